This design comes from an exercise in tuning for small area, a short achievable clock period and few clock cycles on the open sky130 flow, not from production work.
RTL that was checked went through simulation tests only; none was proved equivalent to the original.
The runs stand in the order in which they began. Some may have run side by side, so a run need not build on the results above it, and the first need not be the original design.
Some runs may be left out. An edit can pass the tests and still lose a function that they never use.
Only the layout flow was run in runs 2 to 5, 7 to 11, 17 and 18; the RTL was not checked for function there.
No activity file was given, so power comes from the tool's default toggle rates.

<file path="flow/config.mk">
export PLATFORM = sky130hd
export DESIGN_NAME = xyolo_lanes
export DESIGN_NICKNAME = xyolo_lanes
export VERILOG_FILES = /design/flow/design.v
export SDC_FILE = /design/flow/constraint.sdc
export NUM_CORES = 4
export LEC_CHECK = 0
export CAP_MARGIN = 20
export CORE_MARGIN = 2
export CORE_UTILIZATION = 40
export SLEW_MARGIN = 20
</file>
<file path="flow/constraint.sdc">
create_clock -name core_clock -period 10.0 [get_ports {clk}]
set_input_delay 2.0000 -clock core_clock [delete_from_list [all_inputs] [get_ports {clk}]]
set_output_delay 2.0000 -clock core_clock [all_outputs]
set_load 0.01 [all_outputs]
</file>
<file path="flow/design.v">
`default_nettype none
package xyolo_lanes_pkg;
  localparam int c_DATA_W   = 16;
  localparam int c_N_LANES  = 4;
  localparam int c_SHIFT_W  = 5;
  localparam int c_CNT_W    = 12;
  localparam int c_LEAKY_SH = 3;
  localparam int c_MP_MAX   = 4;
  typedef enum logic [2:0] {
    S_IDLE  = 3'd0,
    S_ACC   = 3'd1,
    S_DRAIN = 3'd2,
    S_POST  = 3'd3,
    S_OUT   = 3'd4
  } state_t;
endpackage
`default_nettype wire
`default_nettype none
module xyolo_lane
#(
  parameter int DATA_W   = xyolo_lanes_pkg::c_DATA_W,
  parameter int SHIFT_W  = xyolo_lanes_pkg::c_SHIFT_W,
  parameter int CNT_W    = xyolo_lanes_pkg::c_CNT_W,
  parameter int LEAKY_SH = xyolo_lanes_pkg::c_LEAKY_SH
) (
  input  logic               clk,
  input  logic               rst,
  input  logic               beat_en,
  input  logic               beat_first,
  input  logic [DATA_W-1:0]  pixel,
  input  logic [DATA_W-1:0]  weight,
  input  logic [DATA_W-1:0]  bias,
  input  logic               cfg_bias,
  input  logic               cfg_leaky,
  input  logic               cfg_bypass,
  input  logic [SHIFT_W-1:0] cfg_shift,
  input  logic               post_en,
  input  logic               pool_first,
  output logic [DATA_W-1:0]  result
);
  localparam int c_PROD_W = 2 * DATA_W;
  localparam int c_ACC_W  = c_PROD_W + CNT_W;
  logic signed [c_PROD_W-1:0] w_pix_ext, w_wt_ext, w_prod;
  logic signed [c_ACC_W-1:0]  w_bias_ext, w_seed, w_prod_ext, w_shifted;
  logic        [c_ACC_W-DATA_W:0] w_hi;
  logic                       w_fits;
  logic signed [DATA_W-1:0]   w_sat, w_leak, w_value;
  logic                       r_p1_vld, r_p1_first;
  logic signed [c_PROD_W-1:0] r_prod;
  logic signed [c_ACC_W-1:0]  r_seed, r_acc;
  logic signed [DATA_W-1:0]   r_last_pix, r_pool;
  assign w_pix_ext  = {{DATA_W{pixel[DATA_W-1]}}, pixel};
  assign w_wt_ext   = {{DATA_W{weight[DATA_W-1]}}, weight};
  assign w_prod     = w_pix_ext * w_wt_ext;
  assign w_bias_ext = {{(c_ACC_W-DATA_W){bias[DATA_W-1]}}, bias};
  assign w_seed     = cfg_bias ? (w_bias_ext <<< cfg_shift) : '0;
  assign w_prod_ext = {{CNT_W{r_prod[c_PROD_W-1]}}, r_prod};
  assign w_shifted = r_acc >>> cfg_shift;
  assign w_hi      = w_shifted[c_ACC_W-1:DATA_W-1];
  assign w_fits    = (&w_hi) | ~(|w_hi);
  assign w_sat     = w_fits ? w_shifted[DATA_W-1:0] :
                     (w_shifted[c_ACC_W-1] ? {1'b1, {(DATA_W-1){1'b0}}}
                                           : {1'b0, {(DATA_W-1){1'b1}}});
  assign w_leak    = (cfg_leaky && w_sat[DATA_W-1]) ? (w_sat >>> LEAKY_SH) : w_sat;
  assign w_value   = cfg_bypass ? r_last_pix : w_leak;
  always_ff @(posedge clk) begin
    if (rst) begin
      r_p1_vld   <= 1'b0;
      r_p1_first <= 1'b0;
      r_prod     <= '0;
      r_seed     <= '0;
      r_acc      <= '0;
      r_last_pix <= '0;
      r_pool     <= '0;
    end else begin
      r_p1_vld <= beat_en;
      if (beat_en) begin
        r_prod     <= w_prod;
        r_p1_first <= beat_first;
        r_seed     <= w_seed;
        r_last_pix <= pixel;
      end
      if (r_p1_vld) begin
        r_acc <= (r_p1_first ? r_seed : r_acc) + w_prod_ext;
      end
      if (post_en && (pool_first || (w_value > r_pool))) begin
        r_pool <= w_value;
      end
    end
  end
  assign result = r_pool;
endmodule
`default_nettype wire
`default_nettype none
module xyolo_lanes
#(
  parameter int DATA_W   = xyolo_lanes_pkg::c_DATA_W,
  parameter int N_LANES  = xyolo_lanes_pkg::c_N_LANES,
  parameter int SHIFT_W  = xyolo_lanes_pkg::c_SHIFT_W,
  parameter int CNT_W    = xyolo_lanes_pkg::c_CNT_W,
  parameter int LEAKY_SH = xyolo_lanes_pkg::c_LEAKY_SH
) (
  input  logic                      clk,
  input  logic                      rst,
  input  logic                      start,
  input  logic [CNT_W-1:0]          cfg_n_acc,
  input  logic [CNT_W-1:0]          cfg_n_out,
  input  logic [2:0]                cfg_mp_win,
  input  logic                      cfg_bias,
  input  logic                      cfg_leaky,
  input  logic                      cfg_maxpool,
  input  logic                      cfg_bypass,
  input  logic [SHIFT_W-1:0]        cfg_shift,
  input  logic                      in_valid,
  output logic                      in_ready,
  input  logic [N_LANES*DATA_W-1:0] in_pixel,
  input  logic [N_LANES*DATA_W-1:0] in_weight,
  input  logic [N_LANES*DATA_W-1:0] in_bias,
  output logic                      out_valid,
  input  logic                      out_ready,
  output logic [N_LANES*DATA_W-1:0] out_data,
  output logic                      busy,
  output logic                      done
);
  xyolo_lanes_pkg::state_t r_state, w_next;
  logic [CNT_W-1:0]   r_n_acc, r_n_out, r_beat_cnt, r_out_cnt;
  logic [2:0]         r_mp_win, r_mp_cnt;
  logic               r_bias, r_leaky, r_maxpool, r_bypass;
  logic [SHIFT_W-1:0] r_shift;
  logic               r_drain, r_done;
  logic w_accept, w_last_beat, w_last_pool, w_last_out, w_pool_first;
  assign w_accept     = in_valid && (r_state == xyolo_lanes_pkg::S_ACC);
  assign w_last_beat  = (r_beat_cnt == r_n_acc - CNT_W'(1));
  assign w_last_pool  = (r_mp_cnt == r_mp_win - 3'd1);
  assign w_last_out   = (r_out_cnt == r_n_out - CNT_W'(1));
  assign w_pool_first = !r_maxpool || (r_mp_cnt == 3'd0);
  always_ff @(posedge clk) begin
    if (rst) r_state <= xyolo_lanes_pkg::S_IDLE;
    else     r_state <= w_next;
  end
  always_comb begin
    w_next    = r_state;
    in_ready  = 1'b0;
    out_valid = 1'b0;
    busy      = (r_state != xyolo_lanes_pkg::S_IDLE);
    case (r_state)
      xyolo_lanes_pkg::S_IDLE:  if (start) w_next = xyolo_lanes_pkg::S_ACC;
      xyolo_lanes_pkg::S_ACC: begin
        in_ready = 1'b1;
        if (in_valid && w_last_beat) w_next = xyolo_lanes_pkg::S_DRAIN;
      end
      xyolo_lanes_pkg::S_DRAIN: if (r_drain) w_next = xyolo_lanes_pkg::S_POST;
      xyolo_lanes_pkg::S_POST:  w_next = (!r_maxpool || w_last_pool) ? xyolo_lanes_pkg::S_OUT : xyolo_lanes_pkg::S_ACC;
      xyolo_lanes_pkg::S_OUT: begin
        out_valid = 1'b1;
        if (out_ready) w_next = w_last_out ? xyolo_lanes_pkg::S_IDLE : xyolo_lanes_pkg::S_ACC;
      end
      default: w_next = xyolo_lanes_pkg::S_IDLE;
    endcase
  end
  always_ff @(posedge clk) begin
    if (rst) begin
      r_n_acc    <= '0;
      r_n_out    <= '0;
      r_mp_win   <= '0;
      r_bias     <= 1'b0;
      r_leaky    <= 1'b0;
      r_maxpool  <= 1'b0;
      r_bypass   <= 1'b0;
      r_shift    <= '0;
      r_beat_cnt <= '0;
      r_out_cnt  <= '0;
      r_mp_cnt   <= '0;
      r_drain    <= 1'b0;
      r_done     <= 1'b0;
    end else begin
      r_done  <= 1'b0;
      r_drain <= (r_state == xyolo_lanes_pkg::S_DRAIN) ? ~r_drain : 1'b0;
      if (r_state == xyolo_lanes_pkg::S_IDLE && start) begin
        r_n_acc    <= (cfg_n_acc == '0) ? CNT_W'(1) : cfg_n_acc;
        r_n_out    <= (cfg_n_out == '0) ? CNT_W'(1) : cfg_n_out;
        r_mp_win   <= (cfg_mp_win == 3'd0) ? 3'd1 :
                      ((cfg_mp_win > 3'(xyolo_lanes_pkg::c_MP_MAX)) ? 3'(xyolo_lanes_pkg::c_MP_MAX) : cfg_mp_win);
        r_bias     <= cfg_bias;
        r_leaky    <= cfg_leaky;
        r_maxpool  <= cfg_maxpool;
        r_bypass   <= cfg_bypass;
        r_shift    <= cfg_shift;
        r_beat_cnt <= '0;
        r_out_cnt  <= '0;
        r_mp_cnt   <= '0;
      end
      if (w_accept) begin
        r_beat_cnt <= w_last_beat ? '0 : r_beat_cnt + CNT_W'(1);
      end
      if (r_state == xyolo_lanes_pkg::S_POST && r_maxpool) begin
        r_mp_cnt <= w_last_pool ? 3'd0 : r_mp_cnt + 3'd1;
      end
      if (r_state == xyolo_lanes_pkg::S_OUT && out_ready) begin
        r_out_cnt <= r_out_cnt + CNT_W'(1);
        if (w_last_out) r_done <= 1'b1;
      end
    end
  end
  assign done = r_done;
  for (genvar g = 0; g < N_LANES; g++) begin : g_lane
    xyolo_lane #(
      .DATA_W   (DATA_W),
      .SHIFT_W  (SHIFT_W),
      .CNT_W    (CNT_W),
      .LEAKY_SH (LEAKY_SH)
    ) u_lane (
      .clk        (clk),
      .rst        (rst),
      .beat_en    (w_accept),
      .beat_first (r_beat_cnt == '0),
      .pixel      (in_pixel[g*DATA_W +: DATA_W]),
      .weight     (in_weight[g*DATA_W +: DATA_W]),
      .bias       (in_bias[g*DATA_W +: DATA_W]),
      .cfg_bias   (r_bias),
      .cfg_leaky  (r_leaky),
      .cfg_bypass (r_bypass),
      .cfg_shift  (r_shift),
      .post_en    (r_state == xyolo_lanes_pkg::S_POST),
      .pool_first (w_pool_first),
      .result     (out_data[g*DATA_W +: DATA_W])
    );
  end
endmodule
`default_nettype wire
</file>
<file path="flow/run.sh">
#!/bin/bash
# synth_recipe.tcl (not shown) runs the flow's synth.tcl, then flattens the netlist and writes it again
# the make line also repeats each setting of config.mk as NAME=value (left out here)
make -C /OpenROAD-flow-scripts/flow DESIGN_CONFIG=/design/flow/config.mk WORK_HOME=/design/flow/orfs CLKGATE_MAP_FILE= SYNTH_SCRIPT=/design/flow/synth_recipe.tcl finish
</file>
==> run notes, run 1 <==
- The fmax is 117.6 MHz.
- The largest vdd supply drop is 0.5660 mV.
- The overall routed net length is around 320,000 um.
- The sum of negative setup slack is 0 ns.
- Post-CTS timing repair inserted 0 buffers for setup.
- The TritonCTS sink count is 678.
- The post-cts sizing count is 0.
- The wire length of the first global-routing pass is ~490,000 um.
- TritonCTS built the clock tree.
- Setup repair after global routing left no endpoint under its margin.
- The tree is rooted in a sky130_fd_sc_hd__clkbuf_16.
- The switching portion of total power is roughly half.
- Yosys mapped a number of flops with a built-in enable equal to 0.
- The number of violations of the max-capacitance limit is 0.
- Sequential cells were found to cover 14.64% of the synthesized design area.
- The number of hold-repair buffers added at the cts stage is 0.
- The number of hold violations in the final report is 0.
- Counting every instance in the synthesized netlist gives 10,920.
- Counting stages on the worst path, the most repeated cell is sky130_fd_sc_hd__fa_1.
- The endpoint class of the critical path is a flip-flop.
- The number of global-route vias before repair came to approximately 80,000.
- The floorplan has 176 rows.
- The largest total area in the synthesized netlist belongs to sky130_fd_sc_hd__fa_1.
- The count of distinct cell types in the synthesized netlist is 102.
- The clock-pin slew on the worst setup and hold paths is 0.06 ns.
- Power spread over the standard cell area amounts to ~320 nW/um^2.
- Buffers inserted during clock tree synthesis total 83.
- The number of vias per cell is 5.753.
- The final hold slack is 0.4533 ns.
- The endpoint required time on the critical path is 10.57 ns.
- The average cell area after synthesis is 8.492 um^2.
- The total placed cells including tap cells is approximately 14,000.
- The critical path in this run is classified as in2reg.
- No sink is reached through more buffers than the 3 on the longest clock path.
- Cell internal power was estimated by the tool at between 15 and 20 mW.
- STA puts the critical path data arrival time at 9.08 ns.
- The DRC marker count from the first detailed-route iteration is just over 7,000.
- During I/O placement, the number of pins put on the boundary was approximately 300.
- The proportion of register bits with asynchronous set or reset after synthesis is 0%.
- The largest fanout on the critical path is 17.
- Routability-driven placement finished with a final weighted congestion of 0.9623.
- Fill cells in the final layout number ~23,000.
- The post-layout instance area is 100,800 um^2.
- Walking the worst path, the cells encountered are clkdlybuf4s50_1 -> nand2_1 -> fa_1 -> inv_1 -> fa_1 -> inv_1 -> fa_1 -> inv_1 -> fa_1 -> fa_1 -> inv_1 -> fa_1 -> inv_1 -> ha_1 -> a21o_1 -> a21o_1 -> a21o_1 -> a211oi_1 -> o21ai_0 -> a221oi_1 -> o21ai_0 -> a21oi_1 -> mux2i_1 -> o21ai_0.
- The number of antenna violations at the first check in global routing is 29.
- The final HPWL from detailed placement is 244,100 um.
- The overflow left after global routing is 0.
- At the pin with the least slew margin, the transition time is 1.145 ns.
- The leakage power is 44.15 nW.
- Synthesis inferred 678 register bits.
- The number of synthesis warnings is 2.
- The analysis attributes to net switching a power of 16.53 mW.
- In this run the horizontal extent of the chip is 485.5 um.
- Dividing the final minimum period by the clock period gives about 85%.
- The overall power after layout is 32.11 mW.
- For this run, design rule violations remaining after detail routing come to 0.
- The count of buffers from port buffering is 300.
- The final count of pins violating max slew was 0.
- For this run, the post-layout net count is roughly 13,000.
- The vertical die dimension is 485.5 um.
- The portion of total power attributed to sequential cells is 9.9%.
- For this run, the slowest stage of the critical path takes between 0.9 and 1 ns.
- The core box area is 230,300 um^2.
- The area share of the leading cell type in the synthesized netlist is 22.71%.
- Global routing used about a quarter of the available tracks.
- The clock network is responsible for roughly a tenth of the overall power.
- The pin count of the biggest net entering global routing is roughly 160.
- The worst setup path is launched from an input port.
- The synthesized netlist occupies a cell area of 92,740 um^2.
- The class of the tightest hold or removal check is reg2reg.
- Sorting the synthesized cells by area gives the leading types as sky130_fd_sc_hd__fa_1 (23%), sky130_fd_sc_hd__dfxtp_1 (15%), sky130_fd_sc_hd__ha_1 (7.7%).
- The post-layout minimum cycle time is 8.507 ns.
- The slowest library cell on the worst path is sky130_fd_sc_hd__clkdlybuf4s50_1.
- The area growth from synthesis to final layout is 8.686%.
- The post-route netlist has under 10% of its cells at a drive strength greater than 1.
- The total via count in the routed design is about 80,000.
- The combinational share of power is about four fifths.
- The initial utilization of the core area, before any placement, comes to 40.26%.
- The final worst slack is 1.493 ns.
- The setup clock skew after layout is 0.03508 ns.
- The non-filler instance count after layout is 13,890.
- In the synthesized netlist the dominant register cell turns out to be sky130_fd_sc_hd__dfxtp_1.
- The utilization after layout is 43.76%.
- The setup slack after placement is approximately 0.82 ns.
- The run finished with no timing, DRC or antenna violations.
- The average routed wire per standard cell is 22.70 um.
- The net count after synthesis is 12,780.
- The number of failing setup endpoints in the final timing report is 0.
- The clock reaches the later pin of the worst-skew pair after around 0.73 ns.
- After detailed placement, the total cell area comes to 97,800 um^2.
- The H-tree was split into 3 levels.
- The residual antenna-violating net count after detailed routing is 0.
- The total die area is 235,700 um^2.
- Headroom to the max-slew limit came out at 23.58%.
- The first TritonRoute pass finished after 6 iterations.
-- registers in the layout (all words and copies together) (netlist names), 3 cells and up --
signal and cells:
g_lane.u_lane.r_acc 176, g_lane.u_lane.r_seed 176, g_lane.u_lane.r_prod 128, g_lane.u_lane.r_last_pix 64, g_lane.u_lane.r_pool 64, r_beat_cnt 12
r_n_acc 12, r_n_out 12, r_out_cnt 12, r_shift 5, r_mp_cnt 3, r_mp_win 3
r_state 3
-- synth_stat cells, drive strengths merged, types with 15 or more instances --
library cell,number
fa,1052
nand2,1480
nand2b,86
a211o,16
nand3b,19
o31ai,34
o22ai,31
a22oi,81
mux2i,327
o211ai,42
buf,188
nand4,51
nor2b,77
dfxtp,678
a21boi,15
a32oi,17
a31oi,55
ha,572
nand3,118
inv,1315
and3,58
xor2,104
a311oi,24
o21a,56
or2,22
o2bb2ai,16
o21bai,37
xnor2,209
a221oi,63
clkbuf,459
o31a,23
a211oi,126
mux4,225
a222oi,25
nor2,781
nor3,92
and2,529
a21oi,687
mux2,248
a21o,201
or3,37
o21ai,404
nor4,24
-- worst max-delay path, delay by kind of cell --
family          cells  cell delay, ns
simple gates        1            0.17
buf+inv             6            1.19
fa+ha+maj           7            3.35
mux                 1            0.21
compound gates      9            2.15
-- worst paths after layout --
path                            slack, ns  depth (start not counted)                         endpoint                             from
worst min register to register       0.45                          2  g_lane[3].u_lane.r_last_pix[15]  g_lane[3].u_lane.r_last_pix[15]
worst min-delay path                 0.45                          2  g_lane[3].u_lane.r_last_pix[15]  g_lane[3].u_lane.r_last_pix[15]
worst max-delay path                 1.49                         24      g_lane[0].u_lane.r_prod[30]                      in_pixel[7]
worst max register to register       1.82                         23       g_lane[2].u_lane.r_pool[9]                       r_shift[3]
-- metal layers --
layer	global-route usage (%)	vias to the layer above	part of all wire, %
met5	0	-	0.0051
met4	10.71	4	4.3
met3	4.779	500	8.3
met2	40.09	3162	43
met1	36.85	39920	44
li1	-	36350	-
-- final cells by class --
class	instances	area [um^2]	area share, %
diodes	25	62.56	0.06207
well taps	3026	3786	3.756
multi-input cells	8277	71470	70.91
flip-flops and latches	678	13600	13.50
inverters	1318	4959	4.919
clock inverters	41	535.5	0.5313
clock buffers	111	2375	2.356
repair buffers	418	4001	3.970
-- logic make-up (layout without fill, tap and decap cells) --
logic type,after synthesis,count (layout),synth area share [%]
AOI/OAI and AO/OA,2107,2107,14.62
xor gates and xnor gates,313,313,2.956
adders and majority gates,1624,1624,30.43
buffers and inverters,1965,1888,8.376
DFF,678,678,14.64
muxes,800,800,12.01
other,0,25,0
and+or+nand+nor,3433,3433,16.97
-- placed cells by master, fill, tap and decap left out, types with 56 or more instances in the layout --
cell type	count
sky130_fd_sc_hd__a211oi_1	126
sky130_fd_sc_hd__a21o_1	201
sky130_fd_sc_hd__a21oi_1	685
sky130_fd_sc_hd__a221oi_1	62
sky130_fd_sc_hd__a22oi_1	80
sky130_fd_sc_hd__and2_1	525
sky130_fd_sc_hd__and3_1	58
sky130_fd_sc_hd__buf_4	108
sky130_fd_sc_hd__clkbuf_16	85
sky130_fd_sc_hd__clkdlybuf4s50_1	299
sky130_fd_sc_hd__dfxtp_1	670
sky130_fd_sc_hd__fa_1	1052
sky130_fd_sc_hd__ha_1	572
sky130_fd_sc_hd__inv_1	1309
sky130_fd_sc_hd__mux2_2	245
sky130_fd_sc_hd__mux2i_1	325
sky130_fd_sc_hd__mux4_2	225
sky130_fd_sc_hd__nand2_1	1478
sky130_fd_sc_hd__nand2b_1	86
sky130_fd_sc_hd__nand3_1	118
sky130_fd_sc_hd__nor2_1	775
sky130_fd_sc_hd__nor2b_1	77
sky130_fd_sc_hd__nor3_1	90
sky130_fd_sc_hd__o21a_1	56
sky130_fd_sc_hd__o21ai_0	396
sky130_fd_sc_hd__xnor2_1	209
sky130_fd_sc_hd__xor2_1	104
-- power groups by stage --
stage	clock (mW)	sequential, mW	combinational [mW]
6_report	3.29	3.18	25.6
5_1_grt	3.44	3.20	28.9
4_1_cts	3.34	3.17	25.5
3_5_place_dp	0	3.23	25.4
3_3_place_gp	0	3.23	25.0
2_1_floorplan	0	3.06	19.1
Testbench counts, summed over its fixed seeds: cycles 45,578.
==> run 2, diff against run 1 <==
==> flow/design.v (replaced) <==
`default_nettype none
package xyolo_lanes_pkg;
  localparam int c_DATA_W   = 16;
  localparam int c_N_LANES  = 4;
  localparam int c_SHIFT_W  = 5;
  localparam int c_CNT_W    = 12;
  localparam int c_LEAKY_SH = 3;
  localparam int c_MP_MAX   = 4;
  typedef enum logic [2:0] {
    S_IDLE  = 3'd0,
    S_ACC   = 3'd1,
    S_DRAIN = 3'd2,
    S_POST  = 3'd3,
    S_OUT   = 3'd4
  } state_t;
endpackage
`default_nettype wire
`default_nettype none
module xyolo_lane
#(
  parameter int DATA_W   = xyolo_lanes_pkg::c_DATA_W,
  parameter int SHIFT_W  = xyolo_lanes_pkg::c_SHIFT_W,
  parameter int CNT_W    = xyolo_lanes_pkg::c_CNT_W,
  parameter int LEAKY_SH = xyolo_lanes_pkg::c_LEAKY_SH
) (
  input  logic               clk,
  input  logic               beat_en,     
  input  logic               bypass,      
  input  logic               bias_en,     
  input  logic [DATA_W-1:0]  pixel,
  input  logic [DATA_W-1:0]  weight,
  input  logic [DATA_W-1:0]  bias,
  input  logic [SHIFT_W-1:0] cfg_shift,
  input  logic               cfg_leaky,
  input  logic [27:0]        fit_mask,    
  input  logic               acc_load,    
  input  logic               pool_en,     
  input  logic               pool_first,  
  output logic [DATA_W-1:0]  result
);
  logic [15:0] r_x, r_y, r_b;
  always_ff @(posedge clk) begin
    r_x <= pixel;
    r_y <= beat_en ? (bypass ? 16'd1 : weight) : 16'd0;
    r_b <= bias_en ? bias : 16'd0;
  end
  logic [16:0] w_xe;
  logic [7:0]  w_one, w_two, w_neg;
  logic [16:0] w_r0, w_r1, w_r2, w_r3, w_r4, w_r5, w_r6, w_r7;
  assign w_xe = {r_x[15], r_x};
  for (genvar j = 0; j < 8; j++) begin : g_enc
    logic yl, ym, yh;
    assign yl = (j == 0) ? 1'b0 : r_y[2*j-1];
    assign ym = r_y[2*j];
    assign yh = r_y[2*j+1];
    assign w_one[j] = ym ^ yl;
    assign w_two[j] = (yh & ~ym & ~yl) | (~yh & ym & yl);
    assign w_neg[j] = yh;
  end
  assign w_r0 = ({17{w_one[0]}} & w_xe | {17{w_two[0]}} & {w_xe[15:0], 1'b0}) ^ {17{w_neg[0]}};
  assign w_r1 = ({17{w_one[1]}} & w_xe | {17{w_two[1]}} & {w_xe[15:0], 1'b0}) ^ {17{w_neg[1]}};
  assign w_r2 = ({17{w_one[2]}} & w_xe | {17{w_two[2]}} & {w_xe[15:0], 1'b0}) ^ {17{w_neg[2]}};
  assign w_r3 = ({17{w_one[3]}} & w_xe | {17{w_two[3]}} & {w_xe[15:0], 1'b0}) ^ {17{w_neg[3]}};
  assign w_r4 = ({17{w_one[4]}} & w_xe | {17{w_two[4]}} & {w_xe[15:0], 1'b0}) ^ {17{w_neg[4]}};
  assign w_r5 = ({17{w_one[5]}} & w_xe | {17{w_two[5]}} & {w_xe[15:0], 1'b0}) ^ {17{w_neg[5]}};
  assign w_r6 = ({17{w_one[6]}} & w_xe | {17{w_two[6]}} & {w_xe[15:0], 1'b0}) ^ {17{w_neg[6]}};
  assign w_r7 = ({17{w_one[7]}} & w_xe | {17{w_two[7]}} & {w_xe[15:0], 1'b0}) ^ {17{w_neg[7]}};
  wire hs0, hc0;
  xyolo_ha u_ha0 (.a(w_r0[10]), .b(w_r1[8]), .s(hs0), .co(hc0));
  wire hs1, hc1;
  xyolo_ha u_ha1 (.a(w_r0[11]), .b(w_r1[9]), .s(hs1), .co(hc1));
  wire fs0, fc0;
  xyolo_fa u_fa0 (.a(w_r0[12]), .b(w_r1[10]), .c(w_r2[8]), .s(fs0), .co(fc0));
  wire hs2, hc2;
  xyolo_ha u_ha2 (.a(w_r3[6]), .b(w_r4[4]), .s(hs2), .co(hc2));
  wire fs1, fc1;
  xyolo_fa u_fa1 (.a(w_r0[13]), .b(w_r1[11]), .c(w_r2[9]), .s(fs1), .co(fc1));
  wire hs3, hc3;
  xyolo_ha u_ha3 (.a(w_r3[7]), .b(w_r4[5]), .s(hs3), .co(hc3));
  wire fs2, fc2;
  xyolo_fa u_fa2 (.a(w_r0[14]), .b(w_r1[12]), .c(w_r2[10]), .s(fs2), .co(fc2));
  wire fs3, fc3;
  xyolo_fa u_fa3 (.a(w_r3[8]), .b(w_r4[6]), .c(w_r5[4]), .s(fs3), .co(fc3));
  wire hs4, hc4;
  xyolo_ha u_ha4 (.a(w_r6[2]), .b(w_r7[0]), .s(hs4), .co(hc4));
  wire fs4, fc4;
  xyolo_fa u_fa4 (.a(w_r0[15]), .b(w_r1[13]), .c(w_r2[11]), .s(fs4), .co(fc4));
  wire fs5, fc5;
  xyolo_fa u_fa5 (.a(w_r3[9]), .b(w_r4[7]), .c(w_r5[5]), .s(fs5), .co(fc5));
  wire hs5, hc5;
  xyolo_ha u_ha5 (.a(w_r6[3]), .b(w_r7[1]), .s(hs5), .co(hc5));
  wire fs6, fc6;
  xyolo_fa u_fa6 (.a(~w_r0[16]), .b(w_r1[14]), .c(w_r2[12]), .s(fs6), .co(fc6));
  wire fs7, fc7;
  xyolo_fa u_fa7 (.a(w_r3[10]), .b(w_r4[8]), .c(w_r5[6]), .s(fs7), .co(fc7));
  wire fs8, fc8;
  assign fs8 = w_r6[4] ^ w_r7[2] ^ 1'b1;
  assign fc8 = (w_r6[4] & w_r7[2]) | (1'b1 & (w_r6[4] ^ w_r7[2]));
  wire fs9, fc9;
  xyolo_fa u_fa9 (.a(w_r1[15]), .b(w_r2[13]), .c(w_r3[11]), .s(fs9), .co(fc9));
  wire fs10, fc10;
  xyolo_fa u_fa10 (.a(w_r4[9]), .b(w_r5[7]), .c(w_r6[5]), .s(fs10), .co(fc10));
  wire hs6, hc6;
  assign hs6 = w_r7[3] ^ 1'b1;
  assign hc6 = w_r7[3] & 1'b1;
  wire fs11, fc11;
  xyolo_fa u_fa11 (.a(~w_r1[16]), .b(w_r2[14]), .c(w_r3[12]), .s(fs11), .co(fc11));
  wire fs12, fc12;
  xyolo_fa u_fa12 (.a(w_r4[10]), .b(w_r5[8]), .c(w_r6[6]), .s(fs12), .co(fc12));
  wire fs13, fc13;
  xyolo_fa u_fa13 (.a(w_r2[15]), .b(w_r3[13]), .c(w_r4[11]), .s(fs13), .co(fc13));
  wire hs7, hc7;
  xyolo_ha u_ha7 (.a(w_r5[9]), .b(w_r6[7]), .s(hs7), .co(hc7));
  wire fs14, fc14;
  xyolo_fa u_fa14 (.a(~w_r2[16]), .b(w_r3[14]), .c(w_r4[12]), .s(fs14), .co(fc14));
  wire hs8, hc8;
  xyolo_ha u_ha8 (.a(w_r3[15]), .b(w_r4[13]), .s(hs8), .co(hc8));
  wire hs9, hc9;
  xyolo_ha u_ha9 (.a(w_r0[6]), .b(w_r1[4]), .s(hs9), .co(hc9));
  wire hs10, hc10;
  xyolo_ha u_ha10 (.a(w_r0[7]), .b(w_r1[5]), .s(hs10), .co(hc10));
  wire fs15, fc15;
  xyolo_fa u_fa15 (.a(w_r0[8]), .b(w_r1[6]), .c(w_r2[4]), .s(fs15), .co(fc15));
  wire hs11, hc11;
  xyolo_ha u_ha11 (.a(w_r3[2]), .b(w_r4[0]), .s(hs11), .co(hc11));
  wire fs16, fc16;
  xyolo_fa u_fa16 (.a(w_r0[9]), .b(w_r1[7]), .c(w_r2[5]), .s(fs16), .co(fc16));
  wire hs12, hc12;
  xyolo_ha u_ha12 (.a(w_r3[3]), .b(w_r4[1]), .s(hs12), .co(hc12));
  wire fs17, fc17;
  xyolo_fa u_fa17 (.a(w_r2[6]), .b(w_r3[4]), .c(w_r4[2]), .s(fs17), .co(fc17));
  wire fs18, fc18;
  xyolo_fa u_fa18 (.a(w_r5[0]), .b(w_neg[5]), .c(hs0), .s(fs18), .co(fc18));
  wire fs19, fc19;
  xyolo_fa u_fa19 (.a(w_r2[7]), .b(w_r3[5]), .c(w_r4[3]), .s(fs19), .co(fc19));
  wire fs20, fc20;
  xyolo_fa u_fa20 (.a(w_r5[1]), .b(hc0), .c(hs1), .s(fs20), .co(fc20));
  wire fs21, fc21;
  xyolo_fa u_fa21 (.a(w_r5[2]), .b(w_r6[0]), .c(w_neg[6]), .s(fs21), .co(fc21));
  wire fs22, fc22;
  xyolo_fa u_fa22 (.a(hc1), .b(fs0), .c(hs2), .s(fs22), .co(fc22));
  wire fs23, fc23;
  xyolo_fa u_fa23 (.a(w_r5[3]), .b(w_r6[1]), .c(fc0), .s(fs23), .co(fc23));
  wire fs24, fc24;
  xyolo_fa u_fa24 (.a(hc2), .b(fs1), .c(hs3), .s(fs24), .co(fc24));
  wire fs25, fc25;
  xyolo_fa u_fa25 (.a(w_neg[7]), .b(fc1), .c(hc3), .s(fs25), .co(fc25));
  wire fs26, fc26;
  xyolo_fa u_fa26 (.a(fs2), .b(fs3), .c(hs4), .s(fs26), .co(fc26));
  wire fs27, fc27;
  xyolo_fa u_fa27 (.a(fc2), .b(fc3), .c(hc4), .s(fs27), .co(fc27));
  wire fs28, fc28;
  xyolo_fa u_fa28 (.a(fs4), .b(fs5), .c(hs5), .s(fs28), .co(fc28));
  wire fs29, fc29;
  xyolo_fa u_fa29 (.a(fc4), .b(fc5), .c(hc5), .s(fs29), .co(fc29));
  wire fs30, fc30;
  xyolo_fa u_fa30 (.a(fs6), .b(fs7), .c(fs8), .s(fs30), .co(fc30));
  wire fs31, fc31;
  xyolo_fa u_fa31 (.a(fc6), .b(fc7), .c(fc8), .s(fs31), .co(fc31));
  wire fs32, fc32;
  xyolo_fa u_fa32 (.a(fs9), .b(fs10), .c(hs6), .s(fs32), .co(fc32));
  wire fs33, fc33;
  xyolo_fa u_fa33 (.a(w_r7[4]), .b(fc9), .c(fc10), .s(fs33), .co(fc33));
  wire fs34, fc34;
  xyolo_fa u_fa34 (.a(hc6), .b(fs11), .c(fs12), .s(fs34), .co(fc34));
  wire fs35, fc35;
  xyolo_fa u_fa35 (.a(w_r7[5]), .b(fc11), .c(fc12), .s(fs35), .co(fc35));
  wire fs36, fc36;
  assign fs36 = fs13 ^ hs7 ^ 1'b1;
  assign fc36 = (fs13 & hs7) | (1'b1 & (fs13 ^ hs7));
  wire fs37, fc37;
  xyolo_fa u_fa37 (.a(w_r5[10]), .b(w_r6[8]), .c(w_r7[6]), .s(fs37), .co(fc37));
  wire fs38, fc38;
  xyolo_fa u_fa38 (.a(fc13), .b(hc7), .c(fs14), .s(fs38), .co(fc38));
  wire fs39, fc39;
  xyolo_fa u_fa39 (.a(w_r5[11]), .b(w_r6[9]), .c(w_r7[7]), .s(fs39), .co(fc39));
  wire fs40, fc40;
  assign fs40 = fc14 ^ hs8 ^ 1'b1;
  assign fc40 = (fc14 & hs8) | (1'b1 & (fc14 ^ hs8));
  wire fs41, fc41;
  xyolo_fa u_fa41 (.a(~w_r3[16]), .b(w_r4[14]), .c(w_r5[12]), .s(fs41), .co(fc41));
  wire fs42, fc42;
  xyolo_fa u_fa42 (.a(w_r6[10]), .b(w_r7[8]), .c(hc8), .s(fs42), .co(fc42));
  wire fs43, fc43;
  xyolo_fa u_fa43 (.a(w_r4[15]), .b(w_r5[13]), .c(w_r6[11]), .s(fs43), .co(fc43));
  wire hs13, hc13;
  assign hs13 = w_r7[9] ^ 1'b1;
  assign hc13 = w_r7[9] & 1'b1;
  wire fs44, fc44;
  xyolo_fa u_fa44 (.a(~w_r4[16]), .b(w_r5[14]), .c(w_r6[12]), .s(fs44), .co(fc44));
  wire hs14, hc14;
  xyolo_ha u_ha14 (.a(w_r5[15]), .b(w_r6[13]), .s(hs14), .co(hc14));
  wire hs15, hc15;
  xyolo_ha u_ha15 (.a(w_r0[4]), .b(w_r1[2]), .s(hs15), .co(hc15));
  wire hs16, hc16;
  xyolo_ha u_ha16 (.a(w_r0[5]), .b(w_r1[3]), .s(hs16), .co(hc16));
  wire fs45, fc45;
  xyolo_fa u_fa45 (.a(w_r2[2]), .b(w_r3[0]), .c(w_neg[3]), .s(fs45), .co(fc45));
  wire fs46, fc46;
  xyolo_fa u_fa46 (.a(w_r2[3]), .b(w_r3[1]), .c(hc9), .s(fs46), .co(fc46));
  wire fs47, fc47;
  xyolo_fa u_fa47 (.a(w_neg[4]), .b(hc10), .c(fs15), .s(fs47), .co(fc47));
  wire fs48, fc48;
  xyolo_fa u_fa48 (.a(fc15), .b(hc11), .c(fs16), .s(fs48), .co(fc48));
  wire fs49, fc49;
  xyolo_fa u_fa49 (.a(fc16), .b(hc12), .c(fs17), .s(fs49), .co(fc49));
  wire fs50, fc50;
  xyolo_fa u_fa50 (.a(fc17), .b(fc18), .c(fs19), .s(fs50), .co(fc50));
  wire fs51, fc51;
  xyolo_fa u_fa51 (.a(fc19), .b(fc20), .c(fs21), .s(fs51), .co(fc51));
  wire fs52, fc52;
  xyolo_fa u_fa52 (.a(fc21), .b(fc22), .c(fs23), .s(fs52), .co(fc52));
  wire fs53, fc53;
  xyolo_fa u_fa53 (.a(fc23), .b(fc24), .c(fs25), .s(fs53), .co(fc53));
  wire fs54, fc54;
  xyolo_fa u_fa54 (.a(fc25), .b(fc26), .c(fs27), .s(fs54), .co(fc54));
  wire fs55, fc55;
  xyolo_fa u_fa55 (.a(fc27), .b(fc28), .c(fs29), .s(fs55), .co(fc55));
  wire fs56, fc56;
  xyolo_fa u_fa56 (.a(fc29), .b(fc30), .c(fs31), .s(fs56), .co(fc56));
  wire fs57, fc57;
  xyolo_fa u_fa57 (.a(fc31), .b(fc32), .c(fs33), .s(fs57), .co(fc57));
  wire fs58, fc58;
  xyolo_fa u_fa58 (.a(fc33), .b(fc34), .c(fs35), .s(fs58), .co(fc58));
  wire fs59, fc59;
  xyolo_fa u_fa59 (.a(fc35), .b(fc36), .c(fs37), .s(fs59), .co(fc59));
  wire fs60, fc60;
  xyolo_fa u_fa60 (.a(fc37), .b(fc38), .c(fs39), .s(fs60), .co(fc60));
  wire fs61, fc61;
  xyolo_fa u_fa61 (.a(fc39), .b(fc40), .c(fs41), .s(fs61), .co(fc61));
  wire fs62, fc62;
  xyolo_fa u_fa62 (.a(fc41), .b(fc42), .c(fs43), .s(fs62), .co(fc62));
  wire fs63, fc63;
  xyolo_fa u_fa63 (.a(w_r7[10]), .b(fc43), .c(hc13), .s(fs63), .co(fc63));
  wire fs64, fc64;
  xyolo_fa u_fa64 (.a(w_r7[11]), .b(fc44), .c(hs14), .s(fs64), .co(fc64));
  wire fs65, fc65;
  xyolo_fa u_fa65 (.a(~w_r5[16]), .b(w_r6[14]), .c(w_r7[12]), .s(fs65), .co(fc65));
  wire hs17, hc17;
  xyolo_ha u_ha17 (.a(w_r6[15]), .b(w_r7[13]), .s(hs17), .co(hc17));
  wire hs18, hc18;
  xyolo_ha u_ha18 (.a(w_r0[2]), .b(w_r1[0]), .s(hs18), .co(hc18));
  wire hs19, hc19;
  xyolo_ha u_ha19 (.a(w_r0[3]), .b(w_r1[1]), .s(hs19), .co(hc19));
  wire fs66, fc66;
  xyolo_fa u_fa66 (.a(w_r2[0]), .b(w_neg[2]), .c(hs15), .s(fs66), .co(fc66));
  wire fs67, fc67;
  xyolo_fa u_fa67 (.a(w_r2[1]), .b(hc15), .c(hs16), .s(fs67), .co(fc67));
  wire fs68, fc68;
  xyolo_fa u_fa68 (.a(hs9), .b(hc16), .c(fs45), .s(fs68), .co(fc68));
  wire fs69, fc69;
  xyolo_fa u_fa69 (.a(hs10), .b(fc45), .c(fs46), .s(fs69), .co(fc69));
  wire fs70, fc70;
  xyolo_fa u_fa70 (.a(hs11), .b(fc46), .c(fs47), .s(fs70), .co(fc70));
  wire fs71, fc71;
  xyolo_fa u_fa71 (.a(hs12), .b(fc47), .c(fs48), .s(fs71), .co(fc71));
  wire fs72, fc72;
  xyolo_fa u_fa72 (.a(fs18), .b(fc48), .c(fs49), .s(fs72), .co(fc72));
  wire fs73, fc73;
  xyolo_fa u_fa73 (.a(fs20), .b(fc49), .c(fs50), .s(fs73), .co(fc73));
  wire fs74, fc74;
  xyolo_fa u_fa74 (.a(fs22), .b(fc50), .c(fs51), .s(fs74), .co(fc74));
  wire fs75, fc75;
  xyolo_fa u_fa75 (.a(fs24), .b(fc51), .c(fs52), .s(fs75), .co(fc75));
  wire fs76, fc76;
  xyolo_fa u_fa76 (.a(fs26), .b(fc52), .c(fs53), .s(fs76), .co(fc76));
  wire fs77, fc77;
  xyolo_fa u_fa77 (.a(fs28), .b(fc53), .c(fs54), .s(fs77), .co(fc77));
  wire fs78, fc78;
  xyolo_fa u_fa78 (.a(fs30), .b(fc54), .c(fs55), .s(fs78), .co(fc78));
  wire fs79, fc79;
  xyolo_fa u_fa79 (.a(fs32), .b(fc55), .c(fs56), .s(fs79), .co(fc79));
  wire fs80, fc80;
  xyolo_fa u_fa80 (.a(fs34), .b(fc56), .c(fs57), .s(fs80), .co(fc80));
  wire fs81, fc81;
  xyolo_fa u_fa81 (.a(fs36), .b(fc57), .c(fs58), .s(fs81), .co(fc81));
  wire fs82, fc82;
  xyolo_fa u_fa82 (.a(fs38), .b(fc58), .c(fs59), .s(fs82), .co(fc82));
  wire fs83, fc83;
  xyolo_fa u_fa83 (.a(fs40), .b(fc59), .c(fs60), .s(fs83), .co(fc83));
  wire fs84, fc84;
  xyolo_fa u_fa84 (.a(fs42), .b(fc60), .c(fs61), .s(fs84), .co(fc84));
  wire fs85, fc85;
  xyolo_fa u_fa85 (.a(hs13), .b(fc61), .c(fs62), .s(fs85), .co(fc85));
  wire fs86, fc86;
  xyolo_fa u_fa86 (.a(fs44), .b(fc62), .c(fs63), .s(fs86), .co(fc86));
  wire fs87, fc87;
  assign fs87 = fc63 ^ fs64 ^ 1'b1;
  assign fc87 = (fc63 & fs64) | (1'b1 & (fc63 ^ fs64));
  wire fs88, fc88;
  xyolo_fa u_fa88 (.a(hc14), .b(fc64), .c(fs65), .s(fs88), .co(fc88));
  wire fs89, fc89;
  assign fs89 = fc65 ^ hs17 ^ 1'b1;
  assign fc89 = (fc65 & hs17) | (1'b1 & (fc65 ^ hs17));
  wire fs90, fc90;
  xyolo_fa u_fa90 (.a(~w_r6[16]), .b(w_r7[14]), .c(hc17), .s(fs90), .co(fc90));
  wire hs20, hc20;
  assign hs20 = w_r7[15] ^ 1'b1;
  assign hc20 = w_r7[15] & 1'b1;
  logic [43:0] w_seed;
  assign w_seed = {{28{r_b[15]}}, r_b} << cfg_shift;
  logic [30:0] r_t0;
  logic [30:0] r_t1;
  logic [43:0] r_seed;
  always_ff @(posedge clk) begin
    r_t0[0] <= w_r0[0];
    r_t1[0] <= w_neg[0];
    r_t0[1] <= w_r0[1];
    r_t0[2] <= w_neg[1];
    r_t1[2] <= hs18;
    r_t0[3] <= hc18;
    r_t1[3] <= hs19;
    r_t0[4] <= hc19;
    r_t1[4] <= fs66;
    r_t0[5] <= fc66;
    r_t1[5] <= fs67;
    r_t0[6] <= fc67;
    r_t1[6] <= fs68;
    r_t0[7] <= fc68;
    r_t1[7] <= fs69;
    r_t0[8] <= fc69;
    r_t1[8] <= fs70;
    r_t0[9] <= fc70;
    r_t1[9] <= fs71;
    r_t0[10] <= fc71;
    r_t1[10] <= fs72;
    r_t0[11] <= fc72;
    r_t1[11] <= fs73;
    r_t0[12] <= fc73;
    r_t1[12] <= fs74;
    r_t0[13] <= fc74;
    r_t1[13] <= fs75;
    r_t0[14] <= fc75;
    r_t1[14] <= fs76;
    r_t0[15] <= fc76;
    r_t1[15] <= fs77;
    r_t0[16] <= fc77;
    r_t1[16] <= fs78;
    r_t0[17] <= fc78;
    r_t1[17] <= fs79;
    r_t0[18] <= fc79;
    r_t1[18] <= fs80;
    r_t0[19] <= fc80;
    r_t1[19] <= fs81;
    r_t0[20] <= fc81;
    r_t1[20] <= fs82;
    r_t0[21] <= fc82;
    r_t1[21] <= fs83;
    r_t0[22] <= fc83;
    r_t1[22] <= fs84;
    r_t0[23] <= fc84;
    r_t1[23] <= fs85;
    r_t0[24] <= fc85;
    r_t1[24] <= fs86;
    r_t0[25] <= fc86;
    r_t1[25] <= fs87;
    r_t0[26] <= fc87;
    r_t1[26] <= fs88;
    r_t0[27] <= fc88;
    r_t1[27] <= fs89;
    r_t0[28] <= fc89;
    r_t1[28] <= fs90;
    r_t0[29] <= fc90;
    r_t1[29] <= hs20;
    r_t0[30] <= ~w_r7[16];
    r_t1[30] <= hc20;
    r_seed <= w_seed;
  end
  logic [43:0] w_row0, w_row1, w_x, w_cs_s, w_cs_c, w_acc_n;
  logic [43:0] r_acc;
  assign w_row0 = {1'b1, 1'b1, 1'b1, 1'b1, 1'b1, 1'b1, 1'b1, 1'b1, 1'b1, 1'b1, 1'b1, 1'b1, 1'b1, r_t0[30], r_t0[29], r_t0[28], r_t0[27], r_t0[26], r_t0[25], r_t0[24], r_t0[23], r_t0[22], r_t0[21], r_t0[20], r_t0[19], r_t0[18], r_t0[17], r_t0[16], r_t0[15], r_t0[14], r_t0[13], r_t0[12], r_t0[11], r_t0[10], r_t0[9], r_t0[8], r_t0[7], r_t0[6], r_t0[5], r_t0[4], r_t0[3], r_t0[2], r_t0[1], r_t0[0]};
  assign w_row1 = {1'b0, 1'b0, 1'b0, 1'b0, 1'b0, 1'b0, 1'b0, 1'b0, 1'b0, 1'b0, 1'b0, 1'b0, 1'b0, r_t1[30], r_t1[29], r_t1[28], r_t1[27], r_t1[26], r_t1[25], r_t1[24], r_t1[23], r_t1[22], r_t1[21], r_t1[20], r_t1[19], r_t1[18], r_t1[17], r_t1[16], r_t1[15], r_t1[14], r_t1[13], r_t1[12], r_t1[11], r_t1[10], r_t1[9], r_t1[8], r_t1[7], r_t1[6], r_t1[5], r_t1[4], r_t1[3], r_t1[2], 1'b0, r_t1[0]};
  assign w_x     = acc_load ? r_seed : r_acc;
  assign w_cs_s  = w_x ^ w_row0 ^ w_row1;
  assign w_cs_c  = (w_x & w_row0) | (w_row1 & (w_x ^ w_row0));
  wire [43:0] ca_p0, ca_g0, ca_sum;
  assign ca_p0 = w_cs_s ^ {w_cs_c[42:0], 1'b0};
  assign ca_g0 = w_cs_s & {w_cs_c[42:0], 1'b0};
  wire ca_G0, ca_P0;
  assign ca_G0 = ca_g0[1] | (ca_p0[1] & ca_g0[0]);
  assign ca_P0 = ca_p0[1] & ca_p0[0];
  wire ca_G1, ca_P1;
  assign ca_G1 = ca_g0[3] | (ca_p0[3] & ca_g0[2]);
  assign ca_P1 = ca_p0[3] & ca_p0[2];
  wire ca_G2, ca_P2;
  assign ca_G2 = ca_g0[5] | (ca_p0[5] & ca_g0[4]);
  assign ca_P2 = ca_p0[5] & ca_p0[4];
  wire ca_G3, ca_P3;
  assign ca_G3 = ca_g0[7] | (ca_p0[7] & ca_g0[6]);
  assign ca_P3 = ca_p0[7] & ca_p0[6];
  wire ca_G4, ca_P4;
  assign ca_G4 = ca_g0[9] | (ca_p0[9] & ca_g0[8]);
  assign ca_P4 = ca_p0[9] & ca_p0[8];
  wire ca_G5, ca_P5;
  assign ca_G5 = ca_g0[11] | (ca_p0[11] & ca_g0[10]);
  assign ca_P5 = ca_p0[11] & ca_p0[10];
  wire ca_G6, ca_P6;
  assign ca_G6 = ca_g0[13] | (ca_p0[13] & ca_g0[12]);
  assign ca_P6 = ca_p0[13] & ca_p0[12];
  wire ca_G7, ca_P7;
  assign ca_G7 = ca_g0[15] | (ca_p0[15] & ca_g0[14]);
  assign ca_P7 = ca_p0[15] & ca_p0[14];
  wire ca_G8, ca_P8;
  assign ca_G8 = ca_g0[17] | (ca_p0[17] & ca_g0[16]);
  assign ca_P8 = ca_p0[17] & ca_p0[16];
  wire ca_G9, ca_P9;
  assign ca_G9 = ca_g0[19] | (ca_p0[19] & ca_g0[18]);
  assign ca_P9 = ca_p0[19] & ca_p0[18];
  wire ca_G10, ca_P10;
  assign ca_G10 = ca_g0[21] | (ca_p0[21] & ca_g0[20]);
  assign ca_P10 = ca_p0[21] & ca_p0[20];
  wire ca_G11, ca_P11;
  assign ca_G11 = ca_g0[23] | (ca_p0[23] & ca_g0[22]);
  assign ca_P11 = ca_p0[23] & ca_p0[22];
  wire ca_G12, ca_P12;
  assign ca_G12 = ca_g0[25] | (ca_p0[25] & ca_g0[24]);
  assign ca_P12 = ca_p0[25] & ca_p0[24];
  wire ca_G13, ca_P13;
  assign ca_G13 = ca_g0[27] | (ca_p0[27] & ca_g0[26]);
  assign ca_P13 = ca_p0[27] & ca_p0[26];
  wire ca_G14, ca_P14;
  assign ca_G14 = ca_g0[29] | (ca_p0[29] & ca_g0[28]);
  assign ca_P14 = ca_p0[29] & ca_p0[28];
  wire ca_G15, ca_P15;
  assign ca_G15 = ca_g0[31] | (ca_p0[31] & ca_g0[30]);
  assign ca_P15 = ca_p0[31] & ca_p0[30];
  wire ca_G16, ca_P16;
  assign ca_G16 = ca_g0[33] | (ca_p0[33] & ca_g0[32]);
  assign ca_P16 = ca_p0[33] & ca_p0[32];
  wire ca_G17, ca_P17;
  assign ca_G17 = ca_g0[35] | (ca_p0[35] & ca_g0[34]);
  assign ca_P17 = ca_p0[35] & ca_p0[34];
  wire ca_G18, ca_P18;
  assign ca_G18 = ca_g0[37] | (ca_p0[37] & ca_g0[36]);
  assign ca_P18 = ca_p0[37] & ca_p0[36];
  wire ca_G19, ca_P19;
  assign ca_G19 = ca_g0[39] | (ca_p0[39] & ca_g0[38]);
  assign ca_P19 = ca_p0[39] & ca_p0[38];
  wire ca_G20, ca_P20;
  assign ca_G20 = ca_g0[41] | (ca_p0[41] & ca_g0[40]);
  assign ca_P20 = ca_p0[41] & ca_p0[40];
  wire ca_G21, ca_P21;
  assign ca_G21 = ca_g0[43] | (ca_p0[43] & ca_g0[42]);
  assign ca_P21 = ca_p0[43] & ca_p0[42];
  wire ca_G22, ca_P22;
  assign ca_G22 = ca_G1 | (ca_P1 & ca_G0);
  assign ca_P22 = ca_P1 & ca_P0;
  wire ca_G23, ca_P23;
  assign ca_G23 = ca_G3 | (ca_P3 & ca_G2);
  assign ca_P23 = ca_P3 & ca_P2;
  wire ca_G24, ca_P24;
  assign ca_G24 = ca_G5 | (ca_P5 & ca_G4);
  assign ca_P24 = ca_P5 & ca_P4;
  wire ca_G25, ca_P25;
  assign ca_G25 = ca_G7 | (ca_P7 & ca_G6);
  assign ca_P25 = ca_P7 & ca_P6;
  wire ca_G26, ca_P26;
  assign ca_G26 = ca_G9 | (ca_P9 & ca_G8);
  assign ca_P26 = ca_P9 & ca_P8;
  wire ca_G27, ca_P27;
  assign ca_G27 = ca_G11 | (ca_P11 & ca_G10);
  assign ca_P27 = ca_P11 & ca_P10;
  wire ca_G28, ca_P28;
  assign ca_G28 = ca_G13 | (ca_P13 & ca_G12);
  assign ca_P28 = ca_P13 & ca_P12;
  wire ca_G29, ca_P29;
  assign ca_G29 = ca_G15 | (ca_P15 & ca_G14);
  assign ca_P29 = ca_P15 & ca_P14;
  wire ca_G30, ca_P30;
  assign ca_G30 = ca_G17 | (ca_P17 & ca_G16);
  assign ca_P30 = ca_P17 & ca_P16;
  wire ca_G31, ca_P31;
  assign ca_G31 = ca_G19 | (ca_P19 & ca_G18);
  assign ca_P31 = ca_P19 & ca_P18;
  wire ca_G32, ca_P32;
  assign ca_G32 = ca_G21 | (ca_P21 & ca_G20);
  assign ca_P32 = ca_P21 & ca_P20;
  wire ca_G33, ca_P33;
  assign ca_G33 = ca_G23 | (ca_P23 & ca_G22);
  assign ca_P33 = ca_P23 & ca_P22;
  wire ca_G34, ca_P34;
  assign ca_G34 = ca_G25 | (ca_P25 & ca_G24);
  assign ca_P34 = ca_P25 & ca_P24;
  wire ca_G35, ca_P35;
  assign ca_G35 = ca_G27 | (ca_P27 & ca_G26);
  assign ca_P35 = ca_P27 & ca_P26;
  wire ca_G36, ca_P36;
  assign ca_G36 = ca_G29 | (ca_P29 & ca_G28);
  assign ca_P36 = ca_P29 & ca_P28;
  wire ca_G37, ca_P37;
  assign ca_G37 = ca_G31 | (ca_P31 & ca_G30);
  assign ca_P37 = ca_P31 & ca_P30;
  wire ca_G38, ca_P38;
  assign ca_G38 = ca_G34 | (ca_P34 & ca_G33);
  assign ca_P38 = ca_P34 & ca_P33;
  wire ca_G39, ca_P39;
  assign ca_G39 = ca_G36 | (ca_P36 & ca_G35);
  assign ca_P39 = ca_P36 & ca_P35;
  wire ca_G40, ca_P40;
  assign ca_G40 = ca_G39 | (ca_P39 & ca_G38);
  assign ca_P40 = ca_P39 & ca_P38;
  wire ca_G41, ca_P41;
  assign ca_G41 = ca_G35 | (ca_P35 & ca_G38);
  assign ca_P41 = ca_P35 & ca_P38;
  wire ca_G42, ca_P42;
  assign ca_G42 = ca_G37 | (ca_P37 & ca_G40);
  assign ca_P42 = ca_P37 & ca_P40;
  wire ca_G43, ca_P43;
  assign ca_G43 = ca_G24 | (ca_P24 & ca_G33);
  assign ca_P43 = ca_P24 & ca_P33;
  wire ca_G44, ca_P44;
  assign ca_G44 = ca_G26 | (ca_P26 & ca_G38);
  assign ca_P44 = ca_P26 & ca_P38;
  wire ca_G45, ca_P45;
  assign ca_G45 = ca_G28 | (ca_P28 & ca_G41);
  assign ca_P45 = ca_P28 & ca_P41;
  wire ca_G46, ca_P46;
  assign ca_G46 = ca_G30 | (ca_P30 & ca_G40);
  assign ca_P46 = ca_P30 & ca_P40;
  wire ca_G47, ca_P47;
  assign ca_G47 = ca_G32 | (ca_P32 & ca_G42);
  assign ca_P47 = ca_P32 & ca_P42;
  wire ca_G48, ca_P48;
  assign ca_G48 = ca_G2 | (ca_P2 & ca_G22);
  assign ca_P48 = ca_P2 & ca_P22;
  wire ca_G49, ca_P49;
  assign ca_G49 = ca_G4 | (ca_P4 & ca_G33);
  assign ca_P49 = ca_P4 & ca_P33;
  wire ca_G50, ca_P50;
  assign ca_G50 = ca_G6 | (ca_P6 & ca_G43);
  assign ca_P50 = ca_P6 & ca_P43;
  wire ca_G51, ca_P51;
  assign ca_G51 = ca_G8 | (ca_P8 & ca_G38);
  assign ca_P51 = ca_P8 & ca_P38;
  wire ca_G52, ca_P52;
  assign ca_G52 = ca_G10 | (ca_P10 & ca_G44);
  assign ca_P52 = ca_P10 & ca_P44;
  wire ca_G53, ca_P53;
  assign ca_G53 = ca_G12 | (ca_P12 & ca_G41);
  assign ca_P53 = ca_P12 & ca_P41;
  wire ca_G54, ca_P54;
  assign ca_G54 = ca_G14 | (ca_P14 & ca_G45);
  assign ca_P54 = ca_P14 & ca_P45;
  wire ca_G55, ca_P55;
  assign ca_G55 = ca_G16 | (ca_P16 & ca_G40);
  assign ca_P55 = ca_P16 & ca_P40;
  wire ca_G56, ca_P56;
  assign ca_G56 = ca_G18 | (ca_P18 & ca_G46);
  assign ca_P56 = ca_P18 & ca_P46;
  wire ca_G57, ca_P57;
  assign ca_G57 = ca_G20 | (ca_P20 & ca_G42);
  assign ca_P57 = ca_P20 & ca_P42;
  wire ca_G58, ca_P58;
  assign ca_G58 = ca_g0[2] | (ca_p0[2] & ca_G0);
  assign ca_P58 = ca_p0[2] & ca_P0;
  wire ca_G59, ca_P59;
  assign ca_G59 = ca_g0[4] | (ca_p0[4] & ca_G22);
  assign ca_P59 = ca_p0[4] & ca_P22;
  wire ca_G60, ca_P60;
  assign ca_G60 = ca_g0[6] | (ca_p0[6] & ca_G48);
  assign ca_P60 = ca_p0[6] & ca_P48;
  wire ca_G61, ca_P61;
  assign ca_G61 = ca_g0[8] | (ca_p0[8] & ca_G33);
  assign ca_P61 = ca_p0[8] & ca_P33;
  wire ca_G62, ca_P62;
  assign ca_G62 = ca_g0[10] | (ca_p0[10] & ca_G49);
  assign ca_P62 = ca_p0[10] & ca_P49;
  wire ca_G63, ca_P63;
  assign ca_G63 = ca_g0[12] | (ca_p0[12] & ca_G43);
  assign ca_P63 = ca_p0[12] & ca_P43;
  wire ca_G64, ca_P64;
  assign ca_G64 = ca_g0[14] | (ca_p0[14] & ca_G50);
  assign ca_P64 = ca_p0[14] & ca_P50;
  wire ca_G65, ca_P65;
  assign ca_G65 = ca_g0[16] | (ca_p0[16] & ca_G38);
  assign ca_P65 = ca_p0[16] & ca_P38;
  wire ca_G66, ca_P66;
  assign ca_G66 = ca_g0[18] | (ca_p0[18] & ca_G51);
  assign ca_P66 = ca_p0[18] & ca_P51;
  wire ca_G67, ca_P67;
  assign ca_G67 = ca_g0[20] | (ca_p0[20] & ca_G44);
  assign ca_P67 = ca_p0[20] & ca_P44;
  wire ca_G68, ca_P68;
  assign ca_G68 = ca_g0[22] | (ca_p0[22] & ca_G52);
  assign ca_P68 = ca_p0[22] & ca_P52;
  wire ca_G69, ca_P69;
  assign ca_G69 = ca_g0[24] | (ca_p0[24] & ca_G41);
  assign ca_P69 = ca_p0[24] & ca_P41;
  wire ca_G70, ca_P70;
  assign ca_G70 = ca_g0[26] | (ca_p0[26] & ca_G53);
  assign ca_P70 = ca_p0[26] & ca_P53;
  wire ca_G71, ca_P71;
  assign ca_G71 = ca_g0[28] | (ca_p0[28] & ca_G45);
  assign ca_P71 = ca_p0[28] & ca_P45;
  wire ca_G72, ca_P72;
  assign ca_G72 = ca_g0[30] | (ca_p0[30] & ca_G54);
  assign ca_P72 = ca_p0[30] & ca_P54;
  wire ca_G73, ca_P73;
  assign ca_G73 = ca_g0[32] | (ca_p0[32] & ca_G40);
  assign ca_P73 = ca_p0[32] & ca_P40;
  wire ca_G74, ca_P74;
  assign ca_G74 = ca_g0[34] | (ca_p0[34] & ca_G55);
  assign ca_P74 = ca_p0[34] & ca_P55;
  wire ca_G75, ca_P75;
  assign ca_G75 = ca_g0[36] | (ca_p0[36] & ca_G46);
  assign ca_P75 = ca_p0[36] & ca_P46;
  wire ca_G76, ca_P76;
  assign ca_G76 = ca_g0[38] | (ca_p0[38] & ca_G56);
  assign ca_P76 = ca_p0[38] & ca_P56;
  wire ca_G77, ca_P77;
  assign ca_G77 = ca_g0[40] | (ca_p0[40] & ca_G42);
  assign ca_P77 = ca_p0[40] & ca_P42;
  wire ca_G78, ca_P78;
  assign ca_G78 = ca_g0[42] | (ca_p0[42] & ca_G57);
  assign ca_P78 = ca_p0[42] & ca_P57;
  assign ca_sum[0] = ca_p0[0] ^ 1'b0;
  assign ca_sum[1] = ca_p0[1] ^ ca_g0[0];
  assign ca_sum[2] = ca_p0[2] ^ ca_G0;
  assign ca_sum[3] = ca_p0[3] ^ ca_G58;
  assign ca_sum[4] = ca_p0[4] ^ ca_G22;
  assign ca_sum[5] = ca_p0[5] ^ ca_G59;
  assign ca_sum[6] = ca_p0[6] ^ ca_G48;
  assign ca_sum[7] = ca_p0[7] ^ ca_G60;
  assign ca_sum[8] = ca_p0[8] ^ ca_G33;
  assign ca_sum[9] = ca_p0[9] ^ ca_G61;
  assign ca_sum[10] = ca_p0[10] ^ ca_G49;
  assign ca_sum[11] = ca_p0[11] ^ ca_G62;
  assign ca_sum[12] = ca_p0[12] ^ ca_G43;
  assign ca_sum[13] = ca_p0[13] ^ ca_G63;
  assign ca_sum[14] = ca_p0[14] ^ ca_G50;
  assign ca_sum[15] = ca_p0[15] ^ ca_G64;
  assign ca_sum[16] = ca_p0[16] ^ ca_G38;
  assign ca_sum[17] = ca_p0[17] ^ ca_G65;
  assign ca_sum[18] = ca_p0[18] ^ ca_G51;
  assign ca_sum[19] = ca_p0[19] ^ ca_G66;
  assign ca_sum[20] = ca_p0[20] ^ ca_G44;
  assign ca_sum[21] = ca_p0[21] ^ ca_G67;
  assign ca_sum[22] = ca_p0[22] ^ ca_G52;
  assign ca_sum[23] = ca_p0[23] ^ ca_G68;
  assign ca_sum[24] = ca_p0[24] ^ ca_G41;
  assign ca_sum[25] = ca_p0[25] ^ ca_G69;
  assign ca_sum[26] = ca_p0[26] ^ ca_G53;
  assign ca_sum[27] = ca_p0[27] ^ ca_G70;
  assign ca_sum[28] = ca_p0[28] ^ ca_G45;
  assign ca_sum[29] = ca_p0[29] ^ ca_G71;
  assign ca_sum[30] = ca_p0[30] ^ ca_G54;
  assign ca_sum[31] = ca_p0[31] ^ ca_G72;
  assign ca_sum[32] = ca_p0[32] ^ ca_G40;
  assign ca_sum[33] = ca_p0[33] ^ ca_G73;
  assign ca_sum[34] = ca_p0[34] ^ ca_G55;
  assign ca_sum[35] = ca_p0[35] ^ ca_G74;
  assign ca_sum[36] = ca_p0[36] ^ ca_G46;
  assign ca_sum[37] = ca_p0[37] ^ ca_G75;
  assign ca_sum[38] = ca_p0[38] ^ ca_G56;
  assign ca_sum[39] = ca_p0[39] ^ ca_G76;
  assign ca_sum[40] = ca_p0[40] ^ ca_G42;
  assign ca_sum[41] = ca_p0[41] ^ ca_G77;
  assign ca_sum[42] = ca_p0[42] ^ ca_G57;
  assign ca_sum[43] = ca_p0[43] ^ ca_G78;
  assign w_acc_n = ca_sum;
  always_ff @(posedge clk) r_acc <= w_acc_n;
  logic [43:0] w_shr;
  logic        w_ovf;
  logic [15:0] w_sat, w_v, r_pool;
  assign w_shr = $signed(r_acc) >>> cfg_shift;
  assign w_ovf = |((r_acc[42:15] ^ {28{r_acc[43]}}) & fit_mask);
  assign w_sat = w_ovf ? {r_acc[43], {15{~r_acc[43]}}} : w_shr[15:0];
  assign w_v   = (cfg_leaky && w_sat[15]) ? {{LEAKY_SH{1'b1}}, w_sat[15:LEAKY_SH]} : w_sat;
  always_ff @(posedge clk) begin
    if (pool_en && (pool_first || ($signed(w_v) > $signed(r_pool)))) r_pool <= w_v;
  end
  assign result = r_pool;
endmodule
module xyolo_fa (input  logic a, b, c, output logic s, co);
  assign s  = a ^ b ^ c;
  assign co = (a & b) | (c & (a ^ b));
endmodule
module xyolo_ha (input  logic a, b, output logic s, co);
  assign s  = a ^ b;
  assign co = a & b;
endmodule
`default_nettype wire
`default_nettype none
module xyolo_lanes
#(
  parameter int DATA_W   = xyolo_lanes_pkg::c_DATA_W,
  parameter int N_LANES  = xyolo_lanes_pkg::c_N_LANES,
  parameter int SHIFT_W  = xyolo_lanes_pkg::c_SHIFT_W,
  parameter int CNT_W    = xyolo_lanes_pkg::c_CNT_W,
  parameter int LEAKY_SH = xyolo_lanes_pkg::c_LEAKY_SH
) (
  input  logic                      clk,
  input  logic                      rst,
  input  logic                      start,
  input  logic [CNT_W-1:0]          cfg_n_acc,
  input  logic [CNT_W-1:0]          cfg_n_out,
  input  logic [2:0]                cfg_mp_win,
  input  logic                      cfg_bias,
  input  logic                      cfg_leaky,
  input  logic                      cfg_maxpool,
  input  logic                      cfg_bypass,
  input  logic [SHIFT_W-1:0]        cfg_shift,
  input  logic                      in_valid,
  output logic                      in_ready,
  input  logic [N_LANES*DATA_W-1:0] in_pixel,
  input  logic [N_LANES*DATA_W-1:0] in_weight,
  input  logic [N_LANES*DATA_W-1:0] in_bias,
  output logic                      out_valid,
  input  logic                      out_ready,
  output logic [N_LANES*DATA_W-1:0] out_data,
  output logic                      busy,
  output logic                      done
);
  logic [CNT_W-1:0]   r_n_acc;           
  logic [2:0]         r_n_win;           
  logic               r_acc_le1, r_win_le1;
  logic               r_bypass, r_bias_en, r_leaky;
  logic [SHIFT_W-1:0] r_shift;
  logic [CNT_W-1:0]   r_bc;              
  logic [2:0]         r_wc;              
  logic [CNT_W-1:0]   r_oc;              
  logic               r_wl, r_wcl, r_ocl;    
  logic               r_wf, r_gf;        
  logic               r_run;             
  logic               r_busy, r_done, r_in_ready, r_out_valid, r_out_last, r_pend;
  logic               w_st, w_acc, w_xfer;
  logic [2:0]         w_cfg_win;
  assign w_st   = start && !r_busy;
  assign w_acc  = in_valid && r_in_ready;
  assign w_xfer = r_out_valid && out_ready;
  assign w_cfg_win = !cfg_maxpool ? 3'd1 : (cfg_mp_win[2] ? 3'd4 : cfg_mp_win);
  logic e_ld, e_wl, e_gf, e_gl, e_jl;
  assign e_ld = w_acc && (r_wf || r_bypass);
  assign e_wl = w_acc && r_wl;
  assign e_gf = r_gf;
  assign e_gl = e_wl && r_wcl;
  assign e_jl = e_gl && r_ocl;
  logic [CNT_W-1:0] n_bc, n_oc;
  logic [2:0]       n_wc;
  logic             n_wl, n_wcl, n_ocl, n_wf, n_gf, n_run, n_pend;
  always_comb begin
    n_bc = r_bc; n_wc = r_wc; n_oc = r_oc;
    n_wl = r_wl; n_wcl = r_wcl; n_ocl = r_ocl;
    n_wf = r_wf; n_gf = r_gf; n_run = r_run;
    if (w_st) begin
      n_bc  = cfg_n_acc;
      n_wl  = (cfg_n_acc[CNT_W-1:1] == '0);
      n_wc  = w_cfg_win;
      n_wcl = (w_cfg_win[2:1] == 2'd0);
      n_oc  = cfg_n_out;
      n_ocl = (cfg_n_out[CNT_W-1:1] == '0);
      n_wf  = 1'b1;
      n_gf  = 1'b1;
      n_run = 1'b1;
    end else if (w_acc) begin
      if (r_wl) begin
        n_bc = r_n_acc;
        n_wl = r_acc_le1;
        n_wf = 1'b1;
        if (r_wcl) begin
          n_wc  = r_n_win;
          n_wcl = r_win_le1;
          n_gf  = 1'b1;
          n_oc  = r_oc - CNT_W'(1);
          n_ocl = (r_oc == CNT_W'(2));
          if (r_ocl) n_run = 1'b0;
        end else begin
          n_wc  = r_wc - 3'd1;
          n_wcl = (r_wc == 3'd2);
          n_gf  = 1'b0;
        end
      end else begin
        n_bc = r_bc - CNT_W'(1);
        n_wl = (r_bc == CNT_W'(2));
        n_wf = 1'b0;
      end
    end
  end
  assign n_pend = e_gl || (r_pend && !w_xfer);
  always_ff @(posedge clk) begin
    r_bc <= n_bc; r_wc <= n_wc; r_oc <= n_oc;
    r_wl <= n_wl; r_wcl <= n_wcl; r_ocl <= n_ocl;
    r_wf <= n_wf; r_gf <= n_gf;
    if (w_st) begin
      r_n_acc   <= cfg_n_acc;
      r_acc_le1 <= (cfg_n_acc[CNT_W-1:1] == '0);
      r_n_win   <= w_cfg_win;
      r_win_le1 <= (w_cfg_win[2:1] == 2'd0);
      r_bypass  <= cfg_bypass;
      r_bias_en <= cfg_bias && !cfg_bypass;
      r_leaky   <= cfg_leaky && !cfg_bypass;
      r_shift   <= cfg_bypass ? '0 : cfg_shift;
    end
  end
  logic f0_ld, f0_wl, f0_gf, f0_gl, f0_jl;    
  logic f1_ld, f1_wl, f1_gf, f1_gl, f1_jl;    
  logic f2_wl, f2_gf, f2_gl, f2_jl;           
  always_ff @(posedge clk) begin
    if (rst) begin
      r_run <= 1'b0; r_busy <= 1'b0; r_done <= 1'b0; r_in_ready <= 1'b0;
      r_out_valid <= 1'b0; r_out_last <= 1'b0; r_pend <= 1'b0;
      {f0_ld, f0_wl, f0_gf, f0_gl, f0_jl} <= '0;
      {f1_ld, f1_wl, f1_gf, f1_gl, f1_jl} <= '0;
      {f2_wl, f2_gf, f2_gl, f2_jl} <= '0;
    end else begin
      r_run      <= n_run;
      r_pend     <= n_pend;
      r_in_ready <= n_run && !(n_pend && n_gf && n_wl);
      r_done     <= w_xfer && r_out_last;
      r_busy     <= w_st || (r_busy && !(w_xfer && r_out_last));
      if (f2_wl && f2_gl) begin
        r_out_valid <= 1'b1;
        r_out_last  <= f2_jl;
      end else if (w_xfer) begin
        r_out_valid <= 1'b0;
      end
      {f0_ld, f0_wl, f0_gf, f0_gl, f0_jl} <= {e_ld, e_wl, e_gf, e_gl, e_jl};
      {f1_ld, f1_wl, f1_gf, f1_gl, f1_jl} <= {f0_ld, f0_wl, f0_gf, f0_gl, f0_jl};
      {f2_wl, f2_gf, f2_gl, f2_jl}        <= {f1_wl, f1_gf, f1_gl, f1_jl};
    end
  end
  assign in_ready  = r_in_ready;
  assign out_valid = r_out_valid;
  assign busy      = r_busy;
  assign done      = r_done;
  logic [27:0] w_fit_mask;
  for (genvar t = 0; t < 28; t++) begin : g_mask
    assign w_fit_mask[t] = (5'(t) >= r_shift);
  end
  for (genvar g = 0; g < N_LANES; g++) begin : g_lane
    xyolo_lane #(
      .DATA_W   (DATA_W),
      .SHIFT_W  (SHIFT_W),
      .CNT_W    (CNT_W),
      .LEAKY_SH (LEAKY_SH)
    ) u_lane (
      .clk        (clk),
      .beat_en    (w_acc),
      .bypass     (r_bypass),
      .bias_en    (r_bias_en),
      .pixel      (in_pixel[g*DATA_W +: DATA_W]),
      .weight     (in_weight[g*DATA_W +: DATA_W]),
      .bias       (in_bias[g*DATA_W +: DATA_W]),
      .cfg_shift  (r_shift),
      .cfg_leaky  (r_leaky),
      .fit_mask   (w_fit_mask),
      .acc_load   (f1_ld),
      .pool_en    (f2_wl),
      .pool_first (f2_gf),
      .result     (out_data[g*DATA_W +: DATA_W])
    );
  end
endmodule
`default_nettype wire
==> flow/flow/run.sh (new file) <==
#!/bin/bash
# Standard synthesis unchanged, then the standard layout steps with the
# timing repair asked to leave extra setup margin, so that it sizes the
# critical paths for a period well below the 10 ns constraint.
set -euo pipefail
MARGIN=$(cat flow/margin.txt)
bash standard.sh synth > synth.log 2>&1
bash standard.sh SETUP_SLACK_MARGIN=$MARGIN finish > layout.log 2>&1
==> flow/flow/margin.txt (new file) <==
6.5
==> flow/standard.sh (new file) <==
#!/bin/bash
# synth_recipe.tcl (not shown) runs the flow's synth.tcl, then flattens the netlist and writes it again
# the make line also repeats each setting of config.mk as NAME=value (left out here)
make -C /OpenROAD-flow-scripts/flow DESIGN_CONFIG=/design/flow/config.mk WORK_HOME=/design/flow/orfs CLKGATE_MAP_FILE= SYNTH_SCRIPT=/design/flow/synth_recipe.tcl "${@:-finish}"
--- a/flow/config.mk
+++ b/flow/config.mk
@@ -6,6 +6,8 @@
 export NUM_CORES = 4
 export LEC_CHECK = 0
+export ABC_AREA = 1
 export CAP_MARGIN = 20
 export CORE_MARGIN = 2
 export CORE_UTILIZATION = 40
 export SLEW_MARGIN = 20
+export SYNTH_HIERARCHICAL = 1
removed: flow/run.sh
==> run notes, run 2 <==
- The top routing layer in use is met4 (was met5).
- The CTS root buffer was sky130_fd_sc_hd__clkbuf_16 (unchanged).
- The most frequent standard cell in the layout excluding fill and tap cells was sky130_fd_sc_hd__nand2_1 (unchanged).
- The met3 layer wire length in the routed design is 19,180 um (was 26,140 um).
- The internal power summed over all cells is 13.07 mW (was 15.57 mW).
- The wire length of the first global-routing pass is 366,800 um (was 486,000 um).
- The number of buffers created by CTS is 109 (was 83).
- Most area-consuming cells after synthesis: sky130_fd_sc_hd__dfxtp_1 (23%), sky130_fd_sc_hd__fa_1 (15%), sky130_fd_sc_hd__nand2_1 (11%) (was sky130_fd_sc_hd__fa_1 (23%), sky130_fd_sc_hd__dfxtp_1 (15%), sky130_fd_sc_hd__ha_1 (7.7%)).
- The initial core utilization is 40.32% (was 40.26%).
- The final weighted congestion in routability-driven placement came to 0.9425 (was 0.9623).
- The row count is 154 (was 176).
- The netlist area before placement came to 71,160 um^2 (was 92,740 um^2).
- Commonest cells after routing, fill and taps aside: sky130_fd_sc_hd__nand2_1 (1,896), sky130_fd_sc_hd__nand3_1 (1,018), sky130_fd_sc_hd__inv_1 (955), sky130_fd_sc_hd__dfxtp_1 (785), sky130_fd_sc_hd__xor2_1 (563) (was sky130_fd_sc_hd__nand2_1 (1,478), sky130_fd_sc_hd__inv_1 (1,309), sky130_fd_sc_hd__fa_1 (1,052), sky130_fd_sc_hd__nor2_1 (775), sky130_fd_sc_hd__a21oi_1 (685)).
- The total track usage is 25.75% (was 26.35%).
- The total via count in the routed design is 65,570 (was 79,940).
- The switching power is 10.04 mW (was 16.53 mW).
- The proportion of register bits with asynchronous set or reset after synthesis is 0% (unchanged).
- The most instantiated flip-flop cell in the synthesis netlist is sky130_fd_sc_hd__dfxtp_1 (unchanged).
- The top-level port count came to 301 (unchanged).
- The power density of the placed cells is 258.4 nW/um^2 (was 318.6 nW/um^2).
- The average cell area after synthesis came to 7.796 um^2 (was 8.492 um^2).
- The overflow left after global routing is 0 (unchanged).
- The clock share of power is 18.7% (was 10.2%).
- The combinational share of power came to 56.4% (was 79.9%).
- The overall power after layout was 23.11 mW (was 32.11 mW).
- The largest vdd supply drop is 0.1936 mV (was 0.5660 mV).
- The cell count after synthesis was 9,128 (was 10,920).
- The area growth from synthesis to final layout is 25.69% (was 8.686%).
- The TritonCTS sink count was 930 (was 678).
- The fmax is 242.6 MHz (was 117.6 MHz).
- Unrepaired setup endpoints after global routing: yes (was no).
- Most frequent cells after synthesis: sky130_fd_sc_hd__nand2_1 (2,053), sky130_fd_sc_hd__nand3_1 (1,040), sky130_fd_sc_hd__inv_1 (1,036), sky130_fd_sc_hd__dfxtp_1 (812), sky130_fd_sc_hd__xor2_1 (568) (was sky130_fd_sc_hd__nand2_1 (1,480), sky130_fd_sc_hd__inv_1 (1,312), sky130_fd_sc_hd__fa_1 (1,052), sky130_fd_sc_hd__nor2_1 (781), sky130_fd_sc_hd__a21oi_1 (687)).
- The data arrival at the endpoint of the critical path is 4.59 ns (was 9.08 ns).
- The H-tree depth reported by CTS is 3 (unchanged).
- The switching portion of total power is 43.45% (was 51.49%).
- The sequential element share of the synthesized area is 27.82% (was 14.64%).
- The clock-pin slew on the worst setup and hold paths was 0.07 ns (was 0.06 ns).
- The number of detailed-routing iterations run before antenna repair was 6 (unchanged).
- The clock latency of the later-clocked register in the worst-skew pair is 0.77 ns (was 0.73 ns).
- The non-filler instance count after layout came to 11,970 (was 13,890).
- The final net count is 10,650 (was 12,630).
- The final HPWL from detailed placement was 162,500 um (was 244,100 um).
- The overall routed net length is 244,800 um (was 315,400 um).
- The count of distinct cell types in the synthesized netlist is 53 (was 102).
- The met2 routed wirelength was 112,200 um (was 136,400 um).
- The cell with the most instances after synthesis is sky130_fd_sc_hd__nand2_1 (unchanged).
- Largest registers in the final layout: g_lane.u_lane.r_acc x176, g_lane.u_lane.r_seed x176, g_lane.u_lane.r_t0 x124 (was g_lane.u_lane.r_acc x176, g_lane.u_lane.r_seed x176, g_lane.u_lane.r_prod x128).
- The sum of negative setup slack is 0 ns (unchanged).
- The endpoint class of the critical path is a flip-flop (unchanged).
- The CTS tree is built (unchanged).
- The portion of total power attributed to sequential cells is 24.9% (was 9.9%).
- The cell taking the most area after synthesis was sky130_fd_sc_hd__dfxtp_1 (was sky130_fd_sc_hd__fa_1).
- The antenna diode instance count came to 0 (was 25).
- The largest fanout on the critical path is 31 (was 17).
- The pin count of the biggest net entering global routing came to 78 (was 158).
- The number of synthesized register bits came to 930 (was 678).
- The vertical die dimension is 425.8 um (was 485.5 um).
- The leakage power is 43.96 nW (was 44.15 nW).
- The number of hold violations in the final report is 0 (unchanged).
- The setup clock skew after layout is 0.04430 ns (was 0.03508 ns).
- The net count after synthesis came to 10,240 (was 12,780).
- The post-layout minimum cycle time came to 4.123 ns (was 8.507 ns).
- The average routed wire per standard cell is 20.45 um (was 22.70 um).
- The transition time of the tightest slew-check pin is 1.069 ns (was 1.145 ns).
- The worst slew margin relative to its limit was 28.61% (was 23.58%).
- The fraction of layout instances using a drive strength above 1 is 16.62% (was 7.609%).
- The number of violations of the max-capacitance limit is 0 (unchanged).
- Result of the run: no timing/DRC/antenna violations (unchanged).
- The number of antenna violations at the first check in global routing came to 5 (was 29).
- The maximum count of clock buffers along a single path came to 3 (unchanged).
- The number of global-route vias before repair was 63,830 (was 79,990).
- The DRC marker count from the first detailed-route iteration was 6,521 (was 7,259).
- The start-to-end type of the worst setup path was reg2reg (was in2reg).
- The number of failing setup endpoints in the final timing report is 0 (unchanged).
- The detailed-route wire length on metal 1 is 101,200 um (was 139,300 um).
- The area share of the leading cell type in the synthesized netlist came to 22.84% (was 22.71%).
- The ratio of final minimum period to clock period is 41.23% (was 85.07%).
- The class of the tightest hold or removal check is reg2reg (unchanged).
- The number of vias per cell is 5.476 (was 5.753).
- The die extent in x is 425.8 um (was 485.5 um).
- The count of buffers from port buffering is 300 (unchanged).
- The number of synthesized flops with an enable pin is 118 (was 0).
- The element type at the critical path start is a flip-flop (was input port).
- The residual antenna-violating net count after detailed routing is 0 (unchanged).
- The total DRC errors in the routed layout is 0 (unchanged).
- The total die area is 181,300 um^2 (was 235,700 um^2).
- The endpoint required time on the critical path was 10.47 ns (was 10.57 ns).
- The final count of pins violating max slew is 0 (unchanged).
- The total placed cells including tap cells came to 11,330 (was 13,720).
- The core box area came to 176,500 um^2 (was 230,300 um^2).
- The number of synthesis warnings is 8 (was 2).
run 2: logic make-up (layout without fill, tap and decap cells):
group	count (synthesis)	in the layout	share of synthesized area, %
AOI/OAI and AO/OA	1295	1295	10.46
xor gates and xnor gates	603	603	7.422
adders and majority gates	878	878	21.22
buffers and inverters	1605	2095	9.175
DFF	930	930	27.82
muxes	108	108	1.597
and+or+nand+nor	3709	3725	22.30
run 2: per-layer routing:
layer | vias up | global-route usage, %
li1 | 30670 | -
met1 | 31250 | 34.45
met2 | 3014 | 41.28
met3 | 628 | 3.597
met4 | 0 | 11.61
met5 | - | 0
run 2: Yosys stat by module (local to each module, per instance), a selection:
module,cells inside,flip-flops and latches,cell area [um^2],copies in the design
xyolo_lanes,452,78,3890,1
xyolo_fa,1,0,20.02,344
xyolo_ha,1,0,12.51,72
run 2: area by class of cell:
cell class | instances | area (um^2)
Timing Repair inverter | 4 | 26.28
Fill cell | 16570 | 87060
Tap cell | 2340 | 2928
Sequential cell | 930 | 19860
Clock inverter | 68 | 907.1
Multi-Input combinational cell | 6609 | 48900
Timing Repair Buffer | 814 | 9565
Clock buffer | 137 | 3037
Inverter | 1072 | 4219
run 2: critical path, cell delays in order, from the launching register on:
cell and delay, ns:
sky130_fd_sc_hd__edfxtp_1 0.43, sky130_fd_sc_hd__buf_12 0.21, sky130_fd_sc_hd__buf_4 0.23, sky130_fd_sc_hd__buf_16 0.21
sky130_fd_sc_hd__nand2_1 0.09, sky130_fd_sc_hd__nand3_1 0.14, sky130_fd_sc_hd__nand3_1 0.12, sky130_fd_sc_hd__nand3_1 0.10
sky130_fd_sc_hd__nand2_1 0.06, sky130_fd_sc_hd__nand2_1 0.13, sky130_fd_sc_hd__nand2_1 0.18, sky130_fd_sc_hd__nand2_8 0.17
sky130_fd_sc_hd__nand3_4 0.15, sky130_fd_sc_hd__nand2_2 0.15, sky130_fd_sc_hd__nand2_2 0.08, sky130_fd_sc_hd__ha_4 0.23
sky130_fd_sc_hd__a21oi_2 0.13, sky130_fd_sc_hd__nor2_1 0.05, sky130_fd_sc_hd__nor3_1 0.19, sky130_fd_sc_hd__nand2_1 0.07
sky130_fd_sc_hd__nand2_1 0.07, sky130_fd_sc_hd__nand2_1 0.05, sky130_fd_sc_hd__nand2_1 0.07, sky130_fd_sc_hd__nand3_2 0.09
sky130_fd_sc_hd__a21boi_4 0.20, sky130_fd_sc_hd__buf_6 0.17
run 2: power by group through the flow:
| stage | sequential, mW | clock [mW] | combinational [mW] |
|---|---|---|---|
| 5_1_grt | 5.79 | 4.57 | 14.5 |
| 2_1_floorplan | 5.23 | 0 | 7.47 |
| 6_report | 5.75 | 4.33 | 13.0 |
| 4_1_cts | 5.69 | 4.43 | 11.5 |
| 3_5_place_dp | 5.76 | 0 | 9.70 |
| 3_3_place_gp | 5.76 | 0 | 9.41 |
run 2: per-stage QoR:
| step | hold slack [ns] | util [%] | cell area, um^2 | worst slack [ns] |
|---|---|---|---|---|
| finish | 0.4012 | 50.68 | 89440 | 5.877 |
| CTS | 0.4044 | 48.53 | 85650 | 6.012 |
| global route | 0.4191 | 50.68 | 89440 | 5.703 |
| global placement | 0.3894 | 42.77 | 75490 | 4.546 |
| floorplan | 0.3258 | - | 71370 | 6.224 |
| detailed placement | 0.3960 | 42.78 | 75510 | 4.472 |
run 2: worst paths after layout:
| kind | startpoint | to | slack [ns] | depth (start not counted) |
|---|---|---|---|---|
| worst max-delay path | r_shift[0] | g_lane[1].u_lane.r_pool[9] | 5.88 | 25 |
| worst min-delay path | f0_wl | f1_wl | 0.40 | 2 |
| worst max register to register | r_shift[0] | g_lane[1].u_lane.r_pool[9] | 5.88 | 25 |
| worst min register to register | f0_wl | f1_wl | 0.40 | 2 |
run 2: what timing repair did:
action | 4_1_cts | 5_1_grt
cloned | 57 | 27
gates resized for setup | 924 | 524
setup endpoints to repair | 509 | 288
pin swaps | 208 | 256
endpoints found under the hold margin | 0 | 0
hold buffers | 0 | 0
setup buffers | 218 | 142
==> run 3, diff against run 2 <==
==> flow/flow/margin.txt (replaced) <==
7.0
==> run notes, run 3 <==
- Result of the run: no timing/DRC/antenna violations (unchanged).
- The cell family contributing the most delay on the critical path is simple AND/OR/NAND/NOR gates (unchanged).
- The top-level port count was 301 (unchanged).
- The number of vias per cell is 5.499 (was 5.476).
- The element type at the critical path start is a flip-flop (unchanged).
- The wire length of the first global-routing pass is 381,900 um (was 366,800 um).
- The TritonCTS sink count is 930 (unchanged).
- The sum of negative setup slack is 0 ns (unchanged).
- The total track usage is 26.79% (was 25.75%).
- The total placed cells including tap cells came to 11,290 (was 11,330).
- The leakage power came to 45.80 nW (was 43.96 nW).
- The post-layout minimum cycle time is 4.054 ns (was 4.123 ns).
- The storage element area is 19,950 um^2 (was 19,860 um^2).
- The residual antenna-violating net count after detailed routing is 0 (unchanged).
- The endpoint class of the critical path is a flip-flop (unchanged).
- The net count after synthesis is 10,240 (unchanged).
- Most area-consuming cells after synthesis: sky130_fd_sc_hd__dfxtp_1 (23%), sky130_fd_sc_hd__fa_1 (15%), sky130_fd_sc_hd__nand2_1 (11%) (unchanged).
- The final HPWL from detailed placement was 163,500 um (was 162,500 um).
- The most instantiated flip-flop cell in the synthesis netlist is sky130_fd_sc_hd__dfxtp_1 (unchanged).
- The average cell area after synthesis is 7.796 um^2 (unchanged).
- The number of synthesis warnings is 8 (unchanged).
- The number of buffers created by CTS was 108 (was 109).
- The power density of the placed cells is 240.2 nW/um^2 (was 258.4 nW/um^2).
- The non-filler instance count after layout is 12,320 (was 11,970).
- The core box area is 176,500 um^2 (unchanged).
- Most frequent cells after synthesis: sky130_fd_sc_hd__nand2_1 (2,053), sky130_fd_sc_hd__nand3_1 (1,040), sky130_fd_sc_hd__inv_1 (1,036), sky130_fd_sc_hd__dfxtp_1 (812), sky130_fd_sc_hd__xor2_1 (568) (unchanged).
- The number of failing setup endpoints in the final timing report is 0 (unchanged).
- The cell count after synthesis is 9,128 (unchanged).
- The count of buffers from port buffering is 300 (unchanged).
- Commonest cells after routing, fill and taps aside: sky130_fd_sc_hd__nand2_1 (1,875), sky130_fd_sc_hd__nand3_1 (1,022), sky130_fd_sc_hd__inv_1 (868), sky130_fd_sc_hd__dfxtp_1 (755), sky130_fd_sc_hd__buf_4 (538) (was sky130_fd_sc_hd__nand2_1 (1,896), sky130_fd_sc_hd__nand3_1 (1,018), sky130_fd_sc_hd__inv_1 (955), sky130_fd_sc_hd__dfxtp_1 (785), sky130_fd_sc_hd__xor2_1 (563)).
- The cell with the most instances after synthesis is sky130_fd_sc_hd__nand2_1 (unchanged).
- The final count of pins violating max slew was 0 (unchanged).
- The setup slack after placement is 4.333 ns (was 4.472 ns).
- The proportion of register bits with asynchronous set or reset after synthesis came to 0% (unchanged).
- The clock-pin slew on the worst setup and hold paths is 0.07 ns (about the same).
- The total via count in the routed design came to 67,750 (was 65,570).
- The utilization after layout is 54.15% (was 50.68%).
- The overall routed net length is 255,500 um (was 244,800 um).
- The class of the tightest hold or removal check was reg2reg (unchanged).
- The start-to-end type of the worst setup path is reg2reg (unchanged).
- The sequential element share of the synthesized area is 27.82% (unchanged).
- The maximum count of clock buffers along a single path was 3 (unchanged).
- The critical path's most frequent cell is sky130_fd_sc_hd__nand2_1 (unchanged).
- Unrepaired setup endpoints after global routing: yes (unchanged).
- The CTS root buffer is sky130_fd_sc_hd__clkbuf_16 (unchanged).
- The number of synthesized flops with an enable pin is 118 (unchanged).
- The average routed wire per standard cell is 20.74 um (was 20.45 um).
- The pin count of the biggest net entering global routing is 87 (was 78).
- The vertical die dimension is 425.8 um (unchanged).
- The netlist area before placement is 71,160 um^2 (unchanged).
- The fraction of layout instances using a drive strength above 1 was 25.70% (was 16.62%).
- Largest registers in the final layout: g_lane.u_lane.r_acc x176, g_lane.u_lane.r_seed x176, g_lane.u_lane.r_t0 x124 (unchanged).
- The CTS tree is built (unchanged).
- The slowest library cell on the worst path is sky130_fd_sc_hd__edfxtp_1 (unchanged).
- The count of distinct cell types in the synthesized netlist is 53 (unchanged).
- The final worst slack was 5.946 ns (was 5.877 ns).
- The total DRC errors in the routed layout was 0 (unchanged).
- The stage delay of the slowest cell on the critical path is 0.45 ns (was 0.43 ns).
- The fill cell instance count of the final layout is 15,810 (was 16,570).
- The setup clock skew after layout came to 0.02996 ns (was 0.04430 ns).
- The overall power after layout was 22.96 mW (was 23.11 mW).
- The endpoint required time on the critical path is 10.43 ns (was 10.47 ns).
- The number of global-route vias before repair came to 66,790 (was 63,830).
- The number of detailed-routing iterations run before antenna repair is 7 (was 6).
- The final weighted congestion in routability-driven placement is 0.9422 (was 0.9425).
- The ratio of final minimum period to clock period is 40.54% (was 41.23%).
- The fmax is 246.7 MHz (was 242.6 MHz).
- The data arrival at the endpoint of the critical path is 4.49 ns (was 4.59 ns).
- The H-tree depth reported by CTS is 3 (unchanged).
- The total die area was 181,300 um^2 (unchanged).
- The number of hold violations in the final report is 0 (unchanged).
- The number of buffer and inverter stages on the critical path came to 4 (unchanged).
- The final net count is 11,000 (was 10,650).
- The largest fanout on the critical path was 8 (was 31).
- The cell taking the most area after synthesis is sky130_fd_sc_hd__dfxtp_1 (unchanged).
- The initial core utilization is 40.32% (unchanged).
- The most frequent standard cell in the layout excluding fill and tap cells is sky130_fd_sc_hd__nand2_1 (unchanged).
- The number of violations of the max-capacitance limit is 0 (unchanged).
- The largest vdd supply drop is 0.1932 mV (was 0.1936 mV).
- The area share of the leading cell type in the synthesized netlist is 22.84% (unchanged).
- The number of synthesized register bits is 930 (unchanged).
- The number of antenna violations at the first check in global routing is 3 (was 5).
- The multi-input gate area in the final layout is 51,690 um^2 (was 48,900 um^2).
- The area growth from synthesis to final layout is 34.31% (was 25.69%).
- The die extent in x came to 425.8 um (unchanged).
- The transition time of the tightest slew-check pin is 1.047 ns (was 1.069 ns).
- The DRC marker count from the first detailed-route iteration came to 6,817 (was 6,521).
- The clock latency of the later-clocked register in the worst-skew pair is 0.74 ns (was 0.77 ns).
- The worst slew margin relative to its limit came to 30.08% (was 28.61%).
- The row count is 154 (unchanged).
- The overflow left after global routing is 0 (unchanged).
## run 3: routing by layer
layer  global-route usage (%)  wire length (um)  up-vias  part of all wire (%)
met5                        0                 0        -                     0
li1                         -                 -    31320                     -
met4                    12.81             14000        0                   5.5
met1                    34.84            103200    32460                    40
met2                    43.58            118100     3256                    46
met3                    4.026             20220      723                   7.9
## run 3: stage by stage
stage                     area, um^2  hold WS (ns)
after floorplan                74360        0.3507
after global placement         77350        0.3913
after detailed placement       77350        0.3891
after CTS                      91540        0.4012
after global routing           95570        0.4190
final                          95570        0.3944
## run 3: worst paths after layout
check | start | to | slack, ns | depth (start not counted)
worst max register to register | r_shift[3] | g_lane[3].u_lane.r_pool[3] | 5.95 | 25
worst min register to register | f0_jl | f1_jl | 0.39 | 2
worst max-delay path | r_shift[3] | g_lane[3].u_lane.r_pool[3] | 5.95 | 25
worst min-delay path | f0_jl | f1_jl | 0.39 | 2
## run 3: final cells by class
cell class,instances,area share [%]
multi-input combinational,6610,54.08
sequential,930,20.87
timing repair buffer,1155,13.09
inverter,1072,4.778
clock buffer,150,3.425
tap,2340,3.063
clock inverter,50,0.5930
timing repair inverter,11,0.09033
antenna,3,0.007855
## run 3: where the power goes
part | internal (mW) | total [mW] | switching, mW
registers | 4.75 | 5.71 | 0.960
logic | 5.78 | 13.0 | 7.24
clock network | 2.54 | 4.23 | 1.69
total | 13.1 | 23.0 | 9.89
## run 3: repair_timing
action	in CTS	in global routing
pin swaps	381	316
setup endpoints to repair	796	492
setup buffers	574	171
cloned	71	10
hold buffers	0	0
gates resized for setup	1238	542
## run 3: logic make-up (layout without fill, tap and decap cells)
logic type	count (synthesis)	in the layout	synth area share, %
and+or+nand+nor	3709	3726	22.30
buffers and inverters	1605	2438	9.175
AOI/OAI and AO/OA	1295	1295	10.46
DFF	930	930	27.82
adders and majority gates	878	878	21.22
xor gates and xnor gates	603	603	7.422
muxes	108	108	1.597
other	0	3	0
## run 3: worst min-delay path, stage by stage, from the launching register on
cell and delay (ns):
sky130_fd_sc_hd__dfxtp_1 0.29, sky130_fd_sc_hd__inv_1 0.04, sky130_fd_sc_hd__nor2_1 0.03
## run 3: modules after synthesis (local to each module, per instance), excerpt
module / area [um^2] / flops+latches / copies in the design / cells inside
xyolo_fa: 20.02 / 0 / 344 / 1
xyolo_ha: 12.51 / 0 / 72 / 1
xyolo_lanes: 3890 / 78 / 1 / 452
==> run 4, diff against run 3 <==
--- a/flow/design.v
+++ b/flow/design.v
@@ -31,12 +31,20 @@
   input  logic [DATA_W-1:0]  weight,
   input  logic [DATA_W-1:0]  bias,
-  input  logic [SHIFT_W-1:0] cfg_shift,
+  input  logic               sh_load,     
+  input  logic [SHIFT_W-1:0] sh_d,
   input  logic               cfg_leaky,
   input  logic [27:0]        fit_mask,    
-  input  logic               acc_load,    
+  input  logic               ld_beat,     
   input  logic               pool_en,     
   input  logic               pool_first,  
   output logic [DATA_W-1:0]  result
 );
+  logic [SHIFT_W-1:0] r_sh;
+  logic               r_ld0, r_ld1;
+  always_ff @(posedge clk) begin
+    if (sh_load) r_sh <= sh_d;
+    r_ld0 <= ld_beat;
+    r_ld1 <= r_ld0;
+  end
   logic [15:0] r_x, r_y, r_b;
   always_ff @(posedge clk) begin
@@ -299,5 +307,5 @@
   assign hc20 = w_r7[15] & 1'b1;
   logic [43:0] w_seed;
-  assign w_seed = {{28{r_b[15]}}, r_b} << cfg_shift;
+  assign w_seed = {{28{r_b[15]}}, r_b} << r_sh;
   logic [30:0] r_t0;
   logic [30:0] r_t1;
@@ -371,5 +379,5 @@
   assign w_row0 = {1'b1, 1'b1, 1'b1, 1'b1, 1'b1, 1'b1, 1'b1, 1'b1, 1'b1, 1'b1, 1'b1, 1'b1, 1'b1, r_t0[30], r_t0[29], r_t0[28], r_t0[27], r_t0[26], r_t0[25], r_t0[24], r_t0[23], r_t0[22], r_t0[21], r_t0[20], r_t0[19], r_t0[18], r_t0[17], r_t0[16], r_t0[15], r_t0[14], r_t0[13], r_t0[12], r_t0[11], r_t0[10], r_t0[9], r_t0[8], r_t0[7], r_t0[6], r_t0[5], r_t0[4], r_t0[3], r_t0[2], r_t0[1], r_t0[0]};
   assign w_row1 = {1'b0, 1'b0, 1'b0, 1'b0, 1'b0, 1'b0, 1'b0, 1'b0, 1'b0, 1'b0, 1'b0, 1'b0, 1'b0, r_t1[30], r_t1[29], r_t1[28], r_t1[27], r_t1[26], r_t1[25], r_t1[24], r_t1[23], r_t1[22], r_t1[21], r_t1[20], r_t1[19], r_t1[18], r_t1[17], r_t1[16], r_t1[15], r_t1[14], r_t1[13], r_t1[12], r_t1[11], r_t1[10], r_t1[9], r_t1[8], r_t1[7], r_t1[6], r_t1[5], r_t1[4], r_t1[3], r_t1[2], 1'b0, r_t1[0]};
-  assign w_x     = acc_load ? r_seed : r_acc;
+  assign w_x     = r_ld1 ? r_seed : r_acc;
   assign w_cs_s  = w_x ^ w_row0 ^ w_row1;
   assign w_cs_c  = (w_x & w_row0) | (w_row1 & (w_x ^ w_row0));
@@ -662,11 +670,13 @@
   logic [43:0] w_shr;
   logic        w_ovf;
-  logic [15:0] w_sat, w_v, r_pool;
-  assign w_shr = $signed(r_acc) >>> cfg_shift;
+  logic [15:0] w_sat, w_v, r_v;
+  assign w_shr = $signed(r_acc) >>> r_sh;
   assign w_ovf = |((r_acc[42:15] ^ {28{r_acc[43]}}) & fit_mask);
   assign w_sat = w_ovf ? {r_acc[43], {15{~r_acc[43]}}} : w_shr[15:0];
   assign w_v   = (cfg_leaky && w_sat[15]) ? {{LEAKY_SH{1'b1}}, w_sat[15:LEAKY_SH]} : w_sat;
+  always_ff @(posedge clk) r_v <= w_v;
+  logic [15:0] r_pool;
   always_ff @(posedge clk) begin
-    if (pool_en && (pool_first || ($signed(w_v) > $signed(r_pool)))) r_pool <= w_v;
+    if (pool_en && (pool_first || ($signed(r_v) > $signed(r_pool)))) r_pool <= r_v;
   end
   assign result = r_pool;
@@ -729,57 +739,49 @@
   assign w_acc  = in_valid && r_in_ready;
   assign w_xfer = r_out_valid && out_ready;
+  logic [SHIFT_W-1:0] w_cfg_shift;
+  assign w_cfg_shift = cfg_bypass ? '0 : cfg_shift;
   assign w_cfg_win = !cfg_maxpool ? 3'd1 : (cfg_mp_win[2] ? 3'd4 : cfg_mp_win);
+  logic w_gl_nx, w_jl_nx, w_wl1, w_gf1, w_x1, w_k0a, w_k0b, w_k1a, w_k1b;
+  assign w_gl_nx = r_wl && r_wcl;                       
+  assign w_jl_nx = w_gl_nx && r_ocl;                    
+  assign w_wl1   = r_wl ? r_acc_le1 : (r_bc == CNT_W'(2));   
+  assign w_gf1   = r_wl ? r_wcl : r_gf;                 
+  assign w_x1    = w_gf1 && w_wl1;
+  assign w_k0a = r_run && !(r_gf && r_wl && r_pend);
+  assign w_k0b = r_run && r_pend && r_out_valid;
+  assign w_k1a = !w_jl_nx && !(w_x1 && (w_gl_nx || r_pend));
+  assign w_k1b = !w_jl_nx && !(w_x1 && w_gl_nx) && r_out_valid;
   logic e_ld, e_wl, e_gf, e_gl, e_jl;
   assign e_ld = w_acc && (r_wf || r_bypass);
   assign e_wl = w_acc && r_wl;
   assign e_gf = r_gf;
-  assign e_gl = e_wl && r_wcl;
-  assign e_jl = e_gl && r_ocl;
-  logic [CNT_W-1:0] n_bc, n_oc;
-  logic [2:0]       n_wc;
-  logic             n_wl, n_wcl, n_ocl, n_wf, n_gf, n_run, n_pend;
-  always_comb begin
-    n_bc = r_bc; n_wc = r_wc; n_oc = r_oc;
-    n_wl = r_wl; n_wcl = r_wcl; n_ocl = r_ocl;
-    n_wf = r_wf; n_gf = r_gf; n_run = r_run;
+  assign e_gl = w_acc && w_gl_nx;
+  assign e_jl = w_acc && w_jl_nx;
+  always_ff @(posedge clk) begin
     if (w_st) begin
-      n_bc  = cfg_n_acc;
-      n_wl  = (cfg_n_acc[CNT_W-1:1] == '0);
-      n_wc  = w_cfg_win;
-      n_wcl = (w_cfg_win[2:1] == 2'd0);
-      n_oc  = cfg_n_out;
-      n_ocl = (cfg_n_out[CNT_W-1:1] == '0);
-      n_wf  = 1'b1;
-      n_gf  = 1'b1;
-      n_run = 1'b1;
+      r_bc  <= cfg_n_acc;
+      r_wl  <= (cfg_n_acc[CNT_W-1:1] == '0);
+      r_wf  <= 1'b1;
     end else if (w_acc) begin
-      if (r_wl) begin
-        n_bc = r_n_acc;
-        n_wl = r_acc_le1;
-        n_wf = 1'b1;
-        if (r_wcl) begin
-          n_wc  = r_n_win;
-          n_wcl = r_win_le1;
-          n_gf  = 1'b1;
-          n_oc  = r_oc - CNT_W'(1);
-          n_ocl = (r_oc == CNT_W'(2));
-          if (r_ocl) n_run = 1'b0;
-        end else begin
-          n_wc  = r_wc - 3'd1;
-          n_wcl = (r_wc == 3'd2);
-          n_gf  = 1'b0;
-        end
-      end else begin
-        n_bc = r_bc - CNT_W'(1);
-        n_wl = (r_bc == CNT_W'(2));
-        n_wf = 1'b0;
-      end
+      r_bc  <= r_wl ? r_n_acc : r_bc - CNT_W'(1);
+      r_wl  <= w_wl1;
+      r_wf  <= r_wl;
+    end
+    if (w_st) begin
+      r_wc  <= w_cfg_win;
+      r_wcl <= (w_cfg_win[2:1] == 2'd0);
+      r_gf  <= 1'b1;
+    end else if (e_wl) begin
+      r_wc  <= r_wcl ? r_n_win : r_wc - 3'd1;
+      r_wcl <= r_wcl ? r_win_le1 : (r_wc == 3'd2);
+      r_gf  <= r_wcl;
+    end
+    if (w_st) begin
+      r_oc  <= cfg_n_out;
+      r_ocl <= (cfg_n_out[CNT_W-1:1] == '0);
+    end else if (e_gl) begin
+      r_oc  <= r_oc - CNT_W'(1);
+      r_ocl <= (r_oc == CNT_W'(2));
     end
-  end
-  assign n_pend = e_gl || (r_pend && !w_xfer);
-  always_ff @(posedge clk) begin
-    r_bc <= n_bc; r_wc <= n_wc; r_oc <= n_oc;
-    r_wl <= n_wl; r_wcl <= n_wcl; r_ocl <= n_ocl;
-    r_wf <= n_wf; r_gf <= n_gf;
     if (w_st) begin
       r_n_acc   <= cfg_n_acc;
@@ -790,32 +792,36 @@
       r_bias_en <= cfg_bias && !cfg_bypass;
       r_leaky   <= cfg_leaky && !cfg_bypass;
-      r_shift   <= cfg_bypass ? '0 : cfg_shift;
+      r_shift   <= w_cfg_shift;
     end
   end
-  logic f0_ld, f0_wl, f0_gf, f0_gl, f0_jl;    
-  logic f1_ld, f1_wl, f1_gf, f1_gl, f1_jl;    
+  logic f0_wl, f0_gf, f0_gl, f0_jl;           
+  logic f1_wl, f1_gf, f1_gl, f1_jl;           
   logic f2_wl, f2_gf, f2_gl, f2_jl;           
+  logic f3_wl, f3_gf, f3_gl, f3_jl;           
   always_ff @(posedge clk) begin
     if (rst) begin
       r_run <= 1'b0; r_busy <= 1'b0; r_done <= 1'b0; r_in_ready <= 1'b0;
       r_out_valid <= 1'b0; r_out_last <= 1'b0; r_pend <= 1'b0;
-      {f0_ld, f0_wl, f0_gf, f0_gl, f0_jl} <= '0;
-      {f1_ld, f1_wl, f1_gf, f1_gl, f1_jl} <= '0;
+      {f0_wl, f0_gf, f0_gl, f0_jl} <= '0;
+      {f1_wl, f1_gf, f1_gl, f1_jl} <= '0;
       {f2_wl, f2_gf, f2_gl, f2_jl} <= '0;
+      {f3_wl, f3_gf, f3_gl, f3_jl} <= '0;
     end else begin
-      r_run      <= n_run;
-      r_pend     <= n_pend;
-      r_in_ready <= n_run && !(n_pend && n_gf && n_wl);
+      r_run      <= w_st || (r_run && !e_jl);
+      r_pend     <= e_gl || (r_pend && !w_xfer);
+      r_in_ready <= w_st || (w_acc ? (w_k1a || (w_k1b && out_ready))
+                                   : (w_k0a || (w_k0b && out_ready)));
       r_done     <= w_xfer && r_out_last;
       r_busy     <= w_st || (r_busy && !(w_xfer && r_out_last));
-      if (f2_wl && f2_gl) begin
+      if (f3_wl && f3_gl) begin
         r_out_valid <= 1'b1;
-        r_out_last  <= f2_jl;
+        r_out_last  <= f3_jl;
       end else if (w_xfer) begin
         r_out_valid <= 1'b0;
       end
-      {f0_ld, f0_wl, f0_gf, f0_gl, f0_jl} <= {e_ld, e_wl, e_gf, e_gl, e_jl};
-      {f1_ld, f1_wl, f1_gf, f1_gl, f1_jl} <= {f0_ld, f0_wl, f0_gf, f0_gl, f0_jl};
-      {f2_wl, f2_gf, f2_gl, f2_jl}        <= {f1_wl, f1_gf, f1_gl, f1_jl};
+      {f0_wl, f0_gf, f0_gl, f0_jl} <= {e_wl, e_gf, e_gl, e_jl};
+      {f1_wl, f1_gf, f1_gl, f1_jl} <= {f0_wl, f0_gf, f0_gl, f0_jl};
+      {f2_wl, f2_gf, f2_gl, f2_jl} <= {f1_wl, f1_gf, f1_gl, f1_jl};
+      {f3_wl, f3_gf, f3_gl, f3_jl} <= {f2_wl, f2_gf, f2_gl, f2_jl};
     end
   end
@@ -842,10 +848,11 @@
       .weight     (in_weight[g*DATA_W +: DATA_W]),
       .bias       (in_bias[g*DATA_W +: DATA_W]),
-      .cfg_shift  (r_shift),
+      .sh_load    (w_st),
+      .sh_d       (w_cfg_shift),
       .cfg_leaky  (r_leaky),
       .fit_mask   (w_fit_mask),
-      .acc_load   (f1_ld),
-      .pool_en    (f2_wl),
-      .pool_first (f2_gf),
+      .ld_beat    (e_ld),
+      .pool_en    (f3_wl),
+      .pool_first (f3_gf),
       .result     (out_data[g*DATA_W +: DATA_W])
     );
==> flow/flow/run.sh (replaced) <==
#!/bin/bash
# Standard synthesis unchanged, then the standard layout steps with the
# timing repair asked to leave extra setup margin (so that it sizes the
# critical paths for a period well below the 10 ns constraint) and with
# plain buffers, rather than delay cells, on the ports.
set -euo pipefail
MARGIN=$(cat flow/margin.txt)
bash standard.sh synth > synth.log 2>&1
bash standard.sh SETUP_SLACK_MARGIN=$MARGIN \
  BUFFER_PORTS_ARGS="-buffer_cell sky130_fd_sc_hd__buf_2" finish > layout.log 2>&1
==> flow/flow/margin.txt (replaced) <==
6.5
==> run notes, run 4 <==
- Result of the run: no timing/DRC/antenna violations (unchanged).
- The cell family contributing the most delay on the critical path is adder cells (was simple AND/OR/NAND/NOR gates).
- The data arrival at the endpoint of the critical path is 4.07 ns (was 4.49 ns).
- The capture point of the worst reg-to-reg path is g_lane[2].u_lane.r_t1[15] (was g_lane[3].u_lane.r_pool[3]).
- The netlist area before placement was 73,530 um^2 (was 71,160 um^2).
- The overflow left after global routing is 0 (unchanged).
- The critical path launch point is g_lane[2].u_lane.r_y[9] (was r_shift[3]).
- The initial core utilization came to 40.21% (was 40.32%).
- The origin of the worst min-delay path is g_lane[0].u_lane.r_ld0 (was f0_jl).
- The CTS tree is built (unchanged).
- The setup clock skew after layout is 0.02759 ns (was 0.02996 ns).
- The sequential element share of the synthesized area is 29.77% (was 27.82%).
- The final HPWL from detailed placement came to 164,500 um (was 163,500 um).
- The signal on the critical path passes through buf_12 -> nand2_1 -> inv_1 -> nor2_4 -> clkinvlp_4 -> o22ai_2 -> xor2_1 -> fa_1 -> fa_2 -> fa_1 -> fa_1.
- The number of synthesis warnings is 8 (unchanged).
- The reg-to-reg critical path startpoint is g_lane[2].u_lane.r_y[9] (was r_shift[3]).
- The number of cell instances on the worst register-to-register path is 11 (was 25).
- Largest registers in the final layout: g_lane.u_lane.r_acc x176, g_lane.u_lane.r_seed x176, g_lane.u_lane.r_t0 x124 (unchanged).
- The number of hold violations in the final report is 0 (unchanged).
- The start-to-end type of the worst setup path is reg2reg (unchanged).
- The critical path's most frequent cell is sky130_fd_sc_hd__fa_1 (was sky130_fd_sc_hd__nand2_1).
- The CTS root buffer is sky130_fd_sc_hd__clkbuf_16 (unchanged).
- The switching power is 8.855 mW (was 9.885 mW).
- Most frequent cells after synthesis: sky130_fd_sc_hd__nand2_1 (2,094), sky130_fd_sc_hd__inv_1 (1,180), sky130_fd_sc_hd__nand3_1 (1,095), sky130_fd_sc_hd__dfxtp_1 (885), sky130_fd_sc_hd__xor2_1 (563) (was sky130_fd_sc_hd__nand2_1 (2,053), sky130_fd_sc_hd__nand3_1 (1,040), sky130_fd_sc_hd__inv_1 (1,036), sky130_fd_sc_hd__dfxtp_1 (812), sky130_fd_sc_hd__xor2_1 (568)).
- The TritonCTS sink count is 1,024 (was 930).
- The count of buffers from port buffering came to 300 (unchanged).
- The number of antenna violations at the first check in global routing came to 4 (was 3).
- The worst setup path endpoint is g_lane[2].u_lane.r_t1[15] (was g_lane[3].u_lane.r_pool[3]).
- The slowest library cell on the worst path was sky130_fd_sc_hd__fa_1 (was sky130_fd_sc_hd__edfxtp_1).
- The post-layout instance area is 84,560 um^2 (was 95,570 um^2).
- The power density of the placed cells is 248.3 nW/um^2 (was 240.2 nW/um^2).
- The cell with the most instances after synthesis is sky130_fd_sc_hd__nand2_1 (unchanged).
- The proportion of register bits with asynchronous set or reset after synthesis is 0% (unchanged).
- The average cell area after synthesis is 7.849 um^2 (was 7.796 um^2).
- The storage element area is 21,990 um^2 (was 19,950 um^2).
- The average routed wire per standard cell came to 18.88 um (was 20.74 um).
- The multi-input gate area in the final layout is 46,110 um^2 (was 51,690 um^2).
- The post-layout minimum cycle time is 3.445 ns (was 4.054 ns).
- The transition time of the tightest slew-check pin came to 1.231 ns (was 1.047 ns).
- Commonest cells after routing, fill and taps aside: sky130_fd_sc_hd__nand2_1 (2,062), sky130_fd_sc_hd__inv_1 (1,132), sky130_fd_sc_hd__nand3_1 (1,092), sky130_fd_sc_hd__dfxtp_1 (853), sky130_fd_sc_hd__xor2_1 (555) (was sky130_fd_sc_hd__nand2_1 (1,875), sky130_fd_sc_hd__nand3_1 (1,022), sky130_fd_sc_hd__inv_1 (868), sky130_fd_sc_hd__dfxtp_1 (755), sky130_fd_sc_hd__buf_4 (538)).
- The die extent in x is 432.8 um (was 425.8 um).
- The final weighted congestion in routability-driven placement is 0.9315 (was 0.9422).
- The core box area is 182,900 um^2 (was 176,500 um^2).
- The element type at the critical path start is a flip-flop (unchanged).
- The final hold slack is 0.3235 ns (was 0.3944 ns).
- The number of global-route vias before repair is 61,570 (was 66,790).
- The number of failing setup endpoints in the final timing report is 0 (unchanged).
- The number of hold-repair buffers added at the cts stage is 0 (unchanged).
- The top-level port count is 301 (unchanged).
- The placement-stage cell area is 76,310 um^2 (was 77,350 um^2).
- The combinational share of power is 48.2% (was 56.7%).
- The flop-to-flop setup slack is 6.56 ns (was 5.95 ns).
- The ratio of final minimum period to clock period is 34.45% (was 40.54%).
- The overall power after layout is 21.00 mW (was 22.96 mW).
- The total die area was 187,300 um^2 (was 181,300 um^2).
- The stage delay of the slowest cell on the critical path is 0.52 ns (was 0.45 ns).
- The most frequent standard cell in the layout excluding fill and tap cells was sky130_fd_sc_hd__nand2_1 (unchanged).
- The total track usage came to 23.36% (was 26.79%).
- The most instantiated flip-flop cell in the synthesis netlist is sky130_fd_sc_hd__dfxtp_1 (unchanged).
- The fill cell instance count of the final layout is 18,140 (was 15,810).
- The number of violations of the max-capacitance limit is 0 (unchanged).
- The setup slack after placement is 5.293 ns (was 4.333 ns).
- The total DRC errors in the routed layout came to 0 (unchanged).
- The internal power summed over all cells is 12.14 mW (was 13.08 mW).
- The number of cells on the critical path is 11 (was 25).
- The area growth from synthesis to final layout was 15.00% (was 34.31%).
- The worst slew margin relative to its limit is 17.91% (was 30.08%).
- The row count is 157 (was 154).
- The endpoint required time on the critical path came to 10.62 ns (was 10.43 ns).
- The class of the tightest hold or removal check is reg2reg (unchanged).
- The overall routed net length came to 228,600 um (was 255,500 um).
- The final count of pins violating max slew is 0 (unchanged).
- The clock-pin slew on the worst setup and hold paths is 0.06 ns (was 0.07 ns).
- The cell taking the most area after synthesis is sky130_fd_sc_hd__dfxtp_1 (unchanged).
- The fmax is 290.3 MHz (was 246.7 MHz).
- Unrepaired setup endpoints after global routing: yes (unchanged).
- The number of synthesized flops with an enable pin is 139 (was 118).
- The wire length of the first global-routing pass is 346,800 um (was 381,900 um).
- The maximum count of clock buffers along a single path came to 3 (unchanged).
- The vertical die dimension is 432.8 um (was 425.8 um).
- The largest fanout on the critical path was 11 (was 8).
- The number of buffers created by CTS is 117 (was 108).
- The switching portion of total power is 42.17% (was 43.05%).
- The sum of negative setup slack was 0 ns (unchanged).
- The number of buffer and inverter stages on the critical path is 3 (was 4).
- The largest vdd supply drop is 0.1856 mV (was 0.1932 mV).
- The DRC marker count from the first detailed-route iteration is 5,803 (was 6,817).
- The total via count in the routed design is 63,890 (was 67,750).
- The number of detailed-routing iterations run before antenna repair was 8 (was 7).
- The clock latency of the later-clocked register in the worst-skew pair came to 0.76 ns (was 0.74 ns).
- The pin count of the biggest net entering global routing is 69 (was 87).
- The fraction of layout instances using a drive strength above 1 was 13.10% (was 25.70%).
- Most area-consuming cells after synthesis: sky130_fd_sc_hd__dfxtp_1 (24%), sky130_fd_sc_hd__fa_1 (15%), sky130_fd_sc_hd__nand2_1 (11%) (was sky130_fd_sc_hd__dfxtp_1 (23%), sky130_fd_sc_hd__fa_1 (15%), sky130_fd_sc_hd__nand2_1 (11%)).
- The area share of the leading cell type in the synthesized netlist is 24.09% (was 22.84%).
- The endpoint class of the critical path is a flip-flop (unchanged).
- The number of vias per cell is 5.278 (was 5.499).
- The clock share of power is 21.8% (was 18.4%).
- The net count after synthesis is 10,480 (was 10,240).
- The final net count came to 10,640 (was 11,000).
- The portion of total power attributed to sequential cells was 30.0% (was 24.9%).
- The number of synthesized register bits is 1,024 (was 930).
- The H-tree depth reported by CTS is 3 (unchanged).
- The count of distinct cell types in the synthesized netlist is 48 (was 53).
- The residual antenna-violating net count after detailed routing is 0 (unchanged).
- The cell count after synthesis is 9,368 (was 9,128).
- The leakage power was 42.75 nW (was 45.80 nW).
- The final worst slack is 6.555 ns (was 5.946 ns).
run 4: kinds of logic after synthesis:
family          count (synthesis)  share of synthesized area, %
compound gates               1280                         9.971
xor+xnor                      603                         7.182
fa+ha+maj                     878                         20.53
buf+inv                      1740                         9.541
flops                        1024                         29.77
mux                            96                         1.368
simple gates                 3747                         21.63
run 4: worst min path at each step:
stage | cells past startpoint | end
after floorplan | 0 | g_lane[0].u_lane.r_ld1
after global placement | 0 | g_lane[1].u_lane.r_ld1
after detailed placement | 0 | g_lane[1].u_lane.r_ld1
after CTS | 0 | g_lane[0].u_lane.r_ld1
after global routing | 0 | g_lane[1].u_lane.r_ld1
final | 0 | g_lane[0].u_lane.r_ld1
run 4: layer usage:
layer / wire (um) / vias up / track usage (%)
met2: 105800 / 2283 / 38.05
met1: 98920 / 30520 / 31.56
li1: - / 30640 / -
met4: 9270 / 0 / 9.137
met3: 14570 / 441 / 2.744
met5: 0 / - / 0
run 4: per-stage QoR:
step | util [%] | std cells
2_1_floorplan | - | 9368
3_3_place_gp | 41.72 | 11680
3_5_place_dp | 41.73 | 11680
4_1_cts | 44.74 | 11970
5_1_grt | 46.24 | 12100
6_report | 46.24 | 12100
run 4: modules after synthesis (local to each module, per instance), a selection:
module / area (um^2) / cells inside / flops+latches / copies in the design
xyolo_fa: 20.02 / 1 / 0 / 344
xyolo_ha: 12.51 / 1 / 0 / 72
xyolo_lanes: 3960 / 468 / 80 / 1
run 4: repair_timing:
| item | in CTS | in global routing |
|---|---|---|
| pin swaps | 19 | 128 |
| setup buffers | 49 | 111 |
| gates resized for setup | 188 | 347 |
| gates cloned | 14 | 23 |
| setup endpoints to repair | 338 | 165 |
run 4: power by group through the flow:
stage | Sequential, mW | Clock, mW | Combinational (mW)
final | 6.29 | 4.58 | 10.1
after global routing | 6.39 | 4.84 | 11.7
after CTS | 6.27 | 4.69 | 9.68
after detailed placement | 6.35 | 0 | 9.52
after global placement | 6.35 | 0 | 9.14
after floorplan | 5.83 | 0 | 7.52
run 4: cell type report:
type / count / area share [%]
Multi-Input combinational cell: 6604 / 54.53
Sequential cell: 1024 / 26.00
Inverter: 1203 / 5.504
Timing Repair Buffer: 575 / 5.363
Clock buffer: 158 / 3.945
Tap cell: 2464 / 3.646
Clock inverter: 65 / 0.9499
Timing Repair inverter: 7 / 0.04735
Antenna cell: 4 / 0.01184
==> run 5, diff against run 4 <==
--- a/flow/design.v
+++ b/flow/design.v
@@ -34,5 +34,5 @@
   input  logic [SHIFT_W-1:0] sh_d,
   input  logic               cfg_leaky,
-  input  logic [27:0]        fit_mask,    
+  input  logic [25:0]        fit_mask,    
   input  logic               ld_beat,     
   input  logic               pool_en,     
@@ -306,9 +306,7 @@
   assign hs20 = w_r7[15] ^ 1'b1;
   assign hc20 = w_r7[15] & 1'b1;
-  logic [43:0] w_seed;
-  assign w_seed = {{28{r_b[15]}}, r_b} << r_sh;
   logic [30:0] r_t0;
   logic [30:0] r_t1;
-  logic [43:0] r_seed;
+  logic [15:0] r_b1;
   always_ff @(posedge clk) begin
     r_t0[0] <= w_r0[0];
@@ -373,16 +371,17 @@
     r_t0[30] <= ~w_r7[16];
     r_t1[30] <= hc20;
-    r_seed <= w_seed;
+    r_b1 <= r_b;
   end
-  logic [43:0] w_row0, w_row1, w_x, w_cs_s, w_cs_c, w_acc_n;
-  logic [43:0] r_acc;
-  assign w_row0 = {1'b1, 1'b1, 1'b1, 1'b1, 1'b1, 1'b1, 1'b1, 1'b1, 1'b1, 1'b1, 1'b1, 1'b1, 1'b1, r_t0[30], r_t0[29], r_t0[28], r_t0[27], r_t0[26], r_t0[25], r_t0[24], r_t0[23], r_t0[22], r_t0[21], r_t0[20], r_t0[19], r_t0[18], r_t0[17], r_t0[16], r_t0[15], r_t0[14], r_t0[13], r_t0[12], r_t0[11], r_t0[10], r_t0[9], r_t0[8], r_t0[7], r_t0[6], r_t0[5], r_t0[4], r_t0[3], r_t0[2], r_t0[1], r_t0[0]};
-  assign w_row1 = {1'b0, 1'b0, 1'b0, 1'b0, 1'b0, 1'b0, 1'b0, 1'b0, 1'b0, 1'b0, 1'b0, 1'b0, 1'b0, r_t1[30], r_t1[29], r_t1[28], r_t1[27], r_t1[26], r_t1[25], r_t1[24], r_t1[23], r_t1[22], r_t1[21], r_t1[20], r_t1[19], r_t1[18], r_t1[17], r_t1[16], r_t1[15], r_t1[14], r_t1[13], r_t1[12], r_t1[11], r_t1[10], r_t1[9], r_t1[8], r_t1[7], r_t1[6], r_t1[5], r_t1[4], r_t1[3], r_t1[2], 1'b0, r_t1[0]};
-  assign w_x     = r_ld1 ? r_seed : r_acc;
+  logic [42:0] w_row0, w_row1, w_x, w_cs_s, w_cs_c, w_acc_n;
+  logic [42:0] r_acc;
+  logic [15:0] r_bh;     
+  assign w_row0 = {1'b1, 1'b1, 1'b1, 1'b1, 1'b1, 1'b1, 1'b1, 1'b1, 1'b1, 1'b1, 1'b1, 1'b1, r_t0[30], r_t0[29], r_t0[28], r_t0[27], r_t0[26], r_t0[25], r_t0[24], r_t0[23], r_t0[22], r_t0[21], r_t0[20], r_t0[19], r_t0[18], r_t0[17], r_t0[16], r_t0[15], r_t0[14], r_t0[13], r_t0[12], r_t0[11], r_t0[10], r_t0[9], r_t0[8], r_t0[7], r_t0[6], r_t0[5], r_t0[4], r_t0[3], r_t0[2], r_t0[1], r_t0[0]};
+  assign w_row1 = {1'b0, 1'b0, 1'b0, 1'b0, 1'b0, 1'b0, 1'b0, 1'b0, 1'b0, 1'b0, 1'b0, 1'b0, r_t1[30], r_t1[29], r_t1[28], r_t1[27], r_t1[26], r_t1[25], r_t1[24], r_t1[23], r_t1[22], r_t1[21], r_t1[20], r_t1[19], r_t1[18], r_t1[17], r_t1[16], r_t1[15], r_t1[14], r_t1[13], r_t1[12], r_t1[11], r_t1[10], r_t1[9], r_t1[8], r_t1[7], r_t1[6], r_t1[5], r_t1[4], r_t1[3], r_t1[2], 1'b0, r_t1[0]};
+  assign w_x     = r_acc & {43{~r_ld1}};
   assign w_cs_s  = w_x ^ w_row0 ^ w_row1;
   assign w_cs_c  = (w_x & w_row0) | (w_row1 & (w_x ^ w_row0));
-  wire [43:0] ca_p0, ca_g0, ca_sum;
-  assign ca_p0 = w_cs_s ^ {w_cs_c[42:0], 1'b0};
-  assign ca_g0 = w_cs_s & {w_cs_c[42:0], 1'b0};
+  wire [42:0] ca_p0, ca_g0, ca_sum;
+  assign ca_p0 = w_cs_s ^ {w_cs_c[41:0], 1'b0};
+  assign ca_g0 = w_cs_s & {w_cs_c[41:0], 1'b0};
   wire ca_G0, ca_P0;
   assign ca_G0 = ca_g0[1] | (ca_p0[1] & ca_g0[0]);
@@ -449,234 +448,253 @@
   assign ca_P20 = ca_p0[41] & ca_p0[40];
   wire ca_G21, ca_P21;
-  assign ca_G21 = ca_g0[43] | (ca_p0[43] & ca_g0[42]);
-  assign ca_P21 = ca_p0[43] & ca_p0[42];
+  assign ca_G21 = ca_G1 | (ca_P1 & ca_G0);
+  assign ca_P21 = ca_P1 & ca_P0;
   wire ca_G22, ca_P22;
-  assign ca_G22 = ca_G1 | (ca_P1 & ca_G0);
-  assign ca_P22 = ca_P1 & ca_P0;
+  assign ca_G22 = ca_G3 | (ca_P3 & ca_G2);
+  assign ca_P22 = ca_P3 & ca_P2;
   wire ca_G23, ca_P23;
-  assign ca_G23 = ca_G3 | (ca_P3 & ca_G2);
-  assign ca_P23 = ca_P3 & ca_P2;
+  assign ca_G23 = ca_G5 | (ca_P5 & ca_G4);
+  assign ca_P23 = ca_P5 & ca_P4;
   wire ca_G24, ca_P24;
-  assign ca_G24 = ca_G5 | (ca_P5 & ca_G4);
-  assign ca_P24 = ca_P5 & ca_P4;
+  assign ca_G24 = ca_G7 | (ca_P7 & ca_G6);
+  assign ca_P24 = ca_P7 & ca_P6;
   wire ca_G25, ca_P25;
-  assign ca_G25 = ca_G7 | (ca_P7 & ca_G6);
-  assign ca_P25 = ca_P7 & ca_P6;
+  assign ca_G25 = ca_G9 | (ca_P9 & ca_G8);
+  assign ca_P25 = ca_P9 & ca_P8;
   wire ca_G26, ca_P26;
-  assign ca_G26 = ca_G9 | (ca_P9 & ca_G8);
-  assign ca_P26 = ca_P9 & ca_P8;
+  assign ca_G26 = ca_G11 | (ca_P11 & ca_G10);
+  assign ca_P26 = ca_P11 & ca_P10;
   wire ca_G27, ca_P27;
-  assign ca_G27 = ca_G11 | (ca_P11 & ca_G10);
-  assign ca_P27 = ca_P11 & ca_P10;
+  assign ca_G27 = ca_G13 | (ca_P13 & ca_G12);
+  assign ca_P27 = ca_P13 & ca_P12;
   wire ca_G28, ca_P28;
-  assign ca_G28 = ca_G13 | (ca_P13 & ca_G12);
-  assign ca_P28 = ca_P13 & ca_P12;
+  assign ca_G28 = ca_G15 | (ca_P15 & ca_G14);
+  assign ca_P28 = ca_P15 & ca_P14;
   wire ca_G29, ca_P29;
-  assign ca_G29 = ca_G15 | (ca_P15 & ca_G14);
-  assign ca_P29 = ca_P15 & ca_P14;
+  assign ca_G29 = ca_G17 | (ca_P17 & ca_G16);
+  assign ca_P29 = ca_P17 & ca_P16;
   wire ca_G30, ca_P30;
-  assign ca_G30 = ca_G17 | (ca_P17 & ca_G16);
-  assign ca_P30 = ca_P17 & ca_P16;
+  assign ca_G30 = ca_G19 | (ca_P19 & ca_G18);
+  assign ca_P30 = ca_P19 & ca_P18;
   wire ca_G31, ca_P31;
-  assign ca_G31 = ca_G19 | (ca_P19 & ca_G18);
-  assign ca_P31 = ca_P19 & ca_P18;
+  assign ca_G31 = ca_G22 | (ca_P22 & ca_G21);
+  assign ca_P31 = ca_P22 & ca_P21;
   wire ca_G32, ca_P32;
-  assign ca_G32 = ca_G21 | (ca_P21 & ca_G20);
-  assign ca_P32 = ca_P21 & ca_P20;
+  assign ca_G32 = ca_G24 | (ca_P24 & ca_G23);
+  assign ca_P32 = ca_P24 & ca_P23;
   wire ca_G33, ca_P33;
-  assign ca_G33 = ca_G23 | (ca_P23 & ca_G22);
-  assign ca_P33 = ca_P23 & ca_P22;
+  assign ca_G33 = ca_G26 | (ca_P26 & ca_G25);
+  assign ca_P33 = ca_P26 & ca_P25;
   wire ca_G34, ca_P34;
-  assign ca_G34 = ca_G25 | (ca_P25 & ca_G24);
-  assign ca_P34 = ca_P25 & ca_P24;
+  assign ca_G34 = ca_G28 | (ca_P28 & ca_G27);
+  assign ca_P34 = ca_P28 & ca_P27;
   wire ca_G35, ca_P35;
-  assign ca_G35 = ca_G27 | (ca_P27 & ca_G26);
-  assign ca_P35 = ca_P27 & ca_P26;
+  assign ca_G35 = ca_G30 | (ca_P30 & ca_G29);
+  assign ca_P35 = ca_P30 & ca_P29;
   wire ca_G36, ca_P36;
-  assign ca_G36 = ca_G29 | (ca_P29 & ca_G28);
-  assign ca_P36 = ca_P29 & ca_P28;
+  assign ca_G36 = ca_G32 | (ca_P32 & ca_G31);
+  assign ca_P36 = ca_P32 & ca_P31;
   wire ca_G37, ca_P37;
-  assign ca_G37 = ca_G31 | (ca_P31 & ca_G30);
-  assign ca_P37 = ca_P31 & ca_P30;
+  assign ca_G37 = ca_G34 | (ca_P34 & ca_G33);
+  assign ca_P37 = ca_P34 & ca_P33;
   wire ca_G38, ca_P38;
-  assign ca_G38 = ca_G34 | (ca_P34 & ca_G33);
-  assign ca_P38 = ca_P34 & ca_P33;
+  assign ca_G38 = ca_G37 | (ca_P37 & ca_G36);
+  assign ca_P38 = ca_P37 & ca_P36;
   wire ca_G39, ca_P39;
-  assign ca_G39 = ca_G36 | (ca_P36 & ca_G35);
-  assign ca_P39 = ca_P36 & ca_P35;
+  assign ca_G39 = ca_G33 | (ca_P33 & ca_G36);
+  assign ca_P39 = ca_P33 & ca_P36;
   wire ca_G40, ca_P40;
-  assign ca_G40 = ca_G39 | (ca_P39 & ca_G38);
-  assign ca_P40 = ca_P39 & ca_P38;
+  assign ca_G40 = ca_G35 | (ca_P35 & ca_G38);
+  assign ca_P40 = ca_P35 & ca_P38;
   wire ca_G41, ca_P41;
-  assign ca_G41 = ca_G35 | (ca_P35 & ca_G38);
-  assign ca_P41 = ca_P35 & ca_P38;
+  assign ca_G41 = ca_G23 | (ca_P23 & ca_G31);
+  assign ca_P41 = ca_P23 & ca_P31;
   wire ca_G42, ca_P42;
-  assign ca_G42 = ca_G37 | (ca_P37 & ca_G40);
-  assign ca_P42 = ca_P37 & ca_P40;
+  assign ca_G42 = ca_G25 | (ca_P25 & ca_G36);
+  assign ca_P42 = ca_P25 & ca_P36;
   wire ca_G43, ca_P43;
-  assign ca_G43 = ca_G24 | (ca_P24 & ca_G33);
-  assign ca_P43 = ca_P24 & ca_P33;
+  assign ca_G43 = ca_G27 | (ca_P27 & ca_G39);
+  assign ca_P43 = ca_P27 & ca_P39;
   wire ca_G44, ca_P44;
-  assign ca_G44 = ca_G26 | (ca_P26 & ca_G38);
-  assign ca_P44 = ca_P26 & ca_P38;
+  assign ca_G44 = ca_G29 | (ca_P29 & ca_G38);
+  assign ca_P44 = ca_P29 & ca_P38;
   wire ca_G45, ca_P45;
-  assign ca_G45 = ca_G28 | (ca_P28 & ca_G41);
-  assign ca_P45 = ca_P28 & ca_P41;
+  assign ca_G45 = ca_G2 | (ca_P2 & ca_G21);
+  assign ca_P45 = ca_P2 & ca_P21;
   wire ca_G46, ca_P46;
-  assign ca_G46 = ca_G30 | (ca_P30 & ca_G40);
-  assign ca_P46 = ca_P30 & ca_P40;
+  assign ca_G46 = ca_G4 | (ca_P4 & ca_G31);
+  assign ca_P46 = ca_P4 & ca_P31;
   wire ca_G47, ca_P47;
-  assign ca_G47 = ca_G32 | (ca_P32 & ca_G42);
-  assign ca_P47 = ca_P32 & ca_P42;
+  assign ca_G47 = ca_G6 | (ca_P6 & ca_G41);
+  assign ca_P47 = ca_P6 & ca_P41;
   wire ca_G48, ca_P48;
-  assign ca_G48 = ca_G2 | (ca_P2 & ca_G22);
-  assign ca_P48 = ca_P2 & ca_P22;
+  assign ca_G48 = ca_G8 | (ca_P8 & ca_G36);
+  assign ca_P48 = ca_P8 & ca_P36;
   wire ca_G49, ca_P49;
-  assign ca_G49 = ca_G4 | (ca_P4 & ca_G33);
-  assign ca_P49 = ca_P4 & ca_P33;
+  assign ca_G49 = ca_G10 | (ca_P10 & ca_G42);
+  assign ca_P49 = ca_P10 & ca_P42;
   wire ca_G50, ca_P50;
-  assign ca_G50 = ca_G6 | (ca_P6 & ca_G43);
-  assign ca_P50 = ca_P6 & ca_P43;
+  assign ca_G50 = ca_G12 | (ca_P12 & ca_G39);
+  assign ca_P50 = ca_P12 & ca_P39;
   wire ca_G51, ca_P51;
-  assign ca_G51 = ca_G8 | (ca_P8 & ca_G38);
-  assign ca_P51 = ca_P8 & ca_P38;
+  assign ca_G51 = ca_G14 | (ca_P14 & ca_G43);
+  assign ca_P51 = ca_P14 & ca_P43;
   wire ca_G52, ca_P52;
-  assign ca_G52 = ca_G10 | (ca_P10 & ca_G44);
-  assign ca_P52 = ca_P10 & ca_P44;
+  assign ca_G52 = ca_G16 | (ca_P16 & ca_G38);
+  assign ca_P52 = ca_P16 & ca_P38;
   wire ca_G53, ca_P53;
-  assign ca_G53 = ca_G12 | (ca_P12 & ca_G41);
-  assign ca_P53 = ca_P12 & ca_P41;
+  assign ca_G53 = ca_G18 | (ca_P18 & ca_G44);
+  assign ca_P53 = ca_P18 & ca_P44;
   wire ca_G54, ca_P54;
-  assign ca_G54 = ca_G14 | (ca_P14 & ca_G45);
-  assign ca_P54 = ca_P14 & ca_P45;
+  assign ca_G54 = ca_G20 | (ca_P20 & ca_G40);
+  assign ca_P54 = ca_P20 & ca_P40;
   wire ca_G55, ca_P55;
-  assign ca_G55 = ca_G16 | (ca_P16 & ca_G40);
-  assign ca_P55 = ca_P16 & ca_P40;
+  assign ca_G55 = ca_g0[2] | (ca_p0[2] & ca_G0);
+  assign ca_P55 = ca_p0[2] & ca_P0;
   wire ca_G56, ca_P56;
-  assign ca_G56 = ca_G18 | (ca_P18 & ca_G46);
-  assign ca_P56 = ca_P18 & ca_P46;
+  assign ca_G56 = ca_g0[4] | (ca_p0[4] & ca_G21);
+  assign ca_P56 = ca_p0[4] & ca_P21;
   wire ca_G57, ca_P57;
-  assign ca_G57 = ca_G20 | (ca_P20 & ca_G42);
-  assign ca_P57 = ca_P20 & ca_P42;
+  assign ca_G57 = ca_g0[6] | (ca_p0[6] & ca_G45);
+  assign ca_P57 = ca_p0[6] & ca_P45;
   wire ca_G58, ca_P58;
-  assign ca_G58 = ca_g0[2] | (ca_p0[2] & ca_G0);
-  assign ca_P58 = ca_p0[2] & ca_P0;
+  assign ca_G58 = ca_g0[8] | (ca_p0[8] & ca_G31);
+  assign ca_P58 = ca_p0[8] & ca_P31;
   wire ca_G59, ca_P59;
-  assign ca_G59 = ca_g0[4] | (ca_p0[4] & ca_G22);
-  assign ca_P59 = ca_p0[4] & ca_P22;
+  assign ca_G59 = ca_g0[10] | (ca_p0[10] & ca_G46);
+  assign ca_P59 = ca_p0[10] & ca_P46;
   wire ca_G60, ca_P60;
-  assign ca_G60 = ca_g0[6] | (ca_p0[6] & ca_G48);
-  assign ca_P60 = ca_p0[6] & ca_P48;
+  assign ca_G60 = ca_g0[12] | (ca_p0[12] & ca_G41);
+  assign ca_P60 = ca_p0[12] & ca_P41;
   wire ca_G61, ca_P61;
-  assign ca_G61 = ca_g0[8] | (ca_p0[8] & ca_G33);
-  assign ca_P61 = ca_p0[8] & ca_P33;
+  assign ca_G61 = ca_g0[14] | (ca_p0[14] & ca_G47);
+  assign ca_P61 = ca_p0[14] & ca_P47;
   wire ca_G62, ca_P62;
-  assign ca_G62 = ca_g0[10] | (ca_p0[10] & ca_G49);
-  assign ca_P62 = ca_p0[10] & ca_P49;
+  assign ca_G62 = ca_g0[16] | (ca_p0[16] & ca_G36);
+  assign ca_P62 = ca_p0[16] & ca_P36;
   wire ca_G63, ca_P63;
-  assign ca_G63 = ca_g0[12] | (ca_p0[12] & ca_G43);
-  assign ca_P63 = ca_p0[12] & ca_P43;
+  assign ca_G63 = ca_g0[18] | (ca_p0[18] & ca_G48);
+  assign ca_P63 = ca_p0[18] & ca_P48;
   wire ca_G64, ca_P64;
-  assign ca_G64 = ca_g0[14] | (ca_p0[14] & ca_G50);
-  assign ca_P64 = ca_p0[14] & ca_P50;
+  assign ca_G64 = ca_g0[20] | (ca_p0[20] & ca_G42);
+  assign ca_P64 = ca_p0[20] & ca_P42;
   wire ca_G65, ca_P65;
-  assign ca_G65 = ca_g0[16] | (ca_p0[16] & ca_G38);
-  assign ca_P65 = ca_p0[16] & ca_P38;
+  assign ca_G65 = ca_g0[22] | (ca_p0[22] & ca_G49);
+  assign ca_P65 = ca_p0[22] & ca_P49;
   wire ca_G66, ca_P66;
-  assign ca_G66 = ca_g0[18] | (ca_p0[18] & ca_G51);
-  assign ca_P66 = ca_p0[18] & ca_P51;
+  assign ca_G66 = ca_g0[24] | (ca_p0[24] & ca_G39);
+  assign ca_P66 = ca_p0[24] & ca_P39;
   wire ca_G67, ca_P67;
-  assign ca_G67 = ca_g0[20] | (ca_p0[20] & ca_G44);
-  assign ca_P67 = ca_p0[20] & ca_P44;
+  assign ca_G67 = ca_g0[26] | (ca_p0[26] & ca_G50);
+  assign ca_P67 = ca_p0[26] & ca_P50;
   wire ca_G68, ca_P68;
-  assign ca_G68 = ca_g0[22] | (ca_p0[22] & ca_G52);
-  assign ca_P68 = ca_p0[22] & ca_P52;
+  assign ca_G68 = ca_g0[28] | (ca_p0[28] & ca_G43);
+  assign ca_P68 = ca_p0[28] & ca_P43;
   wire ca_G69, ca_P69;
-  assign ca_G69 = ca_g0[24] | (ca_p0[24] & ca_G41);
-  assign ca_P69 = ca_p0[24] & ca_P41;
+  assign ca_G69 = ca_g0[30] | (ca_p0[30] & ca_G51);
+  assign ca_P69 = ca_p0[30] & ca_P51;
   wire ca_G70, ca_P70;
-  assign ca_G70 = ca_g0[26] | (ca_p0[26] & ca_G53);
-  assign ca_P70 = ca_p0[26] & ca_P53;
+  assign ca_G70 = ca_g0[32] | (ca_p0[32] & ca_G38);
+  assign ca_P70 = ca_p0[32] & ca_P38;
   wire ca_G71, ca_P71;
-  assign ca_G71 = ca_g0[28] | (ca_p0[28] & ca_G45);
-  assign ca_P71 = ca_p0[28] & ca_P45;
+  assign ca_G71 = ca_g0[34] | (ca_p0[34] & ca_G52);
+  assign ca_P71 = ca_p0[34] & ca_P52;
   wire ca_G72, ca_P72;
-  assign ca_G72 = ca_g0[30] | (ca_p0[30] & ca_G54);
-  assign ca_P72 = ca_p0[30] & ca_P54;
+  assign ca_G72 = ca_g0[36] | (ca_p0[36] & ca_G44);
+  assign ca_P72 = ca_p0[36] & ca_P44;
   wire ca_G73, ca_P73;
-  assign ca_G73 = ca_g0[32] | (ca_p0[32] & ca_G40);
-  assign ca_P73 = ca_p0[32] & ca_P40;
+  assign ca_G73 = ca_g0[38] | (ca_p0[38] & ca_G53);
+  assign ca_P73 = ca_p0[38] & ca_P53;
   wire ca_G74, ca_P74;
-  assign ca_G74 = ca_g0[34] | (ca_p0[34] & ca_G55);
-  assign ca_P74 = ca_p0[34] & ca_P55;
+  assign ca_G74 = ca_g0[40] | (ca_p0[40] & ca_G40);
+  assign ca_P74 = ca_p0[40] & ca_P40;
   wire ca_G75, ca_P75;
-  assign ca_G75 = ca_g0[36] | (ca_p0[36] & ca_G46);
-  assign ca_P75 = ca_p0[36] & ca_P46;
-  wire ca_G76, ca_P76;
-  assign ca_G76 = ca_g0[38] | (ca_p0[38] & ca_G56);
-  assign ca_P76 = ca_p0[38] & ca_P56;
-  wire ca_G77, ca_P77;
-  assign ca_G77 = ca_g0[40] | (ca_p0[40] & ca_G42);
-  assign ca_P77 = ca_p0[40] & ca_P42;
-  wire ca_G78, ca_P78;
-  assign ca_G78 = ca_g0[42] | (ca_p0[42] & ca_G57);
-  assign ca_P78 = ca_p0[42] & ca_P57;
+  assign ca_G75 = ca_g0[42] | (ca_p0[42] & ca_G54);
+  assign ca_P75 = ca_p0[42] & ca_P54;
   assign ca_sum[0] = ca_p0[0] ^ 1'b0;
   assign ca_sum[1] = ca_p0[1] ^ ca_g0[0];
   assign ca_sum[2] = ca_p0[2] ^ ca_G0;
-  assign ca_sum[3] = ca_p0[3] ^ ca_G58;
-  assign ca_sum[4] = ca_p0[4] ^ ca_G22;
-  assign ca_sum[5] = ca_p0[5] ^ ca_G59;
-  assign ca_sum[6] = ca_p0[6] ^ ca_G48;
-  assign ca_sum[7] = ca_p0[7] ^ ca_G60;
-  assign ca_sum[8] = ca_p0[8] ^ ca_G33;
-  assign ca_sum[9] = ca_p0[9] ^ ca_G61;
-  assign ca_sum[10] = ca_p0[10] ^ ca_G49;
-  assign ca_sum[11] = ca_p0[11] ^ ca_G62;
-  assign ca_sum[12] = ca_p0[12] ^ ca_G43;
-  assign ca_sum[13] = ca_p0[13] ^ ca_G63;
-  assign ca_sum[14] = ca_p0[14] ^ ca_G50;
-  assign ca_sum[15] = ca_p0[15] ^ ca_G64;
-  assign ca_sum[16] = ca_p0[16] ^ ca_G38;
-  assign ca_sum[17] = ca_p0[17] ^ ca_G65;
-  assign ca_sum[18] = ca_p0[18] ^ ca_G51;
-  assign ca_sum[19] = ca_p0[19] ^ ca_G66;
-  assign ca_sum[20] = ca_p0[20] ^ ca_G44;
-  assign ca_sum[21] = ca_p0[21] ^ ca_G67;
-  assign ca_sum[22] = ca_p0[22] ^ ca_G52;
-  assign ca_sum[23] = ca_p0[23] ^ ca_G68;
-  assign ca_sum[24] = ca_p0[24] ^ ca_G41;
-  assign ca_sum[25] = ca_p0[25] ^ ca_G69;
-  assign ca_sum[26] = ca_p0[26] ^ ca_G53;
-  assign ca_sum[27] = ca_p0[27] ^ ca_G70;
-  assign ca_sum[28] = ca_p0[28] ^ ca_G45;
-  assign ca_sum[29] = ca_p0[29] ^ ca_G71;
-  assign ca_sum[30] = ca_p0[30] ^ ca_G54;
-  assign ca_sum[31] = ca_p0[31] ^ ca_G72;
-  assign ca_sum[32] = ca_p0[32] ^ ca_G40;
-  assign ca_sum[33] = ca_p0[33] ^ ca_G73;
-  assign ca_sum[34] = ca_p0[34] ^ ca_G55;
-  assign ca_sum[35] = ca_p0[35] ^ ca_G74;
-  assign ca_sum[36] = ca_p0[36] ^ ca_G46;
-  assign ca_sum[37] = ca_p0[37] ^ ca_G75;
-  assign ca_sum[38] = ca_p0[38] ^ ca_G56;
-  assign ca_sum[39] = ca_p0[39] ^ ca_G76;
-  assign ca_sum[40] = ca_p0[40] ^ ca_G42;
-  assign ca_sum[41] = ca_p0[41] ^ ca_G77;
-  assign ca_sum[42] = ca_p0[42] ^ ca_G57;
-  assign ca_sum[43] = ca_p0[43] ^ ca_G78;
+  assign ca_sum[3] = ca_p0[3] ^ ca_G55;
+  assign ca_sum[4] = ca_p0[4] ^ ca_G21;
+  assign ca_sum[5] = ca_p0[5] ^ ca_G56;
+  assign ca_sum[6] = ca_p0[6] ^ ca_G45;
+  assign ca_sum[7] = ca_p0[7] ^ ca_G57;
+  assign ca_sum[8] = ca_p0[8] ^ ca_G31;
+  assign ca_sum[9] = ca_p0[9] ^ ca_G58;
+  assign ca_sum[10] = ca_p0[10] ^ ca_G46;
+  assign ca_sum[11] = ca_p0[11] ^ ca_G59;
+  assign ca_sum[12] = ca_p0[12] ^ ca_G41;
+  assign ca_sum[13] = ca_p0[13] ^ ca_G60;
+  assign ca_sum[14] = ca_p0[14] ^ ca_G47;
+  assign ca_sum[15] = ca_p0[15] ^ ca_G61;
+  assign ca_sum[16] = ca_p0[16] ^ ca_G36;
+  assign ca_sum[17] = ca_p0[17] ^ ca_G62;
+  assign ca_sum[18] = ca_p0[18] ^ ca_G48;
+  assign ca_sum[19] = ca_p0[19] ^ ca_G63;
+  assign ca_sum[20] = ca_p0[20] ^ ca_G42;
+  assign ca_sum[21] = ca_p0[21] ^ ca_G64;
+  assign ca_sum[22] = ca_p0[22] ^ ca_G49;
+  assign ca_sum[23] = ca_p0[23] ^ ca_G65;
+  assign ca_sum[24] = ca_p0[24] ^ ca_G39;
+  assign ca_sum[25] = ca_p0[25] ^ ca_G66;
+  assign ca_sum[26] = ca_p0[26] ^ ca_G50;
+  assign ca_sum[27] = ca_p0[27] ^ ca_G67;
+  assign ca_sum[28] = ca_p0[28] ^ ca_G43;
+  assign ca_sum[29] = ca_p0[29] ^ ca_G68;
+  assign ca_sum[30] = ca_p0[30] ^ ca_G51;
+  assign ca_sum[31] = ca_p0[31] ^ ca_G69;
+  assign ca_sum[32] = ca_p0[32] ^ ca_G38;
+  assign ca_sum[33] = ca_p0[33] ^ ca_G70;
+  assign ca_sum[34] = ca_p0[34] ^ ca_G52;
+  assign ca_sum[35] = ca_p0[35] ^ ca_G71;
+  assign ca_sum[36] = ca_p0[36] ^ ca_G44;
+  assign ca_sum[37] = ca_p0[37] ^ ca_G72;
+  assign ca_sum[38] = ca_p0[38] ^ ca_G53;
+  assign ca_sum[39] = ca_p0[39] ^ ca_G73;
+  assign ca_sum[40] = ca_p0[40] ^ ca_G40;
+  assign ca_sum[41] = ca_p0[41] ^ ca_G74;
+  assign ca_sum[42] = ca_p0[42] ^ ca_G54;
   assign w_acc_n = ca_sum;
-  always_ff @(posedge clk) r_acc <= w_acc_n;
-  logic [43:0] w_shr;
-  logic        w_ovf;
-  logic [15:0] w_sat, w_v, r_v;
-  assign w_shr = $signed(r_acc) >>> r_sh;
-  assign w_ovf = |((r_acc[42:15] ^ {28{r_acc[43]}}) & fit_mask);
-  assign w_sat = w_ovf ? {r_acc[43], {15{~r_acc[43]}}} : w_shr[15:0];
+  always_ff @(posedge clk) begin
+    r_acc <= w_acc_n;
+    if (r_ld1) r_bh <= r_b1;
+  end
+  logic [47:0] w_a0;
+  logic [31:0] w_s16;
+  logic [23:0] w_s8;
+  logic [19:0] w_s4;
+  logic [17:0] w_s2;
+  logic [16:0] w_t;
+  logic [17:0] w_vs, w_vw;
+  logic        w_big, w_ge28;
+  assign w_a0  = {{(48-43){r_acc[42]}}, r_acc};
+  assign w_s16 = r_sh[4] ? w_a0[47:16] : w_a0[31:0];
+  assign w_s8  = r_sh[3] ? w_s16[31:8] : w_s16[23:0];
+  assign w_s4  = r_sh[2] ? w_s8[23:4]  : w_s8[19:0];
+  assign w_s2  = r_sh[1] ? w_s4[19:2]  : w_s4[17:0];
+  assign w_t   = r_sh[0] ? w_s2[17:1]  : w_s2[16:0];
+  assign w_big = |((r_acc[41:16] ^ {26{r_acc[42]}}) & fit_mask[25:0]);
+  assign w_vs  = {w_t[16], w_t} + {{2{r_bh[15]}}, r_bh};
+  assign w_ge28 = &r_sh[4:2];
+  assign w_vw[12:0] = w_vs[12:0];
+  assign w_vw[13] = (r_sh[1] & r_sh[0]) ? w_vs[12] : w_vs[13];
+  assign w_vw[14] = r_sh[1] ? (r_sh[0] ? w_vs[12] : w_vs[13]) : w_vs[14];
+  assign w_vw[15] = r_sh[1] ? (r_sh[0] ? w_vs[12] : w_vs[13]) : (r_sh[0] ? w_vs[14] : w_vs[15]);
+  assign w_vw[17:16] = {2{w_vw[15]}};
+  logic [17:0] r_y18;
+  logic        r_big, r_bsg;
+  always_ff @(posedge clk) begin
+    r_y18 <= w_ge28 ? w_vw : w_vs;
+    r_big <= w_big;
+    r_bsg <= r_acc[42];
+  end
+  logic        w_fit, w_sgn;
+  logic [15:0] w_sat, w_v, r_pool;
+  assign w_fit = !r_big && ((r_y18[17:15] == 3'b000) || (r_y18[17:15] == 3'b111));
+  assign w_sgn = r_big ? r_bsg : r_y18[17];
+  assign w_sat = w_fit ? r_y18[15:0] : {w_sgn, {15{~w_sgn}}};
   assign w_v   = (cfg_leaky && w_sat[15]) ? {{LEAKY_SH{1'b1}}, w_sat[15:LEAKY_SH]} : w_sat;
-  always_ff @(posedge clk) r_v <= w_v;
-  logic [15:0] r_pool;
   always_ff @(posedge clk) begin
-    if (pool_en && (pool_first || ($signed(r_v) > $signed(r_pool)))) r_pool <= r_v;
+    if (pool_en && (pool_first || ($signed(w_v) > $signed(r_pool)))) r_pool <= w_v;
   end
   assign result = r_pool;
@@ -830,6 +848,6 @@
   assign busy      = r_busy;
   assign done      = r_done;
-  logic [27:0] w_fit_mask;
-  for (genvar t = 0; t < 28; t++) begin : g_mask
+  logic [25:0] w_fit_mask;
+  for (genvar t = 0; t < 26; t++) begin : g_mask
     assign w_fit_mask[t] = (5'(t) >= r_shift);
   end
==> run notes, run 5 <==
- Result of the run: no timing/DRC/antenna violations (unchanged).
- Most frequent cells after synthesis: sky130_fd_sc_hd__nand2_1 (1,494), sky130_fd_sc_hd__inv_1 (1,140), sky130_fd_sc_hd__dfxtp_1 (785), sky130_fd_sc_hd__nor2_1 (553), sky130_fd_sc_hd__fa_1 (548) (was sky130_fd_sc_hd__nand2_1 (2,094), sky130_fd_sc_hd__inv_1 (1,180), sky130_fd_sc_hd__nand3_1 (1,095), sky130_fd_sc_hd__dfxtp_1 (885), sky130_fd_sc_hd__xor2_1 (563)).
- The number of detailed-routing iterations run before antenna repair was 6 (was 8).
- The DRC marker count from the first detailed-route iteration is 4,141 (was 5,803).
- The final count of pins violating max slew is 0 (unchanged).
- The fmax was 284.0 MHz (was 290.3 MHz).
- The number of synthesized register bits came to 988 (was 1,024).
- The vertical die dimension is 414.6 um (was 432.8 um).
- The endpoint class of the critical path is a primary output (was flip-flop).
- The data arrival at the endpoint of the critical path is 1.52 ns (was 4.07 ns).
- The overall routed net length is 204,100 um (was 228,600 um).
- The netlist area before placement came to 67,440 um^2 (was 73,530 um^2).
- The number of buffers created by CTS is 115 (was 117).
- The CTS root buffer is sky130_fd_sc_hd__clkbuf_16 (unchanged).
- Largest registers in the final layout: g_lane.u_lane.r_acc x172, g_lane.u_lane.r_t0 x124, g_lane.u_lane.r_t1 x120 (was g_lane.u_lane.r_acc x176, g_lane.u_lane.r_seed x176, g_lane.u_lane.r_t0 x124).
- The initial core utilization is 40.33% (was 40.21%).
- The clock-pin slew on the worst setup and hold paths is 0.06 ns (about the same).
- The capture point of the worst reg-to-reg path is g_lane[2].u_lane.r_t1[19] (was g_lane[2].u_lane.r_t1[15]).
- Unrepaired setup endpoints after global routing: yes (unchanged).
- The leakage power was 39.30 nW (was 42.75 nW).
- The fraction of layout instances using a drive strength above 1 is 14.21% (was 13.10%).
- The sequential element share of the synthesized area is 32.34% (was 29.77%).
- The area growth from synthesis to final layout is 16.41% (was 15.00%).
- The core box area was 167,200 um^2 (was 182,900 um^2).
- The placement-stage cell area is 70,410 um^2 (was 76,310 um^2).
- The proportion of register bits with asynchronous set or reset after synthesis was 0% (unchanged).
- The number of vias per cell is 5.183 (was 5.278).
- The setup clock skew after layout was 0.03672 ns (was 0.02759 ns).
- The H-tree depth reported by CTS is 3 (unchanged).
- The slowest library cell on the worst path is sky130_fd_sc_hd__edfxtp_1 (was sky130_fd_sc_hd__fa_1).
- Sequence of cells on the critical path: buf_2 (was buf_12 -> nand2_1 -> inv_1 -> nor2_4 -> clkinvlp_4 -> o22ai_2 -> xor2_1 -> fa_1 -> fa_2 -> fa_1 -> fa_1).
- The cell with the most instances after synthesis is sky130_fd_sc_hd__nand2_1 (unchanged).
- The total track usage is 22.59% (was 23.36%).
- The final weighted congestion in routability-driven placement is 0.9270 (was 0.9315).
- The maximum count of clock buffers along a single path is 3 (unchanged).
- The net count after synthesis was 9,089 (was 10,480).
- The reg-to-reg critical path startpoint is g_lane[2].u_lane.r_y[9] (unchanged).
- The sum of negative setup slack is 0 ns (unchanged).
- The most frequent standard cell in the layout excluding fill and tap cells was sky130_fd_sc_hd__nand2_1 (unchanged).
- The transition time of the tightest slew-check pin is 1.211 ns (was 1.231 ns).
- The flop-to-flop setup slack was 6.55 ns (was 6.56 ns).
- The cell taking the most area after synthesis was sky130_fd_sc_hd__dfxtp_1 (unchanged).
- The class of the tightest hold or removal check is reg2reg (unchanged).
- The die extent in x came to 414.6 um (was 432.8 um).
- The cell depth of the worst hold path is 0 (unchanged).
- The power density of the placed cells is 255.8 nW/um^2 (was 248.3 nW/um^2).
- The most instantiated flip-flop cell in the synthesis netlist is sky130_fd_sc_hd__dfxtp_1 (unchanged).
- The worst slew margin relative to its limit is 18.98% (was 17.91%).
- The count of buffers from port buffering is 300 (unchanged).
- The area share of the leading cell type in the synthesized netlist is 23.30% (was 24.09%).
- The final HPWL from detailed placement was 150,100 um (was 164,500 um).
- The count of distinct cell types in the synthesized netlist was 54 (was 48).
- The element type at the critical path start is a flip-flop (unchanged).
- The cell family contributing the most delay on the critical path is flip-flops (was adder cells).
- Counting flops per register, the top entry is g_lane.u_lane.r_acc.
- The number of failing setup endpoints in the final timing report was 0 (unchanged).
- The post-layout minimum cycle time was 3.521 ns (was 3.445 ns).
- The number of antenna violations at the first check in global routing was 5 (was 4).
- The endpoint required time on the critical path is 8.00 ns (was 10.62 ns).
- The total DRC errors in the routed layout is 0 (unchanged).
- The average cell area after synthesis is 8.525 um^2 (was 7.849 um^2).
- The final net count is 9,439 (was 10,640).
- The number of violations of the max-capacitance limit is 0 (unchanged).
- The row count is 150 (was 157).
- The origin of the worst min-delay path is g_lane[3].u_lane.r_ld0 (was g_lane[0].u_lane.r_ld0).
- The number of synthesized flops with an enable pin was 203 (was 139).
- The average routed wire per standard cell came to 19.31 um (was 18.88 um).
- The largest vdd supply drop is 0.1718 mV (was 0.1856 mV).
- The total via count in the routed design is 54,770 (was 63,890).
- The worst min-delay path endpoint is g_lane[3].u_lane.r_ld1 (was g_lane[0].u_lane.r_ld1).
- The total die area was 171,900 um^2 (was 187,300 um^2).
- The number of global-route vias before repair came to 53,780 (was 61,570).
- The top-level port count is 301 (unchanged).
- The start-to-end type of the worst setup path is reg2out (was reg2reg).
- The overflow left after global routing came to 0 (unchanged).
- The stage delay of the slowest cell on the critical path was 0.54 ns (was 0.52 ns).
- The wire length of the first global-routing pass is 305,600 um (was 346,800 um).
- The CTS tree is built (unchanged).
- The number of synthesis warnings is 8 (unchanged).
- The cell count after synthesis is 7,910 (was 9,368).
- The TritonCTS sink count is 988 (was 1,024).
- The number of buffer and inverter stages on the critical path is 1 (was 3).
- The ratio of final minimum period to clock period came to 35.21% (was 34.45%).
- Most area-consuming cells after synthesis: sky130_fd_sc_hd__dfxtp_1 (23%), sky130_fd_sc_hd__fa_1 (16%), sky130_fd_sc_hd__edfxtp_1 (9.0%) (was sky130_fd_sc_hd__dfxtp_1 (24%), sky130_fd_sc_hd__fa_1 (15%), sky130_fd_sc_hd__nand2_1 (11%)).
- The flip-flop count of the largest register, all copies and words added is 172.
- The residual antenna-violating net count after detailed routing was 0 (unchanged).
- The largest fanout on the critical path is 2 (was 11).
- The pin count of the biggest net entering global routing came to 81 (was 69).
- The number of cell instances on the worst register-to-register path came to 12 (was 11).
- Commonest cells after routing, fill and taps aside: sky130_fd_sc_hd__nand2_1 (1,467), sky130_fd_sc_hd__inv_1 (1,088), sky130_fd_sc_hd__dfxtp_1 (753), sky130_fd_sc_hd__fa_1 (523), sky130_fd_sc_hd__xor2_1 (515) (was sky130_fd_sc_hd__nand2_1 (2,062), sky130_fd_sc_hd__inv_1 (1,132), sky130_fd_sc_hd__nand3_1 (1,092), sky130_fd_sc_hd__dfxtp_1 (853), sky130_fd_sc_hd__xor2_1 (555)).
- The clock latency of the later-clocked register in the worst-skew pair was 0.77 ns (was 0.76 ns).
- The post-layout instance area was 78,500 um^2 (was 84,560 um^2).
- The number of hold violations in the final report is 0 (unchanged).
## run 5: cell count changes in the layout (fill, tap and decap cells not counted), sizes merged, moves of 36 or more
cell    delta
a21oi    +100
a22oi     +37
dfxtp    -100
edfxtp    +64
ha        +68
mux2      -36
mux2i     -36
nand2    -611
nand3    -833
nor2     +139
o211ai    +40
o21ai     -39
o22ai     -52
## run 5: cells by family after synthesis
| family | synth area share [%] |
|---|---|
| muxes | 0.3562 |
| and+or+nand+nor | 14.72 |
| AOI/OAI and AO/OA | 12.14 |
| buffers and inverters | 9.225 |
| DFF | 32.34 |
| xor gates and xnor gates | 7.559 |
| adders and majority gates | 23.65 |
## run 5: stage by stage
| step | worst slack (ns) | utilization (%) | instances | hold slack (ns) | power [mW] |
|---|---|---|---|---|---|
| final | 6.479 | 46.95 | 10570 | 0.3139 | 20.08 |
| after global routing | 6.415 | 46.94 | 10560 | 0.3263 | 21.86 |
| after CTS | 6.414 | 45.43 | 10430 | 0.3119 | 19.81 |
| after detailed placement | 5.311 | 42.11 | 10120 | 0.3120 | 15.11 |
| after global placement | 5.318 | 42.09 | 10120 | 0.3105 | 14.74 |
| after floorplan | 6.528 | - | 7910 | 0.3095 | 12.64 |
## run 5: per-module statistics from Yosys, one instance, submodules excluded, excerpt
module       flip-flops and latches  cells  copies in the design  cell area, um^2
xyolo_fa                          0      1                   344            20.02
xyolo_ha                          0      1                    72            12.51
xyolo_lanes                      80    462                     1             3915
## run 5: worst max path at each step
| stage | start | end | cells past startpoint |
|---|---|---|---|
| global route | g_lane[1].u_lane.r_ld1 | g_lane[1].u_lane.r_acc[30] | 21 |
| CTS | g_lane[3].u_lane.r_pool[2] | out_data[50] | 1 |
| floorplan | g_lane[0].u_lane.r_ld1 | g_lane[0].u_lane.r_acc[31] | 18 |
| global placement | g_lane[3].u_lane.r_y[7] | g_lane[3].u_lane.r_t1[15] | 8 |
| detailed placement | g_lane[1].u_lane.r_y[7] | g_lane[1].u_lane.r_t1[16] | 8 |
| finish | g_lane[3].u_lane.r_pool[1] | out_data[49] | 1 |
## run 5: power breakdown
group	internal (mW)	switching, mW	leakage [nW]	total, mW
sequential	5.16	0.652	8.47	5.81
combinational	3.88	5.88	28.8	9.76
clock	2.66	1.85	2.00	4.51
## run 5: what timing repair did
item	CTS	global route
setup endpoints to repair	329	218
pin swaps	15	129
gates resized for setup	164	345
setup buffers	80	103
hold buffers	0	0
gates cloned	8	32
## run 5: routing by layer
metal	wire, um	part of all wire, %	vias up	GRT usage (%)
li1	-	-	26280	-
met1	86680	42	26230	28.99
met2	95460	47	1829	37.43
met3	12090	5.9	425	3.111
met4	9843	4.8	0	10.98
met5	0	0	-	0
## run 5: area by class of cell
| cell class | instances | area [um^2] |
|---|---|---|
| flip-flops and latches | 988 | 21900 |
| clock inverters | 75 | 912.1 |
| clock buffers | 142 | 3206 |
| multi-input cells | 5391 | 40540 |
| diodes | 3 | 7.507 |
| well taps | 2204 | 2758 |
| repair inverters | 8 | 40.04 |
| repair buffers | 581 | 4587 |
| inverters | 1175 | 4552 |
| fillers | 16060 | 88720 |
==> run 6, diff against run 5 <==
--- a/flow/design.v
+++ b/flow/design.v
@@ -695,6 +695,8 @@
   assign w_sat = w_fit ? r_y18[15:0] : {w_sgn, {15{~w_sgn}}};
   assign w_v   = (cfg_leaky && w_sat[15]) ? {{LEAKY_SH{1'b1}}, w_sat[15:LEAKY_SH]} : w_sat;
+  logic        w_gt;
+  assign w_gt  = {~w_v[15], w_v[14:0]} > {~r_pool[15], r_pool[14:0]};
   always_ff @(posedge clk) begin
-    if (pool_en && (pool_first || ($signed(w_v) > $signed(r_pool)))) r_pool <= w_v;
+    if (pool_en && (pool_first || w_gt)) r_pool <= w_v;
   end
   assign result = r_pool;
==> run notes, run 6 <==
- The number of antenna violations at the first check in global routing is 3 (was 5).
- The number of buffers created by CTS came to 112 (was 115).
- The total die area is 173,300 um^2 (was 171,900 um^2).
- The clock share of power came to 22.2% (was 22.5%).
- The fill cell instance count of the final layout was 16,100 (was 16,060).
- The netlist area before placement is 67,990 um^2 (was 67,440 um^2).
- The TritonCTS sink count is 988 (unchanged).
- The met3 track demand over resource in global routing is 3.505% (was 3.111%).
- The DRC marker count from the first detailed-route iteration is 4,640 (was 4,141).
- The cell family contributing the most delay on the critical path is flip-flops (unchanged).
- The origin of the worst min-delay path is g_lane[1].u_lane.r_ld0 (was g_lane[3].u_lane.r_ld0).
- The setup clock skew after layout is 0.04766 ns (was 0.03672 ns).
- The power density of the placed cells is 255.5 nW/um^2 (was 255.8 nW/um^2).
- The net count after synthesis is 9,149 (was 9,089).
- The number of synthesized register bits was 988 (unchanged).
- The area growth from synthesis to final layout is 16.77% (was 16.41%).
- The switching portion of total power is 41.81% (was 41.76%).
- The number of detailed-routing iterations run before antenna repair was 6 (unchanged).
- The average cell area after synthesis is 8.530 um^2 (was 8.525 um^2).
- The number of hold-repair buffers added at the cts stage is 0 (unchanged).
- The most instantiated flip-flop cell in the synthesis netlist is sky130_fd_sc_hd__dfxtp_1 (unchanged).
- The CTS tree is built (unchanged).
- The die extent in x came to 416.3 um (was 414.6 um).
- The leakage power is 39.66 nW (was 39.30 nW).
- The overall routed net length is 203,700 um (was 204,100 um).
- The row count was 151 (was 150).
- The count of distinct cell types in the synthesized netlist is 57 (was 54).
- The compound-cell area share of the yosys netlist came to 12.38% (was 12.14%).
- The worst slew margin relative to its limit is 19.28% (was 18.98%).
- The final net count is 9,484 (was 9,439).
- The cell with the most instances after synthesis is sky130_fd_sc_hd__nand2_1 (unchanged).
- The core box area is 169,100 um^2 (was 167,200 um^2).
- The most frequent standard cell in the layout excluding fill and tap cells is sky130_fd_sc_hd__nand2_1 (unchanged).
- The fraction of layout instances using a drive strength above 1 is 15.23% (was 14.21%).
- The register with the most flip-flops was g_lane.u_lane.r_acc (unchanged).
- The largest fanout on the critical path is 2 (unchanged).
- The area share of the leading cell type in the synthesized netlist came to 23.12% (was 23.30%).
- The residual antenna-violating net count after detailed routing is 0 (unchanged).
- The cell taking the most area after synthesis is sky130_fd_sc_hd__dfxtp_1 (unchanged).
- The area share of fa/ha/maj cells after synthesis is 23.46% (was 23.65%).
- The endpoint required time on the critical path is 8.00 ns (about the same).
- The number of synthesis warnings came to 8 (unchanged).
- The post-layout minimum cycle time is 3.554 ns (was 3.521 ns).
- The initial core utilization is 40.21% (was 40.33%).
- The ratio of final minimum period to clock period came to 35.54% (was 35.21%).
- The portion of total power attributed to sequential cells is 28.6% (was 28.9%).
- The total DRC errors in the routed layout is 0 (unchanged).
- The class of the tightest hold or removal check is reg2reg (unchanged).
- The count of buffers from port buffering is 300 (unchanged).
- The combinational share of power came to 49.2% (was 48.6%).
- The sequential element share of the synthesized area is 32.08% (was 32.34%).
- The post-layout instance area is 79,390 um^2 (was 78,500 um^2).
- The number of buffer and inverter stages on the critical path is 1 (unchanged).
- The switching power was 8.480 mW (was 8.387 mW).
- The reg-to-reg critical path startpoint is g_lane[2].u_lane.r_x[15] (was g_lane[2].u_lane.r_y[9]).
- The cell count after synthesis was 7,970 (was 7,910).
- The storage element area came to 21,890 um^2 (was 21,900 um^2).
- The clock latency of the later-clocked register in the worst-skew pair is 0.77 ns (about the same).
- The number of vias per cell is 5.204 (was 5.183).
- The number of global-route vias before repair is 53,310 (was 53,780).
- The met1 track demand over resource is 29.76% (was 28.99%).
- The endpoint class of the critical path is a primary output (unchanged).
- The total via count in the routed design is 55,280 (was 54,770).
- The internal power summed over all cells is 11.80 mW (was 11.70 mW).
- The non-filler instance count after layout was 10,620 (was 10,570).
- The proportion of register bits with asynchronous set or reset after synthesis is 0% (unchanged).
- The clock-pin slew on the worst setup and hold paths was 0.06 ns (about the same).
- The flip-flop count of the largest register, all copies and words added is 172 (unchanged).
- The CTS root buffer is sky130_fd_sc_hd__clkbuf_16 (unchanged).
- The fmax is 281.4 MHz (was 284.0 MHz).
- Sequence of cells on the critical path: buf_2 (unchanged).
- The largest vdd supply drop is 0.1639 mV (was 0.1718 mV).
- The busiest layer in global routing was met2 (unchanged).
- Unrepaired setup endpoints after global routing: yes (unchanged).
- The vertical die dimension was 416.3 um (was 414.6 um).
- The element type at the critical path start is a flip-flop (unchanged).
- The multiplexer area fraction after synthesis is 0.5300% (was 0.3562%).
- The number of synthesized flops with an enable pin is 203 (unchanged).
- The final hold slack is 0.3208 ns (was 0.3139 ns).
- Commonest cells after routing, fill and taps aside: sky130_fd_sc_hd__nand2_1 (1,450), sky130_fd_sc_hd__inv_1 (1,077), sky130_fd_sc_hd__dfxtp_1 (758), sky130_fd_sc_hd__fa_1 (536), sky130_fd_sc_hd__xor2_1 (529) (was sky130_fd_sc_hd__nand2_1 (1,467), sky130_fd_sc_hd__inv_1 (1,088), sky130_fd_sc_hd__dfxtp_1 (753), sky130_fd_sc_hd__fa_1 (523), sky130_fd_sc_hd__xor2_1 (515)).
- The simple-gate share of the synthesized area is 14.68% (was 14.72%).
- The H-tree depth reported by CTS is 3 (unchanged).
- Result of the run: no timing/DRC/antenna violations (unchanged).
- The start-to-end type of the worst setup path is reg2out (unchanged).
- The final HPWL from detailed placement is 148,800 um (was 150,100 um).
- The stage delay of the slowest cell on the critical path is 0.58 ns (was 0.54 ns).
- The maximum count of clock buffers along a single path is 3 (unchanged).
- The xor-xnor portion of the synthesized cell area came to 7.498% (was 7.559%).
- The multi-input gate area in the final layout is 41,230 um^2 (was 40,540 um^2).
- The final weighted congestion in routability-driven placement came to 0.9568 (was 0.9270).
- The wire length of the first global-routing pass is 302,600 um (was 305,600 um).
- The critical path launch point was g_lane[3].u_lane.r_pool[8] (was g_lane[3].u_lane.r_pool[1]).
- Most area-consuming cells after synthesis: sky130_fd_sc_hd__dfxtp_1 (23%), sky130_fd_sc_hd__fa_1 (16%), sky130_fd_sc_hd__edfxtp_1 (9.0%) (unchanged).
- The number of violations of the max-capacitance limit was 0 (unchanged).
- Largest registers in the final layout: g_lane.u_lane.r_acc x172, g_lane.u_lane.r_t0 x124, g_lane.u_lane.r_t1 x120 (unchanged).
- The number of failing setup endpoints in the final timing report was 0 (unchanged).
- The slowest library cell on the worst path is sky130_fd_sc_hd__edfxtp_1 (unchanged).
- The total placed cells including tap cells came to 10,180 (was 10,120).
- The transition time of the tightest slew-check pin is 1.206 ns (was 1.211 ns).
- The number of hold violations in the final report is 0 (unchanged).
- The sum of negative setup slack is 0 ns (unchanged).
- The final count of pins violating max slew came to 0 (unchanged).
- The data arrival at the endpoint of the critical path was 1.55 ns (was 1.52 ns).
- The pin count of the biggest net entering global routing is 82 (was 81).
- The top-level port count is 301 (unchanged).
- Most frequent cells after synthesis: sky130_fd_sc_hd__nand2_1 (1,486), sky130_fd_sc_hd__inv_1 (1,100), sky130_fd_sc_hd__dfxtp_1 (785), sky130_fd_sc_hd__fa_1 (548), sky130_fd_sc_hd__nor2_1 (533) (was sky130_fd_sc_hd__nand2_1 (1,494), sky130_fd_sc_hd__inv_1 (1,140), sky130_fd_sc_hd__dfxtp_1 (785), sky130_fd_sc_hd__nor2_1 (553), sky130_fd_sc_hd__fa_1 (548)).
- The average routed wire per standard cell is 19.18 um (was 19.31 um).
- The overflow left after global routing is 0 (unchanged).
- The dominant combinational cell family by area after synthesis is adder cells (unchanged).
- The total track usage came to 22.21% (was 22.59%).
- The met2 track demand over resource in global routing was 35.69% (was 37.43%).
- The placement-stage cell area is 70,820 um^2 (was 70,410 um^2).
[run 6: worst paths after layout]
check                              endpoint  slack [ns]  cells after the start
hold reg to reg      g_lane[1].u_lane.r_ld1        0.32                      0
hold / removal       g_lane[1].u_lane.r_ld1        0.32                      0
setup reg to reg  g_lane[2].u_lane.r_t1[17]        6.57                      6
setup / recovery               out_data[56]        6.45                      1
[run 6: logic make-up after synthesis]
kind of cell    after synthesis
simple gates               2440
compound gates             1423
xor+xnor                    582
flops                       988
mux                          36
fa+ha+maj                   946
buf+inv                    1555
[run 6: metrics by stage]
step	worst slack, ns	total power [mW]	utilization, %
6_report	6.446	20.28	46.95
5_1_grt	6.442	22.10	46.95
4_1_cts	6.394	19.93	45.04
3_5_place_dp	5.468	15.27	41.88
3_3_place_gp	5.470	14.93	41.88
2_1_floorplan	6.580	12.84	-
[run 6: power groups by stage]
stage                     clock [mW]  combinational, mW  sequential (mW)
after floorplan                    0               7.27             5.57
after global placement             0               9.05             5.88
after detailed placement           0               9.38             5.89
after CTS                       4.63               9.50             5.80
after global routing            4.78               11.4             5.88
final                           4.50               9.98             5.80
[run 6: metal layers]
layer	part of all wire, %	vias to the layer above
met1	43	26390
met5	0	-
met4	4.1	0
li1	-	26410
met2	46	2053
met3	7.1	428
[run 6: per-module statistics from Yosys (local to each module, per instance), excerpt]
module	cells inside	times used	area, um^2
xyolo_fa	1	344	20.02
xyolo_ha	1	72	12.51
xyolo_lanes	462	1	3915
[run 6: layout make-up]
class,count,share of cell area [%]
repair inverters,7,0.04413
repair buffers,582,5.967
flip-flops and latches,988,27.58
well taps,2218,3.496
clock inverters,64,1.110
diodes,2,0.006304
inverters,1187,5.804
multi-input cells,5427,51.93
clock buffers,147,4.069
[run 6: what timing repair did]
action                                  4_1_cts  5_1_grt
endpoints found under the hold margin         0        0
endpoints found under the setup margin      354      255
gates cloned                                  3       35
pin swaps                                    20      121
setup buffers                                80      112
gates resized for setup                     116      390
Testbench counts for the RTL of run 6, summed over its fixed seeds: cycles 40,439.
==> run 7, diff against run 6 <==
--- a/flow/design.v
+++ b/flow/design.v
@@ -25,4 +25,5 @@
 ) (
   input  logic               clk,
+  input  logic               rst,
   input  logic               beat_en,     
   input  logic               bypass,      
@@ -698,5 +699,6 @@
   assign w_gt  = {~w_v[15], w_v[14:0]} > {~r_pool[15], r_pool[14:0]};
   always_ff @(posedge clk) begin
-    if (pool_en && (pool_first || w_gt)) r_pool <= w_v;
+    if (rst) r_pool <= '0;
+    else if (pool_en && (pool_first || w_gt)) r_pool <= w_v;
   end
   assign result = r_pool;
@@ -862,4 +864,5 @@
     ) u_lane (
       .clk        (clk),
+      .rst        (rst),
       .beat_en    (w_acc),
       .bypass     (r_bypass),
==> run notes, run 7 <==
- The total placed cells including tap cells is 10,440 (was 10,180).
- The CTS tree is built (unchanged).
- The worst setup path endpoint is g_lane[2].u_lane.r_t1[21] (was out_data[56]).
- The start-to-end type of the worst setup path was reg2reg (was reg2out).
- The number of failing setup endpoints in the final timing report was 0 (unchanged).
- The ratio of final minimum period to clock period is 34.58% (was 35.54%).
- The class of the tightest hold or removal check is reg2reg (unchanged).
- The residual antenna-violating net count after detailed routing is 0 (unchanged).
- The total die area is 174,600 um^2 (was 173,300 um^2).
- The average routed wire per standard cell is 19.07 um (was 19.18 um).
- The number of synthesized register bits was 988 (unchanged).
- The area share of the leading cell type in the synthesized netlist is 24.81% (was 23.12%).
- The multi-input gate area in the final layout was 42,580 um^2 (was 41,230 um^2).
- The total DRC errors in the routed layout came to 0 (unchanged).
- The proportion of register bits with asynchronous set or reset after synthesis is 0% (unchanged).
- The number of synthesized flops with an enable pin came to 139 (was 203).
- The net count after synthesis is 9,401 (was 9,149).
- The number of antenna violations at the first check in global routing came to 0 (was 3).
- The cell count after synthesis is 8,222 (was 7,970).
- The total track usage is 22.78% (was 22.21%).
- The switching portion of total power is 42.34% (was 41.81%).
- The non-filler instance count after layout came to 10,940 (was 10,620).
- The number of global-route vias before repair is 55,060 (was 53,310).
- The fraction of layout instances using a drive strength above 1 is 16.53% (was 15.23%).
- The cell taking the most area after synthesis is sky130_fd_sc_hd__dfxtp_1 (unchanged).
- The combinational share of power was 50.2% (was 49.2%).
- The area growth from synthesis to final layout is 18.08% (was 16.77%).
- The most frequent standard cell in the layout excluding fill and tap cells was sky130_fd_sc_hd__nand2_1 (unchanged).
- The fmax is 289.2 MHz (was 281.4 MHz).
- The flop-to-flop setup slack was 6.54 ns (was 6.57 ns).
- Largest registers in the final layout: g_lane.u_lane.r_acc x172, g_lane.u_lane.r_t0 x124, g_lane.u_lane.r_t1 x120 (unchanged).
- The critical path launch point is g_lane[2].u_lane.r_y[9] (was g_lane[3].u_lane.r_pool[8]).
- The portion of total power attributed to sequential cells came to 27.6% (was 28.6%).
- The final weighted congestion in routability-driven placement is 0.9187 (was 0.9568).
- The total via count in the routed design is 56,730 (was 55,280).
- The number of synthesis warnings is 8 (unchanged).
- The cell that appears most often on the critical path is sky130_fd_sc_hd__fa_1.
- The maximum count of clock buffers along a single path came to 3 (unchanged).
- The flip-flop count of the largest register, all copies and words added is 172 (unchanged).
- The register with the most flip-flops is g_lane.u_lane.r_acc (unchanged).
- The final count of pins violating max slew came to 0 (unchanged).
- The overall routed net length is 208,700 um (was 203,700 um).
- The final net count is 9,804 (was 9,484).
- The endpoint required time on the critical path is 10.60 ns (was 8.00 ns).
- The transition time of the tightest slew-check pin is 1.243 ns (was 1.206 ns).
- Most area-consuming cells after synthesis: sky130_fd_sc_hd__dfxtp_1 (25%), sky130_fd_sc_hd__fa_1 (16%), sky130_fd_sc_hd__nand2_1 (8.6%) (was sky130_fd_sc_hd__dfxtp_1 (23%), sky130_fd_sc_hd__fa_1 (16%), sky130_fd_sc_hd__edfxtp_1 (9.0%)).
- The internal power summed over all cells was 12.07 mW (was 11.80 mW).
- The count of buffers from port buffering is 300 (unchanged).
- The endpoint class of the critical path is a flip-flop (was primary output).
- The leakage power came to 41.07 nW (was 39.66 nW).
- The netlist area before placement came to 68,520 um^2 (was 67,990 um^2).
- The overflow left after global routing was 0 (unchanged).
- The initial core utilization is 40.34% (was 40.21%).
- The clock latency of the later-clocked register in the worst-skew pair is 0.76 ns (was 0.77 ns).
- The stage delay of the slowest cell on the critical path is 0.56 ns (was 0.58 ns).
- The vertical die dimension is 417.9 um (was 416.3 um).
- The clock-pin slew on the worst setup and hold paths is 0.06 ns (about the same).
- The power density of the placed cells came to 258.7 nW/um^2 (was 255.5 nW/um^2).
- The storage element area came to 21,260 um^2 (was 21,890 um^2).
- The switching power came to 8.863 mW (was 8.480 mW).
- The row count is 151 (unchanged).
- The number of violations of the max-capacitance limit is 0 (unchanged).
- The capture point of the worst reg-to-reg path is g_lane[2].u_lane.r_t1[21] (was g_lane[2].u_lane.r_t1[17]).
- The number of hold-repair buffers added at the cts stage came to 0 (unchanged).
- The antenna diode instance count is 0 (was 2).
- The number of detailed-routing iterations run before antenna repair came to 6 (unchanged).
- The cell depth of the worst hold path is 0 (unchanged).
- The element type at the critical path start is a flip-flop (unchanged).
- The top-level port count was 301 (unchanged).
- The number of vias per cell is 5.184 (was 5.204).
- The reg-to-reg critical path startpoint is g_lane[2].u_lane.r_y[9] (was g_lane[2].u_lane.r_x[15]).
- The CTS root buffer is sky130_fd_sc_hd__clkbuf_16 (unchanged).
- Result of the run: no timing/DRC/antenna violations (unchanged).
- The H-tree depth reported by CTS was 3 (unchanged).
- The most instantiated flip-flop cell in the synthesis netlist is sky130_fd_sc_hd__dfxtp_1 (unchanged).
- The sequential element share of the synthesized area was 30.90% (was 32.08%).
- The die extent in x was 417.9 um (was 416.3 um).
- The data arrival at the endpoint of the critical path came to 4.06 ns (was 1.55 ns).
- The largest fanout on the critical path is 11 (was 2).
- The count of distinct cell types in the synthesized netlist is 55 (was 57).
- Unrepaired setup endpoints after global routing: yes (unchanged).
- The worst slew margin relative to its limit is 16.85% (was 19.28%).
- The clock share of power is 22.2% (about the same).
- The average cell area after synthesis is 8.333 um^2 (was 8.530 um^2).
- Commonest cells after routing, fill and taps aside: sky130_fd_sc_hd__nand2_1 (1,514), sky130_fd_sc_hd__inv_1 (1,138), sky130_fd_sc_hd__dfxtp_1 (817), sky130_fd_sc_hd__nor2_1 (584), sky130_fd_sc_hd__xor2_1 (573) (was sky130_fd_sc_hd__nand2_1 (1,450), sky130_fd_sc_hd__inv_1 (1,077), sky130_fd_sc_hd__dfxtp_1 (758), sky130_fd_sc_hd__fa_1 (536), sky130_fd_sc_hd__xor2_1 (529)).
- The sum of negative setup slack is 0 ns (unchanged).
- The slowest library cell on the worst path was sky130_fd_sc_hd__fa_2 (was sky130_fd_sc_hd__edfxtp_1).
- The number of hold violations in the final report came to 0 (unchanged).
- The DRC marker count from the first detailed-route iteration is 4,956 (was 4,640).
- Most frequent cells after synthesis: sky130_fd_sc_hd__nand2_1 (1,566), sky130_fd_sc_hd__inv_1 (1,208), sky130_fd_sc_hd__dfxtp_1 (849), sky130_fd_sc_hd__nor2_1 (637), sky130_fd_sc_hd__xor2_1 (585) (was sky130_fd_sc_hd__nand2_1 (1,486), sky130_fd_sc_hd__inv_1 (1,100), sky130_fd_sc_hd__dfxtp_1 (785), sky130_fd_sc_hd__fa_1 (548), sky130_fd_sc_hd__nor2_1 (533)).
- The pin count of the biggest net entering global routing is 81 (was 82).
- The cell with the most instances after synthesis is sky130_fd_sc_hd__nand2_1 (unchanged).
- The post-layout minimum cycle time is 3.458 ns (was 3.554 ns).
- The largest vdd supply drop was 0.1763 mV (was 0.1639 mV).
- The number of cell instances on the worst register-to-register path came to 11 (was 6).
- The setup clock skew after layout is 0.03883 ns (was 0.04766 ns).
- The wire length of the first global-routing pass is 312,800 um (was 302,600 um).
- The final HPWL from detailed placement is 150,100 um (was 148,800 um).
- The core box area is 169,800 um^2 (was 169,100 um^2).
- Sequence of cells on the critical path: buf_12 -> inv_1 -> nand2_1 -> o21ai_4 -> buf_4 -> o22ai_1 -> xor2_1 -> fa_1 -> fa_1 -> fa_2 -> fa_1 (was buf_2).
- The fill cell instance count of the final layout came to 16,300 (was 16,100).
- The overall power after layout is 20.93 mW (was 20.28 mW).
- The TritonCTS sink count is 988 (unchanged).
- The number of buffers created by CTS is 112 (unchanged).
-- run 7: what timing repair did --
action,CTS,global route
pin swaps,18,172
setup buffers,91,150
gates cloned,17,29
hold endpoints to repair,0,0
endpoints found under the setup margin,326,228
resized for setup,197,482
-- run 7: cells by family after synthesis --
logic type                 Yosys count  synth area share [%]
and+or+nand+nor                   2676                 15.91
buffers and inverters             1603                 9.525
AOI/OAI and AO/OA                 1335                 11.70
DFF                                988                 30.90
adders and majority gates          946                 23.28
xor gates and xnor gates           638                 8.155
muxes                               36                0.5259
-- run 7: modules after synthesis (local to each module, per instance), a selection --
module       area, um^2  copies in the design
xyolo_ha          12.51                    72
xyolo_lanes        3915                     1
xyolo_fa          20.02                   344
-- run 7: layout make-up --
cell class,instances,area share [%]
clock inverter,67,1.103
timing repair inverter,11,0.08351
tap,2218,3.430
multi-input combinational,5631,52.62
timing repair buffer,638,6.452
inverter,1243,5.948
sequential,988,26.28
clock buffer,146,4.081
-- run 7: power groups by stage --
stage	logic (mW)	clock network, mW	registers, mW
3_3_place_gp	9.31	0	5.86
2_1_floorplan	7.46	0	5.50
5_1_grt	12.0	4.90	5.86
6_report	10.5	4.64	5.77
3_5_place_dp	9.65	0	5.85
4_1_cts	9.81	4.77	5.76
-- run 7: how the worst min path moves through the flow --
stage,startpoint,to
detailed placement,g_lane[1].u_lane.r_ld0,g_lane[1].u_lane.r_ld1
floorplan,g_lane[0].u_lane.r_ld0,g_lane[0].u_lane.r_ld1
global placement,g_lane[2].u_lane.r_ld0,g_lane[2].u_lane.r_ld1
CTS,g_lane[3].u_lane.r_b[4],g_lane[3].u_lane.r_b1[4]
finish,g_lane[3].u_lane.r_b[4],g_lane[3].u_lane.r_b1[4]
global route,g_lane[1].u_lane.r_ld0,g_lane[1].u_lane.r_ld1
-- run 7: critical path, delay by kind of cell (launching register included) --
kind | cells | cell delay, ns
buffers and inverters | 3 | 0.41
AOI/OAI and AO/OA | 2 | 0.26
xor gates and xnor gates | 1 | 0.23
and+or+nand+nor | 1 | 0.13
adders and majority gates | 4 | 1.91
DFF | 1 | 0.40
-- run 7: per-stage QoR --
step                hold WS [ns]  worst slack, ns  utilization (%)  area [um^2]
floorplan                 0.3095            6.549                -        68520
global placement          0.3100            5.437            42.04        71400
detailed placement        0.3120            5.331            42.06        71430
CTS                       0.3129            6.498            45.56        77390
global route              0.3291            6.342            47.63        80910
finish                    0.3025            6.542            47.63        80910
-- run 7: routing by layer --
metal,vias to the layer above,wire length (um),global-route usage (%)
met2,2093,93130,35.94
met4,0,9967,10.12
met5,-,0,0
li1,27170,-,-
met1,27030,91070,30.86
met3,437,14490,3.483
==> run 8, diff against run 7 <==
--- a/flow/design.v
+++ b/flow/design.v
@@ -48,23 +48,29 @@
     r_ld1 <= r_ld0;
   end
-  logic [15:0] r_x, r_y, r_b;
+  logic [15:0] w_y, r_x, r_b;
+  logic [7:0]  r_one, r_two, r_neg;
+  assign w_y = beat_en ? (bypass ? 16'd1 : weight) : 16'd0;
   always_ff @(posedge clk) begin
     r_x <= pixel;
-    r_y <= beat_en ? (bypass ? 16'd1 : weight) : 16'd0;
     r_b <= bias_en ? bias : 16'd0;
   end
-  logic [16:0] w_xe;
-  logic [7:0]  w_one, w_two, w_neg;
-  logic [16:0] w_r0, w_r1, w_r2, w_r3, w_r4, w_r5, w_r6, w_r7;
-  assign w_xe = {r_x[15], r_x};
   for (genvar j = 0; j < 8; j++) begin : g_enc
     logic yl, ym, yh;
-    assign yl = (j == 0) ? 1'b0 : r_y[2*j-1];
-    assign ym = r_y[2*j];
-    assign yh = r_y[2*j+1];
-    assign w_one[j] = ym ^ yl;
-    assign w_two[j] = (yh & ~ym & ~yl) | (~yh & ym & yl);
-    assign w_neg[j] = yh;
+    assign yl = (j == 0) ? 1'b0 : w_y[2*j-1];
+    assign ym = w_y[2*j];
+    assign yh = w_y[2*j+1];
+    always_ff @(posedge clk) begin
+      r_one[j] <= ym ^ yl;
+      r_two[j] <= (yh & ~ym & ~yl) | (~yh & ym & yl);
+      r_neg[j] <= yh;
+    end
   end
+  logic [16:0] w_xe;
+  logic [7:0]  w_one, w_two, w_neg;
+  logic [16:0] w_r0, w_r1, w_r2, w_r3, w_r4, w_r5, w_r6, w_r7;
+  assign w_xe  = {r_x[15], r_x};
+  assign w_one = r_one;
+  assign w_two = r_two;
+  assign w_neg = r_neg;
   assign w_r0 = ({17{w_one[0]}} & w_xe | {17{w_two[0]}} & {w_xe[15:0], 1'b0}) ^ {17{w_neg[0]}};
   assign w_r1 = ({17{w_one[1]}} & w_xe | {17{w_two[1]}} & {w_xe[15:0], 1'b0}) ^ {17{w_neg[1]}};
==> flow/flow/margin.txt (replaced) <==
6.7
==> run notes, run 8 <==
- Result of the run: no timing/DRC/antenna violations (unchanged).
- The number of failing setup endpoints in the final timing report was 0 (unchanged).
- The number of hold violations in the final report is 0 (unchanged).
- The number of buffer and inverter stages on the critical path came to 4 (was 3).
- The average cell area after synthesis is 8.388 um^2 (was 8.333 um^2).
- The total placed cells including tap cells is 10,400 (was 10,440).
- The largest vdd supply drop came to 0.2268 mV (was 0.1763 mV).
- The cell family contributing the most delay on the critical path is compound AO/OA/AOI/OAI gates (was adder cells).
- The class of the tightest hold or removal check is reg2reg (unchanged).
- The largest fanout on the critical path was 13 (was 11).
- The number of synthesized flops with an enable pin came to 139 (unchanged).
- The final count of pins violating max slew is 0 (unchanged).
- The total track usage is 22.52% (was 22.78%).
- The area growth from synthesis to final layout came to 19.60% (was 18.08%).
- Most frequent cells after synthesis: sky130_fd_sc_hd__nand2_1 (1,573), sky130_fd_sc_hd__inv_1 (1,198), sky130_fd_sc_hd__dfxtp_1 (881), sky130_fd_sc_hd__nor2_1 (608), sky130_fd_sc_hd__xor2_1 (598) (was sky130_fd_sc_hd__nand2_1 (1,566), sky130_fd_sc_hd__inv_1 (1,208), sky130_fd_sc_hd__dfxtp_1 (849), sky130_fd_sc_hd__nor2_1 (637), sky130_fd_sc_hd__xor2_1 (585)).
- The proportion of register bits with asynchronous set or reset after synthesis is 0% (unchanged).
- The number of synthesis warnings is 8 (unchanged).
- The non-filler instance count after layout was 10,970 (was 10,940).
- The transition time of the tightest slew-check pin is 1.321 ns (was 1.243 ns).
- The overflow left after global routing was 0 (unchanged).
- The residual antenna-violating net count after detailed routing was 0 (unchanged).
- The most frequent standard cell in the layout excluding fill and tap cells is sky130_fd_sc_hd__nand2_1 (unchanged).
- The number of vias per cell is 5.211 (was 5.184).
- The capture point of the worst reg-to-reg path is g_lane[3].u_lane.r_y18[13] (was g_lane[2].u_lane.r_t1[21]).
- The final weighted congestion in routability-driven placement is 0.9304 (was 0.9187).
- The number of cells on the critical path is 18 (was 11).
- The netlist area before placement is 68,720 um^2 (was 68,520 um^2).
- Sequence of cells on the critical path: buf_8 -> buf_16 -> o21ai_0 -> o21ai_0 -> o21ai_0 -> mux2i_1 -> mux2i_1 -> ha_1 -> buf_4 -> nand2_1 -> inv_1 -> nand2_1 -> nand2_1 -> a21oi_2 -> nand2_1 -> nand2_1 -> nand2_1 -> o21ai_0 (was buf_12 -> inv_1 -> nand2_1 -> o21ai_4 -> buf_4 -> o22ai_1 -> xor2_1 -> fa_1 -> fa_1 -> fa_2 -> fa_1).
- The register with the most flip-flops is g_lane.u_lane.r_acc (unchanged).
- The die extent in x came to 418.5 um (was 417.9 um).
- The clock latency of the later-clocked register in the worst-skew pair is 0.77 ns (was 0.76 ns).
- The TritonCTS sink count is 1,020 (was 988).
- The stage delay of the slowest cell on the critical path is 0.40 ns (was 0.56 ns).
- The count of buffers from port buffering is 300 (unchanged).
- The worst min-delay path endpoint is g_lane[2].u_lane.r_b1[10] (was g_lane[3].u_lane.r_b1[4]).
- The slowest library cell on the worst path is sky130_fd_sc_hd__edfxtp_1 (was sky130_fd_sc_hd__fa_2).
- The total die area is 175,100 um^2 (was 174,600 um^2).
- The post-layout minimum cycle time is 3.383 ns (was 3.458 ns).
- The origin of the worst min-delay path is g_lane[2].u_lane.r_b[10] (was g_lane[3].u_lane.r_b[4]).
- The endpoint class of the critical path is a flip-flop (unchanged).
- The pin count of the biggest net entering global routing is 78 (was 81).
- The leakage power is 41.08 nW (was 41.07 nW).
- The cell depth of the worst hold path is 0 (unchanged).
- The total DRC errors in the routed layout is 0 (unchanged).
- The core box area is 171,200 um^2 (was 169,800 um^2).
- The top-level port count is 301 (unchanged).
- Largest registers in the final layout: g_lane.u_lane.r_acc x172, g_lane.u_lane.r_t0 x124, g_lane.u_lane.r_t1 x120 (unchanged).
- The fmax is 295.6 MHz (was 289.2 MHz).
- The flip-flop count of the largest register, all copies and words added is 172 (unchanged).
- The cell taking the most area after synthesis is sky130_fd_sc_hd__dfxtp_1 (unchanged).
- The DRC marker count from the first detailed-route iteration is 4,835 (was 4,956).
- The fraction of layout instances using a drive strength above 1 is 18.44% (was 16.53%).
- The maximum count of clock buffers along a single path is 3 (unchanged).
- The CTS root buffer is sky130_fd_sc_hd__clkbuf_16 (unchanged).
- The ratio of final minimum period to clock period is 33.83% (was 34.58%).
- The number of synthesized register bits came to 1,020 (was 988).
- The row count came to 152 (was 151).
- The power density of the placed cells was 259.7 nW/um^2 (was 258.7 nW/um^2).
- Most area-consuming cells after synthesis: sky130_fd_sc_hd__dfxtp_1 (26%), sky130_fd_sc_hd__fa_1 (16%), sky130_fd_sc_hd__nand2_1 (8.6%) (was sky130_fd_sc_hd__dfxtp_1 (25%), sky130_fd_sc_hd__fa_1 (16%), sky130_fd_sc_hd__nand2_1 (8.6%)).
- The final HPWL from detailed placement is 149,100 um (was 150,100 um).
- The wire length of the first global-routing pass is 310,900 um (was 312,800 um).
- The worst slew margin relative to its limit is 11.59% (was 16.85%).
- The reg-to-reg critical path startpoint is g_lane[3].u_lane.r_sh[4] (was g_lane[2].u_lane.r_y[9]).
- The endpoint required time on the critical path is 10.63 ns (was 10.60 ns).
- The vertical die dimension came to 418.5 um (was 417.9 um).
- The cell count after synthesis was 8,192 (was 8,222).
- The sequential element share of the synthesized area came to 31.74% (was 30.90%).
- Commonest cells after routing, fill and taps aside: sky130_fd_sc_hd__nand2_1 (1,457), sky130_fd_sc_hd__inv_1 (1,099), sky130_fd_sc_hd__dfxtp_1 (789), sky130_fd_sc_hd__xor2_1 (597), sky130_fd_sc_hd__nor2_1 (554) (was sky130_fd_sc_hd__nand2_1 (1,514), sky130_fd_sc_hd__inv_1 (1,138), sky130_fd_sc_hd__dfxtp_1 (817), sky130_fd_sc_hd__nor2_1 (584), sky130_fd_sc_hd__xor2_1 (573)).
- The net count after synthesis is 9,371 (was 9,401).
- The number of violations of the max-capacitance limit is 0 (unchanged).
- The setup clock skew after layout was 0.04261 ns (was 0.03883 ns).
- The overall routed net length is 206,600 um (was 208,700 um).
- The flop-to-flop setup slack was 6.62 ns (was 6.54 ns).
- The total via count in the routed design came to 57,180 (was 56,730).
- The count of distinct cell types in the synthesized netlist is 54 (was 55).
- The H-tree depth reported by CTS is 3 (unchanged).
- The number of global-route vias before repair is 55,630 (was 55,060).
- Unrepaired setup endpoints after global routing: yes (unchanged).
- The initial core utilization is 40.15% (was 40.34%).
- The data arrival at the endpoint of the critical path came to 4.01 ns (was 4.06 ns).
- The critical path's most frequent cell is sky130_fd_sc_hd__nand2_1 (was sky130_fd_sc_hd__fa_1).
- The utilization after layout is 48.02% (was 47.63%).
- The most instantiated flip-flop cell in the synthesis netlist is sky130_fd_sc_hd__dfxtp_1 (unchanged).
- The number of antenna violations at the first check in global routing came to 5 (was 0).
- The CTS tree is built (unchanged).
- The sum of negative setup slack is 0 ns (unchanged).
- The start-to-end type of the worst setup path is reg2reg (unchanged).
- The cell with the most instances after synthesis is sky130_fd_sc_hd__nand2_1 (unchanged).
- The number of cell instances on the worst register-to-register path came to 18 (was 11).
- The area share of the leading cell type in the synthesized netlist was 25.67% (was 24.81%).
- The final net count was 9,809 (was 9,804).
- The element type at the critical path start is a flip-flop (unchanged).
- The average routed wire per standard cell is 18.83 um (was 19.07 um).
- The number of buffers created by CTS is 118 (was 112).
- The clock-pin slew on the worst setup and hold paths is 0.07 ns (was 0.06 ns).
- The number of detailed-routing iterations run before antenna repair is 8 (was 6).
-- run 8: what timing repair did --
| item | CTS | global route |
|---|---|---|
| hold buffers | 0 | 0 |
| gates cloned | 11 | 15 |
| resized for setup | 329 | 674 |
| endpoints found under the setup margin | 335 | 266 |
| setup buffers | 107 | 208 |
| pin swaps | 34 | 169 |
-- run 8: where the power goes --
part           internal [mW]  switching [mW]  total (mW)
Clock                   2.68            1.86        4.54
Combinational           4.46            6.37        10.8
Sequential              5.19           0.770        5.96
Total                   12.3            9.00        21.3
-- run 8: cell type report --
class	instances	area (um^2)
diodes	6	15.01
clock buffers	149	3284
clock inverters	74	852.1
fillers	16360	88980
inverters	1234	4925
multi-input cells	5586	42960
flip-flops and latches	1020	21970
well taps	2233	2794
repair buffers	666	5365
repair inverters	4	20.02
-- run 8: cell families after synthesis --
group | count (synthesis) | synth area share [%]
compound gates | 1367 | 11.90
mux | 24 | 0.3496
buf+inv | 1586 | 9.058
flops | 1020 | 31.74
fa+ha+maj | 946 | 23.21
simple gates | 2574 | 15.14
xor+xnor | 675 | 8.603
-- run 8: metal layers --
metal,vias up,global-route usage [%],wire [um]
met1,27320,29.18,86080
met3,488,3.106,14260
li1,27210,-,-
met4,0,11.34,11030
met5,-,0,0
met2,2166,36.74,95200
-- run 8: worst max path at each step --
stage,start,endpoint
after floorplan,in_valid,g_lane[0].u_lane.r_two[6]
after global placement,in_valid,g_lane[0].u_lane.r_two[4]
after detailed placement,in_valid,g_lane[0].u_lane.r_two[4]
after CTS,g_lane[1].u_lane.r_pool[5],out_data[21]
after global routing,g_lane[3].u_lane.r_sh[4],g_lane[3].u_lane.r_y18[16]
final,g_lane[3].u_lane.r_sh[4],g_lane[3].u_lane.r_y18[13]
-- run 8: Yosys stat by module, one instance, submodules excluded, excerpt --
module | times used | cell area (um^2)
xyolo_lanes | 1 | 3916
xyolo_ha | 72 | 12.51
xyolo_fa | 344 | 20.02
-- run 8: worst register-to-register path, cell delays in order (launching register included) --
cell and delay, ns:
sky130_fd_sc_hd__edfxtp_1 0.40, sky130_fd_sc_hd__buf_8 0.17, sky130_fd_sc_hd__buf_16 0.16, sky130_fd_sc_hd__o21ai_0 0.21, sky130_fd_sc_hd__o21ai_0 0.16, sky130_fd_sc_hd__o21ai_0 0.32
sky130_fd_sc_hd__mux2i_1 0.16, sky130_fd_sc_hd__mux2i_1 0.28, sky130_fd_sc_hd__ha_1 0.32, sky130_fd_sc_hd__buf_4 0.15, sky130_fd_sc_hd__nand2_1 0.10, sky130_fd_sc_hd__inv_1 0.05
sky130_fd_sc_hd__nand2_1 0.06, sky130_fd_sc_hd__nand2_1 0.08, sky130_fd_sc_hd__a21oi_2 0.17, sky130_fd_sc_hd__nand2_1 0.07, sky130_fd_sc_hd__nand2_1 0.07, sky130_fd_sc_hd__nand2_1 0.05
sky130_fd_sc_hd__o21ai_0 0.28
-- run 8: stage by stage --
| stage | total power, mW | instance area (um^2) | worst slack, ns | hold WS [ns] |
|---|---|---|---|---|
| finish | 21.34 | 82190 | 6.617 | 0.3230 |
| global route | 23.11 | 82190 | 6.488 | 0.3299 |
| CTS | 20.06 | 77770 | 6.656 | 0.3235 |
| detailed placement | 15.20 | 71680 | 5.733 | 0.3121 |
| global placement | 14.87 | 71670 | 5.807 | 0.3097 |
| floorplan | 12.69 | 68750 | 6.718 | 0.3089 |
==> run 9, diff against run 8 <==
--- a/flow/design.v
+++ b/flow/design.v
@@ -25,5 +25,4 @@
 ) (
   input  logic               clk,
-  input  logic               rst,
   input  logic               beat_en,     
   input  logic               bypass,      
@@ -48,29 +47,23 @@
     r_ld1 <= r_ld0;
   end
-  logic [15:0] w_y, r_x, r_b;
-  logic [7:0]  r_one, r_two, r_neg;
-  assign w_y = beat_en ? (bypass ? 16'd1 : weight) : 16'd0;
+  logic [15:0] r_x, r_y, r_b;
   always_ff @(posedge clk) begin
     r_x <= pixel;
+    r_y <= beat_en ? (bypass ? 16'd1 : weight) : 16'd0;
     r_b <= bias_en ? bias : 16'd0;
   end
-  for (genvar j = 0; j < 8; j++) begin : g_enc
-    logic yl, ym, yh;
-    assign yl = (j == 0) ? 1'b0 : w_y[2*j-1];
-    assign ym = w_y[2*j];
-    assign yh = w_y[2*j+1];
-    always_ff @(posedge clk) begin
-      r_one[j] <= ym ^ yl;
-      r_two[j] <= (yh & ~ym & ~yl) | (~yh & ym & yl);
-      r_neg[j] <= yh;
-    end
-  end
   logic [16:0] w_xe;
   logic [7:0]  w_one, w_two, w_neg;
   logic [16:0] w_r0, w_r1, w_r2, w_r3, w_r4, w_r5, w_r6, w_r7;
-  assign w_xe  = {r_x[15], r_x};
-  assign w_one = r_one;
-  assign w_two = r_two;
-  assign w_neg = r_neg;
+  assign w_xe = {r_x[15], r_x};
+  for (genvar j = 0; j < 8; j++) begin : g_enc
+    logic yl, ym, yh;
+    assign yl = (j == 0) ? 1'b0 : r_y[2*j-1];
+    assign ym = r_y[2*j];
+    assign yh = r_y[2*j+1];
+    assign w_one[j] = ym ^ yl;
+    assign w_two[j] = (yh & ~ym & ~yl) | (~yh & ym & yl);
+    assign w_neg[j] = yh;
+  end
   assign w_r0 = ({17{w_one[0]}} & w_xe | {17{w_two[0]}} & {w_xe[15:0], 1'b0}) ^ {17{w_neg[0]}};
   assign w_r1 = ({17{w_one[1]}} & w_xe | {17{w_two[1]}} & {w_xe[15:0], 1'b0}) ^ {17{w_neg[1]}};
@@ -386,6 +379,59 @@
   assign w_row1 = {1'b0, 1'b0, 1'b0, 1'b0, 1'b0, 1'b0, 1'b0, 1'b0, 1'b0, 1'b0, 1'b0, 1'b0, r_t1[30], r_t1[29], r_t1[28], r_t1[27], r_t1[26], r_t1[25], r_t1[24], r_t1[23], r_t1[22], r_t1[21], r_t1[20], r_t1[19], r_t1[18], r_t1[17], r_t1[16], r_t1[15], r_t1[14], r_t1[13], r_t1[12], r_t1[11], r_t1[10], r_t1[9], r_t1[8], r_t1[7], r_t1[6], r_t1[5], r_t1[4], r_t1[3], r_t1[2], 1'b0, r_t1[0]};
   assign w_x     = r_acc & {43{~r_ld1}};
-  assign w_cs_s  = w_x ^ w_row0 ^ w_row1;
-  assign w_cs_c  = (w_x & w_row0) | (w_row1 & (w_x ^ w_row0));
+  xyolo_fa u_cs0 (.a(w_x[0]), .b(r_t0[0]), .c(r_t1[0]), .s(w_cs_s[0]), .co(w_cs_c[0]));
+  xyolo_ha u_cs1 (.a(w_x[1]), .b(r_t0[1]), .s(w_cs_s[1]), .co(w_cs_c[1]));
+  xyolo_fa u_cs2 (.a(w_x[2]), .b(r_t0[2]), .c(r_t1[2]), .s(w_cs_s[2]), .co(w_cs_c[2]));
+  xyolo_fa u_cs3 (.a(w_x[3]), .b(r_t0[3]), .c(r_t1[3]), .s(w_cs_s[3]), .co(w_cs_c[3]));
+  xyolo_fa u_cs4 (.a(w_x[4]), .b(r_t0[4]), .c(r_t1[4]), .s(w_cs_s[4]), .co(w_cs_c[4]));
+  xyolo_fa u_cs5 (.a(w_x[5]), .b(r_t0[5]), .c(r_t1[5]), .s(w_cs_s[5]), .co(w_cs_c[5]));
+  xyolo_fa u_cs6 (.a(w_x[6]), .b(r_t0[6]), .c(r_t1[6]), .s(w_cs_s[6]), .co(w_cs_c[6]));
+  xyolo_fa u_cs7 (.a(w_x[7]), .b(r_t0[7]), .c(r_t1[7]), .s(w_cs_s[7]), .co(w_cs_c[7]));
+  xyolo_fa u_cs8 (.a(w_x[8]), .b(r_t0[8]), .c(r_t1[8]), .s(w_cs_s[8]), .co(w_cs_c[8]));
+  xyolo_fa u_cs9 (.a(w_x[9]), .b(r_t0[9]), .c(r_t1[9]), .s(w_cs_s[9]), .co(w_cs_c[9]));
+  xyolo_fa u_cs10 (.a(w_x[10]), .b(r_t0[10]), .c(r_t1[10]), .s(w_cs_s[10]), .co(w_cs_c[10]));
+  xyolo_fa u_cs11 (.a(w_x[11]), .b(r_t0[11]), .c(r_t1[11]), .s(w_cs_s[11]), .co(w_cs_c[11]));
+  xyolo_fa u_cs12 (.a(w_x[12]), .b(r_t0[12]), .c(r_t1[12]), .s(w_cs_s[12]), .co(w_cs_c[12]));
+  xyolo_fa u_cs13 (.a(w_x[13]), .b(r_t0[13]), .c(r_t1[13]), .s(w_cs_s[13]), .co(w_cs_c[13]));
+  xyolo_fa u_cs14 (.a(w_x[14]), .b(r_t0[14]), .c(r_t1[14]), .s(w_cs_s[14]), .co(w_cs_c[14]));
+  xyolo_fa u_cs15 (.a(w_x[15]), .b(r_t0[15]), .c(r_t1[15]), .s(w_cs_s[15]), .co(w_cs_c[15]));
+  xyolo_fa u_cs16 (.a(w_x[16]), .b(r_t0[16]), .c(r_t1[16]), .s(w_cs_s[16]), .co(w_cs_c[16]));
+  xyolo_fa u_cs17 (.a(w_x[17]), .b(r_t0[17]), .c(r_t1[17]), .s(w_cs_s[17]), .co(w_cs_c[17]));
+  xyolo_fa u_cs18 (.a(w_x[18]), .b(r_t0[18]), .c(r_t1[18]), .s(w_cs_s[18]), .co(w_cs_c[18]));
+  xyolo_fa u_cs19 (.a(w_x[19]), .b(r_t0[19]), .c(r_t1[19]), .s(w_cs_s[19]), .co(w_cs_c[19]));
+  xyolo_fa u_cs20 (.a(w_x[20]), .b(r_t0[20]), .c(r_t1[20]), .s(w_cs_s[20]), .co(w_cs_c[20]));
+  xyolo_fa u_cs21 (.a(w_x[21]), .b(r_t0[21]), .c(r_t1[21]), .s(w_cs_s[21]), .co(w_cs_c[21]));
+  xyolo_fa u_cs22 (.a(w_x[22]), .b(r_t0[22]), .c(r_t1[22]), .s(w_cs_s[22]), .co(w_cs_c[22]));
+  xyolo_fa u_cs23 (.a(w_x[23]), .b(r_t0[23]), .c(r_t1[23]), .s(w_cs_s[23]), .co(w_cs_c[23]));
+  xyolo_fa u_cs24 (.a(w_x[24]), .b(r_t0[24]), .c(r_t1[24]), .s(w_cs_s[24]), .co(w_cs_c[24]));
+  xyolo_fa u_cs25 (.a(w_x[25]), .b(r_t0[25]), .c(r_t1[25]), .s(w_cs_s[25]), .co(w_cs_c[25]));
+  xyolo_fa u_cs26 (.a(w_x[26]), .b(r_t0[26]), .c(r_t1[26]), .s(w_cs_s[26]), .co(w_cs_c[26]));
+  xyolo_fa u_cs27 (.a(w_x[27]), .b(r_t0[27]), .c(r_t1[27]), .s(w_cs_s[27]), .co(w_cs_c[27]));
+  xyolo_fa u_cs28 (.a(w_x[28]), .b(r_t0[28]), .c(r_t1[28]), .s(w_cs_s[28]), .co(w_cs_c[28]));
+  xyolo_fa u_cs29 (.a(w_x[29]), .b(r_t0[29]), .c(r_t1[29]), .s(w_cs_s[29]), .co(w_cs_c[29]));
+  xyolo_fa u_cs30 (.a(w_x[30]), .b(r_t0[30]), .c(r_t1[30]), .s(w_cs_s[30]), .co(w_cs_c[30]));
+  assign w_cs_s[31] = ~w_x[31];
+  assign w_cs_c[31] = w_x[31];
+  assign w_cs_s[32] = ~w_x[32];
+  assign w_cs_c[32] = w_x[32];
+  assign w_cs_s[33] = ~w_x[33];
+  assign w_cs_c[33] = w_x[33];
+  assign w_cs_s[34] = ~w_x[34];
+  assign w_cs_c[34] = w_x[34];
+  assign w_cs_s[35] = ~w_x[35];
+  assign w_cs_c[35] = w_x[35];
+  assign w_cs_s[36] = ~w_x[36];
+  assign w_cs_c[36] = w_x[36];
+  assign w_cs_s[37] = ~w_x[37];
+  assign w_cs_c[37] = w_x[37];
+  assign w_cs_s[38] = ~w_x[38];
+  assign w_cs_c[38] = w_x[38];
+  assign w_cs_s[39] = ~w_x[39];
+  assign w_cs_c[39] = w_x[39];
+  assign w_cs_s[40] = ~w_x[40];
+  assign w_cs_c[40] = w_x[40];
+  assign w_cs_s[41] = ~w_x[41];
+  assign w_cs_c[41] = w_x[41];
+  assign w_cs_s[42] = ~w_x[42];
+  assign w_cs_c[42] = w_x[42];
   wire [42:0] ca_p0, ca_g0, ca_sum;
   assign ca_p0 = w_cs_s ^ {w_cs_c[41:0], 1'b0};
@@ -705,6 +751,5 @@
   assign w_gt  = {~w_v[15], w_v[14:0]} > {~r_pool[15], r_pool[14:0]};
   always_ff @(posedge clk) begin
-    if (rst) r_pool <= '0;
-    else if (pool_en && (pool_first || w_gt)) r_pool <= w_v;
+    if (pool_en && (pool_first || w_gt)) r_pool <= w_v;
   end
   assign result = r_pool;
@@ -831,8 +876,5 @@
       r_run <= 1'b0; r_busy <= 1'b0; r_done <= 1'b0; r_in_ready <= 1'b0;
       r_out_valid <= 1'b0; r_out_last <= 1'b0; r_pend <= 1'b0;
-      {f0_wl, f0_gf, f0_gl, f0_jl} <= '0;
-      {f1_wl, f1_gf, f1_gl, f1_jl} <= '0;
-      {f2_wl, f2_gf, f2_gl, f2_jl} <= '0;
-      {f3_wl, f3_gf, f3_gl, f3_jl} <= '0;
+      {f0_wl, f1_wl, f2_wl, f3_wl} <= '0;
     end else begin
       r_run      <= w_st || (r_run && !e_jl);
@@ -848,10 +890,13 @@
         r_out_valid <= 1'b0;
       end
-      {f0_wl, f0_gf, f0_gl, f0_jl} <= {e_wl, e_gf, e_gl, e_jl};
-      {f1_wl, f1_gf, f1_gl, f1_jl} <= {f0_wl, f0_gf, f0_gl, f0_jl};
-      {f2_wl, f2_gf, f2_gl, f2_jl} <= {f1_wl, f1_gf, f1_gl, f1_jl};
-      {f3_wl, f3_gf, f3_gl, f3_jl} <= {f2_wl, f2_gf, f2_gl, f2_jl};
+      {f0_wl, f1_wl, f2_wl, f3_wl} <= {e_wl, f0_wl, f1_wl, f2_wl};
     end
   end
+  always_ff @(posedge clk) begin
+    {f0_gf, f0_gl, f0_jl} <= {r_gf, w_gl_nx, w_jl_nx};
+    {f1_gf, f1_gl, f1_jl} <= {f0_gf, f0_gl, f0_jl};
+    {f2_gf, f2_gl, f2_jl} <= {f1_gf, f1_gl, f1_jl};
+    {f3_gf, f3_gl, f3_jl} <= {f2_gf, f2_gl, f2_jl};
+  end
   assign in_ready  = r_in_ready;
   assign out_valid = r_out_valid;
@@ -870,5 +915,4 @@
     ) u_lane (
       .clk        (clk),
-      .rst        (rst),
       .beat_en    (w_acc),
       .bypass     (r_bypass),
==> flow/flow/margin.txt (replaced) <==
6.5
==> run notes, run 9 <==
- The number of synthesized flops with an enable pin is 203 (was 139).
- The cell with the most instances after synthesis is sky130_fd_sc_hd__nand2_1 (unchanged).
- The post-layout minimum cycle time is 3.476 ns (was 3.383 ns).
- The number of vias per cell came to 5.265 (was 5.211).
- The number of violations of the max-capacitance limit is 0 (unchanged).
- The wire length of the first global-routing pass is 298,800 um (was 310,900 um).
- The final HPWL from detailed placement is 145,500 um (was 149,100 um).
- Largest registers in the final layout: g_lane.u_lane.r_acc x172, g_lane.u_lane.r_t0 x124, g_lane.u_lane.r_t1 x120 (unchanged).
- The net count after synthesis was 8,743 (was 9,371).
- The utilization after layout came to 46.81% (was 48.02%).
- The final net count was 9,071 (was 9,809).
- The average routed wire per standard cell is 19.60 um (was 18.83 um).
- The number of antenna violations at the first check in global routing was 6 (was 5).
- The largest vdd supply drop is 0.1634 mV (was 0.2268 mV).
- The final hold slack is 0.3152 ns (was 0.3230 ns).
- The register with the most flip-flops is g_lane.u_lane.r_acc (unchanged).
- The CTS root buffer is sky130_fd_sc_hd__clkbuf_16 (unchanged).
- The number of detailed-routing iterations run before antenna repair came to 6 (was 8).
- The number of buffer and inverter stages on the critical path was 6 (was 4).
- The sequential element share of the synthesized area is 32.80% (was 31.74%).
- The cell taking the most area after synthesis is sky130_fd_sc_hd__dfxtp_1 (unchanged).
- The combinational share of power came to 49.0% (was 50.8%).
- The leakage power is 38.66 nW (was 41.08 nW).
- The power density of the placed cells is 260.4 nW/um^2 (was 259.7 nW/um^2).
- The switching portion of total power came to 41.86% (was 42.19%).
- The total DRC errors in the routed layout was 0 (unchanged).
- The average cell area after synthesis is 8.792 um^2 (was 8.388 um^2).
- The die extent in x was 411.7 um (was 418.5 um).
- The cell family contributing the most delay on the critical path is adder cells (was compound AO/OA/AOI/OAI gates).
- The clock share of power is 22.1% (was 21.3%).
- The storage element area is 21,900 um^2 (was 21,970 um^2).
- The cell count after synthesis is 7,564 (was 8,192).
- The CTS tree is built (unchanged).
- The endpoint class of the critical path is a flip-flop (unchanged).
- The largest fanout on the critical path is 11 (was 13).
- The portion of total power attributed to sequential cells is 28.9% (was 27.9%).
- The overall power after layout came to 20.11 mW (was 21.34 mW).
- The flip-flop count of the largest register, all copies and words added came to 172 (unchanged).
- The clock-pin slew on the worst setup and hold paths was 0.06 ns (was 0.07 ns).
- The residual antenna-violating net count after detailed routing is 0 (unchanged).
- The overflow left after global routing is 0 (unchanged).
- The endpoint required time on the critical path is 10.59 ns (was 10.63 ns).
- The total track usage came to 22.53% (was 22.52%).
- The element type at the critical path start was a flip-flop (unchanged).
- Most area-consuming cells after synthesis: sky130_fd_sc_hd__dfxtp_1 (24%), sky130_fd_sc_hd__fa_1 (16%), sky130_fd_sc_hd__edfxtp_1 (9.2%) (was sky130_fd_sc_hd__dfxtp_1 (26%), sky130_fd_sc_hd__fa_1 (16%), sky130_fd_sc_hd__nand2_1 (8.6%)).
- The clock latency of the later-clocked register in the worst-skew pair is 0.76 ns (was 0.77 ns).
- The number of buffers created by CTS was 114 (was 118).
- The vertical die dimension is 411.7 um (was 418.5 um).
- The internal power summed over all cells is 11.69 mW (was 12.34 mW).
- The start-to-end type of the worst setup path is reg2reg (unchanged).
- The overall routed net length is 199,800 um (was 206,600 um).
- The fmax is 287.7 MHz (was 295.6 MHz).
- The final count of pins violating max slew is 0 (unchanged).
- The pin count of the biggest net entering global routing came to 66 (was 78).
- The maximum count of clock buffers along a single path was 3 (unchanged).
- The number of synthesis warnings came to 8 (unchanged).
- The count of buffers from port buffering was 300 (unchanged).
- Commonest cells after routing, fill and taps aside: sky130_fd_sc_hd__nand2_1 (1,295), sky130_fd_sc_hd__inv_1 (895), sky130_fd_sc_hd__dfxtp_1 (754), sky130_fd_sc_hd__xor2_1 (574), sky130_fd_sc_hd__fa_1 (535) (was sky130_fd_sc_hd__nand2_1 (1,457), sky130_fd_sc_hd__inv_1 (1,099), sky130_fd_sc_hd__dfxtp_1 (789), sky130_fd_sc_hd__xor2_1 (597), sky130_fd_sc_hd__nor2_1 (554)).
- The total via count in the routed design is 53,640 (was 57,180).
- The proportion of register bits with asynchronous set or reset after synthesis came to 0% (unchanged).
- The sum of negative setup slack is 0 ns (unchanged).
- The worst slew margin relative to its limit is 18.88% (was 11.59%).
- The data arrival at the endpoint of the critical path is 4.07 ns (was 4.01 ns).
- The core box area is 165,000 um^2 (was 171,200 um^2).
- The setup clock skew after layout is 0.03728 ns (was 0.04261 ns).
- Most frequent cells after synthesis: sky130_fd_sc_hd__nand2_1 (1,314), sky130_fd_sc_hd__inv_1 (924), sky130_fd_sc_hd__dfxtp_1 (785), sky130_fd_sc_hd__xor2_1 (576), sky130_fd_sc_hd__fa_1 (548) (was sky130_fd_sc_hd__nand2_1 (1,573), sky130_fd_sc_hd__inv_1 (1,198), sky130_fd_sc_hd__dfxtp_1 (881), sky130_fd_sc_hd__nor2_1 (608), sky130_fd_sc_hd__xor2_1 (598)).
- The total die area is 169,500 um^2 (was 175,100 um^2).
- The multi-input gate area in the final layout is 40,230 um^2 (was 42,960 um^2).
- The fraction of layout instances using a drive strength above 1 is 14.09% (was 18.44%).
- The initial core utilization is 40.31% (was 40.15%).
- The number of synthesized register bits is 988 (was 1,020).
- The slowest library cell on the worst path is sky130_fd_sc_hd__fa_1 (was sky130_fd_sc_hd__edfxtp_1).
- The area share of the leading cell type in the synthesized netlist is 23.63% (was 25.67%).
- The netlist area before placement is 66,500 um^2 (was 68,720 um^2).
- The fill cell instance count of the final layout came to 15,840 (was 16,360).
- The row count is 149 (was 152).
- The switching power is 8.419 mW (was 9.004 mW).
- The final weighted congestion in routability-driven placement is 0.9068 (was 0.9304).
- The number of failing setup endpoints in the final timing report is 0 (unchanged).
- The number of hold violations in the final report was 0 (unchanged).
- Unrepaired setup endpoints after global routing: yes (unchanged).
- Sequence of cells on the critical path: buf_12 -> nand2_1 -> inv_1 -> nor2_4 -> clkinvlp_4 -> buf_4 -> buf_4 -> buf_4 -> o22ai_1 -> xor2_1 -> fa_1 -> fa_1 -> fa_1 (was buf_8 -> buf_16 -> o21ai_0 -> o21ai_0 -> o21ai_0 -> mux2i_1 -> mux2i_1 -> ha_1 -> buf_4 -> nand2_1 -> inv_1 -> nand2_1 -> nand2_1 -> a21oi_2 -> nand2_1 -> nand2_1 -> nand2_1 -> o21ai_0).
- The transition time of the tightest slew-check pin was 1.212 ns (was 1.321 ns).
- The most instantiated flip-flop cell in the synthesis netlist is sky130_fd_sc_hd__dfxtp_1 (unchanged).
- Result of the run: no timing/DRC/antenna violations (unchanged).
- The number of global-route vias before repair was 52,310 (was 55,630).
- The most frequent standard cell in the layout excluding fill and tap cells is sky130_fd_sc_hd__nand2_1 (unchanged).
- The TritonCTS sink count is 988 (was 1,020).
- The class of the tightest hold or removal check is reg2reg (unchanged).
- The ratio of final minimum period to clock period came to 34.76% (was 33.83%).
- The stage delay of the slowest cell on the critical path was 0.60 ns (was 0.40 ns).
- The count of distinct cell types in the synthesized netlist is 52 (was 54).
- The area growth from synthesis to final layout is 16.14% (was 19.60%).
- The H-tree depth reported by CTS came to 3 (unchanged).
- The top-level port count is 301 (unchanged).
- The DRC marker count from the first detailed-route iteration is 4,666 (was 4,835).
==> run 9: changes by cell type after synthesis, sizes merged, moves of 20 or more <==
cell    previous run  this run
inv             1225       988
a21oi            271       294
dfxtp            881       785
xor2             598       576
a22o              28         0
a211oi             0        41
nand2           1584      1329
edfxtp           139       203
clkbuf           162       142
nor2             615       538
==> run 9: cell families after synthesis <==
kind of cell	after synthesis	synth area share, %
and+or+nand+nor	2236	13.66
xor gates and xnor gates	640	8.429
buffers and inverters	1331	8.045
adders and majority gates	946	23.98
DFF	988	32.80
AOI/OAI and AO/OA	1387	12.54
muxes	36	0.5419
==> run 9: area by class of cell <==
cell class,instances,area share (%)
clock inverter,74,1.153
multi-input combinational,5245,52.09
antenna,7,0.02268
clock buffer,143,4.047
sequential,988,28.36
inverter,988,4.943
tap,2189,3.546
timing repair inverter,6,0.04536
timing repair buffer,549,5.788
==> run 9: power by group through the flow <==
stage               registers, mW  clock network (mW)  logic, mW
CTS                          5.81                4.57       9.69
detailed placement           5.89                   0       9.58
global route                 5.89                4.72       11.4
global placement             5.88                   0       9.25
finish                       5.80                4.44       9.86
floorplan                    5.61                   0       7.31
==> run 9: per-module statistics from Yosys, one instance, submodules excluded, excerpt <==
module	flops+latches	cell area (um^2)	cells
xyolo_lanes	80	3807	432
xyolo_fa	0	20.02	1
xyolo_ha	0	12.51	1
==> run 9: worst paths after layout <==
kind / startpoint / end / slack (ns) / cells past startpoint
worst max-delay path: g_lane[3].u_lane.r_y[3] / g_lane[3].u_lane.r_t1[11] / 6.52 / 13
worst min-delay path: g_lane[3].u_lane.r_b[5] / g_lane[3].u_lane.r_b1[5] / 0.32 / 0
worst max register to register: g_lane[3].u_lane.r_y[3] / g_lane[3].u_lane.r_t1[11] / 6.52 / 13
worst min register to register: g_lane[3].u_lane.r_b[5] / g_lane[3].u_lane.r_b1[5] / 0.32 / 0
==> run 9: repair_timing <==
| action | in CTS | in global routing |
|---|---|---|
| pin swaps | 23 | 96 |
| hold buffers | 0 | 0 |
| gates cloned | 4 | 33 |
| hold endpoints to repair | 0 | 0 |
| setup endpoints to repair | 289 | 189 |
| gates resized for setup | 149 | 283 |
| setup buffers | 77 | 88 |
==> run 9: routing by layer <==
metal	track usage (%)	routed length [um]	part of all wire, %	vias up
met1	31.26	87760	44	25830
met3	3.781	15300	7.7	390
li1	-	-	-	25430
met2	34.84	89230	45	1982
met5	0	33	0.017	-
met4	9.044	7431	3.7	6
==> run 9: worst register-to-register path, cell delays in order, from the launching register on <==
cell,delay (ns)
sky130_fd_sc_hd__dfxtp_2,0.35
sky130_fd_sc_hd__buf_12,0.16
sky130_fd_sc_hd__nand2_1,0.12
sky130_fd_sc_hd__inv_1,0.08
sky130_fd_sc_hd__nor2_4,0.17
sky130_fd_sc_hd__clkinvlp_4,0.18
sky130_fd_sc_hd__buf_4,0.17
sky130_fd_sc_hd__buf_4,0.12
sky130_fd_sc_hd__buf_4,0.15
sky130_fd_sc_hd__o22ai_1,0.19
sky130_fd_sc_hd__xor2_1,0.13
sky130_fd_sc_hd__fa_1,0.47
sky130_fd_sc_hd__fa_1,0.60
sky130_fd_sc_hd__fa_1,0.46
==> run 9: stage by stage <==
step | setup slack, ns | cells | area [um^2]
detailed placement | 5.402 | 9762 | 69510
finish | 6.524 | 10190 | 77240
global placement | 5.458 | 9762 | 69510
floorplan | 6.541 | 7564 | 66510
CTS | 6.461 | 10060 | 74960
global route | 6.309 | 10180 | 77220
==> run 10, diff against run 9 <==
--- a/flow/design.v
+++ b/flow/design.v
@@ -728,5 +728,113 @@
   assign w_t   = r_sh[0] ? w_s2[17:1]  : w_s2[16:0];
   assign w_big = |((r_acc[41:16] ^ {26{r_acc[42]}}) & fit_mask[25:0]);
-  assign w_vs  = {w_t[16], w_t} + {{2{r_bh[15]}}, r_bh};
+  wire [17:0] pa_p0, pa_g0, pa_sum;
+  assign pa_p0 = {w_t[16], w_t} ^ {{2{r_bh[15]}}, r_bh};
+  assign pa_g0 = {w_t[16], w_t} & {{2{r_bh[15]}}, r_bh};
+  wire pa_G0, pa_P0;
+  assign pa_G0 = pa_g0[1] | (pa_p0[1] & pa_g0[0]);
+  assign pa_P0 = pa_p0[1] & pa_p0[0];
+  wire pa_G1, pa_P1;
+  assign pa_G1 = pa_g0[3] | (pa_p0[3] & pa_g0[2]);
+  assign pa_P1 = pa_p0[3] & pa_p0[2];
+  wire pa_G2, pa_P2;
+  assign pa_G2 = pa_g0[5] | (pa_p0[5] & pa_g0[4]);
+  assign pa_P2 = pa_p0[5] & pa_p0[4];
+  wire pa_G3, pa_P3;
+  assign pa_G3 = pa_g0[7] | (pa_p0[7] & pa_g0[6]);
+  assign pa_P3 = pa_p0[7] & pa_p0[6];
+  wire pa_G4, pa_P4;
+  assign pa_G4 = pa_g0[9] | (pa_p0[9] & pa_g0[8]);
+  assign pa_P4 = pa_p0[9] & pa_p0[8];
+  wire pa_G5, pa_P5;
+  assign pa_G5 = pa_g0[11] | (pa_p0[11] & pa_g0[10]);
+  assign pa_P5 = pa_p0[11] & pa_p0[10];
+  wire pa_G6, pa_P6;
+  assign pa_G6 = pa_g0[13] | (pa_p0[13] & pa_g0[12]);
+  assign pa_P6 = pa_p0[13] & pa_p0[12];
+  wire pa_G7, pa_P7;
+  assign pa_G7 = pa_g0[15] | (pa_p0[15] & pa_g0[14]);
+  assign pa_P7 = pa_p0[15] & pa_p0[14];
+  wire pa_G8, pa_P8;
+  assign pa_G8 = pa_g0[17] | (pa_p0[17] & pa_g0[16]);
+  assign pa_P8 = pa_p0[17] & pa_p0[16];
+  wire pa_G9, pa_P9;
+  assign pa_G9 = pa_G1 | (pa_P1 & pa_G0);
+  assign pa_P9 = pa_P1 & pa_P0;
+  wire pa_G10, pa_P10;
+  assign pa_G10 = pa_G3 | (pa_P3 & pa_G2);
+  assign pa_P10 = pa_P3 & pa_P2;
+  wire pa_G11, pa_P11;
+  assign pa_G11 = pa_G5 | (pa_P5 & pa_G4);
+  assign pa_P11 = pa_P5 & pa_P4;
+  wire pa_G12, pa_P12;
+  assign pa_G12 = pa_G7 | (pa_P7 & pa_G6);
+  assign pa_P12 = pa_P7 & pa_P6;
+  wire pa_G13, pa_P13;
+  assign pa_G13 = pa_G10 | (pa_P10 & pa_G9);
+  assign pa_P13 = pa_P10 & pa_P9;
+  wire pa_G14, pa_P14;
+  assign pa_G14 = pa_G12 | (pa_P12 & pa_G11);
+  assign pa_P14 = pa_P12 & pa_P11;
+  wire pa_G15, pa_P15;
+  assign pa_G15 = pa_G14 | (pa_P14 & pa_G13);
+  assign pa_P15 = pa_P14 & pa_P13;
+  wire pa_G16, pa_P16;
+  assign pa_G16 = pa_G11 | (pa_P11 & pa_G13);
+  assign pa_P16 = pa_P11 & pa_P13;
+  wire pa_G17, pa_P17;
+  assign pa_G17 = pa_G2 | (pa_P2 & pa_G9);
+  assign pa_P17 = pa_P2 & pa_P9;
+  wire pa_G18, pa_P18;
+  assign pa_G18 = pa_G4 | (pa_P4 & pa_G13);
+  assign pa_P18 = pa_P4 & pa_P13;
+  wire pa_G19, pa_P19;
+  assign pa_G19 = pa_G6 | (pa_P6 & pa_G16);
+  assign pa_P19 = pa_P6 & pa_P16;
+  wire pa_G20, pa_P20;
+  assign pa_G20 = pa_G8 | (pa_P8 & pa_G15);
+  assign pa_P20 = pa_P8 & pa_P15;
+  wire pa_G21, pa_P21;
+  assign pa_G21 = pa_g0[2] | (pa_p0[2] & pa_G0);
+  assign pa_P21 = pa_p0[2] & pa_P0;
+  wire pa_G22, pa_P22;
+  assign pa_G22 = pa_g0[4] | (pa_p0[4] & pa_G9);
+  assign pa_P22 = pa_p0[4] & pa_P9;
+  wire pa_G23, pa_P23;
+  assign pa_G23 = pa_g0[6] | (pa_p0[6] & pa_G17);
+  assign pa_P23 = pa_p0[6] & pa_P17;
+  wire pa_G24, pa_P24;
+  assign pa_G24 = pa_g0[8] | (pa_p0[8] & pa_G13);
+  assign pa_P24 = pa_p0[8] & pa_P13;
+  wire pa_G25, pa_P25;
+  assign pa_G25 = pa_g0[10] | (pa_p0[10] & pa_G18);
+  assign pa_P25 = pa_p0[10] & pa_P18;
+  wire pa_G26, pa_P26;
+  assign pa_G26 = pa_g0[12] | (pa_p0[12] & pa_G16);
+  assign pa_P26 = pa_p0[12] & pa_P16;
+  wire pa_G27, pa_P27;
+  assign pa_G27 = pa_g0[14] | (pa_p0[14] & pa_G19);
+  assign pa_P27 = pa_p0[14] & pa_P19;
+  wire pa_G28, pa_P28;
+  assign pa_G28 = pa_g0[16] | (pa_p0[16] & pa_G15);
+  assign pa_P28 = pa_p0[16] & pa_P15;
+  assign pa_sum[0] = pa_p0[0] ^ 1'b0;
+  assign pa_sum[1] = pa_p0[1] ^ pa_g0[0];
+  assign pa_sum[2] = pa_p0[2] ^ pa_G0;
+  assign pa_sum[3] = pa_p0[3] ^ pa_G21;
+  assign pa_sum[4] = pa_p0[4] ^ pa_G9;
+  assign pa_sum[5] = pa_p0[5] ^ pa_G22;
+  assign pa_sum[6] = pa_p0[6] ^ pa_G17;
+  assign pa_sum[7] = pa_p0[7] ^ pa_G23;
+  assign pa_sum[8] = pa_p0[8] ^ pa_G13;
+  assign pa_sum[9] = pa_p0[9] ^ pa_G24;
+  assign pa_sum[10] = pa_p0[10] ^ pa_G18;
+  assign pa_sum[11] = pa_p0[11] ^ pa_G25;
+  assign pa_sum[12] = pa_p0[12] ^ pa_G16;
+  assign pa_sum[13] = pa_p0[13] ^ pa_G26;
+  assign pa_sum[14] = pa_p0[14] ^ pa_G19;
+  assign pa_sum[15] = pa_p0[15] ^ pa_G27;
+  assign pa_sum[16] = pa_p0[16] ^ pa_G15;
+  assign pa_sum[17] = pa_p0[17] ^ pa_G28;
+  assign w_vs = pa_sum;
   assign w_ge28 = &r_sh[4:2];
   assign w_vw[12:0] = w_vs[12:0];
==> run notes, run 10 <==
- Result of the run: no timing/DRC/antenna violations (unchanged).
- The final weighted congestion in routability-driven placement is 0.9125 (was 0.9068).
- The number of hold violations in the final report is 0 (unchanged).
- The largest fanout on the critical path is 7 (was 11).
- The number of buffers created by CTS came to 115 (was 114).
- The final count of pins violating max slew is 0 (unchanged).
- The multiplexer area fraction after synthesis is 0.3033% (was 0.5419%).
- The number of detailed-routing iterations run before antenna repair is 6 (unchanged).
- The CTS tree is built (unchanged).
- The number of failing setup endpoints in the final timing report is 0 (unchanged).
- The cell count after synthesis is 7,323 (was 7,564).
- The core box area is 164,400 um^2 (was 165,000 um^2).
- The compound-cell area share of the yosys netlist was 11.79% (was 12.54%).
- The number of synthesis warnings is 8 (unchanged).
- The number of synthesized register bits came to 988 (unchanged).
- The clock-pin slew on the worst setup and hold paths is 0.07 ns (was 0.06 ns).
- The class of the tightest hold or removal check is reg2reg (unchanged).
- The endpoint class of the critical path is a flip-flop (unchanged).
- The xor-xnor portion of the synthesized cell area is 8.254% (was 8.429%).
- The total via count in the routed design is 52,590 (was 53,640).
- The CTS root buffer is sky130_fd_sc_hd__clkbuf_16 (unchanged).
- The simple-gate share of the synthesized area is 12.86% (was 13.66%).
- The final net count is 9,004 (was 9,071).
- The leakage power is 39.38 nW (was 38.66 nW).
- The average routed wire per standard cell is 19.82 um (was 19.60 um).
- The endpoint required time on the critical path is 10.65 ns (was 10.59 ns).
- The pin count of the biggest net entering global routing is 66 (unchanged).
- The ratio of final minimum period to clock period is 40.30% (was 34.76%).
- Largest registers in the final layout: g_lane.u_lane.r_acc x172, g_lane.u_lane.r_t0 x124, g_lane.u_lane.r_t1 x120 (unchanged).
- The initial core utilization is 40.14% (was 40.31%).
- The register with the most flip-flops is g_lane.u_lane.r_acc (unchanged).
- The total die area was 168,300 um^2 (was 169,500 um^2).
- The fraction of layout instances using a drive strength above 1 is 19.68% (was 14.09%).
- The wire length of the first global-routing pass is 299,700 um (was 298,800 um).
- The proportion of register bits with asynchronous set or reset after synthesis came to 0% (unchanged).
- The count of distinct cell types in the synthesized netlist is 59 (was 52).
- The post-layout minimum cycle time is 4.030 ns (was 3.476 ns).
- The number of synthesized flops with an enable pin is 203 (unchanged).
- The DRC marker count from the first detailed-route iteration is 4,204 (was 4,666).
- The transition time of the tightest slew-check pin is 1.122 ns (was 1.212 ns).
- The setup clock skew after layout came to 0.06513 ns (was 0.03728 ns).
- The worst slew margin relative to its limit is 24.68% (was 18.88%).
- The TritonCTS sink count is 988 (unchanged).
- The sequential element share of the synthesized area was 33.05% (was 32.80%).
- The vertical die dimension came to 410.2 um (was 411.7 um).
- The most frequent standard cell in the layout excluding fill and tap cells is sky130_fd_sc_hd__nand2_1 (unchanged).
- Most area-consuming cells after synthesis: sky130_fd_sc_hd__dfxtp_1 (24%), sky130_fd_sc_hd__fa_1 (18%), sky130_fd_sc_hd__edfxtp_1 (9.2%) (was sky130_fd_sc_hd__dfxtp_1 (24%), sky130_fd_sc_hd__fa_1 (16%), sky130_fd_sc_hd__edfxtp_1 (9.2%)).
- The start-to-end type of the worst setup path is reg2reg (unchanged).
- The fmax is 248.2 MHz (was 287.7 MHz).
- The overflow left after global routing is 0 (unchanged).
- The cell taking the most area after synthesis was sky130_fd_sc_hd__dfxtp_1 (unchanged).
- Most frequent cells after synthesis: sky130_fd_sc_hd__nand2_1 (1,319), sky130_fd_sc_hd__inv_1 (953), sky130_fd_sc_hd__dfxtp_1 (785), sky130_fd_sc_hd__fa_1 (584), sky130_fd_sc_hd__xor2_1 (569) (was sky130_fd_sc_hd__nand2_1 (1,314), sky130_fd_sc_hd__inv_1 (924), sky130_fd_sc_hd__dfxtp_1 (785), sky130_fd_sc_hd__xor2_1 (576), sky130_fd_sc_hd__fa_1 (548)).
- The element type at the critical path start is a flip-flop (unchanged).
- The area growth from synthesis to final layout is 20.12% (was 16.14%).
- The total track usage is 22.81% (was 22.53%).
- The dominant combinational cell family by area after synthesis is adder cells (unchanged).
- The number of vias per cell is 5.215 (was 5.265).
- The clock latency of the later-clocked register in the worst-skew pair came to 0.78 ns (was 0.76 ns).
- The stage delay of the slowest cell on the critical path came to 0.42 ns (was 0.60 ns).
- The row count is 149 (unchanged).
- The data arrival at the endpoint of the critical path is 4.68 ns (was 4.07 ns).
- Sequence of cells on the critical path: buf_6 -> buf_6 -> buf_16 -> o21ai_1 -> o21ai_2 -> o21ai_1 -> nand2_1 -> o21ai_2 -> mux2i_1 -> ha_1 -> nand2_2 -> nand3_4 -> a31oi_4 -> o21ai_4 -> nand2_1 -> nand2_2 -> fa_2 -> xor2_2 -> nand3_1 -> and2_4 -> inv_4 -> a31oi_4 -> o21ai_1 (was buf_12 -> nand2_1 -> inv_1 -> nor2_4 -> clkinvlp_4 -> buf_4 -> buf_4 -> buf_4 -> o22ai_1 -> xor2_1 -> fa_1 -> fa_1 -> fa_1).
- The sum of negative setup slack was 0 ns (unchanged).
- The number of buffer and inverter stages on the critical path came to 4 (was 6).
- The number of antenna violations at the first check in global routing came to 6 (unchanged).
- The maximum count of clock buffers along a single path is 3 (unchanged).
- The net count after synthesis was 8,530 (was 8,743).
- The overall routed net length is 199,900 um (was 199,800 um).
- The area share of the leading cell type in the synthesized netlist is 23.81% (was 23.63%).
- The H-tree depth reported by CTS is 3 (unchanged).
- The number of global-route vias before repair is 51,750 (was 52,310).
- The final HPWL from detailed placement was 142,000 um (was 145,500 um).
- The power density of the placed cells came to 258.9 nW/um^2 (was 260.4 nW/um^2).
- The utilization after layout is 48.21% (was 46.81%).
- The flip-flop count of the largest register, all copies and words added is 172 (unchanged).
- The cell with the most instances after synthesis is sky130_fd_sc_hd__nand2_1 (unchanged).
- The critical path's most frequent cell is sky130_fd_sc_hd__o21ai_1.
- The largest vdd supply drop is 0.1512 mV (was 0.1634 mV).
- The average cell area after synthesis is 9.013 um^2 (was 8.792 um^2).
- The netlist area before placement is 66,000 um^2 (was 66,500 um^2).
- The cell family contributing the most delay on the critical path is compound AO/OA/AOI/OAI gates (was adder cells).
- Commonest cells after routing, fill and taps aside: sky130_fd_sc_hd__nand2_1 (1,255), sky130_fd_sc_hd__inv_1 (896), sky130_fd_sc_hd__dfxtp_1 (758), sky130_fd_sc_hd__xor2_1 (559), sky130_fd_sc_hd__fa_1 (554) (was sky130_fd_sc_hd__nand2_1 (1,295), sky130_fd_sc_hd__inv_1 (895), sky130_fd_sc_hd__dfxtp_1 (754), sky130_fd_sc_hd__xor2_1 (574), sky130_fd_sc_hd__fa_1 (535)).
- The count of buffers from port buffering came to 300 (unchanged).
- The die extent in x was 410.2 um (was 411.7 um).
- The most instantiated flip-flop cell in the synthesis netlist is sky130_fd_sc_hd__dfxtp_1 (unchanged).
- The number of violations of the max-capacitance limit came to 0 (unchanged).
- The top-level port count is 301 (unchanged).
- The area share of fa/ha/maj cells after synthesis is 25.11% (was 23.98%).
- The residual antenna-violating net count after detailed routing is 0 (unchanged).
- Unrepaired setup endpoints after global routing: yes (unchanged).
- The total DRC errors in the routed layout was 0 (unchanged).
- The number of hold-repair buffers added at the cts stage is 0 (unchanged).
- The slowest library cell on the worst path is sky130_fd_sc_hd__edfxtp_1 (was sky130_fd_sc_hd__fa_1).
[run 10: changes by cell type in the layout (fill, tap and decap cells not counted), sizes merged, moves of 29 or more]
cell | before | now
buf | 519 | 671
a21oi | 294 | 167
fa | 548 | 584
nand3 | 258 | 203
nor2 | 538 | 483
a22oi | 21 | 50
[run 10: area by class of cell]
type,instances,area (um^2)
tap,2189,2739
timing repair inverter,11,62.56
timing repair buffer,696,5773
clock inverter,50,711.9
multi-input combinational,4978,40790
clock buffer,163,3354
antenna,3,7.507
fill,15490,85150
inverter,1007,3949
sequential,988,21890
[run 10: worst paths after layout]
check,start,slack [ns],endpoint,depth (start not counted)
worst max-delay path,g_lane[3].u_lane.r_sh[4],5.97,g_lane[3].u_lane.r_y18[15],23
worst min-delay path,f2_gl,0.31,f3_gl,0
worst max register to register,g_lane[3].u_lane.r_sh[4],5.97,g_lane[3].u_lane.r_y18[15],23
worst min register to register,f2_gl,0.31,f3_gl,0
[run 10: cells by family after synthesis]
kind of cell,count (synthesis)
flip-flops,988
buffers and inverters,1359
multiplexers,20
XOR/XNOR,622
AO/OA/AOI/OAI,1267
adder cells (fa/ha/maj),974
AND/OR/NAND/NOR,2093
[run 10: timing repair]
item / 4_1_cts / 5_1_grt
resized for setup: 410 / 391
cloned: 22 / 31
setup endpoints to repair: 335 / 234
pin swaps: 94 / 167
endpoints found under the hold margin: 0 / 0
setup buffers: 156 / 134
[run 10: modules after synthesis (local to each module, per instance), a selection]
| module | cell area [um^2] | flip-flops and latches |
|---|---|---|
| xyolo_ha | 12.51 | 0 |
| xyolo_lanes | 3882 | 80 |
| xyolo_fa | 20.02 | 0 |
[run 10: stage by stage]
step / hold slack (ns) / worst slack [ns] / cells / area, um^2 / total power [mW]
2_1_floorplan: 0.3095 / 6.432 / 7323 / 66260 / 12.73
3_3_place_gp: 0.3114 / 5.373 / 9526 / 69100 / 14.87
3_5_place_dp: 0.3120 / 5.236 / 9526 / 69100 / 15.18
4_1_cts: 0.3210 / 6.065 / 9917 / 76190 / 20.10
5_1_grt: 0.3234 / 5.795 / 10080 / 79270 / 22.32
6_report: 0.3148 / 5.970 / 10090 / 79280 / 20.53
[run 10: metal layers]
metal	track usage, %	part of all wire [%]	up-vias
met1	32.85	45	25440
met3	3.483	7.3	373
met2	34.81	44	1999
met4	7.708	3.3	2
li1	-	-	24780
met5	0	0.0060	-
[run 10: power breakdown]
| part | switching [mW] | total, mW | internal (mW) |
|---|---|---|---|
| clock network | 1.82 | 4.48 | 2.66 |
| logic | 5.99 | 10.2 | 4.23 |
| registers | 0.647 | 5.84 | 5.19 |
| total | 8.45 | 20.5 | 12.1 |
==> run 11, diff against run 10 <==
==> flow/design.v: back to that of run 9 <==
--- a/flow/config.mk
+++ b/flow/config.mk
@@ -6,5 +6,5 @@
 export NUM_CORES = 4
 export LEC_CHECK = 0
-export ABC_AREA = 1
+export ABC_AREA = 0
 export CAP_MARGIN = 20
 export CORE_MARGIN = 2
==> run notes, run 11 <==
- The transition time of the tightest slew-check pin came to 1.267 ns (was 1.122 ns).
- The overall routed net length is 217,400 um (was 199,900 um).
- The internal power summed over all cells is 12.68 mW (was 12.08 mW).
- Largest registers in the final layout: g_lane.u_lane.r_acc x172, g_lane.u_lane.r_t0 x124, g_lane.u_lane.r_t1 x120 (unchanged).
- The endpoint class of the critical path is a flip-flop (unchanged).
- The fmax is 244.7 MHz (was 248.2 MHz).
- The total via count in the routed design came to 59,660 (was 52,590).
- The number of violations of the max-capacitance limit is 0 (unchanged).
- The final HPWL from detailed placement is 148,300 um (was 142,000 um).
- The count of buffers from port buffering was 300 (unchanged).
- The total track usage is 22.80% (was 22.81%).
- The switching portion of total power is 39.77% (was 41.18%).
- The fraction of layout instances using a drive strength above 1 came to 20.33% (was 19.68%).
- The area share of the leading cell type in the synthesized netlist is 21.95% (was 23.81%).
- The final count of pins violating max slew is 0 (unchanged).
- The overall power after layout is 21.05 mW (was 20.53 mW).
- The multiplexer area fraction after synthesis is 5.775% (was 0.3033%).
- The number of synthesis warnings is 8 (unchanged).
- The residual antenna-violating net count after detailed routing is 0 (unchanged).
- The final net count came to 9,288 (was 9,004).
- The class of the tightest hold or removal check is reg2reg (unchanged).
- The dominant combinational cell family by area after synthesis is adder cells (unchanged).
- The portion of total power attributed to sequential cells is 28.2% (was 28.4%).
- The register with the most flip-flops is g_lane.u_lane.r_acc (unchanged).
- The final worst slack is 5.914 ns (was 5.970 ns).
- The element type at the critical path start is a flip-flop (unchanged).
- The overflow left after global routing is 0 (unchanged).
- The row count is 155 (was 149).
- The clock latency of the later-clocked register in the worst-skew pair is 0.80 ns (was 0.78 ns).
- The leakage power is 36.74 nW (was 39.38 nW).
- The flip-flop count of the largest register, all copies and words added is 172 (unchanged).
- The cell with the most instances after synthesis is sky130_fd_sc_hd__nand2_1 (unchanged).
- The number of synthesized flops with an enable pin came to 203 (unchanged).
- The simple-gate share of the synthesized area is 14.76% (was 12.86%).
- The cell count after synthesis was 7,911 (was 7,323).
- Most frequent cells after synthesis: sky130_fd_sc_hd__nand2_1 (1,109), sky130_fd_sc_hd__dfxtp_1 (785), sky130_fd_sc_hd__nor2_1 (685), sky130_fd_sc_hd__a21oi_1 (670), sky130_fd_sc_hd__clkbuf_1 (594) (was sky130_fd_sc_hd__nand2_1 (1,319), sky130_fd_sc_hd__inv_1 (953), sky130_fd_sc_hd__dfxtp_1 (785), sky130_fd_sc_hd__fa_1 (584), sky130_fd_sc_hd__xor2_1 (569)).
- The H-tree depth reported by CTS is 3 (unchanged).
- The number of detailed-routing iterations run before antenna repair was 10 (was 6).
- The cell taking the most area after synthesis was sky130_fd_sc_hd__dfxtp_1 (unchanged).
- The count of distinct cell types in the synthesized netlist came to 74 (was 59).
- The compound-cell area share of the yosys netlist is 17.71% (was 11.79%).
- Most area-consuming cells after synthesis: sky130_fd_sc_hd__dfxtp_1 (22%), sky130_fd_sc_hd__fa_1 (15%), sky130_fd_sc_hd__edfxtp_1 (8.5%) (was sky130_fd_sc_hd__dfxtp_1 (24%), sky130_fd_sc_hd__fa_1 (18%), sky130_fd_sc_hd__edfxtp_1 (9.2%)).
- The number of antenna violations at the first check in global routing was 5 (was 6).
- Result of the run: no timing/DRC/antenna violations (unchanged).
- The total placed cells including tap cells is 10,060 (was 9,526).
- The post-layout minimum cycle time is 4.086 ns (was 4.030 ns).
- The number of synthesized register bits is 988 (unchanged).
- The xor-xnor portion of the synthesized cell area is 2.716% (was 8.254%).
- The non-filler instance count after layout is 10,570 (was 10,090).
- The final hold slack is 0.3012 ns (was 0.3148 ns).
- The setup slack after placement is 5.787 ns (was 5.236 ns).
- The sum of negative setup slack came to 0 ns (unchanged).
- Unrepaired setup endpoints after global routing: yes (unchanged).
- The average cell area after synthesis is 9.051 um^2 (was 9.013 um^2).
- The final weighted congestion in routability-driven placement is 0.8974 (was 0.9125).
- The total die area came to 182,400 um^2 (was 168,300 um^2).
- The number of failing setup endpoints in the final timing report is 0 (unchanged).
- The switching power is 8.369 mW (was 8.452 mW).
- The start-to-end type of the worst setup path is reg2reg (unchanged).
- The power density of the placed cells is 246.5 nW/um^2 (was 258.9 nW/um^2).
- The largest fanout on the critical path is 9 (was 7).
- The largest vdd supply drop came to 0.1712 mV (was 0.1512 mV).
- The vertical die dimension is 427.1 um (was 410.2 um).
- The number of hold-repair buffers added at the cts stage is 0 (unchanged).
- The average routed wire per standard cell is 20.57 um (was 19.82 um).
- The maximum count of clock buffers along a single path was 3 (unchanged).
- The TritonCTS sink count is 988 (unchanged).
- The utilization after layout is 47.90% (was 48.21%).
- The proportion of register bits with asynchronous set or reset after synthesis is 0% (unchanged).
- The total DRC errors in the routed layout is 0 (unchanged).
- The pin count of the biggest net entering global routing is 97 (was 66).
- The number of global-route vias before repair is 57,030 (was 51,750).
- The ratio of final minimum period to clock period is 40.86% (was 40.30%).
- The clock-pin slew on the worst setup and hold paths was 0.06 ns (was 0.07 ns).
- The DRC marker count from the first detailed-route iteration is 5,208 (was 4,204).
- The clock share of power is 20.8% (was 21.8%).
- The initial core utilization came to 40.17% (was 40.14%).
- The wire length of the first global-routing pass is 329,000 um (was 299,700 um).
- The data arrival at the endpoint of the critical path is 4.74 ns (was 4.68 ns).
- The combinational share of power came to 51.1% (was 49.8%).
- The sequential element share of the synthesized area is 30.46% (was 33.05%).
- The CTS root buffer is sky130_fd_sc_hd__clkbuf_16 (unchanged).
- The post-layout instance area is 85,370 um^2 (was 79,280 um^2).
- The most instantiated flip-flop cell in the synthesis netlist is sky130_fd_sc_hd__dfxtp_1 (unchanged).
- The endpoint required time on the critical path is 10.66 ns (was 10.65 ns).
- Commonest cells after routing, fill and taps aside: sky130_fd_sc_hd__nand2_1 (1,077), sky130_fd_sc_hd__dfxtp_1 (741), sky130_fd_sc_hd__nor2_1 (635), sky130_fd_sc_hd__a21oi_1 (611), sky130_fd_sc_hd__fa_1 (513) (was sky130_fd_sc_hd__nand2_1 (1,255), sky130_fd_sc_hd__inv_1 (896), sky130_fd_sc_hd__dfxtp_1 (758), sky130_fd_sc_hd__xor2_1 (559), sky130_fd_sc_hd__fa_1 (554)).
- The worst slew margin relative to its limit was 14.87% (was 24.68%).
- The area growth from synthesis to final layout was 19.22% (was 20.12%).
- The placement-stage cell area is 74,870 um^2 (was 69,100 um^2).
- The netlist area before placement is 71,600 um^2 (was 66,000 um^2).
- The number of vias per cell is 5.645 (was 5.215).
- The CTS tree is built (unchanged).
- The most frequent standard cell in the layout excluding fill and tap cells was sky130_fd_sc_hd__nand2_1 (unchanged).
- The number of hold violations in the final report was 0 (unchanged).
- The area share of fa/ha/maj cells after synthesis is 22.95% (was 25.11%).
- The die extent in x came to 427.1 um (was 410.2 um).
- The top-level port count is 301 (unchanged).
- The net count after synthesis is 9,090 (was 8,530).
- The setup clock skew after layout is 0.04682 ns (was 0.06513 ns).
- The number of buffers created by CTS is 116 (was 115).
- The core box area is 178,200 um^2 (was 164,400 um^2).
## run 11: Yosys stat by module (local to each module, per instance), a selection
module       cells inside  cell area (um^2)
xyolo_lanes           347              3736
xyolo_fa                1             20.02
xyolo_ha                1             12.51
## run 11: power groups by stage
stage                     Clock [mW]  Sequential [mW]  Combinational [mW]
after floorplan                    0             5.51                6.68
after global placement             0             5.99                8.18
after detailed placement           0             6.00                8.43
after CTS                       4.48             5.90                9.48
after global routing            4.63             5.99                11.9
final                           4.37             5.93                10.8
## run 11: kinds of logic after synthesis
| family | after synthesis |
|---|---|
| adders and majority gates | 994 |
| and+or+nand+nor | 2395 |
| AOI/OAI and AO/OA | 1900 |
| muxes | 348 |
| DFF | 988 |
| buffers and inverters | 1064 |
| xor gates and xnor gates | 222 |
## run 11: timing repair
item	4_1_cts	5_1_grt
hold endpoints to repair	0	0
gates cloned	17	15
setup buffers	142	110
pin swaps	148	210
gates resized for setup	475	452
setup endpoints to repair	350	245
## run 11: layout make-up
type	instances	area (um^2)
sequential	988	21920
timing repair buffer	727	5967
tap	2355	2947
antenna	3	7.507
clock inverter	67	733.2
fill	16370	92860
multi-input combinational	5867	48990
inverter	409	1545
clock buffer	153	3256
## run 11: worst paths after layout
| check | from | endpoint | slack (ns) | depth (start not counted) |
|---|---|---|---|---|
| max | g_lane[2].u_lane.r_sh[3] | g_lane[2].u_lane.r_y18[17] | 5.91 | 15 |
| max reg2reg | g_lane[2].u_lane.r_sh[3] | g_lane[2].u_lane.r_y18[17] | 5.91 | 15 |
| min reg2reg | g_lane[0].u_lane.r_b[15] | g_lane[0].u_lane.r_b1[15] | 0.30 | 0 |
| min | g_lane[0].u_lane.r_b[15] | g_lane[0].u_lane.r_b1[15] | 0.30 | 0 |
## run 11: routing by layer
layer	global-route usage [%]	up-vias	wire (um)
met5	0	-	29
met4	9.742	4	10100
met3	3.088	427	13060
met2	37.67	2198	103400
met1	29.86	29060	90860
li1	-	27970	-
## run 11: worst max-delay path: stages, from the launching register on
cell and delay, ns:
sky130_fd_sc_hd__edfxtp_1 0.44, sky130_fd_sc_hd__bufbuf_16 0.31, sky130_fd_sc_hd__o21ai_1 0.20, sky130_fd_sc_hd__a21oi_1 0.12, sky130_fd_sc_hd__mux2i_1 0.44, sky130_fd_sc_hd__mux2i_2 0.19, sky130_fd_sc_hd__mux2i_4 0.24, sky130_fd_sc_hd__ha_1 0.30
sky130_fd_sc_hd__a211oi_2 0.25, sky130_fd_sc_hd__o21ai_1 0.11, sky130_fd_sc_hd__a21o_1 0.24, sky130_fd_sc_hd__and3_1 0.21, sky130_fd_sc_hd__mux2_1 0.36, sky130_fd_sc_hd__a2111oi_2 0.33, sky130_fd_sc_hd__a211o_1 0.17, sky130_fd_sc_hd__o31ai_1 0.07
==> run 12, diff against run 11 <==
--- a/flow/design.v
+++ b/flow/design.v
@@ -31,6 +31,5 @@
   input  logic [DATA_W-1:0]  weight,
   input  logic [DATA_W-1:0]  bias,
-  input  logic               sh_load,     
-  input  logic [SHIFT_W-1:0] sh_d,
+  input  logic [SHIFT_W-1:0] cfg_shift,   
   input  logic               cfg_leaky,
   input  logic [25:0]        fit_mask,    
@@ -43,5 +42,5 @@
   logic               r_ld0, r_ld1;
   always_ff @(posedge clk) begin
-    if (sh_load) r_sh <= sh_d;
+    r_sh  <= cfg_shift;
     r_ld0 <= ld_beat;
     r_ld1 <= r_ld0;
@@ -51,5 +50,5 @@
     r_x <= pixel;
     r_y <= beat_en ? (bypass ? 16'd1 : weight) : 16'd0;
-    r_b <= bias_en ? bias : 16'd0;
+    if (ld_beat) r_b <= bias_en ? bias : 16'd0;
   end
   logic [16:0] w_xe;
@@ -308,5 +307,4 @@
   logic [30:0] r_t0;
   logic [30:0] r_t1;
-  logic [15:0] r_b1;
   always_ff @(posedge clk) begin
     r_t0[0] <= w_r0[0];
@@ -371,5 +369,4 @@
     r_t0[30] <= ~w_r7[16];
     r_t1[30] <= hc20;
-    r_b1 <= r_b;
   end
   logic [42:0] w_row0, w_row1, w_x, w_cs_s, w_cs_c, w_acc_n;
@@ -711,5 +708,5 @@
   always_ff @(posedge clk) begin
     r_acc <= w_acc_n;
-    if (r_ld1) r_bh <= r_b1;
+    if (r_ld1) r_bh <= r_b;
   end
   logic [47:0] w_a0;
@@ -807,4 +804,5 @@
   logic               r_run;             
   logic               r_busy, r_done, r_in_ready, r_out_valid, r_out_last, r_pend;
+  logic               r_ldh1;            
   logic               w_st, w_acc, w_xfer;
   logic [2:0]         w_cfg_win;
@@ -821,8 +819,11 @@
   assign w_gf1   = r_wl ? r_wcl : r_gf;                 
   assign w_x1    = w_gf1 && w_wl1;
-  assign w_k0a = r_run && !(r_gf && r_wl && r_pend);
-  assign w_k0b = r_run && r_pend && r_out_valid;
-  assign w_k1a = !w_jl_nx && !(w_x1 && (w_gl_nx || r_pend));
-  assign w_k1b = !w_jl_nx && !(w_x1 && w_gl_nx) && r_out_valid;
+  logic w_bw0, w_bw1;
+  assign w_bw0 = r_bias_en && r_wf && r_ldh1;
+  assign w_bw1 = r_bias_en && r_wl && (r_wf || r_ldh1);
+  assign w_k0a = r_run && !(r_gf && r_wl && r_pend) && !w_bw0;
+  assign w_k0b = r_run && r_pend && r_out_valid && !w_bw0;
+  assign w_k1a = !w_jl_nx && !(w_x1 && (w_gl_nx || r_pend)) && !w_bw1;
+  assign w_k1b = !w_jl_nx && !(w_x1 && w_gl_nx) && r_out_valid && !w_bw1;
   logic e_ld, e_wl, e_gf, e_gl, e_jl;
   assign e_ld = w_acc && (r_wf || r_bypass);
@@ -874,9 +875,10 @@
   always_ff @(posedge clk) begin
     if (rst) begin
-      r_run <= 1'b0; r_busy <= 1'b0; r_done <= 1'b0; r_in_ready <= 1'b0;
+      r_run <= 1'b0; r_busy <= 1'b0; r_ldh1 <= 1'b0; r_done <= 1'b0; r_in_ready <= 1'b0;
       r_out_valid <= 1'b0; r_out_last <= 1'b0; r_pend <= 1'b0;
       {f0_wl, f1_wl, f2_wl, f3_wl} <= '0;
     end else begin
       r_run      <= w_st || (r_run && !e_jl);
+      r_ldh1     <= e_ld;
       r_pend     <= e_gl || (r_pend && !w_xfer);
       r_in_ready <= w_st || (w_acc ? (w_k1a || (w_k1b && out_ready))
@@ -921,6 +923,5 @@
       .weight     (in_weight[g*DATA_W +: DATA_W]),
       .bias       (in_bias[g*DATA_W +: DATA_W]),
-      .sh_load    (w_st),
-      .sh_d       (w_cfg_shift),
+      .cfg_shift  (r_shift),
       .cfg_leaky  (r_leaky),
       .fit_mask   (w_fit_mask),
--- a/flow/config.mk
+++ b/flow/config.mk
@@ -6,8 +6,10 @@
 export NUM_CORES = 4
 export LEC_CHECK = 0
-export ABC_AREA = 0
+export ABC_AREA = 1
 export CAP_MARGIN = 20
 export CORE_MARGIN = 2
-export CORE_UTILIZATION = 40
+export CORE_UTILIZATION = 50
+export CTS_CLUSTER_DIAMETER = 120
+export CTS_CLUSTER_SIZE = 24
 export SLEW_MARGIN = 20
 export SYNTH_HIERARCHICAL = 1
==> run notes, run 12 <==
- Result of the run: no timing/DRC/antenna violations (unchanged).
- The transition time of the tightest slew-check pin came to 1.001 ns (was 1.267 ns).
- The total track usage is 26.80% (was 22.80%).
- The ratio of final minimum period to clock period was 34.92% (was 40.86%).
- The data arrival at the endpoint of the critical path is 4.06 ns (was 4.74 ns).
- The proportion of register bits with asynchronous set or reset after synthesis was 0% (unchanged).
- The sequential element share of the synthesized area was 31.87% (was 30.46%).
- The element type at the critical path start is a flip-flop (unchanged).
- The number of synthesis warnings is 8 (unchanged).
- The endpoint required time on the critical path is 10.57 ns (was 10.66 ns).
- The largest fanout on the critical path is 11 (was 9).
- The number of global-route vias before repair is 50,770 (was 57,030).
- The combinational share of power is 55.4% (was 51.1%).
- Most area-consuming cells after synthesis: sky130_fd_sc_hd__dfxtp_1 (21%), sky130_fd_sc_hd__fa_1 (17%), sky130_fd_sc_hd__edfxtp_1 (11%) (was sky130_fd_sc_hd__dfxtp_1 (22%), sky130_fd_sc_hd__fa_1 (15%), sky130_fd_sc_hd__edfxtp_1 (8.5%)).
- The internal power summed over all cells is 9.784 mW (was 12.68 mW).
- The flip-flop count of the largest register, all copies and words added came to 172 (unchanged).
- The die extent in x is 366.9 um (was 427.1 um).
- The clock latency of the later-clocked register in the worst-skew pair was 0.68 ns (was 0.80 ns).
- The sum of negative setup slack came to 0 ns (unchanged).
- The flop-to-flop setup slack is 6.51 ns (was 5.91 ns).
- The vertical die dimension is 366.9 um (was 427.1 um).
- The maximum count of clock buffers along a single path was 3 (unchanged).
- The total via count in the routed design came to 52,200 (was 59,660).
- The count of distinct cell types in the synthesized netlist came to 55 (was 74).
- The class of the tightest hold or removal check is reg2reg (unchanged).
- The residual antenna-violating net count after detailed routing is 0 (unchanged).
- Unrepaired setup endpoints after global routing: yes (unchanged).
- The TritonCTS sink count is 925 (was 988).
- The number of hold-repair buffers added at the cts stage is 0 (unchanged).
- Commonest cells after routing, fill and taps aside: sky130_fd_sc_hd__nand2_1 (1,350), sky130_fd_sc_hd__inv_1 (937), sky130_fd_sc_hd__dfxtp_1 (637), sky130_fd_sc_hd__xor2_1 (585), sky130_fd_sc_hd__fa_1 (536) (was sky130_fd_sc_hd__nand2_1 (1,077), sky130_fd_sc_hd__dfxtp_1 (741), sky130_fd_sc_hd__nor2_1 (635), sky130_fd_sc_hd__a21oi_1 (611), sky130_fd_sc_hd__fa_1 (513)).
- The number of hold violations in the final report came to 0 (unchanged).
- The final weighted congestion in routability-driven placement is 0.9200 (was 0.8974).
- The number of buffers created by CTS is 47 (was 116).
- The area share of fa/ha/maj cells after synthesis is 24.22% (was 22.95%).
- The number of violations of the max-capacitance limit is 0 (unchanged).
- The setup slack after placement is 5.276 ns (was 5.787 ns).
- The final count of pins violating max slew came to 0 (unchanged).
- The number of synthesized flops with an enable pin is 247 (was 203).
- The total placed cells including tap cells is 9,367 (was 10,060).
- The initial core utilization came to 50.22% (was 40.17%).
- The number of synthesized register bits came to 925 (was 988).
- The clock-pin slew on the worst setup and hold paths came to 0.10 ns (was 0.06 ns).
- The non-filler instance count after layout is 9,622 (was 10,570).
- The total DRC errors in the routed layout was 0 (unchanged).
- The final HPWL from detailed placement came to 138,700 um (was 148,300 um).
- The count of buffers from port buffering is 300 (unchanged).
- The start-to-end type of the worst setup path is reg2reg (unchanged).
- The average cell area after synthesis is 8.683 um^2 (was 9.051 um^2).
- The fraction of layout instances using a drive strength above 1 is 11.85% (was 20.33%).
- The setup clock skew after layout is 0.02747 ns (was 0.04682 ns).
- The average routed wire per standard cell is 19.46 um (was 20.57 um).
- The number of antenna violations at the first check in global routing is 4 (was 5).
- The reg-to-reg critical path startpoint is g_lane[2].u_lane.r_y[3] (was g_lane[2].u_lane.r_sh[3]).
- The number of detailed-routing iterations run before antenna repair is 6 (was 10).
- The CTS root buffer is sky130_fd_sc_hd__clkbuf_16 (unchanged).
- The capture point of the worst reg-to-reg path was g_lane[2].u_lane.r_t1[15] (was g_lane[2].u_lane.r_y18[17]).
- The cell taking the most area after synthesis is sky130_fd_sc_hd__dfxtp_1 (unchanged).
- The row count is 133 (was 155).
- The net count after synthesis was 8,764 (was 9,090).
- The area share of the leading cell type in the synthesized netlist is 20.61% (was 21.95%).
- The simple-gate share of the synthesized area is 13.91% (was 14.76%).
- The origin of the worst min-delay path is g_lane[3].u_lane.r_ld0 (was g_lane[0].u_lane.r_b[15]).
- The worst slew margin relative to its limit is 32.83% (was 14.87%).
- The final net count was 9,009 (was 9,288).
- The overall routed net length came to 187,200 um (was 217,400 um).
- The cell with the most instances after synthesis is sky130_fd_sc_hd__nand2_1 (unchanged).
- The total die area is 134,600 um^2 (was 182,400 um^2).
- The cell depth of the worst hold path came to 0 (unchanged).
- The most frequent standard cell in the layout excluding fill and tap cells was sky130_fd_sc_hd__nand2_1 (unchanged).
- The post-layout minimum cycle time is 3.492 ns (was 4.086 ns).
- The area growth from synthesis to final layout came to 10.98% (was 19.22%).
- The overall power after layout is 17.55 mW (was 21.05 mW).
- The switching power is 7.770 mW (was 8.369 mW).
- The number of vias per cell came to 5.425 (was 5.645).
- The multiplexer area fraction after synthesis is 0.6687% (was 5.775%).
- The fmax is 286.4 MHz (was 244.7 MHz).
- The compound-cell area share of the yosys netlist is 12.35% (was 17.71%).
- The switching portion of total power is 44.26% (was 39.77%).
- The fill cell instance count of the final layout came to 12,190 (was 16,370).
- The DRC marker count from the first detailed-route iteration is 4,710 (was 5,208).
- The clock share of power is 13.2% (was 20.8%).
- The xor-xnor portion of the synthesized cell area is 8.471% (was 2.716%).
- Most frequent cells after synthesis: sky130_fd_sc_hd__nand2_1 (1,368), sky130_fd_sc_hd__inv_1 (983), sky130_fd_sc_hd__dfxtp_1 (678), sky130_fd_sc_hd__xor2_1 (587), sky130_fd_sc_hd__fa_1 (548) (was sky130_fd_sc_hd__nand2_1 (1,109), sky130_fd_sc_hd__dfxtp_1 (785), sky130_fd_sc_hd__nor2_1 (685), sky130_fd_sc_hd__a21oi_1 (670), sky130_fd_sc_hd__clkbuf_1 (594)).
- The register with the most flip-flops was g_lane.u_lane.r_acc (unchanged).
- The final worst slack is 6.508 ns (was 5.914 ns).
- The top-level port count is 301 (unchanged).
- The endpoint class of the critical path was a flip-flop (unchanged).
- The portion of total power attributed to sequential cells is 31.4% (was 28.2%).
- The dominant combinational cell family by area after synthesis is adder cells (unchanged).
- The worst min-delay path endpoint is g_lane[3].u_lane.r_ld1 (was g_lane[0].u_lane.r_b1[15]).
- The leakage power is 37.12 nW (was 36.74 nW).
- The core box area is 131,100 um^2 (was 178,200 um^2).
- The number of cell instances on the worst register-to-register path is 11 (was 15).
- Largest registers in the final layout: g_lane.u_lane.r_acc x172, g_lane.u_lane.r_t0 x124, g_lane.u_lane.r_t1 x120 (unchanged).
- The largest vdd supply drop is 0.1540 mV (was 0.1712 mV).
- The CTS tree is built (unchanged).
- The number of failing setup endpoints in the final timing report is 0 (unchanged).
- The H-tree depth reported by CTS is 2 (was 3).
- The most instantiated flip-flop cell in the synthesis netlist is sky130_fd_sc_hd__dfxtp_1 (unchanged).
- The netlist area before placement is 65,860 um^2 (was 71,600 um^2).
- The overflow left after global routing is 0 (unchanged).
- The pin count of the biggest net entering global routing is 60 (was 97).
- The cell count after synthesis came to 7,585 (was 7,911).
- The wire length of the first global-routing pass came to 285,600 um (was 329,000 um).
- The power density of the placed cells is 240.2 nW/um^2 (was 246.5 nW/um^2).
- The utilization after layout is 55.74% (was 47.90%).
## run 12: cell types whose count changed in the layout (fill, tap and decap cells not counted), moves of 121 or more
cell,previous run,this run
sky130_fd_sc_hd__a21oi_1,611,221
sky130_fd_sc_hd__a221oi_1,301,0
sky130_fd_sc_hd__and2_1,125,4
sky130_fd_sc_hd__buf_4,314,161
sky130_fd_sc_hd__inv_1,401,937
sky130_fd_sc_hd__mux2i_1,243,44
sky130_fd_sc_hd__nand2_1,1077,1350
sky130_fd_sc_hd__nand3_1,44,278
sky130_fd_sc_hd__nor2_1,635,460
sky130_fd_sc_hd__o22ai_1,60,456
sky130_fd_sc_hd__xor2_1,103,585
## run 12: logic make-up after synthesis
| kind of cell | count (synthesis) |
|---|---|
| adders and majority gates | 946 |
| DFF | 925 |
| xor gates and xnor gates | 637 |
| AOI/OAI and AO/OA | 1388 |
| buffers and inverters | 1378 |
| muxes | 44 |
| and+or+nand+nor | 2267 |
## run 12: Yosys stat by module, one instance, submodules excluded, excerpt
module,cells inside,flip-flops and latches,area (um^2)
xyolo_fa,1,0,20.02
xyolo_lanes,441,81,3889
xyolo_ha,1,0,12.51
## run 12: layer usage
metal / vias to the layer above / share of wire, % / track usage [%]
met4: 0 / 3.4 / 8.677
met2: 1729 / 46 / 43.13
met5: - / 0 / 0
met3: 278 / 6.3 / 3.291
li1: 25220 / - / -
met1: 24970 / 45 / 37.55
## run 12: power groups by stage
| stage | Combinational, mW | Clock [mW] | Sequential [mW] |
|---|---|---|---|
| after floorplan | 7.30 | 0 | 5.36 |
| after global placement | 9.22 | 0 | 5.60 |
| after detailed placement | 9.49 | 0 | 5.60 |
| after CTS | 9.59 | 2.41 | 5.51 |
| after global routing | 11.2 | 2.52 | 5.60 |
| final | 9.72 | 2.32 | 5.52 |
## run 12: critical path, cell delays in order (launching register included)
cell and delay (ns):
sky130_fd_sc_hd__dfxtp_2 0.37, sky130_fd_sc_hd__buf_12 0.16, sky130_fd_sc_hd__nand2_1 0.12, sky130_fd_sc_hd__inv_1 0.09
sky130_fd_sc_hd__nor2_4 0.16, sky130_fd_sc_hd__inv_2 0.12, sky130_fd_sc_hd__o22ai_1 0.21, sky130_fd_sc_hd__xor2_1 0.25
sky130_fd_sc_hd__fa_1 0.49, sky130_fd_sc_hd__fa_1 0.46, sky130_fd_sc_hd__fa_1 0.53, sky130_fd_sc_hd__fa_1 0.41
## run 12: what timing repair did
| action | 4_1_cts | 5_1_grt |
|---|---|---|
| cloned | 6 | 25 |
| endpoints found under the hold margin | 0 | 0 |
| setup buffers | 46 | 92 |
| endpoints found under the setup margin | 318 | 229 |
| pin swaps | 11 | 72 |
| resized for setup | 140 | 276 |
## run 12: area by class of cell
| cell class | instances | area (um^2) | area share (%) |
|---|---|---|---|
| multi-input cells | 5282 | 39990 | 54.71 |
| flip-flops and latches | 925 | 21100 | 28.87 |
| repair buffers | 544 | 4333 | 5.928 |
| inverters | 1023 | 3933 | 5.380 |
| well taps | 1755 | 2196 | 3.004 |
| clock buffers | 75 | 1344 | 1.839 |
| clock inverters | 10 | 152.6 | 0.2089 |
| repair inverters | 7 | 42.54 | 0.05820 |
| diodes | 1 | 2.502 | 0.003424 |
## run 12: worst max-delay path by stage
stage,to,depth (start not counted),startpoint
2_1_floorplan,g_lane[0].u_lane.r_b[0],2,in_valid
3_3_place_gp,g_lane[1].u_lane.r_t1[16],8,g_lane[1].u_lane.r_y[7]
3_5_place_dp,g_lane[1].u_lane.r_t1[16],8,g_lane[1].u_lane.r_y[9]
4_1_cts,g_lane[0].u_lane.r_acc[31],18,g_lane[0].u_lane.r_ld1
5_1_grt,g_lane[2].u_lane.r_t1[13],11,g_lane[2].u_lane.r_y[3]
6_report,g_lane[2].u_lane.r_t1[15],11,g_lane[2].u_lane.r_y[3]
## run 12: through the flow
stage / hold slack [ns] / instance area (um^2)
final: 0.3306 / 73090
after global routing: 0.3342 / 73090
after CTS: 0.3320 / 71040
after global placement: 0.3103 / 68440
after detailed placement: 0.3120 / 68460
after floorplan: 0.3095 / 65890
Testbench counts for the RTL of run 12, summed over its fixed seeds: cycles 40,467.
==> run 13, diff against run 12 <==
--- a/flow/flow/run.sh
+++ b/flow/flow/run.sh
@@ -8,3 +8,3 @@
 bash standard.sh synth > synth.log 2>&1
 bash standard.sh SETUP_SLACK_MARGIN=$MARGIN \
-  BUFFER_PORTS_ARGS="-buffer_cell sky130_fd_sc_hd__buf_2" finish > layout.log 2>&1
+  BUFFER_PORTS_ARGS="-buffer_cell sky130_fd_sc_hd__buf_1" finish > layout.log 2>&1
--- a/flow/config.mk
+++ b/flow/config.mk
@@ -9,7 +9,8 @@
 export CAP_MARGIN = 20
 export CORE_MARGIN = 2
-export CORE_UTILIZATION = 50
+export CORE_UTILIZATION = 70
 export CTS_CLUSTER_DIAMETER = 120
 export CTS_CLUSTER_SIZE = 24
+export PLACE_DENSITY = 0.8
 export SLEW_MARGIN = 20
 export SYNTH_HIERARCHICAL = 1
==> run notes, run 13 <==
- The core box area is 93,330 um^2 (was 131,100 um^2).
- The net count after synthesis is 8,764 (unchanged).
- Unrepaired setup endpoints after global routing: yes (unchanged).
- The ratio of final minimum period to clock period was 35.31% (was 34.92%).
- The cell family contributing the most delay on the critical path is adder cells (unchanged).
- The overflow left after global routing was 0 (unchanged).
- The worst slew margin relative to its limit was 16.12% (was 32.83%).
- The final hold slack is 0.3295 ns (was 0.3306 ns).
- The residual antenna-violating net count after detailed routing came to 0 (unchanged).
- The cell count after synthesis is 7,585 (unchanged).
- The fraction of layout instances using a drive strength above 1 is 7.617% (was 11.85%).
- The pin count of the biggest net entering global routing was 60 (unchanged).
- The number of synthesized flops with an enable pin is 247 (unchanged).
- The class of the tightest hold or removal check is reg2reg (unchanged).
- The die extent in x is 310.7 um (was 366.9 um).
- The average routed wire per standard cell is 20.23 um (was 19.46 um).
- Largest registers in the final layout: g_lane.u_lane.r_acc x172, g_lane.u_lane.r_t0 x124, g_lane.u_lane.r_t1 x120 (unchanged).
- The sequential element share of the synthesized area came to 31.87% (unchanged).
- The endpoint required time on the critical path is 10.54 ns (was 10.57 ns).
- The CTS tree is built (unchanged).
- Most frequent cells after synthesis: sky130_fd_sc_hd__nand2_1 (1,368), sky130_fd_sc_hd__inv_1 (983), sky130_fd_sc_hd__dfxtp_1 (678), sky130_fd_sc_hd__xor2_1 (587), sky130_fd_sc_hd__fa_1 (548) (unchanged).
- The count of distinct cell types in the synthesized netlist is 55 (unchanged).
- The clock latency of the later-clocked register in the worst-skew pair is 0.68 ns (about the same).
- The multi-input gate area in the final layout is 39,970 um^2 (was 39,990 um^2).
- The setup slack after placement was 5.408 ns (was 5.276 ns).
- The number of synthesis warnings came to 8 (unchanged).
- The busiest layer in global routing is met2 (unchanged).
- The final net count is 8,986 (was 9,009).
- The fmax is 283.2 MHz (was 286.4 MHz).
- The largest vdd supply drop is 0.1921 mV (was 0.1540 mV).
- The number of global-route vias before repair is 52,620 (was 50,770).
- The critical path's most frequent cell is sky130_fd_sc_hd__fa_1 (unchanged).
- The top-level port count is 301 (unchanged).
- Sequence of cells on the critical path: buf_12 -> nand2_1 -> inv_1 -> nor2_4 -> inv_4 -> o22ai_1 -> xor2_1 -> fa_2 -> fa_1 -> fa_1 -> fa_1 (was buf_12 -> nand2_1 -> inv_1 -> nor2_4 -> inv_2 -> o22ai_1 -> xor2_1 -> fa_1 -> fa_1 -> fa_1 -> fa_1).
- The storage element area was 21,120 um^2 (was 21,100 um^2).
- The sum of negative setup slack is 0 ns (unchanged).
- The leakage power is 36.04 nW (was 37.12 nW).
- The vertical die dimension is 310.7 um (was 366.9 um).
- Commonest cells after routing, fill and taps aside: sky130_fd_sc_hd__nand2_1 (1,352), sky130_fd_sc_hd__inv_1 (934), sky130_fd_sc_hd__dfxtp_1 (635), sky130_fd_sc_hd__xor2_1 (584), sky130_fd_sc_hd__fa_1 (541) (was sky130_fd_sc_hd__nand2_1 (1,350), sky130_fd_sc_hd__inv_1 (937), sky130_fd_sc_hd__dfxtp_1 (637), sky130_fd_sc_hd__xor2_1 (585), sky130_fd_sc_hd__fa_1 (536)).
- The number of antenna violations at the first check in global routing is 8 (was 4).
- The final count of pins violating max slew was 0 (unchanged).
- The endpoint class of the critical path is a flip-flop (unchanged).
- The number of hold-repair buffers added at the cts stage is 0 (unchanged).
- The number of vias per cell is 5.986 (was 5.425).
- The DRC marker count from the first detailed-route iteration is 6,310 (was 4,710).
- The number of failing setup endpoints in the final timing report was 0 (unchanged).
- The number of detailed-routing iterations run before antenna repair was 10 (was 6).
- The area growth from synthesis to final layout is 8.694% (was 10.98%).
- The element type at the critical path start is a flip-flop (unchanged).
- The post-layout minimum cycle time is 3.531 ns (was 3.492 ns).
- The count of buffers from port buffering is 300 (unchanged).
- The data arrival at the endpoint of the critical path is 4.07 ns (was 4.06 ns).
- The number of violations of the max-capacitance limit is 0 (unchanged).
- The total die area is 96,550 um^2 (was 134,600 um^2).
- The non-filler instance count after layout is 9,097 (was 9,622).
- The largest fanout on the critical path came to 15 (was 11).
- The maximum count of clock buffers along a single path came to 3 (unchanged).
- The final HPWL from detailed placement was 134,400 um (was 138,700 um).
- The met2 track demand over resource in global routing is 58.54% (was 43.13%).
- The slowest library cell on the worst path is sky130_fd_sc_hd__fa_1 (unchanged).
- The overall routed net length is 184,000 um (was 187,200 um).
- The met1 track demand over resource came to 49.14% (was 37.55%).
- The proportion of register bits with asynchronous set or reset after synthesis is 0% (unchanged).
- The cell taking the most area after synthesis is sky130_fd_sc_hd__dfxtp_1 (unchanged).
- The netlist area before placement is 65,860 um^2 (unchanged).
- The register with the most flip-flops is g_lane.u_lane.r_acc (unchanged).
- The final weighted congestion in routability-driven placement is 0.9829 (was 0.9200).
- The power density of the placed cells is 246.9 nW/um^2 (was 240.2 nW/um^2).
- The area share of the leading cell type in the synthesized netlist is 20.61% (unchanged).
- The most frequent standard cell in the layout excluding fill and tap cells is sky130_fd_sc_hd__nand2_1 (unchanged).
- The number of synthesized register bits was 925 (unchanged).
- The TritonCTS sink count is 925 (unchanged).
- The number of buffer and inverter stages on the critical path was 3 (unchanged).
- The met3 track demand over resource in global routing is 6.931% (was 3.291%).
- The number of hold violations in the final report is 0 (unchanged).
- The stage delay of the slowest cell on the critical path is 0.54 ns (was 0.53 ns).
- The overall power after layout is 17.68 mW (was 17.55 mW).
- The wire length of the first global-routing pass is 281,700 um (was 285,600 um).
- The initial core utilization is 70.57% (was 50.22%).
- The row count was 112 (was 133).
- The setup clock skew after layout was 0.03160 ns (was 0.02747 ns).
- The clock-pin slew on the worst setup and hold paths is 0.10 ns (about the same).
- The number of buffers created by CTS is 46 (was 47).
- Most area-consuming cells after synthesis: sky130_fd_sc_hd__dfxtp_1 (21%), sky130_fd_sc_hd__fa_1 (17%), sky130_fd_sc_hd__edfxtp_1 (11%) (unchanged).
- The total track usage is 36.59% (was 26.80%).
- Result of the run: no timing/DRC/antenna violations (unchanged).
- The total placed cells including tap cells is 8,843 (was 9,367).
- The cell with the most instances after synthesis is sky130_fd_sc_hd__nand2_1 (unchanged).
- The total DRC errors in the routed layout came to 0 (unchanged).
- The transition time of the tightest slew-check pin was 1.254 ns (was 1.001 ns).
- The fill cell instance count of the final layout is 6,714 (was 12,190).
- The start-to-end type of the worst setup path is reg2reg (unchanged).
- The flip-flop count of the largest register, all copies and words added was 172 (unchanged).
- The total via count in the routed design is 54,460 (was 52,200).
- The H-tree depth reported by CTS is 2 (unchanged).
- The average cell area after synthesis is 8.683 um^2 (unchanged).
- The most instantiated flip-flop cell in the synthesis netlist is sky130_fd_sc_hd__dfxtp_1 (unchanged).
- The final worst slack was 6.469 ns (was 6.508 ns).
- The CTS root buffer is sky130_fd_sc_hd__clkbuf_16 (unchanged).
run 13: cell types whose count changed in the layout (fill, tap and decap cells not counted), sizes merged, moves of 4 or more:
cell,delta
buf,-14
bufbuf,-4
clkbuf,-5
clkinv,-4
diode,+4
run 13: repair_timing:
item | in CTS | in global routing
cloned | 2 | 21
pin swaps | 16 | 55
setup endpoints to repair | 309 | 277
gates resized for setup | 158 | 225
setup buffers | 48 | 98
run 13: final timing paths:
path / startpoint / to / slack, ns / cells after the start
max: g_lane[1].u_lane.r_y[3] / g_lane[1].u_lane.r_t1[19] / 6.47 / 11
min: g_lane[0].u_lane.r_ld0 / g_lane[0].u_lane.r_ld1 / 0.33 / 0
min reg2reg: g_lane[0].u_lane.r_ld0 / g_lane[0].u_lane.r_ld1 / 0.33 / 0
max reg2reg: g_lane[1].u_lane.r_y[3] / g_lane[1].u_lane.r_t1[19] / 6.47 / 11
run 13: cells by family after synthesis:
family	Yosys count	share of synthesized area, %
AOI/OAI and AO/OA	1388	12.35
adders and majority gates	946	24.22
DFF	925	31.87
xor gates and xnor gates	637	8.471
buffers and inverters	1378	8.504
muxes	44	0.6687
and+or+nand+nor	2267	13.91
run 13: Yosys stat by module (local to each module, per instance), a selection:
module	cells inside	times used
xyolo_lanes	441	1
xyolo_ha	1	76
xyolo_fa	1	464
run 13: power breakdown:
part | switching [mW] | internal [mW]
registers | 0.593 | 4.94
clock network | 1.28 | 0.898
logic | 6.06 | 3.89
total | 7.94 | 9.74
run 13: layout make-up:
class | count | share of cell area (%)
multi-input cells | 5282 | 55.83
flip-flops and latches | 925 | 29.51
inverters | 1023 | 5.480
repair buffers | 524 | 5.041
well taps | 1254 | 2.192
clock buffers | 72 | 1.774
clock inverters | 7 | 0.1171
repair inverters | 5 | 0.03845
diodes | 5 | 0.01748
run 13: worst reg2reg max path, stage by stage (launching register included):
cell and delay, ns:
sky130_fd_sc_hd__dfxtp_4 0.38, sky130_fd_sc_hd__buf_12 0.15, sky130_fd_sc_hd__nand2_1 0.12, sky130_fd_sc_hd__inv_1 0.09, sky130_fd_sc_hd__nor2_4 0.13, sky130_fd_sc_hd__inv_4 0.12, sky130_fd_sc_hd__o22ai_1 0.24, sky130_fd_sc_hd__xor2_1 0.25
sky130_fd_sc_hd__fa_2 0.53, sky130_fd_sc_hd__fa_1 0.43, sky130_fd_sc_hd__fa_1 0.54, sky130_fd_sc_hd__fa_1 0.43
run 13: routing by layer:
| layer | part of all wire (%) | up-vias |
|---|---|---|
| met3 | 10 | 541 |
| met4 | 4.9 | 6 |
| met2 | 45 | 2907 |
| met1 | 39 | 25790 |
| li1 | - | 25220 |
| met5 | 0.020 | - |
run 13: metrics by stage:
step / utilization, % / area, um^2
global placement: 72.08 / 67270
CTS: 74.62 / 69640
detailed placement: 72.09 / 67280
finish: 76.70 / 71580
floorplan: - / 65890
global route: 76.69 / 71570
==> run 14, diff against run 13 <==
--- a/flow/config.mk
+++ b/flow/config.mk
@@ -9,8 +9,8 @@
 export CAP_MARGIN = 20
 export CORE_MARGIN = 2
-export CORE_UTILIZATION = 70
+export CORE_UTILIZATION = 60
 export CTS_CLUSTER_DIAMETER = 120
 export CTS_CLUSTER_SIZE = 24
-export PLACE_DENSITY = 0.8
+export PLACE_DENSITY = 0.7
 export SLEW_MARGIN = 20
 export SYNTH_HIERARCHICAL = 1
==> run notes, run 14 <==
- Result of the run: no timing/DRC/antenna violations (unchanged).
- The total DRC errors in the routed layout came to 0 (unchanged).
- The cell with the most instances after synthesis is sky130_fd_sc_hd__nand2_1 (unchanged).
- The net count after synthesis was 8,764 (unchanged).
- The die extent in x is 335.3 um (was 310.7 um).
- The total via count in the routed design is 53,160 (was 54,460).
- The xor-xnor portion of the synthesized cell area came to 8.471% (unchanged).
- The wire length of the first global-routing pass is 279,800 um (was 281,700 um).
- The simple-gate share of the synthesized area came to 13.91% (unchanged).
- The setup slack after placement was 5.329 ns (was 5.408 ns).
- The total die area is 112,400 um^2 (was 96,550 um^2).
- The largest fanout on the critical path is 11 (was 15).
- The final HPWL from detailed placement came to 135,900 um (was 134,400 um).
- The overall routed net length is 185,100 um (was 184,000 um).
- The fraction of layout instances using a drive strength above 1 was 8.020% (was 7.617%).
- The number of synthesized register bits is 925 (unchanged).
- The top-level port count is 301 (unchanged).
- The CTS root buffer is sky130_fd_sc_hd__clkbuf_16 (unchanged).
- Unrepaired setup endpoints after global routing: yes (unchanged).
- The setup clock skew after layout is 0.03353 ns (was 0.03160 ns).
- The number of failing setup endpoints in the final timing report was 0 (unchanged).
- The sum of negative setup slack came to 0 ns (unchanged).
- The number of violations of the max-capacitance limit is 0 (unchanged).
- The power density of the placed cells is 242.9 nW/um^2 (was 246.9 nW/um^2).
- The number of global-route vias before repair is 50,820 (was 52,620).
- The non-filler instance count after layout was 9,288 (was 9,097).
- The fmax is 288.5 MHz (was 283.2 MHz).
- The vertical die dimension is 335.3 um (was 310.7 um).
- The class of the tightest hold or removal check is reg2reg (unchanged).
- The area share of the leading cell type in the synthesized netlist is 20.61% (unchanged).
- The total placed cells including tap cells came to 9,010 (was 8,843).
- The clock latency of the later-clocked register in the worst-skew pair is 0.69 ns (was 0.68 ns).
- The element type at the critical path start is a flip-flop (unchanged).
- Largest registers in the final layout: g_lane.u_lane.r_acc x172, g_lane.u_lane.r_t0 x124, g_lane.u_lane.r_t1 x120 (unchanged).
- The data arrival at the endpoint of the critical path is 4.03 ns (was 4.07 ns).
- The area growth from synthesis to final layout was 9.573% (was 8.694%).
- The row count is 121 (was 112).
- The ratio of final minimum period to clock period is 34.66% (was 35.31%).
- The leakage power is 36.26 nW (was 36.04 nW).
- The most frequent standard cell in the layout excluding fill and tap cells was sky130_fd_sc_hd__nand2_1 (unchanged).
- The TritonCTS sink count is 925 (unchanged).
- The area share of fa/ha/maj cells after synthesis is 24.22% (unchanged).
- The H-tree depth reported by CTS came to 2 (unchanged).
- Commonest cells after routing, fill and taps aside: sky130_fd_sc_hd__nand2_1 (1,355), sky130_fd_sc_hd__inv_1 (936), sky130_fd_sc_hd__dfxtp_1 (631), sky130_fd_sc_hd__xor2_1 (585), sky130_fd_sc_hd__fa_1 (539) (was sky130_fd_sc_hd__nand2_1 (1,352), sky130_fd_sc_hd__inv_1 (934), sky130_fd_sc_hd__dfxtp_1 (635), sky130_fd_sc_hd__xor2_1 (584), sky130_fd_sc_hd__fa_1 (541)).
- The clock-pin slew on the worst setup and hold paths is 0.10 ns (about the same).
- The multiplexer area fraction after synthesis is 0.6687% (unchanged).
- The average routed wire per standard cell was 19.93 um (was 20.23 um).
- The cell count after synthesis was 7,585 (unchanged).
- The count of distinct cell types in the synthesized netlist is 55 (unchanged).
- The final worst slack is 6.534 ns (was 6.469 ns).
- The proportion of register bits with asynchronous set or reset after synthesis is 0% (unchanged).
- The maximum count of clock buffers along a single path is 3 (unchanged).
- The start-to-end type of the worst setup path is reg2reg (unchanged).
- The endpoint class of the critical path was a flip-flop (unchanged).
- The count of buffers from port buffering is 300 (unchanged).
- Most frequent cells after synthesis: sky130_fd_sc_hd__nand2_1 (1,368), sky130_fd_sc_hd__inv_1 (983), sky130_fd_sc_hd__dfxtp_1 (678), sky130_fd_sc_hd__xor2_1 (587), sky130_fd_sc_hd__fa_1 (548) (unchanged).
- The most instantiated flip-flop cell in the synthesis netlist was sky130_fd_sc_hd__dfxtp_1 (unchanged).
- The overflow left after global routing was 0 (unchanged).
- The dominant combinational cell family by area after synthesis is adder cells (unchanged).
- The number of hold violations in the final report came to 0 (unchanged).
- The residual antenna-violating net count after detailed routing is 0 (unchanged).
- The total track usage came to 31.77% (was 36.59%).
- The DRC marker count from the first detailed-route iteration is 4,959 (was 6,310).
- The post-layout minimum cycle time is 3.466 ns (was 3.531 ns).
- The utilization after layout is 66.29% (was 76.70%).
- The number of antenna violations at the first check in global routing came to 5 (was 8).
- The pin count of the biggest net entering global routing is 60 (unchanged).
- The sequential element share of the synthesized area came to 31.87% (unchanged).
- The final count of pins violating max slew is 0 (unchanged).
- The flip-flop count of the largest register, all copies and words added came to 172 (unchanged).
- The endpoint required time on the critical path is 10.56 ns (was 10.54 ns).
- The flop-to-flop setup slack came to 6.53 ns (was 6.47 ns).
- The worst slew margin relative to its limit is 20.03% (was 16.12%).
- The number of buffers created by CTS was 46 (unchanged).
- The number of hold-repair buffers added at the cts stage is 0 (unchanged).
- The CTS tree is built (unchanged).
- The cell taking the most area after synthesis is sky130_fd_sc_hd__dfxtp_1 (unchanged).
- The number of synthesized flops with an enable pin is 247 (unchanged).
- The core box area is 108,900 um^2 (was 93,330 um^2).
- The number of detailed-routing iterations run before antenna repair is 7 (was 10).
- The initial core utilization is 60.50% (was 70.57%).
- The final weighted congestion in routability-driven placement is 0.9672 (was 0.9829).
- The largest vdd supply drop is 0.1560 mV (was 0.1921 mV).
- The average cell area after synthesis came to 8.683 um^2 (unchanged).
- The number of synthesis warnings is 8 (unchanged).
- Most area-consuming cells after synthesis: sky130_fd_sc_hd__dfxtp_1 (21%), sky130_fd_sc_hd__fa_1 (17%), sky130_fd_sc_hd__edfxtp_1 (11%) (unchanged).
- The register with the most flip-flops is g_lane.u_lane.r_acc (unchanged).
- The overall power after layout is 17.53 mW (was 17.68 mW).
- The compound-cell area share of the yosys netlist was 12.35% (unchanged).
- The transition time of the tightest slew-check pin was 1.195 ns (was 1.254 ns).
- The netlist area before placement is 65,860 um^2 (unchanged).
- The number of vias per cell is 5.724 (was 5.986).
- The final net count is 9,014 (was 8,986).
-- run 14: cell counts after synthesis --
No cell type changed its count.
-- run 14: per-module statistics from Yosys (local to each module, per instance), excerpt --
module | cells | flip-flops and latches
xyolo_fa | 1 | 0
xyolo_ha | 1 | 0
xyolo_lanes | 441 | 81
-- run 14: power breakdown --
part	total, mW	switching [mW]	internal (mW)
Combinational	9.78	5.93	3.85
Sequential	5.52	0.576	4.94
Clock	2.23	1.29	0.943
Total	17.5	7.79	9.74
-- run 14: layout make-up --
| cell class | instances | area (um^2) |
|---|---|---|
| repair buffers | 552 | 3905 |
| well taps | 1414 | 1769 |
| fillers | 9129 | 36690 |
| repair inverters | 5 | 27.53 |
| clock inverters | 6 | 68.82 |
| clock buffers | 75 | 1345 |
| multi-input cells | 5282 | 39980 |
| inverters | 1023 | 3923 |
| flip-flops and latches | 925 | 21130 |
| diodes | 6 | 15.01 |
-- run 14: timing repair --
action / in CTS / in global routing
setup buffers: 56 / 106
resized for setup: 166 / 241
cloned: 2 / 26
pin swaps: 12 / 70
setup endpoints to repair: 353 / 274
-- run 14: cells by family after synthesis --
family | Yosys count
DFF | 925
and+or+nand+nor | 2267
xor gates and xnor gates | 637
adders and majority gates | 946
muxes | 44
buffers and inverters | 1378
AOI/OAI and AO/OA | 1388
-- run 14: final timing paths --
path                            start                   endpoint  cells after the start
max reg2reg  g_lane[0].u_lane.r_x[15]  g_lane[0].u_lane.r_t1[18]                      7
min            g_lane[0].u_lane.r_ld0     g_lane[0].u_lane.r_ld1                      0
max          g_lane[0].u_lane.r_x[15]  g_lane[0].u_lane.r_t1[18]                      7
min reg2reg    g_lane[0].u_lane.r_ld0     g_lane[0].u_lane.r_ld1                      0
-- run 14: worst max-delay path, stage by stage, from the launching register on --
cell and delay, ns:
sky130_fd_sc_hd__dfxtp_1 0.51, sky130_fd_sc_hd__clkinvlp_4 0.38, sky130_fd_sc_hd__o22ai_1 0.29, sky130_fd_sc_hd__xor2_1 0.30, sky130_fd_sc_hd__fa_1 0.48, sky130_fd_sc_hd__fa_1 0.46, sky130_fd_sc_hd__fa_1 0.53, sky130_fd_sc_hd__fa_1 0.41
-- run 14: metrics by stage --
stage	area [um^2]	hold WS, ns
6_report	72160	0.3272
5_1_grt	72150	0.3339
4_1_cts	70040	0.3275
3_5_place_dp	67530	0.3120
3_3_place_gp	67520	0.3102
2_1_floorplan	65890	0.3095
-- run 14: per-layer routing --
metal  part of all wire, %  track usage, %  vias to the layer above
met5                     0               0                        -
met4                   4.1           11.79                        0
met3                   8.3           4.476                      393
met2                    45           50.65                     2318
met1                    42           44.15                    25220
li1                      -               -                    25230
==> run 15, diff against run 14 <==
--- a/flow/flow/run.sh
+++ b/flow/flow/run.sh
@@ -8,3 +8,3 @@
 bash standard.sh synth > synth.log 2>&1
 bash standard.sh SETUP_SLACK_MARGIN=$MARGIN \
-  BUFFER_PORTS_ARGS="-buffer_cell sky130_fd_sc_hd__buf_1" finish > layout.log 2>&1
+  BUFFER_PORTS_ARGS="-buffer_cell sky130_fd_sc_hd__buf_2" finish > layout.log 2>&1
--- a/flow/config.mk
+++ b/flow/config.mk
@@ -7,5 +7,5 @@
 export LEC_CHECK = 0
 export ABC_AREA = 1
-export CAP_MARGIN = 20
+export CAP_MARGIN = 10
 export CORE_MARGIN = 2
 export CORE_UTILIZATION = 60
@@ -13,4 +13,4 @@
 export CTS_CLUSTER_SIZE = 24
 export PLACE_DENSITY = 0.7
-export SLEW_MARGIN = 20
+export SLEW_MARGIN = 10
 export SYNTH_HIERARCHICAL = 1
==> run notes, run 15 <==
- The average cell area after synthesis was 8.683 um^2 (unchanged).
- Unrepaired setup endpoints after global routing: yes (unchanged).
- The number of detailed-routing iterations run before antenna repair was 8 (was 7).
- The non-filler instance count after layout was 9,279 (was 9,288).
- The leakage power is 37.06 nW (was 36.26 nW).
- The CTS root buffer was sky130_fd_sc_hd__clkbuf_16 (unchanged).
- The post-layout instance area is 72,580 um^2 (was 72,160 um^2).
- The total DRC errors in the routed layout is 0 (unchanged).
- The endpoint class of the critical path was a flip-flop (unchanged).
- The cell depth of the worst hold path came to 0 (unchanged).
- The core box area is 108,900 um^2 (unchanged).
- The setup slack after placement is 5.365 ns (was 5.329 ns).
- The number of hold-repair buffers added at the cts stage is 0 (unchanged).
- The final count of pins violating max slew is 0 (unchanged).
- The largest fanout on the critical path is 16 (was 11).
- The cell count after synthesis is 7,585 (unchanged).
- The clock-pin slew on the worst setup and hold paths is 0.10 ns (about the same).
- The fill cell instance count of the final layout is 9,121 (was 9,129).
- The sequential element share of the synthesized area came to 31.87% (unchanged).
- The H-tree depth reported by CTS is 2 (unchanged).
- The die extent in x is 335.3 um (unchanged).
- The residual antenna-violating net count after detailed routing is 0 (unchanged).
- The transition time of the tightest slew-check pin is 1.284 ns (was 1.195 ns).
- The netlist area before placement is 65,860 um^2 (unchanged).
- The row count is 121 (unchanged).
- The TritonCTS sink count is 925 (unchanged).
- The number of failing setup endpoints in the final timing report is 0 (unchanged).
- The start-to-end type of the worst setup path is reg2reg (unchanged).
- The sum of negative setup slack is 0 ns (unchanged).
- Most frequent cells after synthesis: sky130_fd_sc_hd__nand2_1 (1,368), sky130_fd_sc_hd__inv_1 (983), sky130_fd_sc_hd__dfxtp_1 (678), sky130_fd_sc_hd__xor2_1 (587), sky130_fd_sc_hd__fa_1 (548) (unchanged).
- Largest registers in the final layout: g_lane.u_lane.r_acc x172, g_lane.u_lane.r_t0 x124, g_lane.u_lane.r_t1 x120 (unchanged).
- The average routed wire per standard cell is 19.86 um (was 19.93 um).
- The cell taking the most area after synthesis is sky130_fd_sc_hd__dfxtp_1 (unchanged).
- The data arrival at the endpoint of the critical path is 4.14 ns (was 4.03 ns).
- The capture point of the worst reg-to-reg path is g_lane[0].u_lane.r_big (was g_lane[0].u_lane.r_t1[18]).
- The class of the tightest hold or removal check is reg2reg (unchanged).
- The final hold slack is 0.3118 ns (was 0.3272 ns).
- The final HPWL from detailed placement was 135,200 um (was 135,900 um).
- Most area-consuming cells after synthesis: sky130_fd_sc_hd__dfxtp_1 (21%), sky130_fd_sc_hd__fa_1 (17%), sky130_fd_sc_hd__edfxtp_1 (11%) (unchanged).
- The cell with the most instances after synthesis was sky130_fd_sc_hd__nand2_1 (unchanged).
- The worst slew margin relative to its limit was 14.06% (was 20.03%).
- The number of synthesized flops with an enable pin is 247 (unchanged).
- The reg-to-reg critical path startpoint is r_shift[4] (was g_lane[0].u_lane.r_x[15]).
- The power density of the placed cells was 240.8 nW/um^2 (was 242.9 nW/um^2).
- The number of violations of the max-capacitance limit was 0 (unchanged).
- The DRC marker count from the first detailed-route iteration is 5,441 (was 4,959).
- The number of buffers created by CTS is 46 (unchanged).
- The total via count in the routed design is 53,240 (was 53,160).
- The number of vias per cell was 5.737 (was 5.724).
- The worst setup path endpoint is g_lane[0].u_lane.r_big (was g_lane[0].u_lane.r_t1[18]).
- The net count after synthesis is 8,764 (unchanged).
- The placement-stage cell area is 67,910 um^2 (was 67,530 um^2).
- The vertical die dimension is 335.3 um (unchanged).
- The number of hold violations in the final report came to 0 (unchanged).
- The register with the most flip-flops is g_lane.u_lane.r_acc (unchanged).
- The overflow left after global routing was 0 (unchanged).
- The top-level port count is 301 (unchanged).
- The critical path launch point is r_shift[4] (was g_lane[0].u_lane.r_x[15]).
- The overall routed net length is 184,300 um (was 185,100 um).
- The final net count is 9,007 (was 9,014).
- The clock latency of the later-clocked register in the worst-skew pair is 0.68 ns (was 0.69 ns).
- The origin of the worst min-delay path is g_lane[2].u_lane.r_ld0 (was g_lane[0].u_lane.r_ld0).
- The pin count of the biggest net entering global routing is 69 (was 60).
- The endpoint required time on the critical path is 10.63 ns (was 10.56 ns).
- The final worst slack is 6.492 ns (was 6.534 ns).
- The number of antenna violations at the first check in global routing is 7 (was 5).
- The initial core utilization is 60.50% (unchanged).
- Result of the run: no timing/DRC/antenna violations (unchanged).
- The most instantiated flip-flop cell in the synthesis netlist is sky130_fd_sc_hd__dfxtp_1 (unchanged).
- The area share of the leading cell type in the synthesized netlist is 20.61% (unchanged).
- The final weighted congestion in routability-driven placement is 0.9728 (was 0.9672).
- The number of synthesis warnings is 8 (unchanged).
- The total track usage is 31.62% (was 31.77%).
- The total die area came to 112,400 um^2 (unchanged).
- The utilization after layout is 66.67% (was 66.29%).
- The count of buffers from port buffering came to 300 (unchanged).
- The most frequent standard cell in the layout excluding fill and tap cells is sky130_fd_sc_hd__nand2_1 (unchanged).
- The number of synthesized register bits came to 925 (unchanged).
- The number of global-route vias before repair is 51,180 (was 50,820).
- The total placed cells including tap cells came to 9,011 (was 9,010).
- The fraction of layout instances using a drive strength above 1 is 11.78% (was 8.020%).
- The setup clock skew after layout is 0.02929 ns (was 0.03353 ns).
- The post-layout minimum cycle time is 3.508 ns (was 3.466 ns).
- The CTS tree is built (unchanged).
- The fmax is 285.1 MHz (was 288.5 MHz).
- The element type at the critical path start is a flip-flop (unchanged).
- The area growth from synthesis to final layout was 10.20% (was 9.573%).
- The flip-flop count of the largest register, all copies and words added was 172 (unchanged).
- The ratio of final minimum period to clock period is 35.08% (was 34.66%).
- The wire length of the first global-routing pass is 279,700 um (was 279,800 um).
- Commonest cells after routing, fill and taps aside: sky130_fd_sc_hd__nand2_1 (1,349), sky130_fd_sc_hd__inv_1 (938), sky130_fd_sc_hd__dfxtp_1 (627), sky130_fd_sc_hd__xor2_1 (581), sky130_fd_sc_hd__fa_1 (538) (was sky130_fd_sc_hd__nand2_1 (1,355), sky130_fd_sc_hd__inv_1 (936), sky130_fd_sc_hd__dfxtp_1 (631), sky130_fd_sc_hd__xor2_1 (585), sky130_fd_sc_hd__fa_1 (539)).
- The maximum count of clock buffers along a single path is 3 (unchanged).
- The count of distinct cell types in the synthesized netlist was 55 (unchanged).
- The overall power after layout came to 17.47 mW (was 17.53 mW).
- The number of cell instances on the worst register-to-register path is 8 (was 7).
- The proportion of register bits with asynchronous set or reset after synthesis is 0% (unchanged).
- The flop-to-flop setup slack is 6.49 ns (was 6.53 ns).
- The largest vdd supply drop is 0.1780 mV (was 0.1560 mV).
==> run 15: cell counts after synthesis <==
No cell type changed its count.
==> run 15: layout make-up <==
cell class | instances | area [um^2] | share of cell area (%)
diodes | 4 | 10.01 | 0.01379
clock buffers | 74 | 1320 | 1.819
clock inverters | 7 | 83.83 | 0.1155
inverters | 1023 | 3939 | 5.427
multi-input cells | 5282 | 40070 | 55.21
flip-flops and latches | 925 | 21140 | 29.12
well taps | 1414 | 1769 | 2.438
repair buffers | 545 | 4223 | 5.818
repair inverters | 5 | 27.53 | 0.03793
==> run 15: logic make-up after synthesis <==
kind of cell               Yosys count  synth area share [%]
AOI/OAI and AO/OA                 1388                 12.35
xor gates and xnor gates           637                 8.471
adders and majority gates          946                 24.22
buffers and inverters             1378                 8.504
DFF                                925                 31.87
muxes                               44                0.6687
and+or+nand+nor                   2267                 13.91
==> run 15: worst min path at each step <==
| stage | to | slack [ns] |
|---|---|---|
| after global routing | g_lane[2].u_lane.r_ld1 | 0.32 |
| after CTS | g_lane[2].u_lane.r_ld1 | 0.31 |
| after global placement | f3_jl | 0.31 |
| after detailed placement | f2_gf | 0.31 |
| after floorplan | g_lane[0].u_lane.r_ld1 | 0.31 |
| final | g_lane[2].u_lane.r_ld1 | 0.31 |
==> run 15: what timing repair did <==
action | CTS | global route
pin swaps | 17 | 75
gates cloned | 3 | 27
endpoints found under the setup margin | 325 | 237
setup buffers | 55 | 98
resized for setup | 156 | 267
==> run 15: modules after synthesis (local to each module, per instance), a selection <==
module	flip-flops and latches	cells inside	area [um^2]
xyolo_fa	0	1	20.02
xyolo_ha	0	1	12.51
xyolo_lanes	81	441	3889
==> run 15: metal layers <==
metal / vias up / track usage, % / wire, um
li1: 25220 / - / -
met2: 2352 / 50.82 / 83210
met4: 4 / 10.64 / 7586
met1: 25240 / 43.59 / 77800
met5: - / 0 / 32
met3: 419 / 5.128 / 15630
==> run 15: power by group <==
group	leakage, nW	total (mW)	internal, mW	switching [mW]
logic	28.4	9.75	3.85	5.90
registers	7.97	5.52	4.94	0.572
clock network	0.683	2.21	0.940	1.27
==> run 15: critical path: stages (launching register included) <==
cell and delay [ns]:
sky130_fd_sc_hd__edfxtp_1 0.39, sky130_fd_sc_hd__buf_4 0.23, sky130_fd_sc_hd__nor2_2 0.75, sky130_fd_sc_hd__inv_1 0.22
sky130_fd_sc_hd__nor2_1 1.02, sky130_fd_sc_hd__o21ai_0 0.23, sky130_fd_sc_hd__o2111a_1 0.32, sky130_fd_sc_hd__nor4b_1 0.20
sky130_fd_sc_hd__nand2_1 0.09
==> run 16, diff against run 15 <==
--- a/flow/config.mk
+++ b/flow/config.mk
@@ -7,5 +7,5 @@
 export LEC_CHECK = 0
 export ABC_AREA = 1
-export CAP_MARGIN = 10
+export CAP_MARGIN = 20
 export CORE_MARGIN = 2
 export CORE_UTILIZATION = 60
@@ -13,4 +13,4 @@
 export CTS_CLUSTER_SIZE = 24
 export PLACE_DENSITY = 0.7
-export SLEW_MARGIN = 10
+export SLEW_MARGIN = 20
 export SYNTH_HIERARCHICAL = 1
==> run notes, run 16 <==
- The overall power after layout came to 17.52 mW (was 17.47 mW).
- The clock latency of the later-clocked register in the worst-skew pair came to 0.68 ns (about the same).
- The compound-cell area share of the yosys netlist is 12.35% (unchanged).
- The number of hold violations in the final report is 0 (unchanged).
- The initial core utilization is 60.50% (unchanged).
- The xor-xnor portion of the synthesized cell area is 8.471% (unchanged).
- The fmax is 290.3 MHz (was 285.1 MHz).
- Most area-consuming cells after synthesis: sky130_fd_sc_hd__dfxtp_1 (21%), sky130_fd_sc_hd__fa_1 (17%), sky130_fd_sc_hd__edfxtp_1 (11%) (unchanged).
- The portion of total power attributed to sequential cells came to 31.5% (was 31.6%).
- Commonest cells after routing, fill and taps aside: sky130_fd_sc_hd__nand2_1 (1,352), sky130_fd_sc_hd__inv_1 (936), sky130_fd_sc_hd__dfxtp_1 (628), sky130_fd_sc_hd__xor2_1 (585), sky130_fd_sc_hd__fa_1 (541) (was sky130_fd_sc_hd__nand2_1 (1,349), sky130_fd_sc_hd__inv_1 (938), sky130_fd_sc_hd__dfxtp_1 (627), sky130_fd_sc_hd__xor2_1 (581), sky130_fd_sc_hd__fa_1 (538)).
- The final HPWL from detailed placement is 135,200 um (about the same).
- The data arrival at the endpoint of the critical path was 3.98 ns (was 4.14 ns).
- The number of failing setup endpoints in the final timing report is 0 (unchanged).
- The clock-pin slew on the worst setup and hold paths came to 0.09 ns (was 0.10 ns).
- The area share of fa/ha/maj cells after synthesis is 24.22% (unchanged).
- The maximum count of clock buffers along a single path was 3 (unchanged).
- The final worst slack is 6.556 ns (was 6.492 ns).
- The number of antenna violations at the first check in global routing is 6 (was 7).
- The start-to-end type of the worst setup path was reg2reg (unchanged).
- The number of buffers created by CTS came to 46 (unchanged).
- Most frequent cells after synthesis: sky130_fd_sc_hd__nand2_1 (1,368), sky130_fd_sc_hd__inv_1 (983), sky130_fd_sc_hd__dfxtp_1 (678), sky130_fd_sc_hd__xor2_1 (587), sky130_fd_sc_hd__fa_1 (548) (unchanged).
- The CTS root buffer is sky130_fd_sc_hd__clkbuf_16 (unchanged).
- The cell with the most instances after synthesis is sky130_fd_sc_hd__nand2_1 (unchanged).
- The total via count in the routed design is 53,300 (was 53,240).
- The multi-input gate area in the final layout is 39,950 um^2 (was 40,070 um^2).
- The total die area is 112,400 um^2 (unchanged).
- The CTS tree is built (unchanged).
- The count of distinct cell types in the synthesized netlist is 55 (unchanged).
- The total placed cells including tap cells is 9,011 (unchanged).
- The cell count after synthesis is 7,585 (unchanged).
- The simple-gate share of the synthesized area is 13.91% (unchanged).
- The setup clock skew after layout came to 0.04564 ns (was 0.02929 ns).
- The most frequent standard cell in the layout excluding fill and tap cells is sky130_fd_sc_hd__nand2_1 (unchanged).
- The fill cell instance count of the final layout is 9,143 (was 9,121).
- The pin count of the biggest net entering global routing was 69 (unchanged).
- The clock share of power is 12.6% (about the same).
- The area share of the leading cell type in the synthesized netlist is 20.61% (unchanged).
- The element type at the critical path start is a flip-flop (unchanged).
- The netlist area before placement is 65,860 um^2 (unchanged).
- The top-level port count came to 301 (unchanged).
- Result of the run: no timing/DRC/antenna violations (unchanged).
- The wire length of the first global-routing pass is 279,900 um (was 279,700 um).
- The TritonCTS sink count is 925 (unchanged).
- The average cell area after synthesis is 8.683 um^2 (unchanged).
- The placement-stage cell area is 67,920 um^2 (was 67,910 um^2).
- The class of the tightest hold or removal check is reg2reg (unchanged).
- The switching portion of total power is 44.39% (was 44.31%).
- The power density of the placed cells is 241.6 nW/um^2 (was 240.8 nW/um^2).
- The proportion of register bits with asynchronous set or reset after synthesis is 0% (unchanged).
- The endpoint required time on the critical path is 10.54 ns (was 10.63 ns).
- The final weighted congestion in routability-driven placement came to 0.9728 (unchanged).
- The number of hold-repair buffers added at the cts stage is 0 (unchanged).
- The count of buffers from port buffering is 300 (unchanged).
- The switching power is 7.778 mW (was 7.744 mW).
- The final net count is 9,006 (was 9,007).
- The most instantiated flip-flop cell in the synthesis netlist is sky130_fd_sc_hd__dfxtp_1 (unchanged).
- The number of violations of the max-capacitance limit is 0 (unchanged).
- The die extent in x was 335.3 um (unchanged).
- The combinational share of power is 55.9% (was 55.8%).
- The sum of negative setup slack came to 0 ns (unchanged).
- Largest registers in the final layout: g_lane.u_lane.r_acc x172, g_lane.u_lane.r_t0 x124, g_lane.u_lane.r_t1 x120 (unchanged).
- The setup slack after placement came to 5.341 ns (was 5.365 ns).
- The number of vias per cell is 5.746 (was 5.737).
- The number of synthesized flops with an enable pin is 247 (unchanged).
- The non-filler instance count after layout came to 9,276 (was 9,279).
- The largest fanout on the critical path was 11 (was 16).
- The number of global-route vias before repair came to 51,280 (was 51,180).
- The area growth from synthesis to final layout is 10.12% (was 10.20%).
- The final count of pins violating max slew is 0 (unchanged).
- The DRC marker count from the first detailed-route iteration is 5,087 (was 5,441).
- The sequential element share of the synthesized area is 31.87% (unchanged).
- The worst slew margin relative to its limit is 19.58% (was 14.06%).
- The overall routed net length is 184,600 um (was 184,300 um).
- The number of detailed-routing iterations run before antenna repair is 6 (was 8).
- The core box area came to 108,900 um^2 (unchanged).
- The largest vdd supply drop was 0.2030 mV (was 0.1780 mV).
- The net count after synthesis was 8,764 (unchanged).
- The vertical die dimension is 335.3 um (unchanged).
- The total DRC errors in the routed layout is 0 (unchanged).
- The fraction of layout instances using a drive strength above 1 is 11.54% (was 11.78%).
- The final hold slack came to 0.3160 ns (was 0.3118 ns).
- The number of synthesis warnings is 8 (unchanged).
- The multiplexer area fraction after synthesis is 0.6687% (unchanged).
- The utilization after layout is 66.63% (was 66.67%).
- The post-layout instance area was 72,520 um^2 (was 72,580 um^2).
- The storage element area is 21,130 um^2 (was 21,140 um^2).
- The residual antenna-violating net count after detailed routing is 0 (unchanged).
- Unrepaired setup endpoints after global routing: yes (unchanged).
- The cell taking the most area after synthesis is sky130_fd_sc_hd__dfxtp_1 (unchanged).
- The total track usage is 31.66% (was 31.62%).
- The leakage power is 37.06 nW (about the same).
- The dominant combinational cell family by area after synthesis is adder cells (unchanged).
- The H-tree depth reported by CTS was 2 (unchanged).
- The post-layout minimum cycle time came to 3.444 ns (was 3.508 ns).
- The flip-flop count of the largest register, all copies and words added was 172 (unchanged).
- The overflow left after global routing came to 0 (unchanged).
- The register with the most flip-flops is g_lane.u_lane.r_acc (unchanged).
- The ratio of final minimum period to clock period is 34.44% (was 35.08%).
- The number of synthesized register bits is 925 (unchanged).
- The internal power summed over all cells came to 9.743 mW (was 9.731 mW).
- The average routed wire per standard cell is 19.90 um (was 19.86 um).
- The row count is 121 (unchanged).
- The endpoint class of the critical path is a flip-flop (unchanged).
- The transition time of the tightest slew-check pin came to 1.204 ns (was 1.284 ns).
[run 16: path summary, 6_finish.rpt]
| path | startpoint | to | slack [ns] | cells past startpoint |
|---|---|---|---|---|
| min reg2reg | g_lane[0].u_lane.r_ld0 | g_lane[0].u_lane.r_ld1 | 0.32 | 0 |
| max reg2reg | g_lane[3].u_lane.r_y[7] | g_lane[3].u_lane.r_t1[21] | 6.56 | 11 |
| min | g_lane[0].u_lane.r_ld0 | g_lane[0].u_lane.r_ld1 | 0.32 | 0 |
| max | g_lane[3].u_lane.r_y[7] | g_lane[3].u_lane.r_t1[21] | 6.56 | 11 |
[run 16: what timing repair did]
item	4_1_cts	5_1_grt
gates resized for setup	146	243
gates cloned	3	27
endpoints found under the setup margin	322	233
pin swaps	14	66
setup buffers	50	100
[run 16: layer usage]
metal  GRT usage, %  share of wire, %  vias to the layer above
met4          12.30               4.5                        2
met2          50.09                45                     2299
met3          5.151               8.4                      403
met1          43.69                42                    25370
met5              0            0.0070                        -
li1               -                 -                    25220
[run 16: logic make-up after synthesis]
| family | Yosys count |
|---|---|
| DFF | 925 |
| AOI/OAI and AO/OA | 1388 |
| and+or+nand+nor | 2267 |
| adders and majority gates | 946 |
| xor gates and xnor gates | 637 |
| muxes | 44 |
| buffers and inverters | 1378 |
[run 16: layout make-up]
cell class / instances / area share, %
Clock buffer: 75 / 1.839
Antenna cell: 2 / 0.006901
Tap cell: 1414 / 2.439
Multi-Input combinational cell: 5282 / 55.09
Clock inverter: 6 / 0.09144
Timing Repair inverter: 5 / 0.03450
Inverter: 1023 / 5.419
Timing Repair Buffer: 544 / 5.940
Sequential cell: 925 / 29.14
[run 16: power groups by stage]
| stage | Combinational (mW) | Sequential (mW) | Clock, mW |
|---|---|---|---|
| 2_1_floorplan | 7.30 | 5.36 | 0 |
| 3_3_place_gp | 9.11 | 5.58 | 0 |
| 3_5_place_dp | 9.48 | 5.59 | 0 |
| 4_1_cts | 9.58 | 5.50 | 2.27 |
| 5_1_grt | 11.2 | 5.59 | 2.39 |
| 6_report | 9.80 | 5.51 | 2.21 |
[run 16: worst max-delay path: stages (launching register included)]
cell and delay [ns]:
sky130_fd_sc_hd__dfxtp_2 0.37, sky130_fd_sc_hd__buf_12 0.16, sky130_fd_sc_hd__nor2_2 0.21, sky130_fd_sc_hd__nor2_2 0.09, sky130_fd_sc_hd__inv_2 0.19, sky130_fd_sc_hd__buf_4 0.17, sky130_fd_sc_hd__o22ai_1 0.08, sky130_fd_sc_hd__xor2_1 0.19
sky130_fd_sc_hd__fa_1 0.43, sky130_fd_sc_hd__fa_1 0.49, sky130_fd_sc_hd__fa_1 0.54, sky130_fd_sc_hd__fa_1 0.40
[run 16: modules after synthesis, one instance, submodules excluded, excerpt]
module	cells inside	times used	cell area, um^2
xyolo_fa	1	464	20.02
xyolo_ha	1	76	12.51
xyolo_lanes	441	1	3889
==> run 17, diff against run 16 <==
--- a/flow/design.v
+++ b/flow/design.v
@@ -725,5 +725,131 @@
   assign w_t   = r_sh[0] ? w_s2[17:1]  : w_s2[16:0];
   assign w_big = |((r_acc[41:16] ^ {26{r_acc[42]}}) & fit_mask[25:0]);
-  assign w_vs  = {w_t[16], w_t} + {{2{r_bh[15]}}, r_bh};
+  wire [17:0] pa_p0, pa_g0, pa_sum;
+  assign pa_p0 = {w_t[16], w_t} ^ {{2{r_bh[15]}}, r_bh};
+  assign pa_g0 = {w_t[16], w_t} & {{2{r_bh[15]}}, r_bh};
+  wire pa_G0, pa_P0;
+  assign pa_G0 = pa_g0[1] | (pa_p0[1] & pa_g0[0]);
+  assign pa_P0 = pa_p0[1] & pa_p0[0];
+  wire pa_G1, pa_P1;
+  assign pa_G1 = pa_g0[3] | (pa_p0[3] & pa_g0[2]);
+  assign pa_P1 = pa_p0[3] & pa_p0[2];
+  wire pa_G2, pa_P2;
+  assign pa_G2 = pa_g0[5] | (pa_p0[5] & pa_g0[4]);
+  assign pa_P2 = pa_p0[5] & pa_p0[4];
+  wire pa_G3, pa_P3;
+  assign pa_G3 = pa_g0[7] | (pa_p0[7] & pa_g0[6]);
+  assign pa_P3 = pa_p0[7] & pa_p0[6];
+  wire pa_G4, pa_P4;
+  assign pa_G4 = pa_g0[9] | (pa_p0[9] & pa_g0[8]);
+  assign pa_P4 = pa_p0[9] & pa_p0[8];
+  wire pa_G5, pa_P5;
+  assign pa_G5 = pa_g0[11] | (pa_p0[11] & pa_g0[10]);
+  assign pa_P5 = pa_p0[11] & pa_p0[10];
+  wire pa_G6, pa_P6;
+  assign pa_G6 = pa_g0[13] | (pa_p0[13] & pa_g0[12]);
+  assign pa_P6 = pa_p0[13] & pa_p0[12];
+  wire pa_G7, pa_P7;
+  assign pa_G7 = pa_g0[15] | (pa_p0[15] & pa_g0[14]);
+  assign pa_P7 = pa_p0[15] & pa_p0[14];
+  wire pa_G8, pa_P8;
+  assign pa_G8 = pa_g0[17] | (pa_p0[17] & pa_g0[16]);
+  assign pa_P8 = pa_p0[17] & pa_p0[16];
+  wire pa_G9, pa_P9;
+  assign pa_G9 = pa_g0[2] | (pa_p0[2] & pa_G0);
+  assign pa_P9 = pa_p0[2] & pa_P0;
+  wire pa_G10, pa_P10;
+  assign pa_G10 = pa_G1 | (pa_P1 & pa_G0);
+  assign pa_P10 = pa_P1 & pa_P0;
+  wire pa_G11, pa_P11;
+  assign pa_G11 = pa_g0[6] | (pa_p0[6] & pa_G2);
+  assign pa_P11 = pa_p0[6] & pa_P2;
+  wire pa_G12, pa_P12;
+  assign pa_G12 = pa_G3 | (pa_P3 & pa_G2);
+  assign pa_P12 = pa_P3 & pa_P2;
+  wire pa_G13, pa_P13;
+  assign pa_G13 = pa_g0[10] | (pa_p0[10] & pa_G4);
+  assign pa_P13 = pa_p0[10] & pa_P4;
+  wire pa_G14, pa_P14;
+  assign pa_G14 = pa_G5 | (pa_P5 & pa_G4);
+  assign pa_P14 = pa_P5 & pa_P4;
+  wire pa_G15, pa_P15;
+  assign pa_G15 = pa_g0[14] | (pa_p0[14] & pa_G6);
+  assign pa_P15 = pa_p0[14] & pa_P6;
+  wire pa_G16, pa_P16;
+  assign pa_G16 = pa_G7 | (pa_P7 & pa_G6);
+  assign pa_P16 = pa_P7 & pa_P6;
+  wire pa_G17, pa_P17;
+  assign pa_G17 = pa_g0[4] | (pa_p0[4] & pa_G10);
+  assign pa_P17 = pa_p0[4] & pa_P10;
+  wire pa_G18, pa_P18;
+  assign pa_G18 = pa_G2 | (pa_P2 & pa_G10);
+  assign pa_P18 = pa_P2 & pa_P10;
+  wire pa_G19, pa_P19;
+  assign pa_G19 = pa_G11 | (pa_P11 & pa_G10);
+  assign pa_P19 = pa_P11 & pa_P10;
+  wire pa_G20, pa_P20;
+  assign pa_G20 = pa_G12 | (pa_P12 & pa_G10);
+  assign pa_P20 = pa_P12 & pa_P10;
+  wire pa_G21, pa_P21;
+  assign pa_G21 = pa_g0[12] | (pa_p0[12] & pa_G14);
+  assign pa_P21 = pa_p0[12] & pa_P14;
+  wire pa_G22, pa_P22;
+  assign pa_G22 = pa_G6 | (pa_P6 & pa_G14);
+  assign pa_P22 = pa_P6 & pa_P14;
+  wire pa_G23, pa_P23;
+  assign pa_G23 = pa_G15 | (pa_P15 & pa_G14);
+  assign pa_P23 = pa_P15 & pa_P14;
+  wire pa_G24, pa_P24;
+  assign pa_G24 = pa_G16 | (pa_P16 & pa_G14);
+  assign pa_P24 = pa_P16 & pa_P14;
+  wire pa_G25, pa_P25;
+  assign pa_G25 = pa_g0[8] | (pa_p0[8] & pa_G20);
+  assign pa_P25 = pa_p0[8] & pa_P20;
+  wire pa_G26, pa_P26;
+  assign pa_G26 = pa_G4 | (pa_P4 & pa_G20);
+  assign pa_P26 = pa_P4 & pa_P20;
+  wire pa_G27, pa_P27;
+  assign pa_G27 = pa_G13 | (pa_P13 & pa_G20);
+  assign pa_P27 = pa_P13 & pa_P20;
+  wire pa_G28, pa_P28;
+  assign pa_G28 = pa_G14 | (pa_P14 & pa_G20);
+  assign pa_P28 = pa_P14 & pa_P20;
+  wire pa_G29, pa_P29;
+  assign pa_G29 = pa_G21 | (pa_P21 & pa_G20);
+  assign pa_P29 = pa_P21 & pa_P20;
+  wire pa_G30, pa_P30;
+  assign pa_G30 = pa_G22 | (pa_P22 & pa_G20);
+  assign pa_P30 = pa_P22 & pa_P20;
+  wire pa_G31, pa_P31;
+  assign pa_G31 = pa_G23 | (pa_P23 & pa_G20);
+  assign pa_P31 = pa_P23 & pa_P20;
+  wire pa_G32, pa_P32;
+  assign pa_G32 = pa_G24 | (pa_P24 & pa_G20);
+  assign pa_P32 = pa_P24 & pa_P20;
+  wire pa_G33, pa_P33;
+  assign pa_G33 = pa_g0[16] | (pa_p0[16] & pa_G32);
+  assign pa_P33 = pa_p0[16] & pa_P32;
+  wire pa_G34, pa_P34;
+  assign pa_G34 = pa_G8 | (pa_P8 & pa_G32);
+  assign pa_P34 = pa_P8 & pa_P32;
+  assign pa_sum[0] = pa_p0[0] ^ 1'b0;
+  assign pa_sum[1] = pa_p0[1] ^ pa_g0[0];
+  assign pa_sum[2] = pa_p0[2] ^ pa_G0;
+  assign pa_sum[3] = pa_p0[3] ^ pa_G9;
+  assign pa_sum[4] = pa_p0[4] ^ pa_G10;
+  assign pa_sum[5] = pa_p0[5] ^ pa_G17;
+  assign pa_sum[6] = pa_p0[6] ^ pa_G18;
+  assign pa_sum[7] = pa_p0[7] ^ pa_G19;
+  assign pa_sum[8] = pa_p0[8] ^ pa_G20;
+  assign pa_sum[9] = pa_p0[9] ^ pa_G25;
+  assign pa_sum[10] = pa_p0[10] ^ pa_G26;
+  assign pa_sum[11] = pa_p0[11] ^ pa_G27;
+  assign pa_sum[12] = pa_p0[12] ^ pa_G28;
+  assign pa_sum[13] = pa_p0[13] ^ pa_G29;
+  assign pa_sum[14] = pa_p0[14] ^ pa_G30;
+  assign pa_sum[15] = pa_p0[15] ^ pa_G31;
+  assign pa_sum[16] = pa_p0[16] ^ pa_G32;
+  assign pa_sum[17] = pa_p0[17] ^ pa_G33;
+  assign w_vs = pa_sum;
   assign w_ge28 = &r_sh[4:2];
   assign w_vw[12:0] = w_vs[12:0];
==> run notes, run 17 <==
- Result of the run: no timing/DRC/antenna violations (unchanged).
- The number of synthesized flops with an enable pin came to 247 (unchanged).
- The die extent in x is 334.2 um (was 335.3 um).
- The fill cell instance count of the final layout is 8,969 (was 9,143).
- The endpoint required time on the critical path was 10.57 ns (was 10.54 ns).
- The most instantiated flip-flop cell in the synthesis netlist is sky130_fd_sc_hd__dfxtp_1 (unchanged).
- The total track usage is 30.83% (was 31.66%).
- The number of synthesized register bits is 925 (unchanged).
- The class of the tightest hold or removal check was reg2reg (unchanged).
- The sum of negative setup slack is 0 ns (unchanged).
- The number of hold-repair buffers added at the cts stage is 0 (unchanged).
- The storage element area came to 21,120 um^2 (was 21,130 um^2).
- The number of synthesis warnings is 8 (unchanged).
- The sequential element share of the synthesized area was 32.09% (was 31.87%).
- The final HPWL from detailed placement is 127,900 um (was 135,200 um).
- The utilization after layout is 66.90% (was 66.63%).
- The netlist area before placement is 65,420 um^2 (was 65,860 um^2).
- The cell with the most instances after synthesis is sky130_fd_sc_hd__nand2_1 (unchanged).
- The vertical die dimension is 334.2 um (was 335.3 um).
- The TritonCTS sink count is 925 (unchanged).
- The net count after synthesis is 8,640 (was 8,764).
- The leakage power is 36.99 nW (was 37.06 nW).
- The count of distinct cell types in the synthesized netlist is 53 (was 55).
- The final net count is 8,875 (was 9,006).
- The most frequent standard cell in the layout excluding fill and tap cells is sky130_fd_sc_hd__nand2_1 (unchanged).
- The final weighted congestion in routability-driven placement is 0.9342 (was 0.9728).
- The number of global-route vias before repair is 50,260 (was 51,280).
- Unrepaired setup endpoints after global routing: yes (unchanged).
- The start-to-end type of the worst setup path was reg2reg (unchanged).
- Sequence of cells on the critical path: buf_4 -> clkbuf_16 -> o21ai_0 -> o21ai_0 -> o221ai_1 -> nand3_2 -> ha_4 -> fa_2 -> nand2_2 -> nand2_2 -> nand2_2 -> inv_2 -> nand2_2 -> nand3_4 -> nand2_4 -> nand2_4 -> nand2_4 -> nand2_4 -> fa_1 -> nand2_1 -> nand3_1 (was buf_12 -> nor2_2 -> nor2_2 -> inv_2 -> buf_4 -> o22ai_1 -> xor2_1 -> fa_1 -> fa_1 -> fa_1 -> fa_1).
- The fmax was 285.5 MHz (was 290.3 MHz).
- The non-filler instance count after layout came to 9,134 (was 9,276).
- The pin count of the biggest net entering global routing is 67 (was 69).
- The flip-flop count of the largest register, all copies and words added came to 172 (unchanged).
- The number of buffers created by CTS is 45 (was 46).
- Most area-consuming cells after synthesis: sky130_fd_sc_hd__dfxtp_1 (21%), sky130_fd_sc_hd__fa_1 (17%), sky130_fd_sc_hd__edfxtp_1 (11%) (unchanged).
- The area share of the leading cell type in the synthesized netlist was 20.75% (was 20.61%).
- Most frequent cells after synthesis: sky130_fd_sc_hd__nand2_1 (1,362), sky130_fd_sc_hd__inv_1 (1,006), sky130_fd_sc_hd__dfxtp_1 (678), sky130_fd_sc_hd__xor2_1 (577), sky130_fd_sc_hd__fa_1 (568) (was sky130_fd_sc_hd__nand2_1 (1,368), sky130_fd_sc_hd__inv_1 (983), sky130_fd_sc_hd__dfxtp_1 (678), sky130_fd_sc_hd__xor2_1 (587), sky130_fd_sc_hd__fa_1 (548)).
- The power density of the placed cells is 240.2 nW/um^2 (was 241.6 nW/um^2).
- The post-layout minimum cycle time is 3.503 ns (was 3.444 ns).
- The residual antenna-violating net count after detailed routing is 0 (unchanged).
- The number of hold violations in the final report is 0 (unchanged).
- The clock latency of the later-clocked register in the worst-skew pair is 0.69 ns (was 0.68 ns).
- The area growth from synthesis to final layout is 11.00% (was 10.12%).
- Commonest cells after routing, fill and taps aside: sky130_fd_sc_hd__nand2_1 (1,306), sky130_fd_sc_hd__inv_1 (950), sky130_fd_sc_hd__dfxtp_1 (635), sky130_fd_sc_hd__xor2_1 (573), sky130_fd_sc_hd__fa_1 (553) (was sky130_fd_sc_hd__nand2_1 (1,352), sky130_fd_sc_hd__inv_1 (936), sky130_fd_sc_hd__dfxtp_1 (628), sky130_fd_sc_hd__xor2_1 (585), sky130_fd_sc_hd__fa_1 (541)).
- The multi-input gate area in the final layout is 40,010 um^2 (was 39,950 um^2).
- The slowest library cell on the worst path was sky130_fd_sc_hd__fa_1 (unchanged).
- The proportion of register bits with asynchronous set or reset after synthesis came to 0% (unchanged).
- Largest registers in the final layout: g_lane.u_lane.r_acc x172, g_lane.u_lane.r_t0 x124, g_lane.u_lane.r_t1 x120 (unchanged).
- The cell count after synthesis was 7,449 (was 7,585).
- The average routed wire per standard cell is 19.51 um (was 19.90 um).
- The row count was 121 (unchanged).
- The total placed cells including tap cells was 8,869 (was 9,011).
- The initial core utilization is 60.27% (was 60.50%).
- The data arrival at the endpoint of the critical path is 4.07 ns (was 3.98 ns).
- The setup clock skew after layout is 0.05187 ns (was 0.04564 ns).
- The total via count in the routed design is 51,730 (was 53,300).
- The worst slew margin relative to its limit is 12.98% (was 19.58%).
- The fraction of layout instances using a drive strength above 1 is 13.57% (was 11.54%).
- The total DRC errors in the routed layout was 0 (unchanged).
- The core box area was 108,600 um^2 (was 108,900 um^2).
- The overall routed net length is 178,200 um (was 184,600 um).
- The element type at the critical path start is a flip-flop (unchanged).
- The wire length of the first global-routing pass was 272,300 um (was 279,900 um).
- The maximum count of clock buffers along a single path is 3 (unchanged).
- The number of violations of the max-capacitance limit is 0 (unchanged).
- The largest vdd supply drop came to 0.1729 mV (was 0.2030 mV).
- The number of failing setup endpoints in the final timing report is 0 (unchanged).
- The cell taking the most area after synthesis is sky130_fd_sc_hd__dfxtp_1 (unchanged).
- The top-level port count came to 301 (unchanged).
- The transition time of the tightest slew-check pin is 1.305 ns (was 1.204 ns).
- The count of buffers from port buffering is 300 (unchanged).
- The CTS root buffer is sky130_fd_sc_hd__clkbuf_16 (unchanged).
- The final count of pins violating max slew is 0 (unchanged).
- The number of vias per cell was 5.663 (was 5.746).
- The endpoint class of the critical path is a flip-flop (unchanged).
- The stage delay of the slowest cell on the critical path is 0.44 ns (was 0.54 ns).
- The largest fanout on the critical path is 14 (was 11).
- The H-tree depth reported by CTS came to 2 (unchanged).
- The number of antenna violations at the first check in global routing is 1 (was 6).
- The register with the most flip-flops is g_lane.u_lane.r_acc (unchanged).
- The ratio of final minimum period to clock period is 35.03% (was 34.44%).
- The total die area came to 111,700 um^2 (was 112,400 um^2).
- The CTS tree was built (unchanged).
- The number of detailed-routing iterations run before antenna repair is 8 (was 6).
- The clock-pin slew on the worst setup and hold paths is 0.11 ns (was 0.09 ns).
- The overflow left after global routing was 0 (unchanged).
- The average cell area after synthesis is 8.782 um^2 (was 8.683 um^2).
- The DRC marker count from the first detailed-route iteration is 4,251 (was 5,087).
-- run 17: cell types whose count changed in the layout (fill, tap and decap cells not counted), moves of 14 or more --
cell | previous run | this run
sky130_fd_sc_hd__o211ai_1 | 59 | 45
sky130_fd_sc_hd__o21ai_0 | 271 | 219
sky130_fd_sc_hd__nand2_2 | 19 | 40
sky130_fd_sc_hd__a21oi_1 | 222 | 172
sky130_fd_sc_hd__inv_1 | 936 | 950
sky130_fd_sc_hd__o21ai_2 | 6 | 52
sky130_fd_sc_hd__nand3_1 | 278 | 201
sky130_fd_sc_hd__nand2_1 | 1352 | 1306
sky130_fd_sc_hd__nor2_1 | 473 | 454
sky130_fd_sc_hd__mux2i_1 | 44 | 28
sky130_fd_sc_hd__a21oi_2 | 5 | 30
-- run 17: per-module statistics from Yosys, one instance, submodules excluded, a selection --
module / times used / cells / flops+latches
xyolo_lanes: 1 / 445 / 81
xyolo_ha: 76 / 1 / 0
xyolo_fa: 464 / 1 / 0
-- run 17: metrics by stage --
| stage | setup slack, ns | area [um^2] | hold slack [ns] | total power, mW |
|---|---|---|---|---|
| 5_1_grt | 6.268 | 72610 | 0.3382 | 19.12 |
| 3_3_place_gp | 5.377 | 67420 | 0.3097 | 14.41 |
| 6_report | 6.497 | 72620 | 0.3295 | 17.44 |
| 4_1_cts | 6.427 | 70220 | 0.3306 | 17.18 |
| 3_5_place_dp | 5.304 | 67430 | 0.3120 | 14.84 |
| 2_1_floorplan | 6.427 | 65450 | 0.3095 | 12.51 |
-- run 17: worst max-delay path: cells and delay by family (launching register included) --
kind	cells	cell delay (ns)
flops	1	0.42
fa+ha+maj	3	1.04
compound gates	3	0.54
buf+inv	3	0.37
simple gates	12	1.01
-- run 17: logic make-up (layout without fill, tap and decap cells) --
logic type	count (synthesis)	count (layout)	share of synthesized area [%]
buffers and inverters	1401	1669	8.721
flip-flops	925	925	32.09
AO/OA/AOI/OAI	1333	1333	12.10
multiplexers	32	32	0.4896
other	0	3	0
XOR/XNOR	630	630	8.434
AND/OR/NAND/NOR	2170	2170	13.33
adder cells (fa/ha/maj)	958	958	24.84
-- run 17: routing by layer --
layer	vias up	GRT usage [%]	share of wire (%)
met3	478	5.335	7.5
met4	0	12.96	5.3
li1	24580	-	-
met5	-	0	0
met2	2063	50.39	46
met1	24610	40.58	41
-- run 17: power by group --
part | internal (mW) | switching [mW]
logic | 3.91 | 5.81
clock network | 0.908 | 1.27
registers | 4.94 | 0.603
total | 9.76 | 7.68
-- run 17: repair_timing --
action                                  CTS  global route
resized for setup                       229           355
endpoints found under the setup margin  335           195
cloned                                   10            27
pin swaps                                24           115
setup buffers                            67            77
-- run 17: final cells by class --
cell class | instances | share of cell area, %
repair buffers | 539 | 5.918
inverters | 1044 | 5.543
well taps | 1414 | 2.436
repair inverters | 6 | 0.05169
multi-input cells | 5123 | 55.09
clock inverters | 5 | 0.06375
flip-flops and latches | 925 | 29.09
clock buffers | 75 | 1.794
diodes | 3 | 0.01034
-- run 17: path summary, 6_finish.rpt --
kind / from / end / slack, ns / depth (start not counted)
setup / recovery: g_lane[2].u_lane.r_sh[4] / g_lane[2].u_lane.r_y18[16] / 6.50 / 21
hold / removal: g_lane[2].u_lane.r_ld0 / g_lane[2].u_lane.r_ld1 / 0.33 / 0
setup reg to reg: g_lane[2].u_lane.r_sh[4] / g_lane[2].u_lane.r_y18[16] / 6.50 / 21
hold reg to reg: g_lane[2].u_lane.r_ld0 / g_lane[2].u_lane.r_ld1 / 0.33 / 0
==> run 18, diff against run 17 <==
--- a/flow/design.v
+++ b/flow/design.v
@@ -41,6 +41,6 @@
   logic [SHIFT_W-1:0] r_sh;
   logic               r_ld0, r_ld1;
+  assign r_sh = cfg_shift;
   always_ff @(posedge clk) begin
-    r_sh  <= cfg_shift;
     r_ld0 <= ld_beat;
     r_ld1 <= r_ld0;
==> run notes, run 18 <==
- Result of the run: no timing/DRC/antenna violations (unchanged).
- The placement-stage cell area is 67,390 um^2 (was 67,430 um^2).
- The average cell area after synthesis is 8.810 um^2 (was 8.782 um^2).
- The flip-flop count of the largest register, all copies and words added was 172 (unchanged).
- The number of buffers created by CTS was 45 (unchanged).
- The power density of the placed cells came to 240.2 nW/um^2 (about the same).
- The final worst slack is 6.295 ns (was 6.497 ns).
- The final count of pins violating max slew is 0 (unchanged).
- The post-layout instance area is 73,180 um^2 (was 72,620 um^2).
- The ratio of final minimum period to clock period is 37.05% (was 35.03%).
- The non-filler instance count after layout is 9,149 (was 9,134).
- The row count is 121 (unchanged).
- The most frequent standard cell in the layout excluding fill and tap cells is sky130_fd_sc_hd__nand2_1 (unchanged).
- The die extent in x is 334 um (was 334.2 um).
- The critical path launch point is r_shift[4] (was g_lane[2].u_lane.r_sh[4]).
- The clock share of power is 12.1% (was 12.5%).
- The portion of total power attributed to sequential cells is 31.2% (was 31.8%).
- The H-tree depth reported by CTS was 2 (unchanged).
- The pin count of the biggest net entering global routing is 67 (unchanged).
- The largest vdd supply drop came to 0.1812 mV (was 0.1729 mV).
- The worst slew margin relative to its limit is 8.782% (was 12.98%).
- The wire length of the first global-routing pass was 282,100 um (was 272,300 um).
- The endpoint required time on the critical path was 10.57 ns (about the same).
- The post-layout minimum cycle time came to 3.705 ns (was 3.503 ns).
- Largest registers in the final layout: g_lane.u_lane.r_acc x172, g_lane.u_lane.r_t0 x124, g_lane.u_lane.r_t1 x120 (unchanged).
- The number of vias per cell was 5.830 (was 5.663).
- The count of distinct cell types in the synthesized netlist is 54 (was 53).
- The area growth from synthesis to final layout was 12.00% (was 11.00%).
- The net count after synthesis is 8,608 (was 8,640).
- The switching portion of total power is 44.70% (was 44.04%).
- The number of hold-repair buffers added at the cts stage is 0 (unchanged).
- The class of the tightest hold or removal check was reg2reg (unchanged).
- The top-level port count was 301 (unchanged).
- The maximum count of clock buffers along a single path is 3 (unchanged).
- Unrepaired setup endpoints after global routing: yes (unchanged).
- The overall routed net length is 189,300 um (was 178,200 um).
- The reg-to-reg critical path startpoint is r_shift[4] (was g_lane[2].u_lane.r_sh[4]).
- Most area-consuming cells after synthesis: sky130_fd_sc_hd__dfxtp_1 (20%), sky130_fd_sc_hd__fa_1 (17%), sky130_fd_sc_hd__edfxtp_1 (11%) (was sky130_fd_sc_hd__dfxtp_1 (21%), sky130_fd_sc_hd__fa_1 (17%), sky130_fd_sc_hd__edfxtp_1 (11%)).
- The number of hold violations in the final report is 0 (unchanged).
- The final HPWL from detailed placement is 131,000 um (was 127,900 um).
- The final weighted congestion in routability-driven placement is 0.9411 (was 0.9342).
- The CTS root buffer is sky130_fd_sc_hd__clkbuf_16 (unchanged).
- The number of failing setup endpoints in the final timing report is 0 (unchanged).
- The switching power came to 7.857 mW (was 7.682 mW).
- The cell with the most instances after synthesis is sky130_fd_sc_hd__nand2_1 (unchanged).
- The count of buffers from port buffering is 300 (unchanged).
- The residual antenna-violating net count after detailed routing was 0 (unchanged).
- The total placed cells including tap cells is 8,856 (was 8,869).
- The element type at the critical path start is a flip-flop (unchanged).
- The setup slack after placement came to 5.197 ns (was 5.304 ns).
- The antenna diode instance count is 0 (was 3).
- The clock latency of the later-clocked register in the worst-skew pair was 0.68 ns (was 0.69 ns).
- The netlist area before placement is 65,340 um^2 (was 65,420 um^2).
- The setup clock skew after layout is 0.02728 ns (was 0.05187 ns).
- The final hold slack is 0.3172 ns (was 0.3295 ns).
- The average routed wire per standard cell is 20.69 um (was 19.51 um).
- The sequential element share of the synthesized area came to 31.51% (was 32.09%).
- The proportion of register bits with asynchronous set or reset after synthesis is 0% (unchanged).
- The data arrival at the endpoint of the critical path was 4.27 ns (was 4.07 ns).
- The core box area came to 108,400 um^2 (was 108,600 um^2).
- The number of synthesized flops with an enable pin is 247 (unchanged).
- The endpoint class of the critical path was a flip-flop (unchanged).
- The total track usage was 32.15% (was 30.83%).
- The combinational share of power was 56.6% (was 55.7%).
- The transition time of the tightest slew-check pin was 1.363 ns (was 1.305 ns).
- The number of global-route vias before repair is 51,070 (was 50,260).
- Commonest cells after routing, fill and taps aside: sky130_fd_sc_hd__nand2_1 (1,335), sky130_fd_sc_hd__inv_1 (938), sky130_fd_sc_hd__dfxtp_1 (631), sky130_fd_sc_hd__xor2_1 (574), sky130_fd_sc_hd__fa_1 (547) (was sky130_fd_sc_hd__nand2_1 (1,306), sky130_fd_sc_hd__inv_1 (950), sky130_fd_sc_hd__dfxtp_1 (635), sky130_fd_sc_hd__xor2_1 (573), sky130_fd_sc_hd__fa_1 (553)).
- The number of antenna violations at the first check in global routing is 2 (was 1).
- The number of synthesized register bits is 905 (was 925).
- The fmax came to 269.9 MHz (was 285.5 MHz).
- The number of synthesis warnings is 8 (unchanged).
- The leakage power is 37.20 nW (was 36.99 nW).
- The DRC marker count from the first detailed-route iteration is 5,485 (was 4,251).
- The total via count in the routed design is 53,340 (was 51,730).
- The internal power summed over all cells is 9.721 mW (was 9.762 mW).
- The cell taking the most area after synthesis is sky130_fd_sc_hd__dfxtp_1 (unchanged).
- The number of detailed-routing iterations run before antenna repair is 6 (was 8).
- The TritonCTS sink count came to 905 (was 925).
- The most instantiated flip-flop cell in the synthesis netlist is sky130_fd_sc_hd__dfxtp_1 (unchanged).
- The final net count is 8,894 (was 8,875).
- The register with the most flip-flops is g_lane.u_lane.r_acc (unchanged).
- The total die area is 111,600 um^2 (was 111,700 um^2).
- The vertical die dimension is 334 um (was 334.2 um).
- The cell count after synthesis is 7,417 (was 7,449).
- The number of violations of the max-capacitance limit is 0 (unchanged).
- The largest fanout on the critical path is 23 (was 14).
- The overflow left after global routing is 0 (unchanged).
- The origin of the worst min-delay path is g_lane[0].u_lane.r_ld0 (was g_lane[2].u_lane.r_ld0).
- The fraction of layout instances using a drive strength above 1 is 14.52% (was 13.57%).
- The start-to-end type of the worst setup path is reg2reg (unchanged).
- The CTS tree was built (unchanged).
- The sum of negative setup slack came to 0 ns (unchanged).
- The clock-pin slew on the worst setup and hold paths was 0.11 ns (about the same).
- Most frequent cells after synthesis: sky130_fd_sc_hd__nand2_1 (1,386), sky130_fd_sc_hd__inv_1 (986), sky130_fd_sc_hd__dfxtp_1 (658), sky130_fd_sc_hd__xor2_1 (577), sky130_fd_sc_hd__fa_1 (568) (was sky130_fd_sc_hd__nand2_1 (1,362), sky130_fd_sc_hd__inv_1 (1,006), sky130_fd_sc_hd__dfxtp_1 (678), sky130_fd_sc_hd__xor2_1 (577), sky130_fd_sc_hd__fa_1 (568)).
- The area share of the leading cell type in the synthesized netlist is 20.16% (was 20.75%).
- The total DRC errors in the routed layout is 0 (unchanged).
- The initial core utilization is 60.28% (was 60.27%).
## run 18: per-module statistics from Yosys (local to each module, per instance), a selection
| module | area [um^2] | times used | cells |
|---|---|---|---|
| xyolo_lanes | 3891 | 1 | 445 |
| xyolo_ha | 12.51 | 76 | 1 |
| xyolo_fa | 20.02 | 464 | 1 |
## run 18: metal layers
layer	routed length, um	global-route usage [%]	share of wire (%)
met5	16	0	0.0085
met4	8434	10.56	4.5
met3	19230	6.181	10
met2	84480	50.93	45
met1	77170	44.48	41
## run 18: through the flow
step | utilization [%] | total power, mW
floorplan | - | 12.46
global placement | 62.16 | 14.52
detailed placement | 62.17 | 14.87
CTS | 64.82 | 17.16
global route | 67.51 | 19.22
finish | 67.51 | 17.58
## run 18: what timing repair did
action	4_1_cts	5_1_grt
setup buffers	46	112
setup endpoints to repair	317	230
gates cloned	18	38
endpoints found under the hold margin	0	0
resized for setup	202	413
pin swaps	13	137
## run 18: kinds of logic (layout without fill, tap and decap cells)
group | count (synthesis) | count (layout) | share of synthesized area (%)
mux | 24 | 24 | 0.3677
flops | 905 | 905 | 31.51
fa+ha+maj | 958 | 958 | 24.87
compound gates | 1309 | 1309 | 12.20
buf+inv | 1385 | 1703 | 8.946
xor+xnor | 630 | 630 | 8.445
simple gates | 2206 | 2206 | 13.66
## run 18: worst paths after layout
check / endpoint / slack, ns / depth (start not counted)
hold reg to reg: g_lane[0].u_lane.r_ld1 / 0.32 / 0
setup reg to reg: g_lane[2].u_lane.r_y18[16] / 6.30 / 25
hold / removal: g_lane[0].u_lane.r_ld1 / 0.32 / 0
setup / recovery: g_lane[2].u_lane.r_y18[16] / 6.30 / 25
## run 18: layout make-up
type / instances / area, um^2
repair inverters: 5 / 27.53
multi-input cells: 5127 / 40170
well taps: 1414 / 1769
inverters: 1032 / 3990
clock buffers: 72 / 1227
repair buffers: 587 / 5239
flip-flops and latches: 905 / 20660
fillers: 8838 / 35220
clock inverters: 7 / 92.59
## run 18: worst max-delay path, stage by stage (launching register included)
cell and delay, ns:
sky130_fd_sc_hd__edfxtp_1 0.43, sky130_fd_sc_hd__buf_6 0.17, sky130_fd_sc_hd__buf_12 0.16, sky130_fd_sc_hd__buf_12 0.16, sky130_fd_sc_hd__buf_16 0.18, sky130_fd_sc_hd__o21ai_1 0.20, sky130_fd_sc_hd__nand2_1 0.09, sky130_fd_sc_hd__nand2_1 0.08
sky130_fd_sc_hd__nand2_1 0.06, sky130_fd_sc_hd__o21ai_2 0.07, sky130_fd_sc_hd__nand2_1 0.06, sky130_fd_sc_hd__nand2_1 0.10, sky130_fd_sc_hd__nor2_1 0.05, sky130_fd_sc_hd__a31oi_1 0.24, sky130_fd_sc_hd__ha_1 0.33, sky130_fd_sc_hd__nand2_1 0.09
sky130_fd_sc_hd__nor2_1 0.06, sky130_fd_sc_hd__nand2_2 0.08, sky130_fd_sc_hd__nand3_4 0.10, sky130_fd_sc_hd__nand2_2 0.09, sky130_fd_sc_hd__nand2_2 0.06, sky130_fd_sc_hd__nand2_4 0.08, sky130_fd_sc_hd__nand2_4 0.06, sky130_fd_sc_hd__fa_1 0.46
sky130_fd_sc_hd__nand2_1 0.08, sky130_fd_sc_hd__nand3_1 0.06
## run 18: power by group through the flow
stage	registers [mW]	logic [mW]	clock network, mW
6_report	5.49	9.95	2.13
4_1_cts	5.46	9.52	2.18
5_1_grt	5.56	11.4	2.30
2_1_floorplan	5.28	7.18	0
3_3_place_gp	5.54	8.98	0
3_5_place_dp	5.54	9.33	0
==> run 19, diff against run 18 <==
==> flow/design.v: back to that of run 12 <==
==> flow/flow/margin.txt (replaced) <==
6.6
==> run notes, run 19 <==
- Result of the run: no timing/DRC/antenna violations (unchanged).
- The die extent in x is 335.3 um (was 334 um).
- The clock-pin slew on the worst setup and hold paths was 0.10 ns (was 0.11 ns).
- The fraction of layout instances using a drive strength above 1 is 14.57% (was 14.52%).
- The number of synthesis warnings is 8 (unchanged).
- The total track usage was 31.97% (was 32.15%).
- The switching power was 7.879 mW (was 7.857 mW).
- The storage element area came to 21,150 um^2 (was 20,660 um^2).
- The cell with the most instances after synthesis is sky130_fd_sc_hd__nand2_1 (unchanged).
- The core box area came to 108,900 um^2 (was 108,400 um^2).
- The total via count in the routed design is 53,820 (was 53,340).
- The setup clock skew after layout is 0.02393 ns (was 0.02728 ns).
- The number of failing setup endpoints in the final timing report is 0 (unchanged).
- The element type at the critical path start is a flip-flop (unchanged).
- The most instantiated flip-flop cell in the synthesis netlist is sky130_fd_sc_hd__dfxtp_1 (unchanged).
- The power density of the placed cells is 240.5 nW/um^2 (was 240.2 nW/um^2).
- The number of buffers created by CTS is 46 (was 45).
- The number of synthesized flops with an enable pin is 247 (unchanged).
- The fill cell instance count of the final layout is 8,930 (was 8,838).
- Most frequent cells after synthesis: sky130_fd_sc_hd__nand2_1 (1,368), sky130_fd_sc_hd__inv_1 (983), sky130_fd_sc_hd__dfxtp_1 (678), sky130_fd_sc_hd__xor2_1 (587), sky130_fd_sc_hd__fa_1 (548) (was sky130_fd_sc_hd__nand2_1 (1,386), sky130_fd_sc_hd__inv_1 (986), sky130_fd_sc_hd__dfxtp_1 (658), sky130_fd_sc_hd__xor2_1 (577), sky130_fd_sc_hd__fa_1 (568)).
- The register with the most flip-flops is g_lane.u_lane.r_acc (unchanged).
- The met1 track demand over resource is 43.55% (was 44.48%).
- The class of the tightest hold or removal check is reg2reg (unchanged).
- The net count after synthesis came to 8,764 (was 8,608).
- The final count of pins violating max slew is 0 (unchanged).
- The dominant combinational cell family by area after synthesis is adder cells (unchanged).
- The H-tree depth reported by CTS is 2 (unchanged).
- The switching portion of total power was 44.27% (was 44.70%).
- The sequential element share of the synthesized area is 31.87% (was 31.51%).
- The total die area is 112,400 um^2 (was 111,600 um^2).
- The number of vias per cell is 5.754 (was 5.830).
- Most area-consuming cells after synthesis: sky130_fd_sc_hd__dfxtp_1 (21%), sky130_fd_sc_hd__fa_1 (17%), sky130_fd_sc_hd__edfxtp_1 (11%) (was sky130_fd_sc_hd__dfxtp_1 (20%), sky130_fd_sc_hd__fa_1 (17%), sky130_fd_sc_hd__edfxtp_1 (11%)).
- The cell taking the most area after synthesis is sky130_fd_sc_hd__dfxtp_1 (unchanged).
- The initial core utilization is 60.50% (was 60.28%).
- The busiest layer in global routing was met2 (unchanged).
- The number of detailed-routing iterations run before antenna repair is 6 (unchanged).
- The portion of total power attributed to sequential cells came to 30.9% (was 31.2%).
- The largest fanout on the critical path came to 2 (was 23).
- The area share of fa/ha/maj cells after synthesis is 24.22% (was 24.87%).
- The cell count after synthesis is 7,585 (was 7,417).
- The CTS root buffer is sky130_fd_sc_hd__clkbuf_16 (unchanged).
- The number of hold-repair buffers added at the cts stage is 0 (unchanged).
- The number of buffer and inverter stages on the critical path is 1 (was 4).
- The worst slew margin relative to its limit is 26.76% (was 8.782%).
- The number of violations of the max-capacitance limit came to 0 (unchanged).
- The met3 track demand over resource in global routing is 5.469% (was 6.181%).
- The overflow left after global routing is 0 (unchanged).
- The multi-input gate area in the final layout is 40,720 um^2 (was 40,170 um^2).
- The residual antenna-violating net count after detailed routing came to 0 (unchanged).
- The count of distinct cell types in the synthesized netlist is 55 (was 54).
- The netlist area before placement is 65,860 um^2 (was 65,340 um^2).
- The flip-flop count of the largest register, all copies and words added came to 172 (unchanged).
- The area growth from synthesis to final layout is 12.36% (was 12.00%).
- The slowest library cell on the worst path is sky130_fd_sc_hd__edfxtp_1 (was sky130_fd_sc_hd__fa_1).
- The proportion of register bits with asynchronous set or reset after synthesis is 0% (unchanged).
- The multiplexer area fraction after synthesis is 0.6687% (was 0.3677%).
- The top-level port count is 301 (unchanged).
- The clock share of power is 12.6% (was 12.1%).
- The pin count of the biggest net entering global routing came to 68 (was 67).
- The vertical die dimension is 335.3 um (was 334 um).
- The row count is 121 (unchanged).
- The start-to-end type of the worst setup path is reg2out (was reg2reg).
- The wire length of the first global-routing pass is 283,100 um (was 282,100 um).
- The number of antenna violations at the first check in global routing was 8 (was 2).
- Commonest cells after routing, fill and taps aside: sky130_fd_sc_hd__nand2_1 (1,345), sky130_fd_sc_hd__inv_1 (919), sky130_fd_sc_hd__dfxtp_1 (625), sky130_fd_sc_hd__xor2_1 (575), sky130_fd_sc_hd__fa_1 (512) (was sky130_fd_sc_hd__nand2_1 (1,335), sky130_fd_sc_hd__inv_1 (938), sky130_fd_sc_hd__dfxtp_1 (631), sky130_fd_sc_hd__xor2_1 (574), sky130_fd_sc_hd__fa_1 (547)).
- The maximum count of clock buffers along a single path is 3 (unchanged).
- The overall routed net length is 186,900 um (was 189,300 um).
- The compound-cell area share of the yosys netlist came to 12.35% (was 12.20%).
- The internal power summed over all cells came to 9.917 mW (was 9.721 mW).
- The data arrival at the endpoint of the critical path was 1.48 ns (was 4.27 ns).
- The area share of the leading cell type in the synthesized netlist is 20.61% (was 20.16%).
- The stage delay of the slowest cell on the critical path is 0.59 ns (was 0.46 ns).
- The final net count was 9,081 (was 8,894).
- The count of buffers from port buffering is 300 (unchanged).
- The critical path goes through buf_2.
- The largest vdd supply drop is 0.1881 mV (was 0.1812 mV).
- The cell family contributing the most delay on the critical path is flip-flops (was simple AND/OR/NAND/NOR gates).
- The number of global-route vias before repair is 51,730 (was 51,070).
- The CTS tree is built (unchanged).
- The TritonCTS sink count came to 925 (was 905).
- The combinational share of power is 56.5% (was 56.6%).
- The clock latency of the later-clocked register in the worst-skew pair is 0.68 ns (about the same).
- The fmax came to 287.8 MHz (was 269.9 MHz).
- The endpoint required time on the critical path is 8.00 ns (was 10.57 ns).
- The met2 track demand over resource in global routing is 50.80% (was 50.93%).
- The average cell area after synthesis is 8.683 um^2 (was 8.810 um^2).
- The final hold slack is 0.3247 ns (was 0.3172 ns).
- The endpoint class of the critical path is a primary output (was flip-flop).
- Largest registers in the final layout: g_lane.u_lane.r_acc x172, g_lane.u_lane.r_t0 x124, g_lane.u_lane.r_t1 x120 (unchanged).
- The transition time of the tightest slew-check pin is 1.089 ns (was 1.363 ns).
- The sum of negative setup slack was 0 ns (unchanged).
- The final HPWL from detailed placement is 136,200 um (was 131,000 um).
- The leakage power is 37.50 nW (was 37.20 nW).
- The final weighted congestion in routability-driven placement is 0.9789 (was 0.9411).
- The xor-xnor portion of the synthesized cell area is 8.471% (was 8.445%).
- Unrepaired setup endpoints after global routing: yes (unchanged).
- The ratio of final minimum period to clock period is 34.75% (was 37.05%).
- The total DRC errors in the routed layout is 0 (unchanged).
- The post-layout minimum cycle time came to 3.475 ns (was 3.705 ns).
- The number of synthesized register bits was 925 (was 905).
- The number of hold violations in the final report is 0 (unchanged).
- The most frequent standard cell in the layout excluding fill and tap cells is sky130_fd_sc_hd__nand2_1 (unchanged).
- The average routed wire per standard cell is 19.98 um (was 20.69 um).
- The DRC marker count from the first detailed-route iteration came to 5,137 (was 5,485).
- The simple-gate share of the synthesized area is 13.91% (was 13.66%).
-- run 19: cell count changes in the layout (fill, tap and decap cells not counted), sizes merged, moves of 11 or more --
| cell | change |
|---|---|
| a21oi | +11 |
| a22oi | -16 |
| buf | +38 |
| clkinv | -12 |
| clkinvlp | +12 |
| dfxtp | +20 |
| fa | -20 |
| mux2i | +20 |
| nand2 | -27 |
| nand3 | +65 |
| nor2 | +26 |
| o21ai | +74 |
-- run 19: cell type report --
class                           instances  area share [%]
Antenna cell                            4         0.01353
Multi-Input combinational cell       5282           55.03
Clock buffer                           75           1.845
Inverter                             1023           5.343
Timing Repair Buffer                  615           6.641
Sequential cell                       925           28.58
Timing Repair inverter                  9         0.07101
Clock inverter                          6         0.08792
Tap cell                             1414           2.391
-- run 19: per-stage QoR --
step                setup WS (ns)  total power [mW]  area [um^2]  instances  util, %
detailed placement          5.307             15.07        67890       9007    62.37
global route                6.491             19.51        73990       9349    67.97
finish                      6.525             17.80        74000       9353    67.98
global placement            5.410             14.69        67880       9007    62.36
floorplan                   6.424             12.65        65900       7585        -
CTS                         6.515             17.43        71150       9194    65.37
-- run 19: per-module statistics from Yosys (local to each module, per instance), excerpt --
module / flip-flops and latches / times used / cells inside / area, um^2
xyolo_ha: 0 / 76 / 1 / 12.51
xyolo_fa: 0 / 464 / 1 / 20.02
xyolo_lanes: 81 / 1 / 441 / 3889
-- run 19: logic make-up after synthesis --
| group | after synthesis |
|---|---|
| simple gates | 2267 |
| compound gates | 1388 |
| buf+inv | 1378 |
| fa+ha+maj | 946 |
| flops | 925 |
| xor+xnor | 637 |
| mux | 44 |
-- run 19: layer usage --
layer / wire length (um) / vias up
li1: - / 25360
met1: 78450 / 25570
met2: 84070 / 2416
met3: 15960 / 468
met4: 8375 / 6
met5: 46 / -
-- run 19: final timing paths --
check                                                 from                        end  slack, ns  cells past startpoint
worst min-delay path                                 f2_jl                      f3_jl       0.32                      0
worst max register to register     g_lane[0].u_lane.r_y[5]  g_lane[0].u_lane.r_t1[16]       6.56                     11
worst max-delay path            g_lane[2].u_lane.r_pool[1]               out_data[33]       6.52                      1
worst min register to register                       f2_jl                      f3_jl       0.32                      0
-- run 19: power by group through the flow --
stage               clock network (mW)  registers [mW]  logic (mW)
finish                            2.24            5.50        10.1
global route                      2.41            5.58        11.5
CTS                               2.29            5.49        9.64
detailed placement                   0            5.59        9.48
global placement                     0            5.58        9.11
floorplan                            0            5.36        7.30
-- run 19: what timing repair did --
action	4_1_cts	5_1_grt
endpoints found under the setup margin	396	215
resized for setup	230	392
gates cloned	7	33
pin swaps	41	129
setup buffers	99	122
endpoints found under the hold margin	0	0
Testbench counts for the RTL of run 19, summed over its fixed seeds: cycles 40,467.
==> run 20, diff against run 19 <==
==> flow/flow/margin.txt (replaced) <==
6.5
--- a/flow/config.mk
+++ b/flow/config.mk
@@ -12,4 +12,5 @@
 export CTS_CLUSTER_DIAMETER = 120
 export CTS_CLUSTER_SIZE = 24
+export GPL_ROUTABILITY_DRIVEN = 0
 export PLACE_DENSITY = 0.7
 export SLEW_MARGIN = 20
==> run notes, run 20 <==
- Result of the run: no timing/DRC/antenna violations (unchanged).
- The total track usage is 30.80% (was 31.97%).
- The combinational share of power is 56.2% (was 56.5%).
- The total DRC errors in the routed layout came to 0 (unchanged).
- The start-to-end type of the worst setup path is reg2reg (was reg2out).
- The most instantiated flip-flop cell in the synthesis netlist was sky130_fd_sc_hd__dfxtp_1 (unchanged).
- The final net count is 8,972 (was 9,081).
- The number of hold violations in the final report is 0 (unchanged).
- The number of failing setup endpoints in the final timing report is 0 (unchanged).
- The setup slack after placement is 5.343 ns (was 5.307 ns).
- The clock latency of the later-clocked register in the worst-skew pair was 0.68 ns (about the same).
- The placement-stage cell area is 67,860 um^2 (was 67,890 um^2).
- The H-tree depth reported by CTS is 2 (unchanged).
- Most frequent cells after synthesis: sky130_fd_sc_hd__nand2_1 (1,368), sky130_fd_sc_hd__inv_1 (983), sky130_fd_sc_hd__dfxtp_1 (678), sky130_fd_sc_hd__xor2_1 (587), sky130_fd_sc_hd__fa_1 (548) (unchanged).
- The fill cell instance count of the final layout was 9,093 (was 8,930).
- The number of synthesis warnings is 8 (unchanged).
- The transition time of the tightest slew-check pin came to 1.134 ns (was 1.089 ns).
- The switching power is 7.755 mW (was 7.879 mW).
- Most area-consuming cells after synthesis: sky130_fd_sc_hd__dfxtp_1 (21%), sky130_fd_sc_hd__fa_1 (17%), sky130_fd_sc_hd__edfxtp_1 (11%) (unchanged).
- The stage delay of the slowest cell on the critical path is 0.53 ns (was 0.59 ns).
- The number of detailed-routing iterations run before antenna repair is 6 (unchanged).
- The critical path's most frequent cell is sky130_fd_sc_hd__fa_1.
- The compound-cell area share of the yosys netlist came to 12.35% (unchanged).
- The leakage power is 36.77 nW (was 37.50 nW).
- The CTS root buffer is sky130_fd_sc_hd__clkbuf_16 (unchanged).
- The endpoint class of the critical path is a flip-flop (was primary output).
- The count of distinct cell types in the synthesized netlist was 55 (unchanged).
- The top-level port count is 301 (unchanged).
- The TritonCTS sink count is 925 (unchanged).
- The dominant combinational cell family by area after synthesis is adder cells (unchanged).
- The vertical die dimension is 335.3 um (unchanged).
- The storage element area is 21,130 um^2 (was 21,150 um^2).
- The total via count in the routed design is 53,650 (was 53,820).
- The overall routed net length was 180,400 um (was 186,900 um).
- The met2 track demand over resource in global routing is 47.91% (was 50.80%).
- The initial core utilization came to 60.50% (unchanged).
- The largest vdd supply drop is 0.1743 mV (was 0.1881 mV).
- The portion of total power attributed to sequential cells came to 31.6% (was 30.9%).
- The die extent in x is 335.3 um (unchanged).
- The flip-flop count of the largest register, all copies and words added is 172 (unchanged).
- The residual antenna-violating net count after detailed routing is 0 (unchanged).
- The number of buffers created by CTS came to 45 (was 46).
- The element type at the critical path start is a flip-flop (unchanged).
- The cell count after synthesis is 7,585 (unchanged).
- The row count is 121 (unchanged).
- The utilization after layout is 66.03% (was 67.98%).
- The simple-gate share of the synthesized area is 13.91% (unchanged).
- Commonest cells after routing, fill and taps aside: sky130_fd_sc_hd__nand2_1 (1,355), sky130_fd_sc_hd__inv_1 (941), sky130_fd_sc_hd__dfxtp_1 (630), sky130_fd_sc_hd__xor2_1 (585), sky130_fd_sc_hd__fa_1 (546) (was sky130_fd_sc_hd__nand2_1 (1,345), sky130_fd_sc_hd__inv_1 (919), sky130_fd_sc_hd__dfxtp_1 (625), sky130_fd_sc_hd__xor2_1 (575), sky130_fd_sc_hd__fa_1 (512)).
- The final HPWL from detailed placement came to 133,000 um (was 136,200 um).
- The setup clock skew after layout is 0.03681 ns (was 0.02393 ns).
- The register with the most flip-flops is g_lane.u_lane.r_acc (unchanged).
- Unrepaired setup endpoints after global routing: yes (unchanged).
- The wire length of the first global-routing pass came to 274,200 um (was 283,100 um).
- The multi-input gate area in the final layout was 39,850 um^2 (was 40,720 um^2).
- The data arrival at the endpoint of the critical path is 4.00 ns (was 1.48 ns).
- The endpoint required time on the critical path is 10.55 ns (was 8.00 ns).
- The total placed cells including tap cells is 9,002 (was 9,007).
- The clock share of power is 12.1% (was 12.6%).
- The slowest library cell on the worst path is sky130_fd_sc_hd__fa_1 (was sky130_fd_sc_hd__edfxtp_1).
- The post-layout instance area is 71,880 um^2 (was 74,000 um^2).
- The number of antenna violations at the first check in global routing is 6 (was 8).
- The flop-to-flop setup slack is 6.55 ns (was 6.56 ns).
- Largest registers in the final layout: g_lane.u_lane.r_acc x172, g_lane.u_lane.r_t0 x124, g_lane.u_lane.r_t1 x120 (unchanged).
- The overflow left after global routing is 0 (unchanged).
- The DRC marker count from the first detailed-route iteration was 6,006 (was 5,137).
- The number of global-route vias before repair is 50,910 (was 51,730).
- The cell with the most instances after synthesis is sky130_fd_sc_hd__nand2_1 (unchanged).
- The met3 track demand over resource in global routing is 5.030% (was 5.469%).
- The class of the tightest hold or removal check is reg2reg (unchanged).
- The cell taking the most area after synthesis is sky130_fd_sc_hd__dfxtp_1 (unchanged).
- The fmax is 289.7 MHz (was 287.8 MHz).
- The ratio of final minimum period to clock period came to 34.52% (was 34.75%).
- The pin count of the biggest net entering global routing is 67 (was 68).
- The internal power summed over all cells was 9.653 mW (was 9.917 mW).
- Sequence of cells on the critical path: buf_12 -> inv_1 -> nand2_1 -> o21ai_4 -> buf_12 -> o22ai_1 -> xor2_1 -> fa_1 -> fa_1 -> fa_1 -> fa_1 (was buf_2).
- The number of hold-repair buffers added at the cts stage is 0 (unchanged).
- The final worst slack is 6.548 ns (was 6.525 ns).
- The count of buffers from port buffering is 300 (unchanged).
- The post-layout minimum cycle time is 3.452 ns (was 3.475 ns).
- The worst slew margin relative to its limit was 23.58% (was 26.76%).
- The number of violations of the max-capacitance limit is 0 (unchanged).
- The core box area was 108,900 um^2 (unchanged).
- The clock-pin slew on the worst setup and hold paths is 0.10 ns (about the same).
- The CTS tree is built (unchanged).
- The sum of negative setup slack came to 0 ns (unchanged).
- The area share of fa/ha/maj cells after synthesis is 24.22% (unchanged).
- The busiest layer in global routing was met2 (unchanged).
- The number of synthesized register bits is 925 (unchanged).
- The proportion of register bits with asynchronous set or reset after synthesis is 0% (unchanged).
- The final count of pins violating max slew is 0 (unchanged).
- The sequential element share of the synthesized area is 31.87% (unchanged).
- The total die area is 112,400 um^2 (unchanged).
- The number of synthesized flops with an enable pin is 247 (unchanged).
- The area share of the leading cell type in the synthesized netlist is 20.61% (unchanged).
- The area growth from synthesis to final layout is 9.144% (was 12.36%).
- The most frequent standard cell in the layout excluding fill and tap cells is sky130_fd_sc_hd__nand2_1 (unchanged).
- The number of vias per cell was 5.804 (was 5.754).
- The average cell area after synthesis came to 8.683 um^2 (unchanged).
- The met1 track demand over resource is 42.71% (was 43.55%).
- The non-filler instance count after layout is 9,243 (was 9,353).
- The power density of the placed cells was 242.2 nW/um^2 (was 240.5 nW/um^2).
- The xor-xnor portion of the synthesized cell area is 8.471% (unchanged).
- The multiplexer area fraction after synthesis is 0.6687% (unchanged).
- The switching portion of total power is 44.55% (was 44.27%).
- The net count after synthesis came to 8,764 (unchanged).
- The fraction of layout instances using a drive strength above 1 was 10.93% (was 14.57%).
- The maximum count of clock buffers along a single path is 3 (unchanged).
- The netlist area before placement came to 65,860 um^2 (unchanged).
- The largest fanout on the critical path came to 11 (was 2).
- The average routed wire per standard cell came to 19.51 um (was 19.98 um).
-- run 20: cell types whose count changed in the layout (fill, tap and decap cells not counted), sizes merged --
cell / delta
buf: -94
clkinvlp: -12
inv: +8
bufbuf: -5
clkbuf: -5
clkinv: -1
diode: -1
-- run 20: worst paths after layout --
check / start / end / cells past startpoint
worst min register to register: f1_gf / f2_gf / 0
worst max register to register: g_lane[3].u_lane.r_y[9] / g_lane[3].u_lane.r_t1[19] / 11
worst min-delay path: f1_gf / f2_gf / 0
worst max-delay path: g_lane[3].u_lane.r_y[9] / g_lane[3].u_lane.r_t1[19] / 11
-- run 20: area by class of cell --
cell class              count  area share [%]
well taps                1414           2.461
repair inverters            4         0.03133
inverters                1023           5.457
multi-input cells        5282           55.44
clock buffers              74           1.718
flip-flops and latches    925           29.40
diodes                      3         0.01044
clock inverters             6         0.06615
repair buffers            512           5.417
-- run 20: per-module statistics from Yosys, one instance, submodules excluded, excerpt --
module	flops+latches	cells	cell area (um^2)
xyolo_fa	0	1	20.02
xyolo_lanes	81	441	3889
xyolo_ha	0	1	12.51
-- run 20: timing repair --
item	CTS	global route
cloned	1	23
endpoints found under the hold margin	0	0
setup buffers	49	85
resized for setup	144	202
endpoints found under the setup margin	315	232
pin swaps	16	45
-- run 20: stage by stage --
step	power, mW	hold WS, ns
2_1_floorplan	12.65	0.3095
3_3_place_gp	14.67	0.3099
3_5_place_dp	15.12	0.3121
4_1_cts	17.27	0.3313
5_1_grt	19.03	0.3385
6_report	17.41	0.3291
-- run 20: logic make-up after synthesis --
kind of cell             Yosys count
adder cells (fa/ha/maj)          946
flip-flops                       925
buffers and inverters           1378
AO/OA/AOI/OAI                   1388
XOR/XNOR                         637
multiplexers                      44
AND/OR/NAND/NOR                 2267
-- run 20: critical path: cells and delay by family (launching register included) --
kind / cells / cell delay (ns)
and+or+nand+nor: 1 / 0.12
buffers and inverters: 3 / 0.42
xor gates and xnor gates: 1 / 0.33
AOI/OAI and AO/OA: 2 / 0.25
DFF: 1 / 0.41
adders and majority gates: 4 / 1.81
-- run 20: metal layers --
metal	vias to the layer above	wire [um]	share of wire, %
met5	-	34	0.019
met4	4	9451	5.2
met2	2551	79770	44
li1	25140	-	-
met3	561	16780	9.3
met1	25400	74330	41
-- run 20: power groups by stage --
stage	clock, mW	combinational [mW]	sequential (mW)
after floorplan	0	7.30	5.36
after global placement	0	9.09	5.58
after detailed placement	0	9.53	5.59
after CTS	2.17	9.61	5.50
after global routing	2.28	11.2	5.59
final	2.11	9.79	5.51
==> run 21, diff against run 20 <==
==> flow/flow/margin.txt (replaced) <==
6.4
--- a/flow/config.mk
+++ b/flow/config.mk
@@ -12,5 +12,4 @@
 export CTS_CLUSTER_DIAMETER = 120
 export CTS_CLUSTER_SIZE = 24
-export GPL_ROUTABILITY_DRIVEN = 0
 export PLACE_DENSITY = 0.7
 export SLEW_MARGIN = 20
==> run notes, run 21 <==
- The final weighted congestion in routability-driven placement is 0.9736.
- The number of detailed-routing iterations run before antenna repair is 6 (unchanged).
- The average routed wire per standard cell is 19.75 um (was 19.51 um).
- The row count is 121 (unchanged).
- The start-to-end type of the worst setup path was reg2reg (unchanged).
- The endpoint required time on the critical path came to 10.53 ns (was 10.55 ns).
- The count of buffers from port buffering is 300 (unchanged).
- The element type at the critical path start is a flip-flop (unchanged).
- The most frequent standard cell in the layout excluding fill and tap cells is sky130_fd_sc_hd__nand2_1 (unchanged).
- The xor-xnor portion of the synthesized cell area is 8.471% (unchanged).
- The number of synthesized flops with an enable pin is 247 (unchanged).
- The cell with the most instances after synthesis is sky130_fd_sc_hd__nand2_1 (unchanged).
- The residual antenna-violating net count after detailed routing came to 0 (unchanged).
- The compound-cell area share of the yosys netlist came to 12.35% (unchanged).
- The net count after synthesis is 8,764 (unchanged).
- The fmax came to 282.6 MHz (was 289.7 MHz).
- Most frequent cells after synthesis: sky130_fd_sc_hd__nand2_1 (1,368), sky130_fd_sc_hd__inv_1 (983), sky130_fd_sc_hd__dfxtp_1 (678), sky130_fd_sc_hd__xor2_1 (587), sky130_fd_sc_hd__fa_1 (548) (unchanged).
- The antenna diode instance count is 0 (was 3).
- The stage delay of the slowest cell on the critical path came to 0.57 ns (was 0.53 ns).
- The leakage power is 36.37 nW (was 36.77 nW).
- The count of distinct cell types in the synthesized netlist is 55 (unchanged).
- The final worst slack is 6.462 ns (was 6.548 ns).
- The number of synthesis warnings is 8 (unchanged).
- The class of the tightest hold or removal check is reg2reg (unchanged).
- The total die area was 112,400 um^2 (unchanged).
- The CTS root buffer is sky130_fd_sc_hd__clkbuf_16 (unchanged).
- The total DRC errors in the routed layout is 0 (unchanged).
- The final HPWL from detailed placement was 136,600 um (was 133,000 um).
- The worst slew margin relative to its limit is 12.82% (was 23.58%).
- The initial core utilization is 60.50% (unchanged).
- The setup clock skew after layout is 0.03133 ns (was 0.03681 ns).
- Result of the run: no timing/DRC/antenna violations (unchanged).
- The clock latency of the later-clocked register in the worst-skew pair is 0.67 ns (was 0.68 ns).
- The final hold slack is 0.3292 ns (was 0.3291 ns).
- The largest vdd supply drop is 0.1449 mV (was 0.1743 mV).
- The number of global-route vias before repair is 50,560 (was 50,910).
- The die extent in x is 335.3 um (unchanged).
- The area growth from synthesis to final layout is 7.683% (was 9.144%).
- The cell taking the most area after synthesis is sky130_fd_sc_hd__dfxtp_1 (unchanged).
- The netlist area before placement is 65,860 um^2 (unchanged).
- The fraction of layout instances using a drive strength above 1 came to 9.416% (was 10.93%).
- The sum of negative setup slack came to 0 ns (unchanged).
- The number of violations of the max-capacitance limit is 0 (unchanged).
- The number of buffer and inverter stages on the critical path is 4 (was 3).
- The sequential element share of the synthesized area was 31.87% (unchanged).
- The DRC marker count from the first detailed-route iteration is 4,530 (was 6,006).
- Sequence of cells on the critical path: buf_12 -> nand2_1 -> inv_1 -> nor2_4 -> clkinvlp_4 -> buf_4 -> o22ai_1 -> xor2_1 -> fa_1 -> fa_2 -> fa_1 -> fa_1 (was buf_12 -> inv_1 -> nand2_1 -> o21ai_4 -> buf_12 -> o22ai_1 -> xor2_1 -> fa_1 -> fa_1 -> fa_1 -> fa_1).
- The H-tree depth reported by CTS is 2 (unchanged).
- The final count of pins violating max slew is 0 (unchanged).
- Commonest cells after routing, fill and taps aside: sky130_fd_sc_hd__nand2_1 (1,360), sky130_fd_sc_hd__inv_1 (947), sky130_fd_sc_hd__dfxtp_1 (646), sky130_fd_sc_hd__xor2_1 (587), sky130_fd_sc_hd__fa_1 (541) (was sky130_fd_sc_hd__nand2_1 (1,355), sky130_fd_sc_hd__inv_1 (941), sky130_fd_sc_hd__dfxtp_1 (630), sky130_fd_sc_hd__xor2_1 (585), sky130_fd_sc_hd__fa_1 (546)).
- The ratio of final minimum period to clock period is 35.38% (was 34.52%).
- Largest registers in the final layout: g_lane.u_lane.r_acc x172, g_lane.u_lane.r_t0 x124, g_lane.u_lane.r_t1 x120 (unchanged).
- The setup slack after placement is 5.376 ns (was 5.343 ns).
- The critical path's most frequent cell is sky130_fd_sc_hd__fa_1 (unchanged).
- The number of synthesized register bits is 925 (unchanged).
- The TritonCTS sink count is 925 (unchanged).
- The top-level port count is 301 (unchanged).
- The clock-pin slew on the worst setup and hold paths came to 0.09 ns (was 0.10 ns).
- The number of hold violations in the final report is 0 (unchanged).
- Unrepaired setup endpoints after global routing: no (was yes).
- The register with the most flip-flops was g_lane.u_lane.r_acc (unchanged).
- The number of vias per cell is 5.719 (was 5.804).
- The area share of the leading cell type in the synthesized netlist was 20.61% (unchanged).
- The total track usage is 31.62% (was 30.80%).
- The average cell area after synthesis was 8.683 um^2 (unchanged).
- The area share of fa/ha/maj cells after synthesis is 24.22% (unchanged).
- The pin count of the biggest net entering global routing is 60 (was 67).
- The number of failing setup endpoints in the final timing report is 0 (unchanged).
- The post-layout minimum cycle time came to 3.538 ns (was 3.452 ns).
- The largest fanout on the critical path came to 21 (was 11).
- The CTS tree is built (unchanged).
- The flip-flop count of the largest register, all copies and words added came to 172 (unchanged).
- The number of antenna violations at the first check in global routing is 8 (was 6).
- The multiplexer area fraction after synthesis is 0.6687% (unchanged).
- The slowest library cell on the worst path is sky130_fd_sc_hd__fa_1 (unchanged).
- The fill cell instance count of the final layout is 9,328 (was 9,093).
- The transition time of the tightest slew-check pin is 1.305 ns (was 1.134 ns).
- The wire length of the first global-routing pass is 279,800 um (was 274,200 um).
- The cell count after synthesis is 7,585 (unchanged).
- The data arrival at the endpoint of the critical path came to 4.07 ns (was 4.00 ns).
- The cell family contributing the most delay on the critical path was adder cells (unchanged).
- The overall routed net length is 181,000 um (was 180,400 um).
- The most instantiated flip-flop cell in the synthesis netlist is sky130_fd_sc_hd__dfxtp_1 (unchanged).
- The simple-gate share of the synthesized area is 13.91% (unchanged).
- The overflow left after global routing is 0 (unchanged).
- The power density of the placed cells is 243.9 nW/um^2 (was 242.2 nW/um^2).
- The vertical die dimension came to 335.3 um (unchanged).
- The total via count in the routed design is 52,430 (was 53,650).
- The maximum count of clock buffers along a single path is 3 (unchanged).
- The proportion of register bits with asynchronous set or reset after synthesis was 0% (unchanged).
- The endpoint class of the critical path is a flip-flop (unchanged).
- The final net count is 8,905 (was 8,972).
- The number of buffers created by CTS is 45 (unchanged).
- The core box area is 108,900 um^2 (unchanged).
- Most area-consuming cells after synthesis: sky130_fd_sc_hd__dfxtp_1 (21%), sky130_fd_sc_hd__fa_1 (17%), sky130_fd_sc_hd__edfxtp_1 (11%) (unchanged).
- The dominant combinational cell family by area after synthesis was adder cells (unchanged).
## run 21: cell types whose count changed in the layout (fill, tap and decap cells not counted), sizes merged
cell / delta
clkinvlp: -2
clkbuf: -13
bufbuf: -1
clkinv: -2
buf: -55
diode: -3
## run 21: cell type report
| type | instances | area, um^2 | share of cell area [%] |
|---|---|---|---|
| clock buffers | 70 | 1240 | 1.748 |
| clock inverters | 4 | 41.29 | 0.05822 |
| flip-flops and latches | 925 | 21090 | 29.74 |
| inverters | 1023 | 3906 | 5.508 |
| multi-input cells | 5282 | 39670 | 55.94 |
| repair buffers | 447 | 3189 | 4.497 |
| repair inverters | 2 | 10.01 | 0.01411 |
| well taps | 1414 | 1769 | 2.495 |
## run 21: path summary, 6_finish.rpt
| path | from | to | slack (ns) | cells past startpoint |
|---|---|---|---|---|
| max | g_lane[0].u_lane.r_y[3] | g_lane[0].u_lane.r_t1[16] | 6.46 | 12 |
| min | f0_gf | f1_gf | 0.33 | 0 |
| max reg2reg | g_lane[0].u_lane.r_y[3] | g_lane[0].u_lane.r_t1[16] | 6.46 | 12 |
| min reg2reg | f0_gf | f1_gf | 0.33 | 0 |
## run 21: kinds of logic (layout without fill, tap and decap cells)
group / after synthesis / in the layout
fa+ha+maj: 946 / 946
mux: 44 / 44
xor+xnor: 637 / 637
buf+inv: 1378 / 1546
compound gates: 1388 / 1388
flops: 925 / 925
simple gates: 2267 / 2267
## run 21: metrics by stage
stage          total power [mW]  utilization (%)  area (um^2)  instances
6_report                  17.30            65.15        70920       9167
3_5_place_dp              15.10            62.40        67930       9012
4_1_cts                   17.27            64.04        69710       9105
2_1_floorplan             12.65                -        65880       7585
3_3_place_gp              14.69            62.38        67900       9010
5_1_grt                   18.99            65.15        70920       9167
## run 21: worst register-to-register path: stages (launching register included)
cell and delay [ns]:
sky130_fd_sc_hd__dfxtp_1 0.34, sky130_fd_sc_hd__buf_12 0.17, sky130_fd_sc_hd__nand2_1 0.13, sky130_fd_sc_hd__inv_1 0.09, sky130_fd_sc_hd__nor2_4 0.14, sky130_fd_sc_hd__clkinvlp_4 0.09, sky130_fd_sc_hd__buf_4 0.17, sky130_fd_sc_hd__o22ai_1 0.18
sky130_fd_sc_hd__xor2_1 0.23, sky130_fd_sc_hd__fa_1 0.48, sky130_fd_sc_hd__fa_2 0.41, sky130_fd_sc_hd__fa_1 0.57, sky130_fd_sc_hd__fa_1 0.42
## run 21: layer usage
layer | track usage [%] | share of wire [%] | up-vias
met1 | 44.20 | 43 | 25100
met2 | 50.49 | 46 | 2004
met3 | 5.094 | 7.8 | 323
met5 | 0 | 0.0061 | -
li1 | - | - | 25010
met4 | 9.923 | 3.5 | 2
## run 21: modules after synthesis, one instance, submodules excluded, a selection
module / cells / area (um^2) / flip-flops and latches / times used
xyolo_lanes: 441 / 3889 / 81 / 1
xyolo_ha: 1 / 12.51 / 0 / 76
xyolo_fa: 1 / 20.02 / 0 / 464
## run 21: timing repair
item,in CTS,in global routing
hold buffers,0,0
pin swaps,5,40
gates resized for setup,107,159
hold endpoints to repair,0,0
endpoints found under the setup margin,306,213
setup buffers,19,52
cloned,0,10
## run 21: report_power, final
part / internal (mW) / switching [mW]
registers: 4.94 / 0.564
logic: 3.80 / 5.88
clock network: 0.868 / 1.25
==> run 22, diff against run 21 <==
--- a/flow/design.v
+++ b/flow/design.v
@@ -46,23 +46,29 @@
     r_ld1 <= r_ld0;
   end
-  logic [15:0] r_x, r_y, r_b;
+  logic [15:0] w_y, r_x, r_b;
+  logic [7:0]  r_one, r_two, r_neg;
+  assign w_y = beat_en ? (bypass ? 16'd1 : weight) : 16'd0;
   always_ff @(posedge clk) begin
     r_x <= pixel;
-    r_y <= beat_en ? (bypass ? 16'd1 : weight) : 16'd0;
     if (ld_beat) r_b <= bias_en ? bias : 16'd0;
   end
-  logic [16:0] w_xe;
-  logic [7:0]  w_one, w_two, w_neg;
-  logic [16:0] w_r0, w_r1, w_r2, w_r3, w_r4, w_r5, w_r6, w_r7;
-  assign w_xe = {r_x[15], r_x};
   for (genvar j = 0; j < 8; j++) begin : g_enc
     logic yl, ym, yh;
-    assign yl = (j == 0) ? 1'b0 : r_y[2*j-1];
-    assign ym = r_y[2*j];
-    assign yh = r_y[2*j+1];
-    assign w_one[j] = ym ^ yl;
-    assign w_two[j] = (yh & ~ym & ~yl) | (~yh & ym & yl);
-    assign w_neg[j] = yh;
+    assign yl = (j == 0) ? 1'b0 : w_y[2*j-1];
+    assign ym = w_y[2*j];
+    assign yh = w_y[2*j+1];
+    always_ff @(posedge clk) begin
+      r_one[j] <= ym ^ yl;
+      r_two[j] <= (yh & ~ym & ~yl) | (~yh & ym & yl);
+      r_neg[j] <= yh;
+    end
   end
+  logic [16:0] w_xe;
+  logic [7:0]  w_one, w_two, w_neg;
+  logic [16:0] w_r0, w_r1, w_r2, w_r3, w_r4, w_r5, w_r6, w_r7;
+  assign w_xe  = {r_x[15], r_x};
+  assign w_one = r_one;
+  assign w_two = r_two;
+  assign w_neg = r_neg;
   assign w_r0 = ({17{w_one[0]}} & w_xe | {17{w_two[0]}} & {w_xe[15:0], 1'b0}) ^ {17{w_neg[0]}};
   assign w_r1 = ({17{w_one[1]}} & w_xe | {17{w_two[1]}} & {w_xe[15:0], 1'b0}) ^ {17{w_neg[1]}};
==> flow/flow/margin.txt (replaced) <==
6.5
==> run notes, run 22 <==
- Result of the run: no timing/DRC/antenna violations (unchanged).
- The start-to-end type of the worst setup path is in2reg (was reg2reg).
- The total DRC errors in the routed layout was 0 (unchanged).
- The most instantiated flip-flop cell in the synthesis netlist is sky130_fd_sc_hd__dfxtp_1 (unchanged).
- The post-layout minimum cycle time is 3.461 ns (was 3.538 ns).
- The average cell area after synthesis is 8.696 um^2 (was 8.683 um^2).
- The final weighted congestion in routability-driven placement is 0.9460 (was 0.9736).
- Commonest cells after routing, fill and taps aside: sky130_fd_sc_hd__nand2_1 (1,393), sky130_fd_sc_hd__inv_1 (997), sky130_fd_sc_hd__dfxtp_1 (678), sky130_fd_sc_hd__xor2_1 (607), sky130_fd_sc_hd__fa_1 (547) (was sky130_fd_sc_hd__nand2_1 (1,360), sky130_fd_sc_hd__inv_1 (947), sky130_fd_sc_hd__dfxtp_1 (646), sky130_fd_sc_hd__xor2_1 (587), sky130_fd_sc_hd__fa_1 (541)).
- The setup slack after placement is 5.772 ns (was 5.376 ns).
- The sequential element share of the synthesized area came to 32.49% (was 31.87%).
- The TritonCTS sink count is 957 (was 925).
- The most frequent standard cell in the layout excluding fill and tap cells is sky130_fd_sc_hd__nand2_1 (unchanged).
- The cell taking the most area after synthesis is sky130_fd_sc_hd__dfxtp_1 (unchanged).
- The DRC marker count from the first detailed-route iteration is 5,215 (was 4,530).
- The class of the tightest hold or removal check is reg2reg (unchanged).
- The number of buffers created by CTS came to 47 (was 45).
- The count of distinct cell types in the synthesized netlist was 52 (was 55).
- The top-level port count is 301 (unchanged).
- The overall power after layout was 17.35 mW (was 17.30 mW).
- The number of global-route vias before repair is 51,070 (was 50,560).
- Unrepaired setup endpoints after global routing: yes (was no).
- Most area-consuming cells after synthesis: sky130_fd_sc_hd__dfxtp_1 (21%), sky130_fd_sc_hd__fa_1 (16%), sky130_fd_sc_hd__edfxtp_1 (11%) (was sky130_fd_sc_hd__dfxtp_1 (21%), sky130_fd_sc_hd__fa_1 (17%), sky130_fd_sc_hd__edfxtp_1 (11%)).
- The post-layout instance area is 71,210 um^2 (was 70,920 um^2).
- The residual antenna-violating net count after detailed routing came to 0 (unchanged).
- The final worst slack is 6.539 ns (was 6.462 ns).
- The number of failing setup endpoints in the final timing report is 0 (unchanged).
- The power density of the placed cells was 243.6 nW/um^2 (was 243.9 nW/um^2).
- The detailed-route wire length on metal 1 is 77,040 um (was 77,900 um).
- The met2 routed wirelength is 80,130 um (was 82,670 um).
- The fmax came to 289.0 MHz (was 282.6 MHz).
- The count of buffers from port buffering is 300 (unchanged).
- The final count of pins violating max slew is 0 (unchanged).
- The element type at the critical path start is an input port (was flip-flop).
- The net count after synthesis was 8,835 (was 8,764).
- The wire length of the first global-routing pass is 278,700 um (was 279,800 um).
- The transition time of the tightest slew-check pin is 1.360 ns (was 1.305 ns).
- The endpoint required time on the critical path came to 10.31 ns (was 10.53 ns).
- The largest fanout on the critical path is 59 (was 21).
- The number of antenna violations at the first check in global routing is 10 (was 8).
- The register with the most flip-flops is g_lane.u_lane.r_acc (unchanged).
- The final hold slack is 0.3216 ns (was 0.3292 ns).
- The final HPWL from detailed placement is 135,800 um (was 136,600 um).
- The clock-pin slew on the worst setup and hold paths came to 0.09 ns (about the same).
- The fraction of layout instances using a drive strength above 1 is 8.160% (was 9.416%).
- The clock latency of the later-clocked register in the worst-skew pair came to 0.69 ns (was 0.67 ns).
- The cell count after synthesis is 7,656 (was 7,585).
- The leakage power is 36.34 nW (was 36.37 nW).
- The flip-flop count of the largest register, all copies and words added came to 172 (unchanged).
- The initial core utilization is 60.32% (was 60.50%).
- The proportion of register bits with asynchronous set or reset after synthesis is 0% (unchanged).
- The number of hold violations in the final report came to 0 (unchanged).
- The total via count in the routed design is 52,660 (was 52,430).
- The data arrival at the endpoint of the critical path came to 3.77 ns (was 4.07 ns).
- The CTS tree is built (unchanged).
- The worst slew margin relative to its limit is 9.319% (was 12.82%).
- The CTS root buffer is sky130_fd_sc_hd__clkbuf_16 (unchanged).
- The top routing layer in use is met5 (unchanged).
- The core box area was 110,400 um^2 (was 108,900 um^2).
- The number of synthesis warnings came to 8 (unchanged).
- The area growth from synthesis to final layout is 6.956% (was 7.683%).
- The number of synthesized flops with an enable pin is 247 (unchanged).
- The placement-stage cell area is 68,760 um^2 (was 67,930 um^2).
- The number of violations of the max-capacitance limit is 0 (unchanged).
- The netlist area before placement is 66,580 um^2 (was 65,860 um^2).
- The total die area is 113,600 um^2 (was 112,400 um^2).
- The final net count is 8,941 (was 8,905).
- The ratio of final minimum period to clock period is 34.61% (was 35.38%).
- The largest vdd supply drop is 0.2103 mV (was 0.1449 mV).
- Largest registers in the final layout: g_lane.u_lane.r_acc x172, g_lane.u_lane.r_t0 x124, g_lane.u_lane.r_t1 x120 (unchanged).
- The H-tree depth reported by CTS is 2 (unchanged).
- The average routed wire per standard cell is 19.34 um (was 19.75 um).
- The row count is 122 (was 121).
- The number of detailed-routing iterations run before antenna repair is 8 (was 6).
- The total track usage is 31.16% (was 31.62%).
- The sum of negative setup slack was 0 ns (unchanged).
- The setup clock skew after layout is 0.02898 ns (was 0.03133 ns).
- The vertical die dimension is 337.1 um (was 335.3 um).
- The maximum count of clock buffers along a single path came to 3 (unchanged).
- The fill cell instance count of the final layout is 9,523 (was 9,328).
- The overflow left after global routing is 0 (unchanged).
- The endpoint class of the critical path is a flip-flop (unchanged).
- Most frequent cells after synthesis: sky130_fd_sc_hd__nand2_1 (1,405), sky130_fd_sc_hd__inv_1 (1,009), sky130_fd_sc_hd__dfxtp_1 (710), sky130_fd_sc_hd__xor2_1 (607), sky130_fd_sc_hd__fa_1 (548) (was sky130_fd_sc_hd__nand2_1 (1,368), sky130_fd_sc_hd__inv_1 (983), sky130_fd_sc_hd__dfxtp_1 (678), sky130_fd_sc_hd__xor2_1 (587), sky130_fd_sc_hd__fa_1 (548)).
- The number of synthesized register bits is 957 (was 925).
- The overall routed net length is 179,600 um (was 181,000 um).
- The area share of the leading cell type in the synthesized netlist is 21.35% (was 20.61%).
- The die extent in x is 337.1 um (was 335.3 um).
- The cell with the most instances after synthesis is sky130_fd_sc_hd__nand2_1 (unchanged).
- The pin count of the biggest net entering global routing is 60 (unchanged).
- The number of hold-repair buffers added at the cts stage is 0 (unchanged).
- The number of vias per cell is 5.669 (was 5.719).
- The met3 layer wire length in the routed design is 15,650 um (was 14,110 um).
-- run 22: cell types whose count changed after synthesis, sizes merged, moves of 31 or more --
cell	previous run	this run
dfxtp	678	710
a211oi	37	5
nand3	281	317
nor2	524	493
nand2	1376	1408
-- run 22: logic make-up (layout without fill, tap and decap cells) --
kind of cell / count (synthesis) / count (layout) / share of synthesized area (%)
AND/OR/NAND/NOR: 2298 / 2298 / 13.95
buffers and inverters: 1389 / 1527 / 8.281
AO/OA/AOI/OAI: 1350 / 1350 / 11.83
flip-flops: 957 / 957 / 32.49
adder cells (fa/ha/maj): 946 / 946 / 23.96
XOR/XNOR: 680 / 680 / 8.946
multiplexers: 36 / 36 / 0.5413
other: 0 / 6 / 0
-- run 22: final timing paths --
kind                                  start                         to  slack [ns]  cells after the start
hold reg to reg      g_lane[3].u_lane.r_ld0     g_lane[3].u_lane.r_ld1        0.32                      0
setup reg to reg  g_lane[3].u_lane.r_neg[3]  g_lane[3].u_lane.r_t1[21]        6.61                      5
setup / recovery                      start                    r_bc[1]        6.54                      6
hold / removal       g_lane[3].u_lane.r_ld0     g_lane[3].u_lane.r_ld1        0.32                      0
-- run 22: worst max-delay path: stages --
cell	delay [ns]
sky130_fd_sc_hd__buf_2	0.07
sky130_fd_sc_hd__inv_1	0.05
sky130_fd_sc_hd__nor2_4	0.06
sky130_fd_sc_hd__buf_4	0.53
sky130_fd_sc_hd__inv_2	0.45
sky130_fd_sc_hd__nand2_1	0.57
-- run 22: routing by layer --
| layer | global-route usage (%) | vias up |
|---|---|---|
| met3 | 4.933 | 359 |
| met2 | 48.77 | 2182 |
| li1 | - | 25090 |
| met5 | 0 | - |
| met1 | 43.97 | 25020 |
| met4 | 11.07 | 4 |
-- run 22: cell type report --
class / instances / area [um^2] / share of cell area, %
Multi-Input combinational cell: 5310 / 39710 / 55.76
Sequential cell: 957 / 21700 / 30.48
Inverter: 1046 / 3953 / 5.551
Timing Repair Buffer: 400 / 2603 / 3.655
Tap cell: 1488 / 1862 / 2.615
Clock buffer: 74 / 1299 / 1.824
Clock inverter: 7 / 67.56 / 0.09489
Antenna cell: 6 / 15.01 / 0.02109
-- run 22: modules after synthesis (local to each module, per instance), excerpt --
| module | area [um^2] | times used |
|---|---|---|
| xyolo_lanes | 3900 | 1 |
| xyolo_fa | 20.02 | 464 |
| xyolo_ha | 12.51 | 76 |
-- run 22: what timing repair did --
item,CTS,global route
gates cloned,3,7
pin swaps,1,12
setup buffers,11,30
setup endpoints to repair,178,183
gates resized for setup,36,124
-- run 22: through the flow --
| step | instances | util, % |
|---|---|---|
| 3_3_place_gp | 9150 | 62.31 |
| 5_1_grt | 9282 | 64.51 |
| 3_5_place_dp | 9150 | 62.31 |
| 2_1_floorplan | 7656 | - |
| 4_1_cts | 9245 | 63.84 |
| 6_report | 9288 | 64.52 |
-- run 22: power by group --
| part | switching, mW | internal (mW) |
|---|---|---|
| registers | 0.591 | 5.06 |
| clock network | 1.29 | 0.913 |
| logic | 5.75 | 3.75 |
| total | 7.62 | 9.72 |
Testbench counts for the RTL of run 22, summed over its fixed seeds: cycles 40,467.
==> run 23, diff against run 22 <==
--- a/flow/config.mk
+++ b/flow/config.mk
@@ -12,4 +12,5 @@
 export CTS_CLUSTER_DIAMETER = 120
 export CTS_CLUSTER_SIZE = 24
+export GPL_ROUTABILITY_DRIVEN = 0
 export PLACE_DENSITY = 0.7
 export SLEW_MARGIN = 20
==> run notes, run 23 <==
- Result of the run: no timing/DRC/antenna violations (unchanged).
- The number of synthesis warnings is 8 (unchanged).
- The number of synthesized flops with an enable pin is 247 (unchanged).
- The number of failing setup endpoints in the final timing report is 0 (unchanged).
- Most frequent cells after synthesis: sky130_fd_sc_hd__nand2_1 (1,405), sky130_fd_sc_hd__inv_1 (1,009), sky130_fd_sc_hd__dfxtp_1 (710), sky130_fd_sc_hd__xor2_1 (607), sky130_fd_sc_hd__fa_1 (548) (unchanged).
- The overall routed net length came to 175,300 um (was 179,600 um).
- The total via count in the routed design is 52,750 (was 52,660).
- The setup clock skew after layout is 0.03412 ns (was 0.02898 ns).
- The CTS tree is built (unchanged).
- The clock latency of the later-clocked register in the worst-skew pair is 0.68 ns (was 0.69 ns).
- The vertical die dimension is 337.1 um (unchanged).
- The ratio of final minimum period to clock period is 34.58% (was 34.61%).
- The number of hold violations in the final report is 0 (unchanged).
- The largest vdd supply drop is 0.1450 mV (was 0.2103 mV).
- The register with the most flip-flops is g_lane.u_lane.r_acc (unchanged).
- The residual antenna-violating net count after detailed routing is 0 (unchanged).
- The number of hold-repair buffers added at the cts stage is 0 (unchanged).
- The clock-pin slew on the worst setup and hold paths is 0.10 ns (was 0.09 ns).
- The total die area was 113,600 um^2 (unchanged).
- The transition time of the tightest slew-check pin was 1.173 ns (was 1.360 ns).
- The switching portion of total power is 43.69% (was 43.95%).
- The number of antenna violations at the first check in global routing is 6 (was 10).
- The average routed wire per standard cell was 18.91 um (was 19.34 um).
- The most instantiated flip-flop cell in the synthesis netlist is sky130_fd_sc_hd__dfxtp_1 (unchanged).
- The largest fanout on the critical path is 59 (unchanged).
- Unrepaired setup endpoints after global routing: yes (unchanged).
- The area share of the leading cell type in the synthesized netlist came to 21.35% (unchanged).
- The number of global-route vias before repair is 51,220 (was 51,070).
- The total placed cells including tap cells is 9,143 (was 9,150).
- The sequential element share of the synthesized area is 32.49% (unchanged).
- The endpoint required time on the critical path is 10.31 ns (about the same).
- The cell taking the most area after synthesis is sky130_fd_sc_hd__dfxtp_1 (unchanged).
- The leakage power was 36.24 nW (was 36.34 nW).
- The cell count after synthesis came to 7,656 (unchanged).
- The multi-input gate area in the final layout is 39,590 um^2 (was 39,710 um^2).
- The wire length of the first global-routing pass is 274,400 um (was 278,700 um).
- The maximum count of clock buffers along a single path is 3 (unchanged).
- The final HPWL from detailed placement is 132,000 um (was 135,800 um).
- The count of distinct cell types in the synthesized netlist is 52 (unchanged).
- The storage element area came to 21,710 um^2 (was 21,700 um^2).
- The flip-flop count of the largest register, all copies and words added is 172 (unchanged).
- The H-tree depth reported by CTS is 2 (unchanged).
- The netlist area before placement is 66,580 um^2 (unchanged).
- The switching power is 7.499 mW (was 7.623 mW).
- The clock share of power is 12.6% (was 12.7%).
- The area growth from synthesis to final layout is 6.533% (was 6.956%).
- The sum of negative setup slack came to 0 ns (unchanged).
- Commonest cells after routing, fill and taps aside: sky130_fd_sc_hd__nand2_1 (1,395), sky130_fd_sc_hd__inv_1 (999), sky130_fd_sc_hd__dfxtp_1 (675), sky130_fd_sc_hd__xor2_1 (607), sky130_fd_sc_hd__fa_1 (547) (was sky130_fd_sc_hd__nand2_1 (1,393), sky130_fd_sc_hd__inv_1 (997), sky130_fd_sc_hd__dfxtp_1 (678), sky130_fd_sc_hd__xor2_1 (607), sky130_fd_sc_hd__fa_1 (547)).
- The most frequent standard cell in the layout excluding fill and tap cells was sky130_fd_sc_hd__nand2_1 (unchanged).
- The number of violations of the max-capacitance limit is 0 (unchanged).
- The combinational share of power is 54.4% (was 54.7%).
- The start-to-end type of the worst setup path is in2reg (unchanged).
- The power density of the placed cells was 242.0 nW/um^2 (was 243.6 nW/um^2).
- The number of vias per cell was 5.691 (was 5.669).
- The number of synthesized register bits is 957 (unchanged).
- The CTS root buffer was sky130_fd_sc_hd__clkbuf_16 (unchanged).
- The cell with the most instances after synthesis is sky130_fd_sc_hd__nand2_1 (unchanged).
- The row count is 122 (unchanged).
- The non-filler instance count after layout was 9,269 (was 9,288).
- The top-level port count came to 301 (unchanged).
- The TritonCTS sink count is 957 (unchanged).
- The worst slew margin relative to its limit came to 21.50% (was 9.319%).
- The net count after synthesis is 8,835 (unchanged).
- The endpoint class of the critical path was a flip-flop (unchanged).
- The fraction of layout instances using a drive strength above 1 came to 7.666% (was 8.160%).
- Most area-consuming cells after synthesis: sky130_fd_sc_hd__dfxtp_1 (21%), sky130_fd_sc_hd__fa_1 (16%), sky130_fd_sc_hd__edfxtp_1 (11%) (unchanged).
- The data arrival at the endpoint of the critical path is 3.77 ns (about the same).
- The number of buffers created by CTS came to 46 (was 47).
- The fmax is 289.2 MHz (was 289.0 MHz).
- The portion of total power attributed to sequential cells came to 32.9% (was 32.6%).
- The pin count of the biggest net entering global routing came to 69 (was 60).
- Largest registers in the final layout: g_lane.u_lane.r_acc x172, g_lane.u_lane.r_t0 x124, g_lane.u_lane.r_t1 x120 (unchanged).
- The average cell area after synthesis was 8.696 um^2 (unchanged).
- The post-layout minimum cycle time is 3.458 ns (was 3.461 ns).
- The die extent in x was 337.1 um (unchanged).
- The total track usage is 30.41% (was 31.16%).
- The internal power summed over all cells came to 9.663 mW (was 9.724 mW).
- The overflow left after global routing is 0 (unchanged).
- The count of buffers from port buffering is 300 (unchanged).
- The DRC marker count from the first detailed-route iteration came to 5,232 (was 5,215).
- The total DRC errors in the routed layout was 0 (unchanged).
- The class of the tightest hold or removal check is reg2reg (unchanged).
- The element type at the critical path start is an input port (unchanged).
- The fill cell instance count of the final layout is 9,501 (was 9,523).
- The proportion of register bits with asynchronous set or reset after synthesis is 0% (unchanged).
- The initial core utilization is 60.32% (unchanged).
- The number of detailed-routing iterations run before antenna repair is 8 (unchanged).
- The final net count is 8,925 (was 8,941).
- The final count of pins violating max slew is 0 (unchanged).
- The core box area is 110,400 um^2 (unchanged).
[run 23: cell counts after synthesis]
No cell type changed its count.
[run 23: worst max-delay path: stages]
cell	delay, ns
sky130_fd_sc_hd__buf_2	0.07
sky130_fd_sc_hd__inv_1	0.05
sky130_fd_sc_hd__nor2_4	0.06
sky130_fd_sc_hd__buf_4	0.52
sky130_fd_sc_hd__inv_2	0.44
sky130_fd_sc_hd__nand2_1	0.57
[run 23: cell families after synthesis]
family / synth area share (%)
buffers and inverters: 8.281
adder cells (fa/ha/maj): 23.96
AND/OR/NAND/NOR: 13.95
multiplexers: 0.5413
AO/OA/AOI/OAI: 11.83
XOR/XNOR: 8.946
flip-flops: 32.49
[run 23: per-stage QoR]
stage	setup slack [ns]	util (%)	hold slack [ns]	instance area [um^2]	total power, mW
final	6.542	64.26	0.3302	70920	17.16
after global routing	6.392	64.25	0.3407	70910	18.84
after CTS	6.500	63.66	0.3329	70250	17.09
after detailed placement	5.821	62.26	0.3120	68710	14.89
after global placement	5.874	62.25	0.3095	68710	14.50
after floorplan	6.427	-	0.3095	66610	12.61
[run 23: cell type report]
type | instances | share of cell area, %
diodes | 6 | 0.02117
clock buffers | 70 | 1.794
clock inverters | 7 | 0.09173
inverters | 1046 | 5.562
multi-input cells | 5310 | 55.81
flip-flops and latches | 957 | 30.61
well taps | 1488 | 2.625
repair buffers | 385 | 3.486
[run 23: metal layers]
metal | wire [um] | global-route usage [%]
met4 | 8236 | 13.13
met2 | 76890 | 46.85
met5 | 64 | 0
met3 | 15720 | 5.202
met1 | 74410 | 42.35
[run 23: power groups by stage]
| stage | logic, mW | clock network, mW | registers, mW |
|---|---|---|---|
| finish | 9.34 | 2.17 | 5.65 |
| global route | 10.8 | 2.36 | 5.73 |
| CTS | 9.22 | 2.24 | 5.63 |
| detailed placement | 9.17 | 0 | 5.72 |
| global placement | 8.79 | 0 | 5.71 |
| floorplan | 7.13 | 0 | 5.48 |
[run 23: repair_timing]
| action | 4_1_cts | 5_1_grt |
|---|---|---|
| setup buffers | 4 | 26 |
| pin swaps | 2 | 5 |
| setup endpoints to repair | 177 | 192 |
| gates resized for setup | 35 | 90 |
| cloned | 2 | 9 |
[run 23: worst paths after layout]
| kind | startpoint | to | slack (ns) | cells after the start |
|---|---|---|---|---|
| worst max-delay path | start | r_oc[3] | 6.54 | 6 |
| worst min-delay path | g_lane[1].u_lane.r_ld0 | g_lane[1].u_lane.r_ld1 | 0.33 | 0 |
| worst max register to register | r_shift[3] | g_lane[3].u_lane.r_big | 6.55 | 9 |
| worst min register to register | g_lane[1].u_lane.r_ld0 | g_lane[1].u_lane.r_ld1 | 0.33 | 0 |
[run 23: per-module statistics from Yosys (local to each module, per instance), a selection]
module / cell area (um^2) / flops+latches / cells inside / times used
xyolo_ha: 12.51 / 0 / 1 / 76
xyolo_lanes: 3900 / 81 / 452 / 1
xyolo_fa: 20.02 / 0 / 1 / 464
==> run 24, diff against run 23 <==
--- a/flow/config.mk
+++ b/flow/config.mk
@@ -9,9 +9,9 @@
 export CAP_MARGIN = 20
 export CORE_MARGIN = 2
-export CORE_UTILIZATION = 60
+export CORE_UTILIZATION = 65
 export CTS_CLUSTER_DIAMETER = 120
 export CTS_CLUSTER_SIZE = 24
 export GPL_ROUTABILITY_DRIVEN = 0
-export PLACE_DENSITY = 0.7
+export PLACE_DENSITY = 0.75
 export SLEW_MARGIN = 20
 export SYNTH_HIERARCHICAL = 1
==> run notes, run 24 <==
- The final count of pins violating max slew came to 0 (unchanged).
- The average routed wire per standard cell is 19.01 um (was 18.91 um).
- The initial core utilization was 65.44% (was 60.32%).
- The storage element area is 21,710 um^2 (about the same).
- The class of the tightest hold or removal check is reg2reg (unchanged).
- The number of hold-repair buffers added at the cts stage is 0 (unchanged).
- The endpoint class of the critical path is a flip-flop (unchanged).
- The total via count in the routed design came to 53,430 (was 52,750).
- The largest vdd supply drop is 0.1730 mV (was 0.1450 mV).
- The count of distinct cell types in the synthesized netlist came to 52 (unchanged).
- The final HPWL from detailed placement came to 130,200 um (was 132,000 um).
- The pin count of the biggest net entering global routing was 60 (was 69).
- The overflow left after global routing is 0 (unchanged).
- The DRC marker count from the first detailed-route iteration is 5,902 (was 5,232).
- The power density of the placed cells was 243.6 nW/um^2 (was 242.0 nW/um^2).
- The placement-stage cell area is 68,520 um^2 (was 68,710 um^2).
- The residual antenna-violating net count after detailed routing came to 0 (unchanged).
- The number of detailed-routing iterations run before antenna repair is 8 (unchanged).
- The number of synthesis warnings is 8 (unchanged).
- The number of vias per cell came to 5.843 (was 5.691).
- The number of hold violations in the final report came to 0 (unchanged).
- The top-level port count came to 301 (unchanged).
- The data arrival at the endpoint of the critical path is 3.72 ns (was 3.77 ns).
- The post-layout instance area came to 70,740 um^2 (was 70,920 um^2).
- The internal power summed over all cells was 9.668 mW (was 9.663 mW).
- The CTS root buffer is sky130_fd_sc_hd__clkbuf_16 (unchanged).
- The clock latency of the later-clocked register in the worst-skew pair is 0.68 ns (about the same).
- The number of failing setup endpoints in the final timing report is 0 (unchanged).
- The fill cell instance count of the final layout is 8,137 (was 9,501).
- The flop-to-flop setup slack came to 6.59 ns (was 6.55 ns).
- The flip-flop count of the largest register, all copies and words added is 172 (unchanged).
- The maximum count of clock buffers along a single path is 3 (unchanged).
- The sequential element share of the synthesized area came to 32.49% (unchanged).
- Result of the run: no timing/DRC/antenna violations (unchanged).
- The vertical die dimension was 324.0 um (was 337.1 um).
- The element type at the critical path start is an input port (unchanged).
- The critical path launch point is in_valid (was start).
- The cell taking the most area after synthesis is sky130_fd_sc_hd__dfxtp_1 (unchanged).
- The net count after synthesis is 8,835 (unchanged).
- The die extent in x is 324.0 um (was 337.1 um).
- The reg-to-reg critical path startpoint is g_lane[0].u_lane.r_neg[0] (was r_shift[3]).
- The sum of negative setup slack is 0 ns (unchanged).
- Commonest cells after routing, fill and taps aside: sky130_fd_sc_hd__nand2_1 (1,395), sky130_fd_sc_hd__inv_1 (998), sky130_fd_sc_hd__dfxtp_1 (674), sky130_fd_sc_hd__xor2_1 (607), sky130_fd_sc_hd__fa_1 (548) (was sky130_fd_sc_hd__nand2_1 (1,395), sky130_fd_sc_hd__inv_1 (999), sky130_fd_sc_hd__dfxtp_1 (675), sky130_fd_sc_hd__xor2_1 (607), sky130_fd_sc_hd__fa_1 (547)).
- The setup slack after placement is 5.842 ns (was 5.821 ns).
- The number of synthesized flops with an enable pin is 247 (unchanged).
- The combinational share of power is 54.6% (was 54.4%).
- The total track usage is 32.49% (was 30.41%).
- The leakage power is 36.19 nW (was 36.24 nW).
- Most area-consuming cells after synthesis: sky130_fd_sc_hd__dfxtp_1 (21%), sky130_fd_sc_hd__fa_1 (16%), sky130_fd_sc_hd__edfxtp_1 (11%) (unchanged).
- The most instantiated flip-flop cell in the synthesis netlist was sky130_fd_sc_hd__dfxtp_1 (unchanged).
- The total die area is 105,000 um^2 (was 113,600 um^2).
- Largest registers in the final layout: g_lane.u_lane.r_acc x172, g_lane.u_lane.r_t0 x124, g_lane.u_lane.r_t1 x120 (unchanged).
- The fmax is 292.9 MHz (was 289.2 MHz).
- The endpoint required time on the critical path is 10.30 ns (was 10.31 ns).
- The area growth from synthesis to final layout is 6.260% (was 6.533%).
- The cell count after synthesis is 7,656 (unchanged).
- The cell with the most instances after synthesis is sky130_fd_sc_hd__nand2_1 (unchanged).
- The most frequent standard cell in the layout excluding fill and tap cells is sky130_fd_sc_hd__nand2_1 (unchanged).
- The area share of the leading cell type in the synthesized netlist is 21.35% (unchanged).
- The largest fanout on the critical path is 45 (was 59).
- The origin of the worst min-delay path is g_lane[1].u_lane.r_ld0 (unchanged).
- The H-tree depth reported by CTS is 2 (unchanged).
- Most frequent cells after synthesis: sky130_fd_sc_hd__nand2_1 (1,405), sky130_fd_sc_hd__inv_1 (1,009), sky130_fd_sc_hd__dfxtp_1 (710), sky130_fd_sc_hd__xor2_1 (607), sky130_fd_sc_hd__fa_1 (548) (unchanged).
- The start-to-end type of the worst setup path is in2reg (unchanged).
- The worst slew margin relative to its limit was 13.85% (was 21.50%).
- The wire length of the first global-routing pass is 270,700 um (was 274,400 um).
- Unrepaired setup endpoints after global routing: yes (unchanged).
- The transition time of the tightest slew-check pin came to 1.287 ns (was 1.173 ns).
- The final worst slack came to 6.586 ns (was 6.542 ns).
- The CTS tree was built (unchanged).
- The final net count was 8,919 (was 8,925).
- The number of synthesized register bits was 957 (unchanged).
- The row count is 117 (was 122).
- The portion of total power attributed to sequential cells is 32.8% (was 32.9%).
- The switching portion of total power is 43.90% (was 43.69%).
- The TritonCTS sink count is 957 (unchanged).
- The setup clock skew after layout is 0.02833 ns (was 0.03412 ns).
- The total DRC errors in the routed layout is 0 (unchanged).
- The multi-input gate area in the final layout was 39,560 um^2 (was 39,590 um^2).
- The proportion of register bits with asynchronous set or reset after synthesis is 0% (unchanged).
- The number of antenna violations at the first check in global routing is 12 (was 6).
- The number of buffers created by CTS is 46 (unchanged).
- The core box area was 101,700 um^2 (was 110,400 um^2).
- The overall power after layout is 17.23 mW (was 17.16 mW).
- The register with the most flip-flops was g_lane.u_lane.r_acc (unchanged).
- The switching power is 7.565 mW (was 7.499 mW).
- The overall routed net length is 173,800 um (was 175,300 um).
- The ratio of final minimum period to clock period came to 34.14% (was 34.58%).
- The count of buffers from port buffering was 300 (unchanged).
- The number of global-route vias before repair is 51,360 (was 51,220).
- The fraction of layout instances using a drive strength above 1 came to 7.529% (was 7.666%).
- The number of violations of the max-capacitance limit was 0 (unchanged).
- The post-layout minimum cycle time is 3.414 ns (was 3.458 ns).
- The clock-pin slew on the worst setup and hold paths was 0.10 ns (about the same).
- The netlist area before placement is 66,580 um^2 (unchanged).
- The clock share of power came to 12.6% (about the same).
- The average cell area after synthesis is 8.696 um^2 (unchanged).
==> run 24: cell counts after synthesis <==
No cell type changed its count.
==> run 24: per-module statistics from Yosys (local to each module, per instance), a selection <==
module       area [um^2]  times used
xyolo_fa           20.02         464
xyolo_lanes         3900           1
xyolo_ha           12.51          76
==> run 24: metrics by stage <==
stage / std cells / utilization, % / hold slack [ns]
after floorplan: 7656 / - / 0.3095
after global placement: 9019 / 67.35 / 0.3098
after detailed placement: 9019 / 67.35 / 0.3120
after CTS: 9101 / 68.82 / 0.3272
after global routing: 9140 / 69.52 / 0.3344
final: 9143 / 69.53 / 0.3259
==> run 24: final cells by class <==
class	instances	area share (%)
repair buffers	379	3.472
well taps	1368	2.420
clock buffers	72	1.765
clock inverters	6	0.1291
inverters	1046	5.587
flip-flops and latches	957	30.69
diodes	5	0.01769
multi-input cells	5310	55.92
==> run 24: kinds of logic after synthesis <==
group | count (synthesis) | synth area share (%)
and+or+nand+nor | 2298 | 13.95
buffers and inverters | 1389 | 8.281
AOI/OAI and AO/OA | 1350 | 11.83
DFF | 957 | 32.49
adders and majority gates | 946 | 23.96
xor gates and xnor gates | 680 | 8.946
muxes | 36 | 0.5413
==> run 24: critical path, cell delays in order <==
cell	delay, ns
sky130_fd_sc_hd__buf_2	0.13
sky130_fd_sc_hd__nand2_8	0.07
sky130_fd_sc_hd__a21oi_4	0.77
sky130_fd_sc_hd__buf_4	0.67
==> run 24: metal layers <==
| metal | GRT usage (%) | vias to the layer above | wire [um] |
|---|---|---|---|
| met4 | 13.52 | 8 | 7719 |
| met3 | 5.045 | 486 | 16470 |
| met1 | 44.80 | 25230 | 71340 |
| met2 | 51.28 | 2663 | 78200 |
| li1 | - | 25040 | - |
| met5 | 0 | - | 53 |
==> run 24: power groups by stage <==
stage               Clock [mW]  Sequential, mW  Combinational (mW)
global placement             0            5.70                8.75
finish                    2.17            5.65                9.42
global route              2.35            5.72                10.8
detailed placement           0            5.72                9.18
floorplan                    0            5.48                7.13
CTS                       2.21            5.63                9.26
==> run 24: final timing paths <==
kind | depth (start not counted) | to
worst max-delay path | 4 | g_lane[2].u_lane.r_b[11]
worst max register to register | 5 | g_lane[0].u_lane.r_t1[18]
worst min-delay path | 0 | g_lane[1].u_lane.r_ld1
worst min register to register | 0 | g_lane[1].u_lane.r_ld1
==> run 24: what timing repair did <==
item	CTS	global route
cloned	1	10
pin swaps	1	5
setup buffers	3	27
setup endpoints to repair	169	214
gates resized for setup	27	96

-- separate check: timing with driven ports --
No port has a modelled driver above. Below, the same layouts with a new extraction and two added sets of constraints.
Step 1 assumes that a clkbuf_16 drives the clock port and a buf_2 every other input.
Step 2 also shifts input and output timing later by t, the mid clock arrival at the registers, as if the neighbouring blocks saw the same clock.
a / b / c = ideal ports / drivers / drivers and shift; a / b = the first two.
run | t (ns) | slack for setup (ns) | worst hold slack (ns) | worst setup path at the end | cell pins on the clock port's net
run 1 | 0.794 | 1.493 / 1.555 / 0.761 | 0.453 / 0.453 / 0.453 | input to register | 1
run 2 | 0.832 | 5.877 / 5.877 / 5.877 | 0.401 / 0.401 / 0.401 | register to register | 1
run 3 | 0.802 | 5.946 / 5.946 / 5.946 | 0.394 / 0.394 / 0.394 | register to register | 1
run 4 | 0.824 | 6.555 / 6.509 / 6.023 | 0.324 / 0.324 / 0.324 | input to register | 1
run 5 | 0.841 | 6.479 / 6.392 / 6.301 | 0.314 / 0.314 / 0.314 | input to register | 1
run 6 | 0.819 | 6.446 / 6.370 / 5.948 | 0.321 / 0.321 / 0.321 | input to register | 1
run 7 | 0.818 | 6.542 / 6.500 / 6.183 | 0.303 / 0.303 / 0.303 | input to register | 1
run 8 | 0.829 | 6.617 / 6.617 / 6.085 | 0.323 / 0.323 / 0.323 | input to register | 1
run 9 | 0.828 | 6.524 / 6.450 / 6.100 | 0.315 / 0.315 / 0.315 | input to register | 1
run 10 | 0.827 | 5.970 / 5.970 / 5.970 | 0.315 / 0.315 / 0.315 | register to register | 1
run 11 | 0.843 | 5.914 / 5.914 / 5.843 | 0.301 / 0.301 / 0.301 | input to register | 1
run 12 | 0.752 | 6.508 / 6.478 / 6.019 | 0.331 / 0.331 / 0.331 | input to register | 1
run 13 | 0.752 | 6.469 / 6.469 / 5.970 | 0.330 / 0.330 / 0.330 | input to register | 1
run 14 | 0.749 | 6.534 / 6.534 / 5.848 | 0.327 / 0.327 / 0.327 | input to register | 1
run 15 | 0.741 | 6.492 / 6.492 / 6.048 | 0.312 / 0.312 / 0.312 | input to register | 1
run 16 | 0.740 | 6.556 / 6.538 / 6.059 | 0.316 / 0.316 / 0.316 | input to register | 1
run 17 | 0.742 | 6.497 / 6.497 / 6.176 | 0.329 / 0.329 / 0.329 | input to register | 1
run 18 | 0.736 | 6.295 / 6.295 / 5.945 | 0.317 / 0.317 / 0.317 | input to register | 1
run 19 | 0.748 | 6.525 / 6.443 / 6.063 | 0.325 / 0.325 / 0.325 | input to register | 1
run 20 | 0.738 | 6.548 / 6.548 / 6.042 | 0.329 / 0.329 / 0.329 | input to register | 1
run 21 | 0.740 | 6.462 / 6.401 / 5.852 | 0.329 / 0.329 / 0.329 | input to register | 1
run 22 | 0.745 | 6.539 / 6.536 / 5.849 | 0.322 / 0.322 / 0.322 | input to register | 1
run 23 | 0.737 | 6.542 / 6.524 / 5.855 | 0.330 / 0.330 / 0.330 | input to register | 1
run 24 | 0.742 | 6.586 / 6.566 / 5.892 | 0.326 / 0.326 / 0.326 | input to register | 1
After both steps every run listed still meets setup and hold. For run 1, which loses most, drivers alone change the setup slack by +0.062 ns; drivers and shift together by -0.732 ns.
